Context: an optimization exercise on an open-source flow, tuned for small area and a short achievable clock period. The choices shown serve that exercise and are no tape-out recipe. At most, simulation tests tie the RTL to the original design; equivalence was not proved. Order is by start time. A run may have started before the one above it ended, and the first run may already hold edits. Some runs may be left out. An edit can pass the tests and still lose a function that they never use. The RTL of runs 7, 8, 25, 29, 30, 45 to 47, 51 and 54 to 56 was laid out without a check of its function. Power is estimated from default activity; no workload was simulated.

$ cat flow/run.sh
#!/bin/bash
# synth_recipe.tcl (not shown) runs the flow's synth.tcl, then flattens the netlist and writes it again
# the make line also repeats each setting of config.mk as NAME=value (left out here)
make -C /OpenROAD-flow-scripts/flow DESIGN_CONFIG=/design/flow/config.mk WORK_HOME=/design/flow/orfs CLKGATE_MAP_FILE= SYNTH_SCRIPT=/design/flow/synth_recipe.tcl finish
$ cat flow/config.mk
export PLATFORM = sky130hd
export DESIGN_NAME = timing_recovery_top
export DESIGN_NICKNAME = timing_recovery_top
export VERILOG_FILES = /design/flow/design.v
export SDC_FILE = /design/flow/constraint.sdc
export NUM_CORES = 4
export LEC_CHECK = 0
export CAP_MARGIN = 20
export CORE_MARGIN = 2
export CORE_UTILIZATION = 40
export SLEW_MARGIN = 20
$ cat flow/constraint.sdc
create_clock -name core_clock -period 12.0 [get_ports {clk}]
set_input_delay 2.4000 -clock core_clock [delete_from_list [all_inputs] [get_ports {clk}]]
set_output_delay 2.4000 -clock core_clock [all_outputs]
set_load 0.01 [all_outputs]
$ cat flow/design.v
`timescale 1ns/100ps
`default_nettype none
module gardner_ted #(
  parameter int OSF = 20   
) (
  input  logic        clk,
  input  logic        reset_n,
  input  logic [31:0] sample_i,       
  input  logic        sym_strobe_i,   
  output logic [18:0] err_o,          
  output logic [31:0] sym_o,          
  output logic        sym_valid_o
);
  localparam int IQ_W   = 16;                            
  localparam int ERR_W  = 18;                            
  localparam int H_TAP  = OSF/2 - 1;                     
  localparam int P_TAP  = OSF - 1;                       
  localparam int SHIFT  = IQ_W + $clog2(OSF) - ERR_W;    
  localparam int DIFF_W = IQ_W + 1;
  localparam int PROD_W = IQ_W + DIFF_W;
  localparam int SUM_W  = PROD_W + 1;
  logic [2*IQ_W-1:0] dline [1:OSF-1];   
  always_ff @(posedge clk) begin
    if (!reset_n) begin
      for (int k = 1; k < OSF; k++) begin
        dline[k] <= '0;
      end
    end else begin
      dline[1] <= sample_i;
      for (int k = 2; k < OSF; k++) begin
        dline[k] <= dline[k-1];
      end
    end
  end
  logic [2*IQ_W-1:0] tap_h, tap_p;
  assign tap_h = dline[H_TAP];
  assign tap_p = dline[P_TAP];
  logic signed [IQ_W-1:0] c_i, c_q, h_i, h_q, p_i, p_q;
  assign c_i = sample_i[2*IQ_W-1:IQ_W];
  assign c_q = sample_i[IQ_W-1:0];
  assign h_i = tap_h[2*IQ_W-1:IQ_W];
  assign h_q = tap_h[IQ_W-1:0];
  assign p_i = tap_p[2*IQ_W-1:IQ_W];
  assign p_q = tap_p[IQ_W-1:0];
  logic signed [DIFF_W-1:0] d_i, d_q;
  logic signed [PROD_W-1:0] prod_i, prod_q;
  logic signed [SUM_W-1:0]  err_sum, err_shr;
  logic signed [ERR_W-1:0]  err_scaled;
  assign d_i = {c_i[IQ_W-1], c_i} - {p_i[IQ_W-1], p_i};   
  assign d_q = {c_q[IQ_W-1], c_q} - {p_q[IQ_W-1], p_q};
  assign prod_i  = h_i * d_i;
  assign prod_q  = h_q * d_q;
  assign err_sum = prod_i + prod_q;
  assign err_shr    = err_sum >>> SHIFT;      
  assign err_scaled = err_shr[ERR_W-1:0];     
  logic                    err_vld_q;   
  logic                    sym_vld_q;   
  logic signed [ERR_W-1:0] err_q;
  logic [2*IQ_W-1:0]       sym_q;
  always_ff @(posedge clk) begin
    if (!reset_n) begin
      err_vld_q <= 1'b0;
      sym_vld_q <= 1'b0;
    end else begin
      err_vld_q <= sym_strobe_i;   
      sym_vld_q <= sym_strobe_i;
    end
  end
  always_ff @(posedge clk) begin
    if (sym_strobe_i) begin
      err_q <= err_scaled;
      sym_q <= sample_i;   
    end
  end
  assign err_o       = {err_q, err_vld_q};
  assign sym_o       = sym_q;
  assign sym_valid_o = sym_vld_q;
endmodule
`default_nettype wire
`timescale 1ns/100ps
`default_nettype none
module loop_filter_pi #(
  parameter int KP_SHIFT = 4,   
  parameter int KI_SHIFT = 8    
) (
  input  logic               clk,
  input  logic               reset_n,
  input  logic [18:0]        err_i,    
  output logic signed [11:0] ctrl_o
);
  localparam int ERR_W  = 18;
  localparam int CTRL_W = 12;
  localparam int SUM_W  = ERR_W + 1;   
  localparam logic signed [CTRL_W-1:0] CTRL_MAX = {1'b0, {(CTRL_W-1){1'b1}}};
  localparam logic signed [CTRL_W-1:0] CTRL_MIN = {1'b1, {(CTRL_W-1){1'b0}}};
  function automatic logic signed [CTRL_W-1:0] sat_ctrl(input logic signed [SUM_W-1:0] x);
    logic signed [CTRL_W-1:0] y;
    if (x > CTRL_MAX) begin
      y = CTRL_MAX;
    end else if (x < CTRL_MIN) begin
      y = CTRL_MIN;
    end else begin
      y = x[CTRL_W-1:0];
    end
    sat_ctrl = y;
  endfunction
  logic signed [ERR_W-1:0]  err;
  logic                     err_valid;
  logic signed [ERR_W-1:0]  p_term, i_term;
  logic signed [CTRL_W-1:0] integ, integ_nxt, ctrl_nxt;
  logic signed [SUM_W-1:0]  integ_sum, ctrl_sum;
  logic signed [CTRL_W-1:0] ctrl_q;
  assign err       = err_i[ERR_W:1];
  assign err_valid = err_i[0];
  assign p_term = err >>> KP_SHIFT;   
  assign i_term = err >>> KI_SHIFT;   
  assign integ_sum = integ + i_term;
  assign integ_nxt = sat_ctrl(integ_sum);   
  assign ctrl_sum = p_term + integ_nxt;     
  assign ctrl_nxt = sat_ctrl(ctrl_sum);
  always_ff @(posedge clk) begin
    if (!reset_n) begin
      integ  <= '0;
      ctrl_q <= '0;
    end else if (err_valid) begin
      integ  <= integ_nxt;
      ctrl_q <= ctrl_nxt;   
    end
  end
  assign ctrl_o = ctrl_q;
endmodule
`default_nettype wire
`timescale 1ns/100ps
`default_nettype none
module symbol_nco
#(
  parameter int OSF = 20   
) (
  input  logic                     clk,
  input  logic                     reset_n,
  input  logic signed [11:0]       ctrl_i,        
  output logic                     sym_strobe_o   
);
  localparam int FRAC_W = 12;                
  localparam int CTRL_W = FRAC_W;            
  localparam int STEP  = 2 ** FRAC_W;       
  localparam int MOD   = OSF * STEP;        
  localparam int PH_W  = $clog2(MOD);
  localparam int INC_W = FRAC_W + 1;        
  localparam int SUM_W = PH_W + 1;
  logic [PH_W-1:0]  phase;
  logic [INC_W-1:0] incr;
  logic [SUM_W-1:0] sum;
  logic             wrap;
  logic             strobe_q;
  assign incr = INC_W'(STEP) + INC_W'(ctrl_i);   
  assign sum  = SUM_W'(phase) + SUM_W'(incr);
  assign wrap = (sum >= SUM_W'(MOD));            
  always_ff @(posedge clk) begin
    if (!reset_n) begin
      phase    <= '0;
      strobe_q <= 1'b0;
    end else begin
      if (wrap) begin
        phase <= PH_W'(sum - SUM_W'(MOD));   
      end else begin
        phase <= PH_W'(sum);
      end
      strobe_q <= wrap;   
    end
  end
  assign sym_strobe_o = strobe_q;
endmodule
`default_nettype wire
`timescale 1ns/100ps
`default_nettype none
module timing_recovery_top #(
  parameter int OSF      = 20,   
  parameter int KP_SHIFT = 4,    
  parameter int KI_SHIFT = 8     
) (
  input  logic               clk,
  input  logic               reset_n,
  input  logic [31:0]        sample_i,     
  output logic [31:0]        sym_o,        
  output logic               sym_valid_o,
  output logic [18:0]        err_o,        
  output logic signed [11:0] ctrl_o
);
  logic               sym_strobe;   
  logic [18:0]        err;          
  logic signed [11:0] ctrl;         
  gardner_ted #(
    .OSF (OSF)
  ) u_ted (
    .clk          (clk),
    .reset_n      (reset_n),
    .sample_i     (sample_i),
    .sym_strobe_i (sym_strobe),
    .err_o        (err),
    .sym_o        (sym_o),
    .sym_valid_o  (sym_valid_o)
  );
  loop_filter_pi #(
    .KP_SHIFT (KP_SHIFT),
    .KI_SHIFT (KI_SHIFT)
  ) u_lf (
    .clk     (clk),
    .reset_n (reset_n),
    .err_i   (err),
    .ctrl_o  (ctrl)
  );
  symbol_nco #(
    .OSF (OSF)
  ) u_nco (
    .clk          (clk),
    .reset_n      (reset_n),
    .ctrl_i       (ctrl),
    .sym_strobe_o (sym_strobe)
  );
  assign err_o  = err;    
  assign ctrl_o = ctrl;   
endmodule
`default_nettype wire
==> run summary, run 1 <==
- Post-Syn Instances: 3,387
- Final number of setup-violating endpoints: 0
- Htree depth: 3
- Yosys top cell area share: 36.7%
- Pin count of the biggest net entering global routing: 330
- Worst IR drop on VDD: 0.131 mV
- Layout area overhead: 15.0%
- Clock skew: 0.0349 ns
- FF-to-FF setup slack: 2.29 ns
- CTS Root Cell: clkbuf_16
- Hold_ws: 0.408 ns
- Sequential fraction of the synthesis area: 41.0%
- Primary FF master, synth: dfxtp_1
- CP max stage delay: 0.54 ns
- Chip height: 302 microns
- Final ANT Viol Nets: 0
- Met3 Use GR: 3.00%
- Post-Syn Area: 0.0355 sq mm
- Yosys warning count: 4
- Most Crowded Layer GR: met2
- Part of the cycle the worst path needs: 95.7%
- Via/cell ratio: 4.50
- Crit path capture type: flop
- Reg2reg end: u_ted.err_q[17]
- Initial core utilization: 40.3%
- # Max-Cap Violations: 0
- 1st-iter DRT viols: 973
- Buffers added on ports: 97
- Total congestion overflow: 0
- Post-synthesis average cell area: 10.5 sq um
- I/O pin count: 98
- GRT Total Usage: 16.3%
- DPL Wire Length: 52,200 microns
- Routing usage on met1: 22.2%
- Hold Path Sink: u_ted.dline[7][3]
- Initial antenna violation count: 1
- WP data required: 12.38 ns
- Crit path time final: 11.48 ns
- FF-to-FF Start: u_ted.dline[19][17]
- Unrepaired setup endpoints after global routing: false
- Clock buffer count from CTS: 73
- Ranking of synthesized cells by area: dfxtp_1 (37%), fa_1 (19%), and2_1 (14%)
- Met2 Usage GRT: 26.4%
- CTS tree: done
- Fmax: 0.0871 GHz
- Cts hold-fix bufs: 0
- Synth top cells by count: and2_1 (810), dfxtp_1 (651), inv_1 (482)
- FF+latch count, synth: 701
- Final Hold Fails: 0
- CP arrival: 11.86 ns
- WL per Instance: 15.0 microns
- Worst Tran Pin Value: 1.13 ns
- Clk sinks: 701
- Hold crit path type: reg -> reg
- Layout cell share with drive strength beyond 1: 6.66%
- Number of global-route vias before repair: 21,900
- Pwr per Cell Area: 120 mW/mm^2
- Crit path max fanout: 3
- Syn Nets: 3,955
- # fillers: 8,423
- Async SR Flop Fraction: 0%
- Max-slew headroom: 24.8%
- Worst-path clk slew: 0.06 ns
- Critical path type: in -> reg
- DRT Wirelength: 71,300 microns
- Count leader, synth: and2_1
- Skew-Pair Late Insertion Delay: 0.63 ns
- Unique masters post-synth: 63
- GPL Wtd Cong: 0.818
- P_leak: 17.7 nW
- Hold_sp: u_ted.dline[6][3]
- NumNets Final: 4,096
- Worst path most repeated cell: xnor2_1
- Status: timing/DRC/antenna clean
- Clock Tree Buf Depth: 3
- Via count: 21,400
- Critical path startpoint category: input port
- DRC viols: 0
- Hold path cells: 1
- Number of diodes: 0
- Cell accounting for the most synthesized area: dfxtp_1
- Router iterations before antenna repair: 7
- Post-synth EDFFs: 50
- Die area: 0.0911 sq mm
- Final slew viol count: 0
- Die Span X: 302 microns
- Crit-path slowest cell: fa_1
- # rows: 109
- Final Util: 46.3%
- Total core area: 0.0881 sq mm
- R2R cell count: 40
- Buf/Inv on CP: 8
- CP top delay family: adder cells
- Global-route wire length before repair: 116,000 microns
==> state kept, by name (all words and copies together), names as in the netlist <==
name and flops:
u_nco.phase 17, u_lf.integ 12, u_ted.sym_q 32, u_lf.ctrl_q 12
u_ted.err_q 18, u_ted.err_vld_q 1, u_nco.strobe_q 1, u_ted.dline 608
==> repair_timing <==
action | in CTS | in global routing
resized for setup | 0 | 6
setup endpoints to repair | 0 | 1
setup buffers | 0 | 1
==> per-layer routing <==
| layer | vias to the layer above | wire, microns | part of all wire [%] |
|---|---|---|---|
| met4 | 0 | 1740 | 2.4 |
| li1 | 10500 | - | - |
| met5 | - | 0 | 0 |
| met3 | 105 | 2930 | 4.1 |
| met2 | 350 | 32800 | 46 |
| met1 | 10400 | 33900 | 48 |
==> report_power, final <==
part | switching (mW) | internal (mW) | leakage [nW]
Clock | 0.964 | 1.35 | 1.25
Combinational | 0.125 | 0.0771 | 10.8
Sequential | 0.00381 | 2.37 | 5.73
Total | 1.09 | 3.79 | 17.7
==> per-stage QoR <==
stage	instance area, sq um	power [mW]	setup TNS [ns]	instances	worst slack (ns)
final	40800	4.89	0	4752	0.519
after global routing	40800	5.08	0	4752	0.0268
after CTS	40700	4.97	0	4751	0.206
after detailed placement	38200	2.63	-0.434	4617	-0.434
after global placement	38200	2.63	-0.403	4617	-0.403
after floorplan	35500	2.53	0	3387	0.350
==> logic make-up after synthesis <==
logic type	synth area share (%)
DFF	41.0
adders and majority gates	26.0
buffers and inverters	6.50
AOI/OAI and AO/OA	3.64
xor gates and xnor gates	3.18
and+or+nand+nor	19.6
muxes	0.0565
==> layout by cell type (no fill, tap or decap), types with 13 or more instances in the layout <==
master / Yosys / routed
nor2b_1: 59 / 59
nor3_1: 21 / 21
clkbuf_8: 0 / 13
edfxtp_1: 50 / 50
nor2_1: 70 / 70
clkbuf_16: 0 / 77
clkdlybuf4s50_1: 0 / 95
inv_1: 482 / 482
clkbuf_1: 127 / 14
and2_1: 810 / 810
buf_4: 1 / 93
fa_1: 339 / 338
nand2_1: 174 / 174
nand2b_1: 31 / 30
xor2_1: 25 / 25
ha_1: 195 / 195
dfxtp_1: 651 / 650
xnor2_1: 88 / 88
a21oi_1: 58 / 57
o21a_1: 15 / 15
a21o_1: 16 / 16
o21ai_0: 54 / 54
==> layout make-up <==
cell class	instances	area (sq um)	share of cell area (%)
clock buffers	104	2160	5.29
clock inverters	30	379	0.930
inverters	484	1820	4.46
multi-input cells	2073	18700	45.7
flip-flops and latches	701	14500	35.6
well taps	1165	1460	3.57
repair buffers	195	1780	4.36
==> worst max path at each step <==
stage	from	to	slack, ns	cells past startpoint
detailed placement	sample_i[16]	u_ted.err_q[17]	-0.43	41
floorplan	sample_i[16]	u_ted.err_q[17]	0.35	40
global placement	sample_i[17]	u_ted.err_q[17]	-0.40	40
finish	sample_i[16]	u_ted.err_q[17]	0.52	42
global route	sample_i[16]	u_ted.err_q[17]	0.03	42
CTS	sample_i[16]	u_ted.err_q[17]	0.21	41
==> run 2: changes to the inputs <==
==> flow/design.v (replaced) <==
`timescale 1ns/100ps
`default_nettype none
module gardner_ted (
  input  logic        clk,
  input  logic        reset_n,
  input  logic [31:0] sample_i,       
  input  logic        sym_strobe_i,   
  input  logic        p_load_i,       
  output logic [18:0] err_o,          
  output logic [31:0] sym_o,          
  output logic        sym_valid_o
);
  logic [31:0] dline [1:9];
  logic [31:0] p_q;
  always_ff @(posedge clk) begin
    dline[1] <= sample_i;
    for (int k = 2; k <= 9; k++) dline[k] <= dline[k-1];
    if (p_load_i) p_q <= dline[9];
  end
  logic signed [15:0] c_i, c_q, h_i, h_q, p_i, p_q_;
  assign c_i = sample_i[31:16];
  assign c_q = sample_i[15:0];
  assign h_i = dline[9][31:16];
  assign h_q = dline[9][15:0];
  assign p_i = p_q[31:16];
  assign p_q_ = p_q[15:0];
  logic signed [16:0] d_i, d_q;
  logic signed [33:0] err_sum;
  assign d_i = c_i - p_i;
  assign d_q = c_q - p_q_;
  assign err_sum = h_i * d_i + h_q * d_q;
  logic        vld_q;
  logic [17:0] err_q;
  always_ff @(posedge clk) begin
    if (!reset_n) vld_q <= 1'b0;
    else          vld_q <= sym_strobe_i;
    err_q <= err_sum[20:3];
  end
  assign err_o       = {err_q, vld_q};
  assign sym_o       = dline[1];
  assign sym_valid_o = vld_q;
endmodule
`default_nettype wire
`timescale 1ns/100ps
`default_nettype none
module loop_filter_pi (
  input  logic               clk,
  input  logic               reset_n,
  input  logic [18:0]        err_i,    
  output logic signed [11:0] ctrl_o
);
  logic signed [17:0] err;
  logic signed [12:0] isum;
  logic signed [11:0] integ, integ_nxt, ctrl_nxt, ctrl_q;
  logic signed [14:0] csum;
  assign err = err_i[18:1];
  assign isum      = integ + (err >>> 8);
  assign integ_nxt = (isum > 13'sd2047) ? 12'sd2047 : (isum < -13'sd2048) ? -12'sd2048 : isum[11:0];
  assign csum      = (err >>> 4) + integ_nxt;
  assign ctrl_nxt  = (csum > 15'sd2047) ? 12'sd2047 : (csum < -15'sd2048) ? -12'sd2048 : csum[11:0];
  always_ff @(posedge clk) begin
    if (!reset_n) begin
      integ  <= '0;
      ctrl_q <= '0;
    end else if (err_i[0]) begin
      integ  <= integ_nxt;
      ctrl_q <= ctrl_nxt;
    end
  end
  assign ctrl_o = ctrl_q;
endmodule
`default_nettype wire
`timescale 1ns/100ps
`default_nettype none
module symbol_nco (
  input  logic               clk,
  input  logic               reset_n,
  input  logic signed [11:0] ctrl_i,        
  output logic               sym_strobe_o,  
  output logic               p_load_o       
);
  localparam int MOD = 81920;   
  logic [16:0] phase;
  logic [12:0] incr;
  logic [16:0] sum;
  logic        wrap;
  logic        strobe_q;
  logic [17:0] ahead;
  assign incr = 13'd4096 + {ctrl_i[11], ctrl_i};   
  assign sum  = phase + 17'(incr);                 
  assign wrap = (sum >= 17'(MOD));
  assign ahead    = 18'(phase) + 18'(incr) + 18'({incr, 3'b000});
  assign p_load_o = (ahead < 18'(MOD));
  always_ff @(posedge clk) begin
    if (!reset_n) begin
      phase    <= '0;
      strobe_q <= 1'b0;
    end else begin
      phase    <= wrap ? 17'(sum - 17'(MOD)) : sum;
      strobe_q <= wrap;
    end
  end
  assign sym_strobe_o = strobe_q;
endmodule
`default_nettype wire
`timescale 1ns/100ps
`default_nettype none
module timing_recovery_top (
  input  logic               clk,
  input  logic               reset_n,
  input  logic [31:0]        sample_i,     
  output logic [31:0]        sym_o,        
  output logic               sym_valid_o,
  output logic [18:0]        err_o,        
  output logic signed [11:0] ctrl_o
);
  logic               sym_strobe;   
  logic               p_load;       
  logic [18:0]        err;          
  logic signed [11:0] ctrl;         
  gardner_ted u_ted (
    .clk          (clk),
    .reset_n      (reset_n),
    .sample_i     (sample_i),
    .sym_strobe_i (sym_strobe),
    .p_load_i     (p_load),
    .err_o        (err),
    .sym_o        (sym_o),
    .sym_valid_o  (sym_valid_o)
  );
  loop_filter_pi u_lf (
    .clk     (clk),
    .reset_n (reset_n),
    .err_i   (err),
    .ctrl_o  (ctrl)
  );
  symbol_nco u_nco (
    .clk          (clk),
    .reset_n      (reset_n),
    .ctrl_i       (ctrl),
    .sym_strobe_o (sym_strobe),
    .p_load_o     (p_load)
  );
  assign err_o  = err;
  assign ctrl_o = ctrl;
endmodule
`default_nettype wire
==> run summary, run 2 <==
- Yosys top cell area share: 27.3%
- FF-to-FF Start: u_ted.p_q[0]
- Ranking of synthesized cells by area: fa_1 (27%), dfxtp_1 (27%), ha_1 (10%)
- Postcts setup bufs: 0
- DPL Wire Length: 43,500 microns
- Number of diodes: 0
- # fillers: 5,870
- # Max-Cap Violations: 0
- Final number of setup-violating endpoints: 0
- Router iterations before antenna repair: 7
- Clock skew: 0.0215 ns
- Synth top cells by count: inv_1 (478), fa_1 (350), dfxtp_1 (349)
- CTS Root Cell: clkbuf_16
- Routing usage on met1: 20.7%
- DRC viols: 0
- Reg2reg end: u_ted.err_q[17]
- Largest regs: u_ted.dline (288), u_ted.p_q (32), u_ted.err_q (18)
- Critical path startpoint category: input port
- Crit path time final: 11.23 ns
- Cts hold-fix bufs: 0
- NumNets Final: 3,130
- CP arrival: 11.68 ns
- Worst-path clk slew: 0.06 ns
- Total congestion overflow: 0
- Clock Tree Buf Depth: 3
- # rows: 92
- Cell accounting for the most synthesized area: fa_1
- Crit-path slowest cell: fa_1
- Via count: 16,200
- CP max stage delay: 0.57 ns
- Yosys warning count: 4
- 1st-iter DRT viols: 734
- Syn Nets: 3,018
- Layout cell share with drive strength beyond 1: 5.77%
- Hold_sp: u_ted.dline[3][6]
- Primary FF master, synth: dfxtp_1
- Setup TNS Final: 0 ns
- FF+latch count, synth: 381
- Final ANT Viol Nets: 0
- Status: timing/DRC/antenna clean
- Global-route wire length before repair: 90,000 microns
- Worst path most repeated cell: xnor2_1
- Crit path capture type: flop
- Async SR Flop Fraction: 0%
- Post-synthesis average cell area: 10.6 sq um
- Max FFs per register: 288
- GRT Total Usage: 17.0%
- Post-synth EDFFs: 32
- Unrepaired setup endpoints after global routing: false
- WL per Instance: 15.9 microns
- Unique masters post-synth: 86
- Die area: 0.0661 sq mm
- Chip height: 257 microns
- Most Crowded Layer GR: met2
- Post-cts sizing count: 0
- I/O pin count: 98
- Post-Syn Instances: 2,420
- Total core area: 0.0632 sq mm
- Die Span X: 257 microns
- Critical path type: in -> reg
- Via/cell ratio: 4.74
- R2R cell count: 34
- FF-to-FF setup slack: 2.77 ns
- Hold_ws: 0.312 ns
- Clk sinks: 381
- Met2 Usage GRT: 30.4%
- Final slew viol count: 0
- CTS tree: done
- Largest Register: u_ted.dline
- Count leader, synth: inv_1
- Commonest cells after routing, fill and taps aside: inv_1 (478), fa_1 (350), dfxtp_1 (349)
- Post-Syn Area: 0.0256 sq mm
- Number of global-route vias before repair: 17,800
- Worst Tran Pin Value: 1.08 ns
- Final Hold Fails: 0
- Clock buffer count from CTS: 40
- Initial antenna violation count: 0
- Buffers added on ports: 97
- GPL Wtd Cong: 0.859
- Layout area overhead: 13.3%
- Post-route cell area: 0.0290 sq mm
- Crit path max fanout: 7
- Hold path cells: 0
- WP data required: 12.45 ns
- Max-slew headroom: 27.6%
- Fmax: 0.0890 GHz
- Pin count of the biggest net entering global routing: 33
- Commonest non-fill, non-tap cell in the layout: inv_1
- Hold Path Sink: u_ted.dline[4][6]
- Met3 Use GR: 2.17%
- Hold crit path type: reg -> reg
- Sequential fraction of the synthesis area: 31.0%
- DRT Wirelength: 54,200 microns
- Skew-Pair Late Insertion Delay: 0.57 ns
- Part of the cycle the worst path needs: 93.6%
- Initial core utilization: 40.5%
- Htree depth: 2
- Placed Instance Area: 0.0277 sq mm
## run 2: stage by stage
step	util, %	cells	setup slack (ns)
after floorplan	-	2420	1.47
after global placement	43.8	3336	0.418
after detailed placement	43.8	3336	0.262
after CTS	45.9	3409	0.855
after global routing	45.9	3409	0.239
final	45.9	3409	0.766
## run 2: critical path, delay by kind of cell
| kind | cells | cell delay, ns |
|---|---|---|
| buffers and inverters | 6 | 0.74 |
| xor gates and xnor gates | 12 | 2.44 |
| and+or+nand+nor | 2 | 0.35 |
| adders and majority gates | 10 | 4.79 |
| AOI/OAI and AO/OA | 6 | 0.97 |
## run 2: cell type report
class                   count  area [sq um]  share of cell area (%)
clock buffers              53          1150                    3.96
clock inverters            20           200                   0.689
inverters                 479          1800                    6.20
multi-input cells        1502         15700                    54.0
flip-flops and latches    381          7950                    27.4
well taps                 846          1060                    3.65
repair buffers            128          1200                    4.15
## run 2: layer usage
metal | part of all wire (%) | vias up
li1 | - | 7665
met1 | 42 | 8051
met2 | 51 | 322
met3 | 3.4 | 121
met4 | 3.9 | 0
met5 | 0 | -
## run 2: how the worst max path moves through the flow
stage | from | to | slack [ns] | depth (start not counted)
3_5_place_dp | sample_i[0] | u_ted.err_q[17] | 0.26 | 36
5_1_grt | sample_i[0] | u_ted.err_q[17] | 0.24 | 36
6_report | sample_i[0] | u_ted.err_q[17] | 0.77 | 36
4_1_cts | sample_i[0] | u_ted.err_q[17] | 0.86 | 36
3_3_place_gp | sample_i[0] | u_ted.err_q[17] | 0.42 | 36
2_1_floorplan | sample_i[0] | u_ted.err_q[17] | 1.47 | 35
## run 2: logic make-up after synthesis
kind of cell,count (synthesis),share of synthesized area [%]
and+or+nand+nor,581,12.0
adders and majority gates,570,38.0
buffers and inverters,537,7.90
DFF,381,31.0
AOI/OAI and AO/OA,219,6.19
xor gates and xnor gates,129,4.75
muxes,3,0.122
Power of run 2 is left out: the tool's default activity adds up to more than one toggle a clock period on the data nets, which glitch-free logic cannot reach.
## Run 3: large edit since run 2, in outline
flow/design.v: 147 -> 776 lines; modules unchanged: 3
  gardner_ted: edited, 40 -> 669 lines, shown in part
==> module gardner_ted, changes in run 3, first 41 of 666 lines <==
@@ -11,3 +11,3 @@
   logic [31:0] dline [1:9];
-  logic [31:0] p_q;
+  logic [31:0] p_q;    
   always_ff @(posedge clk) begin
@@ -17,16 +17,645 @@
   end
-  logic signed [15:0] c_i, c_q, h_i, h_q, p_i, p_q_;
-  assign c_i = sample_i[31:16];
-  assign c_q = sample_i[15:0];
+  logic [15:0] h_i, h_q;
+  logic [16:0] d_i, d_q;
   assign h_i = dline[9][31:16];
   assign h_q = dline[9][15:0];
-  assign p_i = p_q[31:16];
-  assign p_q_ = p_q[15:0];
-  logic signed [16:0] d_i, d_q;
-  logic signed [33:0] err_sum;
-  assign d_i = c_i - p_i;
-  assign d_q = c_q - p_q_;
-  assign err_sum = h_i * d_i + h_q * d_q;
+  assign d_i = {sample_i[31], sample_i[31:16]} - {p_q[31], p_q[31:16]};
+  assign d_q = {sample_i[15], sample_i[15:0]}  - {p_q[15], p_q[15:0]};
+  logic [7:0] one_i, two_i, neg_i, one_q, two_q, neg_q;
+  always_comb begin
+    for (int k = 0; k < 8; k++) begin
+      logic b0, b1, b2;
+      b0 = (k == 0) ? 1'b0 : h_i[2*k-1];
+      b1 = h_i[2*k];
+      b2 = h_i[2*k+1];
+      one_i[k] = b0 ^ b1;
+      two_i[k] = (b2 & ~b1 & ~b0) | (~b2 & b1 & b0);
+      neg_i[k] = b2 & ~(b1 & b0);
+      b0 = (k == 0) ? 1'b0 : h_q[2*k-1];
+      b1 = h_q[2*k];
+      b2 = h_q[2*k+1];
+      one_q[k] = b0 ^ b1;
+      two_q[k] = (b2 & ~b1 & ~b0) | (~b2 & b1 & b0);
+      neg_q[k] = b2 & ~(b1 & b0);
+    end
+  end
==> run summary, run 3 <==
- Highest metal used: met4
- Crit path capture type: flop
- Global-route wire length before repair: 87,300 microns
- Clock Tree Buf Depth: 3
- Post-Route M1 WL: 23,300 microns
- FF+latch count, synth: 381
- Max-slew headroom: 31.7%
- Unique masters post-synth: 78
- Initial core utilization: 40.4%
- Skew-Pair Late Insertion Delay: 0.56 ns
- Clock skew: 0.0243 ns
- Count leader, synth: dfxtp_1
- DRT Wirelength: 53,900 microns
- Layout area overhead: 14.5%
- CTS tree: done
- WP data required: 12.44 ns
- Yosys warning count: 4
- Post-cts sizing count: 0
- NumNets Final: 2,605
- 1st-iter DRT viols: 956
- Fmax: 0.0902 GHz
- Initial antenna violation count: 0
- Post-Syn Area: 0.0223 sq mm
- Number of global-route vias before repair: 16,200
- Post-route insts no fill: 3,030
- Via/cell ratio: 5.14
- Cts hold-fix bufs: 0
- Sequential fraction of the synthesis area: 35.7%
- Syn Nets: 2,520
- # Max-Cap Violations: 0
- DRC viols: 0
- Post-Syn Instances: 2,166
- Async SR Flop Fraction: 0%
- GRT Total Usage: 19.4%
- Final slew viol count: 0
- Worst-path clk slew: 0.07 ns
- Post-synth EDFFs: 32
- WL per Instance: 17.8 microns
- Met2 WL: 25,900 microns
- Commonest cells after routing, fill and taps aside: dfxtp_1 (349), inv_1 (266), xnor2_1 (187)
- Chip height: 240 microns
- Router iterations before antenna repair: 5
- Hold_ws: 0.314 ns
- Total core area: 0.0551 sq mm
- DPL Wire Length: 41,100 microns
- Die area: 0.0576 sq mm
- Yosys top cell area share: 31.4%
- Status: timing/DRC/antenna clean
- Post-synthesis average cell area: 10.3 sq um
- Critical path startpoint category: input port
- GPL Wtd Cong: 0.887
- Placed Instance Area: 0.0241 sq mm
- Setup TNS Final: 0 ns
- Max FFs per register: 288
- CP arrival: 11.53 ns
- I/O pin count: 98
- Layout cell share with drive strength beyond 1: 6.44%
- Crit path time final: 11.09 ns
- Pin count of the biggest net entering global routing: 37
- DR WL met3: 2650 microns
- Final number of setup-violating endpoints: 0
- CTS Root Cell: clkbuf_16
- Crit path max fanout: 4
- Postcts setup bufs: 0
- Placed insts: 2,957
- Clock buffer count from CTS: 39
- Die Span X: 240 microns
- Worst Tran Pin Value: 1.03 ns
- # rows: 86
- Post-route cell area: 0.0255 sq mm
- Synth top cells by count: dfxtp_1 (349), inv_1 (266), xnor2_1 (188)
- Htree depth: 2
- Final Hold Fails: 0
- Clk sinks: 381
- Largest Register: u_ted.dline
- Final ANT Viol Nets: 0
- Total congestion overflow: 0
- Crit-path slowest cell: fa_1
- Primary FF master, synth: dfxtp_1
- Critical path type: in -> reg
- Part of the cycle the worst path needs: 92.4%
- Hold crit path type: reg -> reg
- Cell accounting for the most synthesized area: dfxtp_1
- Unrepaired setup endpoints after global routing: false
- Via count: 15,600
- CP max stage delay: 0.53 ns
- Largest regs: u_ted.dline (288), u_ted.p_q (32), u_ted.err_q (18)
- Buffers added on ports: 97
- Commonest non-fill, non-tap cell in the layout: dfxtp_1
- Ranking of synthesized cells by area: dfxtp_1 (31%), fa_1 (16%), ha_1 (8.2%)
- Number of diodes: 0
## run 3: changes by cell type after synthesis, sizes merged, moves of 26 or more
cell | before | now
fa | 350 | 174
nand2 | 189 | 92
a22oi | 1 | 135
and2 | 203 | 13
xor2 | 25 | 86
nor2b | 51 | 23
o21ai | 46 | 89
ha | 214 | 146
xnor2 | 101 | 191
inv | 478 | 266
o22ai | 3 | 29
## run 3: through the flow
stage               setup slack [ns]  utilization, %
finish                         0.907            46.3
global route                   0.308            46.3
CTS                            0.924            46.2
detailed placement             0.346            43.8
global placement               0.498            43.8
floorplan                       1.31               -
## run 3: logic make-up after synthesis
| family | Yosys count | share of synthesized area, % |
|---|---|---|
| AO/OA/AOI/OAI | 472 | 14.3 |
| adder cells (fa/ha/maj) | 320 | 23.8 |
| buffers and inverters | 365 | 6.45 |
| flip-flops | 381 | 35.7 |
| AND/OR/NAND/NOR | 325 | 7.22 |
| multiplexers | 22 | 1.03 |
| XOR/XNOR | 281 | 11.4 |
## run 3: cell type report
class / instances / area (sq um)
Inverter: 267 / 1000
Tap cell: 748 / 936
Multi-Input combinational cell: 1420 / 12900
Clock inverter: 20 / 233
Fill cell: 5179 / 29600
Sequential cell: 381 / 7950
Clock buffer: 52 / 1140
Timing Repair Buffer: 142 / 1310
## run 3: worst max-delay path, delay by kind of cell
family / cells / cell delay, ns
buffers and inverters: 7 / 0.85
adder cells (fa/ha/maj): 8 / 3.50
AND/OR/NAND/NOR: 4 / 0.66
XOR/XNOR: 13 / 2.88
AO/OA/AOI/OAI: 6 / 1.24
## run 3: final timing paths
path	end	depth (start not counted)	slack, ns	start
setup / recovery	u_ted.err_q[17]	38	0.91	sample_i[16]
hold / removal	u_ted.dline[4][4]	0	0.31	u_ted.dline[3][4]
setup reg to reg	u_ted.err_q[17]	36	2.99	u_ted.p_q[16]
hold reg to reg	u_ted.dline[4][4]	0	0.31	u_ted.dline[3][4]
## run 3: metal layers
metal  vias up  global-route usage, %
li1       7419                      -
met2       401                   33.1
met1      7638                   24.7
met3       111                   2.93
met5         -                      0
met4         0                   7.47
Power of run 3 is left out for the same reason.
==> run 4: changes to the inputs <==
--- a/flow/design.v
+++ b/flow/design.v
@@ -44,2 +44,3 @@
   logic pp_i0_0, pp_i0_1, pp_i0_2, pp_i0_3, pp_i0_4, pp_i0_5, pp_i0_6, pp_i0_7, pp_i0_8, pp_i0_9, pp_i0_10, pp_i0_11, pp_i0_12, pp_i0_13, pp_i0_14, pp_i0_15, pp_i0_16, pp_i0_17, pp_i1_0, pp_i1_1, pp_i1_2, pp_i1_3, pp_i1_4, pp_i1_5, pp_i1_6, pp_i1_7, pp_i1_8, pp_i1_9, pp_i1_10, pp_i1_11, pp_i1_12, pp_i1_13, pp_i1_14, pp_i1_15, pp_i1_16, pp_i1_17, pp_i2_0, pp_i2_1, pp_i2_2, pp_i2_3, pp_i2_4, pp_i2_5, pp_i2_6, pp_i2_7, pp_i2_8, pp_i2_9, pp_i2_10, pp_i2_11, pp_i2_12, pp_i2_13, pp_i2_14, pp_i2_15, pp_i2_16, pp_i3_0, pp_i3_1, pp_i3_2, pp_i3_3, pp_i3_4, pp_i3_5, pp_i3_6, pp_i3_7, pp_i3_8, pp_i3_9, pp_i3_10, pp_i3_11, pp_i3_12, pp_i3_13, pp_i3_14, pp_i4_0, pp_i4_1, pp_i4_2, pp_i4_3, pp_i4_4, pp_i4_5, pp_i4_6, pp_i4_7, pp_i4_8, pp_i4_9, pp_i4_10, pp_i4_11, pp_i4_12, pp_i5_0, pp_i5_1, pp_i5_2, pp_i5_3, pp_i5_4, pp_i5_5, pp_i5_6, pp_i5_7, pp_i5_8, pp_i5_9, pp_i5_10, pp_i6_0, pp_i6_1, pp_i6_2, pp_i6_3, pp_i6_4, pp_i6_5, pp_i6_6, pp_i6_7, pp_i6_8, pp_i7_0, pp_i7_1, pp_i7_2, pp_i7_3, pp_i7_4, pp_i7_5, pp_i7_6, pp_q0_0, pp_q0_1, pp_q0_2, pp_q0_3, pp_q0_4, pp_q0_5, pp_q0_6, pp_q0_7, pp_q0_8, pp_q0_9, pp_q0_10, pp_q0_11, pp_q0_12, pp_q0_13, pp_q0_14, pp_q0_15, pp_q0_16, pp_q0_17, pp_q1_0, pp_q1_1, pp_q1_2, pp_q1_3, pp_q1_4, pp_q1_5, pp_q1_6, pp_q1_7, pp_q1_8, pp_q1_9, pp_q1_10, pp_q1_11, pp_q1_12, pp_q1_13, pp_q1_14, pp_q1_15, pp_q1_16, pp_q1_17, pp_q2_0, pp_q2_1, pp_q2_2, pp_q2_3, pp_q2_4, pp_q2_5, pp_q2_6, pp_q2_7, pp_q2_8, pp_q2_9, pp_q2_10, pp_q2_11, pp_q2_12, pp_q2_13, pp_q2_14, pp_q2_15, pp_q2_16, pp_q3_0, pp_q3_1, pp_q3_2, pp_q3_3, pp_q3_4, pp_q3_5, pp_q3_6, pp_q3_7, pp_q3_8, pp_q3_9, pp_q3_10, pp_q3_11, pp_q3_12, pp_q3_13, pp_q3_14, pp_q4_0, pp_q4_1, pp_q4_2, pp_q4_3, pp_q4_4, pp_q4_5, pp_q4_6, pp_q4_7, pp_q4_8, pp_q4_9, pp_q4_10, pp_q4_11, pp_q4_12, pp_q5_0, pp_q5_1, pp_q5_2, pp_q5_3, pp_q5_4, pp_q5_5, pp_q5_6, pp_q5_7, pp_q5_8, pp_q5_9, pp_q5_10, pp_q6_0, pp_q6_1, pp_q6_2, pp_q6_3, pp_q6_4, pp_q6_5, pp_q6_6, pp_q6_7, pp_q6_8, pp_q7_0, pp_q7_1, pp_q7_2, pp_q7_3, pp_q7_4, pp_q7_5, pp_q7_6, s1, c2, s3, c4, s5, c6, s7, c8, s9, c10, s11, c12, s13, c14, s15, c16, s17, c18, s19, c20, s21, c22, s23, c24, s25, c26, s27, c28, s29, c30, s31, c32, s33, c34, s35, c36, s37, c38, s39, c40, s41, c42, s43, c44, s45, c46, s47, c48, s49, c50, s51, c52, s53, c54, s55, c56, s57, c58, s59, c60, s61, c62, s63, c64, s65, c66, s67, c68, s69, c70, s71, c72, s73, c74, s75, c76, s77, c78, s79, c80, s81, c82, s83, c84, s85, c86, s87, c88, s89, c90, s91, c92, s93, c94, s95, c96, s97, c98, s99, c100, s101, c102, s103, c104, s105, c106, s107, c108, s109, c110, s111, c112, s113, c114, s115, c116, s117, c118, s119, c120, s121, c122, s123, c124, s125, c126, s127, c128, s129, c130, s131, c132, s133, c134, s135, c136, s137, c138, s139, c140, s141, c142, s143, c144, s145, c146, s147, c148, s149, c150, s151, c152, s153, c154, s155, c156, s157, c158, s159, c160, s161, c162, s163, c164, s165, c166, s167, c168, s169, c170, s171, c172, s173, c174, s175, c176, s177, c178, s179, c180, s181, c182, s183, c184, s185, c186, s187, c188, s189, c190, s191, c192, s193, c194, s195, c196, s197, c198, s199, c200, s201, c202, s203, c204, s205, c206, s207, c208, s209, c210, s211, c212, s213, c214, s215, c216, s217, c218, s219, c220, s221, c222, s223, c224, s225, c226, s227, c228, s229, c230, s231, c232, s233, c234, s235, c236, s237, c238, s239, c240, s241, c242, s243, c244, s245, c246, s247, c248, s249, c250, s251, c252, s253, c254, s255, c256, s257, c258, s259, c260, s261, c262, s263, c264, s265, c266, s267, c268, s269, c270, s271, c272, s273, c274, s275, c276, s277, c278, s279, c280, s281, c282, s283, c284, s285, c286, s287, c288, s289, c290, s291, c292, s293, c294, s295, c296, s297, c298, s299, c300, s301, c302, s303, c304, s305, c306, s307, c308, s309, c310, s311, c312, s313, c314, s315, c316, s317, c318, s319, c320, s321, c322, s323, c324, s325, c326, s327, c328, s329, c330, s331, c332, s333, c334, s335, c336, s337, c338, s339, c340, s341, c342, s343, c344, s345, c346, s347, c348, s349, c350, s351, c352, s353, c354, s355, c356, s357, c358, s359, c360, s361, c362, s363, c364, s365, c366, s367, c368, s369, c370, s371, c372, s373, c374, s375, c376, s377, c378, s379, c380, s381, c382, s383, c384, s385, c386, s387, c388, s389, c390, s391, c392, s393, c394, s395, c396, s397, c398;
+  logic [62:0] t_q;   
   assign pp_i0_0 = ((one_i[0] & d_i[0]) | (two_i[0] & 1'b0)) ^ neg_i[0];
@@ -616,48 +617,112 @@
   assign c356 = (s313 & s315) | (s313 & c310) | (s315 & c310);
-  assign s357 = s317 ^ pp_q0_0;
-  assign c358 = s317 & pp_q0_0;
-  assign s359 = pp_i0_1 ^ pp_q0_1 ^ c318;
-  assign c360 = (pp_i0_1 & pp_q0_1) | (pp_i0_1 & c318) | (pp_q0_1 & c318);
-  assign s361 = s319 ^ pp_q1_0 ^ neg_q[1];
-  assign c362 = (s319 & pp_q1_0) | (s319 & neg_q[1]) | (pp_q1_0 & neg_q[1]);
-  assign s363 = s321 ^ c246 ^ c320;
-  assign c364 = (s321 & c246) | (s321 & c320) | (c246 & c320);
-  assign s365 = s323 ^ c248 ^ c322;
-  assign c366 = (s323 & c248) | (s323 & c322) | (c248 & c322);
-  assign s367 = s325 ^ c252 ^ c324;
-  assign c368 = (s325 & c252) | (s325 & c324) | (c252 & c324);
-  assign s369 = s327 ^ c256 ^ c326;
-  assign c370 = (s327 & c256) | (s327 & c326) | (c256 & c326);
-  assign s371 = s329 ^ c260 ^ c328;
-  assign c372 = (s329 & c260) | (s329 & c328) | (c260 & c328);
-  assign s373 = s331 ^ c264 ^ c330;
-  assign c374 = (s331 & c264) | (s331 & c330) | (c264 & c330);
-  assign s375 = s333 ^ c268 ^ c332;
-  assign c376 = (s333 & c268) | (s333 & c332) | (c268 & c332);
-  assign s377 = s335 ^ c272 ^ c334;
-  assign c378 = (s335 & c272) | (s335 & c334) | (c272 & c334);
-  assign s379 = s337 ^ c276 ^ c336;
-  assign c380 = (s337 & c276) | (s337 & c336) | (c276 & c336);
-  assign s381 = s339 ^ c280 ^ c338;
-  assign c382 = (s339 & c280) | (s339 & c338) | (c280 & c338);
-  assign s383 = s341 ^ c284 ^ c340;
-  assign c384 = (s341 & c284) | (s341 & c340) | (c284 & c340);
-  assign s385 = s343 ^ c288 ^ c342;
-  assign c386 = (s343 & c288) | (s343 & c342) | (c288 & c342);
-  assign s387 = s345 ^ c292 ^ c344;
-  assign c388 = (s345 & c292) | (s345 & c344) | (c292 & c344);
-  assign s389 = s347 ^ c296 ^ c346;
-  assign c390 = (s347 & c296) | (s347 & c346) | (c296 & c346);
-  assign s391 = s349 ^ c300 ^ c348;
-  assign c392 = (s349 & c300) | (s349 & c348) | (c300 & c348);
-  assign s393 = s351 ^ c304 ^ c350;
-  assign c394 = (s351 & c304) | (s351 & c350) | (c304 & c350);
-  assign s395 = s353 ^ c308 ^ c352;
-  assign c396 = (s353 & c308) | (s353 & c352) | (c308 & c352);
-  assign s397 = s355 ^ c312 ^ c354;
-  assign c398 = (s355 & c312) | (s355 & c354) | (c312 & c354);
+  assign s357 = t_q[0] ^ t_q[1];
+  assign c358 = t_q[0] & t_q[1];
+  assign s359 = t_q[3] ^ t_q[4] ^ t_q[5];
+  assign c360 = (t_q[3] & t_q[4]) | (t_q[3] & t_q[5]) | (t_q[4] & t_q[5]);
+  assign s361 = t_q[6] ^ t_q[7] ^ t_q[8];
+  assign c362 = (t_q[6] & t_q[7]) | (t_q[6] & t_q[8]) | (t_q[7] & t_q[8]);
+  assign s363 = t_q[9] ^ t_q[10] ^ t_q[11];
+  assign c364 = (t_q[9] & t_q[10]) | (t_q[9] & t_q[11]) | (t_q[10] & t_q[11]);
+  assign s365 = t_q[12] ^ t_q[13] ^ t_q[14];
+  assign c366 = (t_q[12] & t_q[13]) | (t_q[12] & t_q[14]) | (t_q[13] & t_q[14]);
+  assign s367 = t_q[15] ^ t_q[16] ^ t_q[17];
+  assign c368 = (t_q[15] & t_q[16]) | (t_q[15] & t_q[17]) | (t_q[16] & t_q[17]);
+  assign s369 = t_q[18] ^ t_q[19] ^ t_q[20];
+  assign c370 = (t_q[18] & t_q[19]) | (t_q[18] & t_q[20]) | (t_q[19] & t_q[20]);
+  assign s371 = t_q[21] ^ t_q[22] ^ t_q[23];
+  assign c372 = (t_q[21] & t_q[22]) | (t_q[21] & t_q[23]) | (t_q[22] & t_q[23]);
+  assign s373 = t_q[24] ^ t_q[25] ^ t_q[26];
+  assign c374 = (t_q[24] & t_q[25]) | (t_q[24] & t_q[26]) | (t_q[25] & t_q[26]);
+  assign s375 = t_q[27] ^ t_q[28] ^ t_q[29];
+  assign c376 = (t_q[27] & t_q[28]) | (t_q[27] & t_q[29]) | (t_q[28] & t_q[29]);
+  assign s377 = t_q[30] ^ t_q[31] ^ t_q[32];
+  assign c378 = (t_q[30] & t_q[31]) | (t_q[30] & t_q[32]) | (t_q[31] & t_q[32]);
+  assign s379 = t_q[33] ^ t_q[34] ^ t_q[35];
+  assign c380 = (t_q[33] & t_q[34]) | (t_q[33] & t_q[35]) | (t_q[34] & t_q[35]);
+  assign s381 = t_q[36] ^ t_q[37] ^ t_q[38];
+  assign c382 = (t_q[36] & t_q[37]) | (t_q[36] & t_q[38]) | (t_q[37] & t_q[38]);
+  assign s383 = t_q[39] ^ t_q[40] ^ t_q[41];
+  assign c384 = (t_q[39] & t_q[40]) | (t_q[39] & t_q[41]) | (t_q[40] & t_q[41]);
+  assign s385 = t_q[42] ^ t_q[43] ^ t_q[44];
+  assign c386 = (t_q[42] & t_q[43]) | (t_q[42] & t_q[44]) | (t_q[43] & t_q[44]);
+  assign s387 = t_q[45] ^ t_q[46] ^ t_q[47];
+  assign c388 = (t_q[45] & t_q[46]) | (t_q[45] & t_q[47]) | (t_q[46] & t_q[47]);
+  assign s389 = t_q[48] ^ t_q[49] ^ t_q[50];
+  assign c390 = (t_q[48] & t_q[49]) | (t_q[48] & t_q[50]) | (t_q[49] & t_q[50]);
+  assign s391 = t_q[51] ^ t_q[52] ^ t_q[53];
+  assign c392 = (t_q[51] & t_q[52]) | (t_q[51] & t_q[53]) | (t_q[52] & t_q[53]);
+  assign s393 = t_q[54] ^ t_q[55] ^ t_q[56];
+  assign c394 = (t_q[54] & t_q[55]) | (t_q[54] & t_q[56]) | (t_q[55] & t_q[56]);
+  assign s395 = t_q[57] ^ t_q[58] ^ t_q[59];
+  assign c396 = (t_q[57] & t_q[58]) | (t_q[57] & t_q[59]) | (t_q[58] & t_q[59]);
+  assign s397 = t_q[60] ^ t_q[61] ^ t_q[62];
+  assign c398 = (t_q[60] & t_q[61]) | (t_q[60] & t_q[62]) | (t_q[61] & t_q[62]);
   logic [20:0] err_full;
   logic        vld_q;
-  logic [17:0] err_q;
-  assign err_full = {s397, s395, s393, s391, s389, s387, s385, s383, s381, s379, s377, s375, s373, s371, s369, s367, s365, s363, s361, s359, s357} + {c396, c394, c392, c390, c388, c386, c384, c382, c380, c378, c376, c374, c372, c370, c368, c366, c364, c362, c360, c358, neg_q[0]};
+  always_ff @(posedge clk) begin
+    t_q[0] <= s317;
+    t_q[1] <= pp_q0_0;
+    t_q[2] <= neg_q[0];
+    t_q[3] <= pp_i0_1;
+    t_q[4] <= pp_q0_1;
+    t_q[5] <= c318;
+    t_q[6] <= s319;
+    t_q[7] <= pp_q1_0;
+    t_q[8] <= neg_q[1];
+    t_q[9] <= s321;
+    t_q[10] <= c246;
+    t_q[11] <= c320;
+    t_q[12] <= s323;
+    t_q[13] <= c248;
+    t_q[14] <= c322;
+    t_q[15] <= s325;
+    t_q[16] <= c252;
+    t_q[17] <= c324;
+    t_q[18] <= s327;
+    t_q[19] <= c256;
+    t_q[20] <= c326;
+    t_q[21] <= s329;
+    t_q[22] <= c260;
+    t_q[23] <= c328;
+    t_q[24] <= s331;
+    t_q[25] <= c264;
+    t_q[26] <= c330;
+    t_q[27] <= s333;
+    t_q[28] <= c268;
+    t_q[29] <= c332;
+    t_q[30] <= s335;
+    t_q[31] <= c272;
+    t_q[32] <= c334;
+    t_q[33] <= s337;
+    t_q[34] <= c276;
+    t_q[35] <= c336;
+    t_q[36] <= s339;
+    t_q[37] <= c280;
+    t_q[38] <= c338;
+    t_q[39] <= s341;
+    t_q[40] <= c284;
+    t_q[41] <= c340;
+    t_q[42] <= s343;
+    t_q[43] <= c288;
+    t_q[44] <= c342;
+    t_q[45] <= s345;
+    t_q[46] <= c292;
+    t_q[47] <= c344;
+    t_q[48] <= s347;
+    t_q[49] <= c296;
+    t_q[50] <= c346;
+    t_q[51] <= s349;
+    t_q[52] <= c300;
+    t_q[53] <= c348;
+    t_q[54] <= s351;
+    t_q[55] <= c304;
+    t_q[56] <= c350;
+    t_q[57] <= s353;
+    t_q[58] <= c308;
+    t_q[59] <= c352;
+    t_q[60] <= s355;
+    t_q[61] <= c312;
+    t_q[62] <= c354;
+  end
+  assign err_full = {s397, s395, s393, s391, s389, s387, s385, s383, s381, s379, s377, s375, s373, s371, s369, s367, s365, s363, s361, s359, s357} + {c396, c394, c392, c390, c388, c386, c384, c382, c380, c378, c376, c374, c372, c370, c368, c366, c364, c362, c360, c358, t_q[2]};
   always_ff @(posedge clk) begin
@@ -665,5 +730,4 @@
     else          vld_q <= sym_strobe_i;
-    err_q <= err_full[20:3];
   end
-  assign err_o       = {err_q, vld_q};
+  assign err_o       = {err_full[20:3], vld_q};
   assign sym_o       = dline[1];
==> run summary, run 4 <==
- Global-route wire length before repair: 85,200 microns
- NumNets Final: 2,532
- Status: timing/DRC/antenna clean
- Compound-Gate Fraction of Synth Area: 13.2%
- Htree depth: 2
- Postcts setup bufs: 0
- CP arrival: 11.11 ns
- Crit path capture type: flop
- Number of diodes: 0
- Placed Instance Area: 0.0245 sq mm
- R2R cell count: 45
- Final number of setup-violating endpoints: 0
- Commonest non-fill, non-tap cell in the layout: dfxtp_1
- Post-Syn Area: 0.0226 sq mm
- FF-to-FF setup slack: 1.48 ns
- Die Span X: 242 microns
- Storage cell area: 0.00885 sq mm
- Buffers added on ports: 97
- Yosys top cell area share: 34.9%
- DRT Wirelength: 52,300 microns
- Syn Nets: 2,436
- Unrepaired setup endpoints after global routing: false
- Crit path max fanout: 7
- Clk sinks: 426
- Dpl ws: 0.999 ns
- Sequential fraction of the synthesis area: 39.1%
- Worst setup margin: 1.38 ns
- Final ANT Viol Nets: 0
- Clock buffer count from CTS: 45
- Final Hold Fails: 0
- Final Util: 46.4%
- 1st-iter DRT viols: 935
- Via count: 15,000
- Initial antenna violation count: 0
- Combinational family with the most area after synthesis: adder cells
- Fmax: 0.0942 GHz
- Primary FF master, synth: dfxtp_1
- Number of global-route vias before repair: 15,600
- Crit-path slowest cell: a2111oi_0
- Die area: 0.0585 sq mm
- FF-to-FF Start: u_ted.t_q[3]
- Hold crit path type: reg -> reg
- GRT Total Usage: 18.1%
- Post-route cell area: 0.0261 sq mm
- Total core area: 0.0562 sq mm
- # rows: 87
- Cell accounting for the most synthesized area: dfxtp_1
- Final slew viol count: 0
- Critical path startpoint category: input port
- Via/cell ratio: 5.08
- WP data required: 12.49 ns
- Mux share of post-synthesis cell area: 0.736%
- Count leader, synth: dfxtp_1
- Post-synthesis average cell area: 10.9 sq um
- GPL Wtd Cong: 0.871
- Setup TNS Final: 0 ns
- Chip height: 242 microns
- Total congestion overflow: 0
- Largest regs: u_ted.dline (288), u_ted.t_q (63), u_ted.p_q (32)
- Clock Tree Buf Depth: 3
- DPL Wire Length: 39,500 microns
- # fillers: 5,227
- CTS tree: done
- Cts hold-fix bufs: 0
- Layout cell share with drive strength beyond 1: 6.38%
- Layout area overhead: 15.2%
- Max-slew headroom: 27.4%
- Router iterations before antenna repair: 5
- Post-synthesis xor/xnor area fraction: 11.2%
- Unique masters post-synth: 71
- CTS Root Cell: clkbuf_16
- Async SR Flop Fraction: 0%
- Max FFs per register: 288
- DRC viols: 0
- Commonest cells after routing, fill and taps aside: dfxtp_1 (394), inv_1 (219), xnor2_1 (198)
- Worst setup path startpoint: sample_i[16]
- Synth top cells by count: dfxtp_1 (394), inv_1 (219), xnor2_1 (202)
- Worst Tran Pin Value: 1.08 ns
- Ranking of synthesized cells by area: dfxtp_1 (35%), fa_1 (15%), ha_1 (8.2%)
- CP max stage delay: 0.69 ns
- # Max-Cap Violations: 0
- Clock skew: 0.0199 ns
- CP endpoint: u_ted.t_q[60]
- Post-synthesis adder-cell area fraction: 23.7%
- Skew-Pair Late Insertion Delay: 0.58 ns
- Part of the cycle the worst path needs: 88.5%
- Yosys warning count: 4
- WL per Instance: 17.6 microns
- Multi-input logic area: 0.0126 sq mm
- FF+latch count, synth: 426
- Crit path time final: 10.62 ns
- I/O pin count: 98
- Largest Register: u_ted.dline
- Post-Syn Instances: 2,079
- Post-cts sizing count: 0
- Pin count of the biggest net entering global routing: 40
- Reg2reg end: u_lf.ctrl_q[3]
- Critical path type: in -> reg
- Worst path most repeated cell: xnor2_1
- Post-synth EDFFs: 32
- Worst-path clk slew: 0.06 ns
- Initial core utilization: 40.3%
- Synthesized-area fraction occupied by and/or/nand/nor cells: 6.59%
==> run 4: metal layers <==
metal,vias to the layer above,part of all wire (%),routed length (microns),track usage (%)
li1,7189,-,-,-
met1,7347,44,23200,23.7
met2,409,47,24500,30.3
met3,103,5.4,2810,3.07
met4,0,3.3,1740,6.41
met5,-,0,0,0
==> run 4: stage by stage <==
stage	hold slack, ns	instances
finish	0.318	2965
global route	0.326	2965
CTS	0.321	2965
detailed placement	0.312	2884
global placement	0.310	2884
floorplan	0.310	2079
==> run 4: final cells by class <==
cell class,instances,area share [%]
clock buffer,68,5.28
clock inverter,13,0.519
inverter,222,3.25
multi-input combinational,1339,48.4
sequential,426,34.0
tap,756,3.63
timing repair buffer,141,4.99
==> run 4: how the worst min path moves through the flow <==
| stage | start | end | slack (ns) | cells after the start |
|---|---|---|---|---|
| floorplan | u_ted.dline[2][0] | u_ted.dline[3][0] | 0.31 | 0 |
| global placement | u_ted.dline[4][21] | u_ted.dline[5][21] | 0.31 | 0 |
| detailed placement | u_ted.dline[2][17] | u_ted.dline[3][17] | 0.31 | 0 |
| CTS | u_ted.dline[2][17] | u_ted.dline[3][17] | 0.32 | 0 |
| global route | u_ted.dline[5][31] | u_ted.dline[6][31] | 0.33 | 0 |
| finish | u_ted.dline[2][17] | u_ted.dline[3][17] | 0.32 | 0 |
==> run 4: critical path: cells and delay by family <==
family | cells | cell delay (ns)
adder cells (fa/ha/maj) | 6 | 2.42
XOR/XNOR | 15 | 3.22
buffers and inverters | 6 | 0.72
AO/OA/AOI/OAI | 7 | 2.14
AND/OR/NAND/NOR | 2 | 0.19
==> run 4: cell families (layout without fill, tap and decap cells) <==
group                      count (synthesis)  in the layout
and+or+nand+nor                          279            279
xor gates and xnor gates                 285            285
adders and majority gates                323            323
AOI/OAI and AO/OA                        436            436
DFF                                      426            426
muxes                                     16             16
buffers and inverters                    314            444
Power of run 4 is left out for the same reason.
==> run 5: changes to the inputs <==
--- a/flow/config.mk
+++ b/flow/config.mk
@@ -7,2 +7,3 @@
 export LEC_CHECK = 0
+export ABC_CLOCK_PERIOD_IN_PS = 4000
 export CAP_MARGIN = 20
@@ -10,2 +11,3 @@
 export CORE_UTILIZATION = 40
+export SETUP_SLACK_MARGIN = 5
 export SLEW_MARGIN = 20
==> run summary, run 5 <==
- Part of the cycle the worst path needs: 72.1%
- Worst-path clk slew: 0.07 ns
- Total core area: 0.0562 sq mm
- # rows: 87
- Via/cell ratio: 5.18
- Initial core utilization: 40.3%
- Primary FF master, synth: dfxtp_1
- CTS Root Cell: clkbuf_16
- DRT Wirelength: 57,800 microns
- Global-route wire length before repair: 92,000 microns
- Number of global-route vias before repair: 16,700
- WP data required: 12.52 ns
- Yosys warning count: 4
- Syn Nets: 2,436
- Crit path time final: 8.65 ns
- Unrepaired setup endpoints after global routing: true
- Dpl ws: 1.80 ns
- CP arrival: 9.17 ns
- Clock Tree Buf Depth: 3
- Via count: 15,900
- Final Util: 50.0%
- Clock buffer count from CTS: 45
- I/O pin count: 98
- Multi-input logic area: 0.0139 sq mm
- WL per Instance: 18.9 microns
- Largest regs: u_ted.dline (288), u_ted.t_q (63), u_ted.p_q (32)
- Worst Tran Pin Value: 1.15 ns
- Worst path most repeated cell: xnor2_1
- Placed Instance Area: 0.0247 sq mm
- 1st-iter DRT viols: 1,141
- Layout area overhead: 24.1%
- Post-Syn Area: 0.0226 sq mm
- Buffers added on ports: 97
- # Max-Cap Violations: 0
- Critical path startpoint category: input port
- Total congestion overflow: 0
- Sequential fraction of the synthesis area: 39.1%
- FF+latch count, synth: 426
- Cell accounting for the most synthesized area: dfxtp_1
- Post-Syn Instances: 2,079
- Async SR Flop Fraction: 0%
- Final ANT Viol Nets: 0
- Yosys top cell area share: 34.9%
- Clk sinks: 426
- Synth top cells by count: dfxtp_1 (394), inv_1 (219), xnor2_1 (202)
- CTS tree: done
- Unique masters post-synth: 71
- GPL Wtd Cong: 0.887
- Clock skew: 0.0285 ns
- Crit path capture type: flop
- DRC viols: 0
- Skew-Pair Late Insertion Delay: 0.58 ns
- Die Span X: 242 microns
- Max-slew headroom: 23.0%
- Buf/Inv on CP: 7
- CP max stage delay: 0.50 ns
- Commonest cells after routing, fill and taps aside: dfxtp_1 (393), inv_1 (196), xnor2_1 (182)
- Storage cell area: 0.00885 sq mm
- FF-to-FF setup slack: 3.38 ns
- Count leader, synth: dfxtp_1
- CP top delay family: XOR/XNOR gates
- Worst setup margin: 3.35 ns
- Pin count of the biggest net entering global routing: 40
- Final Hold Fails: 0
- Post-synth EDFFs: 32
- Final number of setup-violating endpoints: 0
- Fmax: 0.116 GHz
- Final slew viol count: 0
- Setup TNS Final: 0 ns
- Cts hold-fix bufs: 0
- Post-synthesis average cell area: 10.9 sq um
- Max FFs per register: 288
- Chip height: 242 microns
- GRT Total Usage: 19.9%
- Router iterations before antenna repair: 6
- Largest Register: u_ted.dline
- Htree depth: 2
- NumNets Final: 2,625
- Layout cell share with drive strength beyond 1: 20.2%
- Number of diodes: 0
- Ranking of synthesized cells by area: dfxtp_1 (35%), fa_1 (15%), ha_1 (8.2%)
- Post-route cell area: 0.0281 sq mm
- Die area: 0.0585 sq mm
- DPL Wire Length: 40,500 microns
- Commonest non-fill, non-tap cell in the layout: dfxtp_1
- Crit-path slowest cell: fa_1
- Hold crit path type: reg -> reg
- Initial antenna violation count: 0
- # fillers: 5,076
- Status: timing/DRC/antenna clean
- Critical path type: in -> reg
- Crit path max fanout: 5
run 5: path summary, 6_finish.rpt:
path,to,start,cells after the start
max,u_ted.t_q[60],sample_i[16],37
min,u_ted.dline[5][9],u_ted.dline[4][9],0
max reg2reg,u_lf.ctrl_q[5],u_ted.t_q[3],45
min reg2reg,u_ted.dline[5][9],u_ted.dline[4][9],0
run 5: metal layers:
layer  routed length [microns]  vias to the layer above  global-route usage [%]
met5                         0                        -                       0
li1                          -                     7370                       -
met3                      3600                      128                    3.26
met4                      2550                        0                    8.97
met2                     27500                      540                    33.3
met1                     24100                     7812                    25.3
run 5: layout make-up:
class	count	share of cell area (%)
tap	756	3.37
timing repair buffer	233	7.30
multi-input combinational	1340	49.6
sequential	426	31.5
clock inverter	23	0.673
inverter	222	3.06
clock buffer	59	4.45
run 5: stage by stage:
| stage | std cells | hold slack (ns) |
|---|---|---|
| after floorplan | 2079 | 0.310 |
| after global placement | 2871 | 0.310 |
| after detailed placement | 2871 | 0.312 |
| after CTS | 3040 | 0.306 |
| after global routing | 3059 | 0.319 |
| final | 3059 | 0.308 |
run 5: repair_timing:
item / 4_1_cts / 5_1_grt
endpoints found under the hold margin: 0 / 0
pin swaps: 141 / 69
gates cloned: 1 / 0
setup endpoints to repair: 53 / 46
resized for setup: 225 / 71
setup buffers: 86 / 19
run 5: cells by family (layout without fill, tap and decap cells):
logic type                 count (synthesis)  after routing  share of synthesized area, %
xor gates and xnor gates                 285            285                          11.2
muxes                                     16             16                         0.736
adders and majority gates                323            323                          23.7
AOI/OAI and AO/OA                        436            436                          13.2
DFF                                      426            426                          39.1
and+or+nand+nor                          279            280                          6.59
buffers and inverters                    314            537                          5.47
Power of run 5 is left out for the same reason.
==> run 6: changes to the inputs <==
--- a/flow/config.mk
+++ b/flow/config.mk
@@ -11,3 +11,2 @@
 export CORE_UTILIZATION = 40
-export SETUP_SLACK_MARGIN = 5
 export SLEW_MARGIN = 20
==> run summary, run 6 <==
- Clock skew: 0.0199 ns
- Total core area: 0.0562 sq mm
- GRT Total Usage: 18.1%
- Total congestion overflow: 0
- Worst path most repeated cell: xnor2_1
- # Max-Cap Violations: 0
- Status: timing/DRC/antenna clean
- Unique masters post-synth: 71
- Part of the cycle the worst path needs: 88.5%
- Setup TNS Final: 0 ns
- DRC viols: 0
- Number of global-route vias before repair: 15,600
- DPL Wire Length: 39,500 microns
- Router iterations before antenna repair: 5
- Fmax: 0.0942 GHz
- Cts hold-fix bufs: 0
- Critical path startpoint category: input port
- Clock Tree Buf Depth: 3
- Layout area overhead: 15.2%
- Largest regs: u_ted.dline (288), u_ted.t_q (63), u_ted.p_q (32)
- Ranking of synthesized cells by area: dfxtp_1 (35%), fa_1 (15%), ha_1 (8.2%)
- Clk sinks: 426
- Number of diodes: 0
- Hold crit path type: reg -> reg
- GPL Wtd Cong: 0.871
- Final number of setup-violating endpoints: 0
- Largest Register: u_ted.dline
- Final slew viol count: 0
- Via count: 15,000
- # fillers: 5,227
- Via/cell ratio: 5.08
- Post-Syn Instances: 2,079
- CP max stage delay: 0.69 ns
- Buffers added on ports: 97
- Unrepaired setup endpoints after global routing: false
- Post-Syn Area: 0.0226 sq mm
- NumNets Final: 2,532
- Die area: 0.0585 sq mm
- Commonest non-fill, non-tap cell in the layout: dfxtp_1
- Count leader, synth: dfxtp_1
- Skew-Pair Late Insertion Delay: 0.58 ns
- Max FFs per register: 288
- # rows: 87
- Post-cts sizing count: 0
- Critical path type: in -> reg
- Syn Nets: 2,436
- Primary FF master, synth: dfxtp_1
- WL per Instance: 17.6 microns
- Synth top cells by count: dfxtp_1 (394), inv_1 (219), xnor2_1 (202)
- Crit-path slowest cell: a2111oi_0
- Async SR Flop Fraction: 0%
- Clock buffer count from CTS: 45
- Post-synth EDFFs: 32
- Htree depth: 2
- I/O pin count: 98
- Worst-path clk slew: 0.06 ns
- Storage cell area: 0.00885 sq mm
- Final ANT Viol Nets: 0
- CTS Root Cell: clkbuf_16
- WP data required: 12.49 ns
- Global-route wire length before repair: 85,200 microns
- Commonest cells after routing, fill and taps aside: dfxtp_1 (394), inv_1 (219), xnor2_1 (198)
- Cell accounting for the most synthesized area: dfxtp_1
- Crit path time final: 10.62 ns
- Yosys warning count: 4
- DRT Wirelength: 52,300 microns
- FF+latch count, synth: 426
- Chip height: 242 microns
- Postcts setup bufs: 0
- Buf/Inv on CP: 6
- CTS tree: done
- Post-synthesis average cell area: 10.9 sq um
- Initial core utilization: 40.3%
- Crit path capture type: flop
- Pin count of the biggest net entering global routing: 40
- CP arrival: 11.11 ns
- Max-slew headroom: 27.4%
- Die Span X: 242 microns
- Initial antenna violation count: 0
- Sequential fraction of the synthesis area: 39.1%
- Crit path max fanout: 7
- Layout cell share with drive strength beyond 1: 6.38%
- CP top delay family: XOR/XNOR gates
- Worst Tran Pin Value: 1.08 ns
- 1st-iter DRT viols: 935
- Multi-input logic area: 0.0126 sq mm
- Yosys top cell area share: 34.9%
- Final Hold Fails: 0
[run 6: changes by cell type in the layout (fill, tap and decap cells not counted), moves of 16 or more]
cell,previous run,this run
o21ai_2,20,2
a21oi_2,23,0
clkdlybuf4s50_1,76,97
buf_4,119,44
o21ai_0,35,65
fa_1,138,175
ha_1,132,148
fa_2,37,0
inv_1,196,219
xnor2_1,182,198
buf_6,20,0
a21oi_1,40,69
inv_2,23,0
[run 6: layer usage]
layer  vias to the layer above  global-route usage [%]  share of wire [%]
met2                       409                    30.3                 47
li1                       7189                       -                  -
met3                       103                    3.07                5.4
met4                         0                    6.41                3.3
met1                      7347                    23.7                 44
met5                         -                       0                  0
[run 6: cells by family (layout without fill, tap and decap cells)]
group / Yosys count / after routing / synth area share [%]
AO/OA/AOI/OAI: 436 / 436 / 13.2
XOR/XNOR: 285 / 285 / 11.2
adder cells (fa/ha/maj): 323 / 323 / 23.7
buffers and inverters: 314 / 444 / 5.47
flip-flops: 426 / 426 / 39.1
multiplexers: 16 / 16 / 0.736
AND/OR/NAND/NOR: 279 / 279 / 6.59
[run 6: path summary, 6_finish.rpt]
path	cells past startpoint	slack, ns	to	startpoint
worst min register to register	0	0.32	u_ted.dline[3][17]	u_ted.dline[2][17]
worst max-delay path	36	1.38	u_ted.t_q[60]	sample_i[16]
worst max register to register	45	1.48	u_lf.ctrl_q[3]	u_ted.t_q[3]
worst min-delay path	0	0.32	u_ted.dline[3][17]	u_ted.dline[2][17]
[run 6: layout make-up]
type	count	area share, %
multi-input combinational	1339	48.4
sequential	426	34.0
clock buffer	68	5.28
timing repair buffer	141	4.99
tap	756	3.63
inverter	222	3.25
clock inverter	13	0.519
[run 6: through the flow]
step	setup WS [ns]	cells	hold slack (ns)	utilization (%)	area [sq um]
after floorplan	2.35	2079	0.310	-	22600
after global placement	1.19	2884	0.310	43.7	24500
after detailed placement	0.999	2884	0.312	43.7	24500
after CTS	1.45	2965	0.321	46.4	26100
after global routing	0.383	2965	0.326	46.4	26100
final	1.38	2965	0.318	46.4	26100
Power of run 6 is left out for the same reason.
==> run 7: too many edits to list; what changed since run 6 <==
flow/design.v: 840 -> 893 lines; modules unchanged: 3
  gardner_ted: edited, 733 -> 786 lines, not shown
--- a/flow/config.mk
+++ b/flow/config.mk
@@ -7,3 +7,2 @@
 export LEC_CHECK = 0
-export ABC_CLOCK_PERIOD_IN_PS = 4000
 export CAP_MARGIN = 20
@@ -11,2 +10,3 @@
 export CORE_UTILIZATION = 40
+export SETUP_SLACK_MARGIN = 5
 export SLEW_MARGIN = 20
==> run summary, run 7 <==
- Status: timing/DRC/antenna clean
- Post-synthesis xor/xnor area fraction: 8.75%
- Unique masters post-synth: 80
- 1st-iter DRT viols: 989
- Router iterations before antenna repair: 5
- Worst-path clk slew: 0.06 ns
- Worst setup margin: 4.93 ns
- Chip height: 250 microns
- Crit-path slowest cell: fa_1
- Yosys top cell area share: 34.8%
- GPL Wtd Cong: 0.955
- Clock Tree Buf Depth: 3
- Critical path startpoint category: flop
- CTS tree: done
- CP max stage delay: 0.55 ns
- Initial antenna violation count: 0
- Crit path time final: 7.07 ns
- DRC viols: 0
- Synth top cells by count: dfxtp_1 (421), o21ai_0 (225), nand2_1 (215)
- Post-synth EDFFs: 32
- Mux share of post-synthesis cell area: 4.24%
- Clock buffer count from CTS: 46
- Skew-Pair Late Insertion Delay: 0.60 ns
- Worst Tran Pin Value: 1.14 ns
- Count leader, synth: dfxtp_1
- Layout area overhead: 18.0%
- Crit path capture type: flop
- Worst path most repeated cell: inv_2
- Layout cell share with drive strength beyond 1: 12.7%
- Clk sinks: 453
- Sequential fraction of the synthesis area: 38.7%
- # Max-Cap Violations: 0
- DPL Wire Length: 49,200 microns
- Clock skew: 0.0320 ns
- Via count: 17,200
- Syn Nets: 2,704
- CTS Root Cell: clkbuf_16
- Hold_ws: 0.309 ns
- Total congestion overflow: 0
- Fmax: 0.142 GHz
- Commonest non-fill, non-tap cell in the layout: dfxtp_1
- Global-route wire length before repair: 101,000 microns
- Async SR Flop Fraction: 0%
- Final ANT Viol Nets: 0
- Final number of setup-violating endpoints: 0
- Post-synthesis average cell area: 10.3 sq um
- Post-synthesis adder-cell area fraction: 22.3%
- Initial core utilization: 40.3%
- Largest regs: u_ted.dline (288), u_ted.t_q (69), u_ted.p_q (32)
- Post-Syn Instances: 2,356
- Critical path type: reg -> reg
- Yosys warning count: 4
- Htree depth: 2
- Primary FF master, synth: dfxtp_1
- Commonest cells after routing, fill and taps aside: dfxtp_1 (419), o21ai_0 (218), nand2_1 (215)
- WL per Instance: 19.8 microns
- Buf/Inv on CP: 6
- Final Hold Fails: 0
- Cts hold-fix bufs: 0
- Max FFs per register: 288
- Setup TNS Final: 0 ns
- DRT Wirelength: 65,500 microns
- NumNets Final: 2,835
- Die Span X: 250 microns
- WP data required: 12.48 ns
- # fillers: 5,547
- Via/cell ratio: 5.19
- Ranking of synthesized cells by area: dfxtp_1 (35%), fa_1 (16%), xnor2_1 (6.9%)
- Number of diodes: 0
- Combinational family with the most area after synthesis: adder cells
- Largest Register: u_ted.dline
- Max-slew headroom: 24.3%
- CP arrival: 7.55 ns
- Final slew viol count: 0
- Hold crit path type: reg -> reg
- Final Util: 47.5%
- Part of the cycle the worst path needs: 58.9%
- Dpl ws: 3.11 ns
- Die area: 0.0626 sq mm
- Unrepaired setup endpoints after global routing: true
- Cell accounting for the most synthesized area: dfxtp_1
- I/O pin count: 98
- Number of global-route vias before repair: 17,500
- Compound-Gate Fraction of Synth Area: 11.9%
- # rows: 90
- CP top delay family: compound AO/OA/AOI/OAI gates
- Synthesized-area fraction occupied by and/or/nand/nor cells: 8.83%
- GRT Total Usage: 21.0%
- Total core area: 0.0601 sq mm
- Pin count of the biggest net entering global routing: 47
- Buffers added on ports: 97
- FF+latch count, synth: 453
- Crit path max fanout: 5
- Post-Syn Area: 0.0242 sq mm
-- run 7: cell count changes after synthesis, sizes merged, moves of 30 or more --
| cell | delta |
|---|---|
| nor2 | +56 |
| mux2 | +37 |
| a22oi | -143 |
| ha | -32 |
| o21ai | +155 |
| clkbuf | -33 |
| mux2i | +44 |
| buf | +30 |
| nand2 | +149 |
-- run 7: metal layers --
layer  global-route usage, %  up-vias  share of wire, %  routed length [microns]
met5                       0        -                 0                        0
li1                        -     8072                 -                        -
met3                    2.87      124               5.5                     3590
met4                    8.61        0               4.3                     2810
met1                    28.2     8433                45                    29200
met2                    34.2      528                46                    29900
-- run 7: timing repair --
| action | 4_1_cts | 5_1_grt |
|---|---|---|
| gates resized for setup | 66 | 55 |
| setup buffers | 30 | 17 |
| pin swaps | 35 | 49 |
| endpoints found under the hold margin | 0 | 0 |
| setup endpoints to repair | 17 | 12 |
| cloned | 1 | 1 |
-- run 7: worst reg2reg max path: cells and delay by family, from the launching register on --
family,cells,cell delay (ns)
AOI/OAI and AO/OA,14,3.16
adders and majority gates,5,1.61
and+or+nand+nor,6,0.67
buffers and inverters,6,0.56
muxes,1,0.39
DFF,1,0.32
xor gates and xnor gates,1,0.25
-- run 7: worst paths after layout --
| path | start | to | slack, ns | cells after the start |
|---|---|---|---|---|
| worst max-delay path | u_ted.t_q[5] | u_lf.ctrl_q[5] | 4.93 | 33 |
| worst min-delay path | u_ted.dline[5][23] | u_ted.dline[6][23] | 0.31 | 0 |
| worst max register to register | u_ted.t_q[5] | u_lf.ctrl_q[5] | 4.93 | 33 |
| worst min register to register | u_ted.dline[5][23] | u_ted.dline[6][23] | 0.31 | 0 |
-- run 7: cell type report --
type	instances	area [sq um]	share of cell area (%)
multi-input combinational	1599	14200	49.6
clock inverter	23	315	1.10
inverter	216	811	2.84
timing repair buffer	171	1580	5.54
clock buffer	61	1330	4.66
tap	782	978	3.42
sequential	453	9390	32.9
-- run 7: stage by stage --
stage                     instances  instance area [sq um]
after global routing           3305                  28600
after floorplan                2356                  24200
after detailed placement       3172                  26000
after global placement         3172                  26000
final                          3305                  28600
after CTS                      3287                  28200
Power of run 7 is left out for the same reason.
==> run 8: changes to the inputs <==
--- a/flow/design.v
+++ b/flow/design.v
@@ -707,3 +707,222 @@
   logic        vld_q;
-  assign err_full = {x655, c648, c646, c644, c642, c640, c638, c636, c634, c632, c630, c628, c626, c624, c622, c620, c618, c616, c614, c612, t_q[2]} + {1'b0, s649, s647, s645, s643, s641, s639, s637, s635, s633, s631, s629, s627, s625, s623, s621, s619, s617, s615, s613, s611};
+  logic [20:0] err_full_g0, err_full_p0, err_full_x;
+  assign err_full_g0 = ({x655, c648, c646, c644, c642, c640, c638, c636, c634, c632, c630, c628, c626, c624, c622, c620, c618, c616, c614, c612, t_q[2]}) & ({1'b0, s649, s647, s645, s643, s641, s639, s637, s635, s633, s631, s629, s627, s625, s623, s621, s619, s617, s615, s613, s611});
+  assign err_full_x  = ({x655, c648, c646, c644, c642, c640, c638, c636, c634, c632, c630, c628, c626, c624, c622, c620, c618, c616, c614, c612, t_q[2]}) ^ ({1'b0, s649, s647, s645, s643, s641, s639, s637, s635, s633, s631, s629, s627, s625, s623, s621, s619, s617, s615, s613, s611});
+  assign err_full_p0 = err_full_x;
+  logic [20:0] err_full_g1, err_full_p1;
+  assign err_full_g1[0] = err_full_g0[0];
+  assign err_full_p1[0] = err_full_p0[0];
+  assign err_full_g1[1] = err_full_g0[1] | (err_full_p0[1] & err_full_g0[0]);
+  assign err_full_p1[1] = err_full_p0[1] & err_full_p0[0];
+  assign err_full_g1[2] = err_full_g0[2] | (err_full_p0[2] & err_full_g0[1]);
+  assign err_full_p1[2] = err_full_p0[2] & err_full_p0[1];
+  assign err_full_g1[3] = err_full_g0[3] | (err_full_p0[3] & err_full_g0[2]);
+  assign err_full_p1[3] = err_full_p0[3] & err_full_p0[2];
+  assign err_full_g1[4] = err_full_g0[4] | (err_full_p0[4] & err_full_g0[3]);
+  assign err_full_p1[4] = err_full_p0[4] & err_full_p0[3];
+  assign err_full_g1[5] = err_full_g0[5] | (err_full_p0[5] & err_full_g0[4]);
+  assign err_full_p1[5] = err_full_p0[5] & err_full_p0[4];
+  assign err_full_g1[6] = err_full_g0[6] | (err_full_p0[6] & err_full_g0[5]);
+  assign err_full_p1[6] = err_full_p0[6] & err_full_p0[5];
+  assign err_full_g1[7] = err_full_g0[7] | (err_full_p0[7] & err_full_g0[6]);
+  assign err_full_p1[7] = err_full_p0[7] & err_full_p0[6];
+  assign err_full_g1[8] = err_full_g0[8] | (err_full_p0[8] & err_full_g0[7]);
+  assign err_full_p1[8] = err_full_p0[8] & err_full_p0[7];
+  assign err_full_g1[9] = err_full_g0[9] | (err_full_p0[9] & err_full_g0[8]);
+  assign err_full_p1[9] = err_full_p0[9] & err_full_p0[8];
+  assign err_full_g1[10] = err_full_g0[10] | (err_full_p0[10] & err_full_g0[9]);
+  assign err_full_p1[10] = err_full_p0[10] & err_full_p0[9];
+  assign err_full_g1[11] = err_full_g0[11] | (err_full_p0[11] & err_full_g0[10]);
+  assign err_full_p1[11] = err_full_p0[11] & err_full_p0[10];
+  assign err_full_g1[12] = err_full_g0[12] | (err_full_p0[12] & err_full_g0[11]);
+  assign err_full_p1[12] = err_full_p0[12] & err_full_p0[11];
+  assign err_full_g1[13] = err_full_g0[13] | (err_full_p0[13] & err_full_g0[12]);
+  assign err_full_p1[13] = err_full_p0[13] & err_full_p0[12];
+  assign err_full_g1[14] = err_full_g0[14] | (err_full_p0[14] & err_full_g0[13]);
+  assign err_full_p1[14] = err_full_p0[14] & err_full_p0[13];
+  assign err_full_g1[15] = err_full_g0[15] | (err_full_p0[15] & err_full_g0[14]);
+  assign err_full_p1[15] = err_full_p0[15] & err_full_p0[14];
+  assign err_full_g1[16] = err_full_g0[16] | (err_full_p0[16] & err_full_g0[15]);
+  assign err_full_p1[16] = err_full_p0[16] & err_full_p0[15];
+  assign err_full_g1[17] = err_full_g0[17] | (err_full_p0[17] & err_full_g0[16]);
+  assign err_full_p1[17] = err_full_p0[17] & err_full_p0[16];
+  assign err_full_g1[18] = err_full_g0[18] | (err_full_p0[18] & err_full_g0[17]);
+  assign err_full_p1[18] = err_full_p0[18] & err_full_p0[17];
+  assign err_full_g1[19] = err_full_g0[19] | (err_full_p0[19] & err_full_g0[18]);
+  assign err_full_p1[19] = err_full_p0[19] & err_full_p0[18];
+  assign err_full_g1[20] = err_full_g0[20] | (err_full_p0[20] & err_full_g0[19]);
+  assign err_full_p1[20] = err_full_p0[20] & err_full_p0[19];
+  logic [20:0] err_full_g2, err_full_p2;
+  assign err_full_g2[0] = err_full_g1[0];
+  assign err_full_p2[0] = err_full_p1[0];
+  assign err_full_g2[1] = err_full_g1[1];
+  assign err_full_p2[1] = err_full_p1[1];
+  assign err_full_g2[2] = err_full_g1[2] | (err_full_p1[2] & err_full_g1[0]);
+  assign err_full_p2[2] = err_full_p1[2] & err_full_p1[0];
+  assign err_full_g2[3] = err_full_g1[3] | (err_full_p1[3] & err_full_g1[1]);
+  assign err_full_p2[3] = err_full_p1[3] & err_full_p1[1];
+  assign err_full_g2[4] = err_full_g1[4] | (err_full_p1[4] & err_full_g1[2]);
+  assign err_full_p2[4] = err_full_p1[4] & err_full_p1[2];
+  assign err_full_g2[5] = err_full_g1[5] | (err_full_p1[5] & err_full_g1[3]);
+  assign err_full_p2[5] = err_full_p1[5] & err_full_p1[3];
+  assign err_full_g2[6] = err_full_g1[6] | (err_full_p1[6] & err_full_g1[4]);
+  assign err_full_p2[6] = err_full_p1[6] & err_full_p1[4];
+  assign err_full_g2[7] = err_full_g1[7] | (err_full_p1[7] & err_full_g1[5]);
+  assign err_full_p2[7] = err_full_p1[7] & err_full_p1[5];
+  assign err_full_g2[8] = err_full_g1[8] | (err_full_p1[8] & err_full_g1[6]);
+  assign err_full_p2[8] = err_full_p1[8] & err_full_p1[6];
+  assign err_full_g2[9] = err_full_g1[9] | (err_full_p1[9] & err_full_g1[7]);
+  assign err_full_p2[9] = err_full_p1[9] & err_full_p1[7];
+  assign err_full_g2[10] = err_full_g1[10] | (err_full_p1[10] & err_full_g1[8]);
+  assign err_full_p2[10] = err_full_p1[10] & err_full_p1[8];
+  assign err_full_g2[11] = err_full_g1[11] | (err_full_p1[11] & err_full_g1[9]);
+  assign err_full_p2[11] = err_full_p1[11] & err_full_p1[9];
+  assign err_full_g2[12] = err_full_g1[12] | (err_full_p1[12] & err_full_g1[10]);
+  assign err_full_p2[12] = err_full_p1[12] & err_full_p1[10];
+  assign err_full_g2[13] = err_full_g1[13] | (err_full_p1[13] & err_full_g1[11]);
+  assign err_full_p2[13] = err_full_p1[13] & err_full_p1[11];
+  assign err_full_g2[14] = err_full_g1[14] | (err_full_p1[14] & err_full_g1[12]);
+  assign err_full_p2[14] = err_full_p1[14] & err_full_p1[12];
+  assign err_full_g2[15] = err_full_g1[15] | (err_full_p1[15] & err_full_g1[13]);
+  assign err_full_p2[15] = err_full_p1[15] & err_full_p1[13];
+  assign err_full_g2[16] = err_full_g1[16] | (err_full_p1[16] & err_full_g1[14]);
+  assign err_full_p2[16] = err_full_p1[16] & err_full_p1[14];
+  assign err_full_g2[17] = err_full_g1[17] | (err_full_p1[17] & err_full_g1[15]);
+  assign err_full_p2[17] = err_full_p1[17] & err_full_p1[15];
+  assign err_full_g2[18] = err_full_g1[18] | (err_full_p1[18] & err_full_g1[16]);
+  assign err_full_p2[18] = err_full_p1[18] & err_full_p1[16];
+  assign err_full_g2[19] = err_full_g1[19] | (err_full_p1[19] & err_full_g1[17]);
+  assign err_full_p2[19] = err_full_p1[19] & err_full_p1[17];
+  assign err_full_g2[20] = err_full_g1[20] | (err_full_p1[20] & err_full_g1[18]);
+  assign err_full_p2[20] = err_full_p1[20] & err_full_p1[18];
+  logic [20:0] err_full_g3, err_full_p3;
+  assign err_full_g3[0] = err_full_g2[0];
+  assign err_full_p3[0] = err_full_p2[0];
+  assign err_full_g3[1] = err_full_g2[1];
+  assign err_full_p3[1] = err_full_p2[1];
+  assign err_full_g3[2] = err_full_g2[2];
+  assign err_full_p3[2] = err_full_p2[2];
+  assign err_full_g3[3] = err_full_g2[3];
+  assign err_full_p3[3] = err_full_p2[3];
+  assign err_full_g3[4] = err_full_g2[4] | (err_full_p2[4] & err_full_g2[0]);
+  assign err_full_p3[4] = err_full_p2[4] & err_full_p2[0];
+  assign err_full_g3[5] = err_full_g2[5] | (err_full_p2[5] & err_full_g2[1]);
+  assign err_full_p3[5] = err_full_p2[5] & err_full_p2[1];
+  assign err_full_g3[6] = err_full_g2[6] | (err_full_p2[6] & err_full_g2[2]);
+  assign err_full_p3[6] = err_full_p2[6] & err_full_p2[2];
+  assign err_full_g3[7] = err_full_g2[7] | (err_full_p2[7] & err_full_g2[3]);
+  assign err_full_p3[7] = err_full_p2[7] & err_full_p2[3];
+  assign err_full_g3[8] = err_full_g2[8] | (err_full_p2[8] & err_full_g2[4]);
+  assign err_full_p3[8] = err_full_p2[8] & err_full_p2[4];
+  assign err_full_g3[9] = err_full_g2[9] | (err_full_p2[9] & err_full_g2[5]);
+  assign err_full_p3[9] = err_full_p2[9] & err_full_p2[5];
+  assign err_full_g3[10] = err_full_g2[10] | (err_full_p2[10] & err_full_g2[6]);
+  assign err_full_p3[10] = err_full_p2[10] & err_full_p2[6];
+  assign err_full_g3[11] = err_full_g2[11] | (err_full_p2[11] & err_full_g2[7]);
+  assign err_full_p3[11] = err_full_p2[11] & err_full_p2[7];
+  assign err_full_g3[12] = err_full_g2[12] | (err_full_p2[12] & err_full_g2[8]);
+  assign err_full_p3[12] = err_full_p2[12] & err_full_p2[8];
+  assign err_full_g3[13] = err_full_g2[13] | (err_full_p2[13] & err_full_g2[9]);
+  assign err_full_p3[13] = err_full_p2[13] & err_full_p2[9];
+  assign err_full_g3[14] = err_full_g2[14] | (err_full_p2[14] & err_full_g2[10]);
+  assign err_full_p3[14] = err_full_p2[14] & err_full_p2[10];
+  assign err_full_g3[15] = err_full_g2[15] | (err_full_p2[15] & err_full_g2[11]);
+  assign err_full_p3[15] = err_full_p2[15] & err_full_p2[11];
+  assign err_full_g3[16] = err_full_g2[16] | (err_full_p2[16] & err_full_g2[12]);
+  assign err_full_p3[16] = err_full_p2[16] & err_full_p2[12];
+  assign err_full_g3[17] = err_full_g2[17] | (err_full_p2[17] & err_full_g2[13]);
+  assign err_full_p3[17] = err_full_p2[17] & err_full_p2[13];
+  assign err_full_g3[18] = err_full_g2[18] | (err_full_p2[18] & err_full_g2[14]);
+  assign err_full_p3[18] = err_full_p2[18] & err_full_p2[14];
+  assign err_full_g3[19] = err_full_g2[19] | (err_full_p2[19] & err_full_g2[15]);
+  assign err_full_p3[19] = err_full_p2[19] & err_full_p2[15];
+  assign err_full_g3[20] = err_full_g2[20] | (err_full_p2[20] & err_full_g2[16]);
+  assign err_full_p3[20] = err_full_p2[20] & err_full_p2[16];
+  logic [20:0] err_full_g4, err_full_p4;
+  assign err_full_g4[0] = err_full_g3[0];
+  assign err_full_p4[0] = err_full_p3[0];
+  assign err_full_g4[1] = err_full_g3[1];
+  assign err_full_p4[1] = err_full_p3[1];
+  assign err_full_g4[2] = err_full_g3[2];
+  assign err_full_p4[2] = err_full_p3[2];
+  assign err_full_g4[3] = err_full_g3[3];
+  assign err_full_p4[3] = err_full_p3[3];
+  assign err_full_g4[4] = err_full_g3[4];
+  assign err_full_p4[4] = err_full_p3[4];
+  assign err_full_g4[5] = err_full_g3[5];
+  assign err_full_p4[5] = err_full_p3[5];
+  assign err_full_g4[6] = err_full_g3[6];
+  assign err_full_p4[6] = err_full_p3[6];
+  assign err_full_g4[7] = err_full_g3[7];
+  assign err_full_p4[7] = err_full_p3[7];
+  assign err_full_g4[8] = err_full_g3[8] | (err_full_p3[8] & err_full_g3[0]);
+  assign err_full_p4[8] = err_full_p3[8] & err_full_p3[0];
+  assign err_full_g4[9] = err_full_g3[9] | (err_full_p3[9] & err_full_g3[1]);
+  assign err_full_p4[9] = err_full_p3[9] & err_full_p3[1];
+  assign err_full_g4[10] = err_full_g3[10] | (err_full_p3[10] & err_full_g3[2]);
+  assign err_full_p4[10] = err_full_p3[10] & err_full_p3[2];
+  assign err_full_g4[11] = err_full_g3[11] | (err_full_p3[11] & err_full_g3[3]);
+  assign err_full_p4[11] = err_full_p3[11] & err_full_p3[3];
+  assign err_full_g4[12] = err_full_g3[12] | (err_full_p3[12] & err_full_g3[4]);
+  assign err_full_p4[12] = err_full_p3[12] & err_full_p3[4];
+  assign err_full_g4[13] = err_full_g3[13] | (err_full_p3[13] & err_full_g3[5]);
+  assign err_full_p4[13] = err_full_p3[13] & err_full_p3[5];
+  assign err_full_g4[14] = err_full_g3[14] | (err_full_p3[14] & err_full_g3[6]);
+  assign err_full_p4[14] = err_full_p3[14] & err_full_p3[6];
+  assign err_full_g4[15] = err_full_g3[15] | (err_full_p3[15] & err_full_g3[7]);
+  assign err_full_p4[15] = err_full_p3[15] & err_full_p3[7];
+  assign err_full_g4[16] = err_full_g3[16] | (err_full_p3[16] & err_full_g3[8]);
+  assign err_full_p4[16] = err_full_p3[16] & err_full_p3[8];
+  assign err_full_g4[17] = err_full_g3[17] | (err_full_p3[17] & err_full_g3[9]);
+  assign err_full_p4[17] = err_full_p3[17] & err_full_p3[9];
+  assign err_full_g4[18] = err_full_g3[18] | (err_full_p3[18] & err_full_g3[10]);
+  assign err_full_p4[18] = err_full_p3[18] & err_full_p3[10];
+  assign err_full_g4[19] = err_full_g3[19] | (err_full_p3[19] & err_full_g3[11]);
+  assign err_full_p4[19] = err_full_p3[19] & err_full_p3[11];
+  assign err_full_g4[20] = err_full_g3[20] | (err_full_p3[20] & err_full_g3[12]);
+  assign err_full_p4[20] = err_full_p3[20] & err_full_p3[12];
+  logic [20:0] err_full_g5, err_full_p5;
+  assign err_full_g5[0] = err_full_g4[0];
+  assign err_full_p5[0] = err_full_p4[0];
+  assign err_full_g5[1] = err_full_g4[1];
+  assign err_full_p5[1] = err_full_p4[1];
+  assign err_full_g5[2] = err_full_g4[2];
+  assign err_full_p5[2] = err_full_p4[2];
+  assign err_full_g5[3] = err_full_g4[3];
+  assign err_full_p5[3] = err_full_p4[3];
+  assign err_full_g5[4] = err_full_g4[4];
+  assign err_full_p5[4] = err_full_p4[4];
+  assign err_full_g5[5] = err_full_g4[5];
+  assign err_full_p5[5] = err_full_p4[5];
+  assign err_full_g5[6] = err_full_g4[6];
+  assign err_full_p5[6] = err_full_p4[6];
+  assign err_full_g5[7] = err_full_g4[7];
+  assign err_full_p5[7] = err_full_p4[7];
+  assign err_full_g5[8] = err_full_g4[8];
+  assign err_full_p5[8] = err_full_p4[8];
+  assign err_full_g5[9] = err_full_g4[9];
+  assign err_full_p5[9] = err_full_p4[9];
+  assign err_full_g5[10] = err_full_g4[10];
+  assign err_full_p5[10] = err_full_p4[10];
+  assign err_full_g5[11] = err_full_g4[11];
+  assign err_full_p5[11] = err_full_p4[11];
+  assign err_full_g5[12] = err_full_g4[12];
+  assign err_full_p5[12] = err_full_p4[12];
+  assign err_full_g5[13] = err_full_g4[13];
+  assign err_full_p5[13] = err_full_p4[13];
+  assign err_full_g5[14] = err_full_g4[14];
+  assign err_full_p5[14] = err_full_p4[14];
+  assign err_full_g5[15] = err_full_g4[15];
+  assign err_full_p5[15] = err_full_p4[15];
+  assign err_full_g5[16] = err_full_g4[16] | (err_full_p4[16] & err_full_g4[0]);
+  assign err_full_p5[16] = err_full_p4[16] & err_full_p4[0];
+  assign err_full_g5[17] = err_full_g4[17] | (err_full_p4[17] & err_full_g4[1]);
+  assign err_full_p5[17] = err_full_p4[17] & err_full_p4[1];
+  assign err_full_g5[18] = err_full_g4[18] | (err_full_p4[18] & err_full_g4[2]);
+  assign err_full_p5[18] = err_full_p4[18] & err_full_p4[2];
+  assign err_full_g5[19] = err_full_g4[19] | (err_full_p4[19] & err_full_g4[3]);
+  assign err_full_p5[19] = err_full_p4[19] & err_full_p4[3];
+  assign err_full_g5[20] = err_full_g4[20] | (err_full_p4[20] & err_full_g4[4]);
+  assign err_full_p5[20] = err_full_p4[20] & err_full_p4[4];
+  assign err_full = err_full_x ^ {err_full_g5[19:0], 1'b0};
   always_ff @(posedge clk) begin
==> run summary, run 8 <==
- Status: timing/DRC/antenna clean
- Worst path most repeated cell: a21oi_4
- Largest cell class: multi-input gates
- Cts hold-fix bufs: 0
- Compound-Gate Fraction of Synth Area: 10.4%
- Storage cell area: 0.00939 sq mm
- Final number of setup-violating endpoints: 0
- Seq_cells: 453
- WL per Instance: 20.1 microns
- Fmax: 0.136 GHz
- Count leader, synth: dfxtp_1
- Async SR Flop Fraction: 0%
- Worst setup margin: 4.67 ns
- # rows: 89
- Final Hold Fails: 0
- Final slew viol count: 0
- Global-route wire length before repair: 97,900 microns
- Post-synthesis xor/xnor area fraction: 9.46%
- Total congestion overflow: 0
- 1st-iter DRT viols: 1,022
- Highest metal used: met5
- Layout cell share with drive strength beyond 1: 11.3%
- GRT Total Usage: 21.0%
- FF+latch count, synth: 453
- Clock Tree Buf Depth: 3
- Final ANT Viol Nets: 0
- GPL Wtd Cong: 0.973
- Yosys warning count: 4
- Crit path max fanout: 6
- DRT Wirelength: 64,300 microns
- Seq/total area: 33.7%
- WP data required: 12.52 ns
- Via/cell ratio: 5.14
- Buffers added on ports: 97
- Multi-input logic area: 0.0138 sq mm
- CP arrival: 7.85 ns
- Die Span X: 248 microns
- Cell accounting for the most synthesized area: dfxtp_1
- CTS Root Cell: clkbuf_16
- Synth top cells by count: dfxtp_1 (421), nand2_1 (223), inv_1 (207)
- Number of diodes: 0
- Critical path startpoint category: flop
- Chip height: 248 microns
- Crit path capture type: flop
- I/O pin count: 98
- Combinational family with the most area after synthesis: adder cells
- Critical path type: reg -> reg
- Post-synth EDFFs: 32
- Router iterations before antenna repair: 7
- Post-synthesis adder-cell area fraction: 22.8%
- Part of the cycle the worst path needs: 61.1%
- Syn Nets: 2,631
- Mux share of post-synthesis cell area: 4.57%
- DR WL met3: 3490 microns
- Worst Tran Pin Value: 1.04 ns
- Ranking of synthesized cells by area: dfxtp_1 (35%), fa_1 (17%), xnor2_1 (7.3%)
- Clk tree area frac: 5.54%
- Multi-input gate count: 1,533
- Commonest non-fill, non-tap cell in the layout: dfxtp_1
- Synthesized-area fraction occupied by and/or/nand/nor cells: 8.28%
- Layout area overhead: 17.0%
- CTS tree: done
- Largest regs: u_ted.dline (288), u_ted.t_q (69), u_ted.p_q (32)
- Htree depth: 2
- Max FFs per register: 288
- Final Util: 47.3%
- Clock skew: 0.0203 ns
- Unrepaired setup endpoints after global routing: true
- # fillers: 5,379
- Commonest cells after routing, fill and taps aside: dfxtp_1 (419), nand2_1 (221), inv_1 (205)
- Largest Register: u_ted.dline
- Post-Route M1 WL: 27,800 microns
- Initial antenna violation count: 2
- Post-Syn Instances: 2,283
- Buf/Inv on CP: 3
- Total core area: 0.0589 sq mm
- Via count: 16,500
- Non-clk bufs: 154
- Post-synthesis average cell area: 10.4 sq um
- Unique masters post-synth: 74
- Buffering overhead: 5.07%
- Clk_buf instances: 60
- NumNets Final: 2,747
- Number of global-route vias before repair: 16,700
- # Max-Cap Violations: 0
- Met2 WL: 29,200 microns
- Inverters: 211
- Skew-Pair Late Insertion Delay: 0.60 ns
- DRC viols: 0
- Max-slew headroom: 28.7%
- Hold crit path type: reg -> reg
- Clk sinks: 453
- Die area: 0.0615 sq mm
- Setup TNS Final: 0 ns
- CP max stage delay: 0.51 ns
- Post-Syn Area: 0.0238 sq mm
- Sequential fraction of the synthesis area: 39.4%
- Initial core utilization: 40.4%
- Yosys top cell area share: 35.4%
- Primary FF master, synth: dfxtp_1
- Crit-path slowest cell: fa_1
- Dpl ws: 4.08 ns
- Worst-path clk slew: 0.06 ns
- Crit path time final: 7.33 ns
- Multi-input combinational area share: 49.4%
- Pin count of the biggest net entering global routing: 50
- Tap Count: 773
- CP top delay family: compound AO/OA/AOI/OAI gates
- Clock buffer count from CTS: 46
- DPL Wire Length: 48,400 microns
-- run 8: cell count changes in the layout (fill, tap and decap cells not counted), sizes merged, moves of 8 or more --
cell | previous run | this run
o21ai | 232 | 205
buf | 73 | 57
o21a | 20 | 9
and3 | 20 | 10
nand2 | 215 | 224
o211ai | 10 | 1
xnor2 | 190 | 199
a21oi | 81 | 73
a22oi | 18 | 26
inv | 219 | 211
nor3 | 36 | 28
-- run 8: metal layers --
metal  GRT usage [%]  vias up
li1                -     7711
met1            27.6     8022
met2            33.5      571
met3            2.82      150
met4            11.9        2
met5               0        -
-- run 8: path summary, 6_finish.rpt --
| check | depth (start not counted) | slack (ns) | end | start |
|---|---|---|---|---|
| setup / recovery | 34 | 4.67 | u_lf.ctrl_q[7] | u_ted.t_q[5] |
| hold / removal | 0 | 0.32 | u_ted.dline[5][19] | u_ted.dline[4][19] |
| setup reg to reg | 34 | 4.67 | u_lf.ctrl_q[7] | u_ted.t_q[5] |
| hold reg to reg | 0 | 0.32 | u_ted.dline[5][19] | u_ted.dline[4][19] |
-- run 8: through the flow --
| stage | hold slack [ns] | cell area [sq um] | instances |
|---|---|---|---|
| after floorplan | 0.310 | 23900 | 2283 |
| after global placement | 0.310 | 25600 | 3087 |
| after detailed placement | 0.312 | 25600 | 3087 |
| after CTS | 0.320 | 27500 | 3188 |
| after global routing | 0.319 | 27900 | 3204 |
| final | 0.317 | 27900 | 3204 |
-- run 8: cell families (layout without fill, tap and decap cells) --
| kind of cell | count (synthesis) | in the layout |
|---|---|---|
| AND/OR/NAND/NOR | 450 | 452 |
| AO/OA/AOI/OAI | 407 | 407 |
| adder cells (fa/ha/maj) | 316 | 316 |
| buffers and inverters | 299 | 445 |
| multiplexers | 103 | 103 |
| flip-flops | 453 | 453 |
| XOR/XNOR | 255 | 255 |
-- run 8: timing repair --
item	in CTS	in global routing
setup buffers	19	15
hold endpoints to repair	0	0
pin swaps	35	32
gates cloned	2	1
resized for setup	41	42
endpoints found under the setup margin	17	14
Power of run 8 is left out for the same reason.
## Run 9: large edit since run 8, in outline
flow/design.v: 1112 -> 895 lines; modules unchanged: 2
  gardner_ted: edited, 1005 -> 786 lines, shown in part
  symbol_nco: edited, 30 -> 32 lines
==> module gardner_ted, changes in run 9, first 9 of 224 lines <==
@@ -705,222 +705,3 @@
   logic        vld_q;
-  logic [20:0] err_full_g0, err_full_p0, err_full_x;
-  assign err_full_g0 = ({x655, c648, c646, c644, c642, c640, c638, c636, c634, c632, c630, c628, c626, c624, c622, c620, c618, c616, c614, c612, t_q[2]}) & ({1'b0, s649, s647, s645, s643, s641, s639, s637, s635, s633, s631, s629, s627, s625, s623, s621, s619, s617, s615, s613, s611});
-  assign err_full_x  = ({x655, c648, c646, c644, c642, c640, c638, c636, c634, c632, c630, c628, c626, c624, c622, c620, c618, c616, c614, c612, t_q[2]}) ^ ({1'b0, s649, s647, s645, s643, s641, s639, s637, s635, s633, s631, s629, s627, s625, s623, s621, s619, s617, s615, s613, s611});
-  assign err_full_p0 = err_full_x;
-  logic [20:0] err_full_g1, err_full_p1;
-  assign err_full_g1[0] = err_full_g0[0];
-  assign err_full_p1[0] = err_full_p0[0];
==> module symbol_nco, changes in run 9 <==
@@ -14,2 +14,3 @@
   logic [17:0] ahead;
+  logic        load_q;
   assign incr = 13'd4096 + {ctrl_i[11], ctrl_i};   
@@ -17,4 +18,3 @@
   assign wrap = (sum >= 17'(MOD));
-  assign ahead    = 18'(phase) + 18'(incr) + 18'({incr, 3'b000});
-  assign p_load_o = (ahead < 18'(MOD));
+  assign ahead = 18'(phase) + 18'({incr, 1'b0}) + 18'({incr, 3'b000});
   always_ff @(posedge clk) begin
@@ -27,4 +27,6 @@
     end
+    load_q <= (ahead < 18'(MOD));
   end
   assign sym_strobe_o = strobe_q;
+  assign p_load_o     = load_q;
 endmodule
==> run summary, run 9 <==
- Status: timing/DRC/antenna clean
- Placed insts: 3,132
- Largest Register: u_ted.dline
- Hold crit path type: reg -> reg
- Yosys top cell area share: 35.2%
- Crit path capture type: flop
- Via count: 16,600
- Final Hold Fails: 0
- Max FFs per register: 288
- Post-Syn Instances: 2,328
- Met2 Usage GRT: 35.1%
- Critical path type: reg -> reg
- Via/cell ratio: 5.11
- WP data required: 12.52 ns
- Die Span X: 249 microns
- Hold Path Sink: u_ted.dline[9][30]
- Final slew viol count: 0
- Ranking of synthesized cells by area: dfxtp_1 (35%), fa_1 (16%), xnor2_1 (7.1%)
- Buffers added on ports: 97
- Post-synthesis average cell area: 10.3 sq um
- GRT Total Usage: 20.6%
- Fmax: 0.143 GHz
- Chip height: 249 microns
- Clk sinks: 454
- Most Crowded Layer GR: met2
- Dpl ws: 3.67 ns
- Syn Nets: 2,674
- Sequential fraction of the synthesis area: 39.2%
- Post-synth EDFFs: 32
- DRC viols: 0
- Reg2reg end: u_lf.ctrl_q[1]
- Synth top cells by count: dfxtp_1 (422), inv_1 (216), nand2_1 (216)
- Max-slew headroom: 25.9%
- Crit path max fanout: 5
- Worst-path clk slew: 0.06 ns
- Layout cell share with drive strength beyond 1: 11.9%
- # rows: 89
- CTS tree: done
- Met3 Use GR: 2.75%
- Clock buffer count from CTS: 46
- Pin count of the biggest net entering global routing: 56
- Hold_sp: u_ted.dline[8][30]
- Hold path cells: 0
- Initial antenna violation count: 0
- Commonest non-fill, non-tap cell in the layout: dfxtp_1
- CP arrival: 7.49 ns
- Postcts setup bufs: 18
- FF-to-FF setup slack: 5.02 ns
- Total congestion overflow: 0
- Largest regs: u_ted.dline (288), u_ted.t_q (69), u_ted.p_q (32)
- Final ANT Viol Nets: 0
- FF-to-FF Start: u_ted.t_q[5]
- R2R cell count: 35
- Count leader, synth: dfxtp_1
- Final number of setup-violating endpoints: 0
- NumNets Final: 2,791
- WL per Instance: 19.6 microns
- Total core area: 0.0592 sq mm
- FF+latch count, synth: 454
- Crit-path slowest cell: fa_1
- Critical path startpoint category: flop
- Routing usage on met1: 26.7%
- Number of diodes: 0
- Layout area overhead: 16.9%
- Worst path most repeated cell: a21oi_2
- Unique masters post-synth: 79
- Cts hold-fix bufs: 0
- # fillers: 5,501
- Die area: 0.0620 sq mm
- Post-route insts no fill: 3,255
- Commonest cells after routing, fill and taps aside: dfxtp_1 (420), nand2_1 (214), inv_1 (214)
- Skew-Pair Late Insertion Delay: 0.61 ns
- Router iterations before antenna repair: 5
- Async SR Flop Fraction: 0%
- # Max-Cap Violations: 0
- Primary FF master, synth: dfxtp_1
- Post-Syn Area: 0.0240 sq mm
- Worst Tran Pin Value: 1.08 ns
- Clock Tree Buf Depth: 3
- Htree depth: 2
- CP top delay family: compound AO/OA/AOI/OAI gates
- CTS Root Cell: clkbuf_16
- Global-route wire length before repair: 99,200 microns
- Crit path time final: 6.98 ns
- GPL Wtd Cong: 0.911
- 1st-iter DRT viols: 1,092
- DPL Wire Length: 47,800 microns
- DRT Wirelength: 63,800 microns
- Worst setup margin: 5.02 ns
- Number of global-route vias before repair: 17,100
- Buf/Inv on CP: 5
- Cell accounting for the most synthesized area: dfxtp_1
- Part of the cycle the worst path needs: 58.1%
- CP max stage delay: 0.54 ns
- Yosys warning count: 4
- Initial core utilization: 40.6%
- I/O pin count: 98
- Unrepaired setup endpoints after global routing: true
- Clock skew: 0.0368 ns
- Setup TNS Final: 0 ns
- Post-cts sizing count: 59
run 9: cell types whose count changed after synthesis, moves of 6 or more:
cell     previous run  this run
nor2_2              0         7
nor3_1             28        45
a22oi_2             9         0
buf_1              10         3
inv_1             207       216
nand2_1           223       216
o21ai_0           197       206
nor2_1            100       111
a21o_1             23        15
buf_2               4        10
run 9: cell families after synthesis:
group / count (synthesis) / share of synthesized area [%]
and+or+nand+nor: 487 / 9.19
DFF: 454 / 39.2
AOI/OAI and AO/OA: 413 / 10.2
buffers and inverters: 312 / 5.48
adders and majority gates: 312 / 22.4
xor gates and xnor gates: 252 / 9.19
muxes: 98 / 4.31
run 9: cell type report:
type | count | area [sq um] | share of cell area, %
sequential | 454 | 9410 | 33.5
clock inverter | 19 | 210 | 0.748
clock buffer | 66 | 1410 | 5.03
inverter | 220 | 826 | 2.94
multi-input combinational | 1563 | 13800 | 49.1
timing repair buffer | 160 | 1480 | 5.25
tap | 773 | 967 | 3.44
run 9: routing by layer:
layer,vias to the layer above,wire length (microns)
met4,0,2230
met3,103,3270
met1,8185,27700
li1,7890,-
met2,462,30600
met5,-,0
run 9: worst reg2reg max path, delay by kind of cell, from the launching register on:
family,cells,cell delay (ns)
flops,1,0.32
simple gates,4,0.64
buf+inv,5,0.31
fa+ha+maj,5,1.83
xor+xnor,2,0.33
compound gates,19,3.50
run 9: per-stage QoR:
step | util, % | hold slack (ns) | area [sq um]
final | 47.4 | 0.312 | 28100
after global routing | 47.4 | 0.310 | 28100
after CTS | 46.9 | 0.307 | 27800
after detailed placement | 43.4 | 0.312 | 25700
after global placement | 43.4 | 0.310 | 25700
after floorplan | - | 0.310 | 24000
run 9: worst max-delay path by stage:
stage,from,depth (start not counted),slack [ns],to
2_1_floorplan,u_ted.t_q[3],36,5.04,u_lf.ctrl_q[9]
3_3_place_gp,u_ted.t_q[3],35,3.99,u_lf.ctrl_q[9]
3_5_place_dp,u_ted.t_q[3],35,3.67,u_lf.ctrl_q[1]
4_1_cts,u_ted.t_q[3],34,4.99,u_lf.ctrl_q[3]
5_1_grt,u_ted.t_q[5],34,4.69,u_lf.ctrl_q[1]
6_report,u_ted.t_q[5],35,5.02,u_lf.ctrl_q[1]
Power of run 9 is left out for the same reason.
==> run 10: changes to the inputs <==
--- a/flow/design.v
+++ b/flow/design.v
@@ -798,10 +798,24 @@
   logic signed [17:0] err;
+  logic signed [9:0]  a;       
+  logic signed [13:0] b;       
+  logic signed [11:0] integ, integ_nxt, ctrl_q, ctrl_nxt;
   logic signed [12:0] isum;
-  logic signed [11:0] integ, integ_nxt, ctrl_nxt, ctrl_q;
-  logic signed [14:0] csum;
+  logic signed [14:0] s1, s2, s3;
+  logic               ovp, ovn;
   assign err = err_i[18:1];
-  assign isum      = integ + (err >>> 8);
-  assign integ_nxt = (isum > 13'sd2047) ? 12'sd2047 : (isum < -13'sd2048) ? -12'sd2048 : isum[11:0];
-  assign csum      = (err >>> 4) + integ_nxt;
-  assign ctrl_nxt  = (csum > 15'sd2047) ? 12'sd2047 : (csum < -15'sd2048) ? -12'sd2048 : csum[11:0];
+  assign a   = err[17:8];
+  assign b   = err[17:4];
+  assign isum = integ + a;
+  assign ovp  = (isum[12:11] == 2'b01);
+  assign ovn  = (isum[12:11] == 2'b10);
+  assign integ_nxt = ovp ? 12'sd2047 : ovn ? -12'sd2048 : isum[11:0];
+  function automatic logic signed [11:0] sat12(input logic signed [14:0] x);
+    if (x > 15'sd2047)       sat12 = 12'sd2047;
+    else if (x < -15'sd2048) sat12 = -12'sd2048;
+    else                     sat12 = x[11:0];
+  endfunction
+  assign s1 = b + integ + a;        
+  assign s2 = b + 15'sd2047;        
+  assign s3 = b - 15'sd2048;        
+  assign ctrl_nxt = ovp ? sat12(s2) : ovn ? sat12(s3) : sat12(s1);
   always_ff @(posedge clk) begin
==> run summary, run 10 <==
- Worst Tran Pin Value: 1.05 ns
- DRT Wirelength: 71,300 microns
- Final ANT Viol Nets: 0
- Largest regs: u_ted.dline (288), u_ted.t_q (69), u_ted.p_q (32)
- DRC viols: 0
- CP top delay family: buffers and inverters
- Htree depth: 2
- Crit path time final: 6.86 ns
- Max-slew headroom: 28.3%
- Final Hold Fails: 0
- Final slew viol count: 0
- Crit-path cells: inv_1, fa_1, fa_1, nand2b_1, a21oi_2, a2bb2oi_1, xnor2_1, inv_1, clkdlybuf4s50_1
- Setup TNS Final: 0 ns
- Unique masters post-synth: 75
- Synth top cells by count: dfxtp_1 (422), nand2_1 (238), inv_1 (226)
- CP max stage delay: 0.62 ns
- # Max-Cap Violations: 0
- Hold_ws: 0.320 ns
- Max FFs per register: 288
- Chip height: 256 microns
- Async SR Flop Fraction: 0%
- Die Span X: 256 microns
- WP data required: 9.60 ns
- Ranking of synthesized cells by area: dfxtp_1 (33%), fa_1 (17%), xnor2_1 (7.1%)
- Final number of setup-violating endpoints: 0
- WL per Instance: 20.7 microns
- Layout cell share with drive strength beyond 1: 7.83%
- Status: timing/DRC/antenna clean
- Total congestion overflow: 0
- Router iterations before antenna repair: 7
- Critical path startpoint category: flop
- Yosys top cell area share: 33.4%
- FF+latch count, synth: 454
- Crit path capture type: output pin
- Largest Register: u_ted.dline
- FF-to-FF Start: u_ted.t_q[3]
- DPL Wire Length: 54,500 microns
- CTS tree: done
- Yosys warning count: 4
- Worst setup path startpoint: u_ted.t_q[3]
- I/O pin count: 98
- Initial antenna violation count: 1
- Post-Syn Area: 0.0253 sq mm
- CP arrival: 4.46 ns
- Crit path max fanout: 6
- Post-synthesis average cell area: 10.2 sq um
- Fmax: 0.146 GHz
- Cell accounting for the most synthesized area: dfxtp_1
- CTS Root Cell: clkbuf_16
- Via count: 18,000
- Primary FF master, synth: dfxtp_1
- GPL Wtd Cong: 0.938
- Clk sinks: 454
- Clock Tree Buf Depth: 3
- Unrepaired setup endpoints after global routing: true
- Global-route wire length before repair: 111,000 microns
- Critical path type: reg -> out
- Final Util: 46.1%
- # rows: 92
- Part of the cycle the worst path needs: 57.2%
- Post-synth EDFFs: 32
- Skew-Pair Late Insertion Delay: 0.60 ns
- Number of diodes: 0
- Pin count of the biggest net entering global routing: 53
- Hold crit path type: reg -> reg
- Sequential fraction of the synthesis area: 37.2%
- Via/cell ratio: 5.23
- Layout area overhead: 14.5%
- Post-Syn Instances: 2,489
- Hold_sp: u_ted.dline[6][31]
- Commonest non-fill, non-tap cell in the layout: dfxtp_1
- Buffers added on ports: 97
- # fillers: 5,896
- GRT Total Usage: 21.8%
- 1st-iter DRT viols: 1,195
- Syn Nets: 2,855
- Crit-path slowest cell: clkdlybuf4s50_1
- Clock buffer count from CTS: 48
- Initial core utilization: 40.3%
- NumNets Final: 2,934
- Number of global-route vias before repair: 18,400
- Clock skew: 0.0255 ns
- Count leader, synth: dfxtp_1
- Buf/Inv on CP: 3
- Die area: 0.0653 sq mm
- Total core area: 0.0629 sq mm
- Worst-path clk slew: 0.07 ns
- Commonest cells after routing, fill and taps aside: dfxtp_1 (421), nand2_1 (238), inv_1 (226)
## run 10: cell types whose count changed after synthesis, sizes merged, moves of 11 or more
cell / before / now
a21oi: 71 / 88
a22oi: 20 / 33
clkbuf: 50 / 63
fa: 198 / 209
inv: 219 / 232
maj3: 0 / 12
nand2: 216 / 238
nor2: 118 / 96
nor3: 45 / 32
xnor2: 195 / 210
## run 10: per-stage QoR
stage	instances	setup WS, ns	cell area [sq um]
after detailed placement	3363	4.59	27200
after CTS	3453	5.03	28900
after floorplan	2489	5.80	25300
after global placement	3363	4.73	27100
final	3453	5.14	29000
after global routing	3453	4.98	29000
## run 10: path summary, 6_finish.rpt
check                        to  slack [ns]  cells after the start
max                    err_o[6]        5.14                      9
min          u_ted.dline[7][31]        0.32                      0
max reg2reg      u_lf.ctrl_q[8]        5.44                     23
min reg2reg  u_ted.dline[7][31]        0.32                      0
## run 10: area by class of cell
type | count | area, sq um | share of cell area, %
Multi-Input combinational cell | 1702 | 14700 | 50.6
Sequential cell | 454 | 9410 | 32.5
Clock buffer | 72 | 1510 | 5.21
Timing Repair Buffer | 128 | 1210 | 4.16
Tap cell | 846 | 1060 | 3.65
Inverter | 234 | 878 | 3.03
Clock inverter | 17 | 245 | 0.846
## run 10: cells by family after synthesis
| kind of cell | synth area share [%] |
|---|---|
| AO/OA/AOI/OAI | 12.1 |
| XOR/XNOR | 9.49 |
| adder cells (fa/ha/maj) | 23.1 |
| buffers and inverters | 5.28 |
| flip-flops | 37.2 |
| multiplexers | 4.08 |
| AND/OR/NAND/NOR | 8.82 |
## run 10: metal layers
layer	GRT usage [%]	routed length, microns	vias to the layer above
li1	-	-	8453
met1	28.0	30200	8801
met2	36.5	33600	631
met3	3.32	4200	163
met4	9.57	3240	0
met5	0	0	-
## run 10: what timing repair did
| action | in CTS | in global routing |
|---|---|---|
| hold buffers | 0 | 0 |
| pin swaps | 0 | 0 |
| resized for setup | 3 | 10 |
| setup buffers | 1 | 0 |
| hold endpoints to repair | 0 | 0 |
| endpoints found under the setup margin | 13 | 17 |
Power of run 10 is left out for the same reason.
==> run 11: changes to the inputs <==
--- a/flow/design.v
+++ b/flow/design.v
@@ -7,3 +7,3 @@
   input  logic        sym_strobe_i,   
-  input  logic        p_load_i,       
+  input  logic        hp_load_i,      
   output logic [18:0] err_o,          
@@ -12,4 +12,3 @@
 );
-  logic [31:0] dline [1:9];
-  logic [31:0] p_q;     
+  logic [31:0] dline [1:10];
   logic [20:0] hp_q;    
@@ -17,4 +16,3 @@
     dline[1] <= sample_i;
-    for (int k = 2; k <= 9; k++) dline[k] <= dline[k-1];
-    if (p_load_i) p_q <= dline[9];
+    for (int k = 2; k <= 10; k++) dline[k] <= dline[k-1];
   end
@@ -24,4 +22,4 @@
   assign stb = sym_strobe_i;
-  assign dg  = stb ? dline[9] : p_q;
-  assign mm  = stb ? sample_i : dline[7];
+  assign dg  = stb ? dline[9] : dline[10];
+  assign mm  = sample_i;
   assign g_i = dg[31:16];
@@ -778,3 +776,3 @@
     t_q[68] <= x610;
-    hp_q <= err_full;
+    if (hp_load_i) hp_q <= err_full;
   end
@@ -798,24 +796,10 @@
   logic signed [17:0] err;
-  logic signed [9:0]  a;       
-  logic signed [13:0] b;       
-  logic signed [11:0] integ, integ_nxt, ctrl_q, ctrl_nxt;
   logic signed [12:0] isum;
-  logic signed [14:0] s1, s2, s3;
-  logic               ovp, ovn;
+  logic signed [11:0] integ, integ_nxt, ctrl_nxt, ctrl_q;
+  logic signed [14:0] csum;
   assign err = err_i[18:1];
-  assign a   = err[17:8];
-  assign b   = err[17:4];
-  assign isum = integ + a;
-  assign ovp  = (isum[12:11] == 2'b01);
-  assign ovn  = (isum[12:11] == 2'b10);
-  assign integ_nxt = ovp ? 12'sd2047 : ovn ? -12'sd2048 : isum[11:0];
-  function automatic logic signed [11:0] sat12(input logic signed [14:0] x);
-    if (x > 15'sd2047)       sat12 = 12'sd2047;
-    else if (x < -15'sd2048) sat12 = -12'sd2048;
-    else                     sat12 = x[11:0];
-  endfunction
-  assign s1 = b + integ + a;        
-  assign s2 = b + 15'sd2047;        
-  assign s3 = b - 15'sd2048;        
-  assign ctrl_nxt = ovp ? sat12(s2) : ovn ? sat12(s3) : sat12(s1);
+  assign isum      = integ + (err >>> 8);
+  assign integ_nxt = (isum > 13'sd2047) ? 12'sd2047 : (isum < -13'sd2048) ? -12'sd2048 : isum[11:0];
+  assign csum      = (err >>> 4) + integ_nxt;
+  assign ctrl_nxt  = (csum > 15'sd2047) ? 12'sd2047 : (csum < -15'sd2048) ? -12'sd2048 : csum[11:0];
   always_ff @(posedge clk) begin
@@ -839,3 +823,3 @@
   output logic               sym_strobe_o,  
-  output logic               p_load_o       
+  output logic               hp_load_o      
 );
@@ -848,3 +832,3 @@
   logic [17:0] ahead;
-  logic        load_q;
+  logic [2:0]  la_q;    
   assign incr = 13'd4096 + {ctrl_i[11], ctrl_i};   
@@ -861,6 +845,6 @@
     end
-    load_q <= (ahead < 18'(MOD));
+    la_q <= {la_q[1:0], (ahead < 18'(MOD))};
   end
   assign sym_strobe_o = strobe_q;
-  assign p_load_o     = load_q;
+  assign hp_load_o    = la_q[2];
 endmodule
@@ -879,3 +863,3 @@
   logic               sym_strobe;   
-  logic               p_load;       
+  logic               hp_load;       
   logic [18:0]        err;          
@@ -887,3 +871,3 @@
     .sym_strobe_i (sym_strobe),
-    .p_load_i     (p_load),
+    .hp_load_i     (hp_load),
     .err_o        (err),
@@ -903,3 +887,3 @@
     .sym_strobe_o (sym_strobe),
-    .p_load_o     (p_load)
+    .hp_load_o     (hp_load)
   );
==> run summary, run 11 <==
- GRT Total Usage: 20.3%
- Number of global-route vias before repair: 16,500
- Hold crit path type: reg -> reg
- Cts hold-fix bufs: 0
- Max-slew headroom: 22.4%
- Crit-path slowest cell: fa_1
- Worst setup path startpoint: u_ted.t_q[5]
- Crit path capture type: flop
- Routing usage on met1: 26.3%
- CTS tree: done
- Layout area overhead: 19.8%
- DRT Wirelength: 60,000 microns
- FF-to-FF Start: u_ted.t_q[5]
- Die Span X: 245 microns
- Commonest cells after routing, fill and taps aside: dfxtp_1 (432), inv_1 (203), fa_1 (195)
- Buffers added on ports: 97
- CTS Root Cell: clkbuf_16
- Router iterations before antenna repair: 5
- WL per Instance: 19.7 microns
- Async SR Flop Fraction: 0%
- # Max-Cap Violations: 0
- Critical path startpoint category: flop
- NumNets Final: 2,583
- Sequential fraction of the synthesis area: 40.1%
- CP arrival: 7.71 ns
- Initial antenna violation count: 1
- DPL Wire Length: 43,600 microns
- Crit path max fanout: 6
- Placed Instance Area: 0.0249 sq mm
- Final ANT Viol Nets: 0
- R2R cell count: 33
- Syn Nets: 2,475
- Met2 WL: 27,000 microns
- Final slew viol count: 0
- I/O pin count: 98
- Pin count of the biggest net entering global routing: 42
- Met3 Use GR: 5.87%
- CP top delay family: compound AO/OA/AOI/OAI gates
- Reg2reg end: u_lf.ctrl_q[6]
- Crit path depth: 33
- Clock skew: 0.0182 ns
- Chip height: 245 microns
- Clock Tree Buf Depth: 3
- Part of the cycle the worst path needs: 60.1%
- Clk sinks: 456
- Post-synth EDFFs: 21
- Unique masters post-synth: 66
- Ranking of synthesized cells by area: dfxtp_1 (37%), fa_1 (17%), ha_1 (6.1%)
- Clock buffer count from CTS: 49
- FF+latch count, synth: 456
- Largest Register: u_ted.dline
- Max FFs per register: 320
- Number of diodes: 0
- Yosys top cell area share: 37.4%
- Final Util: 48.4%
- Most Crowded Layer GR: met2
- Count leader, synth: dfxtp_1
- FF-to-FF setup slack: 4.78 ns
- Total congestion overflow: 0
- Met2 Usage GRT: 31.8%
- Postcts setup bufs: 33
- Htree depth: 2
- Worst-path clk slew: 0.06 ns
- Total core area: 0.0576 sq mm
- WP data required: 12.49 ns
- Cell accounting for the most synthesized area: dfxtp_1
- Crit path time final: 7.22 ns
- Primary FF master, synth: dfxtp_1
- Synth top cells by count: dfxtp_1 (435), inv_1 (206), fa_1 (198)
- Skew-Pair Late Insertion Delay: 0.59 ns
- Global-route wire length before repair: 94,100 microns
- Commonest non-fill, non-tap cell in the layout: dfxtp_1
- Final number of setup-violating endpoints: 0
- DRC viols: 0
- Via/cell ratio: 5.18
- Fmax: 0.139 GHz
- CP max stage delay: 0.55 ns
- Post-route cell area: 0.0279 sq mm
- Unrepaired setup endpoints after global routing: true
- # rows: 88
- Via count: 15,800
- Yosys warning count: 4
- Post-cts sizing count: 66
- 1st-iter DRT viols: 1,104
- Largest regs: u_ted.dline (320), u_ted.t_q (69), u_ted.hp_q (21)
- CP endpoint: u_lf.ctrl_q[6]
- Final Hold Fails: 0
- Setup TNS Final: 0 ns
- Initial core utilization: 40.4%
- Highest metal used: met4
- Hold path cells: 0
- DR WL met3: 4710 microns
- Layout cell share with drive strength beyond 1: 12.6%
- Post-Route M1 WL: 26,200 microns
- Die area: 0.0601 sq mm
- GPL Wtd Cong: 0.917
- Post-synthesis average cell area: 10.9 sq um
- Worst path most repeated cell: a21o_1
- Post-Syn Area: 0.0233 sq mm
- Buf/Inv on CP: 4
- Worst Tran Pin Value: 1.16 ns
- Critical path type: reg -> reg
- Status: timing/DRC/antenna clean
- Post-Syn Instances: 2,129
## run 11: cell types whose count changed after synthesis, sizes merged, moves of 13 or more
cell | before | now
o21ai | 213 | 39
nand2 | 238 | 71
a22oi | 33 | 169
xnor2 | 210 | 157
xor2 | 59 | 105
a21oi | 88 | 48
mux2 | 42 | 11
clkbuf | 63 | 88
inv | 232 | 209
o211ai | 5 | 28
mux2i | 56 | 39
dfxtp | 422 | 435
## run 11: how the worst min path moves through the flow
stage                         end  slack, ns                from
6_report        u_ted.dline[3][6]       0.32   u_ted.dline[2][6]
5_1_grt         u_ted.dline[3][6]       0.33   u_ted.dline[2][6]
2_1_floorplan       u_nco.la_q[1]       0.31       u_nco.la_q[0]
4_1_cts        u_ted.dline[4][25]       0.32  u_ted.dline[3][25]
3_5_place_dp   u_ted.dline[8][17]       0.31  u_ted.dline[7][17]
3_3_place_gp    u_ted.dline[4][1]       0.31   u_ted.dline[3][1]
## run 11: per-stage QoR
| step | setup WS, ns | std cells | hold WS, ns |
|---|---|---|---|
| 6_report | 4.78 | 3040 | 0.319 |
| 5_1_grt | 4.47 | 3040 | 0.326 |
| 4_1_cts | 4.84 | 3020 | 0.319 |
| 3_5_place_dp | 2.93 | 2896 | 0.312 |
| 3_3_place_gp | 3.20 | 2896 | 0.310 |
| 2_1_floorplan | 5.00 | 2129 | 0.310 |
## run 11: cell families (layout without fill, tap and decap cells)
| family | after synthesis | after routing | share of synthesized area, % |
|---|---|---|---|
| buffers and inverters | 332 | 477 | 5.71 |
| and+or+nand+nor | 316 | 316 | 6.72 |
| muxes | 50 | 50 | 2.21 |
| adders and majority gates | 312 | 312 | 23.2 |
| DFF | 456 | 456 | 40.1 |
| xor gates and xnor gates | 262 | 262 | 9.86 |
| AOI/OAI and AO/OA | 401 | 402 | 12.2 |
## run 11: cell type report
type                            instances  area, sq um
Clock buffer                           68         1500
Sequential cell                       456         9340
Multi-Input combinational cell       1342        13300
Tap cell                              765          957
Clock inverter                         21          367
Fill cell                            5162        29700
Timing Repair Buffer                  179         1650
Inverter                              209          785
Power of run 11 is left out for the same reason.
==> run 12: changes to the inputs <==
==> flow/flow/run.sh (new file) <==
#!/bin/bash
set -euo pipefail
bash standard.sh SETUP_SLACK_MARGIN=7 finish > standard_flow.log 2>&1
==> flow/standard.sh (new file) <==
#!/bin/bash
# synth_recipe.tcl (not shown) runs the flow's synth.tcl, then flattens the netlist and writes it again
# the make line also repeats each setting of config.mk as NAME=value (left out here)
make -C /OpenROAD-flow-scripts/flow DESIGN_CONFIG=/design/flow/config.mk WORK_HOME=/design/flow/orfs CLKGATE_MAP_FILE= SYNTH_SCRIPT=/design/flow/synth_recipe.tcl "${@:-finish}"
--- a/flow/config.mk
+++ b/flow/config.mk
@@ -10,3 +10,2 @@
 export CORE_UTILIZATION = 40
-export SETUP_SLACK_MARGIN = 5
 export SLEW_MARGIN = 20
removed: flow/run.sh
==> run summary, run 12 <==
- Hold Path Sink: u_ted.dline[5][22]
- Number of global-route vias before repair: 16,700
- FF-to-FF setup slack: 4.76 ns
- Via/cell ratio: 5.18
- Cell accounting for the most synthesized area: dfxtp_1
- Yosys top cell area share: 37.4%
- # Max-Cap Violations: 0
- Total core area: 0.0576 sq mm
- Post-Syn Area: 0.0233 sq mm
- Post-route insts no fill: 3,109
- Unique masters post-synth: 66
- Initial core utilization: 40.4%
- Clock buffer count from CTS: 48
- Largest regs: u_ted.dline (320), u_ted.t_q (69), u_ted.hp_q (21)
- Worst Tran Pin Value: 0.856 ns
- Post-route cell area: 0.0292 sq mm
- Part of the cycle the worst path needs: 60.4%
- Buffers added on ports: 97
- # fillers: 5,045
- Dpl ws: 3.16 ns
- Clk sinks: 456
- Clock Tree Buf Depth: 3
- Crit-path slowest cell: fa_1
- Max FFs per register: 320
- Placed Instance Area: 0.0252 sq mm
- Primary FF master, synth: dfxtp_1
- Hold crit path type: reg -> reg
- CP max stage delay: 0.54 ns
- Critical path type: reg -> reg
- Final ANT Viol Nets: 0
- Crit path time final: 7.24 ns
- Pin count of the biggest net entering global routing: 37
- Post-Syn Instances: 2,129
- Layout cell share with drive strength beyond 1: 24.8%
- Post-synth EDFFs: 21
- Critical path startpoint category: flop
- CP arrival: 7.75 ns
- GRT Total Usage: 20.3%
- WL per Instance: 19.7 microns
- Global-route wire length before repair: 94,200 microns
- Worst-path clk slew: 0.06 ns
- 1st-iter DRT viols: 999
- R2R cell count: 33
- # rows: 88
- Status: timing/DRC/antenna clean
- WP data required: 12.51 ns
- Count leader, synth: dfxtp_1
- Final Hold Fails: 0
- Cts hold-fix bufs: 0
- Yosys warning count: 4
- Crit path max fanout: 11
- FF+latch count, synth: 456
- Crit path capture type: flop
- GPL Wtd Cong: 0.894
- Htree depth: 2
- NumNets Final: 2,651
- Unrepaired setup endpoints after global routing: true
- FF-to-FF Start: u_ted.t_q[5]
- Post-synthesis average cell area: 10.9 sq um
- Commonest non-fill, non-tap cell in the layout: dfxtp_1
- Largest Register: u_ted.dline
- Hold_ws: 0.320 ns
- Sequential fraction of the synthesis area: 40.1%
- Synth top cells by count: dfxtp_1 (435), inv_1 (206), fa_1 (198)
- Die area: 0.0601 sq mm
- Chip height: 245 microns
- Placed insts: 2,897
- Final slew viol count: 0
- DRC viols: 0
- Commonest cells after routing, fill and taps aside: dfxtp_1 (431), inv_1 (179), xnor2_1 (144)
- Worst setup margin: 4.76 ns
- Ranking of synthesized cells by area: dfxtp_1 (37%), fa_1 (17%), ha_1 (6.1%)
- I/O pin count: 98
- Fmax: 0.138 GHz
- Number of diodes: 0
- Final Util: 50.6%
- Hold path cells: 0
- Async SR Flop Fraction: 0%
- Router iterations before antenna repair: 5
- Total congestion overflow: 0
- Skew-Pair Late Insertion Delay: 0.60 ns
- Via count: 16,100
- Reg2reg end: u_lf.ctrl_q[5]
- Hold_sp: u_ted.dline[4][22]
- CTS Root Cell: clkbuf_16
- Layout area overhead: 25.3%
- CTS tree: done
- Syn Nets: 2,475
- DPL Wire Length: 42,600 microns
- Initial antenna violation count: 0
- DRT Wirelength: 61,100 microns
- Setup TNS Final: 0 ns
- Max-slew headroom: 42.5%
- Clock skew: 0.0182 ns
- Final number of setup-violating endpoints: 0
- Die Span X: 245 microns
-- run 12: timing repair --
item                                    CTS  global route
gates cloned                              3             1
endpoints found under the setup margin   79            58
pin swaps                                94            72
resized for setup                       405           149
setup buffers                            62            57
hold endpoints to repair                  0             0
-- run 12: kinds of logic after synthesis --
logic type / share of synthesized area [%]
AOI/OAI and AO/OA: 12.2
xor gates and xnor gates: 9.86
adders and majority gates: 23.2
buffers and inverters: 5.71
DFF: 40.1
muxes: 2.21
and+or+nand+nor: 6.72
-- run 12: final cells by class --
class	count	area, sq um	area share [%]
Inverter	209	792	2.72
Tap cell	765	957	3.28
Timing Repair Buffer	247	2330	8.00
Clock inverter	20	220	0.755
Clock buffer	69	1360	4.66
Sequential cell	456	9340	32.0
Multi-Input combinational cell	1343	14100	48.5
-- run 12: how the worst max path moves through the flow --
| stage | slack (ns) | end | from |
|---|---|---|---|
| finish | 4.76 | u_lf.ctrl_q[5] | u_ted.t_q[5] |
| CTS | 4.90 | u_lf.ctrl_q[5] | u_ted.t_q[5] |
| floorplan | 5.13 | u_lf.ctrl_q[10] | u_ted.t_q[5] |
| global placement | 3.48 | u_lf.ctrl_q[8] | u_ted.t_q[5] |
| global route | 4.54 | u_lf.ctrl_q[5] | u_ted.t_q[5] |
| detailed placement | 3.16 | u_lf.ctrl_q[5] | u_ted.t_q[5] |
-- run 12: worst max-delay path: cells and delay by family, from the launching register on --
family | cells | cell delay [ns]
AOI/OAI and AO/OA | 16 | 3.70
buffers and inverters | 7 | 0.85
adders and majority gates | 4 | 1.29
xor gates and xnor gates | 2 | 0.34
DFF | 1 | 0.32
and+or+nand+nor | 4 | 0.67
-- run 12: metal layers --
| layer | GRT usage [%] | up-vias | wire (microns) |
|---|---|---|---|
| li1 | - | 7488 | - |
| met1 | 27.2 | 8033 | 27200 |
| met2 | 32.1 | 475 | 27900 |
| met3 | 4.24 | 118 | 3640 |
| met4 | 7.69 | 0 | 2340 |
| met5 | 0 | - | 0 |
Power of run 12 is left out for the same reason.
==> run 13: changes to the inputs <==
==> flow/flow/run.sh (replaced) <==
#!/bin/bash
# The standard layout (standard.sh) with two changes: synthesis leaves
# adders to ABC instead of mapping them onto full/half-adder cells first
# (ADDER_MAP_FILE empty; registers are mapped exactly as in the standard
# synthesis), and the timing repair steps aim for 5 ns of setup slack.
set -euo pipefail
bash standard.sh ADDER_MAP_FILE= SETUP_SLACK_MARGIN=5 finish > standard_flow.log 2>&1
==> run summary, run 13 <==
- Post-Syn Area: 0.0255 sq mm
- Largest regs: u_ted.dline (320), u_ted.t_q (69), u_ted.hp_q (21)
- # fillers: 5,975
- Number of global-route vias before repair: 18,700
- Critical path startpoint category: flop
- Synth top cells by count: xnor2_1 (511), dfxtp_1 (435), nor2_1 (252)
- Layout cell share with drive strength beyond 1: 7.88%
- GPL Wtd Cong: 0.917
- Final Util: 46.2%
- WL per Instance: 18.8 microns
- Crit path max fanout: 7
- Combinational family with the most area after synthesis: XOR/XNOR gates
- R2R cell count: 23
- FF+latch count, synth: 456
- Dpl ws: 4.77 ns
- Layout area overhead: 14.2%
- Post-Syn Instances: 2,743
- Buffers added on ports: 97
- Syn Nets: 2,777
- Yosys warning count: 4
- Die Span X: 256 microns
- Worst Tran Pin Value: 1.10 ns
- Unique masters post-synth: 89
- Sequential fraction of the synthesis area: 36.7%
- Clk sinks: 456
- Final slew viol count: 0
- Initial core utilization: 40.4%
- Cts hold-fix bufs: 0
- 1st-iter DRT viols: 1,451
- Post-synth EDFFs: 21
- WP data required: 9.60 ns
- Count leader, synth: xnor2_1
- Critical path type: reg -> out
- Max FFs per register: 320
- CTS Root Cell: clkbuf_16
- CP arrival: 4.29 ns
- Crit path capture type: output pin
- Router iterations before antenna repair: 5
- Setup TNS Final: 0 ns
- # Max-Cap Violations: 0
- DPL Wire Length: 51,200 microns
- Via/cell ratio: 5.36
- Yosys top cell area share: 34.2%
- Pin count of the biggest net entering global routing: 38
- Commonest cells after routing, fill and taps aside: xnor2_1 (508), dfxtp_1 (434), nor2_1 (252)
- Total core area: 0.0630 sq mm
- Primary FF master, synth: dfxtp_1
- Async SR Flop Fraction: 0%
- Unrepaired setup endpoints after global routing: false
- Via count: 19,600
- Fmax: 0.150 GHz
- GRT Total Usage: 20.4%
- Worst setup margin: 5.31 ns
- Reg2reg end: u_lf.ctrl_q[10]
- Post-synthesis adder-cell area fraction: 7.15%
- Cell accounting for the most synthesized area: dfxtp_1
- Ranking of synthesized cells by area: dfxtp_1 (34%), xnor2_1 (18%), maj3_1 (6.8%)
- Final number of setup-violating endpoints: 0
- Final ANT Viol Nets: 0
- Worst setup path startpoint: u_ted.t_q[6]
- Largest Register: u_ted.dline
- Skew-Pair Late Insertion Delay: 0.61 ns
- Final Hold Fails: 0
- Post-synthesis average cell area: 9.28 sq um
- Worst-path clk slew: 0.06 ns
- Clock Tree Buf Depth: 3
- Number of diodes: 0
- CTS tree: done
- Global-route wire length before repair: 106,000 microns
- Status: timing/DRC/antenna clean
- FF-to-FF setup slack: 5.48 ns
- Clock buffer count from CTS: 49
- Synthesized-area fraction occupied by and/or/nand/nor cells: 11.2%
- CP endpoint: err_o[11]
- Hold path cells: 0
- Chip height: 256 microns
- I/O pin count: 98
- Hold crit path type: reg -> reg
- Commonest non-fill, non-tap cell in the layout: xnor2_1
- Post-synthesis xor/xnor area fraction: 24.3%
- Crit path time final: 6.69 ns
- DRT Wirelength: 68,600 microns
- Total congestion overflow: 0
- Die area: 0.0657 sq mm
- FF-to-FF Start: u_ted.t_q[6]
- NumNets Final: 2,800
- Mux share of post-synthesis cell area: 2.86%
- Max-slew headroom: 26.3%
- Compound-Gate Fraction of Synth Area: 14.5%
- Initial antenna violation count: 0
- Htree depth: 2
- # rows: 92
- Part of the cycle the worst path needs: 55.7%
- Clock skew: 0.0243 ns
- DRC viols: 0
run 13: kinds of logic (layout without fill, tap and decap cells):
| logic type | count (synthesis) | count (layout) |
|---|---|---|
| compound gates | 514 | 514 |
| xor+xnor | 681 | 681 |
| fa+ha+maj | 181 | 181 |
| buf+inv | 202 | 265 |
| flops | 456 | 456 |
| mux | 71 | 71 |
| simple gates | 638 | 638 |
run 13: layout make-up:
class / instances / area, sq um / area share (%)
clock buffers: 61 / 1370 / 4.73
clock inverters: 30 / 462 / 1.59
inverters: 24 / 90.1 / 0.310
multi-input cells: 2085 / 15400 / 52.9
flip-flops and latches: 456 / 9340 / 32.1
well taps: 846 / 1060 / 3.64
repair buffers: 150 / 1350 / 4.66
run 13: worst min path at each step:
stage | from | end | slack (ns)
after global placement | u_ted.dline[8][6] | u_ted.dline[9][6] | 0.31
final | u_nco.la_q[1] | u_nco.la_q[2] | 0.31
after detailed placement | u_ted.dline[2][28] | u_ted.dline[3][28] | 0.31
after floorplan | u_nco.la_q[0] | u_nco.la_q[1] | 0.31
after global routing | u_ted.dline[7][25] | u_ted.dline[8][25] | 0.32
after CTS | u_nco.la_q[1] | u_nco.la_q[2] | 0.32
run 13: stage by stage:
stage | instance area (sq um) | hold WS, ns | std cells
floorplan | 25500 | 0.310 | 2743
global placement | 27200 | 0.310 | 3558
detailed placement | 27200 | 0.312 | 3559
CTS | 29000 | 0.320 | 3650
global route | 29100 | 0.318 | 3652
finish | 29100 | 0.315 | 3652
run 13: worst max-delay path, cell delays in order (launching register included):
cell and delay [ns]:
dfxtp_1 0.43, xnor3_1 0.39, a21boi_1 0.20, o31ai_4 0.24, nand3_2 0.15, o211ai_4 0.33, o221ai_1 0.28, o21ai_0 0.25
nor2b_1 0.59, inv_1 0.27, clkdlybuf4s50_1 0.56
run 13: what timing repair did:
item                                    CTS  global route
resized for setup                         2             4
pin swaps                                 0             1
setup buffers                             0             2
endpoints found under the setup margin   12            13
run 13: routing by layer:
| layer | wire [microns] | track usage (%) |
|---|---|---|
| met5 | 0 | 0 |
| met1 | 30000 | 25.8 |
| met3 | 3250 | 2.73 |
| met2 | 31200 | 33.3 |
| met4 | 4140 | 11.9 |
Power of run 13 is left out for the same reason.
==> run 14: changes to the inputs <==
==> flow/flow/run.sh (replaced) <==
#!/bin/bash
# The standard layout (standard.sh) with two changes: synthesis leaves
# adders to ABC instead of mapping them onto full/half-adder cells first
# (ADDER_MAP_FILE empty; registers are mapped exactly as in the standard
# synthesis), and the timing repair steps aim for 7 ns of setup slack.
set -euo pipefail
bash standard.sh ADDER_MAP_FILE= SETUP_SLACK_MARGIN=7 finish > standard_flow.log 2>&1
==> run summary, run 14 <==
- Number of global-route vias before repair: 19,500
- Reg2reg end: u_lf.ctrl_q[5]
- Largest regs: u_ted.dline (320), u_ted.t_q (69), u_ted.hp_q (21)
- Max FFs per register: 320
- Hold crit path type: reg -> reg
- CP arrival: 6.57 ns
- DPL Wire Length: 53,600 microns
- Htree depth: 2
- Worst-path clk slew: 0.07 ns
- Layout cell share with drive strength beyond 1: 21.9%
- GPL Wtd Cong: 0.922
- CP top delay family: compound AO/OA/AOI/OAI gates
- Final Hold Fails: 0
- Yosys top cell area share: 34.2%
- DRT Wirelength: 75,800 microns
- Die area: 0.0657 sq mm
- Hold_sp: u_ted.dline[2][18]
- I/O pin count: 98
- Multi-input logic area: 0.0169 sq mm
- CTS Root Cell: clkbuf_16
- Critical path startpoint category: flop
- Crit-path cells: xor3_2, a21oi_2, o21ai_2, a21oi_2, o211ai_4, buf_12, a211oi_4, buf_12, xnor2_4, maj3_2, maj3_2, maj3_2, a31o_4, a221o_4, buf_4, nor2_2, nor2_1, maj3_1, a222oi_1, xnor2_1, a221o_1
- WL per Instance: 20.0 microns
- Sequential fraction of the synthesis area: 36.7%
- Total congestion overflow: 0
- Layout area overhead: 24.8%
- Synth top cells by count: xnor2_1 (511), dfxtp_1 (435), nor2_1 (252)
- Unrepaired setup endpoints after global routing: true
- Part of the cycle the worst path needs: 50.6%
- Via count: 20,600
- Crit path depth: 21
- # fillers: 5,737
- Skew-Pair Late Insertion Delay: 0.61 ns
- Worst setup path startpoint: u_ted.t_q[22]
- Crit-path slowest cell: xor3_2
- Cell accounting for the most synthesized area: dfxtp_1
- Worst Tran Pin Value: 1.21 ns
- Post-Syn Area: 0.0255 sq mm
- WP data required: 12.50 ns
- Clock Tree Buf Depth: 3
- Critical path type: reg -> reg
- Post-Syn Instances: 2,743
- Crit path capture type: flop
- Via/cell ratio: 5.44
- Die Span X: 256 microns
- Global-route wire length before repair: 115,000 microns
- R2R cell count: 21
- CTS tree: done
- FF-to-FF setup slack: 5.93 ns
- Initial antenna violation count: 2
- Initial core utilization: 40.4%
- Clk sinks: 456
- Count leader, synth: xnor2_1
- Ranking of synthesized cells by area: dfxtp_1 (34%), xnor2_1 (18%), maj3_1 (6.8%)
- Largest Register: u_ted.dline
- Hold_ws: 0.320 ns
- Primary FF master, synth: dfxtp_1
- Hold Path Sink: u_ted.dline[3][18]
- Crit path max fanout: 10
- # rows: 92
- Setup TNS Final: 0 ns
- Clock buffer count from CTS: 48
- Chip height: 256 microns
- Commonest cells after routing, fill and taps aside: xnor2_1 (479), dfxtp_1 (410), nor2_1 (243)
- Post-synthesis average cell area: 9.28 sq um
- Async SR Flop Fraction: 0%
- Final slew viol count: 0
- Commonest non-fill, non-tap cell in the layout: xnor2_1
- Pin count of the biggest net entering global routing: 42
- Final number of setup-violating endpoints: 0
- CP endpoint: u_lf.ctrl_q[5]
- Worst path most repeated cell: maj3_2
- Crit path time final: 6.07 ns
- Max-slew headroom: 18.7%
- Yosys warning count: 4
- CP max stage delay: 0.53 ns
- DRC viols: 0
- FF+latch count, synth: 456
- Status: timing/DRC/antenna clean
- Hold path cells: 0
- Syn Nets: 2,777
- GRT Total Usage: 22.2%
- Buf/Inv on CP: 3
- Storage cell area: 0.00938 sq mm
- Post-synth EDFFs: 21
- Final ANT Viol Nets: 0
- Router iterations before antenna repair: 6
- 1st-iter DRT viols: 1,544
- Buffers added on ports: 97
- NumNets Final: 2,939
- # Max-Cap Violations: 0
- Fmax: 0.165 GHz
- Clock skew: 0.0387 ns
- Unique masters post-synth: 89
- Total core area: 0.0630 sq mm
- FF-to-FF Start: u_ted.t_q[22]
-- run 14: worst register-to-register path: stages (launching register included) --
cell      delay (ns)
dfxtp_2         0.33
xor3_2          0.53
a21oi_2         0.18
o21ai_2         0.08
a21oi_2         0.20
o211ai_4        0.12
buf_12          0.16
a211oi_4        0.26
buf_12          0.17
xnor2_4         0.08
maj3_2          0.33
maj3_2          0.32
maj3_2          0.32
a31o_4          0.24
a221o_4         0.49
buf_4           0.16
nor2_2          0.40
nor2_1          0.23
maj3_1          0.44
a222oi_1        0.37
xnor2_1         0.22
a221o_1         0.36
-- run 14: cells by family after synthesis --
kind of cell / synth area share, %
xor+xnor: 24.3
simple gates: 11.2
fa+ha+maj: 7.15
buf+inv: 3.29
flops: 36.7
compound gates: 14.5
mux: 2.86
-- run 14: repair_timing --
item | 4_1_cts | 5_1_grt
gates resized for setup | 317 | 183
setup buffers | 103 | 35
hold buffers | 0 | 0
endpoints found under the setup margin | 77 | 69
cloned | 1 | 4
pin swaps | 85 | 60
-- run 14: per-stage QoR --
| step | utilization (%) | std cells | cell area (sq um) | setup WS, ns |
|---|---|---|---|---|
| 2_1_floorplan | - | 2743 | 25700 | 6.47 |
| 3_3_place_gp | 43.4 | 3556 | 27300 | 5.39 |
| 3_5_place_dp | 43.4 | 3558 | 27300 | 5.34 |
| 4_1_cts | 48.9 | 3749 | 30800 | 6.00 |
| 5_1_grt | 50.5 | 3788 | 31800 | 5.73 |
| 6_report | 50.5 | 3789 | 31800 | 5.93 |
-- run 14: metal layers --
metal  track usage, %  routed length (microns)  up-vias
met3             3.55                     4480      158
met2             36.8                    35100      700
met4             9.70                     3640        2
met5                0                       13        -
met1             28.4                    32600     9884
li1                 -                        -     9855
-- run 14: cell type report --
| class | count | area share (%) |
|---|---|---|
| Antenna cell | 1 | 0.00787 |
| Clock buffer | 62 | 4.30 |
| Clock inverter | 25 | 0.925 |
| Inverter | 24 | 0.327 |
| Multi-Input combinational cell | 2086 | 53.2 |
| Sequential cell | 456 | 29.5 |
| Tap cell | 846 | 3.33 |
| Timing Repair Buffer | 289 | 8.42 |
Power of run 14 is left out for the same reason.
## Run 15: large edit since run 14, in outline
flow/design.v: 893 -> 1178 lines; modules unchanged: 3
  loop_filter_pi: edited, 26 -> 311 lines, shown in part
==> module loop_filter_pi, changes in run 15, first 25 of 305 lines <==
@@ -6,11 +6,296 @@
 );
-  logic signed [17:0] err;
-  logic signed [12:0] isum;
-  logic signed [11:0] integ, integ_nxt, ctrl_nxt, ctrl_q;
-  logic signed [14:0] csum;
+  logic [17:0] err;
+  logic [14:0] a15, b15, i15;       
+  logic [11:0] integ, ctrl_q;
   assign err = err_i[18:1];
-  assign isum      = integ + (err >>> 8);
-  assign integ_nxt = (isum > 13'sd2047) ? 12'sd2047 : (isum < -13'sd2048) ? -12'sd2048 : isum[11:0];
-  assign csum      = (err >>> 4) + integ_nxt;
-  assign ctrl_nxt  = (csum > 15'sd2047) ? 12'sd2047 : (csum < -15'sd2048) ? -12'sd2048 : csum[11:0];
+  assign a15 = {{5{err[17]}}, err[17:8]};
+  assign b15 = {err[17], err[17:4]};
+  assign i15 = {{3{integ[11]}}, integ};
+  logic [12:0] isum, isum_a, isum_b, isum_x;
+  assign isum_a = a15[12:0];
+  assign isum_b = i15[12:0];
+  assign isum_x = isum_a ^ isum_b;
+  logic [13:0] isum_g0, isum_p0;
+  assign isum_g0 = {isum_a & isum_b, 1'b0};
+  assign isum_p0 = {isum_x, 1'b0};
+  logic [13:0] isum_g1, isum_p1;
removed: flow/flow/run.sh
removed: flow/standard.sh
==> flow/run.sh (new file) <==
#!/bin/bash
# synth_recipe.tcl (not shown) runs the flow's synth.tcl, then flattens the netlist and writes it again
# the make line also repeats each setting of config.mk as NAME=value (left out here)
make -C /OpenROAD-flow-scripts/flow DESIGN_CONFIG=/design/flow/config.mk WORK_HOME=/design/flow/orfs CLKGATE_MAP_FILE= SYNTH_SCRIPT=/design/flow/synth_recipe.tcl finish
--- a/flow/config.mk
+++ b/flow/config.mk
@@ -10,2 +10,3 @@
 export CORE_UTILIZATION = 40
+export SETUP_SLACK_MARGIN = 5
 export SLEW_MARGIN = 20
==> run summary, run 15 <==
- CTS tree: done
- Final slew viol count: 0
- Via/cell ratio: 5.41
- Critical path startpoint category: flop
- Pin count of the biggest net entering global routing: 49
- Post-synthesis xor/xnor area fraction: 9.43%
- GRT Total Usage: 21.0%
- Max FFs per register: 320
- Hold path cells: 0
- Post-Syn Area: 0.0245 sq mm
- NumNets Final: 2,676
- Clock Tree Buf Depth: 3
- Fmax: 0.147 GHz
- Post-Syn Instances: 2,278
- Count leader, synth: dfxtp_1
- Synthesized-area fraction occupied by and/or/nand/nor cells: 6.26%
- DRC viols: 0
- Via count: 17,000
- Critical path type: reg -> out
- Final number of setup-violating endpoints: 0
- CP max stage delay: 0.54 ns
- Initial antenna violation count: 1
- Commonest non-fill, non-tap cell in the layout: dfxtp_1
- Clk sinks: 456
- Total core area: 0.0605 sq mm
- Layout cell share with drive strength beyond 1: 7.64%
- Crit path depth: 12
- Initial core utilization: 40.5%
- Final Hold Fails: 0
- Synth top cells by count: dfxtp_1 (435), inv_1 (222), fa_1 (206)
- Hold crit path type: reg -> reg
- Post-synthesis adder-cell area fraction: 23.3%
- Clock skew: 0.0372 ns
- GPL Wtd Cong: 0.957
- Syn Nets: 2,636
- Compound-Gate Fraction of Synth Area: 14.1%
- I/O pin count: 98
- Buf/Inv on CP: 4
- Sequential fraction of the synthesis area: 38.1%
- Cell accounting for the most synthesized area: dfxtp_1
- Largest regs: u_ted.dline (320), u_ted.t_q (69), u_ted.hp_q (21)
- WP data required: 9.60 ns
- Crit path capture type: output pin
- CP arrival: 4.42 ns
- Total congestion overflow: 0
- CP top delay family: compound AO/OA/AOI/OAI gates
- # Max-Cap Violations: 0
- Crit-path slowest cell: fa_1
- Yosys warning count: 4
- Ranking of synthesized cells by area: dfxtp_1 (36%), fa_1 (17%), ha_1 (6.0%)
- Crit path time final: 6.82 ns
- Unrepaired setup endpoints after global routing: true
- Commonest cells after routing, fill and taps aside: dfxtp_1 (433), inv_1 (222), fa_1 (205)
- Die area: 0.0633 sq mm
- Mux share of post-synthesis cell area: 2.76%
- Post-synth EDFFs: 21
- Largest Register: u_ted.dline
- CTS Root Cell: clkbuf_16
- # rows: 90
- DPL Wire Length: 48,200 microns
- Worst-path clk slew: 0.06 ns
- Number of diodes: 0
- Max-slew headroom: 22.7%
- Buffers added on ports: 97
- Router iterations before antenna repair: 7
- Crit path max fanout: 6
- Setup TNS Final: 0 ns
- FF+latch count, synth: 456
- Worst Tran Pin Value: 1.16 ns
- Layout area overhead: 13.8%
- Primary FF master, synth: dfxtp_1
- Chip height: 252 microns
- Yosys top cell area share: 35.5%
- 1st-iter DRT viols: 1,482
- Clock buffer count from CTS: 49
- R2R cell count: 21
- Number of global-route vias before repair: 17,400
- Part of the cycle the worst path needs: 56.8%
- Status: timing/DRC/antenna clean
- Combinational family with the most area after synthesis: adder cells
- Crit-path cells: inv_1, fa_1, inv_1, fa_2, a211o_1, a2111oi_4, or4_4, a21boi_0, or4_4, o311ai_4, buf_6, clkdlybuf4s50_1
- Die Span X: 252 microns
- WL per Instance: 20.8 microns
- Global-route wire length before repair: 103,000 microns
- Final ANT Viol Nets: 0
- Skew-Pair Late Insertion Delay: 0.60 ns
- Async SR Flop Fraction: 0%
- Unique masters post-synth: 88
- Htree depth: 2
- Post-synthesis average cell area: 10.8 sq um
- DRT Wirelength: 65,200 microns
## run 15: changes by cell type after synthesis, moves of 22 or more
cell,change
o22ai_1,-36
a221oi_1,-117
xnor2_1,-357
a22oi_1,+152
maj3_1,-163
nor2_1,-186
a21oi_1,-36
nand2b_1,-22
ha_1,+118
fa_1,+206
inv_1,+198
clkbuf_1,-39
xor2_1,-45
nand2_1,-112
## run 15: what timing repair did
| action | CTS | global route |
|---|---|---|
| gates resized for setup | 2 | 11 |
| pin swaps | 0 | 2 |
| setup buffers | 0 | 2 |
| cloned | 0 | 0 |
| endpoints found under the setup margin | 2 | 13 |
| hold buffers | 0 | 0 |
## run 15: routing by layer
layer	track usage (%)	share of wire, %	up-vias
met5	0	0.018	-
met4	5.71	2.8	2
met3	4.25	7.3	112
met2	33.1	45	633
met1	29.3	45	8423
li1	-	-	7809
## run 15: cell type report
cell class / instances / area, sq um
fillers: 5515 / 32600
multi-input cells: 1454 / 13800
flip-flops and latches: 456 / 9340
clock buffers: 60 / 1360
repair buffers: 128 / 1210
well taps: 782 / 978
inverters: 229 / 863
clock inverters: 30 / 359
## run 15: through the flow
stage | std cells | setup slack, ns | utilization, % | hold slack, ns | cell area (sq um)
floorplan | 2278 | 5.95 | - | 0.310 | 24500
global placement | 3047 | 5.23 | 43.1 | 0.310 | 26100
detailed placement | 3047 | 5.14 | 43.1 | 0.312 | 26100
CTS | 3137 | 5.00 | 46.0 | 0.315 | 27800
global route | 3139 | 4.97 | 46.1 | 0.318 | 27900
finish | 3139 | 5.18 | 46.1 | 0.307 | 27900
## run 15: cell families after synthesis
family / after synthesis
AO/OA/AOI/OAI: 490
XOR/XNOR: 263
adder cells (fa/ha/maj): 335
buffers and inverters: 368
flip-flops: 456
multiplexers: 66
AND/OR/NAND/NOR: 300
## run 15: path summary, 6_finish.rpt
| check | startpoint | end | slack [ns] |
|---|---|---|---|
| hold reg to reg | u_ted.dline[7][12] | u_ted.dline[8][12] | 0.31 |
| setup / recovery | u_ted.t_q[3] | err_o[16] | 5.18 |
| hold / removal | u_ted.dline[7][12] | u_ted.dline[8][12] | 0.31 |
| setup reg to reg | u_ted.t_q[3] | u_lf.ctrl_q[6] | 5.38 |
Power of run 15 is left out for the same reason.
==> run 16: changes to the inputs <==
==> flow/flow/run.sh (new file) <==
#!/bin/bash
set -euo pipefail
bash standard.sh SETUP_SLACK_MARGIN=7 finish > standard_flow.log 2>&1
==> flow/standard.sh (new file) <==
#!/bin/bash
# synth_recipe.tcl (not shown) runs the flow's synth.tcl, then flattens the netlist and writes it again
# the make line also repeats each setting of config.mk as NAME=value (left out here)
make -C /OpenROAD-flow-scripts/flow DESIGN_CONFIG=/design/flow/config.mk WORK_HOME=/design/flow/orfs CLKGATE_MAP_FILE= SYNTH_SCRIPT=/design/flow/synth_recipe.tcl "${@:-finish}"
--- a/flow/config.mk
+++ b/flow/config.mk
@@ -10,3 +10,2 @@
 export CORE_UTILIZATION = 40
-export SETUP_SLACK_MARGIN = 5
 export SLEW_MARGIN = 20
removed: flow/run.sh
==> run summary, run 16 <==
- Status: timing/DRC/antenna clean
- Critical path startpoint category: flop
- Post-Route M1 WL: 31,600 microns
- Clk sinks: 456
- Highest metal used: met4
- Clock buffer count from CTS: 49
- Buf/Inv on CP: 4
- Crit path max fanout: 2
- Yosys top cell area share: 35.5%
- Total core area: 0.0605 sq mm
- DPL Wire Length: 47,700 microns
- Final slew viol count: 0
- Number of diodes: 0
- Post-Syn Instances: 2,278
- Compound-Gate Fraction of Synth Area: 14.1%
- WL per Instance: 20.8 microns
- CP top delay family: adder cells
- WP data required: 9.60 ns
- Clock Tree Buf Depth: 3
- Largest regs: u_ted.dline (320), u_ted.t_q (69), u_ted.hp_q (21)
- Syn Nets: 2,636
- Commonest cells after routing, fill and taps aside: dfxtp_1 (431), inv_1 (206), fa_1 (171)
- Router iterations before antenna repair: 5
- Die Span X: 252 microns
- Skew-Pair Late Insertion Delay: 0.60 ns
- FF+latch count, synth: 456
- Initial core utilization: 40.5%
- Hold crit path type: reg -> reg
- DRT Wirelength: 68,300 microns
- Layout cell share with drive strength beyond 1: 23.6%
- CP arrival: 3.83 ns
- Primary FF master, synth: dfxtp_1
- Worst-path clk slew: 0.06 ns
- Final number of setup-violating endpoints: 0
- Synth top cells by count: dfxtp_1 (435), inv_1 (222), fa_1 (206)
- CP max stage delay: 0.55 ns
- Final ANT Viol Nets: 0
- Mux share of post-synthesis cell area: 2.76%
- Fmax: 0.160 GHz
- Post-cts sizing count: 431
- Crit-path cells: inv_2, fa_1, inv_2, fa_2, a211o_1, a2111oi_4, or4_4, buf_4, a21boi_2, or4_4, o311ai_4, buf_2
- Max-slew headroom: 41.8%
- Global-route wire length before repair: 105,000 microns
- Hold_sp: u_ted.dline[5][2]
- Pin count of the biggest net entering global routing: 47
- Yosys warning count: 4
- CTS tree: done
- Via/cell ratio: 5.38
- Max FFs per register: 320
- NumNets Final: 2,822
- Crit path capture type: output pin
- Buffers added on ports: 97
- Unique masters post-synth: 88
- 1st-iter DRT viols: 1,236
- Chip height: 252 microns
- Largest Register: u_ted.dline
- Worst Tran Pin Value: 0.869 ns
- Postcts setup bufs: 105
- Via count: 17,700
- Critical path type: reg -> out
- # Max-Cap Violations: 0
- Post-synthesis xor/xnor area fraction: 9.43%
- Initial antenna violation count: 0
- FF-to-FF Start: u_ted.t_q[3]
- I/O pin count: 98
- Crit-path slowest cell: fa_1
- Post-synth EDFFs: 21
- # rows: 90
- Post-synthesis adder-cell area fraction: 23.3%
- DR WL met3: 3680 microns
- Synthesized-area fraction occupied by and/or/nand/nor cells: 6.26%
- Final Hold Fails: 0
- Clock skew: 0.0258 ns
- CTS Root Cell: clkbuf_16
- Cts hold-fix bufs: 0
- Combinational family with the most area after synthesis: adder cells
- DRC viols: 0
- Part of the cycle the worst path needs: 51.9%
- Cell accounting for the most synthesized area: dfxtp_1
- Worst setup path startpoint: u_ted.t_q[3]
- Post-synthesis average cell area: 10.8 sq um
- Layout area overhead: 24.7%
- Htree depth: 2
- Number of global-route vias before repair: 17,900
- Sequential fraction of the synthesis area: 38.1%
- Setup TNS Final: 0 ns
- Crit path time final: 6.23 ns
- Async SR Flop Fraction: 0%
- GPL Wtd Cong: 0.894
- Count leader, synth: dfxtp_1
- Total congestion overflow: 0
- Unrepaired setup endpoints after global routing: true
- Commonest non-fill, non-tap cell in the layout: dfxtp_1
- Met2 WL: 31,100 microns
- Post-Syn Area: 0.0245 sq mm
- Die area: 0.0633 sq mm
- Ranking of synthesized cells by area: dfxtp_1 (36%), fa_1 (17%), ha_1 (6.0%)
- GRT Total Usage: 21.5%
==> run 16: cell count changes in the layout (fill, tap and decap cells not counted), sizes merged, moves of 2 or more <==
| cell | previous run | this run |
|---|---|---|
| clkdlybuf4s50 | 96 | 47 |
| inv | 233 | 235 |
| clkinv | 16 | 10 |
| buf | 31 | 219 |
| clkbuf | 60 | 65 |
| dlygate4sd2 | 0 | 3 |
==> run 16: metrics by stage <==
stage	area (sq um)	hold slack [ns]	setup WS, ns	utilization [%]	std cells
detailed placement	26500	0.312	5.51	43.8	3050
finish	30600	0.315	5.77	50.6	3284
floorplan	25100	0.310	6.44	-	2278
global route	30600	0.316	5.64	50.6	3284
CTS	29800	0.316	5.76	49.2	3245
global placement	26500	0.310	5.54	43.8	3050
==> run 16: worst paths after layout <==
path                                     endpoint  slack (ns)  depth (start not counted)
worst min register to register  u_ted.dline[6][2]        0.32                          0
worst min-delay path            u_ted.dline[6][2]        0.32                          0
worst max register to register     u_lf.ctrl_q[4]        5.85                         23
worst max-delay path                    err_o[16]        5.77                         12
==> run 16: routing by layer <==
metal	vias up	global-route usage (%)
met2	538	34.2
met4	0	6.34
met3	121	2.99
met5	-	0
met1	8908	30.5
li1	8096	-
==> run 16: worst register-to-register path: stages, from the launching register on <==
cell       delay, ns
dfxtp_2         0.32
inv_2           0.03
fa_1            0.55
inv_2           0.05
fa_2            0.40
a211o_1         0.30
a2111oi_4       0.40
buf_4           0.19
nor2_2          0.04
xnor2_2         0.28
inv_2           0.10
fa_1            0.51
ha_2            0.22
fa_2            0.41
a211o_1         0.36
a2111oi_4       0.41
o21bai_2        0.14
a31oi_4         0.21
xnor2_2         0.13
buf_4           0.17
a31o_4          0.21
nand2_1         0.07
a2111o_1        0.41
o211ai_1        0.16
==> run 16: final cells by class <==
type / instances / area (sq um)
Clock buffer: 62 / 1340
Tap cell: 782 / 978
Timing Repair Buffer: 273 / 2530
Multi-Input combinational cell: 1455 / 15200
Sequential cell: 456 / 9350
Inverter: 229 / 888
Fill cell: 5247 / 29900
Clock inverter: 27 / 324
Power of run 16 is left out for the same reason.
## Run 17: large edit since run 16, in outline
flow/design.v: 1178 -> 1155 lines; modules unchanged: 3
  gardner_ted: edited, 784 -> 761 lines, shown in part
==> module gardner_ted as of run 17, first 33 of 761 lines <==
module gardner_ted (
  input  logic        clk,
  input  logic        reset_n,
  input  logic [31:0] sample_i,       
  input  logic        sym_strobe_i,   
  input  logic        hp_load_i,      
  output logic [18:0] err_o,          
  output logic [31:0] sym_o,          
  output logic        sym_valid_o
);
  logic [31:0] dline [1:10];
  logic [20:0] hp_q;    
  always_ff @(posedge clk) begin
    dline[1] <= sample_i;
    for (int k = 2; k <= 10; k++) dline[k] <= dline[k-1];
  end
  logic        stb;
  logic [31:0] dg, mm;
  logic [15:0] g_i, g_q, m_i, m_q;
  assign stb = sym_strobe_i;
  assign dg  = stb ? dline[9] : dline[10];
  assign mm  = sample_i;
  assign g_i = dg[31:16];
  assign g_q = dg[15:0];
  assign m_i = mm[31:16];
  assign m_q = mm[15:0];
  logic [7:0] one_i, two_i, neg_i, one_q, two_q, neg_q;
  always_comb begin
    for (int k = 0; k < 8; k++) begin
      logic b0, b1, b2;
      b0 = (k == 0) ? 1'b0 : g_i[2*k-1];
      b1 = g_i[2*k];
      b2 = g_i[2*k+1];
removed: flow/flow/run.sh
removed: flow/standard.sh
==> flow/run.sh (new file) <==
#!/bin/bash
# synth_recipe.tcl (not shown) runs the flow's synth.tcl, then flattens the netlist and writes it again
# the make line also repeats each setting of config.mk as NAME=value (left out here)
make -C /OpenROAD-flow-scripts/flow DESIGN_CONFIG=/design/flow/config.mk WORK_HOME=/design/flow/orfs CLKGATE_MAP_FILE= SYNTH_SCRIPT=/design/flow/synth_recipe.tcl finish
--- a/flow/config.mk
+++ b/flow/config.mk
@@ -10,2 +10,3 @@
 export CORE_UTILIZATION = 40
+export SETUP_SLACK_MARGIN = 5
 export SLEW_MARGIN = 20
==> run summary, run 17 <==
- CP top delay family: adder cells
- Router iterations before antenna repair: 6
- Via count: 16,600
- Largest Register: u_ted.dline
- Post-synthesis average cell area: 10.8 sq um
- Die Span X: 250 microns
- FF+latch count, synth: 436
- Critical path startpoint category: input port
- Hold_ws: 0.319 ns
- Primary FF master, synth: dfxtp_1
- DRC viols: 0
- Pin count of the biggest net entering global routing: 35
- Worst path most repeated cell: fa_1
- Layout area overhead: 13.6%
- Largest regs: u_ted.dline (320), u_ted.t_q (49), u_ted.hp_q (21)
- Count leader, synth: dfxtp_1
- Ranking of synthesized cells by area: dfxtp_1 (34%), fa_1 (17%), xnor2_1 (7.0%)
- Crit-path slowest cell: clkdlybuf4s50_1
- Commonest cells after routing, fill and taps aside: dfxtp_1 (414), inv_1 (220), fa_1 (204)
- Fmax: 0.143 GHz
- Clock Tree Buf Depth: 3
- Skew-Pair Late Insertion Delay: 0.59 ns
- Initial antenna violation count: 0
- CP max stage delay: 0.89 ns
- Worst Tran Pin Value: 1.19 ns
- WL per Instance: 21.0 microns
- Status: timing/DRC/antenna clean
- # rows: 90
- Layout cell share with drive strength beyond 1: 7.96%
- Htree depth: 2
- 1st-iter DRT viols: 1,548
- DRT Wirelength: 65,200 microns
- DPL Wire Length: 49,100 microns
- Setup TNS Final: 0 ns
- Via/cell ratio: 5.35
- Max-slew headroom: 19.8%
- Max FFs per register: 320
- Crit path capture type: flop
- Sequential fraction of the synthesis area: 36.9%
- CTS tree: done
- Clock buffer count from CTS: 46
- Hold crit path type: reg -> reg
- CP arrival: 7.50 ns
- Initial core utilization: 40.2%
- Clock skew: 0.0173 ns
- NumNets Final: 2,644
- Final number of setup-violating endpoints: 0
- Crit-path cells: clkdlybuf4s50_1, a22oi_1, xnor2_1, fa_1, fa_1, fa_1, fa_1, fa_1, inv_1, fa_1, fa_1, xnor2_1, xnor2_1
- Worst-path clk slew: 0.06 ns
- Syn Nets: 2,590
- Yosys warning count: 4
- Total congestion overflow: 0
- Total core area: 0.0601 sq mm
- Clk sinks: 436
- CTS Root Cell: clkbuf_16
- Global-route wire length before repair: 102,000 microns
- Part of the cycle the worst path needs: 58.2%
- Cell accounting for the most synthesized area: dfxtp_1
- Final slew viol count: 0
- I/O pin count: 98
- Crit path time final: 6.99 ns
- Post-synth EDFFs: 21
- Crit path max fanout: 17
- Unique masters post-synth: 95
- Unrepaired setup endpoints after global routing: true
- Synth top cells by count: dfxtp_1 (415), inv_1 (222), fa_1 (204)
- Post-Syn Instances: 2,235
- Final Hold Fails: 0
- WP data required: 12.51 ns
- GRT Total Usage: 21.2%
- Yosys top cell area share: 34.3%
- Number of global-route vias before repair: 16,900
- Chip height: 250 microns
- Post-route cell area: 0.0275 sq mm
- # Max-Cap Violations: 0
- Commonest non-fill, non-tap cell in the layout: dfxtp_1
- Buf/Inv on CP: 2
- Critical path type: in -> reg
- Placed Instance Area: 0.0258 sq mm
- GPL Wtd Cong: 0.967
- Die area: 0.0625 sq mm
- Post-Syn Area: 0.0242 sq mm
- Async SR Flop Fraction: 0%
- Final ANT Viol Nets: 0
- Buffers added on ports: 97
## run 17: through the flow
step           setup WS [ns]  cells  util (%)
6_report                5.01   3107      45.7
3_5_place_dp            4.41   3019      43.0
4_1_cts                 5.02   3103      45.6
2_1_floorplan           5.26   2235         -
5_1_grt                 4.87   3106      45.7
3_3_place_gp            4.42   3019      43.0
## run 17: final cells by class
type | count | area [sq um]
timing repair buffer | 135 | 1260
fill | 5642 | 32700
antenna | 1 | 2.50
sequential | 436 | 8940
clock buffer | 61 | 1240
inverter | 229 | 868
multi-input combinational | 1441 | 13800
clock inverter | 22 | 340
tap | 782 | 978
## run 17: what timing repair did
action                     4_1_cts  5_1_grt
hold buffers                     0        0
setup endpoints to repair        3        6
setup buffers                    1        3
gates resized for setup          4        4
gates cloned                     0        0
## run 17: path summary, 6_finish.rpt
path / startpoint / to / slack (ns) / cells after the start
worst max-delay path: sample_i[16] / u_ted.t_q[48] / 5.01 / 13
worst min-delay path: u_ted.dline[3][20] / u_ted.dline[4][20] / 0.32 / 0
worst max register to register: u_nco.strobe_q / u_ted.t_q[48] / 5.30 / 18
worst min register to register: u_ted.dline[3][20] / u_ted.dline[4][20] / 0.32 / 0
## run 17: cell families (layout without fill, tap and decap cells)
group / after synthesis / after routing / synth area share (%)
compound gates: 477 / 477 / 14.5
xor+xnor: 267 / 267 / 9.73
fa+ha+maj: 331 / 331 / 23.3
buf+inv: 358 / 447 / 5.98
flops: 436 / 436 / 36.9
mux: 69 / 69 / 2.93
other cells: 0 / 1 / 0
simple gates: 297 / 297 / 6.56
## run 17: per-layer routing
metal  global-route usage [%]  up-vias  share of wire (%)
met5                        0        -                  0
met4                     8.18        0                3.5
met3                     3.39      128                6.5
met2                     32.4      586                 44
met1                     30.1     8208                 46
li1                         -     7696                  -
Power of run 17 is left out for the same reason.
--- run 18: outline of the changes from run 17 ---
flow/design.v: 1155 -> 1175 lines; modules unchanged: 3
  gardner_ted: edited, 761 -> 781 lines, not shown
==> run summary, run 18 <==
- Status: timing/DRC/antenna clean
- Crit path time final: 6.80 ns
- WP data required: 12.46 ns
- Crit path depth: 13
- Number of diodes: 0
- # Max-Cap Violations: 0
- FF-to-FF setup slack: 5.43 ns
- Crit-path slowest cell: clkdlybuf4s50_1
- CP endpoint: u_ted.t_q[41]
- Worst path most repeated cell: fa_1
- CP max stage delay: 0.90 ns
- Critical path startpoint category: input port
- Final ANT Viol Nets: 0
- I/O pin count: 98
- DRC viols: 0
- GPL Wtd Cong: 0.919
- Reg2reg end: u_ted.t_q[41]
- Via/cell ratio: 5.20
- Layout area overhead: 14.6%
- Max-slew headroom: 24.2%
- Sequential fraction of the synthesis area: 37.4%
- Clk sinks: 429
- CP top delay family: adder cells
- Via count: 15,800
- Part of the cycle the worst path needs: 56.6%
- Number of global-route vias before repair: 16,400
- Hold_ws: 0.319 ns
- Largest regs: u_ted.dline (320), u_ted.t_q (42), u_ted.hp_q (21)
- Clock buffer count from CTS: 46
- Hold crit path type: reg -> reg
- Post-synthesis xor/xnor area fraction: 9.99%
- # fillers: 5,376
- Critical path type: in -> reg
- CTS Root Cell: clkbuf_16
- Final number of setup-violating endpoints: 0
- Pin count of the biggest net entering global routing: 33
- Compound-Gate Fraction of Synth Area: 13.7%
- Commonest non-fill, non-tap cell in the layout: dfxtp_1
- CTS tree: done
- Cell accounting for the most synthesized area: dfxtp_1
- NumNets Final: 2,605
- Skew-Pair Late Insertion Delay: 0.60 ns
- # rows: 88
- DRT Wirelength: 62,700 microns
- Worst Tran Pin Value: 1.13 ns
- Die Span X: 246 microns
- Mux share of post-synthesis cell area: 2.89%
- Commonest cells after routing, fill and taps aside: dfxtp_1 (406), inv_1 (246), fa_1 (206)
- Yosys top cell area share: 34.7%
- Total core area: 0.0579 sq mm
- Crit path max fanout: 14
- R2R cell count: 18
- Global-route wire length before repair: 98,100 microns
- Htree depth: 2
- Cts hold-fix bufs: 0
- Largest Register: u_ted.dline
- Chip height: 246 microns
- Worst setup path startpoint: sample_i[25]
- WL per Instance: 20.6 microns
- Worst-path clk slew: 0.06 ns
- Fmax: 0.147 GHz
- 1st-iter DRT viols: 1,112
- Post-synth EDFFs: 21
- Buf/Inv on CP: 2
- Synth top cells by count: dfxtp_1 (408), inv_1 (247), fa_1 (206)
- Ranking of synthesized cells by area: dfxtp_1 (35%), fa_1 (18%), xnor2_1 (6.9%)
- Router iterations before antenna repair: 6
- Async SR Flop Fraction: 0%
- Initial core utilization: 40.6%
- Synthesized-area fraction occupied by and/or/nand/nor cells: 5.17%
- Crit path capture type: flop
- Yosys warning count: 4
- Post-Syn Area: 0.0235 sq mm
- Unique masters post-synth: 75
- CP arrival: 7.26 ns
- Syn Nets: 2,546
- Clock Tree Buf Depth: 3
- Die area: 0.0607 sq mm
- Buffers added on ports: 97
- Unrepaired setup endpoints after global routing: false
- Post-Syn Instances: 2,178
- Post-synthesis average cell area: 10.8 sq um
- Max FFs per register: 320
- GRT Total Usage: 21.2%
- Total congestion overflow: 0
- Final Hold Fails: 0
- Crit-path cells: clkdlybuf4s50_1, a22oi_1, xnor2_1, fa_1, fa_1, fa_1, fa_1, fa_1, inv_1, fa_1, fa_1, xnor2_1, xnor2_1
- Combinational family with the most area after synthesis: adder cells
- Count leader, synth: dfxtp_1
- FF+latch count, synth: 429
- Initial antenna violation count: 0
- Layout cell share with drive strength beyond 1: 7.30%
- Setup TNS Final: 0 ns
- Primary FF master, synth: dfxtp_1
- Clock skew: 0.0301 ns
- Post-synthesis adder-cell area fraction: 24.4%
- DPL Wire Length: 46,600 microns
- Final slew viol count: 0
- FF-to-FF Start: u_nco.strobe_q
-- run 18: how the worst min path moves through the flow --
stage / depth (start not counted) / start / slack (ns) / endpoint
2_1_floorplan: 0 / u_nco.la_q[0] / 0.31 / u_nco.la_q[1]
3_5_place_dp: 0 / u_ted.dline[2][6] / 0.31 / u_ted.dline[3][6]
4_1_cts: 0 / u_ted.dline[5][0] / 0.32 / u_ted.dline[6][0]
5_1_grt: 0 / u_ted.dline[7][13] / 0.33 / u_ted.dline[8][13]
3_3_place_gp: 0 / u_ted.dline[8][9] / 0.31 / u_ted.dline[9][9]
6_report: 0 / u_ted.dline[3][28] / 0.32 / u_ted.dline[4][28]
-- run 18: timing repair --
action                                  4_1_cts  5_1_grt
gates resized for setup                       0       11
endpoints found under the setup margin        0        4
setup buffers                                 0        2
-- run 18: final cells by class --
| cell class | count | area (sq um) | area share (%) |
|---|---|---|---|
| Clock buffer | 60 | 1280 | 4.77 |
| Sequential cell | 429 | 8800 | 32.7 |
| Timing Repair Buffer | 137 | 1290 | 4.79 |
| Inverter | 250 | 942 | 3.50 |
| Tap cell | 765 | 957 | 3.55 |
| Multi-Input combinational cell | 1373 | 13200 | 49.1 |
| Clock inverter | 25 | 418 | 1.55 |
-- run 18: kinds of logic (layout without fill, tap and decap cells) --
family,after synthesis,in the layout
AO/OA/AOI/OAI,459,459
XOR/XNOR,268,268
adder cells (fa/ha/maj),334,334
buffers and inverters,376,472
flip-flops,429,429
multiplexers,67,67
AND/OR/NAND/NOR,245,245
-- run 18: stage by stage --
stage	utilization (%)	setup WS, ns	std cells	instance area (sq um)
2_1_floorplan	-	5.29	2178	23500
3_3_place_gp	43.4	4.54	2950	25200
3_5_place_dp	43.4	4.48	2950	25200
4_1_cts	46.4	5.10	3035	26900
5_1_grt	46.5	5.02	3039	26900
6_report	46.5	5.20	3039	26900
-- run 18: per-layer routing --
metal / share of wire [%] / up-vias / GRT usage [%]
met2: 47 / 491 / 34.2
met1: 44 / 7783 / 28.2
met3: 5.7 / 125 / 3.93
li1: - / 7413 / -
met5: 0 / - / 0
met4: 3.3 / 0 / 7.73
Power of run 18 is left out for the same reason.
==> run 19: changes to the inputs <==
==> flow/flow/run.sh (new file) <==
#!/bin/bash
# The standard layout (standard.sh) with these make settings: SETUP_SLACK_MARGIN=7
# (ADDER_MAP_FILE empty leaves adders to ABC instead of full/half-adder cells;
# registers are mapped as in the standard synthesis. SETUP_SLACK_MARGIN makes the
# timing repair aim for that much setup slack.)
set -euo pipefail
bash standard.sh SETUP_SLACK_MARGIN=7 finish > standard_flow.log 2>&1
==> flow/standard.sh (new file) <==
#!/bin/bash
# synth_recipe.tcl (not shown) runs the flow's synth.tcl, then flattens the netlist and writes it again
# the make line also repeats each setting of config.mk as NAME=value (left out here)
make -C /OpenROAD-flow-scripts/flow DESIGN_CONFIG=/design/flow/config.mk WORK_HOME=/design/flow/orfs CLKGATE_MAP_FILE= SYNTH_SCRIPT=/design/flow/synth_recipe.tcl "${@:-finish}"
--- a/flow/config.mk
+++ b/flow/config.mk
@@ -10,3 +10,2 @@
 export CORE_UTILIZATION = 40
-export SETUP_SLACK_MARGIN = 5
 export SLEW_MARGIN = 20
removed: flow/run.sh
==> run summary, run 19 <==
- # rows: 88
- Die area: 0.0607 sq mm
- DR WL met3: 3730 microns
- Post-synthesis average cell area: 10.8 sq um
- CTS Root Cell: clkbuf_16
- Final slew viol count: 0
- Status: timing/DRC/antenna clean
- Chip height: 246 microns
- Initial core utilization: 40.6%
- Skew-Pair Late Insertion Delay: 0.59 ns
- Unrepaired setup endpoints after global routing: true
- Syn Nets: 2,546
- Largest regs: u_ted.dline (320), u_ted.t_q (42), u_ted.hp_q (21)
- Total congestion overflow: 0
- Post-synth EDFFs: 21
- Post-Syn Instances: 2,178
- Post-Route M1 WL: 27,900 microns
- Hold crit path type: reg -> reg
- Clock buffer count from CTS: 45
- Worst setup margin: 6.21 ns
- Setup TNS Final: 0 ns
- Cell accounting for the most synthesized area: dfxtp_1
- Count leader, synth: dfxtp_1
- FF+latch count, synth: 429
- Fmax: 0.173 GHz
- Buffers added on ports: 97
- WP data required: 12.46 ns
- Synth top cells by count: dfxtp_1 (408), inv_1 (247), fa_1 (206)
- Crit path max fanout: 4
- Final Hold Fails: 0
- GPL Wtd Cong: 0.913
- Post-Syn Area: 0.0235 sq mm
- Yosys warning count: 4
- Number of global-route vias before repair: 17,500
- Max FFs per register: 320
- Total core area: 0.0579 sq mm
- Highest metal used: met4
- Clock skew: 0.0127 ns
- NumNets Final: 2,740
- Sequential fraction of the synthesis area: 37.4%
- Dpl ws: 4.87 ns
- Met2 WL: 32,400 microns
- Part of the cycle the worst path needs: 48.2%
- Htree depth: 2
- CP arrival: 6.25 ns
- Router iterations before antenna repair: 6
- DPL Wire Length: 46,000 microns
- Via/cell ratio: 5.27
- Worst-path clk slew: 0.06 ns
- Crit path time final: 5.79 ns
- Crit path capture type: flop
- WL per Instance: 21.5 microns
- Global-route wire length before repair: 104,000 microns
- Layout area overhead: 27.2%
- Via count: 16,700
- Commonest cells after routing, fill and taps aside: dfxtp_1 (400), inv_1 (197), xnor2_1 (165)
- DRC viols: 0
- # Max-Cap Violations: 0
- Number of diodes: 0
- Commonest non-fill, non-tap cell in the layout: dfxtp_1
- Pin count of the biggest net entering global routing: 35
- Clock Tree Buf Depth: 3
- CTS tree: done
- Final ANT Viol Nets: 0
- Critical path startpoint category: input port
- Worst Tran Pin Value: 0.917 ns
- Critical path type: in -> reg
- Initial antenna violation count: 1
- Hold_ws: 0.321 ns
- Ranking of synthesized cells by area: dfxtp_1 (35%), fa_1 (18%), xnor2_1 (6.9%)
- Async SR Flop Fraction: 0%
- Yosys top cell area share: 34.7%
- Layout cell share with drive strength beyond 1: 27.8%
- Unique masters post-synth: 75
- Final number of setup-violating endpoints: 0
- GRT Total Usage: 22.4%
- 1st-iter DRT viols: 1,275
- Largest Register: u_ted.dline
- Max-slew headroom: 38.4%
- I/O pin count: 98
- Clk sinks: 429
- Die Span X: 246 microns
- Primary FF master, synth: dfxtp_1
- DRT Wirelength: 68,100 microns
run 19: path summary, 6_finish.rpt:
path                            slack (ns)          startpoint                  to  cells after the start
worst min register to register        0.32  u_ted.dline[5][27]  u_ted.dline[6][27]                      0
worst max-delay path                  6.21        sample_i[20]       u_ted.t_q[28]                     15
worst min-delay path                  0.32  u_ted.dline[5][27]  u_ted.dline[6][27]                      0
worst max register to register        6.35      u_nco.strobe_q       u_ted.t_q[41]                     20
run 19: through the flow:
step	util [%]	instance area, sq um	instances
2_1_floorplan	-	24000	2178
3_3_place_gp	44.0	25500	2958
3_5_place_dp	44.0	25500	2958
4_1_cts	50.2	29100	3144
5_1_grt	51.6	29900	3174
6_report	51.6	29900	3174
run 19: per-layer routing:
layer,up-vias,track usage (%)
met5,-,0
met4,0,11.4
met3,191,3.26
met2,598,37.5
met1,8259,28.3
li1,7682,-
run 19: final cells by class:
class,instances,area (sq um)
clock buffer,56,1240
clock inverter,28,337
fill,5085,28000
inverter,250,963
multi-input combinational,1373,14900
sequential,429,8810
tap,765,957
timing repair buffer,273,2640
run 19: cell families (layout without fill, tap and decap cells):
| kind of cell | count (synthesis) | in the layout | share of synthesized area, % |
|---|---|---|---|
| buf+inv | 376 | 607 | 6.45 |
| flops | 429 | 429 | 37.4 |
| compound gates | 459 | 459 | 13.7 |
| mux | 67 | 67 | 2.89 |
| simple gates | 245 | 245 | 5.17 |
| xor+xnor | 268 | 268 | 9.99 |
| fa+ha+maj | 334 | 334 | 24.4 |
run 19: timing repair:
item                                    4_1_cts  5_1_grt
pin swaps                                   131      129
gates cloned                                  2        1
resized for setup                           457      171
setup buffers                               100       28
hold buffers                                  0        0
endpoints found under the setup margin       56       61
run 19: worst max-delay path: stages:
cell	delay, ns
buf_6	0.10
buf_12	0.11
buf_12	0.13
buf_6	0.11
a22oi_2	0.17
xnor2_2	0.10
fa_2	0.58
inv_2	0.04
fa_1	0.49
inv_1	0.05
fa_1	0.46
fa_1	0.52
inv_1	0.05
fa_1	0.51
fa_2	0.43
Power of run 19 is left out for the same reason.
==> run 20: changes to the inputs <==
==> flow/flow/run.sh (replaced) <==
#!/bin/bash
# The standard layout (standard.sh) with these make settings: ADDER_MAP_FILE= SETUP_SLACK_MARGIN=7
# (ADDER_MAP_FILE empty leaves adders to ABC instead of full/half-adder cells;
# registers are mapped as in the standard synthesis. SETUP_SLACK_MARGIN makes the
# timing repair aim for that much setup slack.)
set -euo pipefail
bash standard.sh ADDER_MAP_FILE= SETUP_SLACK_MARGIN=7 finish > standard_flow.log 2>&1
==> run summary, run 20 <==
- Status: timing/DRC/antenna clean
- Largest regs: u_ted.dline (320), u_ted.t_q (42), u_ted.hp_q (21)
- DPL Wire Length: 54,500 microns
- Unique masters post-synth: 98
- Crit path capture type: flop
- Skew-Pair Late Insertion Delay: 0.61 ns
- Number of global-route vias before repair: 21,000
- Total core area: 0.0646 sq mm
- Primary FF master, synth: dfxtp_1
- Combinational family with the most area after synthesis: XOR/XNOR gates
- Final slew viol count: 0
- GPL Wtd Cong: 0.954
- Compound-Gate Fraction of Synth Area: 15.8%
- Post-synthesis adder-cell area fraction: 6.62%
- Synthesized-area fraction occupied by and/or/nand/nor cells: 12.0%
- Post-Syn Area: 0.0262 sq mm
- Hold crit path type: reg -> reg
- Post-synthesis xor/xnor area fraction: 24.7%
- DR WL met3: 5430 microns
- # Max-Cap Violations: 0
- Critical path startpoint category: input port
- Layout area overhead: 30.3%
- Met2 Usage GRT: 38.9%
- CP arrival: 5.60 ns
- Cell accounting for the most synthesized area: dfxtp_1
- Layout cell share with drive strength beyond 1: 28.9%
- Die Span X: 260 microns
- Chip height: 260 microns
- WL per Instance: 21.1 microns
- Ranking of synthesized cells by area: dfxtp_1 (31%), xnor2_1 (20%), maj3_1 (5.5%)
- Yosys warning count: 4
- Final Hold Fails: 0
- Most Crowded Layer GR: met2
- NumNets Final: 3,094
- Syn Nets: 2,937
- Post-Route M1 WL: 35,400 microns
- Crit-path slowest cell: xor3_2
- Met3 Use GR: 3.76%
- Routing usage on met1: 31.0%
- 1st-iter DRT viols: 1,719
- Async SR Flop Fraction: 0%
- Via/cell ratio: 5.60
- # rows: 93
- Max FFs per register: 320
- Worst-path clk slew: 0.07 ns
- Synth top cells by count: xnor2_1 (583), dfxtp_1 (408), nor2_1 (253)
- Post-Syn Instances: 2,903
- Via count: 22,100
- Clock buffer count from CTS: 45
- Total congestion overflow: 0
- Fmax: 0.195 GHz
- Commonest cells after routing, fill and taps aside: xnor2_1 (468), dfxtp_1 (388), nor2_1 (236)
- Post-synthesis average cell area: 9.02 sq um
- Critical path type: in -> reg
- Highest metal used: met5
- CTS tree: done
- Mux share of post-synthesis cell area: 2.69%
- WP data required: 12.47 ns
- Max-slew headroom: 28.5%
- Part of the cycle the worst path needs: 42.8%
- DRT Wirelength: 83,500 microns
- Sequential fraction of the synthesis area: 33.6%
- CTS Root Cell: clkbuf_16
- Final ANT Viol Nets: 0
- Post-synth EDFFs: 21
- Number of diodes: 0
- Crit-path cells: buf_4, xnor2_2, a221oi_4, xor2_2, xnor2_2, maj3_2, xor3_2, xnor2_2, xnor2_2, and2_4, o21ba_2, o21a_1, nor2_1, a211oi_2, xor2_1
- Cts hold-fix bufs: 0
- I/O pin count: 98
- Global-route wire length before repair: 125,000 microns
- Met2 WL: 38,400 microns
- Crit path time final: 5.13 ns
- Final number of setup-violating endpoints: 0
- Clock Tree Buf Depth: 3
- Die area: 0.0675 sq mm
- Count leader, synth: xnor2_1
- Buffers added on ports: 97
- Htree depth: 2
- CP top delay family: XOR/XNOR gates
- Initial core utilization: 40.5%
- Commonest non-fill, non-tap cell in the layout: xnor2_1
- Clock skew: 0.0410 ns
- Router iterations before antenna repair: 6
- GRT Total Usage: 24.0%
- FF+latch count, synth: 429
- Initial antenna violation count: 1
- Clk sinks: 429
- CP max stage delay: 0.48 ns
- Unrepaired setup endpoints after global routing: true
- Worst Tran Pin Value: 1.07 ns
- Pin count of the biggest net entering global routing: 71
- DRC viols: 0
- Crit path max fanout: 14
- Buf/Inv on CP: 1
- Yosys top cell area share: 31.2%
- Setup TNS Final: 0 ns
- Worst path most repeated cell: xnor2_2
- Largest Register: u_ted.dline
## run 20: area by class of cell
cell class | count | area [sq um]
Fill cell | 5665 | 30500
Multi-Input combinational cell | 2210 | 19100
Sequential cell | 429 | 8860
Timing Repair Buffer | 324 | 3360
Clock buffer | 63 | 1330
Tap cell | 855 | 1070
Clock inverter | 19 | 196
Inverter | 50 | 195
## run 20: cells by family (layout without fill, tap and decap cells)
group           count (synthesis)  count (layout)
simple gates                  667             667
mux                            60              60
flops                         429             429
xor+xnor                      725             725
fa+ha+maj                     170             170
buf+inv                       264             456
compound gates                588             588
## run 20: timing repair
item | CTS | global route
cloned | 15 | 2
hold endpoints to repair | 0 | 0
pin swaps | 116 | 140
setup buffers | 102 | 60
resized for setup | 483 | 204
setup endpoints to repair | 63 | 47
## run 20: worst register-to-register path: cells and delay by family, from the launching register on
kind | cells | cell delay [ns]
AOI/OAI and AO/OA | 3 | 0.48
xor gates and xnor gates | 3 | 0.52
adders and majority gates | 4 | 1.51
buffers and inverters | 4 | 0.91
DFF | 1 | 0.35
muxes | 1 | 0.24
and+or+nand+nor | 2 | 0.84
## run 20: worst paths after layout
kind | endpoint | startpoint | cells past startpoint | slack [ns]
setup reg to reg | u_ted.t_q[41] | u_nco.strobe_q | 17 | 7.03
setup / recovery | u_ted.t_q[41] | sample_i[28] | 15 | 6.87
hold reg to reg | u_ted.dline[3][30] | u_ted.dline[2][30] | 0 | 0.31
hold / removal | u_ted.dline[3][30] | u_ted.dline[2][30] | 0 | 0.31
## run 20: metrics by stage
stage | instance area, sq um | hold WS (ns) | instances | utilization, % | setup slack, ns
floorplan | 27400 | 0.310 | 2903 | - | 6.58
global placement | 28300 | 0.310 | 3689 | 43.9 | 5.33
detailed placement | 28300 | 0.312 | 3689 | 43.9 | 5.28
CTS | 32600 | 0.323 | 3888 | 50.5 | 6.83
global route | 34100 | 0.322 | 3950 | 52.8 | 6.78
finish | 34100 | 0.307 | 3950 | 52.8 | 6.87
Power of run 20 is not shown: the default activity estimate is doubtful for this run.
==> run 21: changes to the inputs <==
==> flow/flow/run.sh (replaced) <==
#!/bin/bash
# The standard layout (standard.sh) with these make settings: SETUP_SLACK_MARGIN=6
# (ADDER_MAP_FILE empty leaves adders to ABC instead of full/half-adder cells;
# registers are mapped as in the standard synthesis. SETUP_SLACK_MARGIN makes the
# timing repair aim for that much setup slack.)
set -euo pipefail
bash standard.sh SETUP_SLACK_MARGIN=6 finish > standard_flow.log 2>&1
==> run summary, run 21 <==
- Final slew viol count: 0
- DR WL met3: 3130 microns
- Final ANT Viol Nets: 0
- Hold crit path type: reg -> reg
- CP top delay family: adder cells
- Setup TNS Final: 0 ns
- Total congestion overflow: 0
- Worst path most repeated cell: fa_2
- Post-synth EDFFs: 21
- Worst Tran Pin Value: 0.986 ns
- DRC viols: 0
- Buffers added on ports: 97
- Total core area: 0.0579 sq mm
- Buf/Inv on CP: 3
- Sequential fraction of the synthesis area: 37.4%
- R2R cell count: 20
- Post-route insts no fill: 3,062
- FF-to-FF Start: u_nco.strobe_q
- Dpl ws: 4.86 ns
- Number of diodes: 0
- Via count: 16,000
- # rows: 88
- CTS tree: done
- Status: timing/DRC/antenna clean
- Crit-path slowest cell: fa_1
- DPL Wire Length: 46,100 microns
- Clock buffer count from CTS: 46
- Die area: 0.0607 sq mm
- Unrepaired setup endpoints after global routing: false
- Part of the cycle the worst path needs: 49.3%
- 1st-iter DRT viols: 1,158
- Initial core utilization: 40.6%
- Post-Syn Area: 0.0235 sq mm
- Htree depth: 2
- Worst setup path startpoint: sample_i[20]
- CP endpoint: u_ted.t_q[41]
- Placed insts: 2,949
- Yosys top cell area share: 34.7%
- Chip height: 246 microns
- GRT Total Usage: 20.9%
- Worst-path clk slew: 0.06 ns
- WP data required: 12.46 ns
- Crit path time final: 5.92 ns
- Fmax: 0.169 GHz
- Cts hold-fix bufs: 0
- Clock skew: 0.0223 ns
- Via/cell ratio: 5.22
- WL per Instance: 20.4 microns
- Reg2reg end: u_ted.t_q[41]
- Async SR Flop Fraction: 0%
- Clock Tree Buf Depth: 3
- Ranking of synthesized cells by area: dfxtp_1 (35%), fa_1 (18%), xnor2_1 (6.9%)
- FF-to-FF setup slack: 6.23 ns
- Unique masters post-synth: 75
- Post-Route M1 WL: 26,900 microns
- GPL Wtd Cong: 0.937
- Skew-Pair Late Insertion Delay: 0.58 ns
- Largest Register: u_ted.dline
- CP arrival: 6.38 ns
- Worst setup margin: 6.08 ns
- Die Span X: 246 microns
- Crit path capture type: flop
- Count leader, synth: dfxtp_1
- Crit path depth: 14
- NumNets Final: 2,630
- Initial antenna violation count: 0
- Commonest cells after routing, fill and taps aside: dfxtp_1 (406), inv_1 (240), fa_1 (193)
- Cell accounting for the most synthesized area: dfxtp_1
- CTS Root Cell: clkbuf_16
- Primary FF master, synth: dfxtp_1
- Post-route cell area: 0.0272 sq mm
- Number of global-route vias before repair: 16,300
- Highest metal used: met4
- Pin count of the biggest net entering global routing: 35
- Critical path startpoint category: input port
- Hold path cells: 0
- Yosys warning count: 4
- I/O pin count: 98
- DRT Wirelength: 62,400 microns
- Max FFs per register: 320
- # Max-Cap Violations: 0
- Syn Nets: 2,546
- Commonest non-fill, non-tap cell in the layout: dfxtp_1
- Layout cell share with drive strength beyond 1: 12.0%
- CP max stage delay: 0.50 ns
- Synth top cells by count: dfxtp_1 (408), inv_1 (247), fa_1 (206)
- Final Hold Fails: 0
- Final number of setup-violating endpoints: 0
- Layout area overhead: 15.7%
- Max-slew headroom: 33.8%
- Critical path type: in -> reg
- FF+latch count, synth: 429
- Global-route wire length before repair: 97,200 microns
- Crit path max fanout: 5
- Post-synthesis average cell area: 10.8 sq um
- Crit-path cells: buf_6, bufbuf_16, a22oi_2, xnor2_2, fa_2, fa_2, fa_2, fa_2, fa_1, inv_2, fa_2, fa_2, xnor2_2, xnor2_1
- Router iterations before antenna repair: 6
- Met2 WL: 30,200 microns
- Largest regs: u_ted.dline (320), u_ted.t_q (42), u_ted.hp_q (21)
- Placed Instance Area: 0.0252 sq mm
- Post-Syn Instances: 2,178
- Clk sinks: 429
==> run 21: cell count changes in the layout (fill, tap and decap cells not counted), sizes merged, moves of 39 or more <==
cell / delta
buf: -169
nand2: -91
a22oi: +162
inv: +203
maj3: -170
nor2: -197
xor2: -49
xnor2: -401
ha: +128
fa: +206
o21ai: -68
a21oi: -39
a221oi: -131
==> run 21: cell type report <==
cell class	instances	area (sq um)
Clock buffer	60	1250
Tap cell	765	957
Sequential cell	429	8800
Multi-Input combinational cell	1373	13500
Fill cell	5466	30700
Timing Repair Buffer	162	1500
Clock inverter	23	253
Inverter	250	953
==> run 21: timing repair <==
item,in CTS,in global routing
endpoints found under the setup margin,33,31
cloned,3,0
resized for setup,104,119
pin swaps,5,13
setup buffers,17,10
==> run 21: cells by family after synthesis <==
| family | count (synthesis) | share of synthesized area (%) |
|---|---|---|
| adders and majority gates | 334 | 24.4 |
| and+or+nand+nor | 245 | 5.17 |
| DFF | 429 | 37.4 |
| buffers and inverters | 376 | 6.45 |
| xor gates and xnor gates | 268 | 9.99 |
| muxes | 67 | 2.89 |
| AOI/OAI and AO/OA | 459 | 13.7 |
==> run 21: layer usage <==
layer | up-vias | global-route usage, %
met3 | 93 | 2.52
met1 | 7980 | 27.6
li1 | 7454 | -
met4 | 0 | 7.44
met2 | 461 | 35.2
met5 | - | 0
==> run 21: worst min-delay path by stage <==
stage                            start            endpoint
floorplan                u_nco.la_q[0]       u_nco.la_q[1]
global placement         u_nco.la_q[1]       u_nco.la_q[2]
detailed placement  u_ted.dline[2][28]  u_ted.dline[3][28]
CTS                 u_ted.dline[8][23]  u_ted.dline[9][23]
global route        u_ted.dline[8][23]  u_ted.dline[9][23]
finish              u_ted.dline[8][23]  u_ted.dline[9][23]
==> run 21: through the flow <==
stage          hold WS [ns]  utilization, %
5_1_grt               0.315            47.0
3_5_place_dp          0.312            43.5
3_3_place_gp          0.310            43.5
4_1_cts               0.314            46.8
6_report              0.317            47.0
2_1_floorplan         0.310               -
Power of run 21 is not shown: default switching activity piles up to over one toggle a cycle in this logic, so the estimate is an artifact.
==> run 22: changes to the inputs <==
==> flow/flow/run.sh (replaced) <==
#!/bin/bash
# The standard layout (standard.sh) with these make settings: SETUP_SLACK_MARGIN=9
# (ADDER_MAP_FILE empty leaves adders to ABC instead of full/half-adder cells;
# registers are mapped as in the standard synthesis. SETUP_SLACK_MARGIN makes the
# timing repair aim for that much setup slack.)
set -euo pipefail
bash standard.sh SETUP_SLACK_MARGIN=9 finish > standard_flow.log 2>&1
==> run summary, run 22 <==
- GRT Total Usage: 22.8%
- Clk sinks: 429
- Post-synth EDFFs: 21
- Htree depth: 2
- Largest Register: u_ted.dline
- CP max stage delay: 0.53 ns
- Buf/Inv on CP: 7
- Number of diodes: 0
- Clock Tree Buf Depth: 3
- CP top delay family: adder cells
- Status: timing/DRC/antenna clean
- Sequential fraction of the synthesis area: 37.4%
- Async SR Flop Fraction: 0%
- # fillers: 4,966
- Highest metal used: met4
- Clock buffer count from CTS: 46
- Fmax: 0.176 GHz
- Max FFs per register: 320
- CTS tree: done
- Yosys warning count: 4
- Die Span X: 246 microns
- Final ANT Viol Nets: 0
- Crit path time final: 5.69 ns
- Hold path cells: 0
- Synth top cells by count: dfxtp_1 (408), inv_1 (247), fa_1 (206)
- Crit-path cells: buf_12, buf_12, buf_4, a22oi_2, xnor2_2, fa_1, inv_2, fa_2, inv_2, fa_1, fa_1, inv_1, fa_1, inv_1, fa_2
- Reg2reg end: u_ted.t_q[41]
- Number of global-route vias before repair: 17,500
- Worst Tran Pin Value: 0.925 ns
- FF-to-FF setup slack: 6.46 ns
- 1st-iter DRT viols: 1,268
- Global-route wire length before repair: 105,000 microns
- Post-synthesis average cell area: 10.8 sq um
- Unique masters post-synth: 75
- CP arrival: 6.14 ns
- Hold Path Sink: u_ted.dline[9][25]
- Hold crit path type: reg -> reg
- Hold_sp: u_ted.dline[8][25]
- Initial antenna violation count: 1
- Via count: 16,900
- Crit path max fanout: 5
- Primary FF master, synth: dfxtp_1
- FF+latch count, synth: 429
- Router iterations before antenna repair: 6
- Via/cell ratio: 5.29
- Post-Route M1 WL: 31,200 microns
- Count leader, synth: dfxtp_1
- Chip height: 246 microns
- Total congestion overflow: 0
- Die area: 0.0607 sq mm
- Final slew viol count: 0
- Worst path most repeated cell: fa_1
- # rows: 88
- Clock skew: 0.0240 ns
- # Max-Cap Violations: 0
- Ranking of synthesized cells by area: dfxtp_1 (35%), fa_1 (18%), xnor2_1 (6.9%)
- DPL Wire Length: 46,000 microns
- Critical path type: in -> reg
- Cell accounting for the most synthesized area: dfxtp_1
- Skew-Pair Late Insertion Delay: 0.58 ns
- Final Hold Fails: 0
- R2R cell count: 15
- Met2 WL: 31,200 microns
- Crit path capture type: flop
- Post-Syn Area: 0.0235 sq mm
- Buffers added on ports: 97
- FF-to-FF Start: u_nco.strobe_q
- Post-Syn Instances: 2,178
- Syn Nets: 2,546
- Largest regs: u_ted.dline (320), u_ted.t_q (42), u_ted.hp_q (21)
- Pin count of the biggest net entering global routing: 29
- Total core area: 0.0579 sq mm
- Part of the cycle the worst path needs: 47.4%
- Commonest non-fill, non-tap cell in the layout: dfxtp_1
- Setup TNS Final: 0 ns
- CTS Root Cell: clkbuf_16
- Cts hold-fix bufs: 0
- GPL Wtd Cong: 0.917
- Worst-path clk slew: 0.08 ns
- Commonest cells after routing, fill and taps aside: dfxtp_1 (353), inv_1 (198), xnor2_1 (161)
- Unrepaired setup endpoints after global routing: true
- Layout cell share with drive strength beyond 1: 36.5%
- Final number of setup-violating endpoints: 0
- DRT Wirelength: 68,700 microns
- Layout area overhead: 32.5%
- WL per Instance: 21.4 microns
- Initial core utilization: 40.6%
- DRC viols: 0
- WP data required: 12.45 ns
- DR WL met3: 4420 microns
- NumNets Final: 2,771
- Yosys top cell area share: 34.7%
- Max-slew headroom: 37.9%
- Crit-path slowest cell: fa_2
- Critical path startpoint category: input port
- I/O pin count: 98
run 22: logic make-up (layout without fill, tap and decap cells):
family	after synthesis	count (layout)	synth area share, %
AO/OA/AOI/OAI	459	459	13.7
XOR/XNOR	268	268	9.99
adder cells (fa/ha/maj)	334	334	24.4
buffers and inverters	376	636	6.45
flip-flops	429	429	37.4
multiplexers	67	67	2.89
AND/OR/NAND/NOR	245	245	5.17
run 22: per-layer routing:
metal	vias up	global-route usage (%)
met3	107	4.22
li1	7749	-
met4	0	6.13
met5	-	0
met1	8532	31.8
met2	556	36.3
run 22: how the worst max path moves through the flow:
stage | from | end | slack, ns | cells past startpoint
finish | sample_i[20] | u_ted.t_q[28] | 6.31 | 15
global route | sample_i[20] | u_ted.t_q[41] | 6.23 | 16
CTS | u_nco.strobe_q | u_ted.t_q[41] | 6.34 | 17
detailed placement | sample_i[22] | u_ted.t_q[41] | 4.79 | 15
global placement | sample_i[22] | u_ted.t_q[41] | 4.85 | 15
floorplan | sample_i[19] | u_ted.t_q[41] | 5.89 | 16
run 22: repair_timing:
item                       in CTS  in global routing
gates resized for setup       881                131
pin swaps                     163                119
setup buffers                 122                 49
gates cloned                    5                  2
setup endpoints to repair     146                135
run 22: layout make-up:
type | count | area, sq um | area share [%]
repair buffers | 303 | 3090 | 9.91
clock inverters | 22 | 297 | 0.952
well taps | 765 | 957 | 3.07
inverters | 250 | 972 | 3.12
clock buffers | 61 | 1300 | 4.18
multi-input cells | 1373 | 15600 | 50.1
flip-flops and latches | 429 | 8910 | 28.6
run 22: through the flow:
stage | cell area, sq um | utilization (%) | cells | hold slack, ns | worst slack [ns]
after floorplan | 24800 | - | 2178 | 0.310 | 5.89
after global placement | 26000 | 44.9 | 2942 | 0.310 | 4.85
after detailed placement | 26000 | 44.9 | 2942 | 0.312 | 4.79
after CTS | 30200 | 52.1 | 3152 | 0.322 | 6.34
after global routing | 31100 | 53.8 | 3203 | 0.324 | 6.23
final | 31100 | 53.8 | 3203 | 0.313 | 6.31
Power of run 22 is left out for the same reason.
==> run 23: changes to the inputs <==
==> flow/flow/run.sh (replaced) <==
#!/bin/bash
set -euo pipefail
bash standard.sh SETUP_SLACK_MARGIN=6 finish > standard_flow.log 2>&1
==> run summary, run 23 <==
- CTS tree: done
- Final number of setup-violating endpoints: 0
- Unique masters post-synth: 75
- Clk sinks: 429
- Critical path type: in -> reg
- CP arrival: 6.38 ns
- Placed insts: 2,949
- Die Span X: 246 microns
- # fillers: 5,466
- CTS Root Cell: clkbuf_16
- Crit path time final: 5.92 ns
- Synth top cells by count: dfxtp_1 (408), inv_1 (247), fa_1 (206)
- Die area: 0.0607 sq mm
- GRT Total Usage: 20.9%
- Async SR Flop Fraction: 0%
- Crit path capture type: flop
- Final ANT Viol Nets: 0
- Post-route cell area: 0.0272 sq mm
- Placed Instance Area: 0.0252 sq mm
- Count leader, synth: dfxtp_1
- Final Hold Fails: 0
- Largest Register: u_ted.dline
- Critical path startpoint category: input port
- Commonest non-fill, non-tap cell in the layout: dfxtp_1
- Clock Tree Buf Depth: 3
- I/O pin count: 98
- Post-route insts no fill: 3,062
- Worst-path clk slew: 0.06 ns
- Yosys top cell area share: 34.7%
- Storage cell area: 0.00880 sq mm
- Initial antenna violation count: 0
- Cell accounting for the most synthesized area: dfxtp_1
- Cts hold-fix bufs: 0
- Max FFs per register: 320
- DRT Wirelength: 62,400 microns
- Max-slew headroom: 33.8%
- Htree depth: 2
- Primary FF master, synth: dfxtp_1
- Buffers added on ports: 97
- Router iterations before antenna repair: 6
- Chip height: 246 microns
- Sequential fraction of the synthesis area: 37.4%
- Number of global-route vias before repair: 16,300
- 1st-iter DRT viols: 1,158
- Post-synth EDFFs: 21
- Via/cell ratio: 5.22
- Crit path max fanout: 5
- Hold_ws: 0.317 ns
- Hold crit path type: reg -> reg
- Clock skew: 0.0223 ns
- Unrepaired setup endpoints after global routing: false
- Skew-Pair Late Insertion Delay: 0.58 ns
- Number of diodes: 0
- Status: timing/DRC/antenna clean
- Layout area overhead: 15.7%
- WP data required: 12.46 ns
- Layout cell share with drive strength beyond 1: 12.0%
- # rows: 88
- Worst Tran Pin Value: 0.986 ns
- Worst setup margin: 6.08 ns
- DRC viols: 0
- WL per Instance: 20.4 microns
- Total congestion overflow: 0
- DPL Wire Length: 46,100 microns
- GPL Wtd Cong: 0.937
- Post-Syn Instances: 2,178
- Yosys warning count: 4
- Largest regs: u_ted.dline (320), u_ted.t_q (42), u_ted.hp_q (21)
- Final Util: 47.0%
- Global-route wire length before repair: 97,200 microns
- Initial core utilization: 40.6%
- Multi-input logic area: 0.0135 sq mm
- Part of the cycle the worst path needs: 49.3%
- Final slew viol count: 0
- Post-synthesis average cell area: 10.8 sq um
- Via count: 16,000
- Post-Syn Area: 0.0235 sq mm
- Clock buffer count from CTS: 46
- NumNets Final: 2,630
- Setup TNS Final: 0 ns
- Dpl ws: 4.86 ns
- Commonest cells after routing, fill and taps aside: dfxtp_1 (406), inv_1 (240), fa_1 (193)
- Fmax: 0.169 GHz
- # Max-Cap Violations: 0
- Pin count of the biggest net entering global routing: 35
- Ranking of synthesized cells by area: dfxtp_1 (35%), fa_1 (18%), xnor2_1 (6.9%)
- Total core area: 0.0579 sq mm
- FF+latch count, synth: 429
- Syn Nets: 2,546
## run 23: cell counts after synthesis
No cell type changed its count.
## run 23: critical path, stage by stage
cell       delay, ns
buf_6           0.11
bufbuf_16       0.27
a22oi_2         0.19
xnor2_2         0.16
fa_2            0.46
fa_2            0.36
fa_2            0.40
fa_2            0.39
fa_1            0.50
inv_2           0.04
fa_2            0.39
fa_2            0.42
xnor2_2         0.15
xnor2_1         0.12
## run 23: kinds of logic (layout without fill, tap and decap cells)
| group | Yosys count | in the layout | share of synthesized area [%] |
|---|---|---|---|
| compound gates | 459 | 459 | 13.7 |
| xor+xnor | 268 | 268 | 9.99 |
| fa+ha+maj | 334 | 334 | 24.4 |
| buf+inv | 376 | 495 | 6.45 |
| flops | 429 | 429 | 37.4 |
| mux | 67 | 67 | 2.89 |
| simple gates | 245 | 245 | 5.17 |
## run 23: layout make-up
cell class	instances	area share (%)
Multi-Input combinational cell	1373	49.6
Sequential cell	429	32.3
Timing Repair Buffer	162	5.50
Clock buffer	60	4.61
Tap cell	765	3.52
Inverter	250	3.50
Clock inverter	23	0.929
## run 23: final timing paths
| path | end | startpoint | slack [ns] | depth (start not counted) |
|---|---|---|---|---|
| worst max-delay path | u_ted.t_q[41] | sample_i[20] | 6.08 | 14 |
| worst min-delay path | u_ted.dline[9][23] | u_ted.dline[8][23] | 0.32 | 0 |
| worst max register to register | u_ted.t_q[41] | u_nco.strobe_q | 6.23 | 20 |
| worst min register to register | u_ted.dline[9][23] | u_ted.dline[8][23] | 0.32 | 0 |
## run 23: repair_timing
action / 4_1_cts / 5_1_grt
endpoints found under the hold margin: 0 / 0
gates resized for setup: 104 / 119
setup endpoints to repair: 33 / 31
setup buffers: 17 / 10
pin swaps: 5 / 13
gates cloned: 3 / 0
## run 23: metal layers
layer / part of all wire [%] / track usage [%] / wire length (microns)
met3: 5.0 / 2.52 / 3130
met1: 43 / 27.6 / 26900
met5: 0 / 0 / 0
met2: 48 / 35.2 / 30200
met4: 3.5 / 7.44 / 2210
Power of run 23 is left out for the same reason.
==> run 24: changes to the inputs <==
==> flow/flow/run.sh (replaced) <==
#!/bin/bash
set -euo pipefail
bash standard.sh SETUP_SLACK_MARGIN=6.4 finish > standard_flow.log 2>&1
==> run summary, run 24 <==
- Post-synthesis xor/xnor area fraction: 9.99%
- Placed Instance Area: 0.0253 sq mm
- Critical path startpoint category: input port
- Placed insts: 2,944
- CTS Root Cell: clkbuf_16
- Unique masters post-synth: 75
- Post-Syn Area: 0.0235 sq mm
- Combinational family with the most area after synthesis: adder cells
- Number of global-route vias before repair: 17,000
- Synthesized-area fraction occupied by and/or/nand/nor cells: 5.17%
- Primary FF master, synth: dfxtp_1
- Mux share of post-synthesis cell area: 2.89%
- Htree depth: 2
- Skew-Pair Late Insertion Delay: 0.60 ns
- Clock buffer count from CTS: 45
- Final number of setup-violating endpoints: 0
- Hold crit path type: reg -> reg
- Synth top cells by count: dfxtp_1 (408), inv_1 (247), fa_1 (206)
- GRT Total Usage: 21.2%
- Most Crowded Layer GR: met2
- Die area: 0.0607 sq mm
- Total core area: 0.0579 sq mm
- Unrepaired setup endpoints after global routing: true
- Buffers added on ports: 97
- Post-route insts no fill: 3,075
- NumNets Final: 2,647
- DRT Wirelength: 63,200 microns
- Count leader, synth: dfxtp_1
- Cell accounting for the most synthesized area: dfxtp_1
- 1st-iter DRT viols: 841
- GPL Wtd Cong: 0.896
- FF+latch count, synth: 429
- Die Span X: 246 microns
- Yosys warning count: 4
- Layout cell share with drive strength beyond 1: 19.3%
- Critical path type: in -> reg
- Setup TNS Final: 0 ns
- Hold_ws: 0.288 ns
- Compound-Gate Fraction of Synth Area: 13.7%
- WL per Instance: 20.6 microns
- Met2 Usage GRT: 35.2%
- Syn Nets: 2,546
- Async SR Flop Fraction: 0%
- R2R cell count: 15
- WP data required: 12.46 ns
- # fillers: 5,317
- Ranking of synthesized cells by area: dfxtp_1 (35%), fa_1 (18%), xnor2_1 (6.9%)
- Post-route cell area: 0.0282 sq mm
- Via count: 16,200
- Initial antenna violation count: 1
- Final ANT Viol Nets: 0
- Worst-path clk slew: 0.06 ns
- Post-Syn Instances: 2,178
- DPL Wire Length: 45,300 microns
- # rows: 88
- Met3 Use GR: 2.94%
- Total congestion overflow: 0
- Sequential fraction of the synthesis area: 37.4%
- Dpl ws: 4.73 ns
- Routing usage on met1: 27.8%
- Fmax: 0.176 GHz
- Post-synthesis adder-cell area fraction: 24.4%
- Status: timing/DRC/antenna clean
- DRC viols: 0
- Commonest cells after routing, fill and taps aside: dfxtp_1 (404), inv_1 (220), xnor2_1 (169)
- Max-slew headroom: 31.3%
- Post-synthesis average cell area: 10.8 sq um
- Final Hold Fails: 0
- # Max-Cap Violations: 0
- Cts hold-fix bufs: 0
- Worst Tran Pin Value: 1.03 ns
- Initial core utilization: 40.6%
- Largest Register: u_ted.dline
- Worst setup margin: 6.32 ns
- Via/cell ratio: 5.28
- Clock skew: 0.0398 ns
- Chip height: 246 microns
- Number of diodes: 0
- Yosys top cell area share: 34.7%
- Final Util: 48.7%
- Post-synth EDFFs: 21
- Crit path capture type: flop
- Global-route wire length before repair: 99,400 microns
- Clk sinks: 429
- Crit path max fanout: 4
- Part of the cycle the worst path needs: 47.3%
- Largest regs: u_ted.dline (320), u_ted.t_q (42), u_ted.hp_q (21)
- Hold path cells: 0
- CP arrival: 6.14 ns
- Pin count of the biggest net entering global routing: 33
- CTS tree: done
- Max FFs per register: 320
- Crit path time final: 5.68 ns
- Commonest non-fill, non-tap cell in the layout: dfxtp_1
- Router iterations before antenna repair: 5
- I/O pin count: 98
- Final slew viol count: 0
- Clock Tree Buf Depth: 3
- Layout area overhead: 20.1%
-- run 24: cell types whose count changed in the layout (fill, tap and decap cells not counted), moves of 9 or more --
| cell | previous run | this run |
|---|---|---|
| fa_2 | 13 | 43 |
| inv_1 | 240 | 220 |
| xnor2_1 | 182 | 169 |
| buf_6 | 1 | 20 |
| a22oi_2 | 16 | 46 |
| xnor2_2 | 3 | 17 |
| inv_2 | 6 | 26 |
| fa_1 | 193 | 163 |
| a22oi_1 | 164 | 134 |
| ha_1 | 121 | 106 |
| buf_4 | 58 | 75 |
| ha_2 | 6 | 15 |
-- run 24: logic make-up after synthesis --
group	after synthesis
muxes	67
AOI/OAI and AO/OA	459
DFF	429
and+or+nand+nor	245
xor gates and xnor gates	268
buffers and inverters	376
adders and majority gates	334
-- run 24: worst paths after layout --
check                 start             to  slack (ns)
max            sample_i[17]  u_ted.t_q[41]        6.32
min reg2reg   u_nco.la_q[0]  u_nco.la_q[1]        0.29
min           u_nco.la_q[0]  u_nco.la_q[1]        0.29
max reg2reg  u_nco.strobe_q  u_ted.t_q[28]        6.44
-- run 24: area by class of cell --
cell class	count	area (sq um)	area share (%)
Clock inverter	27	340	1.21
Sequential cell	429	8800	31.2
Inverter	250	953	3.38
Clock buffer	51	1190	4.22
Tap cell	765	957	3.39
Multi-Input combinational cell	1373	14200	50.4
Timing Repair Buffer	180	1740	6.18
-- run 24: per-layer routing --
metal  part of all wire, %  wire length, microns
met1                    43                 27100
met2                    48                 30600
met3                   4.8                  3060
met4                   3.9                  2490
met5                     0                     0
-- run 24: worst max-delay path, cell delays in order --
cell and delay [ns]:
buf_6 0.10, buf_12 0.13, a22oi_2 0.22, xnor2_2 0.16, fa_2 0.49, fa_2 0.40
fa_2 0.35, fa_2 0.37, fa_1 0.52, inv_2 0.04, fa_2 0.33, fa_2 0.36
xnor2_2 0.15, xnor2_1 0.12
-- run 24: what timing repair did --
action                     CTS  global route
setup buffers               37            15
pin swaps                   40            76
gates cloned                 0             0
setup endpoints to repair   50            34
resized for setup          304           143
Power of run 24 is left out for the same reason.
==> run 25: changes to the inputs <==
--- a/flow/design.v
+++ b/flow/design.v
@@ -8,2 +8,3 @@
   input  logic        hp_load_i,      
+  input  logic        dsel_i,         
   output logic [18:0] err_o,          
@@ -22,3 +23,3 @@
   assign stb = sym_strobe_i;
-  assign dg  = stb ? dline[9] : dline[10];
+  assign dg  = dsel_i ? dline[10] : dline[9];
   assign mm  = sample_i;
@@ -1105,3 +1106,4 @@
   output logic               sym_strobe_o,  
-  output logic               hp_load_o      
+  output logic               hp_load_o,     
+  output logic               dsel_o         
 );
@@ -1131,2 +1133,3 @@
   assign hp_load_o    = la_q[2];
+  assign dsel_o       = la_q[1];
 endmodule
@@ -1146,2 +1149,3 @@
   logic               hp_load;       
+  logic               dsel;          
   logic [18:0]        err;          
@@ -1154,2 +1158,3 @@
     .hp_load_i     (hp_load),
+    .dsel_i        (dsel),
     .err_o        (err),
@@ -1169,3 +1174,4 @@
     .sym_strobe_o (sym_strobe),
-    .hp_load_o     (hp_load)
+    .hp_load_o     (hp_load),
+    .dsel_o        (dsel)
   );
==> flow/flow/run.sh (replaced) <==
#!/bin/bash
set -euo pipefail
bash standard.sh SETUP_SLACK_MARGIN=6 finish > standard_flow.log 2>&1
==> run summary, run 25 <==
- Status: timing/DRC/antenna clean
- Final slew viol count: 0
- Via count: 16,100
- Number of diodes: 0
- Setup TNS Final: 0 ns
- Yosys top cell area share: 34.5%
- Hold_ws: 0.316 ns
- DRT Wirelength: 61,700 microns
- I/O pin count: 98
- Buffers added on ports: 97
- Largest Register: u_ted.dline
- DRC viols: 0
- Number of global-route vias before repair: 16,500
- Crit path max fanout: 6
- Chip height: 247 microns
- CTS tree: done
- Router iterations before antenna repair: 5
- Synth top cells by count: dfxtp_1 (408), inv_1 (253), fa_1 (206)
- CP arrival: 3.60 ns
- 1st-iter DRT viols: 1,231
- Reg2reg end: u_lf.ctrl_q[2]
- Critical path type: reg -> out
- FF-to-FF setup slack: 6.15 ns
- Max FFs per register: 320
- Post-synthesis average cell area: 10.7 sq um
- Commonest non-fill, non-tap cell in the layout: dfxtp_1
- Cell accounting for the most synthesized area: dfxtp_1
- Crit path capture type: output pin
- Unique masters post-synth: 83
- Clock Tree Buf Depth: 3
- Count leader, synth: dfxtp_1
- CTS Root Cell: clkbuf_16
- Post-synth EDFFs: 21
- Primary FF master, synth: dfxtp_1
- DPL Wire Length: 46,300 microns
- Initial antenna violation count: 0
- Post-Syn Area: 0.0237 sq mm
- Initial core utilization: 40.3%
- Max-slew headroom: 25.3%
- R2R cell count: 18
- GRT Total Usage: 20.5%
- CP endpoint: err_o[15]
- Skew-Pair Late Insertion Delay: 0.58 ns
- # rows: 89
- Hold_sp: u_ted.dline[4][13]
- Fmax: 0.167 GHz
- FF-to-FF Start: u_ted.t_q[11]
- Clock skew: 0.0163 ns
- GPL Wtd Cong: 0.903
- Ranking of synthesized cells by area: dfxtp_1 (34%), fa_1 (17%), ha_1 (6.8%)
- Htree depth: 2
- Final Hold Fails: 0
- Post-Syn Instances: 2,207
- Largest regs: u_ted.dline (320), u_ted.t_q (42), u_ted.hp_q (21)
- CP max stage delay: 0.61 ns
- Total core area: 0.0588 sq mm
- WL per Instance: 20.0 microns
- Layout area overhead: 15.8%
- Final number of setup-violating endpoints: 0
- Worst setup path startpoint: u_ted.t_q[23]
- Async SR Flop Fraction: 0%
- Worst-path clk slew: 0.07 ns
- Crit-path cells: ha_1, ha_1, a21oi_2, nand3_1, o31ai_2, xor2_4, inv_1, clkdlybuf4s50_1
- Layout cell share with drive strength beyond 1: 11.4%
- Clock buffer count from CTS: 46
- Total congestion overflow: 0
- CP top delay family: buffers and inverters
- Sequential fraction of the synthesis area: 37.1%
- Post-route insts no fill: 3,083
- Crit path time final: 6.00 ns
- Commonest cells after routing, fill and taps aside: dfxtp_1 (407), inv_1 (247), fa_1 (193)
- Critical path startpoint category: flop
- Part of the cycle the worst path needs: 50.0%
- Dpl ws: 4.84 ns
- NumNets Final: 2,643
- Crit-path slowest cell: clkdlybuf4s50_1
- Die Span X: 247 microns
- Crit path depth: 8
- Worst Tran Pin Value: 1.12 ns
- Syn Nets: 2,575
- Worst setup margin: 6.00 ns
- WP data required: 9.60 ns
- Placed insts: 2,979
- Die area: 0.0612 sq mm
- Pin count of the biggest net entering global routing: 29
- FF+latch count, synth: 429
- Worst path most repeated cell: ha_1
- # Max-Cap Violations: 0
- Cts hold-fix bufs: 0
- Unrepaired setup endpoints after global routing: true
- Via/cell ratio: 5.21
- Yosys warning count: 4
- Buf/Inv on CP: 2
- Global-route wire length before repair: 96,800 microns
- Hold crit path type: reg -> reg
- Final ANT Viol Nets: 0
- Clk sinks: 429
[run 25: cell types whose count changed after synthesis, sizes merged, moves of 8 or more]
cell / previous run / this run
nand2b: 25 / 14
o21ai: 57 / 69
a21oi: 84 / 71
nor2: 58 / 66
nand2: 65 / 75
[run 25: per-layer routing]
layer / wire [microns] / part of all wire, % / track usage [%]
met1: 29000 / 47 / 29.3
met2: 27500 / 45 / 31.8
met3: 3810 / 6.2 / 3.81
met4: 1400 / 2.3 / 5.62
met5: 0 / 0 / 0
[run 25: cells by family after synthesis]
kind of cell	share of synthesized area [%]
AOI/OAI and AO/OA	13.6
xor gates and xnor gates	9.97
adders and majority gates	24.2
buffers and inverters	6.38
DFF	37.1
muxes	3.01
and+or+nand+nor	5.75
[run 25: cell type report]
type	count	area [sq um]
Fill cell	5419	31400
Multi-Input combinational cell	1399	13800
Sequential cell	429	8800
Timing Repair Buffer	143	1350
Clock buffer	57	1280
Inverter	256	975
Tap cell	773	967
Clock inverter	26	253
[run 25: how the worst min path moves through the flow]
stage,endpoint,slack [ns],cells past startpoint
after floorplan,u_nco.la_q[1],0.31,0
after global placement,u_ted.dline[7][28],0.31,0
after detailed placement,u_ted.dline[3][30],0.31,0
after CTS,u_ted.dline[9][27],0.32,0
after global routing,u_ted.dline[5][13],0.32,0
final,u_ted.dline[5][13],0.32,0
[run 25: through the flow]
step / utilization (%) / cell area [sq um]
2_1_floorplan: - / 23900
3_3_place_gp: 43.1 / 25400
3_5_place_dp: 43.1 / 25400
4_1_cts: 46.2 / 27200
5_1_grt: 46.6 / 27400
6_report: 46.6 / 27400
[run 25: timing repair]
item | in CTS | in global routing
endpoints found under the setup margin | 37 | 30
pin swaps | 4 | 9
setup buffers | 9 | 11
gates resized for setup | 111 | 72
cloned | 0 | 1
Power of run 25 is left out for the same reason.
==> run 26: changes to the inputs <==
--- a/flow/design.v
+++ b/flow/design.v
@@ -8,3 +8,2 @@
   input  logic        hp_load_i,      
-  input  logic        dsel_i,         
   output logic [18:0] err_o,          
@@ -23,3 +22,3 @@
   assign stb = sym_strobe_i;
-  assign dg  = dsel_i ? dline[10] : dline[9];
+  assign dg  = stb ? dline[9] : dline[10];
   assign mm  = sample_i;
@@ -1106,4 +1105,3 @@
   output logic               sym_strobe_o,  
-  output logic               hp_load_o,     
-  output logic               dsel_o         
+  output logic               hp_load_o      
 );
@@ -1133,3 +1131,2 @@
   assign hp_load_o    = la_q[2];
-  assign dsel_o       = la_q[1];
 endmodule
@@ -1149,3 +1146,2 @@
   logic               hp_load;       
-  logic               dsel;          
   logic [18:0]        err;          
@@ -1158,3 +1154,2 @@
     .hp_load_i     (hp_load),
-    .dsel_i        (dsel),
     .err_o        (err),
@@ -1174,4 +1169,3 @@
     .sym_strobe_o (sym_strobe),
-    .hp_load_o     (hp_load),
-    .dsel_o        (dsel)
+    .hp_load_o     (hp_load)
   );
--- a/flow/config.mk
+++ b/flow/config.mk
@@ -9,3 +9,3 @@
 export CORE_MARGIN = 2
-export CORE_UTILIZATION = 40
+export CORE_UTILIZATION = 60
 export SLEW_MARGIN = 20
==> run summary, run 26 <==
- Primary FF master, synth: dfxtp_1
- Fmax: 0.167 GHz
- Critical path type: in -> reg
- CTS tree: done
- Number of diodes: 0
- NumNets Final: 2,628
- Global-route wire length before repair: 95,800 microns
- Skew-Pair Late Insertion Delay: 0.58 ns
- Async SR Flop Fraction: 0%
- FF-to-FF Start: u_nco.strobe_q
- Crit-path slowest cell: fa_2
- Worst Tran Pin Value: 1.12 ns
- Via count: 16,200
- Final Hold Fails: 0
- Initial antenna violation count: 0
- DPL Wire Length: 43,900 microns
- Crit-path cells: dlygate4sd2_1, buf_8, a22oi_2, xor2_2, fa_2, inv_1, fa_1, inv_1, fa_1, inv_1, fa_1, inv_2, fa_2, fa_2, xnor2_2, xnor2_1
- Critical path startpoint category: input port
- GRT Total Usage: 30.4%
- Unique masters post-synth: 75
- Cts hold-fix bufs: 0
- R2R cell count: 18
- # rows: 72
- CP max stage delay: 0.60 ns
- Placed Instance Area: 0.0249 sq mm
- CP endpoint: u_ted.t_q[41]
- Total congestion overflow: 0
- Pin count of the biggest net entering global routing: 33
- Setup TNS Final: 0 ns
- Yosys top cell area share: 34.7%
- Layout area overhead: 14.0%
- Crit path max fanout: 7
- Hold crit path type: reg -> reg
- Clock skew: 0.0280 ns
- Chip height: 202 microns
- I/O pin count: 98
- Count leader, synth: dfxtp_1
- Router iterations before antenna repair: 6
- Crit path capture type: flop
- Post-Syn Instances: 2,178
- Worst-path clk slew: 0.06 ns
- Final slew viol count: 0
- Yosys warning count: 4
- Largest regs: u_ted.dline (320), u_ted.t_q (42), u_ted.hp_q (21)
- Post-Syn Area: 0.0235 sq mm
- Clk sinks: 429
- Commonest cells after routing, fill and taps aside: dfxtp_1 (407), inv_1 (240), fa_1 (194)
- DRC viols: 0
- Via/cell ratio: 5.76
- Initial core utilization: 60.8%
- Buffers added on ports: 97
- WP data required: 12.44 ns
- Total core area: 0.0386 sq mm
- DRT Wirelength: 60,100 microns
- 1st-iter DRT viols: 1,206
- Layout cell share with drive strength beyond 1: 11.7%
- Largest Register: u_ted.dline
- CTS Root Cell: clkbuf_16
- Unrepaired setup endpoints after global routing: true
- Status: timing/DRC/antenna clean
- Htree depth: 2
- Ranking of synthesized cells by area: dfxtp_1 (35%), fa_1 (18%), xnor2_1 (6.9%)
- GPL Wtd Cong: 0.943
- Sequential fraction of the synthesis area: 37.4%
- Crit path time final: 6.00 ns
- Clock buffer count from CTS: 43
- Final Util: 69.3%
- Final number of setup-violating endpoints: 0
- Final ANT Viol Nets: 0
- FF+latch count, synth: 429
- Commonest non-fill, non-tap cell in the layout: dfxtp_1
- # Max-Cap Violations: 0
- Dpl ws: 4.84 ns
- Synth top cells by count: dfxtp_1 (408), inv_1 (247), fa_1 (206)
- Post-synthesis average cell area: 10.8 sq um
- Syn Nets: 2,546
- Cell accounting for the most synthesized area: dfxtp_1
- Worst setup path startpoint: sample_i[19]
- Number of global-route vias before repair: 16,800
- Part of the cycle the worst path needs: 50.0%
- Max-slew headroom: 24.5%
- Clock Tree Buf Depth: 3
- Reg2reg end: u_ted.t_q[41]
- Worst setup margin: 6.00 ns
- Post-route cell area: 0.0268 sq mm
- Max FFs per register: 320
- Post-synth EDFFs: 21
- FF-to-FF setup slack: 6.18 ns
- Die area: 0.0408 sq mm
- CP arrival: 6.45 ns
- WL per Instance: 21.4 microns
- Die Span X: 202 microns
run 26: changes by cell type in the layout (fill, tap and decap cells not counted), moves of 6 or more:
cell	change
buf_4	+20
o31ai_1	+7
a22oi_2	+9
nand2_1	-7
nand2b_1	+11
o21ai_1	-9
a22oi_1	-7
inv_1	-7
buf_2	+6
a21o_1	-7
a21oi_1	+12
xnor2_1	+12
run 26: worst min path at each step:
stage	endpoint	cells past startpoint	slack (ns)	startpoint
CTS	u_ted.dline[6][11]	0	0.32	u_ted.dline[5][11]
global placement	u_ted.dline[7][14]	0	0.31	u_ted.dline[6][14]
floorplan	u_nco.la_q[1]	0	0.31	u_nco.la_q[0]
detailed placement	u_ted.dline[3][22]	0	0.31	u_ted.dline[2][22]
global route	u_ted.dline[5][10]	0	0.33	u_ted.dline[4][10]
finish	u_ted.dline[4][25]	0	0.32	u_ted.dline[3][25]
run 26: through the flow:
step                      cells  hold slack [ns]
final                      2811            0.323
after global routing       2811            0.329
after CTS                  2801            0.324
after detailed placement   2697            0.312
after global placement     2696            0.310
after floorplan            2178            0.310
run 26: worst max-delay path: cells and delay by family:
family                     cells  cell delay (ns)
adders and majority gates      6             2.86
AOI/OAI and AO/OA              1             0.20
xor gates and xnor gates       3             0.38
buffers and inverters          6             0.60
run 26: layer usage:
metal / GRT usage [%] / wire length (microns) / vias up
li1: - / - / 7467
met1: 40.5 / 25300 / 8000
met2: 50.0 / 28800 / 582
met3: 5.00 / 3720 / 140
met4: 11.3 / 2230 / 0
met5: 0 / 0 / -
run 26: repair_timing:
item                       4_1_cts  5_1_grt
setup buffers                   26       10
gates resized for setup        140       40
pin swaps                       20        7
setup endpoints to repair       33       23
run 26: logic make-up after synthesis:
logic type      count (synthesis)  synth area share, %
compound gates                459                 13.7
flops                         429                 37.4
buf+inv                       376                 6.45
fa+ha+maj                     334                 24.4
xor+xnor                      268                 9.99
simple gates                  245                 5.17
mux                            67                 2.89
run 26: cell type report:
cell class	count	area, sq um
clock inverter	20	224
fill	2936	11900
inverter	250	952
clock buffer	58	1210
timing repair buffer	163	1480
multi-input combinational	1373	13500
sequential	429	8800
tap	518	648
Power of run 26 is left out for the same reason.
==> run 27: changes to the inputs <==
==> flow/flow/run.sh (replaced) <==
#!/bin/bash
# The standard layout (standard.sh, unchanged synthesis and steps) with
# two make settings: the timing repair steps aim for 6 ns of setup slack
# (SETUP_SLACK_MARGIN=6), and every input and output port still gets its own
# buffer, but a buf_1 rather than the default delay buffer (BUFFER_PORTS_ARGS);
# the repair steps resize the ones on critical paths. The make output goes to
# standard_flow.log; each ORFS step also keeps its own log under orfs/logs.
set -euo pipefail
bash standard.sh SETUP_SLACK_MARGIN=6 "BUFFER_PORTS_ARGS=-buffer_cell sky130_fd_sc_hd__buf_1" finish > standard_flow.log 2>&1
--- a/flow/config.mk
+++ b/flow/config.mk
@@ -9,3 +9,3 @@
 export CORE_MARGIN = 2
-export CORE_UTILIZATION = 60
+export CORE_UTILIZATION = 40
 export SLEW_MARGIN = 20
==> run summary, run 27 <==
- Primary FF master, synth: dfxtp_1
- Cell accounting for the most synthesized area: dfxtp_1
- GRT Total Usage: 20.5%
- DRT Wirelength: 61,200 microns
- Post-synth EDFFs: 21
- Storage cell area: 0.00880 sq mm
- Pin count of the biggest net entering global routing: 34
- Crit path time final: 5.83 ns
- Clk sinks: 429
- Clock Tree Buf Depth: 3
- Final slew viol count: 0
- Die Span X: 246 microns
- CP arrival: 6.32 ns
- Final number of setup-violating endpoints: 0
- DPL Wire Length: 45,800 microns
- Crit path max fanout: 18
- Most Crowded Layer GR: met2
- Clock skew: 0.0271 ns
- Buffers added on ports: 97
- Highest metal used: met4
- Clock buffer count from CTS: 46
- WP data required: 12.49 ns
- Fmax: 0.172 GHz
- Worst setup path startpoint: sample_i[19]
- Post-Syn Area: 0.0235 sq mm
- # fillers: 5,432
- Final ANT Viol Nets: 0
- CTS Root Cell: clkbuf_16
- 1st-iter DRT viols: 1,304
- Part of the cycle the worst path needs: 48.6%
- Yosys warning count: 4
- FF-to-FF Start: u_nco.strobe_q
- Met2 WL: 28,800 microns
- Layout cell share with drive strength beyond 1: 10.4%
- Worst-path clk slew: 0.07 ns
- Post-synthesis average cell area: 10.8 sq um
- WL per Instance: 20.1 microns
- Via count: 15,900
- Post-Route M1 WL: 27,000 microns
- Hold path cells: 0
- Commonest cells after routing, fill and taps aside: dfxtp_1 (406), inv_1 (243), fa_1 (197)
- CTS tree: done
- Critical path startpoint category: input port
- Syn Nets: 2,546
- Unrepaired setup endpoints after global routing: false
- Crit path capture type: flop
- Setup TNS Final: 0 ns
- Unique masters post-synth: 75
- Yosys top cell area share: 34.7%
- Ranking of synthesized cells by area: dfxtp_1 (35%), fa_1 (18%), xnor2_1 (6.9%)
- Status: timing/DRC/antenna clean
- Commonest non-fill, non-tap cell in the layout: dfxtp_1
- Initial antenna violation count: 0
- Hold crit path type: reg -> reg
- FF-to-FF setup slack: 6.26 ns
- Htree depth: 2
- FF+latch count, synth: 429
- Multi-input logic area: 0.0134 sq mm
- Sequential fraction of the synthesis area: 37.4%
- Largest regs: u_ted.dline (320), u_ted.t_q (42), u_ted.hp_q (21)
- # rows: 88
- Chip height: 246 microns
- Max-slew headroom: 29.8%
- Post-Syn Instances: 2,178
- Number of global-route vias before repair: 16,500
- Router iterations before antenna repair: 6
- I/O pin count: 98
- Hold_sp: u_ted.dline[6][6]
- Skew-Pair Late Insertion Delay: 0.59 ns
- Hold Path Sink: u_ted.dline[7][6]
- DRC viols: 0
- Initial core utilization: 40.6%
- Largest Register: u_ted.dline
- GPL Wtd Cong: 0.921
- # Max-Cap Violations: 0
- Routing usage on met1: 27.4%
- Met3 Use GR: 2.57%
- Async SR Flop Fraction: 0%
- Die area: 0.0607 sq mm
- Met2 Usage GRT: 33.5%
- Synth top cells by count: dfxtp_1 (408), inv_1 (247), fa_1 (206)
- DR WL met3: 2890 microns
- R2R cell count: 20
- Cts hold-fix bufs: 0
- Critical path type: in -> reg
- Total core area: 0.0579 sq mm
- Reg2reg end: u_ted.t_q[26]
- Global-route wire length before repair: 96,100 microns
- Final Hold Fails: 0
- Max FFs per register: 320
- Dpl ws: 5.20 ns
- Count leader, synth: dfxtp_1
- Via/cell ratio: 5.22
- Layout area overhead: 12.9%
- Worst Tran Pin Value: 1.05 ns
- Total congestion overflow: 0
- Worst setup margin: 6.17 ns
- NumNets Final: 2,612
[run 27: kinds of logic after synthesis]
group / Yosys count / synth area share [%]
AOI/OAI and AO/OA: 459 / 13.7
xor gates and xnor gates: 268 / 9.99
adders and majority gates: 334 / 24.4
buffers and inverters: 376 / 6.45
DFF: 429 / 37.4
muxes: 67 / 2.89
and+or+nand+nor: 245 / 5.17
[run 27: repair_timing]
action | 4_1_cts | 5_1_grt
setup buffers | 3 | 2
setup endpoints to repair | 30 | 25
gates resized for setup | 25 | 39
pin swaps | 0 | 1
[run 27: worst max-delay path, cell delays in order]
cell	delay, ns
buf_1	0.06
buf_4	0.26
a22oi_1	0.16
xor2_1	0.24
fa_1	0.55
inv_1	0.05
fa_1	0.38
inv_1	0.07
fa_1	0.18
inv_1	0.06
fa_1	0.44
fa_1	0.49
inv_1	0.05
fa_1	0.57
inv_1	0.07
ha_1	0.26
[run 27: area by class of cell]
cell class | instances | area share, %
Sequential cell | 429 | 33.2
Timing Repair Buffer | 144 | 2.86
Antenna cell | 1 | 0.00943
Clock inverter | 25 | 1.24
Multi-Input combinational cell | 1373 | 50.6
Clock buffer | 60 | 4.96
Inverter | 250 | 3.56
Tap cell | 765 | 3.61
[run 27: through the flow]
step	util [%]	cell area [sq um]	hold slack [ns]	std cells
3_5_place_dp	42.6	24700	0.312	2956
2_1_floorplan	-	23700	0.310	2178
3_3_place_gp	42.6	24700	0.310	2956
6_report	45.8	26500	0.322	3047
4_1_cts	45.6	26400	0.320	3044
5_1_grt	45.8	26500	0.330	3046
[run 27: worst max-delay path by stage]
stage / to / slack [ns] / cells past startpoint
6_report: u_ted.t_q[26] / 6.17 / 16
4_1_cts: u_ted.t_q[26] / 6.00 / 17
3_5_place_dp: u_ted.t_q[41] / 5.20 / 13
3_3_place_gp: u_ted.t_q[41] / 5.24 / 13
2_1_floorplan: u_ted.t_q[41] / 5.89 / 16
5_1_grt: u_ted.t_q[41] / 6.01 / 16
Power of run 27 is left out for the same reason.
==> run 28: changes to the inputs <==
==> flow/flow/run.sh (replaced) <==
#!/bin/bash
set -euo pipefail
bash standard.sh SETUP_SLACK_MARGIN=6 finish > standard_flow.log 2>&1
--- a/flow/config.mk
+++ b/flow/config.mk
@@ -10,2 +10,4 @@
 export CORE_UTILIZATION = 40
+export CTS_BUF_LIST = sky130_fd_sc_hd__clkbuf_8
+export CTS_CLUSTER_SIZE = 30
 export SLEW_MARGIN = 20
==> run summary, run 28 <==
- Status: timing/DRC/antenna clean
- WL per Instance: 20.3 microns
- Setup TNS Final: 0 ns
- Worst path most repeated cell: fa_1
- Buf/Inv on CP: 4
- Post-Syn Area: 0.0235 sq mm
- Highest metal used: met4
- Crit path time final: 5.89 ns
- Clock skew: 0.0288 ns
- Combinational family with the most area after synthesis: adder cells
- Syn Nets: 2,546
- DRT Wirelength: 63,100 microns
- Max-slew headroom: 30.3%
- I/O pin count: 98
- Final Hold Fails: 0
- DPL Wire Length: 46,100 microns
- Cts hold-fix bufs: 0
- Hold_sp: u_ted.dline[3][0]
- Post-synthesis adder-cell area fraction: 24.4%
- Crit-path slowest cell: fa_1
- FF-to-FF Start: u_nco.strobe_q
- Commonest non-fill, non-tap cell in the layout: dfxtp_1
- Number of global-route vias before repair: 16,600
- GRT Total Usage: 21.0%
- Part of the cycle the worst path needs: 49.0%
- Crit path depth: 14
- Sequential fraction of the synthesis area: 37.4%
- R2R cell count: 19
- Yosys top cell area share: 34.7%
- Count leader, synth: dfxtp_1
- Hold crit path type: reg -> reg
- Mux share of post-synthesis cell area: 2.89%
- Largest Register: u_ted.dline
- WP data required: 12.56 ns
- Most Crowded Layer GR: met2
- Post-synthesis xor/xnor area fraction: 9.99%
- Final ANT Viol Nets: 0
- Skew-Pair Late Insertion Delay: 0.67 ns
- Htree depth: 3
- Synthesized-area fraction occupied by and/or/nand/nor cells: 5.17%
- Pin count of the biggest net entering global routing: 35
- Clock Tree Buf Depth: 3
- CTS tree: done
- Via/cell ratio: 5.24
- Routing usage on met1: 27.3%
- Via count: 16,300
- Post-synthesis average cell area: 10.8 sq um
- Cell accounting for the most synthesized area: dfxtp_1
- Post-synth EDFFs: 21
- Initial antenna violation count: 1
- Crit path capture type: flop
- NumNets Final: 2,656
- Post-Route M1 WL: 26,800 microns
- GPL Wtd Cong: 0.937
- CP max stage delay: 0.50 ns
- 1st-iter DRT viols: 1,062
- Router iterations before antenna repair: 8
- Reg2reg end: u_ted.t_q[41]
- Yosys warning count: 4
- Commonest cells after routing, fill and taps aside: dfxtp_1 (406), inv_1 (265), fa_1 (194)
- # Max-Cap Violations: 0
- Layout cell share with drive strength beyond 1: 12.6%
- Final number of setup-violating endpoints: 0
- DRC viols: 0
- Met2 WL: 30,800 microns
- Unrepaired setup endpoints after global routing: false
- Global-route wire length before repair: 97,200 microns
- Final slew viol count: 0
- Buffers added on ports: 97
- Worst-path clk slew: 0.08 ns
- Hold path cells: 0
- Total congestion overflow: 0
- # rows: 88
- Critical path startpoint category: input port
- Post-Syn Instances: 2,178
- Worst Tran Pin Value: 1.04 ns
- Die Span X: 246 microns
- Fmax: 0.170 GHz
- Hold Path Sink: u_ted.dline[4][0]
- Largest regs: u_ted.dline (320), u_ted.t_q (42), u_ted.hp_q (21)
- DR WL met3: 3550 microns
- Clock buffer count from CTS: 71
- Compound-Gate Fraction of Synth Area: 13.7%
- Layout area overhead: 15.9%
- CTS Root Cell: clkbuf_8
- Unique masters post-synth: 75
- Clk sinks: 429
- Max FFs per register: 320
- FF+latch count, synth: 429
- Initial core utilization: 40.6%
- Met3 Use GR: 3.40%
- Die area: 0.0607 sq mm
- Total core area: 0.0579 sq mm
- CP arrival: 6.45 ns
- CP top delay family: adder cells
- Async SR Flop Fraction: 0%
- Met2 Usage GRT: 34.5%
- Crit path max fanout: 10
- Crit-path cells: dlygate4sd2_1, a22oi_1, xnor2_1, fa_1, inv_1, fa_1, fa_1, inv_1, fa_1, inv_1, fa_1, fa_2, xnor2_2, xnor2_1
- Chip height: 246 microns
- Critical path type: in -> reg
- Primary FF master, synth: dfxtp_1
- FF-to-FF setup slack: 6.27 ns
- Synth top cells by count: dfxtp_1 (408), inv_1 (247), fa_1 (206)
- Ranking of synthesized cells by area: dfxtp_1 (35%), fa_1 (18%), xnor2_1 (6.9%)
-- run 28: cell counts after synthesis --
Identical to the previous run, type by type.
-- run 28: area by class of cell --
class	instances	area, sq um
clock buffer	85	1170
clock inverter	42	350
inverter	250	950
fill	5461	30700
multi-input combinational	1373	13500
antenna	2	5.00
timing repair buffer	163	1540
tap	765	957
sequential	429	8800
-- run 28: per-stage QoR --
stage / utilization [%] / cell area [sq um] / std cells / hold slack (ns) / worst slack, ns
3_3_place_gp: 43.5 / 25200 / 2949 / 0.310 / 4.94
2_1_floorplan: - / 23700 / 2178 / 0.310 / 5.89
4_1_cts: 46.4 / 26900 / 3083 / 0.306 / 5.99
5_1_grt: 47.0 / 27200 / 3109 / 0.306 / 6.00
3_5_place_dp: 43.5 / 25200 / 2949 / 0.312 / 4.86
6_report: 47.0 / 27200 / 3109 / 0.313 / 6.11
-- run 28: timing repair --
item | CTS | global route
pin swaps | 4 | 7
endpoints found under the setup margin | 31 | 29
setup buffers | 7 | 20
endpoints found under the hold margin | 0 | 0
gates cloned | 0 | 4
gates resized for setup | 72 | 79
-- run 28: worst max-delay path by stage --
stage / startpoint / to
finish: sample_i[13] / u_ted.t_q[41]
CTS: sample_i[8] / u_ted.t_q[41]
global placement: sample_i[18] / u_ted.t_q[26]
global route: u_ted.t_q[28] / err_o[17]
floorplan: sample_i[19] / u_ted.t_q[41]
detailed placement: sample_i[18] / u_ted.t_q[28]
-- run 28: worst reg2reg max path, cell delays in order, from the launching register on --
cell	delay, ns
dfxtp_2	0.32
clkbuf_8	0.30
buf_12	0.26
mux2i_2	0.48
inv_1	0.11
or3_1	0.35
o21ai_0	0.08
buf_4	0.23
a22oi_1	0.11
xnor2_1	0.17
fa_1	0.52
fa_1	0.48
fa_1	0.50
inv_1	0.05
fa_1	0.50
inv_1	0.05
fa_1	0.47
fa_2	0.40
xnor2_2	0.15
xnor2_1	0.12
-- run 28: cell families after synthesis --
kind of cell	Yosys count
compound gates	459
xor+xnor	268
fa+ha+maj	334
buf+inv	376
flops	429
mux	67
simple gates	245
Power of run 28 is left out for the same reason.
--- run 29: outline of the changes from run 28 ---
flow/design.v: 1175 -> 1166 lines; modules unchanged: 3
  gardner_ted: edited, 781 -> 772 lines, not shown
==> flow/flow/run.sh (replaced) <==
#!/bin/bash
# The standard layout (standard.sh, unchanged synthesis and steps) with
# two make settings: the timing repair steps aim for 6 ns of setup slack
# (SETUP_SLACK_MARGIN=6), and every input and output port still gets its own
# buffer, but a buf_1 rather than the default delay buffer (BUFFER_PORTS_ARGS);
# the repair steps resize the ones on critical paths. The make output goes to
# standard_flow.log; each ORFS step also keeps its own log under orfs/logs.
set -euo pipefail
bash standard.sh SETUP_SLACK_MARGIN=6 "BUFFER_PORTS_ARGS=-buffer_cell sky130_fd_sc_hd__buf_1" finish > standard_flow.log 2>&1
--- a/flow/config.mk
+++ b/flow/config.mk
@@ -10,4 +10,2 @@
 export CORE_UTILIZATION = 40
-export CTS_BUF_LIST = sky130_fd_sc_hd__clkbuf_8
-export CTS_CLUSTER_SIZE = 30
 export SLEW_MARGIN = 20
==> run summary, run 29 <==
- Via/cell ratio: 5.22
- Final ANT Viol Nets: 0
- GRT Total Usage: 20.9%
- Crit path capture type: flop
- Router iterations before antenna repair: 6
- Unique masters post-synth: 89
- Hold crit path type: reg -> reg
- Layout cell share with drive strength beyond 1: 11.4%
- Synth top cells by count: dfxtp_1 (405), inv_1 (252), fa_1 (209)
- DRT Wirelength: 61,800 microns
- WL per Instance: 20.2 microns
- Commonest non-fill, non-tap cell in the layout: dfxtp_1
- Initial core utilization: 40.2%
- Fmax: 0.167 GHz
- Primary FF master, synth: dfxtp_1
- Hold_ws: 0.316 ns
- Post-Syn Instances: 2,199
- # Max-Cap Violations: 0
- Total congestion overflow: 0
- Clk sinks: 426
- Syn Nets: 2,569
- CP arrival: 6.48 ns
- Sequential fraction of the synthesis area: 37.0%
- Number of global-route vias before repair: 16,600
- Critical path startpoint category: input port
- Post-route insts no fill: 3,063
- Pin count of the biggest net entering global routing: 41
- Final slew viol count: 0
- Clock skew: 0.0236 ns
- Largest regs: u_ted.dline (320), u_ted.t_q (39), u_ted.hp_q (21)
- Die Span X: 247 microns
- Crit path time final: 5.99 ns
- Max FFs per register: 320
- Post-synth EDFFs: 21
- Clock buffer count from CTS: 46
- Post-Syn Area: 0.0236 sq mm
- CP max stage delay: 0.56 ns
- DPL Wire Length: 46,500 microns
- Layout area overhead: 13.1%
- Crit-path slowest cell: fa_1
- Clock Tree Buf Depth: 3
- Final number of setup-violating endpoints: 0
- 1st-iter DRT viols: 1,113
- Chip height: 247 microns
- Die area: 0.0610 sq mm
- Via count: 16,000
- # rows: 89
- Count leader, synth: dfxtp_1
- Crit path max fanout: 17
- Htree depth: 2
- Async SR Flop Fraction: 0%
- Total core area: 0.0587 sq mm
- NumNets Final: 2,623
- Final Hold Fails: 0
- Part of the cycle the worst path needs: 49.9%
- Setup TNS Final: 0 ns
- WP data required: 12.49 ns
- FF+latch count, synth: 426
- Worst Tran Pin Value: 0.996 ns
- GPL Wtd Cong: 0.976
- Placed insts: 2,975
- Unrepaired setup endpoints after global routing: true
- Global-route wire length before repair: 97,400 microns
- Yosys warning count: 4
- Cell accounting for the most synthesized area: dfxtp_1
- Worst-path clk slew: 0.07 ns
- Commonest cells after routing, fill and taps aside: dfxtp_1 (404), inv_1 (251), fa_1 (197)
- Max-slew headroom: 33.5%
- I/O pin count: 98
- Status: timing/DRC/antenna clean
- Largest Register: u_ted.dline
- CTS tree: done
- Initial antenna violation count: 1
- Yosys top cell area share: 34.3%
- CTS Root Cell: clkbuf_16
- Buffers added on ports: 97
- Critical path type: in -> reg
- DRC viols: 0
- Number of diodes: 0
- Crit-path cells: buf_2, nand2_1, xor2_1, fa_1, fa_1, inv_1, fa_1, ha_1, ha_2, ha_4, ha_4, ha_4, inv_1, or3_1, o211ai_1
- Ranking of synthesized cells by area: dfxtp_1 (34%), fa_1 (18%), xnor2_1 (7.0%)
- Skew-Pair Late Insertion Delay: 0.58 ns
- Post-synthesis average cell area: 10.7 sq um
[run 29: worst paths after layout]
path                       from  slack [ns]  depth (start not counted)                 end
min          u_ted.dline[6][14]        0.32                          0  u_ted.dline[7][14]
min reg2reg  u_ted.dline[6][14]        0.32                          0  u_ted.dline[7][14]
max reg2reg      u_nco.strobe_q        6.18                         20       u_ted.t_q[38]
max                 sample_i[0]        6.01                         15       u_ted.t_q[10]
[run 29: cell families after synthesis]
kind of cell	count (synthesis)	synth area share, %
flip-flops	426	37.0
adder cells (fa/ha/maj)	347	24.9
AND/OR/NAND/NOR	301	6.40
buffers and inverters	380	6.53
XOR/XNOR	266	9.87
multiplexers	54	2.35
AO/OA/AOI/OAI	425	12.9
[run 29: layout make-up]
type | instances | area (sq um)
timing repair buffer | 128 | 684
clock buffer | 63 | 1330
inverter | 258 | 972
multi-input combinational | 1393 | 13700
tap | 773 | 967
clock inverter | 22 | 343
fill | 5481 | 32000
sequential | 426 | 8740
[run 29: critical path, delay by kind of cell]
| family | cells | cell delay [ns] |
|---|---|---|
| and+or+nand+nor | 2 | 0.43 |
| AOI/OAI and AO/OA | 1 | 0.17 |
| buffers and inverters | 3 | 0.44 |
| adders and majority gates | 8 | 2.48 |
| xor gates and xnor gates | 1 | 0.54 |
[run 29: routing by layer]
metal  part of all wire (%)  global-route usage, %  vias up  wire length, microns
li1                       -                      -     7450                     -
met1                     45                   28.8     7921                 28100
met2                     45                   32.9      529                 27900
met3                    6.6                   3.99       98                  4100
met4                    2.8                   6.84        0                  1730
met5                      0                      0        -                     0
[run 29: metrics by stage]
stage / cell area (sq um) / util [%] / worst slack [ns]
final: 26700 / 45.5 / 6.01
after global routing: 26700 / 45.5 / 5.94
after CTS: 26600 / 45.4 / 5.99
after detailed placement: 24800 / 42.2 / 4.95
after global placement: 24700 / 42.2 / 4.99
after floorplan: 23900 / - / 5.88
[run 29: repair_timing]
action | in CTS | in global routing
pin swaps | 0 | 4
setup endpoints to repair | 24 | 21
hold buffers | 0 | 0
gates resized for setup | 63 | 44
setup buffers | 3 | 0
Power of run 29 is left out for the same reason.
==> run 30: too many edits to list; what changed since run 29 <==
flow/design.v: 1166 -> 1163 lines; modules unchanged: 3
  gardner_ted: edited, 772 -> 769 lines, not shown
==> run summary, run 30 <==
- Die Span X: 247 microns
- CP max stage delay: 0.53 ns
- Post-route insts no fill: 3,105
- Post-synthesis average cell area: 10.7 sq um
- Critical path startpoint category: input port
- Buf/Inv on CP: 7
- DRT Wirelength: 61,600 microns
- Skew-Pair Late Insertion Delay: 0.58 ns
- Storage cell area: 0.00872 sq mm
- WP data required: 12.46 ns
- Htree depth: 2
- Part of the cycle the worst path needs: 49.4%
- Fmax: 0.169 GHz
- Multi-input logic area: 0.0138 sq mm
- Clock skew: 0.0323 ns
- Worst Tran Pin Value: 0.873 ns
- Yosys warning count: 4
- Hold crit path type: reg -> reg
- FF-to-FF setup slack: 6.25 ns
- FF+latch count, synth: 425
- Total congestion overflow: 0
- Cts hold-fix bufs: 0
- Crit path time final: 5.93 ns
- Final Util: 46.0%
- Initial core utilization: 40.3%
- Ranking of synthesized cells by area: dfxtp_1 (34%), fa_1 (18%), ha_1 (6.7%)
- Total core area: 0.0588 sq mm
- CP endpoint: u_ted.t_q[37]
- Placed insts: 3,001
- Via/cell ratio: 5.27
- Count leader, synth: dfxtp_1
- GRT Total Usage: 20.4%
- Largest regs: u_ted.dline (320), u_ted.t_q (38), u_ted.hp_q (21)
- Commonest non-fill, non-tap cell in the layout: dfxtp_1
- CP top delay family: adder cells
- Setup TNS Final: 0 ns
- Critical path type: in -> reg
- WL per Instance: 19.8 microns
- Crit-path cells: buf_2, buf_6, buf_4, a22oi_2, xor2_1, fa_2, inv_1, fa_1, inv_1, fa_1, inv_1, fa_1, inv_1, fa_1, fa_2, xnor2_2, xnor2_1
- Unrepaired setup endpoints after global routing: false
- Synth top cells by count: dfxtp_1 (404), inv_1 (268), fa_1 (211)
- Via count: 16,400
- Pin count of the biggest net entering global routing: 54
- Async SR Flop Fraction: 0%
- Sequential fraction of the synthesis area: 36.8%
- # fillers: 5,534
- Max FFs per register: 320
- Post-Syn Instances: 2,220
- Placed Instance Area: 0.0248 sq mm
- FF-to-FF Start: u_nco.strobe_q
- R2R cell count: 17
- Cell accounting for the most synthesized area: dfxtp_1
- Clock buffer count from CTS: 45
- DPL Wire Length: 45,000 microns
- Unique masters post-synth: 77
- Status: timing/DRC/antenna clean
- Yosys top cell area share: 34.1%
- Crit-path slowest cell: fa_2
- Crit path max fanout: 7
- Clk sinks: 425
- NumNets Final: 2,670
- Layout cell share with drive strength beyond 1: 12.0%
- Final slew viol count: 0
- Number of diodes: 0
- CTS Root Cell: clkbuf_16
- Max-slew headroom: 41.4%
- Clock Tree Buf Depth: 3
- Post-route cell area: 0.0270 sq mm
- Crit path capture type: flop
- Router iterations before antenna repair: 6
- Final number of setup-violating endpoints: 0
- CP arrival: 6.39 ns
- CTS tree: done
- Final ANT Viol Nets: 0
- # rows: 89
- Primary FF master, synth: dfxtp_1
- Commonest cells after routing, fill and taps aside: dfxtp_1 (402), inv_1 (262), fa_1 (195)
- Post-Syn Area: 0.0237 sq mm
- Buffers added on ports: 97
- GPL Wtd Cong: 0.956
- Initial antenna violation count: 0
- Layout area overhead: 14.1%
- Die area: 0.0612 sq mm
- Final Hold Fails: 0
- DRC viols: 0
- Post-synth EDFFs: 21
- Worst-path clk slew: 0.07 ns
- Largest Register: u_ted.dline
- Crit path depth: 17
- Chip height: 247 microns
- Syn Nets: 2,591
- Global-route wire length before repair: 96,300 microns
- Reg2reg end: u_ted.t_q[37]
- I/O pin count: 98
- Number of global-route vias before repair: 16,900
- # Max-Cap Violations: 0
- 1st-iter DRT viols: 1,327
- Worst setup path startpoint: sample_i[20]
[run 30: per-layer routing]
metal,global-route usage [%],wire length (microns),share of wire [%],up-vias
li1,-,-,-,7575
met2,32.0,27600,45,558
met4,7.19,2110,3.4,0
met5,0,0,0,-
met1,27.9,27300,44,8114
met3,4.13,4490,7.3,119
[run 30: stage by stage]
| step | worst slack (ns) | hold slack (ns) |
|---|---|---|
| final | 6.07 | 0.314 |
| after global routing | 5.96 | 0.321 |
| after CTS | 5.95 | 0.307 |
| after detailed placement | 4.92 | 0.312 |
| after global placement | 4.90 | 0.310 |
| after floorplan | 5.64 | 0.310 |
[run 30: logic make-up after synthesis]
logic type | count (synthesis) | share of synthesized area, %
compound gates | 435 | 12.9
xor+xnor | 259 | 9.57
flops | 425 | 36.8
simple gates | 284 | 6.10
mux | 68 | 2.91
fa+ha+maj | 348 | 24.9
buf+inv | 401 | 6.82
[run 30: how the worst min path moves through the flow]
stage	to	depth (start not counted)	from	slack [ns]
floorplan	u_nco.la_q[1]	0	u_nco.la_q[0]	0.31
global placement	u_ted.dline[9][19]	0	u_ted.dline[8][19]	0.31
detailed placement	u_ted.dline[3][19]	0	u_ted.dline[2][19]	0.31
CTS	u_ted.dline[9][15]	0	u_ted.dline[8][15]	0.31
global route	u_ted.dline[4][14]	0	u_ted.dline[3][14]	0.32
finish	u_ted.dline[5][29]	0	u_ted.dline[4][29]	0.31
[run 30: layout make-up]
type | instances | area share (%)
clock buffer | 59 | 4.58
clock inverter | 21 | 0.999
inverter | 272 | 3.79
multi-input combinational | 1395 | 51.1
sequential | 425 | 32.2
tap | 773 | 3.58
timing repair buffer | 160 | 3.74
[run 30: repair_timing]
item | in CTS | in global routing
setup buffers | 2 | 18
gates cloned | 1 | 3
resized for setup | 62 | 88
hold endpoints to repair | 0 | 0
pin swaps | 1 | 28
setup endpoints to repair | 33 | 17
Power of run 30 is left out for the same reason.
==> run 31: changes to the inputs <==
==> flow/design.v: back to that of run 18 <==
--- a/flow/config.mk
+++ b/flow/config.mk
@@ -7,2 +7,3 @@
 export LEC_CHECK = 0
+export ABC_AREA = 1
 export CAP_MARGIN = 20
==> run summary, run 31 <==
- Status: timing/DRC/antenna clean
- Layout area overhead: 13.3%
- Largest regs: u_ted.dline (320), u_ted.t_q (42), u_ted.hp_q (21)
- Post-synthesis average cell area: 9.24 sq um
- Critical path type: in -> reg
- CTS Root Cell: clkbuf_16
- Post-synth EDFFs: 21
- Largest Register: u_ted.dline
- Worst setup margin: 6.04 ns
- Clock Tree Buf Depth: 3
- Count leader, synth: dfxtp_1
- Via count: 18,300
- Layout cell share with drive strength beyond 1: 10.8%
- Total congestion overflow: 0
- Skew-Pair Late Insertion Delay: 0.60 ns
- Post-synthesis xor/xnor area fraction: 9.62%
- Pin count of the biggest net entering global routing: 51
- NumNets Final: 3,141
- Initial core utilization: 40.5%
- Initial antenna violation count: 1
- # fillers: 5,796
- Crit path time final: 5.96 ns
- DPL Wire Length: 53,200 microns
- Final Hold Fails: 0
- Hold crit path type: reg -> reg
- Synthesized-area fraction occupied by and/or/nand/nor cells: 12.5%
- Hold_ws: 0.298 ns
- Crit path max fanout: 5
- Chip height: 251 microns
- Worst-path clk slew: 0.06 ns
- Via/cell ratio: 5.10
- I/O pin count: 98
- Crit path capture type: flop
- Setup TNS Final: 0 ns
- Number of diodes: 0
- CP arrival: 6.43 ns
- Critical path startpoint category: input port
- Sequential fraction of the synthesis area: 35.9%
- Commonest non-fill, non-tap cell in the layout: dfxtp_1
- Unrepaired setup endpoints after global routing: true
- WL per Instance: 19.5 microns
- Dpl ws: 5.19 ns
- Synth top cells by count: dfxtp_1 (408), inv_1 (398), nand2_1 (385)
- DRT Wirelength: 70,000 microns
- Die Span X: 251 microns
- Post-Syn Area: 0.0245 sq mm
- Clock skew: 0.0350 ns
- Cell accounting for the most synthesized area: dfxtp_1
- Yosys warning count: 4
- 1st-iter DRT viols: 1,380
- Mux share of post-synthesis cell area: 0.138%
- Clk sinks: 429
- Post-Syn Instances: 2,650
- Clock buffer count from CTS: 45
- FF+latch count, synth: 429
- CTS tree: done
- Compound-Gate Fraction of Synth Area: 9.67%
- Buffers added on ports: 97
- Fmax: 0.168 GHz
- Post-route cell area: 0.0278 sq mm
- Number of global-route vias before repair: 18,500
- Final number of setup-violating endpoints: 0
- Placed Instance Area: 0.0254 sq mm
- # Max-Cap Violations: 0
- DRC viols: 0
- Unique masters post-synth: 49
- Die area: 0.0632 sq mm
- Ranking of synthesized cells by area: dfxtp_1 (33%), fa_1 (17%), xor2_1 (7.4%)
- GRT Total Usage: 22.0%
- WP data required: 12.47 ns
- Primary FF master, synth: dfxtp_1
- Commonest cells after routing, fill and taps aside: dfxtp_1 (406), nand2_1 (384), inv_1 (371)
- Combinational family with the most area after synthesis: adder cells
- Worst Tran Pin Value: 1.10 ns
- Part of the cycle the worst path needs: 49.7%
- Total core area: 0.0605 sq mm
- Htree depth: 2
- Async SR Flop Fraction: 0%
- Yosys top cell area share: 33.4%
- Max FFs per register: 320
- Final ANT Viol Nets: 0
- GPL Wtd Cong: 0.971
- # rows: 90
- Post-synthesis adder-cell area fraction: 23.4%
- FF-to-FF setup slack: 6.17 ns
- Final slew viol count: 0
- Global-route wire length before repair: 107,000 microns
- Syn Nets: 3,018
- Max-slew headroom: 26.9%
- Router iterations before antenna repair: 6
==> run 31: kinds of logic (layout without fill, tap and decap cells) <==
group / Yosys count / after routing
simple gates: 702 / 702
buf+inv: 524 / 680
flops: 429 / 429
compound gates: 389 / 389
fa+ha+maj: 334 / 334
xor+xnor: 269 / 269
mux: 3 / 3
==> run 31: area by class of cell <==
type / count / area [sq um] / area share, %
clock buffers: 59 / 1220 / 4.39
clock inverters: 21 / 218 / 0.784
inverters: 421 / 1700 / 6.14
multi-input cells: 1697 / 13700 / 49.3
flip-flops and latches: 429 / 8800 / 31.7
well taps: 782 / 978 / 3.53
repair buffers: 171 / 1120 / 4.03
repair inverters: 8 / 47.5 / 0.171
==> run 31: layer usage <==
layer | wire length (microns) | share of wire (%) | global-route usage [%] | vias up
li1 | - | - | - | 8696
met1 | 32600 | 47 | 31.3 | 8908
met2 | 31000 | 44 | 34.6 | 599
met3 | 4590 | 6.6 | 3.81 | 108
met4 | 1780 | 2.5 | 5.83 | 0
met5 | 0 | 0 | 0 | -
==> run 31: path summary, 6_finish.rpt <==
kind | startpoint | endpoint | cells after the start
max reg2reg | u_nco.strobe_q | u_ted.t_q[28] | 21
min reg2reg | u_ted.dline[7][2] | u_ted.dline[8][2] | 0
min | u_ted.dline[7][2] | u_ted.dline[8][2] | 0
max | sample_i[21] | u_ted.t_q[28] | 14
==> run 31: critical path, cell delays in order <==
cell,delay [ns]
buf_2,0.21
clkinvlp_4,0.23
o22ai_1,0.30
xor2_2,0.27
fa_2,0.54
fa_1,0.53
fa_1,0.16
inv_1,0.05
fa_1,0.37
fa_1,0.49
inv_1,0.05
fa_1,0.36
inv_1,0.07
fa_1,0.41
==> run 31: what timing repair did <==
| item | CTS | global route |
|---|---|---|
| pin swaps | 0 | 7 |
| endpoints found under the hold margin | 0 | 0 |
| setup buffers | 28 | 39 |
| resized for setup | 15 | 55 |
| endpoints found under the setup margin | 22 | 30 |
| hold buffers | 0 | 0 |
| cloned | 0 | 9 |
==> run 31: stage by stage <==
step	util [%]	std cells
final	45.9	3588
after CTS	44.9	3540
after global placement	42.0	3432
after detailed placement	42.0	3432
after global routing	45.9	3588
after floorplan	-	2650
Power of run 31 is left out for the same reason.
==> run 32: changes to the inputs <==
==> flow/flow/run.sh (replaced) <==
#!/bin/bash
# The standard layout (standard.sh, unchanged synthesis and steps) with
# two make settings: the timing repair steps aim for 6.5 ns of setup slack
# (SETUP_SLACK_MARGIN=6.5), and every input and output port still gets its own
# buffer, but a buf_1 rather than the default delay buffer (BUFFER_PORTS_ARGS);
# the repair steps resize the ones on critical paths. The make output goes to
# standard_flow.log; each ORFS step also keeps its own log under orfs/logs.
set -euo pipefail
bash standard.sh SETUP_SLACK_MARGIN=6.5 "BUFFER_PORTS_ARGS=-buffer_cell sky130_fd_sc_hd__buf_1" finish > standard_flow.log 2>&1
--- a/flow/config.mk
+++ b/flow/config.mk
@@ -7,3 +7,2 @@
 export LEC_CHECK = 0
-export ABC_AREA = 1
 export CAP_MARGIN = 20
==> run summary, run 32 <==
- CP max stage delay: 0.50 ns
- Via count: 16,500
- Crit path max fanout: 10
- Total core area: 0.0579 sq mm
- Setup TNS Final: 0 ns
- CTS Root Cell: clkbuf_16
- Initial antenna violation count: 2
- Layout cell share with drive strength beyond 1: 18.9%
- FF-to-FF setup slack: 6.47 ns
- Pin count of the biggest net entering global routing: 33
- Post-route cell area: 0.0280 sq mm
- Yosys top cell area share: 34.7%
- Chip height: 246 microns
- Reg2reg end: u_ted.t_q[28]
- Final slew viol count: 0
- Initial core utilization: 40.6%
- WL per Instance: 20.8 microns
- R2R cell count: 18
- Final Hold Fails: 0
- # fillers: 5,298
- # rows: 88
- Buffers added on ports: 97
- Post-Syn Instances: 2,178
- Max-slew headroom: 33.1%
- Commonest non-fill, non-tap cell in the layout: dfxtp_1
- Die Span X: 246 microns
- Storage cell area: 0.00880 sq mm
- 1st-iter DRT viols: 1,203
- Clock buffer count from CTS: 47
- NumNets Final: 2,673
- Critical path type: in -> reg
- FF+latch count, synth: 429
- # Max-Cap Violations: 0
- Post-synthesis average cell area: 10.8 sq um
- FF-to-FF Start: u_nco.strobe_q
- I/O pin count: 98
- Hold crit path type: reg -> reg
- CTS tree: done
- Clk sinks: 429
- CP top delay family: adder cells
- Primary FF master, synth: dfxtp_1
- Cell accounting for the most synthesized area: dfxtp_1
- DRC viols: 0
- Clock Tree Buf Depth: 3
- Status: timing/DRC/antenna clean
- Via/cell ratio: 5.30
- Post-synth EDFFs: 21
- Crit path capture type: flop
- Number of diodes: 0
- Placed Instance Area: 0.0247 sq mm
- Syn Nets: 2,546
- CP arrival: 6.11 ns
- WP data required: 12.47 ns
- Part of the cycle the worst path needs: 47.0%
- DPL Wire Length: 45,500 microns
- Global-route wire length before repair: 99,700 microns
- Worst-path clk slew: 0.06 ns
- Crit-path cells: buf_4, a22oi_2, xnor2_2, fa_2, inv_1, fa_1, fa_1, inv_1, fa_2, fa_1, inv_1, fa_2, fa_2, xnor2_2, xnor2_1
- Buf/Inv on CP: 4
- Crit path time final: 5.64 ns
- GPL Wtd Cong: 0.911
- Placed insts: 2,953
- Layout area overhead: 19.0%
- Count leader, synth: dfxtp_1
- Synth top cells by count: dfxtp_1 (408), inv_1 (247), fa_1 (206)
- Htree depth: 2
- Worst Tran Pin Value: 1.00 ns
- Ranking of synthesized cells by area: dfxtp_1 (35%), fa_1 (18%), xnor2_1 (6.9%)
- Async SR Flop Fraction: 0%
- Multi-input logic area: 0.0142 sq mm
- Hold Path Sink: u_nco.la_q[1]
- Yosys warning count: 4
- Post-Syn Area: 0.0235 sq mm
- DRT Wirelength: 64,600 microns
- Clock skew: 0.0341 ns
- Largest regs: u_ted.dline (320), u_ted.t_q (42), u_ted.hp_q (21)
- Worst path most repeated cell: fa_2
- Hold path cells: 0
- Die area: 0.0607 sq mm
- Skew-Pair Late Insertion Delay: 0.59 ns
- Router iterations before antenna repair: 6
- Final number of setup-violating endpoints: 0
- Fmax: 0.177 GHz
- Number of global-route vias before repair: 17,100
- Post-route insts no fill: 3,106
- Crit-path slowest cell: fa_1
- GRT Total Usage: 21.5%
- Largest Register: u_ted.dline
- Unique masters post-synth: 75
- Sequential fraction of the synthesis area: 37.4%
- Critical path startpoint category: input port
- Total congestion overflow: 0
- Commonest cells after routing, fill and taps aside: dfxtp_1 (405), inv_1 (232), xnor2_1 (169)
- Max FFs per register: 320
- Final ANT Viol Nets: 0
- Hold_sp: u_nco.la_q[0]
- Unrepaired setup endpoints after global routing: true
[run 32: cell count changes in the layout (fill, tap and decap cells not counted), sizes merged, moves of 124 or more]
cell	delta
nand2	-335
o22ai	-184
a22oi	+180
inv	-135
xor2	-125
xnor2	+124
[run 32: logic make-up after synthesis]
logic type                 share of synthesized area (%)
and+or+nand+nor                                     5.17
DFF                                                 37.4
AOI/OAI and AO/OA                                   13.7
xor gates and xnor gates                            9.99
muxes                                               2.89
buffers and inverters                               6.45
adders and majority gates                           24.4
[run 32: worst max-delay path by stage]
stage / endpoint / from / cells after the start / slack (ns)
after floorplan: u_ted.t_q[41] / sample_i[19] / 16 / 5.89
after global placement: u_ted.t_q[41] / sample_i[10] / 13 / 5.14
after detailed placement: u_ted.t_q[41] / sample_i[24] / 15 / 5.06
after CTS: u_ted.t_q[41] / sample_i[20] / 16 / 6.37
after global routing: u_ted.t_q[28] / u_nco.strobe_q / 18 / 6.26
final: u_ted.t_q[41] / sample_i[29] / 15 / 6.36
[run 32: timing repair]
item	4_1_cts	5_1_grt
pin swaps	29	49
resized for setup	192	123
gates cloned	1	3
setup buffers	33	30
endpoints found under the setup margin	45	35
hold buffers	0	0
[run 32: stage by stage]
stage | setup WS, ns | util (%) | hold slack, ns
floorplan | 5.89 | - | 0.310
global placement | 5.14 | 42.7 | 0.310
detailed placement | 5.06 | 42.7 | 0.312
CTS | 6.37 | 46.9 | 0.294
global route | 6.26 | 48.3 | 0.304
finish | 6.36 | 48.3 | 0.298
[run 32: area by class of cell]
type                            count  area share, %
Clock buffer                       59           4.47
Clock inverter                     26           1.15
Inverter                          250           3.41
Multi-Input combinational cell   1374           50.7
Sequential cell                   429           31.5
Tap cell                          765           3.42
Timing Repair Buffer              203           5.41
[run 32: metal layers]
metal	global-route usage [%]	up-vias	wire (microns)
met1	27.4	8177	27000
met5	0	-	0
li1	-	7555	-
met2	35.1	572	30600
met3	3.97	154	3940
met4	10.4	0	3090
Power of run 32 is left out for the same reason.
==> run 33: changes to the inputs <==
--- a/flow/design.v
+++ b/flow/design.v
@@ -1145,3 +1145,3 @@
   logic               sym_strobe;   
-  logic               hp_load;       
+  logic               hp_load;      
   logic [18:0]        err;          
@@ -1153,3 +1153,3 @@
     .sym_strobe_i (sym_strobe),
-    .hp_load_i     (hp_load),
+    .hp_load_i    (hp_load),
     .err_o        (err),
@@ -1169,3 +1169,3 @@
     .sym_strobe_o (sym_strobe),
-    .hp_load_o     (hp_load)
+    .hp_load_o    (hp_load)
   );
==> flow/flow/run.sh (replaced) <==
#!/bin/bash
# The standard layout (standard.sh, unchanged synthesis and steps) with
# two make settings: the timing repair steps aim for 6 ns of setup slack
# (SETUP_SLACK_MARGIN=6), and every input and output port still gets its own
# buffer, but a buf_1 rather than the default delay buffer (BUFFER_PORTS_ARGS);
# the repair steps resize the ones on critical paths. The make output goes to
# standard_flow.log; each ORFS step also keeps its own log under orfs/logs.
set -euo pipefail
bash standard.sh SETUP_SLACK_MARGIN=6 "BUFFER_PORTS_ARGS=-buffer_cell sky130_fd_sc_hd__buf_1" finish > standard_flow.log 2>&1
==> run summary, run 33 <==
- Ranking of synthesized cells by area: dfxtp_1 (35%), fa_1 (18%), xnor2_1 (6.9%)
- Skew-Pair Late Insertion Delay: 0.59 ns
- Sequential fraction of the synthesis area: 37.4%
- Via count: 15,900
- Die Span X: 246 microns
- Combinational family with the most area after synthesis: adder cells
- Chip height: 246 microns
- Layout area overhead: 12.9%
- Htree depth: 2
- Yosys warning count: 4
- FF-to-FF setup slack: 6.26 ns
- Worst-path clk slew: 0.07 ns
- Cell accounting for the most synthesized area: dfxtp_1
- CP arrival: 6.32 ns
- WP data required: 12.49 ns
- Max-slew headroom: 29.8%
- Final slew viol count: 0
- Largest Register: u_ted.dline
- Hold path cells: 0
- FF+latch count, synth: 429
- Async SR Flop Fraction: 0%
- Router iterations before antenna repair: 6
- Total congestion overflow: 0
- DPL Wire Length: 45,800 microns
- Storage cell area: 0.00880 sq mm
- Die area: 0.0607 sq mm
- Post-Syn Area: 0.0235 sq mm
- Crit path max fanout: 18
- Global-route wire length before repair: 96,100 microns
- CTS tree: done
- Post-synthesis average cell area: 10.8 sq um
- # rows: 88
- Final ANT Viol Nets: 0
- Multi-input logic area: 0.0134 sq mm
- Final number of setup-violating endpoints: 0
- Post-Syn Instances: 2,178
- Compound-Gate Fraction of Synth Area: 13.7%
- 1st-iter DRT viols: 1,304
- Clock Tree Buf Depth: 3
- Largest regs: u_ted.dline (320), u_ted.t_q (42), u_ted.hp_q (21)
- I/O pin count: 98
- NumNets Final: 2,612
- Via/cell ratio: 5.22
- Number of global-route vias before repair: 16,500
- # fillers: 5,432
- Initial antenna violation count: 0
- Final Hold Fails: 0
- Critical path type: in -> reg
- Total core area: 0.0579 sq mm
- Setup TNS Final: 0 ns
- # Max-Cap Violations: 0
- Max FFs per register: 320
- Post-synthesis xor/xnor area fraction: 9.99%
- Critical path startpoint category: input port
- CTS Root Cell: clkbuf_16
- Reg2reg end: u_ted.t_q[26]
- R2R cell count: 20
- Part of the cycle the worst path needs: 48.6%
- Buffers added on ports: 97
- Clock skew: 0.0271 ns
- Clk sinks: 429
- Synthesized-area fraction occupied by and/or/nand/nor cells: 5.17%
- DRT Wirelength: 61,200 microns
- Unrepaired setup endpoints after global routing: false
- Crit path capture type: flop
- Clock buffer count from CTS: 46
- Post-synth EDFFs: 21
- Crit path time final: 5.83 ns
- Count leader, synth: dfxtp_1
- Hold Path Sink: u_ted.dline[7][6]
- Mux share of post-synthesis cell area: 2.89%
- Pin count of the biggest net entering global routing: 34
- GPL Wtd Cong: 0.921
- Fmax: 0.172 GHz
- Status: timing/DRC/antenna clean
- Commonest cells after routing, fill and taps aside: dfxtp_1 (406), inv_1 (243), fa_1 (197)
- WL per Instance: 20.1 microns
- Commonest non-fill, non-tap cell in the layout: dfxtp_1
- GRT Total Usage: 20.5%
- Hold crit path type: reg -> reg
- FF-to-FF Start: u_nco.strobe_q
- Post-synthesis adder-cell area fraction: 24.4%
- Unique masters post-synth: 75
- Worst Tran Pin Value: 1.05 ns
- Yosys top cell area share: 34.7%
- Layout cell share with drive strength beyond 1: 10.4%
- Syn Nets: 2,546
- DRC viols: 0
- Primary FF master, synth: dfxtp_1
- Initial core utilization: 40.6%
- Synth top cells by count: dfxtp_1 (408), inv_1 (247), fa_1 (206)
- Hold_sp: u_ted.dline[6][6]
==> run 33: changes by cell type in the layout (fill, tap and decap cells not counted), sizes merged <==
cell      delta
diode        +1
clkinvlp     -2
inv          -1
buf         -64
bufbuf       -1
mux2         -1
clkbuf       +7
clkinv       +2
==> run 33: worst max path at each step <==
| stage | start | endpoint | cells after the start |
|---|---|---|---|
| after floorplan | sample_i[19] | u_ted.t_q[41] | 16 |
| after global placement | sample_i[16] | u_ted.t_q[41] | 13 |
| after detailed placement | sample_i[16] | u_ted.t_q[41] | 13 |
| after CTS | u_nco.strobe_q | u_ted.t_q[26] | 17 |
| after global routing | sample_i[19] | u_ted.t_q[41] | 16 |
| final | sample_i[19] | u_ted.t_q[26] | 16 |
==> run 33: stage by stage <==
stage	setup slack, ns	hold WS [ns]	util (%)	instances	cell area (sq um)
5_1_grt	6.01	0.330	45.8	3046	26500
3_3_place_gp	5.24	0.310	42.6	2956	24700
4_1_cts	6.00	0.320	45.6	3044	26400
3_5_place_dp	5.20	0.312	42.6	2956	24700
2_1_floorplan	5.89	0.310	-	2178	23700
6_report	6.17	0.322	45.8	3047	26500
==> run 33: per-layer routing <==
metal / global-route usage (%) / wire length (microns)
met1: 27.4 / 27000
met2: 33.5 / 28800
met5: 0 / 0
met3: 2.57 / 2890
met4: 8.79 / 2600
==> run 33: timing repair <==
action	4_1_cts	5_1_grt
endpoints found under the setup margin	30	25
resized for setup	25	39
hold buffers	0	0
setup buffers	3	2
gates cloned	0	0
pin swaps	0	1
==> run 33: area by class of cell <==
type | instances | share of cell area, %
clock inverter | 25 | 1.24
antenna | 1 | 0.00943
inverter | 250 | 3.56
sequential | 429 | 33.2
timing repair buffer | 144 | 2.86
clock buffer | 60 | 4.96
multi-input combinational | 1373 | 50.6
tap | 765 | 3.61
==> run 33: worst max-delay path: stages <==
cell	delay (ns)
buf_1	0.06
buf_4	0.26
a22oi_1	0.16
xor2_1	0.24
fa_1	0.55
inv_1	0.05
fa_1	0.38
inv_1	0.07
fa_1	0.18
inv_1	0.06
fa_1	0.44
fa_1	0.49
inv_1	0.05
fa_1	0.57
inv_1	0.07
ha_1	0.26
Power of run 33 is left out for the same reason.
==> run 34: changes to the inputs <==
--- a/flow/config.mk
+++ b/flow/config.mk
@@ -10,2 +10,4 @@
 export CORE_UTILIZATION = 40
+export CTS_CLUSTER_DIAMETER = 120
+export CTS_CLUSTER_SIZE = 30
 export SLEW_MARGIN = 20
==> run summary, run 34 <==
- Status: timing/DRC/antenna clean
- CTS Root Cell: clkbuf_16
- Primary FF master, synth: dfxtp_1
- Hold crit path type: reg -> reg
- Total congestion overflow: 0
- GRT Total Usage: 20.2%
- Die Span X: 246 microns
- Initial antenna violation count: 0
- CTS tree: done
- Total core area: 0.0579 sq mm
- Final slew viol count: 0
- NumNets Final: 2,594
- I/O pin count: 98
- Final ANT Viol Nets: 0
- Yosys warning count: 4
- DPL Wire Length: 45,800 microns
- Router iterations before antenna repair: 6
- # rows: 88
- Buffers added on ports: 97
- Unrepaired setup endpoints after global routing: false
- Async SR Flop Fraction: 0%
- Layout area overhead: 8.57%
- Post-synth EDFFs: 21
- Pin count of the biggest net entering global routing: 33
- Crit-path slowest cell: fa_1
- Unique masters post-synth: 75
- Post-Syn Area: 0.0235 sq mm
- Largest Register: u_ted.dline
- Critical path startpoint category: input port
- Commonest non-fill, non-tap cell in the layout: dfxtp_1
- Crit path max fanout: 18
- Commonest cells after routing, fill and taps aside: dfxtp_1 (406), inv_1 (243), fa_1 (197)
- CP top delay family: adder cells
- Post-Syn Instances: 2,178
- Via count: 15,700
- Post-synthesis average cell area: 10.8 sq um
- Layout cell share with drive strength beyond 1: 8.61%
- Largest regs: u_ted.dline (320), u_ted.t_q (42), u_ted.hp_q (21)
- Worst Tran Pin Value: 1.07 ns
- Max-slew headroom: 28.5%
- CP max stage delay: 0.57 ns
- Final number of setup-violating endpoints: 0
- Syn Nets: 2,546
- Die area: 0.0607 sq mm
- Cts hold-fix bufs: 0
- 1st-iter DRT viols: 1,262
- Global-route wire length before repair: 94,500 microns
- Worst path most repeated cell: fa_1
- Fmax: 0.170 GHz
- Buf/Inv on CP: 7
- Number of global-route vias before repair: 16,000
- Initial core utilization: 40.6%
- # Max-Cap Violations: 0
- Count leader, synth: dfxtp_1
- Ranking of synthesized cells by area: dfxtp_1 (35%), fa_1 (18%), xnor2_1 (6.9%)
- Yosys top cell area share: 34.7%
- Synth top cells by count: dfxtp_1 (408), inv_1 (247), fa_1 (206)
- Setup TNS Final: 0 ns
- Clk sinks: 429
- DRT Wirelength: 60,400 microns
- Cell accounting for the most synthesized area: dfxtp_1
- Critical path type: in -> reg
- FF+latch count, synth: 429
- Via/cell ratio: 5.23
- Worst-path clk slew: 0.11 ns
- Sequential fraction of the synthesis area: 37.4%
- Crit-path cells: buf_1, buf_4, a22oi_1, xor2_1, fa_1, inv_1, fa_1, inv_1, fa_1, inv_1, fa_1, fa_1, inv_1, fa_1, inv_1, ha_1
- Clock buffer count from CTS: 19
- Htree depth: 1
- Part of the cycle the worst path needs: 49.0%
- WL per Instance: 20.2 microns
- Skew-Pair Late Insertion Delay: 0.57 ns
- DRC viols: 0
- Crit path time final: 5.87 ns
- Final Hold Fails: 0
- Max FFs per register: 320
- Crit path capture type: flop
- Clock skew: 0.0243 ns
- Clock Tree Buf Depth: 3
- WP data required: 12.46 ns
- Chip height: 246 microns
- GPL Wtd Cong: 0.921
- CP arrival: 6.33 ns
## run 34: cell counts after synthesis
Identical to the previous run, type by type.
## run 34: timing repair
action,in CTS,in global routing
resized for setup,25,41
endpoints found under the setup margin,30,25
setup buffers,4,10
pin swaps,0,1
## run 34: logic make-up after synthesis
group	count (synthesis)	share of synthesized area (%)
mux	67	2.89
buf+inv	376	6.45
simple gates	245	5.17
flops	429	37.4
compound gates	459	13.7
xor+xnor	268	9.99
fa+ha+maj	334	24.4
## run 34: cell type report
class,count,area (sq um)
inverters,250,946
clock inverters,5,60.1
flip-flops and latches,429,8800
well taps,765,957
diodes,1,2.50
fillers,5532,32400
repair buffers,153,828
multi-input cells,1373,13400
clock buffers,21,493
## run 34: final timing paths
kind | slack [ns] | startpoint | cells past startpoint | endpoint
setup / recovery | 6.13 | sample_i[19] | 16 | u_ted.t_q[26]
hold / removal | 0.33 | u_ted.dline[7][8] | 0 | u_ted.dline[8][8]
setup reg to reg | 6.26 | u_nco.strobe_q | 20 | u_ted.t_q[26]
hold reg to reg | 0.33 | u_ted.dline[7][8] | 0 | u_ted.dline[8][8]
## run 34: layer usage
layer	GRT usage (%)	routed length, microns
met1	27.3	26700
met2	32.9	28200
met3	2.11	2900
met4	8.22	2610
met5	0	0
## run 34: through the flow
| stage | hold slack (ns) | setup slack, ns | std cells | cell area [sq um] | utilization [%] |
|---|---|---|---|---|---|
| after floorplan | 0.310 | 5.89 | 2178 | 23700 | - |
| after CTS | 0.332 | 5.97 | 2986 | 25300 | 43.7 |
| after global placement | 0.310 | 5.24 | 2956 | 24700 | 42.6 |
| after detailed placement | 0.312 | 5.20 | 2956 | 24700 | 42.6 |
| after global routing | 0.341 | 6.00 | 2996 | 25500 | 44.1 |
| final | 0.329 | 6.13 | 2997 | 25500 | 44.1 |
Power of run 34 is left out for the same reason.
--- run 35: outline of the changes from run 34 ---
flow/design.v: 1175 -> 1359 lines; modules unchanged: 3
  gardner_ted: edited, 781 -> 965 lines, shown in part
==> module gardner_ted as of run 35, first 40 of 965 lines <==
module gardner_ted (
  input  logic        clk,
  input  logic        reset_n,
  input  logic [31:0] sample_i,       
  input  logic        sym_strobe_i,   
  input  logic        hp_load_i,      
  output logic [18:0] err_o,          
  output logic [31:0] sym_o,          
  output logic        sym_valid_o
);
  logic [31:0] dline [1:10];
  logic [20:0] hp_q;    
  always_ff @(posedge clk) begin
    dline[1] <= sample_i;
    for (int k = 2; k <= 10; k++) dline[k] <= dline[k-1];
  end
  logic        stb;
  logic [31:0] dg, mm;
  logic [15:0] g_i, g_q, m_i, m_q;
  assign stb = sym_strobe_i;
  assign dg  = stb ? dline[9] : dline[10];
  assign mm  = sample_i;
  assign g_i = dg[31:16];
  assign g_q = dg[15:0];
  assign m_i = mm[31:16];
  assign m_q = mm[15:0];
  logic [7:0] one_i, two_i, neg_i, one_q, two_q, neg_q;
  always_comb begin
    for (int k = 0; k < 8; k++) begin
      logic b0, b1, b2;
      b0 = (k == 0) ? 1'b0 : g_i[2*k-1];
      b1 = g_i[2*k];
      b2 = g_i[2*k+1];
      one_i[k] = b0 ^ b1;
      two_i[k] = (b2 & ~b1 & ~b0) | (~b2 & b1 & b0);
      neg_i[k] = b2 & ~(b1 & b0);
      b0 = (k == 0) ? 1'b0 : g_q[2*k-1];
      b1 = g_q[2*k];
      b2 = g_q[2*k+1];
      one_q[k] = b0 ^ b1;
--- a/flow/config.mk
+++ b/flow/config.mk
@@ -10,4 +10,2 @@
 export CORE_UTILIZATION = 40
-export CTS_CLUSTER_DIAMETER = 120
-export CTS_CLUSTER_SIZE = 30
 export SLEW_MARGIN = 20
==> run summary, run 35 <==
- CTS Root Cell: clkbuf_16
- Status: timing/DRC/antenna clean
- Buf/Inv on CP: 3
- Sequential fraction of the synthesis area: 38.0%
- Clock Tree Buf Depth: 3
- Worst-path clk slew: 0.06 ns
- Buffers added on ports: 97
- Unique masters post-synth: 76
- Post-synth EDFFs: 21
- Crit path time final: 5.89 ns
- DRT Wirelength: 61,800 microns
- Part of the cycle the worst path needs: 49.1%
- Layout cell share with drive strength beyond 1: 11.4%
- CP max stage delay: 0.55 ns
- CTS tree: done
- R2R cell count: 14
- Crit-path cells: buf_1, buf_4, a22oi_1, xnor2_1, fa_1, fa_2, fa_1, fa_1, fa_1, fa_1, inv_1, ha_1
- Post-Syn Area: 0.0232 sq mm
- Primary FF master, synth: dfxtp_1
- Yosys warning count: 4
- Layout area overhead: 13.0%
- Clk sinks: 429
- Crit path capture type: flop
- Synthesized-area fraction occupied by and/or/nand/nor cells: 5.22%
- Mux share of post-synthesis cell area: 3.05%
- NumNets Final: 2,511
- Number of diodes: 0
- # fillers: 5,382
- Max FFs per register: 320
- Largest Register: u_ted.dline
- Post-synthesis adder-cell area fraction: 24.8%
- Largest regs: u_ted.dline (320), u_ted.t_q (42), u_ted.hp_q (21)
- Htree depth: 2
- Synth top cells by count: dfxtp_1 (408), fa_1 (206), a22oi_1 (183)
- Compound-Gate Fraction of Synth Area: 13.5%
- Critical path type: in -> reg
- Hold_sp: u_ted.dline[3][1]
- Final slew viol count: 0
- Pin count of the biggest net entering global routing: 53
- Number of global-route vias before repair: 16,300
- Async SR Flop Fraction: 0%
- Fmax: 0.170 GHz
- Chip height: 245 microns
- FF+latch count, synth: 429
- Final ANT Viol Nets: 0
- Commonest cells after routing, fill and taps aside: dfxtp_1 (406), fa_1 (188), a22oi_1 (167)
- Worst Tran Pin Value: 0.993 ns
- Worst setup path startpoint: sample_i[20]
- GPL Wtd Cong: 0.987
- Total core area: 0.0575 sq mm
- Commonest non-fill, non-tap cell in the layout: dfxtp_1
- Reg2reg end: u_ted.t_q[24]
- Ranking of synthesized cells by area: dfxtp_1 (35%), fa_1 (18%), ha_1 (7.0%)
- Hold_ws: 0.324 ns
- I/O pin count: 98
- Post-synthesis average cell area: 11.2 sq um
- WP data required: 12.47 ns
- Router iterations before antenna repair: 5
- Final number of setup-violating endpoints: 0
- WL per Instance: 21.0 microns
- FF-to-FF setup slack: 6.26 ns
- Combinational family with the most area after synthesis: adder cells
- Clock buffer count from CTS: 45
- Count leader, synth: dfxtp_1
- DRC viols: 0
- Clock skew: 0.0214 ns
- Initial core utilization: 40.3%
- # Max-Cap Violations: 0
- Post-Syn Instances: 2,073
- Crit path max fanout: 18
- Crit path depth: 12
- Skew-Pair Late Insertion Delay: 0.58 ns
- Critical path startpoint category: input port
- Worst path most repeated cell: fa_1
- Global-route wire length before repair: 97,900 microns
- Cell accounting for the most synthesized area: dfxtp_1
- Final Hold Fails: 0
- Via/cell ratio: 5.27
- 1st-iter DRT viols: 1,077
- Via count: 15,500
- Syn Nets: 2,442
- Max-slew headroom: 33.1%
- Initial antenna violation count: 0
- DPL Wire Length: 46,500 microns
- # rows: 88
- CP endpoint: u_ted.t_q[24]
- CP top delay family: adder cells
- Post-synthesis xor/xnor area fraction: 10.4%
- Die area: 0.0599 sq mm
- Setup TNS Final: 0 ns
- Die Span X: 245 microns
- Unrepaired setup endpoints after global routing: false
- FF-to-FF Start: u_nco.strobe_q
- Crit-path slowest cell: fa_1
- CP arrival: 6.36 ns
- Total congestion overflow: 0
- GRT Total Usage: 21.3%
- Yosys top cell area share: 35.3%
- Hold crit path type: reg -> reg
[run 35: cell types whose count changed in the layout (fill, tap and decap cells not counted), moves of 18 or more]
cell	change
xnor2_1	-58
a21oi_1	-19
xor2_1	+66
clkbuf_16	+27
nand2_1	-18
inv_1	-93
[run 35: layout make-up]
cell class	count	area (sq um)	share of cell area, %
Timing Repair Buffer	152	818	3.13
Clock inverter	18	233	0.889
Multi-Input combinational cell	1360	13500	51.5
Inverter	154	589	2.25
Tap cell	765	957	3.66
Clock buffer	64	1310	5.00
Sequential cell	429	8800	33.6
[run 35: worst min path at each step]
| stage | endpoint | slack (ns) | cells after the start |
|---|---|---|---|
| 2_1_floorplan | u_nco.la_q[1] | 0.31 | 0 |
| 3_3_place_gp | u_nco.la_q[2] | 0.31 | 0 |
| 4_1_cts | u_ted.dline[8][5] | 0.32 | 0 |
| 3_5_place_dp | u_ted.dline[3][25] | 0.31 | 0 |
| 6_report | u_ted.dline[4][1] | 0.32 | 0 |
| 5_1_grt | u_ted.dline[9][7] | 0.33 | 0 |
[run 35: per-layer routing]
layer | global-route usage [%] | vias up | wire, microns
met5 | 0 | - | 0
met4 | 8.59 | 0 | 2580
met3 | 4.36 | 116 | 3880
met2 | 32.8 | 441 | 27500
met1 | 29.2 | 7752 | 27800
li1 | - | 7210 | -
[run 35: through the flow]
step / area (sq um) / utilization (%) / cells / setup WS, ns
after CTS: 26100 / 45.3 / 2937 / 6.02
after floorplan: 23500 / - / 2073 / 5.91
after detailed placement: 24400 / 42.5 / 2850 / 5.12
after global placement: 24400 / 42.4 / 2849 / 5.15
final: 26200 / 45.5 / 2942 / 6.11
after global routing: 26200 / 45.5 / 2942 / 5.98
[run 35: logic make-up (layout without fill, tap and decap cells)]
group	after synthesis	in the layout
buffers and inverters	284	388
XOR/XNOR	275	275
AO/OA/AOI/OAI	436	436
adder cells (fa/ha/maj)	335	335
flip-flops	429	429
multiplexers	69	69
AND/OR/NAND/NOR	245	245
[run 35: timing repair]
item,CTS,global route
resized for setup,19,39
endpoints found under the setup margin,22,22
pin swaps,1,0
hold buffers,0,0
setup buffers,5,5
Power of run 35 is left out for the same reason.
==> run 36: changes to the inputs <==
==> flow/design.v: back to that of run 33 <==
--- a/flow/config.mk
+++ b/flow/config.mk
@@ -10,2 +10,4 @@
 export CORE_UTILIZATION = 40
+export CTS_CLUSTER_DIAMETER = 100
+export CTS_CLUSTER_SIZE = 25
 export SLEW_MARGIN = 20
==> run summary, run 36 <==
- Number of global-route vias before repair: 16,200
- Total congestion overflow: 0
- Fmax: 0.172 GHz
- Status: timing/DRC/antenna clean
- FF+latch count, synth: 429
- Primary FF master, synth: dfxtp_1
- Unique masters post-synth: 75
- Via/cell ratio: 5.25
- Crit path time final: 5.82 ns
- Setup TNS Final: 0 ns
- Hold crit path type: reg -> reg
- WL per Instance: 20.1 microns
- Buffers added on ports: 97
- Largest regs: u_ted.dline (320), u_ted.t_q (42), u_ted.hp_q (21)
- Async SR Flop Fraction: 0%
- Crit path capture type: flop
- Global-route wire length before repair: 95,400 microns
- Post-Syn Area: 0.0235 sq mm
- Initial antenna violation count: 0
- DRT Wirelength: 60,600 microns
- CTS tree: done
- 1st-iter DRT viols: 1,212
- Total core area: 0.0579 sq mm
- Chip height: 246 microns
- Synth top cells by count: dfxtp_1 (408), inv_1 (247), fa_1 (206)
- Largest Register: u_ted.dline
- GPL Wtd Cong: 0.921
- Clk sinks: 429
- # Max-Cap Violations: 0
- Pin count of the biggest net entering global routing: 33
- Layout area overhead: 9.82%
- # fillers: 5,503
- Final ANT Viol Nets: 0
- Post-Syn Instances: 2,178
- Final slew viol count: 0
- Final number of setup-violating endpoints: 0
- Critical path type: in -> reg
- CTS Root Cell: clkbuf_16
- Unrepaired setup endpoints after global routing: false
- Via count: 15,800
- Clock buffer count from CTS: 26
- Commonest cells after routing, fill and taps aside: dfxtp_1 (406), inv_1 (243), fa_1 (197)
- Htree depth: 1
- Count leader, synth: dfxtp_1
- Storage cell area: 0.00880 sq mm
- Router iterations before antenna repair: 6
- NumNets Final: 2,600
- Yosys warning count: 4
- Syn Nets: 2,546
- Sequential fraction of the synthesis area: 37.4%
- Multi-input logic area: 0.0134 sq mm
- Part of the cycle the worst path needs: 48.5%
- Ranking of synthesized cells by area: dfxtp_1 (35%), fa_1 (18%), xnor2_1 (6.9%)
- Skew-Pair Late Insertion Delay: 0.60 ns
- Die Span X: 246 microns
- Crit path max fanout: 9
- Layout cell share with drive strength beyond 1: 9.09%
- Post-synthesis average cell area: 10.8 sq um
- I/O pin count: 98
- Die area: 0.0607 sq mm
- Initial core utilization: 40.6%
- Post-synth EDFFs: 21
- DRC viols: 0
- Commonest non-fill, non-tap cell in the layout: dfxtp_1
- WP data required: 12.47 ns
- Cts hold-fix bufs: 0
- Critical path startpoint category: input port
- Worst Tran Pin Value: 1.05 ns
- Number of diodes: 0
- # rows: 88
- Clock skew: 0.0284 ns
- Clock Tree Buf Depth: 3
- Yosys top cell area share: 34.7%
- GRT Total Usage: 20.3%
- DPL Wire Length: 45,800 microns
- Cell accounting for the most synthesized area: dfxtp_1
- Worst-path clk slew: 0.09 ns
- Max-slew headroom: 29.8%
- Max FFs per register: 320
- CP arrival: 6.29 ns
- Final Hold Fails: 0
run 36: stage by stage:
step	instances	hold slack [ns]	area (sq um)	setup WS [ns]	utilization [%]
floorplan	2178	0.310	23700	5.89	-
global placement	2956	0.310	24700	5.24	42.6
detailed placement	2956	0.312	24700	5.20	42.6
CTS	2999	0.320	25600	5.96	44.2
global route	3008	0.323	25800	6.00	44.6
finish	3008	0.322	25800	6.18	44.6
run 36: worst paths after layout:
check	from	to	slack, ns	cells past startpoint
setup / recovery	sample_i[14]	u_ted.t_q[41]	6.18	14
setup reg to reg	u_nco.strobe_q	u_ted.t_q[26]	6.26	20
hold reg to reg	u_ted.dline[8][11]	u_ted.dline[9][11]	0.32	0
hold / removal	u_ted.dline[8][11]	u_ted.dline[9][11]	0.32	0
run 36: cell families after synthesis:
logic type               synth area share (%)
XOR/XNOR                                 9.99
AND/OR/NAND/NOR                          5.17
adder cells (fa/ha/maj)                  24.4
buffers and inverters                    6.45
flip-flops                               37.4
multiplexers                             2.89
AO/OA/AOI/OAI                            13.7
run 36: final cells by class:
class	instances	share of cell area, %
Timing Repair Buffer	152	3.16
Sequential cell	429	34.1
Clock inverter	11	0.737
Tap cell	765	3.71
Multi-Input combinational cell	1373	52.1
Inverter	250	3.66
Clock buffer	28	2.55
run 36: critical path, stage by stage:
cell	delay, ns
buf_1	0.37
a22oi_1	0.18
xnor2_1	0.17
fa_1	0.39
inv_1	0.13
fa_1	0.45
fa_1	0.49
inv_1	0.05
fa_1	0.49
inv_1	0.05
fa_1	0.46
fa_2	0.39
xnor2_2	0.14
xnor2_1	0.13
run 36: metal layers:
layer / share of wire, % / up-vias / track usage [%]
met5: 0 / - / 0
met4: 3.6 / 0 / 6.57
met3: 4.9 / 88 / 2.23
met2: 48 / 482 / 33.8
met1: 44 / 7831 / 27.4
li1: - / 7377 / -
run 36: what timing repair did:
action / 4_1_cts / 5_1_grt
endpoints found under the setup margin: 31 / 26
gates cloned: 0 / 0
pin swaps: 0 / 1
setup buffers: 4 / 9
resized for setup: 25 / 41
Power of run 36 is left out for the same reason.
==> run 37: changes to the inputs <==
==> flow/design.v: back to that of run 35 <==
==> run summary, run 37 <==
- Final Hold Fails: 0
- Layout cell share with drive strength beyond 1: 9.50%
- Most Crowded Layer GR: met2
- Worst Tran Pin Value: 1.10 ns
- GPL Wtd Cong: 0.987
- Commonest non-fill, non-tap cell in the layout: dfxtp_1
- Crit path time final: 5.90 ns
- Final Util: 44.1%
- Clock buffer count from CTS: 23
- Post-route insts no fill: 2,891
- Ranking of synthesized cells by area: dfxtp_1 (35%), fa_1 (18%), ha_1 (7.0%)
- Yosys warning count: 4
- Final number of setup-violating endpoints: 0
- Placed Instance Area: 0.0244 sq mm
- Primary FF master, synth: dfxtp_1
- Clk sinks: 429
- Clock skew: 0.0192 ns
- Via count: 15,300
- Count leader, synth: dfxtp_1
- Setup TNS Final: 0 ns
- Largest Register: u_ted.dline
- Skew-Pair Late Insertion Delay: 0.57 ns
- Dpl ws: 5.12 ns
- R2R cell count: 15
- Yosys top cell area share: 35.3%
- DRC viols: 0
- Met3 Use GR: 3.75%
- # Max-Cap Violations: 0
- Largest regs: u_ted.dline (320), u_ted.t_q (42), u_ted.hp_q (21)
- WL per Instance: 21.1 microns
- Cts hold-fix bufs: 0
- Post-Syn Area: 0.0232 sq mm
- Syn Nets: 2,442
- I/O pin count: 98
- Worst setup path startpoint: sample_i[20]
- Commonest cells after routing, fill and taps aside: dfxtp_1 (406), fa_1 (188), a22oi_1 (167)
- # rows: 88
- Die Span X: 245 microns
- Post-synthesis average cell area: 11.2 sq um
- CTS Root Cell: clkbuf_16
- Synth top cells by count: dfxtp_1 (408), fa_1 (206), a22oi_1 (183)
- NumNets Final: 2,487
- Die area: 0.0599 sq mm
- Buffers added on ports: 97
- Router iterations before antenna repair: 5
- Cell accounting for the most synthesized area: dfxtp_1
- Part of the cycle the worst path needs: 49.2%
- DPL Wire Length: 46,500 microns
- Initial core utilization: 40.3%
- FF+latch count, synth: 429
- Sequential fraction of the synthesis area: 38.0%
- Met2 Usage GRT: 31.8%
- Total congestion overflow: 0
- Worst-path clk slew: 0.09 ns
- Crit path max fanout: 18
- Placed insts: 2,850
- Max FFs per register: 320
- Pin count of the biggest net entering global routing: 53
- Reg2reg end: u_ted.t_q[24]
- Post-synth EDFFs: 21
- Critical path type: in -> reg
- 1st-iter DRT viols: 1,094
- Max-slew headroom: 26.0%
- Fmax: 0.170 GHz
- Final slew viol count: 0
- Worst setup margin: 6.10 ns
- Crit path capture type: flop
- Total core area: 0.0575 sq mm
- Via/cell ratio: 5.29
- Unrepaired setup endpoints after global routing: false
- CP arrival: 6.36 ns
- Async SR Flop Fraction: 0%
- Hold_ws: 0.327 ns
- Chip height: 245 microns
- CTS tree: done
- Status: timing/DRC/antenna clean
- Post-route cell area: 0.0253 sq mm
- Number of global-route vias before repair: 16,000
- FF-to-FF setup slack: 6.26 ns
- WP data required: 12.46 ns
- Htree depth: 1
- Final ANT Viol Nets: 0
- Layout area overhead: 9.32%
- Global-route wire length before repair: 96,900 microns
- Number of diodes: 0
- Routing usage on met1: 29.2%
- FF-to-FF Start: u_nco.strobe_q
- Clock Tree Buf Depth: 3
- Critical path startpoint category: input port
- Post-Syn Instances: 2,073
- Initial antenna violation count: 0
- Hold crit path type: reg -> reg
- Unique masters post-synth: 76
- CP endpoint: u_ted.t_q[24]
- DRT Wirelength: 61,000 microns
- GRT Total Usage: 20.9%
==> run 37: cell types whose count changed after synthesis, moves of 10 or more <==
cell,change
xnor2_1,-62
nand2_1,-16
a21oi_1,-20
o31ai_1,-10
inv_1,-94
xor2_1,+68
nor2_1,+11
a211oi_1,-11
==> run 37: critical path: stages <==
cell     delay [ns]
buf_1          0.08
buf_4          0.26
a22oi_1        0.15
xnor2_1        0.35
fa_1           0.55
fa_2           0.38
fa_1           0.45
fa_1           0.45
fa_1           0.48
fa_1           0.51
inv_1          0.04
ha_1           0.26
==> run 37: cells by family (layout without fill, tap and decap cells) <==
logic type               after synthesis  after routing  synth area share (%)
flip-flops                           429            429                  38.0
AND/OR/NAND/NOR                      245            245                  5.22
AO/OA/AOI/OAI                        436            436                  13.5
adder cells (fa/ha/maj)              335            335                  24.8
XOR/XNOR                             275            275                  10.4
multiplexers                          69             69                  3.05
buffers and inverters                284            337                  5.01
==> run 37: layout make-up <==
| type | count | area [sq um] |
|---|---|---|
| clock buffers | 26 | 597 |
| inverters | 154 | 589 |
| fillers | 5458 | 32200 |
| flip-flops and latches | 429 | 8800 |
| repair buffers | 150 | 820 |
| well taps | 765 | 957 |
| multi-input cells | 1360 | 13500 |
| clock inverters | 7 | 90.1 |
==> run 37: how the worst min path moves through the flow <==
stage	startpoint	end	depth (start not counted)	slack (ns)
global route	u_ted.dline[8][2]	u_ted.dline[9][2]	0	0.33
global placement	u_nco.la_q[1]	u_nco.la_q[2]	0	0.31
floorplan	u_nco.la_q[0]	u_nco.la_q[1]	0	0.31
CTS	u_ted.dline[7][5]	u_ted.dline[8][5]	0	0.33
finish	u_ted.dline[7][12]	u_ted.dline[8][12]	0	0.33
detailed placement	u_ted.dline[2][25]	u_ted.dline[3][25]	0	0.31
==> run 37: timing repair <==
item,in CTS,in global routing
resized for setup,18,36
setup buffers,5,3
pin swaps,1,1
setup endpoints to repair,21,22
==> run 37: metal layers <==
metal | up-vias | wire length, microns
met2 | 426 | 26700
met3 | 106 | 3650
met4 | 0 | 2910
li1 | 7132 | -
met1 | 7627 | 27800
met5 | - | 0
Power of run 37 is left out for the same reason.
==> run 38: changes to the inputs <==
==> flow/flow/run.sh (replaced) <==
#!/bin/bash
# The standard layout (standard.sh, unchanged synthesis and steps) with
# two make settings: the timing repair steps aim for 5.6 ns of setup slack
# (SETUP_SLACK_MARGIN=5.6), and every input and output port still gets its own
# buffer, but a buf_1 rather than the default delay buffer (BUFFER_PORTS_ARGS);
# the repair steps resize the ones on critical paths. The make output goes to
# standard_flow.log; each ORFS step also keeps its own log under orfs/logs.
set -euo pipefail
bash standard.sh SETUP_SLACK_MARGIN=5.6 "BUFFER_PORTS_ARGS=-buffer_cell sky130_fd_sc_hd__buf_1" finish > standard_flow.log 2>&1
==> run summary, run 38 <==
- Status: timing/DRC/antenna clean
- GPL Wtd Cong: 0.909
- Die Span X: 245 microns
- Primary FF master, synth: dfxtp_1
- # Max-Cap Violations: 0
- Commonest cells after routing, fill and taps aside: dfxtp_1 (406), fa_1 (206), a22oi_1 (183)
- Via count: 15,100
- Post-Syn Area: 0.0232 sq mm
- Initial antenna violation count: 2
- Total core area: 0.0575 sq mm
- Initial core utilization: 40.3%
- Crit path max fanout: 14
- Fmax: 0.160 GHz
- Worst Tran Pin Value: 1.01 ns
- Critical path startpoint category: input port
- Yosys warning count: 4
- CTS Root Cell: clkbuf_16
- # fillers: 5,450
- DPL Wire Length: 43,100 microns
- Via/cell ratio: 5.24
- Dpl ws: 5.04 ns
- Hold crit path type: reg -> reg
- Post-route insts no fill: 2,890
- Final Util: 43.7%
- CTS tree: done
- Crit path capture type: flop
- Multi-input logic area: 0.0133 sq mm
- # rows: 88
- Skew-Pair Late Insertion Delay: 0.58 ns
- Unrepaired setup endpoints after global routing: false
- Layout cell share with drive strength beyond 1: 6.35%
- Critical path type: in -> reg
- I/O pin count: 98
- GRT Total Usage: 19.0%
- Largest regs: u_ted.dline (320), u_ted.t_q (42), u_ted.hp_q (21)
- Sequential fraction of the synthesis area: 38.0%
- Max FFs per register: 320
- Number of global-route vias before repair: 15,300
- Count leader, synth: dfxtp_1
- 1st-iter DRT viols: 1,072
- Crit path time final: 6.23 ns
- Final slew viol count: 0
- Async SR Flop Fraction: 0%
- DRT Wirelength: 56,300 microns
- Htree depth: 1
- Largest Register: u_ted.dline
- Router iterations before antenna repair: 6
- Pin count of the biggest net entering global routing: 56
- FF+latch count, synth: 429
- Setup TNS Final: 0 ns
- Post-Syn Instances: 2,073
- Final ANT Viol Nets: 0
- Post-synthesis average cell area: 11.2 sq um
- Buffers added on ports: 97
- Worst-path clk slew: 0.09 ns
- Placed insts: 2,849
- Commonest non-fill, non-tap cell in the layout: dfxtp_1
- Clock buffer count from CTS: 25
- Worst setup margin: 5.77 ns
- Post-route cell area: 0.0251 sq mm
- Storage cell area: 0.00880 sq mm
- Final Hold Fails: 0
- Layout area overhead: 8.51%
- Clock skew: 0.0266 ns
- Hold_ws: 0.317 ns
- Global-route wire length before repair: 88,600 microns
- Die area: 0.0599 sq mm
- Total congestion overflow: 0
- Ranking of synthesized cells by area: dfxtp_1 (35%), fa_1 (18%), ha_1 (7.0%)
- DRC viols: 0
- WP data required: 12.45 ns
- Cell accounting for the most synthesized area: dfxtp_1
- Clock Tree Buf Depth: 3
- Number of diodes: 0
- Cts hold-fix bufs: 0
- Placed Instance Area: 0.0243 sq mm
- Max-slew headroom: 32.3%
- Part of the cycle the worst path needs: 51.9%
- Clk sinks: 429
- Yosys top cell area share: 35.3%
- Synth top cells by count: dfxtp_1 (408), fa_1 (206), a22oi_1 (183)
- CP arrival: 6.68 ns
- Unique masters post-synth: 76
- NumNets Final: 2,485
- Syn Nets: 2,442
- Final number of setup-violating endpoints: 0
- Post-synth EDFFs: 21
- WL per Instance: 19.5 microns
- Chip height: 245 microns
==> run 38: cell counts after synthesis <==
No cell type changed its count.
==> run 38: cells by family after synthesis <==
logic type / after synthesis / share of synthesized area [%]
flops: 429 / 38.0
fa+ha+maj: 335 / 24.8
buf+inv: 284 / 5.01
xor+xnor: 275 / 10.4
mux: 69 / 3.05
simple gates: 245 / 5.22
compound gates: 436 / 13.5
==> run 38: path summary, 6_finish.rpt <==
| check | start | to | slack, ns | depth (start not counted) |
|---|---|---|---|---|
| max | sample_i[25] | u_ted.t_q[32] | 5.77 | 11 |
| min | u_ted.dline[7][2] | u_ted.dline[8][2] | 0.32 | 0 |
| max reg2reg | u_nco.strobe_q | u_ted.t_q[28] | 5.86 | 15 |
| min reg2reg | u_ted.dline[7][2] | u_ted.dline[8][2] | 0.32 | 0 |
==> run 38: cell type report <==
cell class | instances | area share (%)
clock buffer | 26 | 2.59
clock inverter | 10 | 0.562
inverter | 154 | 2.31
multi-input combinational | 1360 | 52.7
sequential | 429 | 35.0
tap | 765 | 3.81
timing repair buffer | 146 | 3.00
==> run 38: critical path, cell delays in order <==
cell	delay [ns]
buf_1	0.59
a22oi_1	0.22
xor2_1	0.24
fa_1	0.48
fa_1	0.47
fa_1	0.48
fa_1	0.44
fa_1	0.49
fa_1	0.38
inv_1	0.08
fa_1	0.40
==> run 38: what timing repair did <==
| item | 4_1_cts | 5_1_grt |
|---|---|---|
| setup endpoints to repair | 2 | 15 |
| setup buffers | 0 | 5 |
| endpoints found under the hold margin | 0 | 0 |
| resized for setup | 1 | 12 |
==> run 38: metal layers <==
metal | GRT usage (%) | part of all wire [%] | up-vias
met3 | 2.59 | 4.9 | 85
li1 | - | - | 7138
met2 | 31.8 | 48 | 375
met4 | 6.99 | 3.7 | 4
met1 | 25.0 | 43 | 7547
met5 | 0 | 0.039 | -
Power of run 38 is left out for the same reason.
==> run 39: changes to the inputs <==
==> flow/flow/run.sh (replaced) <==
#!/bin/bash
# The standard layout (standard.sh, unchanged synthesis and steps) with
# two make settings: the timing repair steps aim for 6 ns of setup slack
# (SETUP_SLACK_MARGIN=6), and every input and output port still gets its own
# buffer, but a buf_1 rather than the default delay buffer (BUFFER_PORTS_ARGS);
# the repair steps resize the ones on critical paths. The make output goes to
# standard_flow.log; each ORFS step also keeps its own log under orfs/logs.
set -euo pipefail
bash standard.sh SETUP_SLACK_MARGIN=6 "BUFFER_PORTS_ARGS=-buffer_cell sky130_fd_sc_hd__buf_1" finish > standard_flow.log 2>&1
--- a/flow/config.mk
+++ b/flow/config.mk
@@ -13 +13,2 @@
 export SLEW_MARGIN = 20
+export TNS_END_PERCENT = 5
==> run summary, run 39 <==
- Unrepaired setup endpoints after global routing: true
- Crit path capture type: flop
- CP arrival: 6.45 ns
- I/O pin count: 98
- Post-route insts no fill: 2,893
- Synth top cells by count: dfxtp_1 (408), fa_1 (206), a22oi_1 (183)
- Via count: 15,400
- WP data required: 12.47 ns
- CP top delay family: adder cells
- Cell accounting for the most synthesized area: dfxtp_1
- CTS tree: done
- WL per Instance: 20.1 microns
- Number of global-route vias before repair: 15,800
- Status: timing/DRC/antenna clean
- Global-route wire length before repair: 92,600 microns
- Critical path type: in -> reg
- Yosys top cell area share: 35.3%
- Final ANT Viol Nets: 0
- Setup TNS Final: 0 ns
- DRC viols: 0
- Commonest cells after routing, fill and taps aside: dfxtp_1 (407), fa_1 (190), a22oi_1 (168)
- Yosys warning count: 4
- Max FFs per register: 320
- Total core area: 0.0575 sq mm
- Unique masters post-synth: 76
- Buffers added on ports: 97
- Hold crit path type: reg -> reg
- Buf/Inv on CP: 4
- DRT Wirelength: 58,200 microns
- Post-Syn Area: 0.0232 sq mm
- Placed insts: 2,851
- Layout cell share with drive strength beyond 1: 8.88%
- Max-slew headroom: 36.8%
- Initial core utilization: 40.3%
- Critical path startpoint category: input port
- Skew-Pair Late Insertion Delay: 0.58 ns
- Largest regs: u_ted.dline (320), u_ted.t_q (42), u_ted.hp_q (21)
- Worst Tran Pin Value: 0.945 ns
- Initial antenna violation count: 1
- Layout area overhead: 9.03%
- Post-Syn Instances: 2,073
- Final slew viol count: 0
- Ranking of synthesized cells by area: dfxtp_1 (35%), fa_1 (18%), ha_1 (7.0%)
- Placed Instance Area: 0.0244 sq mm
- Syn Nets: 2,442
- Die area: 0.0599 sq mm
- Pin count of the biggest net entering global routing: 53
- FF+latch count, synth: 429
- Final Hold Fails: 0
- Crit path time final: 5.98 ns
- Storage cell area: 0.00880 sq mm
- Worst-path clk slew: 0.09 ns
- Post-synth EDFFs: 21
- Crit-path cells: buf_1, mux2_2, fa_1, fa_1, fa_1, inv_1, fa_1, inv_1, fa_1, fa_1, inv_1
- Die Span X: 245 microns
- Via/cell ratio: 5.31
- CTS Root Cell: clkbuf_16
- Crit-path slowest cell: fa_1
- CP max stage delay: 0.54 ns
- Clock skew: 0.0293 ns
- NumNets Final: 2,489
- 1st-iter DRT viols: 1,170
- Crit path max fanout: 8
- Final number of setup-violating endpoints: 0
- DPL Wire Length: 43,800 microns
- GRT Total Usage: 19.7%
- Async SR Flop Fraction: 0%
- Post-route cell area: 0.0253 sq mm
- Clock buffer count from CTS: 22
- Count leader, synth: dfxtp_1
- Clk sinks: 429
- Post-synthesis average cell area: 11.2 sq um
- Part of the cycle the worst path needs: 49.8%
- Total congestion overflow: 0
- Clock Tree Buf Depth: 3
- Number of diodes: 0
- Fmax: 0.167 GHz
- Chip height: 245 microns
- Sequential fraction of the synthesis area: 38.0%
- Primary FF master, synth: dfxtp_1
- Htree depth: 1
- Router iterations before antenna repair: 8
- # Max-Cap Violations: 0
- Largest Register: u_ted.dline
- # rows: 88
- # fillers: 5,454
- GPL Wtd Cong: 0.883
- Multi-input logic area: 0.0134 sq mm
- Commonest non-fill, non-tap cell in the layout: dfxtp_1
- Worst path most repeated cell: fa_1
run 39: path summary, 6_finish.rpt:
| check | from | endpoint | slack (ns) | cells past startpoint |
|---|---|---|---|---|
| max | sample_i[31] | u_ted.t_q[28] | 6.02 | 11 |
| min reg2reg | u_ted.dline[7][5] | u_ted.dline[8][5] | 0.33 | 0 |
| max reg2reg | u_nco.strobe_q | u_ted.t_q[28] | 6.17 | 15 |
| min | u_ted.dline[7][5] | u_ted.dline[8][5] | 0.33 | 0 |
run 39: metal layers:
layer	wire, microns	part of all wire [%]	global-route usage [%]
met1	26300	45	27.5
met5	16	0.028	0
met4	1310	2.2	4.95
met2	27500	47	32.4
met3	3020	5.2	2.44
run 39: cell type report:
class                           instances  share of cell area, %
Sequential cell                       429                   34.9
Timing Repair Buffer                  153                   3.34
Clock inverter                          5                  0.233
Clock buffer                           27                   2.34
Inverter                              154                   2.32
Multi-Input combinational cell       1360                   53.1
Tap cell                              765                   3.79
run 39: cell families after synthesis:
group	count (synthesis)	synth area share, %
AO/OA/AOI/OAI	436	13.5
XOR/XNOR	275	10.4
adder cells (fa/ha/maj)	335	24.8
buffers and inverters	284	5.01
flip-flops	429	38.0
multiplexers	69	3.05
AND/OR/NAND/NOR	245	5.22
run 39: repair_timing:
item / 4_1_cts / 5_1_grt
gates resized for setup: 28 / 21
pin swaps: 0 / 2
setup buffers: 6 / 4
endpoints found under the setup margin: 24 / 28
hold buffers: 0 / 0
run 39: worst register-to-register path: cells and delay by family (launching register included):
family                   cells  cell delay, ns
adder cells (fa/ha/maj)      6            3.01
multiplexers                 1            0.58
XOR/XNOR                     1            0.19
buffers and inverters        4            0.49
AO/OA/AOI/OAI                1            0.15
flip-flops                   1            0.56
AND/OR/NAND/NOR              2            0.73
run 39: metrics by stage:
step / setup WS (ns) / hold slack [ns] / utilization (%)
CTS: 5.98 / 0.331 / 43.8
detailed placement: 5.06 / 0.312 / 42.4
global placement: 5.08 / 0.310 / 42.4
global route: 5.91 / 0.335 / 43.9
floorplan: 5.91 / 0.310 / -
finish: 6.02 / 0.328 / 43.9
Power of run 39 is left out for the same reason.
==> run 40: changes to the inputs <==
--- a/flow/config.mk
+++ b/flow/config.mk
@@ -13,2 +13,2 @@
 export SLEW_MARGIN = 20
-export TNS_END_PERCENT = 5
+export TNS_END_PERCENT = 30
==> run summary, run 40 <==
- Count leader, synth: dfxtp_1
- Clock buffer count from CTS: 23
- WL per Instance: 20.2 microns
- Unique masters post-synth: 76
- Cell accounting for the most synthesized area: dfxtp_1
- Async SR Flop Fraction: 0%
- Placed Instance Area: 0.0243 sq mm
- Layout cell share with drive strength beyond 1: 9.61%
- Max FFs per register: 320
- Via count: 15,400
- Post-synth EDFFs: 21
- Sequential fraction of the synthesis area: 38.0%
- Syn Nets: 2,442
- CTS tree: done
- Via/cell ratio: 5.34
- Buffers added on ports: 97
- R2R cell count: 15
- # Max-Cap Violations: 0
- Synth top cells by count: dfxtp_1 (408), fa_1 (206), a22oi_1 (183)
- Largest Register: u_ted.dline
- Unrepaired setup endpoints after global routing: true
- Worst setup path startpoint: sample_i[31]
- Number of global-route vias before repair: 16,000
- GPL Wtd Cong: 0.933
- I/O pin count: 98
- Max-slew headroom: 41.3%
- Clock skew: 0.0176 ns
- Initial core utilization: 40.3%
- Ranking of synthesized cells by area: dfxtp_1 (35%), fa_1 (18%), ha_1 (7.0%)
- Layout area overhead: 9.39%
- Htree depth: 1
- Crit path time final: 6.06 ns
- Total congestion overflow: 0
- GRT Total Usage: 19.9%
- Die Span X: 245 microns
- FF-to-FF setup slack: 6.09 ns
- # rows: 88
- Hold_sp: u_ted.dline[4][0]
- Final Hold Fails: 0
- FF+latch count, synth: 429
- Commonest cells after routing, fill and taps aside: dfxtp_1 (407), fa_1 (190), a22oi_1 (168)
- Fmax: 0.165 GHz
- Die area: 0.0599 sq mm
- DRC viols: 0
- Hold crit path type: reg -> reg
- 1st-iter DRT viols: 1,210
- Worst Tran Pin Value: 0.872 ns
- Largest regs: u_ted.dline (320), u_ted.t_q (42), u_ted.hp_q (21)
- Primary FF master, synth: dfxtp_1
- CTS Root Cell: clkbuf_16
- Final slew viol count: 0
- WP data required: 12.47 ns
- Status: timing/DRC/antenna clean
- Post-Syn Instances: 2,073
- Clock Tree Buf Depth: 3
- Total core area: 0.0575 sq mm
- Clk sinks: 429
- Final number of setup-violating endpoints: 0
- Commonest non-fill, non-tap cell in the layout: dfxtp_1
- NumNets Final: 2,485
- Global-route wire length before repair: 93,200 microns
- Part of the cycle the worst path needs: 50.5%
- Setup TNS Final: 0 ns
- Yosys top cell area share: 35.3%
- Chip height: 245 microns
- Critical path type: in -> reg
- Pin count of the biggest net entering global routing: 53
- Hold path cells: 0
- Worst-path clk slew: 0.09 ns
- Initial antenna violation count: 1
- Number of diodes: 0
- Final ANT Viol Nets: 0
- Router iterations before antenna repair: 5
- Skew-Pair Late Insertion Delay: 0.57 ns
- Yosys warning count: 4
- Critical path startpoint category: input port
- Post-synthesis average cell area: 11.2 sq um
- Crit path capture type: flop
- Crit path max fanout: 8
- Post-route cell area: 0.0253 sq mm
- DPL Wire Length: 43,900 microns
- DRT Wirelength: 58,400 microns
- Post-Syn Area: 0.0232 sq mm
- CP arrival: 6.53 ns
- FF-to-FF Start: u_nco.strobe_q
-- run 40: cell counts after synthesis --
No cell type changed its count.
-- run 40: routing by layer --
metal  part of all wire [%]  GRT usage, %
met5                  0.022             0
met4                    2.9          5.61
met3                    6.5          3.91
met2                     46          32.1
met1                     44          27.0
-- run 40: critical path: stages --
cell and delay, ns:
buf_1 0.41, mux2_2 0.41, fa_1 0.54, fa_1 0.46, fa_1 0.52, inv_1 0.06
fa_1 0.55, inv_1 0.07, fa_1 0.53, fa_1 0.52, inv_1 0.05
-- run 40: final cells by class --
class / count / area (sq um)
fillers: 5450 / 32100
clock inverters: 8 / 109
clock buffers: 24 / 579
multi-input cells: 1360 / 13500
flip-flops and latches: 429 / 8800
well taps: 765 / 957
inverters: 154 / 586
repair buffers: 148 / 800
-- run 40: worst paths after layout --
path	end
worst max register to register	u_ted.t_q[28]
worst min register to register	u_ted.dline[5][0]
worst min-delay path	u_ted.dline[5][0]
worst max-delay path	u_ted.t_q[28]
-- run 40: metrics by stage --
| stage | cells | utilization, % | worst slack [ns] | hold WS, ns |
|---|---|---|---|---|
| floorplan | 2073 | - | 5.91 | 0.310 |
| global placement | 2845 | 42.4 | 5.05 | 0.311 |
| detailed placement | 2845 | 42.4 | 5.00 | 0.312 |
| CTS | 2885 | 43.9 | 5.97 | 0.330 |
| global route | 2888 | 44.1 | 5.91 | 0.332 |
| finish | 2888 | 44.1 | 5.94 | 0.329 |
-- run 40: logic make-up after synthesis --
family,share of synthesized area (%)
AOI/OAI and AO/OA,13.5
xor gates and xnor gates,10.4
adders and majority gates,24.8
buffers and inverters,5.01
DFF,38.0
muxes,3.05
and+or+nand+nor,5.22
-- run 40: what timing repair did --
action                     CTS  global route
pin swaps                    0             1
gates resized for setup     46            32
setup endpoints to repair   28            23
setup buffers                8             3
hold buffers                 0             0
Power of run 40 is left out for the same reason.
==> run 41: changes to the inputs <==
==> flow/flow/run.sh (replaced) <==
#!/bin/bash
# The standard layout (standard.sh, unchanged synthesis and steps) with
# two make settings: the timing repair steps aim for 6.2 ns of setup slack
# (SETUP_SLACK_MARGIN=6.2), and every input and output port still gets its own
# buffer, but a buf_1 rather than the default delay buffer (BUFFER_PORTS_ARGS);
# the repair steps resize the ones on critical paths. The make output goes to
# standard_flow.log; each ORFS step also keeps its own log under orfs/logs.
set -euo pipefail
bash standard.sh SETUP_SLACK_MARGIN=6.2 "BUFFER_PORTS_ARGS=-buffer_cell sky130_fd_sc_hd__buf_1" finish > standard_flow.log 2>&1
--- a/flow/config.mk
+++ b/flow/config.mk
@@ -13,2 +13 @@
 export SLEW_MARGIN = 20
-export TNS_END_PERCENT = 30
==> run summary, run 41 <==
- Status: timing/DRC/antenna clean
- Worst-path clk slew: 0.10 ns
- Crit-path cells: buf_6, buf_12, a22oi_2, xor2_2, fa_1, fa_1, fa_1, inv_2, fa_1, inv_2, fa_1, fa_1, inv_1
- Clock buffer count from CTS: 22
- CTS Root Cell: clkbuf_16
- GRT Total Usage: 19.5%
- Max-slew headroom: 39.5%
- DPL Wire Length: 42,800 microns
- Layout cell share with drive strength beyond 1: 12.5%
- Die Span X: 245 microns
- Clock skew: 0.0288 ns
- Via/cell ratio: 5.29
- # Max-Cap Violations: 0
- Ranking of synthesized cells by area: dfxtp_1 (35%), fa_1 (18%), ha_1 (7.0%)
- Post-Syn Instances: 2,073
- Die area: 0.0599 sq mm
- Post-route cell area: 0.0258 sq mm
- Crit path time final: 5.73 ns
- FF+latch count, synth: 429
- Chip height: 245 microns
- WP data required: 12.48 ns
- Cell accounting for the most synthesized area: dfxtp_1
- WL per Instance: 20.0 microns
- Crit-path slowest cell: fa_1
- Total congestion overflow: 0
- I/O pin count: 98
- # rows: 88
- Total core area: 0.0575 sq mm
- Post-Syn Area: 0.0232 sq mm
- Post-synth EDFFs: 21
- DRC viols: 0
- 1st-iter DRT viols: 1,137
- Crit path capture type: flop
- Via count: 15,400
- Layout area overhead: 11.4%
- Primary FF master, synth: dfxtp_1
- Pin count of the biggest net entering global routing: 53
- Unique masters post-synth: 76
- Setup TNS Final: 0 ns
- Commonest cells after routing, fill and taps aside: dfxtp_1 (406), fa_1 (176), a22oi_1 (157)
- Cts hold-fix bufs: 0
- Syn Nets: 2,442
- FF-to-FF Start: u_nco.strobe_q
- Critical path type: in -> reg
- CP max stage delay: 0.53 ns
- Worst path most repeated cell: fa_1
- Clk sinks: 429
- Critical path startpoint category: input port
- Final slew viol count: 0
- Initial antenna violation count: 0
- GPL Wtd Cong: 0.901
- Skew-Pair Late Insertion Delay: 0.57 ns
- Number of global-route vias before repair: 16,100
- Largest Register: u_ted.dline
- FF-to-FF setup slack: 6.38 ns
- NumNets Final: 2,513
- Final ANT Viol Nets: 0
- Router iterations before antenna repair: 5
- Initial core utilization: 40.3%
- Yosys warning count: 4
- Commonest non-fill, non-tap cell in the layout: dfxtp_1
- Buffers added on ports: 97
- Final number of setup-violating endpoints: 0
- Max FFs per register: 320
- Hold_sp: u_ted.dline[3][20]
- Final Hold Fails: 0
- Synth top cells by count: dfxtp_1 (408), fa_1 (206), a22oi_1 (183)
- Placed Instance Area: 0.0244 sq mm
- Fmax: 0.174 GHz
- Async SR Flop Fraction: 0%
- Unrepaired setup endpoints after global routing: true
- Hold crit path type: reg -> reg
- Largest regs: u_ted.dline (320), u_ted.t_q (42), u_ted.hp_q (21)
- Worst Tran Pin Value: 0.897 ns
- DRT Wirelength: 58,200 microns
- Clock Tree Buf Depth: 3
- Count leader, synth: dfxtp_1
- Part of the cycle the worst path needs: 47.8%
- Worst setup path startpoint: sample_i[23]
- Crit path max fanout: 4
- Global-route wire length before repair: 91,700 microns
- Yosys top cell area share: 35.3%
- Post-synthesis average cell area: 11.2 sq um
- CP arrival: 6.21 ns
- Htree depth: 1
- Sequential fraction of the synthesis area: 38.0%
- CTS tree: done
run 41: cells by family after synthesis:
family	share of synthesized area [%]
AO/OA/AOI/OAI	13.5
flip-flops	38.0
XOR/XNOR	10.4
AND/OR/NAND/NOR	5.22
adder cells (fa/ha/maj)	24.8
multiplexers	3.05
buffers and inverters	5.01
run 41: metrics by stage:
step                      setup WS [ns]  utilization, %  cells  hold WS [ns]
final                              6.27            44.9   2917         0.330
after global routing               6.12            44.9   2916         0.337
after CTS                          6.20            44.1   2898         0.328
after detailed placement           5.03            42.5   2851         0.312
after global placement             5.07            42.5   2851         0.310
after floorplan                    5.91               -   2073         0.310
run 41: final cells by class:
cell class	instances	area (sq um)
repair buffers	177	1090
multi-input cells	1360	13700
inverters	154	586
fillers	5363	31700
clock buffers	25	562
well taps	765	957
flip-flops and latches	429	8800
diodes	1	2.50
clock inverters	6	77.6
run 41: final timing paths:
path                        endpoint  cells past startpoint
hold / removal    u_ted.dline[4][20]                      0
setup / recovery       u_ted.t_q[28]                     13
setup reg to reg       u_ted.t_q[32]                     15
hold reg to reg   u_ted.dline[4][20]                      0
run 41: routing by layer:
metal  wire length [microns]  global-route usage, %
met1                   26200                   26.4
met2                   26700                   31.1
met3                    2980                   3.13
met4                    2330                   8.16
met5                       0                      0
run 41: repair_timing:
action | 4_1_cts | 5_1_grt
setup buffers | 16 | 18
resized for setup | 50 | 73
endpoints found under the setup margin | 33 | 26
gates cloned | 0 | 0
pin swaps | 3 | 16
run 41: critical path, delay by kind of cell:
family,cells,cell delay [ns]
adder cells (fa/ha/maj),6,3.02
buffers and inverters,5,0.35
AO/OA/AOI/OAI,1,0.24
XOR/XNOR,1,0.21
Power of run 41 is left out for the same reason.
==> run 42: changes to the inputs <==
==> flow/flow/run.sh (replaced) <==
#!/bin/bash
# The standard layout (standard.sh, unchanged synthesis and steps) with
# two make settings: the timing repair steps aim for 6.8 ns of setup slack
# (SETUP_SLACK_MARGIN=6.8), and every input and output port still gets its own
# buffer, but a buf_1 rather than the default delay buffer (BUFFER_PORTS_ARGS);
# the repair steps resize the ones on critical paths. The make output goes to
# standard_flow.log; each ORFS step also keeps its own log under orfs/logs.
set -euo pipefail
bash standard.sh SETUP_SLACK_MARGIN=6.8 "BUFFER_PORTS_ARGS=-buffer_cell sky130_fd_sc_hd__buf_1" finish > standard_flow.log 2>&1
==> run summary, run 42 <==
- Die Span X: 245 microns
- Layout area overhead: 21.0%
- CP max stage delay: 0.52 ns
- Routing usage on met1: 28.1%
- Yosys warning count: 4
- Skew-Pair Late Insertion Delay: 0.57 ns
- Clk sinks: 429
- Pin count of the biggest net entering global routing: 53
- Reg2reg end: u_ted.t_q[28]
- FF-to-FF setup slack: 6.44 ns
- Buf/Inv on CP: 5
- Crit path capture type: flop
- NumNets Final: 2,598
- Fmax: 0.175 GHz
- Crit path depth: 13
- Ranking of synthesized cells by area: dfxtp_1 (35%), fa_1 (18%), ha_1 (7.0%)
- Via/cell ratio: 5.36
- Initial core utilization: 40.3%
- Crit-path slowest cell: fa_1
- CP top delay family: adder cells
- Final Util: 48.8%
- Final slew viol count: 0
- Sequential fraction of the synthesis area: 38.0%
- CTS Root Cell: clkbuf_16
- WP data required: 12.45 ns
- FF+latch count, synth: 429
- Htree depth: 1
- Commonest cells after routing, fill and taps aside: dfxtp_1 (404), fa_1 (143), a22oi_1 (141)
- Buffers added on ports: 97
- CTS tree: done
- Critical path type: in -> reg
- Placed Instance Area: 0.0245 sq mm
- # Max-Cap Violations: 0
- Part of the cycle the worst path needs: 47.5%
- Async SR Flop Fraction: 0%
- Final ANT Viol Nets: 0
- Post-route cell area: 0.0280 sq mm
- Initial antenna violation count: 0
- Unrepaired setup endpoints after global routing: true
- 1st-iter DRT viols: 1,280
- Critical path startpoint category: input port
- Most Crowded Layer GR: met2
- Clock skew: 0.0343 ns
- # fillers: 5,088
- DRC viols: 0
- GPL Wtd Cong: 0.904
- Hold_sp: u_ted.dline[2][27]
- GRT Total Usage: 20.7%
- Yosys top cell area share: 35.3%
- Post-Syn Area: 0.0232 sq mm
- Hold crit path type: reg -> reg
- Die area: 0.0599 sq mm
- CP arrival: 6.15 ns
- Primary FF master, synth: dfxtp_1
- Post-Syn Instances: 2,073
- FF-to-FF Start: u_nco.strobe_q
- Hold path cells: 0
- Max FFs per register: 320
- WL per Instance: 20.9 microns
- Worst Tran Pin Value: 0.860 ns
- Clock buffer count from CTS: 23
- Largest Register: u_ted.dline
- R2R cell count: 15
- DPL Wire Length: 43,600 microns
- Unique masters post-synth: 76
- Final number of setup-violating endpoints: 0
- Number of diodes: 0
- Largest regs: u_ted.dline (320), u_ted.t_q (42), u_ted.hp_q (21)
- Met3 Use GR: 2.42%
- Total congestion overflow: 0
- Number of global-route vias before repair: 16,400
- # rows: 88
- Global-route wire length before repair: 96,800 microns
- Max-slew headroom: 42.3%
- Crit-path cells: buf_8, buf_12, a22oi_2, xor2_2, fa_2, fa_1, fa_1, inv_1, fa_1, inv_1, fa_1, fa_1, inv_1
- Post-synth EDFFs: 21
- Worst path most repeated cell: fa_1
- Total core area: 0.0575 sq mm
- Syn Nets: 2,442
- Clock Tree Buf Depth: 3
- Status: timing/DRC/antenna clean
- Crit path time final: 5.70 ns
- Count leader, synth: dfxtp_1
- Hold Path Sink: u_ted.dline[3][27]
- Setup TNS Final: 0 ns
- Commonest non-fill, non-tap cell in the layout: dfxtp_1
- Worst-path clk slew: 0.09 ns
- Chip height: 245 microns
- Synth top cells by count: dfxtp_1 (408), fa_1 (206), a22oi_1 (183)
- Hold_ws: 0.312 ns
- Router iterations before antenna repair: 8
- Met2 Usage GRT: 34.6%
- Crit path max fanout: 5
- DRT Wirelength: 62,800 microns
- Final Hold Fails: 0
- Via count: 16,100
- Cell accounting for the most synthesized area: dfxtp_1
- Post-synthesis average cell area: 11.2 sq um
- I/O pin count: 98
- Layout cell share with drive strength beyond 1: 23.7%
## run 42: cell counts after synthesis
Identical to the previous run, type by type.
## run 42: routing by layer
metal / share of wire, % / wire length [microns]
met2: 48 / 29800
met1: 43 / 27200
met4: 3.6 / 2270
met3: 5.5 / 3440
met5: 0 / 0
## run 42: final cells by class
class	instances	area, sq um	share of cell area, %
Inverter	154	589	2.10
Timing Repair Buffer	261	2200	7.85
Multi-Input combinational cell	1360	14800	52.7
Sequential cell	429	8800	31.4
Clock inverter	7	113	0.402
Clock buffer	26	597	2.13
Tap cell	765	957	3.41
## run 42: metrics by stage
step | setup WS (ns) | instances
floorplan | 5.91 | 2073
global placement | 5.30 | 2851
detailed placement | 5.29 | 2851
CTS | 6.29 | 2955
global route | 6.21 | 3002
finish | 6.30 | 3002
## run 42: worst max-delay path by stage
| stage | to | from | slack (ns) |
|---|---|---|---|
| 3_3_place_gp | u_ted.t_q[28] | sample_i[5] | 5.30 |
| 6_report | u_ted.t_q[28] | sample_i[21] | 6.30 |
| 4_1_cts | u_ted.t_q[28] | sample_i[21] | 6.29 |
| 5_1_grt | u_ted.t_q[28] | sample_i[21] | 6.21 |
| 2_1_floorplan | u_ted.t_q[28] | sample_i[18] | 5.91 |
| 3_5_place_dp | u_ted.t_q[28] | sample_i[5] | 5.29 |
## run 42: repair_timing
item	4_1_cts	5_1_grt
gates resized for setup	213	195
hold buffers	0	0
setup buffers	68	46
gates cloned	3	1
pin swaps	53	90
endpoints found under the setup margin	51	42
endpoints found under the hold margin	0	0
## run 42: logic make-up after synthesis
logic type / count (synthesis) / share of synthesized area, %
XOR/XNOR: 275 / 10.4
adder cells (fa/ha/maj): 335 / 24.8
AO/OA/AOI/OAI: 436 / 13.5
AND/OR/NAND/NOR: 245 / 5.22
flip-flops: 429 / 38.0
multiplexers: 69 / 3.05
buffers and inverters: 284 / 5.01
Power of run 42 is left out for the same reason.
==> run 43: changes to the inputs <==
==> flow/flow/run.sh (replaced) <==
#!/bin/bash
# The standard layout (standard.sh, unchanged synthesis and steps) with
# two make settings: the timing repair steps aim for 6.4 ns of setup slack
# (SETUP_SLACK_MARGIN=6.4), and every input and output port still gets its own
# buffer, but a buf_1 rather than the default delay buffer (BUFFER_PORTS_ARGS);
# the repair steps resize the ones on critical paths. The make output goes to
# standard_flow.log; each ORFS step also keeps its own log under orfs/logs.
set -euo pipefail
bash standard.sh SETUP_SLACK_MARGIN=6.4 "BUFFER_PORTS_ARGS=-buffer_cell sky130_fd_sc_hd__buf_1" finish > standard_flow.log 2>&1
==> run summary, run 43 <==
- Router iterations before antenna repair: 6
- Crit path capture type: flop
- Clk sinks: 429
- Setup TNS Final: 0 ns
- Crit path time final: 5.65 ns
- Clock Tree Buf Depth: 3
- Worst setup margin: 6.35 ns
- Synth top cells by count: dfxtp_1 (408), fa_1 (206), a22oi_1 (183)
- FF-to-FF Start: u_nco.strobe_q
- Most Crowded Layer GR: met2
- I/O pin count: 98
- Unique masters post-synth: 76
- Largest Register: u_ted.dline
- Met3 Use GR: 3.83%
- Via/cell ratio: 5.27
- FF-to-FF setup slack: 6.50 ns
- Critical path startpoint category: input port
- Commonest non-fill, non-tap cell in the layout: dfxtp_1
- Number of global-route vias before repair: 15,800
- Worst Tran Pin Value: 0.871 ns
- Crit path max fanout: 5
- Sequential fraction of the synthesis area: 38.0%
- Pin count of the biggest net entering global routing: 53
- Final number of setup-violating endpoints: 0
- GPL Wtd Cong: 0.903
- Buffers added on ports: 97
- Chip height: 245 microns
- Hold_ws: 0.297 ns
- CP endpoint: u_ted.t_q[28]
- Status: timing/DRC/antenna clean
- Total core area: 0.0575 sq mm
- Met2 Usage GRT: 31.9%
- Worst-path clk slew: 0.09 ns
- Initial antenna violation count: 0
- Crit-path slowest cell: fa_1
- Clock buffer count from CTS: 22
- Async SR Flop Fraction: 0%
- Reg2reg end: u_ted.t_q[28]
- Number of diodes: 0
- NumNets Final: 2,520
- WP data required: 12.46 ns
- Htree depth: 1
- Routing usage on met1: 26.5%
- Initial core utilization: 40.3%
- Global-route wire length before repair: 91,400 microns
- # Max-Cap Violations: 0
- Worst path most repeated cell: fa_1
- DPL Wire Length: 43,200 microns
- Unrepaired setup endpoints after global routing: true
- Max-slew headroom: 41.3%
- CP arrival: 6.11 ns
- Post-synthesis average cell area: 11.2 sq um
- Primary FF master, synth: dfxtp_1
- Layout area overhead: 12.8%
- Post-route cell area: 0.0261 sq mm
- Critical path type: in -> reg
- Die Span X: 245 microns
- Post-Syn Instances: 2,073
- FF+latch count, synth: 429
- Die area: 0.0599 sq mm
- Skew-Pair Late Insertion Delay: 0.59 ns
- Count leader, synth: dfxtp_1
- GRT Total Usage: 19.6%
- CTS tree: done
- Cell accounting for the most synthesized area: dfxtp_1
- Syn Nets: 2,442
- Yosys warning count: 4
- Hold crit path type: reg -> reg
- Via count: 15,400
- Clock skew: 0.0395 ns
- Final Hold Fails: 0
- Worst setup path startpoint: sample_i[19]
- CP max stage delay: 0.50 ns
- Dpl ws: 5.26 ns
- R2R cell count: 15
- Placed Instance Area: 0.0244 sq mm
- Largest regs: u_ted.dline (320), u_ted.t_q (42), u_ted.hp_q (21)
- Max FFs per register: 320
- Commonest cells after routing, fill and taps aside: dfxtp_1 (406), fa_1 (161), inv_1 (151)
- 1st-iter DRT viols: 1,078
- Ranking of synthesized cells by area: dfxtp_1 (35%), fa_1 (18%), ha_1 (7.0%)
- Final ANT Viol Nets: 0
- WL per Instance: 20.2 microns
- Crit-path cells: buf_6, buf_12, a22oi_2, xor2_1, fa_1, fa_1, fa_1, inv_1, fa_1, inv_1, fa_1, fa_1, inv_1
- DRT Wirelength: 59,000 microns
- DRC viols: 0
- # fillers: 5,335
- Part of the cycle the worst path needs: 47.1%
- Post-synth EDFFs: 21
- Final slew viol count: 0
- Layout cell share with drive strength beyond 1: 14.4%
- CTS Root Cell: clkbuf_16
- Post-Syn Area: 0.0232 sq mm
- # rows: 88
- Total congestion overflow: 0
- Fmax: 0.177 GHz
- Yosys top cell area share: 35.3%
==> run 43: through the flow <==
step | util (%) | cells
3_5_place_dp | 42.5 | 2850
6_report | 45.5 | 2924
5_1_grt | 45.5 | 2924
3_3_place_gp | 42.5 | 2850
4_1_cts | 44.6 | 2911
2_1_floorplan | - | 2073
==> run 43: worst min path at each step <==
stage                                  start                  to  slack, ns  cells after the start
after CTS                 u_ted.dline[3][25]  u_ted.dline[4][25]       0.29                      0
after global routing      u_ted.dline[3][25]  u_ted.dline[4][25]       0.32                      0
after global placement    u_ted.dline[8][20]  u_ted.dline[9][20]       0.31                      0
final                     u_ted.dline[3][25]  u_ted.dline[4][25]       0.30                      0
after detailed placement  u_ted.dline[6][30]  u_ted.dline[7][30]       0.31                      0
after floorplan                u_nco.la_q[0]       u_nco.la_q[1]       0.31                      0
==> run 43: critical path, delay by kind of cell <==
kind                       cells  cell delay, ns
adders and majority gates      6            2.90
xor gates and xnor gates       1            0.20
AOI/OAI and AO/OA              1            0.20
buffers and inverters          5            0.40
==> run 43: what timing repair did <==
action / CTS / global route
endpoints found under the setup margin: 37 / 29
hold buffers: 0 / 0
pin swaps: 14 / 30
setup buffers: 29 / 10
gates resized for setup: 94 / 86
gates cloned: 0 / 3
==> run 43: metal layers <==
| layer | wire, microns | vias to the layer above |
|---|---|---|
| li1 | - | 7194 |
| met1 | 26300 | 7699 |
| met2 | 27300 | 438 |
| met3 | 3760 | 82 |
| met4 | 1600 | 0 |
| met5 | 0 | - |
==> run 43: logic make-up after synthesis <==
kind of cell             synth area share, %
flip-flops                              38.0
AND/OR/NAND/NOR                         5.22
adder cells (fa/ha/maj)                 24.8
XOR/XNOR                                10.4
buffers and inverters                   5.01
AO/OA/AOI/OAI                           13.5
multiplexers                            3.05
==> run 43: final cells by class <==
class                           instances  area [sq um]  share of cell area, %
Multi-Input combinational cell       1360         13800                   52.8
Sequential cell                       429          8800                   33.7
Timing Repair Buffer                  184          1290                   4.95
Tap cell                              765           957                   3.66
Clock buffer                           26           607                   2.32
Inverter                              154           586                   2.24
Clock inverter                          6          80.1                  0.306
Power of run 43 is left out for the same reason.
==> run 44: changes to the inputs <==
--- a/flow/config.mk
+++ b/flow/config.mk
@@ -12,2 +12,3 @@
 export CTS_CLUSTER_SIZE = 25
+export PLACE_DENSITY = 0.75
 export SLEW_MARGIN = 20
==> run summary, run 44 <==
- Setup TNS Final: 0 ns
- Via count: 16,000
- Critical path startpoint category: input port
- Global-route wire length before repair: 94,500 microns
- Layout cell share with drive strength beyond 1: 16.1%
- Htree depth: 1
- Count leader, synth: dfxtp_1
- Via/cell ratio: 5.46
- Hold_sp: u_ted.dline[3][8]
- Clk sinks: 429
- WL per Instance: 20.8 microns
- Sequential fraction of the synthesis area: 38.0%
- Synthesized-area fraction occupied by and/or/nand/nor cells: 5.22%
- Mux share of post-synthesis cell area: 3.05%
- Buf/Inv on CP: 4
- # fillers: 5,165
- Met2 Usage GRT: 33.8%
- Combinational family with the most area after synthesis: adder cells
- Critical path type: in -> reg
- DRT Wirelength: 60,900 microns
- 1st-iter DRT viols: 1,192
- DPL Wire Length: 44,100 microns
- Placed Instance Area: 0.0245 sq mm
- Crit path capture type: flop
- Final number of setup-violating endpoints: 0
- Skew-Pair Late Insertion Delay: 0.56 ns
- Clock Tree Buf Depth: 3
- GPL Wtd Cong: 0.960
- Post-synthesis average cell area: 11.2 sq um
- Final Hold Fails: 0
- Initial core utilization: 40.3%
- Hold path cells: 0
- Worst path most repeated cell: fa_2
- Cell accounting for the most synthesized area: dfxtp_1
- Final Util: 45.9%
- Primary FF master, synth: dfxtp_1
- Post-Syn Instances: 2,073
- Largest regs: u_ted.dline (320), u_ted.t_q (42), u_ted.hp_q (21)
- Worst Tran Pin Value: 0.805 ns
- Initial antenna violation count: 0
- FF-to-FF setup slack: 6.42 ns
- Hold crit path type: reg -> reg
- Number of diodes: 0
- Post-synthesis adder-cell area fraction: 24.8%
- Unique masters post-synth: 76
- Pin count of the biggest net entering global routing: 53
- Post-synth EDFFs: 21
- Crit-path cells: buf_4, a22oi_2, xor2_2, fa_2, fa_1, fa_2, fa_2, inv_2, fa_1, fa_2, inv_2, fa_1, inv_1
- CP max stage delay: 0.51 ns
- Yosys warning count: 4
- CP top delay family: adder cells
- Reg2reg end: u_ted.t_q[28]
- Syn Nets: 2,442
- Total core area: 0.0575 sq mm
- Yosys top cell area share: 35.3%
- Hold Path Sink: u_ted.dline[4][8]
- WP data required: 12.50 ns
- Cts hold-fix bufs: 0
- CP arrival: 6.23 ns
- Compound-Gate Fraction of Synth Area: 13.5%
- R2R cell count: 16
- Number of global-route vias before repair: 16,700
- Post-Syn Area: 0.0232 sq mm
- FF+latch count, synth: 429
- Chip height: 245 microns
- Largest Register: u_ted.dline
- Layout area overhead: 13.8%
- Met3 Use GR: 3.42%
- GRT Total Usage: 20.1%
- Die area: 0.0599 sq mm
- Part of the cycle the worst path needs: 47.7%
- CTS tree: done
- Worst-path clk slew: 0.09 ns
- Max-slew headroom: 45.7%
- FF-to-FF Start: u_nco.strobe_q
- Fmax: 0.175 GHz
- Clock skew: 0.0178 ns
- Status: timing/DRC/antenna clean
- Commonest cells after routing, fill and taps aside: dfxtp_1 (406), fa_1 (155), inv_1 (147)
- # rows: 88
- Final ANT Viol Nets: 0
- Crit path time final: 5.73 ns
- Router iterations before antenna repair: 6
- Die Span X: 245 microns
- Buffers added on ports: 97
- CTS Root Cell: clkbuf_16
- Async SR Flop Fraction: 0%
- Post-synthesis xor/xnor area fraction: 10.4%
- Post-route cell area: 0.0264 sq mm
- Routing usage on met1: 26.0%
- DRC viols: 0
- Clock buffer count from CTS: 21
- Total congestion overflow: 0
- Ranking of synthesized cells by area: dfxtp_1 (35%), fa_1 (18%), ha_1 (7.0%)
- NumNets Final: 2,525
- Synth top cells by count: dfxtp_1 (408), fa_1 (206), a22oi_1 (183)
- Commonest non-fill, non-tap cell in the layout: dfxtp_1
- Final slew viol count: 0
- Max FFs per register: 320
- Hold_ws: 0.326 ns
- Unrepaired setup endpoints after global routing: true
- I/O pin count: 98
- Crit-path slowest cell: fa_1
- Most Crowded Layer GR: met2
- # Max-Cap Violations: 0
- Crit path max fanout: 15
[run 44: cell counts after synthesis]
No cell type changed its count.
[run 44: metrics by stage]
step | worst slack [ns] | cells
4_1_cts | 6.30 | 2911
2_1_floorplan | 5.91 | 2073
6_report | 6.27 | 2926
3_5_place_dp | 5.20 | 2848
3_3_place_gp | 5.16 | 2847
5_1_grt | 6.22 | 2926
[run 44: timing repair]
item                                    in CTS  in global routing
resized for setup                          129                103
pin swaps                                   19                 39
gates cloned                                 2                  2
endpoints found under the setup margin      46                 28
setup buffers                               33                 13
[run 44: worst max-delay path by stage]
stage / from / slack, ns / depth (start not counted) / to
2_1_floorplan: sample_i[18] / 5.91 / 13 / u_ted.t_q[28]
3_3_place_gp: sample_i[5] / 5.16 / 12 / u_ted.t_q[28]
3_5_place_dp: sample_i[5] / 5.20 / 12 / u_ted.t_q[28]
4_1_cts: sample_i[19] / 6.30 / 13 / u_ted.t_q[28]
5_1_grt: sample_i[28] / 6.22 / 13 / u_ted.t_q[28]
6_report: sample_i[24] / 6.27 / 13 / u_ted.t_q[28]
[run 44: worst register-to-register path, delay by kind of cell (launching register included)]
kind	cells	cell delay, ns
xor gates and xnor gates	1	0.19
muxes	1	0.49
adders and majority gates	8	3.69
AOI/OAI and AO/OA	1	0.20
buffers and inverters	5	0.61
DFF	1	0.35
[run 44: kinds of logic after synthesis]
kind of cell / after synthesis
AOI/OAI and AO/OA: 436
DFF: 429
adders and majority gates: 335
buffers and inverters: 284
xor gates and xnor gates: 275
and+or+nand+nor: 245
muxes: 69
[run 44: routing by layer]
layer  vias up  routed length, microns  share of wire [%]
li1       7195                       -                  -
met1      7996                   24800                 41
met2       662                   29000                 48
met3       114                    4850                8.0
met4         0                    2220                3.6
met5         -                       0                  0
[run 44: cell type report]
class	instances	area, sq um	share of cell area [%]
Clock buffer	23	533	2.02
Clock inverter	5	35.0	0.133
Inverter	154	589	2.23
Multi-Input combinational cell	1360	14000	53.2
Sequential cell	429	8800	33.4
Tap cell	765	957	3.63
Timing Repair Buffer	190	1420	5.37
Power of run 44 is left out for the same reason.
==> run 45: too many edits to list; what changed since run 44 <==
flow/design.v: 1359 -> 1350 lines; modules unchanged: 3
  gardner_ted: edited, 965 -> 956 lines, not shown
--- a/flow/config.mk
+++ b/flow/config.mk
@@ -12,3 +12,2 @@
 export CTS_CLUSTER_SIZE = 25
-export PLACE_DENSITY = 0.75
 export SLEW_MARGIN = 20
==> run summary, run 45 <==
- Critical path type: in -> reg
- Clock skew: 0.0205 ns
- Pin count of the biggest net entering global routing: 52
- Number of global-route vias before repair: 16,400
- Setup TNS Final: 0 ns
- Yosys top cell area share: 35.0%
- DRT Wirelength: 63,300 microns
- Ranking of synthesized cells by area: dfxtp_1 (35%), fa_1 (18%), ha_1 (6.9%)
- GPL Wtd Cong: 0.911
- Chip height: 245 microns
- Global-route wire length before repair: 98,000 microns
- Final Hold Fails: 0
- Crit path time final: 5.73 ns
- Count leader, synth: dfxtp_1
- GRT Total Usage: 21.2%
- Skew-Pair Late Insertion Delay: 0.60 ns
- CP arrival: 6.21 ns
- WP data required: 12.48 ns
- Die area: 0.0598 sq mm
- Clock buffer count from CTS: 25
- Router iterations before antenna repair: 6
- Post-Syn Instances: 2,132
- Die Span X: 245 microns
- Max-slew headroom: 27.9%
- Final number of setup-violating endpoints: 0
- Fmax: 0.174 GHz
- Cts hold-fix bufs: 0
- Post-synthesis average cell area: 10.9 sq um
- Status: timing/DRC/antenna clean
- Htree depth: 1
- Yosys warning count: 4
- Dpl ws: 5.10 ns
- Crit path max fanout: 5
- # rows: 88
- Cell accounting for the most synthesized area: dfxtp_1
- Hold_ws: 0.313 ns
- Via/cell ratio: 5.30
- Max FFs per register: 320
- Post-route insts no fill: 2,993
- Total congestion overflow: 0
- Number of diodes: 0
- Worst setup margin: 6.27 ns
- FF+latch count, synth: 426
- Placed insts: 2,908
- Total core area: 0.0575 sq mm
- Initial core utilization: 40.3%
- Primary FF master, synth: dfxtp_1
- Unique masters post-synth: 73
- Storage cell area: 0.00874 sq mm
- Initial antenna violation count: 0
- Final slew viol count: 0
- # Max-Cap Violations: 0
- Buffers added on ports: 97
- Layout cell share with drive strength beyond 1: 16.2%
- DPL Wire Length: 44,800 microns
- Commonest non-fill, non-tap cell in the layout: dfxtp_1
- Hold crit path type: reg -> reg
- Post-synth EDFFs: 21
- # fillers: 5,346
- Synth top cells by count: dfxtp_1 (405), fa_1 (209), inv_1 (180)
- Worst Tran Pin Value: 1.07 ns
- Worst-path clk slew: 0.10 ns
- CTS Root Cell: clkbuf_16
- Clock Tree Buf Depth: 3
- 1st-iter DRT viols: 1,291
- Critical path startpoint category: input port
- Via count: 15,900
- NumNets Final: 2,588
- Async SR Flop Fraction: 0%
- CTS tree: done
- Part of the cycle the worst path needs: 47.8%
- Largest regs: u_ted.dline (320), u_ted.t_q (39), u_ted.hp_q (21)
- WL per Instance: 21.1 microns
- DRC viols: 0
- Unrepaired setup endpoints after global routing: true
- Sequential fraction of the synthesis area: 37.8%
- Syn Nets: 2,503
- Final ANT Viol Nets: 0
- Multi-input logic area: 0.0140 sq mm
- Clk sinks: 426
- Commonest cells after routing, fill and taps aside: dfxtp_1 (404), inv_1 (166), fa_1 (151)
- Largest Register: u_ted.dline
- Post-Syn Area: 0.0231 sq mm
- I/O pin count: 98
- Crit path capture type: flop
- Layout area overhead: 15.6%
-- run 45: final timing paths --
check / startpoint / end / slack [ns] / cells after the start
max: sample_i[22] / u_ted.t_q[25] / 6.27 / 13
min: u_ted.dline[2][16] / u_ted.dline[3][16] / 0.31 / 0
max reg2reg: u_nco.strobe_q / u_ted.t_q[25] / 6.39 / 17
min reg2reg: u_ted.dline[2][16] / u_ted.dline[3][16] / 0.31 / 0
-- run 45: kinds of logic after synthesis --
logic type,after synthesis,synth area share [%]
compound gates,440,13.0
xor+xnor,280,10.7
fa+ha+maj,348,25.5
buf+inv,309,5.41
flops,426,37.8
mux,38,1.69
simple gates,291,6.01
-- run 45: cell type report --
class / count / share of cell area (%)
sequential: 426 / 32.7
timing repair buffer: 182 / 5.84
inverter: 184 / 2.61
multi-input combinational: 1398 / 52.3
clock buffer: 27 / 2.37
clock inverter: 11 / 0.636
tap: 765 / 3.58
-- run 45: metal layers --
layer  GRT usage, %  vias to the layer above  share of wire (%)
met2           35.5                      566                 47
met3           3.64                      148                7.0
met5              0                        -                  0
met1           27.0                     7822                 41
li1               -                     7318                  -
met4           8.50                        0                4.7
-- run 45: stage by stage --
| step | instance area [sq um] | util, % |
|---|---|---|
| 2_1_floorplan | 23800 | - |
| 3_3_place_gp | 24600 | 42.8 |
| 4_1_cts | 26400 | 45.9 |
| 3_5_place_dp | 24600 | 42.8 |
| 6_report | 26700 | 46.5 |
| 5_1_grt | 26700 | 46.5 |
-- run 45: repair_timing --
item	in CTS	in global routing
gates cloned	8	2
setup endpoints to repair	38	27
resized for setup	179	63
pin swaps	45	47
setup buffers	26	11
-- run 45: critical path, stage by stage --
cell and delay [ns]:
buf_6 0.12, buf_12 0.15, a22oi_2 0.23, xor2_2 0.14
fa_2 0.61, fa_2 0.46, fa_1 0.49, inv_1 0.07
fa_1 0.54, inv_1 0.06, fa_1 0.41, inv_1 0.10
fa_2 0.42
Power of run 45 is left out for the same reason.
## Run 46: large edit since run 45, in outline
flow/design.v: 1350 -> 1344 lines; modules unchanged: 3
  gardner_ted: edited, 956 -> 950 lines, not shown
==> run summary, run 46 <==
- NumNets Final: 2,585
- Syn Nets: 2,516
- Largest Register: u_ted.dline
- Compound-Gate Fraction of Synth Area: 13.0%
- Part of the cycle the worst path needs: 48.4%
- Hold crit path type: reg -> reg
- Post-route cell area: 0.0265 sq mm
- FF-to-FF setup slack: 6.40 ns
- Layout area overhead: 14.2%
- Fmax: 0.172 GHz
- Met2 Usage GRT: 35.0%
- Yosys warning count: 4
- 1st-iter DRT viols: 1,113
- Clk sinks: 424
- Crit path max fanout: 7
- I/O pin count: 98
- Ranking of synthesized cells by area: dfxtp_1 (35%), fa_1 (18%), ha_1 (6.8%)
- FF+latch count, synth: 424
- Global-route wire length before repair: 97,600 microns
- Total congestion overflow: 0
- Crit path capture type: flop
- Post-Syn Area: 0.0232 sq mm
- Initial core utilization: 40.3%
- Final ANT Viol Nets: 0
- Final Hold Fails: 0
- Post-Syn Instances: 2,145
- Yosys top cell area share: 34.7%
- Max FFs per register: 320
- Post-synthesis xor/xnor area fraction: 9.77%
- Via/cell ratio: 5.28
- GRT Total Usage: 20.9%
- Synthesized-area fraction occupied by and/or/nand/nor cells: 5.67%
- Max-slew headroom: 30.1%
- Clock Tree Buf Depth: 3
- GPL Wtd Cong: 0.954
- Met2 WL: 29,700 microns
- DPL Wire Length: 45,000 microns
- Cell accounting for the most synthesized area: dfxtp_1
- Critical path startpoint category: input port
- Skew-Pair Late Insertion Delay: 0.57 ns
- Critical path type: in -> reg
- Reg2reg end: u_ted.t_q[11]
- Commonest non-fill, non-tap cell in the layout: dfxtp_1
- CTS tree: done
- Unrepaired setup endpoints after global routing: true
- Met3 Use GR: 2.76%
- Routing usage on met1: 27.6%
- Combinational family with the most area after synthesis: adder cells
- Number of global-route vias before repair: 16,600
- Number of diodes: 0
- Unique masters post-synth: 64
- Die area: 0.0600 sq mm
- Hold_sp: u_ted.dline[3][0]
- R2R cell count: 21
- Crit path time final: 5.80 ns
- Initial antenna violation count: 0
- Hold Path Sink: u_ted.dline[4][0]
- Most Crowded Layer GR: met2
- Final slew viol count: 0
- Router iterations before antenna repair: 6
- Status: timing/DRC/antenna clean
- Cts hold-fix bufs: 0
- Worst Tran Pin Value: 1.05 ns
- Mux share of post-synthesis cell area: 3.03%
- WL per Instance: 20.7 microns
- Die Span X: 245 microns
- DRT Wirelength: 62,000 microns
- Setup TNS Final: 0 ns
- Placed Instance Area: 0.0246 sq mm
- Hold path cells: 0
- Commonest cells after routing, fill and taps aside: dfxtp_1 (401), inv_1 (193), fa_1 (167)
- Post-synthesis average cell area: 10.8 sq um
- Chip height: 245 microns
- Buffers added on ports: 97
- Via count: 15,800
- Async SR Flop Fraction: 0%
- Primary FF master, synth: dfxtp_1
- DR WL met3: 3350 microns
- Highest metal used: met4
- Synth top cells by count: dfxtp_1 (403), fa_1 (211), inv_1 (206)
- Worst-path clk slew: 0.09 ns
- FF-to-FF Start: u_nco.strobe_q
- Pin count of the biggest net entering global routing: 32
- WP data required: 12.44 ns
- Sequential fraction of the synthesis area: 37.5%
- Count leader, synth: dfxtp_1
- Total core area: 0.0576 sq mm
- Post-Route M1 WL: 26,400 microns
- Final number of setup-violating endpoints: 0
- # rows: 88
- DRC viols: 0
- Post-synth EDFFs: 21
- Htree depth: 1
- # Max-Cap Violations: 0
- CP arrival: 6.24 ns
- Largest regs: u_ted.dline (320), u_ted.t_q (37), u_ted.hp_q (21)
- Clock skew: 0.0271 ns
- CTS Root Cell: clkbuf_16
- Clock buffer count from CTS: 23
- Post-synthesis adder-cell area fraction: 25.3%
- Layout cell share with drive strength beyond 1: 14.8%
[run 46: changes by cell type after synthesis, moves of 14 or more]
cell     before  now
a21oi_1      81   66
a22o_1        1   15
a22oi_1     160  184
inv_1       180  206
mux2i_1      29   58
nor2_1       85   66
o21ai_0      41   65
o22ai_1      18    4
xor2_1      143  112
[run 46: metrics by stage]
step / util, % / setup WS, ns / hold slack, ns / std cells
floorplan: - / 5.78 / 0.310 / 2145
global placement: 42.7 / 4.93 / 0.311 / 2911
detailed placement: 42.7 / 4.90 / 0.312 / 2911
CTS: 45.3 / 6.27 / 0.321 / 2971
global route: 46.1 / 6.11 / 0.333 / 2987
finish: 46.1 / 6.20 / 0.320 / 2987
[run 46: layout make-up]
cell class / instances / area (sq um)
fillers: 5291 / 31100
well taps: 765 / 957
clock inverters: 7 / 121
clock buffers: 26 / 597
multi-input cells: 1385 / 14100
repair buffers: 170 / 1260
flip-flops and latches: 424 / 8700
inverters: 210 / 801
[run 46: timing repair]
action                     in CTS  in global routing
pin swaps                      31                 31
cloned                          2                  1
setup buffers                  25                 15
resized for setup             199                 69
setup endpoints to repair      40                 35
[run 46: worst max-delay path: stages]
cell	delay, ns
buf_8	0.11
buf_12	0.14
buf_8	0.12
a22oi_2	0.13
xor2_1	0.25
fa_2	0.51
fa_2	0.43
fa_2	0.39
fa_2	0.42
fa_1	0.50
fa_2	0.38
inv_2	0.06
fa_2	0.41
[run 46: worst max-delay path by stage]
stage                 startpoint       endpoint  slack [ns]  cells past startpoint
floorplan           sample_i[17]  u_ted.t_q[12]        5.78                     19
global placement     sample_i[5]  u_ted.t_q[12]        4.93                     18
detailed placement   sample_i[3]  u_ted.t_q[11]        4.90                     18
CTS                  sample_i[4]  u_ted.t_q[15]        6.27                     18
global route        sample_i[22]  u_ted.t_q[15]        6.11                     16
finish              sample_i[22]  u_ted.t_q[27]        6.20                     13
[run 46: kinds of logic after synthesis]
kind of cell | after synthesis
muxes | 69
adders and majority gates | 344
AOI/OAI and AO/OA | 441
and+or+nand+nor | 272
DFF | 424
xor gates and xnor gates | 259
buffers and inverters | 336
Power of run 46 is left out for the same reason.
--- run 47: outline of the changes from run 46 ---
flow/design.v: 1344 -> 1359 lines; modules unchanged: 3
  gardner_ted: edited, 950 -> 965 lines, not shown
==> run summary, run 47 <==
- Htree depth: 1
- Post-route insts no fill: 3,109
- CP max stage delay: 0.38 ns
- Number of diodes: 0
- Commonest non-fill, non-tap cell in the layout: dfxtp_1
- Crit-path cells: ha_4, ha_4, inv_2, fa_2, nor2b_2, o211a_1, o21a_1, o311a_1, or3_4, and2_4, inv_8, buf_6
- Clock buffer count from CTS: 24
- Hold crit path type: reg -> reg
- Clk sinks: 429
- Clock skew: 0.0340 ns
- Sequential fraction of the synthesis area: 36.9%
- Buffers added on ports: 97
- Async SR Flop Fraction: 0%
- Initial core utilization: 40.5%
- Multi-input logic area: 0.0144 sq mm
- Part of the cycle the worst path needs: 46.3%
- Unrepaired setup endpoints after global routing: true
- Post-synth EDFFs: 21
- Fmax: 0.180 GHz
- Number of global-route vias before repair: 16,500
- Critical path startpoint category: flop
- Largest Register: u_ted.dline
- Post-Syn Area: 0.0238 sq mm
- Setup TNS Final: 0 ns
- GPL Wtd Cong: 0.910
- Router iterations before antenna repair: 5
- Critical path type: reg -> out
- Synth top cells by count: dfxtp_1 (408), xnor2_1 (190), xor2_1 (173)
- Unique masters post-synth: 76
- Storage cell area: 0.00880 sq mm
- Final Hold Fails: 0
- DPL Wire Length: 45,100 microns
- Final number of setup-violating endpoints: 0
- Chip height: 248 microns
- Layout area overhead: 11.5%
- Met2 Usage GRT: 31.0%
- Worst path most repeated cell: ha_4
- 1st-iter DRT viols: 1,073
- I/O pin count: 98
- Die Span X: 248 microns
- # fillers: 5,513
- Clock Tree Buf Depth: 3
- Count leader, synth: dfxtp_1
- Post-Syn Instances: 2,258
- Max-slew headroom: 24.4%
- Worst-path clk slew: 0.09 ns
- Crit path time final: 5.56 ns
- Most Crowded Layer GR: met2
- Crit path max fanout: 4
- Initial antenna violation count: 0
- Layout cell share with drive strength beyond 1: 11.7%
- Commonest cells after routing, fill and taps aside: dfxtp_1 (405), xnor2_1 (186), xor2_1 (167)
- CP arrival: 3.16 ns
- Yosys warning count: 4
- # rows: 89
- Skew-Pair Late Insertion Delay: 0.59 ns
- Via count: 16,500
- Pin count of the biggest net entering global routing: 43
- Yosys top cell area share: 34.3%
- Primary FF master, synth: dfxtp_1
- Final ANT Viol Nets: 0
- WP data required: 9.60 ns
- NumNets Final: 2,650
- Crit path capture type: output pin
- Placed insts: 3,040
- Max FFs per register: 320
- Total congestion overflow: 0
- Worst setup margin: 6.44 ns
- Post-route cell area: 0.0266 sq mm
- # Max-Cap Violations: 0
- WL per Instance: 19.4 microns
- Cell accounting for the most synthesized area: dfxtp_1
- Total core area: 0.0589 sq mm
- Met3 Use GR: 3.33%
- GRT Total Usage: 19.6%
- Via/cell ratio: 5.31
- DRT Wirelength: 60,200 microns
- CTS tree: done
- Routing usage on met1: 27.4%
- Final slew viol count: 0
- DRC viols: 0
- Die area: 0.0615 sq mm
- Cts hold-fix bufs: 0
- Dpl ws: 5.21 ns
- Syn Nets: 2,583
- Ranking of synthesized cells by area: dfxtp_1 (34%), fa_1 (14%), xnor2_1 (7.0%)
- Crit-path slowest cell: or3_4
- FF+latch count, synth: 429
- Largest regs: u_ted.dline (320), u_ted.t_q (42), u_ted.hp_q (21)
- Worst Tran Pin Value: 1.13 ns
- Status: timing/DRC/antenna clean
- Post-synthesis average cell area: 10.6 sq um
- Placed Instance Area: 0.0251 sq mm
- Global-route wire length before repair: 94,300 microns
- CTS Root Cell: clkbuf_16
run 47: changes by cell type after synthesis, sizes merged, moves of 20 or more:
cell and change:
a21o +20, nor2 +34, xnor2 +44, fa -49, inv -71, xor2 +62, maj3 +27
run 47: worst paths after layout:
path	endpoint	from	cells past startpoint	slack, ns
worst max-delay path	err_o[18]	u_ted.t_q[9]	12	6.44
worst min-delay path	u_ted.dline[9][17]	u_ted.dline[8][17]	0	0.32
worst max register to register	u_lf.ctrl_q[10]	u_ted.t_q[9]	24	6.47
worst min register to register	u_ted.dline[9][17]	u_ted.dline[8][17]	0	0.32
run 47: cells by family after synthesis:
kind of cell / share of synthesized area, %
multiplexers: 2.41
buffers and inverters: 4.61
AND/OR/NAND/NOR: 6.60
adder cells (fa/ha/maj): 21.8
flip-flops: 36.9
XOR/XNOR: 13.6
AO/OA/AOI/OAI: 14.1
run 47: timing repair:
action | CTS | global route
gates cloned | 0 | 1
hold endpoints to repair | 0 | 0
resized for setup | 57 | 80
pin swaps | 11 | 23
endpoints found under the setup margin | 37 | 29
setup buffers | 13 | 18
run 47: final cells by class:
type	count	share of cell area, %
Multi-Input combinational cell	1559	54.2
Sequential cell	429	33.1
Timing Repair Buffer	172	4.04
Tap cell	773	3.64
Clock buffer	25	2.35
Inverter	139	2.02
Clock inverter	12	0.589
run 47: worst max-delay path, delay by kind of cell, from the launching register on:
family	cells	cell delay, ns
AOI/OAI and AO/OA	3	0.81
DFF	1	0.34
adders and majority gates	3	0.60
buffers and inverters	3	0.20
and+or+nand+nor	3	0.63
run 47: through the flow:
| step | hold WS (ns) | utilization (%) |
|---|---|---|
| finish | 0.321 | 45.1 |
| floorplan | 0.310 | - |
| global route | 0.328 | 45.1 |
| detailed placement | 0.312 | 42.5 |
| global placement | 0.310 | 42.5 |
| CTS | 0.324 | 44.4 |
run 47: layer usage:
layer / up-vias / routed length, microns
met3: 89 / 3480
met5: - / 0
met4: 0 / 1980
met2: 466 / 26900
li1: 7828 / -
met1: 8119 / 27800
Power of run 47 is left out for the same reason.
==> run 48: changes to the inputs <==
--- a/flow/design.v
+++ b/flow/design.v
@@ -311,3 +311,3 @@
   assign s262 = t264 ^ s259;
-  assign c263 = (c249 & s256) | (s259 & t264);
+  assign c263 = t264 ? s259 : c249;
   assign s265 = c255 ^ c252;
@@ -325,3 +325,3 @@
   assign s276 = t278 ^ s270;
-  assign c277 = (s267 & c257) | (s270 & t278);
+  assign c277 = t278 ? s270 : s267;
   assign t281 = s273 ^ c260;
@@ -342,3 +342,3 @@
   assign s293 = t295 ^ s287;
-  assign c294 = (c274 & s284) | (s287 & t295);
+  assign c294 = t295 ? s287 : c274;
   assign t298 = c277 ^ s290;
@@ -362,6 +362,6 @@
   assign s313 = t315 ^ s304;
-  assign c314 = (c285 & c288) | (s304 & t315);
+  assign c314 = t315 ? s304 : c285;
   assign t318 = s307 ^ s310;
   assign s316 = t318 ^ c291;
-  assign c317 = (s307 & s310) | (c291 & t318);
+  assign c317 = t318 ? c291 : s307;
   assign t321 = c294 ^ s313;
@@ -385,6 +385,6 @@
   assign s336 = t338 ^ s330;
-  assign c337 = (s324 & s327) | (s330 & t338);
+  assign c337 = t338 ? s330 : s324;
   assign t341 = c311 ^ c314;
   assign s339 = t341 ^ s333;
-  assign c340 = (c311 & c314) | (s333 & t341);
+  assign c340 = t341 ? s333 : c311;
   assign t344 = s336 ^ c317;
@@ -411,6 +411,6 @@
   assign s362 = t364 ^ s350;
-  assign c363 = (c328 & c331) | (s350 & t364);
+  assign c363 = t364 ? s350 : c328;
   assign t367 = s353 ^ s356;
   assign s365 = t367 ^ c334;
-  assign c366 = (s353 & s356) | (c334 & t367);
+  assign c366 = t367 ? c334 : s353;
   assign t370 = c337 ^ s359;
@@ -440,6 +440,6 @@
   assign s391 = t393 ^ s382;
-  assign c392 = (s376 & s379) | (s382 & t393);
+  assign c392 = t393 ? s382 : s376;
   assign t396 = s385 ^ c360;
   assign s394 = t396 ^ c363;
-  assign c395 = (s385 & c360) | (c363 & t396);
+  assign c395 = t396 ? c363 : s385;
   assign t399 = s388 ^ s391;
@@ -472,9 +472,9 @@
   assign s423 = t425 ^ s411;
-  assign c424 = (c383 & s408) | (s411 & t425);
+  assign c424 = t425 ? s411 : c383;
   assign t428 = s414 ^ s417;
   assign s426 = t428 ^ c386;
-  assign c427 = (s414 & s417) | (c386 & t428);
+  assign c427 = t428 ? c386 : s414;
   assign t431 = c389 ^ c392;
   assign s429 = t431 ^ s420;
-  assign c430 = (c389 & c392) | (s420 & t431);
+  assign c430 = t431 ? s420 : c389;
   assign t434 = s423 ^ s426;
@@ -507,9 +507,9 @@
   assign s458 = t460 ^ s446;
-  assign c459 = (s440 & s443) | (s446 & t460);
+  assign c459 = t460 ? s446 : s440;
   assign t463 = s449 ^ c421;
   assign s461 = t463 ^ c424;
-  assign c462 = (s449 & c421) | (c424 & t463);
+  assign c462 = t463 ? c424 : s449;
   assign t466 = s452 ^ s455;
   assign s464 = t466 ^ c427;
-  assign c465 = (s452 & s455) | (c427 & t466);
+  assign c465 = t466 ? c427 : s452;
   assign t469 = s458 ^ c430;
@@ -545,9 +545,9 @@
   assign s496 = t498 ^ s481;
-  assign c497 = (c450 & s478) | (s481 & t498);
+  assign c497 = t498 ? s481 : c450;
   assign t501 = s484 ^ s487;
   assign s499 = t501 ^ s490;
-  assign c500 = (s484 & s487) | (s490 & t501);
+  assign c500 = t501 ? s490 : s484;
   assign t504 = c453 ^ c456;
   assign s502 = t504 ^ c459;
-  assign c503 = (c453 & c456) | (c459 & t504);
+  assign c503 = t504 ? c459 : c453;
   assign t507 = s493 ^ s496;
@@ -583,9 +583,9 @@
   assign s534 = t536 ^ s516;
-  assign c535 = (c485 & c488) | (s516 & t536);
+  assign c535 = t536 ? s516 : c485;
   assign t539 = s519 ^ s522;
   assign s537 = t539 ^ s525;
-  assign c538 = (s519 & s522) | (s525 & t539);
+  assign c538 = t539 ? s525 : s519;
   assign t542 = s528 ^ c491;
   assign s540 = t542 ^ c494;
-  assign c541 = (s528 & c491) | (c494 & t542);
+  assign c541 = t542 ? c494 : s528;
   assign t545 = c497 ^ s531;
@@ -630,9 +630,9 @@
   assign s581 = t583 ^ s563;
-  assign c582 = (c529 & s560) | (s563 & t583);
+  assign c582 = t583 ? s563 : c529;
   assign t586 = s566 ^ s569;
   assign s584 = t586 ^ s572;
-  assign c585 = (s566 & s569) | (s572 & t586);
+  assign c585 = t586 ? s572 : s566;
   assign t589 = c532 ^ c535;
   assign s587 = t589 ^ c538;
-  assign c588 = (c532 & c535) | (c538 & t589);
+  assign c588 = t589 ? c538 : c532;
   assign t592 = s575 ^ s578;
@@ -674,12 +674,12 @@
   assign s625 = t627 ^ s604;
-  assign c626 = (c570 & c573) | (s604 & t627);
+  assign c626 = t627 ? s604 : c570;
   assign t630 = s607 ^ s610;
   assign s628 = t630 ^ s613;
-  assign c629 = (s607 & s610) | (s613 & t630);
+  assign c629 = t630 ? s613 : s607;
   assign t633 = s616 ^ s619;
   assign s631 = t633 ^ c576;
-  assign c632 = (s616 & s619) | (c576 & t633);
+  assign c632 = t633 ? c576 : s616;
   assign t636 = c579 ^ c582;
   assign s634 = t636 ^ c585;
-  assign c635 = (c579 & c582) | (c585 & t636);
+  assign c635 = t636 ? c585 : c579;
   assign t639 = s622 ^ s625;
@@ -721,12 +721,12 @@
   assign s672 = t674 ^ s654;
-  assign c673 = (c617 & s651) | (s654 & t674);
+  assign c673 = t674 ? s654 : c617;
   assign t677 = s657 ^ s660;
   assign s675 = t677 ^ s663;
-  assign c676 = (s657 & s660) | (s663 & t677);
+  assign c676 = t677 ? s663 : s657;
   assign t680 = c620 ^ c623;
   assign s678 = t680 ^ c626;
-  assign c679 = (c620 & c623) | (c626 & t680);
+  assign c679 = t680 ? c626 : c620;
   assign t683 = c629 ^ s666;
   assign s681 = t683 ^ s669;
-  assign c682 = (c629 & s666) | (s669 & t683);
+  assign c682 = t683 ? s669 : c629;
   assign t686 = s672 ^ s675;
@@ -767,9 +767,9 @@
   assign s718 = t720 ^ s703;
-  assign c719 = (s698 & s700) | (s703 & t720);
+  assign c719 = t720 ? s703 : s698;
   assign t723 = s706 ^ s709;
   assign s721 = t723 ^ c667;
-  assign c722 = (s706 & s709) | (c667 & t723);
+  assign c722 = t723 ? c667 : s706;
   assign t726 = c670 ^ c673;
   assign s724 = t726 ^ c676;
-  assign c725 = (c670 & c673) | (c676 & t726);
+  assign c725 = t726 ? c676 : c670;
   assign t729 = s712 ^ s715;
@@ -811,9 +811,9 @@
   assign s762 = t764 ^ s747;
-  assign c763 = (s742 & s744) | (s747 & t764);
+  assign c763 = t764 ? s747 : s742;
   assign t767 = s750 ^ s753;
   assign s765 = t767 ^ c713;
-  assign c766 = (s750 & s753) | (c713 & t767);
+  assign c766 = t767 ? c713 : s750;
   assign t770 = c716 ^ c719;
   assign s768 = t770 ^ s756;
-  assign c769 = (c716 & c719) | (s756 & t770);
+  assign c769 = t770 ? s756 : c716;
   assign t773 = s759 ^ s762;
@@ -852,9 +852,9 @@
   assign s803 = t805 ^ s791;
-  assign c804 = (s785 & s788) | (s791 & t805);
+  assign c804 = t805 ? s791 : s785;
   assign t808 = s794 ^ c757;
   assign s806 = t808 ^ c760;
-  assign c807 = (s794 & c757) | (c760 & t808);
+  assign c807 = t808 ? c760 : s794;
   assign t811 = c763 ^ s797;
   assign s809 = t811 ^ s800;
-  assign c810 = (c763 & s797) | (s800 & t811);
+  assign c810 = t811 ? s800 : c763;
   assign t814 = s803 ^ c766;
==> run summary, run 48 <==
- 1st-iter DRT viols: 1,323
- CTS Root Cell: clkbuf_16
- Crit path time final: 5.51 ns
- Global-route wire length before repair: 99,500 microns
- DPL Wire Length: 47,000 microns
- Chip height: 249 microns
- Worst-path clk slew: 0.09 ns
- Post-synth EDFFs: 21
- Compound-Gate Fraction of Synth Area: 14.5%
- Largest regs: u_ted.dline (320), u_ted.t_q (42), u_ted.hp_q (21)
- Post-Syn Area: 0.0241 sq mm
- Total core area: 0.0592 sq mm
- Worst setup margin: 6.49 ns
- Combinational family with the most area after synthesis: adder cells
- Worst path most repeated cell: maj3_1
- FF+latch count, synth: 429
- Commonest non-fill, non-tap cell in the layout: dfxtp_1
- Clk sinks: 429
- Final number of setup-violating endpoints: 0
- Hold crit path type: reg -> reg
- Post-Syn Instances: 2,317
- Pin count of the biggest net entering global routing: 33
- Fmax: 0.182 GHz
- Highest metal used: met4
- GPL Wtd Cong: 0.913
- CTS tree: done
- Final Hold Fails: 0
- # Max-Cap Violations: 0
- Htree depth: 1
- Syn Nets: 2,599
- Router iterations before antenna repair: 8
- Commonest cells after routing, fill and taps aside: dfxtp_1 (404), xnor2_1 (249), xor2_1 (182)
- WP data required: 12.51 ns
- Yosys top cell area share: 34.0%
- Clock Tree Buf Depth: 3
- Crit-path cells: buf_1, a22oi_1, xnor2_1, fa_1, inv_1, fa_1, maj3_1, maj3_1, xor2_1, maj3_1, o21ai_1, xor2_1
- Die area: 0.0621 sq mm
- Total congestion overflow: 0
- # fillers: 5,604
- Largest Register: u_ted.dline
- Synthesized-area fraction occupied by and/or/nand/nor cells: 6.51%
- Critical path startpoint category: input port
- Primary FF master, synth: dfxtp_1
- # rows: 89
- WL per Instance: 20.3 microns
- DR WL met3: 4000 microns
- Worst Tran Pin Value: 1.04 ns
- NumNets Final: 2,652
- Status: timing/DRC/antenna clean
- Crit path capture type: flop
- Setup TNS Final: 0 ns
- GRT Total Usage: 20.2%
- Final slew viol count: 0
- Crit-path slowest cell: buf_1
- Final ANT Viol Nets: 0
- Unique masters post-synth: 84
- Clock skew: 0.0325 ns
- Crit path max fanout: 11
- Cell accounting for the most synthesized area: dfxtp_1
- Post-synthesis average cell area: 10.4 sq um
- Count leader, synth: dfxtp_1
- Unrepaired setup endpoints after global routing: true
- Post-synthesis adder-cell area fraction: 19.1%
- Skew-Pair Late Insertion Delay: 0.60 ns
- Via count: 17,100
- FF-to-FF setup slack: 6.61 ns
- Number of global-route vias before repair: 17,100
- CP max stage delay: 0.49 ns
- Post-synthesis xor/xnor area fraction: 16.1%
- Max-slew headroom: 30.6%
- Ranking of synthesized cells by area: dfxtp_1 (34%), fa_1 (9.9%), xnor2_1 (9.1%)
- Buffers added on ports: 97
- Post-route cell area: 0.0265 sq mm
- Yosys warning count: 4
- I/O pin count: 98
- Mux share of post-synthesis cell area: 2.80%
- Multi-input logic area: 0.0145 sq mm
- Max FFs per register: 320
- Part of the cycle the worst path needs: 45.9%
- Sequential fraction of the synthesis area: 36.6%
- Initial antenna violation count: 0
- Initial core utilization: 40.6%
- Critical path type: in -> reg
- Number of diodes: 0
- Storage cell area: 0.00881 sq mm
- Via/cell ratio: 5.41
- Layout cell share with drive strength beyond 1: 8.78%
- CP arrival: 6.01 ns
- Async SR Flop Fraction: 0%
- Die Span X: 249 microns
- Dpl ws: 5.57 ns
- Post-Route M1 WL: 29,200 microns
- Met2 WL: 29,500 microns
- Layout area overhead: 10.2%
- Placed Instance Area: 0.0251 sq mm
- DRC viols: 0
- Clock buffer count from CTS: 26
- DRT Wirelength: 64,000 microns
- Synth top cells by count: dfxtp_1 (408), xnor2_1 (251), xor2_1 (182)
==> run 48: path summary, 6_finish.rpt <==
kind / startpoint / endpoint / depth (start not counted)
min reg2reg: u_ted.dline[5][2] / u_ted.dline[6][2] / 0
min: u_ted.dline[5][2] / u_ted.dline[6][2] / 0
max reg2reg: u_ted.t_q[9] / u_lf.ctrl_q[5] / 23
max: sample_i[28] / u_ted.t_q[41] / 12
==> run 48: per-stage QoR <==
step | std cells | hold slack, ns | util (%)
floorplan | 2317 | 0.310 | -
finish | 3154 | 0.322 | 44.8
detailed placement | 3084 | 0.312 | 42.3
CTS | 3141 | 0.325 | 44.3
global route | 3154 | 0.318 | 44.8
global placement | 3084 | 0.310 | 42.3
==> run 48: area by class of cell <==
class                           instances  share of cell area, %
Inverter                              124                   1.78
Sequential cell                       429                   33.2
Timing Repair Buffer                  155                   3.43
Multi-Input combinational cell       1634                   54.6
Clock buffer                           26                   2.45
Clock inverter                         13                  0.845
Tap cell                              773                   3.65
==> run 48: what timing repair did <==
action,4_1_cts,5_1_grt
resized for setup,44,57
hold buffers,0,0
setup endpoints to repair,31,36
pin swaps,13,15
setup buffers,16,13
cloned,2,0
==> run 48: per-layer routing <==
layer,vias up,GRT usage [%]
li1,8066,-
met1,8424,27.9
met2,500,33.5
met3,74,3.04
met4,0,4.06
met5,-,0
==> run 48: critical path: cells and delay by family <==
kind	cells	cell delay (ns)
adders and majority gates	5	2.11
AOI/OAI and AO/OA	2	0.33
xor gates and xnor gates	3	0.55
buffers and inverters	2	0.61
==> run 48: kinds of logic (layout without fill, tap and decap cells) <==
logic type               after synthesis  after routing
AO/OA/AOI/OAI                        507            508
adder cells (fa/ha/maj)              308            308
buffers and inverters                255            318
AND/OR/NAND/NOR                      315            315
multiplexers                          66             66
flip-flops                           429            429
XOR/XNOR                             437            437
Power of run 48 is left out for the same reason.
==> run 49: changes to the inputs <==
==> flow/flow/run.sh (replaced) <==
#!/bin/bash
# The standard layout (standard.sh, unchanged synthesis and steps) with
# two make settings: the timing repair steps aim for 6.8 ns of setup slack
# (SETUP_SLACK_MARGIN=6.8), and every input and output port still gets its own
# buffer, but a buf_1 rather than the default delay buffer (BUFFER_PORTS_ARGS);
# the repair steps resize the ones on critical paths. The make output goes to
# standard_flow.log; each ORFS step also keeps its own log under orfs/logs.
set -euo pipefail
bash standard.sh SETUP_SLACK_MARGIN=6.8 "BUFFER_PORTS_ARGS=-buffer_cell sky130_fd_sc_hd__buf_1" finish > standard_flow.log 2>&1
==> run summary, run 49 <==
- Status: timing/DRC/antenna clean
- Final number of setup-violating endpoints: 0
- Sequential fraction of the synthesis area: 36.6%
- CTS tree: done
- Final slew viol count: 0
- Via/cell ratio: 5.36
- Unrepaired setup endpoints after global routing: true
- Worst setup margin: 6.53 ns
- Number of diodes: 0
- Post-Syn Area: 0.0241 sq mm
- Die area: 0.0621 sq mm
- Hold crit path type: reg -> reg
- Unique masters post-synth: 84
- CTS Root Cell: clkbuf_16
- I/O pin count: 98
- Fmax: 0.183 GHz
- Post-route cell area: 0.0277 sq mm
- Dpl ws: 5.81 ns
- DRT Wirelength: 61,600 microns
- Yosys top cell area share: 34.0%
- WL per Instance: 19.3 microns
- Initial core utilization: 40.6%
- Compound-Gate Fraction of Synth Area: 14.5%
- Synthesized-area fraction occupied by and/or/nand/nor cells: 6.51%
- DRC viols: 0
- Crit path time final: 5.47 ns
- Die Span X: 249 microns
- Cell accounting for the most synthesized area: dfxtp_1
- Buffers added on ports: 97
- Critical path type: reg -> reg
- Crit path capture type: flop
- Pin count of the biggest net entering global routing: 33
- Primary FF master, synth: dfxtp_1
- Number of global-route vias before repair: 17,300
- Count leader, synth: dfxtp_1
- Crit-path slowest cell: fa_1
- Setup TNS Final: 0 ns
- Clock skew: 0.0162 ns
- Post-synthesis average cell area: 10.4 sq um
- Clock buffer count from CTS: 25
- Worst Tran Pin Value: 1.10 ns
- Skew-Pair Late Insertion Delay: 0.58 ns
- Clk sinks: 429
- # rows: 89
- Commonest cells after routing, fill and taps aside: dfxtp_1 (404), xnor2_1 (235), xor2_1 (176)
- Largest regs: u_ted.dline (320), u_ted.t_q (42), u_ted.hp_q (21)
- Ranking of synthesized cells by area: dfxtp_1 (34%), fa_1 (9.9%), xnor2_1 (9.1%)
- Post-Syn Instances: 2,317
- Layout cell share with drive strength beyond 1: 16.8%
- Initial antenna violation count: 0
- Final Hold Fails: 0
- CP arrival: 5.93 ns
- Final ANT Viol Nets: 0
- Critical path startpoint category: flop
- FF+latch count, synth: 429
- Crit path max fanout: 4
- Total core area: 0.0592 sq mm
- Syn Nets: 2,599
- Yosys warning count: 4
- 1st-iter DRT viols: 973
- Max FFs per register: 320
- Htree depth: 1
- Worst path most repeated cell: buf_4
- Post-synthesis adder-cell area fraction: 19.1%
- Async SR Flop Fraction: 0%
- CP max stage delay: 0.45 ns
- Cts hold-fix bufs: 0
- Post-synth EDFFs: 21
- Part of the cycle the worst path needs: 45.6%
- Mux share of post-synthesis cell area: 2.80%
- Max-slew headroom: 26.2%
- Commonest non-fill, non-tap cell in the layout: dfxtp_1
- Chip height: 249 microns
- Post-route insts no fill: 3,197
- Combinational family with the most area after synthesis: adder cells
- Placed Instance Area: 0.0254 sq mm
- # Max-Cap Violations: 0
- DPL Wire Length: 45,100 microns
- Router iterations before antenna repair: 5
- Largest Register: u_ted.dline
- Placed insts: 3,090
- Worst-path clk slew: 0.09 ns
- Global-route wire length before repair: 96,700 microns
- GPL Wtd Cong: 0.904
- NumNets Final: 2,696
- Synth top cells by count: dfxtp_1 (408), xnor2_1 (251), xor2_1 (182)
- Total congestion overflow: 0
- Clock Tree Buf Depth: 3
- Layout area overhead: 14.9%
- GRT Total Usage: 19.5%
- Via count: 17,100
- WP data required: 12.46 ns
- # fillers: 5,445
- Post-synthesis xor/xnor area fraction: 16.1%
-- run 49: cell counts after synthesis --
Identical to the previous run, type by type.
-- run 49: layout make-up --
type,count,area (sq um),area share (%)
inverters,124,477,1.72
repair buffers,199,1330,4.81
well taps,773,967,3.50
clock inverters,10,145,0.525
flip-flops and latches,429,8810,31.8
clock buffers,27,643,2.33
multi-input cells,1635,15300,55.3
-- run 49: routing by layer --
metal	global-route usage [%]	share of wire, %	vias to the layer above
met1	26.3	45	8406
li1	-	-	8157
met4	5.23	2.6	0
met3	2.60	5.6	92
met2	32.8	47	471
met5	0	0	-
-- run 49: final timing paths --
kind | startpoint | endpoint | slack [ns] | depth (start not counted)
hold / removal | u_ted.dline[8][10] | u_ted.dline[9][10] | 0.33 | 0
setup reg to reg | u_ted.t_q[9] | u_lf.ctrl_q[7] | 6.53 | 28
hold reg to reg | u_ted.dline[8][10] | u_ted.dline[9][10] | 0.33 | 0
setup / recovery | u_ted.t_q[9] | u_lf.ctrl_q[7] | 6.53 | 28
-- run 49: what timing repair did --
| item | in CTS | in global routing |
|---|---|---|
| hold endpoints to repair | 0 | 0 |
| cloned | 2 | 0 |
| setup endpoints to repair | 56 | 46 |
| gates resized for setup | 127 | 105 |
| pin swaps | 15 | 38 |
| setup buffers | 35 | 33 |
-- run 49: cell families (layout without fill, tap and decap cells) --
| kind of cell | after synthesis | after routing |
|---|---|---|
| AO/OA/AOI/OAI | 507 | 509 |
| XOR/XNOR | 437 | 437 |
| adder cells (fa/ha/maj) | 308 | 308 |
| buffers and inverters | 255 | 360 |
| flip-flops | 429 | 429 |
| multiplexers | 66 | 66 |
| AND/OR/NAND/NOR | 315 | 315 |
-- run 49: metrics by stage --
stage               hold WS [ns]  util (%)
floorplan                  0.310         -
global placement           0.310      42.9
detailed placement         0.312      42.9
CTS                        0.329      45.6
global route               0.330      46.7
finish                     0.325      46.7
-- run 49: worst max-delay path: cells and delay by family, from the launching register on --
kind                       cells  cell delay (ns)
DFF                            1             0.34
adders and majority gates      5             1.39
AOI/OAI and AO/OA              9             1.32
xor gates and xnor gates       1             0.14
and+or+nand+nor                4             0.97
buffers and inverters          9             1.17
Power of run 49 is left out for the same reason.
==> run 50: changes to the inputs <==
==> flow/flow/run.sh (replaced) <==
#!/bin/bash
# The standard layout (standard.sh, unchanged synthesis and steps) with
# two make settings: the timing repair steps aim for 6.6 ns of setup slack
# (SETUP_SLACK_MARGIN=6.6), and every input and output port still gets its own
# buffer, but a buf_1 rather than the default delay buffer (BUFFER_PORTS_ARGS);
# the repair steps resize the ones on critical paths. The make output goes to
# standard_flow.log; each ORFS step also keeps its own log under orfs/logs.
set -euo pipefail
bash standard.sh SETUP_SLACK_MARGIN=6.6 "BUFFER_PORTS_ARGS=-buffer_cell sky130_fd_sc_hd__buf_1" finish > standard_flow.log 2>&1
==> run summary, run 50 <==
- Status: timing/DRC/antenna clean
- Part of the cycle the worst path needs: 45.2%
- Combinational family with the most area after synthesis: adder cells
- # Max-Cap Violations: 0
- Cell accounting for the most synthesized area: dfxtp_1
- GPL Wtd Cong: 0.916
- Primary FF master, synth: dfxtp_1
- Synthesized-area fraction occupied by and/or/nand/nor cells: 6.51%
- NumNets Final: 2,669
- Initial core utilization: 40.6%
- Count leader, synth: dfxtp_1
- Async SR Flop Fraction: 0%
- Storage cell area: 0.00881 sq mm
- FF-to-FF setup slack: 6.72 ns
- Buffering overhead: 3.87%
- 1st-iter DRT viols: 1,024
- Commonest non-fill, non-tap cell in the layout: dfxtp_1
- DRT Wirelength: 60,300 microns
- Buffers added on ports: 97
- Synth top cells by count: dfxtp_1 (408), xnor2_1 (251), xor2_1 (182)
- Number of global-route vias before repair: 17,200
- Post-synthesis average cell area: 10.4 sq um
- Pin count of the biggest net entering global routing: 33
- Chip height: 249 microns
- Fmax: 0.184 GHz
- Multi-input logic area: 0.0149 sq mm
- Max FFs per register: 320
- Die area: 0.0621 sq mm
- FF-to-FF Start: u_ted.t_q[9]
- Syn Nets: 2,599
- R2R cell count: 25
- Reg2reg end: u_lf.ctrl_q[4]
- Crit path max fanout: 4
- Unrepaired setup endpoints after global routing: true
- Post-Syn Area: 0.0241 sq mm
- Post-synthesis adder-cell area fraction: 19.1%
- Yosys warning count: 4
- Clk sinks: 429
- Clock skew: 0.0225 ns
- Sequential fraction of the synthesis area: 36.6%
- Hold crit path type: reg -> reg
- Crit path time final: 5.42 ns
- Clk tree area frac: 3.32%
- CP arrival: 3.02 ns
- Clock buffer count from CTS: 27
- DRC viols: 0
- Total congestion overflow: 0
- Unique masters post-synth: 84
- Die Span X: 249 microns
- Layout area overhead: 12.5%
- Commonest cells after routing, fill and taps aside: dfxtp_1 (402), xnor2_1 (246), xor2_1 (177)
- Seq_cells: 429
- Worst setup path startpoint: u_ted.t_q[9]
- GRT Total Usage: 19.1%
- # fillers: 5,587
- Via/cell ratio: 5.36
- Mux share of post-synthesis cell area: 2.80%
- Crit path capture type: output pin
- WL per Instance: 19.0 microns
- Worst Tran Pin Value: 1.04 ns
- CTS tree: done
- Router iterations before antenna repair: 6
- Layout cell share with drive strength beyond 1: 12.9%
- CP endpoint: err_o[17]
- Largest regs: u_ted.dline (320), u_ted.t_q (42), u_ted.hp_q (21)
- I/O pin count: 98
- Final ANT Viol Nets: 0
- Seq/total area: 32.6%
- Htree depth: 1
- Inverters: 124
- Max-slew headroom: 30.3%
- Non-clk bufs: 171
- Post-Syn Instances: 2,317
- Multi-input gate count: 1,634
- Initial antenna violation count: 1
- Clock Tree Buf Depth: 3
- Skew-Pair Late Insertion Delay: 0.60 ns
- Setup TNS Final: 0 ns
- CTS Root Cell: clkbuf_16
- Worst-path clk slew: 0.09 ns
- Global-route wire length before repair: 95,100 microns
- Tap Count: 773
- Worst setup margin: 6.58 ns
- Dpl ws: 5.66 ns
- Final Hold Fails: 0
- DPL Wire Length: 45,300 microns
- Post-synth EDFFs: 21
- FF+latch count, synth: 429
- Total core area: 0.0592 sq mm
- Multi-input combinational area share: 54.9%
- Clk_buf instances: 28
- Final number of setup-violating endpoints: 0
- Post-synthesis xor/xnor area fraction: 16.1%
- Via count: 17,000
- Critical path type: reg -> out
- Ranking of synthesized cells by area: dfxtp_1 (34%), fa_1 (9.9%), xnor2_1 (9.1%)
- WP data required: 9.60 ns
- Number of diodes: 0
- Yosys top cell area share: 34.0%
- Largest Register: u_ted.dline
- Critical path startpoint category: flop
- # rows: 89
- Compound-Gate Fraction of Synth Area: 14.5%
- Largest cell class: multi-input gates
- Final slew viol count: 0
## run 50: changes by cell type in the layout (fill, tap and decap cells not counted), moves of 11 or more
cell	previous run	this run
fa_1	92	106
a22oi_2	27	11
fa_2	27	13
a22oi_1	152	168
buf_4	84	65
xnor2_1	235	246
ha_1	103	114
## run 50: per-stage QoR
step / area [sq um] / hold WS, ns / utilization, % / cells
2_1_floorplan: 24300 / 0.310 / - / 2317
3_3_place_gp: 25200 / 0.310 / 42.5 / 3089
3_5_place_dp: 25200 / 0.312 / 42.5 / 3089
4_1_cts: 26700 / 0.331 / 45.1 / 3155
5_1_grt: 27100 / 0.333 / 45.7 / 3172
6_report: 27100 / 0.328 / 45.7 / 3172
## run 50: worst min path at each step
stage / start / endpoint / depth (start not counted)
floorplan: u_nco.la_q[0] / u_nco.la_q[1] / 0
global placement: u_ted.dline[4][13] / u_ted.dline[5][13] / 0
detailed placement: u_ted.dline[5][29] / u_ted.dline[6][29] / 0
CTS: u_ted.dline[7][16] / u_ted.dline[8][16] / 0
global route: u_ted.dline[3][0] / u_ted.dline[4][0] / 0
finish: u_ted.dline[5][0] / u_ted.dline[6][0] / 0
## run 50: kinds of logic (layout without fill, tap and decap cells)
logic type               Yosys count  after routing
XOR/XNOR                         437            437
multiplexers                      66             66
buffers and inverters            255            336
adder cells (fa/ha/maj)          308            308
AND/OR/NAND/NOR                  315            315
flip-flops                       429            429
AO/OA/AOI/OAI                    507            508
## run 50: routing by layer
layer / vias up / track usage [%] / routed length [microns]
met3: 95 / 2.97 / 3690
met4: 0 / 5.58 / 1520
met1: 8280 / 26.1 / 27400
met2: 522 / 31.3 / 27800
met5: - / 0 / 0
li1: 8092 / - / -
## run 50: worst max-delay path, cell delays in order, from the launching register on
cell and delay, ns:
dfxtp_2 0.34, ha_4 0.24, ha_4 0.16, buf_4 0.13
buf_6 0.11, a211oi_4 0.27, nor2_2 0.09, o31a_1 0.38
a221oi_4 0.35, xnor2_2 0.18, buf_4 0.18
## run 50: what timing repair did
action / in CTS / in global routing
gates cloned: 1 / 0
gates resized for setup: 92 / 89
setup buffers: 24 / 17
setup endpoints to repair: 44 / 39
hold buffers: 0 / 0
pin swaps: 19 / 24
Power of run 50 is left out for the same reason.
==> run 51: changes to the inputs <==
--- a/flow/design.v
+++ b/flow/design.v
@@ -1112,5 +1112,6 @@
   assign integ_nxt = ovp ? 12'h7ff : ovn ? 12'h800 : isum[11:0];
-  logic [14:0] cs_s, cs_c;
-  assign cs_s = a15 ^ b15 ^ i15;
-  assign cs_c = (a15 & b15) | (a15 & i15) | (b15 & i15);
+  logic [14:0] cs_s, cs_c, cs_t;
+  assign cs_t = a15 ^ b15;
+  assign cs_s = cs_t ^ i15;
+  always_comb for (int k = 0; k < 15; k++) cs_c[k] = cs_t[k] ? i15[k] : a15[k];
   logic [14:0] ysum, ysum_a, ysum_b, ysum_x;
==> run summary, run 51 <==
- Status: timing/DRC/antenna clean
- Ranking of synthesized cells by area: dfxtp_1 (34%), xnor2_1 (10%), fa_1 (9.3%)
- Fmax: 0.184 GHz
- R2R cell count: 23
- Met3 Use GR: 2.45%
- I/O pin count: 98
- Htree depth: 1
- Post-Syn Area: 0.0239 sq mm
- Clock Tree Buf Depth: 3
- Commonest non-fill, non-tap cell in the layout: dfxtp_1
- Layout cell share with drive strength beyond 1: 11.8%
- Layout area overhead: 12.5%
- GRT Total Usage: 20.4%
- Initial core utilization: 40.5%
- Final ANT Viol Nets: 0
- Post-synthesis xor/xnor area fraction: 16.7%
- Chip height: 249 microns
- Crit path time final: 5.43 ns
- Cts hold-fix bufs: 0
- Largest Register: u_ted.dline
- FF-to-FF Start: u_ted.t_q[9]
- Primary FF master, synth: dfxtp_1
- Part of the cycle the worst path needs: 45.2%
- CTS tree: done
- Max FFs per register: 320
- Met2 Usage GRT: 32.8%
- Die Span X: 249 microns
- Clock skew: 0.0274 ns
- CP endpoint: err_o[18]
- Global-route wire length before repair: 100,000 microns
- Commonest cells after routing, fill and taps aside: dfxtp_1 (404), xnor2_1 (270), xor2_1 (179)
- Routing usage on met1: 28.6%
- Cell accounting for the most synthesized area: dfxtp_1
- Post-Syn Instances: 2,328
- DRC viols: 0
- Largest regs: u_ted.dline (320), u_ted.t_q (42), u_ted.hp_q (21)
- Post-synthesis adder-cell area fraction: 19.1%
- Initial antenna violation count: 0
- Pin count of the biggest net entering global routing: 38
- Yosys warning count: 4
- Crit path max fanout: 4
- DRT Wirelength: 64,200 microns
- # rows: 89
- CTS Root Cell: clkbuf_16
- Most Crowded Layer GR: met2
- Synth top cells by count: dfxtp_1 (408), xnor2_1 (274), a22oi_1 (181)
- DPL Wire Length: 47,800 microns
- Combinational family with the most area after synthesis: adder cells
- Via count: 17,300
- Number of global-route vias before repair: 17,100
- Setup TNS Final: 0 ns
- Crit path capture type: output pin
- GPL Wtd Cong: 0.908
- Reg2reg end: u_lf.ctrl_q[5]
- Skew-Pair Late Insertion Delay: 0.58 ns
- Worst-path clk slew: 0.09 ns
- Total congestion overflow: 0
- Syn Nets: 2,599
- Via/cell ratio: 5.40
- Yosys top cell area share: 34.1%
- Total core area: 0.0590 sq mm
- WL per Instance: 20.1 microns
- 1st-iter DRT viols: 1,124
- Max-slew headroom: 30.4%
- # Max-Cap Violations: 0
- Sequential fraction of the synthesis area: 36.8%
- Clk sinks: 429
- Number of diodes: 0
- Critical path startpoint category: flop
- FF+latch count, synth: 429
- Clock buffer count from CTS: 26
- Final slew viol count: 0
- Unrepaired setup endpoints after global routing: true
- Final number of setup-violating endpoints: 0
- Unique masters post-synth: 72
- Final Hold Fails: 0
- WP data required: 9.60 ns
- Critical path type: reg -> out
- FF-to-FF setup slack: 6.66 ns
- Count leader, synth: dfxtp_1
- Hold crit path type: reg -> reg
- Buffers added on ports: 97
- Worst Tran Pin Value: 1.04 ns
- Mux share of post-synthesis cell area: 2.90%
- Async SR Flop Fraction: 0%
- NumNets Final: 2,682
- Compound-Gate Fraction of Synth Area: 13.8%
- CP arrival: 3.03 ns
- Synthesized-area fraction occupied by and/or/nand/nor cells: 6.30%
- Post-synth EDFFs: 21
- Worst setup path startpoint: u_ted.t_q[9]
- Router iterations before antenna repair: 5
- Die area: 0.0618 sq mm
- Post-synthesis average cell area: 10.3 sq um
- # fillers: 5,563
[run 51: kinds of logic after synthesis]
family	after synthesis
compound gates	484
buf+inv	259
simple gates	318
mux	68
flops	429
xor+xnor	455
fa+ha+maj	315
[run 51: repair_timing]
action,in CTS,in global routing
resized for setup,90,89
setup buffers,32,20
endpoints found under the setup margin,40,37
cloned,1,0
pin swaps,22,22
[run 51: worst min path at each step]
stage / startpoint / to / depth (start not counted)
finish: u_ted.dline[6][17] / u_ted.dline[7][17] / 0
floorplan: u_nco.la_q[0] / u_nco.la_q[1] / 0
global route: u_ted.dline[6][17] / u_ted.dline[7][17] / 0
CTS: u_ted.dline[8][17] / u_ted.dline[9][17] / 0
detailed placement: u_ted.dline[4][11] / u_ted.dline[5][11] / 0
global placement: u_ted.dline[4][11] / u_ted.dline[5][11] / 0
[run 51: worst max-delay path: stages, from the launching register on]
cell	delay [ns]
dfxtp_2	0.34
ha_4	0.28
ha_4	0.13
inv_2	0.04
fa_2	0.35
nand2b_4	0.17
a21oi_4	0.15
o211ai_1	0.18
a32oi_2	0.30
xnor2_1	0.17
buf_6	0.16
buf_12	0.10
buf_6	0.09
[run 51: final cells by class]
class | count | area [sq um] | area share (%)
clock buffer | 30 | 697 | 2.59
clock inverter | 10 | 194 | 0.720
inverter | 129 | 499 | 1.85
multi-input combinational | 1641 | 14600 | 54.3
sequential | 429 | 8800 | 32.7
tap | 773 | 967 | 3.59
timing repair buffer | 184 | 1150 | 4.26
[run 51: per-layer routing]
layer / part of all wire, % / up-vias
met1: 46 / 8487
met3: 5.5 / 100
li1: - / 8143
met5: 0 / -
met2: 46 / 535
met4: 2.8 / 0
[run 51: through the flow]
stage | hold slack, ns | std cells | cell area [sq um] | setup slack (ns) | utilization, %
after CTS | 0.324 | 3176 | 26600 | 6.56 | 45.1
final | 0.325 | 3196 | 26900 | 6.57 | 45.6
after floorplan | 0.310 | 2328 | 24200 | 6.54 | -
after global placement | 0.310 | 3103 | 25100 | 5.58 | 42.5
after global routing | 0.329 | 3196 | 26900 | 6.45 | 45.6
after detailed placement | 0.312 | 3103 | 25100 | 5.64 | 42.5
Power of run 51 is left out for the same reason.
==> run 52: changes to the inputs <==
--- a/flow/design.v
+++ b/flow/design.v
@@ -1112,6 +1112,5 @@
   assign integ_nxt = ovp ? 12'h7ff : ovn ? 12'h800 : isum[11:0];
-  logic [14:0] cs_s, cs_c, cs_t;
-  assign cs_t = a15 ^ b15;
-  assign cs_s = cs_t ^ i15;
-  always_comb for (int k = 0; k < 15; k++) cs_c[k] = cs_t[k] ? i15[k] : a15[k];
+  logic [14:0] cs_s, cs_c;
+  assign cs_s = a15 ^ b15 ^ i15;
+  assign cs_c = (a15 & b15) | (a15 & i15) | (b15 & i15);
   logic [14:0] ysum, ysum_a, ysum_b, ysum_x;
--- a/flow/config.mk
+++ b/flow/config.mk
@@ -10,4 +10,4 @@
 export CORE_UTILIZATION = 40
-export CTS_CLUSTER_DIAMETER = 100
-export CTS_CLUSTER_SIZE = 25
+export CTS_CLUSTER_DIAMETER = 80
+export CTS_CLUSTER_SIZE = 30
 export SLEW_MARGIN = 20
==> run summary, run 52 <==
- Worst setup path startpoint: u_ted.t_q[9]
- Clock skew: 0.0356 ns
- Worst path most repeated cell: ha_4
- Hold_ws: 0.312 ns
- Die area: 0.0621 sq mm
- Worst-path clk slew: 0.10 ns
- Via/cell ratio: 5.33
- FF-to-FF setup slack: 6.72 ns
- Synth top cells by count: dfxtp_1 (408), xnor2_1 (251), xor2_1 (182)
- Crit-path slowest cell: fa_2
- Sequential fraction of the synthesis area: 36.6%
- Fmax: 0.183 GHz
- Commonest cells after routing, fill and taps aside: dfxtp_1 (402), xnor2_1 (245), xor2_1 (178)
- Unique masters post-synth: 84
- # Max-Cap Violations: 0
- Routing usage on met1: 26.3%
- Critical path type: reg -> out
- CP max stage delay: 0.36 ns
- Unrepaired setup endpoints after global routing: true
- Router iterations before antenna repair: 5
- Number of diodes: 0
- Clock Tree Buf Depth: 3
- Post-synthesis average cell area: 10.4 sq um
- Skew-Pair Late Insertion Delay: 0.63 ns
- Primary FF master, synth: dfxtp_1
- Post-route cell area: 0.0271 sq mm
- Placed Instance Area: 0.0252 sq mm
- Layout area overhead: 12.8%
- Largest Register: u_ted.dline
- Met3 Use GR: 2.77%
- Met2 Usage GRT: 30.9%
- Part of the cycle the worst path needs: 45.4%
- WL per Instance: 19.0 microns
- Die Span X: 249 microns
- Max FFs per register: 320
- Cell accounting for the most synthesized area: dfxtp_1
- Clock buffer count from CTS: 28
- Highest metal used: met4
- Total congestion overflow: 0
- DR WL met3: 3260 microns
- Chip height: 249 microns
- CTS tree: done
- Ranking of synthesized cells by area: dfxtp_1 (34%), fa_1 (9.9%), xnor2_1 (9.1%)
- Final number of setup-violating endpoints: 0
- Most Crowded Layer GR: met2
- Global-route wire length before repair: 94,900 microns
- # rows: 89
- Crit-path cells: ha_4, ha_4, inv_2, fa_2, nor2b_4, o211ai_1, buf_4, a2bb2oi_4, a31oi_4, o21ai_4, xnor2_4, clkinvlp_4, buf_6
- Largest regs: u_ted.dline (320), u_ted.t_q (42), u_ted.hp_q (21)
- Final Hold Fails: 0
- Htree depth: 1
- DPL Wire Length: 45,300 microns
- Setup TNS Final: 0 ns
- CTS Root Cell: clkbuf_16
- CP arrival: 3.05 ns
- Final ANT Viol Nets: 0
- GPL Wtd Cong: 0.916
- Worst Tran Pin Value: 1.04 ns
- GRT Total Usage: 19.0%
- Count leader, synth: dfxtp_1
- Buffers added on ports: 97
- DRT Wirelength: 60,100 microns
- DRC viols: 0
- Hold crit path type: reg -> reg
- FF+latch count, synth: 429
- Async SR Flop Fraction: 0%
- Initial antenna violation count: 0
- Initial core utilization: 40.6%
- I/O pin count: 98
- Critical path startpoint category: flop
- Crit path capture type: output pin
- Yosys warning count: 4
- Post-Syn Instances: 2,317
- Reg2reg end: u_lf.ctrl_q[10]
- Cts hold-fix bufs: 0
- Clk sinks: 429
- Via count: 16,900
- Status: timing/DRC/antenna clean
- Number of global-route vias before repair: 17,100
- WP data required: 9.60 ns
- Max-slew headroom: 30.3%
- Crit path max fanout: 3
- Total core area: 0.0592 sq mm
- 1st-iter DRT viols: 1,120
- Syn Nets: 2,599
- Post-synth EDFFs: 21
- Pin count of the biggest net entering global routing: 33
- Commonest non-fill, non-tap cell in the layout: dfxtp_1
- NumNets Final: 2,659
- Post-Syn Area: 0.0241 sq mm
- Final slew viol count: 0
- Post-Route M1 WL: 27,500 microns
- FF-to-FF Start: u_ted.t_q[9]
- R2R cell count: 24
- Met2 WL: 27,700 microns
- Layout cell share with drive strength beyond 1: 12.4%
- Crit path time final: 5.45 ns
- CP endpoint: err_o[18]
- Yosys top cell area share: 34.0%
[run 52: cell count changes after synthesis, sizes merged, moves of 6 or more]
| cell | delta |
|---|---|
| a211o | +9 |
| a211oi | +6 |
| a21o | +9 |
| buf | +6 |
| fa | +8 |
| maj3 | -18 |
| nand2 | -11 |
| nor2b | +6 |
| o21a | +7 |
| or3 | +7 |
| xnor2 | -21 |
[run 52: logic make-up (layout without fill, tap and decap cells)]
family	count (synthesis)	after routing	synth area share [%]
flip-flops	429	429	36.6
AO/OA/AOI/OAI	507	508	14.5
AND/OR/NAND/NOR	315	315	6.51
adder cells (fa/ha/maj)	308	308	19.1
XOR/XNOR	437	437	16.1
buffers and inverters	255	330	4.35
multiplexers	66	66	2.80
[run 52: worst min path at each step]
stage                             from                  to  cells past startpoint
finish              u_ted.dline[5][16]  u_ted.dline[6][16]                      0
detailed placement  u_ted.dline[5][29]  u_ted.dline[6][29]                      0
floorplan                u_nco.la_q[0]       u_nco.la_q[1]                      0
global placement    u_ted.dline[4][13]  u_ted.dline[5][13]                      0
CTS                 u_ted.dline[5][16]  u_ted.dline[6][16]                      0
global route        u_ted.dline[5][16]  u_ted.dline[6][16]                      0
[run 52: critical path, delay by kind of cell (launching register included)]
family                     cells  cell delay, ns
buffers and inverters          4            0.49
DFF                            1            0.34
and+or+nand+nor                1            0.13
AOI/OAI and AO/OA              4            0.59
xor gates and xnor gates       1            0.15
adders and majority gates      3            0.76
[run 52: final cells by class]
class / count / area [sq um]
multi-input combinational: 1634 / 14800
tap: 773 / 967
clock buffer: 29 / 726
sequential: 429 / 8810
inverter: 124 / 477
timing repair buffer: 160 / 933
clock inverter: 17 / 419
fill: 5542 / 32100
[run 52: timing repair]
action | CTS | global route
endpoints found under the setup margin | 43 | 43
gates resized for setup | 80 | 90
gates cloned | 1 | 0
setup buffers | 19 | 11
pin swaps | 11 | 19
[run 52: metrics by stage]
stage          setup slack, ns  util [%]  instances
5_1_grt                   6.41      45.8       3166
2_1_floorplan             6.56         -       2317
4_1_cts                   6.35      45.3       3155
6_report                  6.55      45.8       3166
3_5_place_dp              5.66      42.5       3089
3_3_place_gp              5.74      42.5       3089
Power of run 52 is left out for the same reason.
==> run 53: changes to the inputs <==
--- a/flow/config.mk
+++ b/flow/config.mk
@@ -10,4 +10,4 @@
 export CORE_UTILIZATION = 40
-export CTS_CLUSTER_DIAMETER = 80
-export CTS_CLUSTER_SIZE = 30
+export CTS_CLUSTER_DIAMETER = 70
+export CTS_CLUSTER_SIZE = 35
 export SLEW_MARGIN = 20
==> run summary, run 53 <==
- Setup TNS Final: 0 ns
- Final ANT Viol Nets: 0
- # fillers: 5,517
- Count leader, synth: dfxtp_1
- Number of global-route vias before repair: 17,200
- DRT Wirelength: 60,700 microns
- Post-synth EDFFs: 21
- # Max-Cap Violations: 0
- Clk sinks: 429
- Cts hold-fix bufs: 0
- Largest regs: u_ted.dline (320), u_ted.t_q (42), u_ted.hp_q (21)
- DRC viols: 0
- Cell accounting for the most synthesized area: dfxtp_1
- Worst Tran Pin Value: 1.06 ns
- Synth top cells by count: dfxtp_1 (408), xnor2_1 (251), xor2_1 (182)
- Clock buffer count from CTS: 27
- Status: timing/DRC/antenna clean
- Yosys top cell area share: 34.0%
- Number of diodes: 0
- Hold crit path type: reg -> reg
- 1st-iter DRT viols: 974
- Post-Syn Area: 0.0241 sq mm
- Yosys warning count: 4
- Met3 Use GR: 2.80%
- Critical path type: reg -> out
- Syn Nets: 2,599
- Ranking of synthesized cells by area: dfxtp_1 (34%), fa_1 (9.9%), xnor2_1 (9.1%)
- Htree depth: 1
- Chip height: 249 microns
- Clock skew: 0.0403 ns
- FF-to-FF setup slack: 6.68 ns
- Router iterations before antenna repair: 5
- Via/cell ratio: 5.34
- Post-route insts no fill: 3,177
- Met2 Usage GRT: 31.2%
- Unrepaired setup endpoints after global routing: true
- Post-Route M1 WL: 28,100 microns
- Critical path startpoint category: flop
- FF+latch count, synth: 429
- GPL Wtd Cong: 0.916
- Routing usage on met1: 26.3%
- Crit path max fanout: 3
- Crit path capture type: output pin
- Pin count of the biggest net entering global routing: 36
- CP arrival: 3.08 ns
- NumNets Final: 2,668
- WP data required: 9.60 ns
- Max FFs per register: 320
- Initial antenna violation count: 0
- Total congestion overflow: 0
- Layout area overhead: 13.9%
- Via count: 17,000
- Global-route wire length before repair: 95,200 microns
- # rows: 89
- Clock Tree Buf Depth: 3
- WL per Instance: 19.1 microns
- Highest metal used: met4
- Largest Register: u_ted.dline
- Unique masters post-synth: 84
- Post-synthesis average cell area: 10.4 sq um
- Met2 WL: 27,900 microns
- DPL Wire Length: 45,300 microns
- Sequential fraction of the synthesis area: 36.6%
- Commonest non-fill, non-tap cell in the layout: dfxtp_1
- DR WL met3: 3170 microns
- Placed insts: 3,089
- Die area: 0.0621 sq mm
- Final Hold Fails: 0
- CTS tree: done
- Buffers added on ports: 97
- Max-slew headroom: 28.6%
- CTS Root Cell: clkbuf_16
- I/O pin count: 98
- Total core area: 0.0592 sq mm
- Crit path time final: 5.48 ns
- Worst-path clk slew: 0.11 ns
- Post-Syn Instances: 2,317
- Initial core utilization: 40.6%
- Async SR Flop Fraction: 0%
- Most Crowded Layer GR: met2
- Die Span X: 249 microns
- Primary FF master, synth: dfxtp_1
- GRT Total Usage: 19.1%
- Fmax: 0.183 GHz
- Skew-Pair Late Insertion Delay: 0.63 ns
- Final number of setup-violating endpoints: 0
- Part of the cycle the worst path needs: 45.6%
- Layout cell share with drive strength beyond 1: 12.9%
- Commonest cells after routing, fill and taps aside: dfxtp_1 (402), xnor2_1 (245), xor2_1 (178)
- Final slew viol count: 0
[run 53: cell counts after synthesis]
No cell type changed its count.
[run 53: area by class of cell]
type / instances / area, sq um / area share (%)
clock inverters: 19 / 523 / 1.91
multi-input cells: 1634 / 14900 / 54.3
inverters: 124 / 477 / 1.74
flip-flops and latches: 429 / 8810 / 32.1
well taps: 773 / 967 / 3.53
repair buffers: 170 / 1060 / 3.86
clock buffers: 28 / 689 / 2.52
[run 53: final timing paths]
kind | endpoint | cells past startpoint | startpoint
max | err_o[18] | 13 | u_ted.t_q[9]
min | u_ted.dline[5][9] | 0 | u_ted.dline[4][9]
max reg2reg | u_lf.ctrl_q[10] | 25 | u_ted.t_q[9]
min reg2reg | u_ted.dline[5][9] | 0 | u_ted.dline[4][9]
[run 53: cell families (layout without fill, tap and decap cells)]
kind of cell | Yosys count | count (layout) | synth area share [%]
flip-flops | 429 | 429 | 36.6
multiplexers | 66 | 66 | 2.80
buffers and inverters | 255 | 341 | 4.35
adder cells (fa/ha/maj) | 308 | 308 | 19.1
AND/OR/NAND/NOR | 315 | 315 | 6.51
AO/OA/AOI/OAI | 507 | 508 | 14.5
XOR/XNOR | 437 | 437 | 16.1
[run 53: metrics by stage]
stage	setup slack [ns]	utilization [%]	hold slack [ns]	cell area, sq um
6_report	6.52	46.3	0.319	27400
5_1_grt	6.41	46.3	0.316	27400
4_1_cts	6.36	45.4	0.315	26900
3_5_place_dp	5.66	42.5	0.312	25200
3_3_place_gp	5.74	42.5	0.310	25200
2_1_floorplan	6.56	-	0.310	24300
[run 53: worst max-delay path: stages (launching register included)]
cell	delay [ns]
dfxtp_2	0.34
ha_4	0.27
ha_4	0.13
inv_2	0.04
fa_2	0.36
nor2b_4	0.13
o211ai_1	0.10
buf_4	0.16
a2bb2oi_4	0.16
a31oi_4	0.12
o21ai_4	0.23
xnor2_4	0.16
clkinvlp_4	0.14
buf_6	0.14
[run 53: repair_timing]
| item | in CTS | in global routing |
|---|---|---|
| setup buffers | 18 | 22 |
| endpoints found under the setup margin | 44 | 39 |
| pin swaps | 13 | 26 |
| cloned | 1 | 0 |
| resized for setup | 85 | 84 |
Power of run 53 is left out for the same reason.
==> run 54: changes to the inputs <==
--- a/flow/design.v
+++ b/flow/design.v
@@ -300,3 +300,3 @@
   assign s251 = t253 ^ c241;
-  assign c252 = (pp_q1_124 & s245) | (c241 & t253);
+  assign c252 = t253 ? c241 : pp_q1_124;
   assign s254 = s248 ^ c244;
@@ -339,3 +339,3 @@
   assign s290 = t292 ^ c271;
-  assign c291 = (pp_q2_142 & c268) | (c271 & t292);
+  assign c291 = t292 ? c271 : pp_q2_142;
   assign t295 = c274 ^ s284;
@@ -382,3 +382,3 @@
   assign s333 = t335 ^ c308;
-  assign c334 = (c302 & c305) | (c308 & t335);
+  assign c334 = t335 ? c308 : c302;
   assign t338 = s324 ^ s327;
@@ -408,3 +408,3 @@
   assign s359 = t361 ^ c325;
-  assign c360 = (pp_q4_173 & s347) | (c325 & t361);
+  assign c360 = t361 ? c325 : pp_q4_173;
   assign t364 = c328 ^ c331;
@@ -437,3 +437,3 @@
   assign s388 = t390 ^ c357;
-  assign c389 = (c351 & c354) | (c357 & t390);
+  assign c389 = t390 ? c357 : c351;
   assign t393 = s376 ^ s379;
@@ -469,3 +469,3 @@
   assign s420 = t422 ^ c380;
-  assign c421 = (s405 & c377) | (c380 & t422);
+  assign c421 = t422 ? c380 : s405;
   assign t425 = c383 ^ s408;
@@ -501,6 +501,6 @@
   assign s452 = t454 ^ c409;
-  assign c453 = (pp_q5_187 & c406) | (c409 & t454);
+  assign c453 = t454 ? c409 : pp_q5_187;
   assign t457 = c412 ^ c415;
   assign s455 = t457 ^ c418;
-  assign c456 = (c412 & c415) | (c418 & t457);
+  assign c456 = t457 ? c418 : c412;
   assign t460 = s440 ^ s443;
@@ -542,3 +542,3 @@
   assign s493 = t495 ^ c447;
-  assign c494 = (c441 & c444) | (c447 & t495);
+  assign c494 = t495 ? c447 : c441;
   assign t498 = c450 ^ s478;
@@ -580,3 +580,3 @@
   assign s531 = t533 ^ c482;
-  assign c532 = (c476 & c479) | (c482 & t533);
+  assign c532 = t533 ? c482 : c476;
   assign t536 = c485 ^ c488;
@@ -624,6 +624,6 @@
   assign s575 = t577 ^ c517;
-  assign c576 = (pp_q7_206 & s557) | (c517 & t577);
+  assign c576 = t577 ? c517 : pp_q7_206;
   assign t580 = c520 ^ c523;
   assign s578 = t580 ^ c526;
-  assign c579 = (c520 & c523) | (c526 & t580);
+  assign c579 = t580 ? c526 : c520;
   assign t583 = c529 ^ s560;
@@ -671,3 +671,3 @@
   assign s622 = t624 ^ c567;
-  assign c623 = (c561 & c564) | (c567 & t624);
+  assign c623 = t624 ? c567 : c561;
   assign t627 = c570 ^ c573;
@@ -715,6 +715,6 @@
   assign s666 = t668 ^ c605;
-  assign c667 = (pp_q6_201 & pp_q7_208) | (c605 & t668);
+  assign c667 = t668 ? c605 : pp_q6_201;
   assign t671 = c608 ^ c611;
   assign s669 = t671 ^ c614;
-  assign c670 = (c608 & c611) | (c614 & t671);
+  assign c670 = t671 ? c614 : c608;
   assign t674 = c617 ^ s651;
@@ -761,6 +761,6 @@
   assign s712 = t714 ^ c655;
-  assign c713 = (pp_q7_209 & c652) | (c655 & t714);
+  assign c713 = t714 ? c655 : pp_q7_209;
   assign t717 = c658 ^ c661;
   assign s715 = t717 ^ c664;
-  assign c716 = (c658 & c661) | (c664 & t717);
+  assign c716 = t717 ? c664 : c658;
   assign t720 = s698 ^ s700;
@@ -805,6 +805,6 @@
   assign s756 = t758 ^ c701;
-  assign c757 = (pp_q7_210 & c699) | (c701 & t758);
+  assign c757 = t758 ? c701 : pp_q7_210;
   assign t761 = c704 ^ c707;
   assign s759 = t761 ^ c710;
-  assign c760 = (c704 & c707) | (c710 & t761);
+  assign c760 = t761 ? c710 : c704;
   assign t764 = s742 ^ s744;
@@ -846,6 +846,6 @@
   assign s797 = t799 ^ c745;
-  assign c798 = (pp_q7_211 & c743) | (c745 & t799);
+  assign c798 = t799 ? c745 : pp_q7_211;
   assign t802 = c748 ^ c751;
   assign s800 = t802 ^ c754;
-  assign c801 = (c748 & c751) | (c754 & t802);
+  assign c801 = t802 ? c754 : c748;
   assign t805 = s785 ^ s788;
--- a/flow/config.mk
+++ b/flow/config.mk
@@ -10,4 +10,4 @@
 export CORE_UTILIZATION = 40
-export CTS_CLUSTER_DIAMETER = 70
-export CTS_CLUSTER_SIZE = 35
+export CTS_CLUSTER_DIAMETER = 100
+export CTS_CLUSTER_SIZE = 25
 export SLEW_MARGIN = 20
==> run summary, run 54 <==
- Status: timing/DRC/antenna clean
- Max FFs per register: 320
- DPL Wire Length: 48,100 microns
- Cts hold-fix bufs: 0
- Crit path capture type: output pin
- Commonest non-fill, non-tap cell in the layout: dfxtp_1
- Hold path cells: 0
- WL per Instance: 19.8 microns
- Commonest cells after routing, fill and taps aside: dfxtp_1 (401), xnor2_1 (279), a22oi_1 (161)
- Clock Tree Buf Depth: 3
- FF-to-FF Start: u_ted.t_q[9]
- Via/cell ratio: 5.40
- Die Span X: 251 microns
- Worst Tran Pin Value: 0.699 ns
- Hold_sp: u_ted.dline[7][27]
- Skew-Pair Late Insertion Delay: 0.59 ns
- Post-Syn Area: 0.0245 sq mm
- CTS tree: done
- Via count: 17,600
- Yosys top cell area share: 33.4%
- Total core area: 0.0605 sq mm
- 1st-iter DRT viols: 1,106
- Initial antenna violation count: 0
- Worst path most repeated cell: ha_4
- Htree depth: 1
- Final number of setup-violating endpoints: 0
- Total congestion overflow: 0
- Critical path type: reg -> out
- Primary FF master, synth: dfxtp_1
- Met3 Use GR: 2.02%
- Largest Register: u_ted.dline
- # rows: 90
- Met2 Usage GRT: 33.3%
- CP arrival: 3.44 ns
- Worst-path clk slew: 0.09 ns
- Global-route wire length before repair: 100,000 microns
- Crit-path slowest cell: a221o_1
- GRT Total Usage: 20.1%
- GPL Wtd Cong: 0.923
- Critical path startpoint category: flop
- Storage cell area: 0.00881 sq mm
- Final Hold Fails: 0
- NumNets Final: 2,726
- I/O pin count: 98
- Crit path max fanout: 2
- Post-synth EDFFs: 21
- Fmax: 0.171 GHz
- Post-route cell area: 0.0277 sq mm
- DRT Wirelength: 64,400 microns
- R2R cell count: 27
- Buf/Inv on CP: 3
- Router iterations before antenna repair: 6
- Chip height: 251 microns
- # fillers: 5,606
- Sequential fraction of the synthesis area: 36.0%
- Number of diodes: 0
- Hold crit path type: reg -> reg
- DRC viols: 0
- Die area: 0.0632 sq mm
- # Max-Cap Violations: 0
- Pin count of the biggest net entering global routing: 45
- Part of the cycle the worst path needs: 48.7%
- Ranking of synthesized cells by area: dfxtp_1 (33%), xnor2_1 (10%), fa_1 (8.0%)
- Yosys warning count: 4
- Clk sinks: 429
- Clock skew: 0.0225 ns
- Crit path time final: 5.84 ns
- Routing usage on met1: 27.4%
- Crit-path cells: ha_4, ha_4, inv_2, fa_2, nor2b_2, o21ai_2, a21boi_2, o21a_2, a221o_1, a31oi_4, xor2_4, clkinvlp_4, buf_6
- Layout area overhead: 13.0%
- Unrepaired setup endpoints after global routing: true
- Placed Instance Area: 0.0257 sq mm
- Number of global-route vias before repair: 17,500
- FF-to-FF setup slack: 6.47 ns
- Post-Syn Instances: 2,366
- Buffers added on ports: 97
- Initial core utilization: 40.5%
- Final ANT Viol Nets: 0
- Reg2reg end: u_lf.ctrl_q[3]
- Hold Path Sink: u_ted.dline[8][27]
- Multi-input logic area: 0.0155 sq mm
- Setup TNS Final: 0 ns
- Syn Nets: 2,627
- Count leader, synth: dfxtp_1
- Post-synthesis average cell area: 10.3 sq um
- Final slew viol count: 0
- Max-slew headroom: 52.8%
- Synth top cells by count: dfxtp_1 (408), xnor2_1 (291), a22oi_1 (174)
- CTS Root Cell: clkbuf_16
- Cell accounting for the most synthesized area: dfxtp_1
- Unique masters post-synth: 104
- CP max stage delay: 0.40 ns
- Most Crowded Layer GR: met2
- Clock buffer count from CTS: 23
- CP top delay family: compound AO/OA/AOI/OAI gates
- FF+latch count, synth: 429
- Async SR Flop Fraction: 0%
- WP data required: 9.60 ns
- Layout cell share with drive strength beyond 1: 14.7%
- Largest regs: u_ted.dline (320), u_ted.t_q (42), u_ted.hp_q (21)
-- run 54: cell types whose count changed in the layout (fill, tap and decap cells not counted), sizes merged, moves of 12 or more --
cell    before  now
buf        154  196
xnor2      253  295
maj3        60   89
a21oi       87   66
fa         119   98
nand2       79   97
xor2       183  169
nand2b      16   29
clkinv      14    2
nor3        17    5
-- run 54: timing repair --
action | CTS | global route
gates cloned | 1 | 0
gates resized for setup | 115 | 95
pin swaps | 18 | 58
setup buffers | 26 | 30
setup endpoints to repair | 47 | 36
endpoints found under the hold margin | 0 | 0
-- run 54: kinds of logic after synthesis --
logic type	synth area share [%]
buffers and inverters	4.12
and+or+nand+nor	6.93
muxes	2.97
adders and majority gates	18.3
xor gates and xnor gates	17.1
DFF	36.0
AOI/OAI and AO/OA	14.6
-- run 54: worst max-delay path by stage --
stage / slack, ns / start / end / cells after the start
floorplan: 6.08 / sample_i[19] / u_ted.t_q[41] / 16
global placement: 5.23 / sample_i[21] / u_ted.t_q[41] / 15
detailed placement: 5.19 / sample_i[20] / u_ted.t_q[41] / 15
CTS: 6.06 / u_ted.t_q[8] / err_o[18] / 13
global route: 6.07 / u_ted.t_q[9] / err_o[18] / 13
finish: 6.16 / u_ted.t_q[9] / err_o[18] / 13
-- run 54: final cells by class --
class / count / area share [%]
Tap cell: 782 / 3.54
Clock buffer: 26 / 2.16
Inverter: 118 / 1.66
Sequential cell: 429 / 31.9
Clock inverter: 7 / 0.371
Multi-Input combinational cell: 1696 / 55.9
Timing Repair Buffer: 197 / 4.52
-- run 54: stage by stage --
stage | instances | hold WS, ns | utilization, % | worst slack, ns
6_report | 3255 | 0.327 | 45.7 | 6.16
5_1_grt | 3255 | 0.327 | 45.7 | 6.07
4_1_cts | 3225 | 0.310 | 44.6 | 6.06
3_5_place_dp | 3165 | 0.312 | 42.4 | 5.19
3_3_place_gp | 3165 | 0.310 | 42.4 | 5.23
2_1_floorplan | 2366 | 0.310 | - | 6.08
-- run 54: per-layer routing --
| layer | up-vias | routed length (microns) |
|---|---|---|
| li1 | 8328 | - |
| met1 | 8625 | 29100 |
| met2 | 511 | 30000 |
| met3 | 101 | 3170 |
| met4 | 0 | 2080 |
| met5 | - | 0 |
Power of run 54 is left out for the same reason.
## Run 55: large edit since run 54, in outline
flow/design.v: 1359 -> 1359 lines; modules unchanged: 3
  gardner_ted: edited, 965 -> 965 lines, not shown
==> run summary, run 55 <==
- Status: timing/DRC/antenna clean
- FF-to-FF Start: u_ted.t_q[8]
- DPL Wire Length: 55,900 microns
- Router iterations before antenna repair: 6
- Buffers added on ports: 97
- WL per Instance: 20.3 microns
- Critical path type: reg -> out
- Hold_sp: u_ted.dline[2][17]
- Clock skew: 0.0273 ns
- Worst path most repeated cell: a21oi_2
- # Max-Cap Violations: 0
- Via/cell ratio: 5.69
- 1st-iter DRT viols: 1,619
- WP data required: 9.60 ns
- Part of the cycle the worst path needs: 48.0%
- Htree depth: 1
- Placed insts: 3,669
- Multi-input logic area: 0.0178 sq mm
- Storage cell area: 0.00881 sq mm
- Largest Register: u_ted.dline
- Final Hold Fails: 0
- Worst setup margin: 6.25 ns
- Global-route wire length before repair: 118,000 microns
- Dpl ws: 5.36 ns
- DRT Wirelength: 76,900 microns
- Post-synth EDFFs: 21
- Final slew viol count: 0
- Crit-path cells: ha_4, ha_4, buf_4, a21o_1, a21oi_2, o21ai_1, a21oi_2, o21ai_1, a21oi_2, nand2b_1, a21boi_2, o41ai_4, xor2_2, clkinv_2, buf_6
- Layout cell share with drive strength beyond 1: 16.8%
- Unrepaired setup endpoints after global routing: true
- Worst setup path startpoint: u_ted.t_q[9]
- Syn Nets: 3,023
- Placed Instance Area: 0.0278 sq mm
- Final number of setup-violating endpoints: 0
- Fmax: 0.174 GHz
- Clock Tree Buf Depth: 3
- Final ANT Viol Nets: 0
- Worst-path clk slew: 0.09 ns
- Via count: 21,600
- CTS Root Cell: clkbuf_16
- Hold_ws: 0.325 ns
- GRT Total Usage: 21.2%
- Die area: 0.0688 sq mm
- Count leader, synth: dfxtp_1
- Async SR Flop Fraction: 0%
- Skew-Pair Late Insertion Delay: 0.62 ns
- Layout area overhead: 15.9%
- Max-slew headroom: 39.3%
- CTS tree: done
- Hold crit path type: reg -> reg
- Number of global-route vias before repair: 20,600
- Initial antenna violation count: 0
- Total core area: 0.0659 sq mm
- Yosys top cell area share: 30.6%
- Crit path max fanout: 2
- Total congestion overflow: 0
- Clk sinks: 429
- Pin count of the biggest net entering global routing: 39
- Chip height: 262 microns
- Post-Syn Area: 0.0267 sq mm
- CP arrival: 3.35 ns
- Commonest non-fill, non-tap cell in the layout: dfxtp_1
- Critical path startpoint category: flop
- DRC viols: 0
- Synth top cells by count: dfxtp_1 (408), xnor2_1 (379), nand2_1 (203)
- Post-route cell area: 0.0309 sq mm
- CP max stage delay: 0.34 ns
- Cell accounting for the most synthesized area: dfxtp_1
- Unique masters post-synth: 104
- GPL Wtd Cong: 0.919
- Crit path capture type: output pin
- Primary FF master, synth: dfxtp_1
- Yosys warning count: 4
- Number of diodes: 0
- Setup TNS Final: 0 ns
- Final Util: 46.9%
- FF+latch count, synth: 429
- Post-Syn Instances: 2,829
- Clock buffer count from CTS: 28
- I/O pin count: 98
- Commonest cells after routing, fill and taps aside: dfxtp_1 (399), xnor2_1 (357), nand2_1 (198)
- Initial core utilization: 40.5%
- Max FFs per register: 320
- Post-route insts no fill: 3,795
- Die Span X: 262 microns
- Sequential fraction of the synthesis area: 33.0%
- # rows: 94
- Crit-path slowest cell: dfxtp_2
- Post-synthesis average cell area: 9.43 sq um
- NumNets Final: 3,112
- Crit path time final: 5.75 ns
- # fillers: 6,202
- Largest regs: u_ted.dline (320), u_ted.t_q (42), u_ted.hp_q (21)
- Ranking of synthesized cells by area: dfxtp_1 (31%), xnor2_1 (12%), ha_1 (6.1%)
- Worst Tran Pin Value: 0.902 ns
run 55: path summary, 6_finish.rpt:
| kind | endpoint | slack, ns | depth (start not counted) |
|---|---|---|---|
| setup / recovery | err_o[17] | 6.25 | 15 |
| hold / removal | u_ted.dline[3][17] | 0.33 | 0 |
| setup reg to reg | u_lf.ctrl_q[6] | 6.35 | 31 |
| hold reg to reg | u_ted.dline[3][17] | 0.33 | 0 |
run 55: timing repair:
| item | 4_1_cts | 5_1_grt |
|---|---|---|
| hold buffers | 0 | 0 |
| pin swaps | 33 | 74 |
| setup buffers | 53 | 27 |
| cloned | 1 | 2 |
| setup endpoints to repair | 68 | 51 |
| resized for setup | 153 | 170 |
| endpoints found under the hold margin | 0 | 0 |
run 55: area by class of cell:
class | instances | area share, %
Inverter | 147 | 1.85
Clock buffer | 29 | 2.28
Clock inverter | 14 | 0.955
Multi-Input combinational cell | 2087 | 57.6
Timing Repair inverter | 1 | 0.0162
Sequential cell | 429 | 28.5
Timing Repair Buffer | 224 | 5.25
Tap cell | 864 | 3.50
run 55: metal layers:
| metal | wire, microns | up-vias | global-route usage [%] |
|---|---|---|---|
| li1 | - | 10200 | - |
| met1 | 34600 | 10500 | 29.1 |
| met2 | 35900 | 728 | 35.3 |
| met3 | 4340 | 102 | 2.44 |
| met4 | 1960 | 0 | 5.59 |
| met5 | 0 | - | 0 |
run 55: kinds of logic (layout without fill, tap and decap cells):
family,Yosys count,count (layout),share of synthesized area [%]
buffers and inverters,313,415,4.99
XOR/XNOR,491,491,17.1
adder cells (fa/ha/maj),294,294,13.5
flip-flops,429,429,33.0
AND/OR/NAND/NOR,530,530,9.33
multiplexers,66,66,2.91
AO/OA/AOI/OAI,706,706,19.2
run 55: critical path, delay by kind of cell, from the launching register on:
| kind | cells | cell delay, ns |
|---|---|---|
| xor gates and xnor gates | 1 | 0.25 |
| buffers and inverters | 3 | 0.39 |
| AOI/OAI and AO/OA | 8 | 1.24 |
| and+or+nand+nor | 1 | 0.13 |
| adders and majority gates | 2 | 0.40 |
| DFF | 1 | 0.34 |
Power of run 55 is left out for the same reason.
## Run 56: large edit since run 55, in outline
flow/design.v: 1359 -> 1578 lines; modules unchanged: 3
  gardner_ted: edited, 965 -> 1184 lines, not shown
==> run summary, run 56 <==
- Status: timing/DRC/antenna clean
- Combinational family with the most area after synthesis: adder cells
- Highest metal used: met4
- Post-synthesis average cell area: 10.4 sq um
- Critical path startpoint category: flop
- Fmax: 0.180 GHz
- Pin count of the biggest net entering global routing: 57
- Clock buffer count from CTS: 25
- Final ANT Viol Nets: 0
- Number of diodes: 0
- GRT Total Usage: 19.9%
- Post-synth EDFFs: 21
- Syn Nets: 2,579
- Yosys warning count: 4
- FF+latch count, synth: 429
- Clk sinks: 429
- CP arrival: 3.15 ns
- Storage cell area: 0.00880 sq mm
- CP max stage delay: 0.38 ns
- Routing usage on met1: 26.2%
- Skew-Pair Late Insertion Delay: 0.58 ns
- Hold crit path type: reg -> reg
- Post-Syn Instances: 2,290
- FF-to-FF setup slack: 6.54 ns
- Multi-input logic area: 0.0147 sq mm
- Synth top cells by count: dfxtp_1 (408), xnor2_1 (247), xor2_1 (187)
- # rows: 89
- Met3 Use GR: 3.31%
- Most Crowded Layer GR: met2
- Commonest non-fill, non-tap cell in the layout: dfxtp_1
- Met2 Usage GRT: 33.1%
- Final number of setup-violating endpoints: 0
- Final Hold Fails: 0
- CP top delay family: compound AO/OA/AOI/OAI gates
- Part of the cycle the worst path needs: 46.3%
- Final slew viol count: 0
- Die area: 0.0617 sq mm
- Clock skew: 0.0516 ns
- Die Span X: 248 microns
- Final Util: 45.5%
- Via count: 16,900
- # Max-Cap Violations: 0
- Largest Register: u_ted.dline
- Crit-path slowest cell: a211o_4
- CTS Root Cell: clkbuf_16
- Primary FF master, synth: dfxtp_1
- Unique masters post-synth: 85
- Layout area overhead: 12.4%
- I/O pin count: 98
- Mux share of post-synthesis cell area: 2.37%
- Async SR Flop Fraction: 0%
- Worst-path clk slew: 0.10 ns
- NumNets Final: 2,665
- Compound-Gate Fraction of Synth Area: 14.0%
- Total congestion overflow: 0
- Commonest cells after routing, fill and taps aside: dfxtp_1 (405), xnor2_1 (239), xor2_1 (184)
- Crit path max fanout: 4
- CTS tree: done
- Router iterations before antenna repair: 6
- Sequential fraction of the synthesis area: 36.8%
- Synthesized-area fraction occupied by and/or/nand/nor cells: 6.52%
- DRC viols: 0
- DRT Wirelength: 62,400 microns
- Unrepaired setup endpoints after global routing: true
- Chip height: 248 microns
- Post-synthesis adder-cell area fraction: 19.8%
- DPL Wire Length: 45,300 microns
- Max-slew headroom: 37.2%
- WL per Instance: 19.7 microns
- Largest regs: u_ted.dline (320), u_ted.t_q (42), u_ted.hp_q (21)
- Crit path capture type: output pin
- Layout cell share with drive strength beyond 1: 12.4%
- Initial core utilization: 40.5%
- Post-Route M1 WL: 27,200 microns
- Global-route wire length before repair: 98,200 microns
- Yosys top cell area share: 34.2%
- Initial antenna violation count: 0
- Number of global-route vias before repair: 17,300
- Clock Tree Buf Depth: 3
- Cell accounting for the most synthesized area: dfxtp_1
- WP data required: 9.60 ns
- Ranking of synthesized cells by area: dfxtp_1 (34%), fa_1 (10%), xnor2_1 (9.0%)
- Buf/Inv on CP: 3
- Post-Syn Area: 0.0239 sq mm
- Crit-path cells: ha_4, ha_4, fa_2, a211o_4, a21bo_4, a21oi_4, xor2_4, clkinvlp_4, buf_6, buf_6
- Count leader, synth: dfxtp_1
- Critical path type: reg -> out
- Buffers added on ports: 97
- Via/cell ratio: 5.34
- 1st-iter DRT viols: 1,369
- Met2 WL: 29,000 microns
- # fillers: 5,571
- Total core area: 0.0590 sq mm
- DR WL met3: 4160 microns
- GPL Wtd Cong: 0.920
- Setup TNS Final: 0 ns
- Max FFs per register: 320
- Crit path time final: 5.55 ns
- Htree depth: 1
- Worst Tran Pin Value: 0.938 ns
- Post-synthesis xor/xnor area fraction: 16.3%
-- run 56: cell count changes after synthesis, sizes merged, moves of 33 or more --
cell    change
a221o      -33
fa         +93
nand2     -128
xnor2     -133
nor2       -41
a21oi      -49
maj3       -73
a22oi      +71
xor2       +94
a221oi     -80
-- run 56: worst reg2reg max path, cell delays in order (launching register included) --
cell,delay [ns]
dfxtp_2,0.34
ha_4,0.24
ha_4,0.17
fa_2,0.37
a211o_4,0.38
a21bo_4,0.25
a21oi_4,0.17
xor2_4,0.23
clkinvlp_4,0.16
buf_6,0.13
buf_6,0.12
fa_1,0.57
ha_4,0.23
and4_4,0.17
a2111oi_4,0.32
o31ai_2,0.14
a21oi_2,0.26
mux2i_2,0.30
a31oi_4,0.12
or2_4,0.32
buf_6,0.13
a21oi_4,0.13
o32ai_2,0.09
-- run 56: cell families after synthesis --
group,after synthesis
AO/OA/AOI/OAI,492
XOR/XNOR,438
flip-flops,429
adder cells (fa/ha/maj),316
AND/OR/NAND/NOR,315
buffers and inverters,245
multiplexers,55
-- run 56: area by class of cell --
type	instances	share of cell area, %
Multi-Input combinational cell	1616	54.7
Clock buffer	26	2.34
Timing Repair Buffer	186	4.33
Inverter	118	1.72
Tap cell	773	3.60
Sequential cell	429	32.8
Clock inverter	12	0.577
-- run 56: final timing paths --
check / start / to / cells past startpoint
setup reg to reg: u_ted.t_q[8] / u_lf.ctrl_q[6] / 22
hold reg to reg: u_ted.dline[2][17] / u_ted.dline[3][17] / 0
setup / recovery: u_ted.t_q[8] / err_o[14] / 10
hold / removal: u_ted.dline[2][17] / u_ted.dline[3][17] / 0
-- run 56: what timing repair did --
action	in CTS	in global routing
setup endpoints to repair	52	33
gates cloned	0	0
setup buffers	26	21
resized for setup	84	85
hold buffers	0	0
pin swaps	13	32
-- run 56: through the flow --
step	cell area [sq um]	hold slack, ns	std cells	setup WS [ns]
3_3_place_gp	25100	0.311	3075	5.49
5_1_grt	26900	0.325	3160	6.31
4_1_cts	26400	0.315	3139	6.37
2_1_floorplan	24100	0.310	2290	6.56
3_5_place_dp	25100	0.312	3075	5.44
6_report	26900	0.312	3160	6.45
Power of run 56 is left out for the same reason.
==> run 57: changes to the inputs <==
==> flow/design.v: back to that of run 48 <==
--- a/flow/config.mk
+++ b/flow/config.mk
@@ -12,2 +12,3 @@
 export CTS_CLUSTER_SIZE = 25
+export GPL_ROUTABILITY_DRIVEN = 0
 export SLEW_MARGIN = 20
==> run summary, run 57 <==
- Total congestion overflow: 0
- Die Span X: 249 microns
- Worst-path clk slew: 0.09 ns
- CP max stage delay: 0.34 ns
- Clk sinks: 429
- # Max-Cap Violations: 0
- Worst path most repeated cell: ha_4
- Yosys warning count: 4
- Fmax: 0.182 GHz
- Worst Tran Pin Value: 1.08 ns
- FF-to-FF Start: u_ted.t_q[8]
- Crit path capture type: output pin
- Router iterations before antenna repair: 8
- Compound-Gate Fraction of Synth Area: 14.5%
- Via count: 16,800
- Final ANT Viol Nets: 0
- I/O pin count: 98
- Ranking of synthesized cells by area: dfxtp_1 (34%), fa_1 (9.9%), xnor2_1 (9.1%)
- Post-route cell area: 0.0268 sq mm
- Largest Register: u_ted.dline
- Status: timing/DRC/antenna clean
- Layout area overhead: 11.2%
- Initial core utilization: 40.6%
- # rows: 89
- GRT Total Usage: 18.8%
- Cell accounting for the most synthesized area: dfxtp_1
- Commonest cells after routing, fill and taps aside: dfxtp_1 (404), xnor2_1 (243), xor2_1 (180)
- Final Hold Fails: 0
- Layout cell share with drive strength beyond 1: 11.8%
- Die area: 0.0621 sq mm
- Part of the cycle the worst path needs: 45.8%
- Async SR Flop Fraction: 0%
- Post-synthesis xor/xnor area fraction: 16.1%
- 1st-iter DRT viols: 1,079
- Total core area: 0.0592 sq mm
- Global-route wire length before repair: 94,200 microns
- Critical path type: reg -> out
- DRT Wirelength: 59,500 microns
- Post-Syn Area: 0.0241 sq mm
- Worst setup path startpoint: u_ted.t_q[8]
- Final number of setup-violating endpoints: 0
- Unique masters post-synth: 84
- Post-Syn Instances: 2,317
- Post-route insts no fill: 3,154
- Crit path time final: 5.49 ns
- WP data required: 9.60 ns
- CTS Root Cell: clkbuf_16
- DPL Wire Length: 44,600 microns
- Post-synthesis adder-cell area fraction: 19.1%
- Critical path startpoint category: flop
- Crit-path slowest cell: dfxtp_2
- Clock Tree Buf Depth: 3
- Dpl ws: 5.68 ns
- WL per Instance: 18.9 microns
- Yosys top cell area share: 34.0%
- Count leader, synth: dfxtp_1
- NumNets Final: 2,652
- Clock skew: 0.0315 ns
- # fillers: 5,551
- Skew-Pair Late Insertion Delay: 0.60 ns
- DRC viols: 0
- Placed insts: 3,085
- Largest regs: u_ted.dline (320), u_ted.t_q (42), u_ted.hp_q (21)
- Unrepaired setup endpoints after global routing: true
- Setup TNS Final: 0 ns
- CP arrival: 3.09 ns
- Mux share of post-synthesis cell area: 2.80%
- Post-synth EDFFs: 21
- Clock buffer count from CTS: 25
- Initial antenna violation count: 0
- Placed Instance Area: 0.0252 sq mm
- Combinational family with the most area after synthesis: adder cells
- Final Util: 45.2%
- Syn Nets: 2,599
- Max FFs per register: 320
- Synthesized-area fraction occupied by and/or/nand/nor cells: 6.51%
- Crit path max fanout: 2
- Hold_ws: 0.321 ns
- Sequential fraction of the synthesis area: 36.6%
- Worst setup margin: 6.51 ns
- Max-slew headroom: 27.6%
- CTS tree: done
- Hold_sp: u_ted.dline[5][9]
- Htree depth: 1
- Post-synthesis average cell area: 10.4 sq um
- Chip height: 249 microns
- Number of global-route vias before repair: 16,900
- FF+latch count, synth: 429
- Pin count of the biggest net entering global routing: 33
- Buffers added on ports: 97
- Primary FF master, synth: dfxtp_1
- Final slew viol count: 0
- Hold crit path type: reg -> reg
- Commonest non-fill, non-tap cell in the layout: dfxtp_1
- Crit-path cells: ha_4, ha_4, inv_2, fa_2, nor2b_2, o211ai_1, a2bb2oi_2, a31oi_4, o21ai_4, xnor2_4, clkinvlp_4, buf_6
- Via/cell ratio: 5.34
- Synth top cells by count: dfxtp_1 (408), xnor2_1 (251), xor2_1 (182)
[run 57: cell count changes after synthesis, moves of 5 or more]
cell,delta
mux2i_1,+12
a211oi_1,+11
a22oi_1,+8
a22o_1,+7
o22ai_1,-7
inv_1,+6
nand2b_1,-6
nand3_1,-6
a31oi_1,-5
fa_1,-5
o21ai_1,-5
or3_1,+5
xor2_1,-5
[run 57: cells by family (layout without fill, tap and decap cells)]
kind of cell | after synthesis | in the layout
flip-flops | 429 | 429
adder cells (fa/ha/maj) | 308 | 308
multiplexers | 66 | 66
XOR/XNOR | 437 | 438
AND/OR/NAND/NOR | 315 | 315
buffers and inverters | 255 | 317
other | 0 | 1
AO/OA/AOI/OAI | 507 | 507
[run 57: worst max-delay path, delay by kind of cell, from the launching register on]
kind                     cells  cell delay, ns
buffers and inverters        3            0.32
adder cells (fa/ha/maj)      3            0.72
XOR/XNOR                     1            0.16
AND/OR/NAND/NOR              1            0.14
AO/OA/AOI/OAI                4            0.81
flip-flops                   1            0.34
[run 57: worst paths after layout]
path / to / slack [ns] / cells past startpoint
max reg2reg: u_lf.ctrl_q[0] / 6.71 / 24
min reg2reg: u_ted.dline[6][9] / 0.32 / 0
min: u_ted.dline[6][9] / 0.32 / 0
max: err_o[18] / 6.51 / 12
[run 57: layout make-up]
cell class,instances,area (sq um),area share (%)
diodes,1,2.50,0.00935
repair buffers,156,915,3.42
flip-flops and latches,429,8810,32.9
inverters,124,477,1.78
well taps,773,967,3.61
multi-input cells,1634,14800,55.3
clock buffers,27,633,2.37
clock inverters,10,166,0.622
[run 57: routing by layer]
| layer | vias up | share of wire [%] | GRT usage (%) |
|---|---|---|---|
| met5 | - | 0 | 0 |
| met4 | 0 | 2.6 | 5.22 |
| met3 | 81 | 5.4 | 2.35 |
| met2 | 513 | 46 | 30.7 |
| met1 | 8187 | 46 | 26.3 |
| li1 | 8066 | - | - |
[run 57: timing repair]
item                                   4_1_cts  5_1_grt
setup buffers                               18       12
hold buffers                                 0        0
gates cloned                                 1        0
resized for setup                           72       99
endpoints found under the hold margin        0        0
setup endpoints to repair                   44       41
pin swaps                                   15       22
Power of run 57 is left out for the same reason.
==> run 58: changes to the inputs <==
--- a/flow/config.mk
+++ b/flow/config.mk
@@ -9,6 +9,5 @@
 export CORE_MARGIN = 2
-export CORE_UTILIZATION = 40
+export CORE_UTILIZATION = 50
 export CTS_CLUSTER_DIAMETER = 100
 export CTS_CLUSTER_SIZE = 25
-export GPL_ROUTABILITY_DRIVEN = 0
 export SLEW_MARGIN = 20
==> run summary, run 58 <==
- Ranking of synthesized cells by area: dfxtp_1 (34%), fa_1 (9.9%), xnor2_1 (9.1%)
- NumNets Final: 2,656
- Crit path capture type: output pin
- DRC viols: 0
- CTS Root Cell: clkbuf_16
- # Max-Cap Violations: 0
- Count leader, synth: dfxtp_1
- Commonest non-fill, non-tap cell in the layout: dfxtp_1
- Yosys top cell area share: 34.0%
- Worst Tran Pin Value: 1.07 ns
- Chip height: 223 microns
- Placed Instance Area: 0.0250 sq mm
- Global-route wire length before repair: 93,000 microns
- Crit path time final: 5.49 ns
- Cell accounting for the most synthesized area: dfxtp_1
- Post-route cell area: 0.0264 sq mm
- Clock skew: 0.0313 ns
- Layout area overhead: 9.55%
- Post-synthesis average cell area: 10.4 sq um
- Number of global-route vias before repair: 16,400
- Clk sinks: 429
- Syn Nets: 2,599
- CP arrival: 3.09 ns
- FF-to-FF Start: u_ted.t_q[9]
- Pin count of the biggest net entering global routing: 36
- Yosys warning count: 4
- Status: timing/DRC/antenna clean
- Final number of setup-violating endpoints: 0
- Unique masters post-synth: 84
- 1st-iter DRT viols: 1,415
- WP data required: 9.60 ns
- Setup TNS Final: 0 ns
- Worst-path clk slew: 0.10 ns
- GRT Total Usage: 23.8%
- Unrepaired setup endpoints after global routing: true
- Part of the cycle the worst path needs: 45.8%
- # rows: 80
- Post-Syn Area: 0.0241 sq mm
- Critical path type: reg -> out
- Dpl ws: 5.84 ns
- Final Util: 55.3%
- Commonest cells after routing, fill and taps aside: dfxtp_1 (402), xnor2_1 (244), xor2_1 (181)
- Initial core utilization: 50.5%
- Worst setup margin: 6.51 ns
- Final slew viol count: 0
- Buffers added on ports: 97
- Clock Tree Buf Depth: 3
- I/O pin count: 98
- Post-synth EDFFs: 21
- Via/cell ratio: 5.65
- Largest Register: u_ted.dline
- Via count: 16,900
- Async SR Flop Fraction: 0%
- Fmax: 0.182 GHz
- Synth top cells by count: dfxtp_1 (408), xnor2_1 (251), xor2_1 (182)
- Worst setup path startpoint: u_ted.t_q[9]
- Total congestion overflow: 0
- Htree depth: 1
- Layout cell share with drive strength beyond 1: 11.0%
- CTS tree: done
- FF+latch count, synth: 429
- Skew-Pair Late Insertion Delay: 0.56 ns
- Primary FF master, synth: dfxtp_1
- DRT Wirelength: 59,800 microns
- Final Hold Fails: 0
- WL per Instance: 20.0 microns
- Initial antenna violation count: 0
- Largest regs: u_ted.dline (320), u_ted.t_q (42), u_ted.hp_q (21)
- DPL Wire Length: 45,200 microns
- Critical path startpoint category: flop
- Hold crit path type: reg -> reg
- Number of diodes: 0
- Max FFs per register: 320
- Die area: 0.0499 sq mm
- GPL Wtd Cong: 0.883
- Die Span X: 223 microns
- # fillers: 4,226
- Crit path max fanout: 5
- Cts hold-fix bufs: 0
- Final ANT Viol Nets: 0
- Hold_sp: u_ted.dline[7][2]
- Clock buffer count from CTS: 21
- Total core area: 0.0476 sq mm
- Sequential fraction of the synthesis area: 36.6%
- Post-Syn Instances: 2,317
- Max-slew headroom: 28.5%
- Router iterations before antenna repair: 6
[run 58: kinds of logic (layout without fill, tap and decap cells)]
group	count (synthesis)	after routing	synth area share, %
adder cells (fa/ha/maj)	308	308	19.1
flip-flops	429	429	36.6
XOR/XNOR	437	437	16.1
buffers and inverters	255	315	4.35
AND/OR/NAND/NOR	315	315	6.51
multiplexers	66	66	2.80
AO/OA/AOI/OAI	507	509	14.5
[run 58: layout make-up]
type                    instances  area (sq um)  area share [%]
inverters                     124           478            1.81
clock buffers                  24           537            2.04
multi-input cells            1635         14800            56.1
well taps                     615           769            2.92
flip-flops and latches        429          8810            33.4
clock inverters                 4          26.3          0.0997
repair buffers                163           960            3.64
[run 58: critical path: stages, from the launching register on]
cell and delay (ns):
dfxtp_2 0.34, ha_4 0.27, ha_4 0.13, inv_2 0.04, fa_2 0.35, nor2b_2 0.13, o211ai_1 0.17, a2bb2oi_2 0.23
a31oi_4 0.12, o21ai_4 0.23, xnor2_4 0.21, buf_12 0.15, inv_6 0.03, buf_6 0.12
[run 58: worst paths after layout]
path | end | cells past startpoint | slack (ns)
setup / recovery | err_o[18] | 13 | 6.51
setup reg to reg | u_lf.ctrl_q[5] | 23 | 6.68
hold / removal | u_ted.dline[8][2] | 0 | 0.32
hold reg to reg | u_ted.dline[8][2] | 0 | 0.32
[run 58: timing repair]
action,in CTS,in global routing
setup buffers,19,14
gates cloned,2,1
resized for setup,57,84
pin swaps,13,18
endpoints found under the setup margin,44,39
hold endpoints to repair,0,0
[run 58: routing by layer]
metal	track usage, %	wire length (microns)
met5	0.978	62
met4	5.51	1470
met3	3.95	3720
met2	38.2	26800
met1	33.5	27700
[run 58: metrics by stage]
| stage | instances | hold slack, ns |
|---|---|---|
| 6_report | 2994 | 0.317 |
| 5_1_grt | 2994 | 0.328 |
| 4_1_cts | 2978 | 0.322 |
| 3_5_place_dp | 2929 | 0.312 |
| 3_3_place_gp | 2929 | 0.310 |
| 2_1_floorplan | 2317 | 0.310 |
Power of run 58 is left out for the same reason.

[port drivers added, routing unchanged]
How much do the figures lean on ideal ports? The routed layouts below were timed once more, with nothing changed but the port constraints.
Step 1 sets driving cells, clkbuf_16 on the clock port and buf_2 on the other inputs (assumed; they add their load-dependent delay and slew).
Step 2 times the ports against the registers' clock, not the clock port: input delays grow and output delays shrink by t, the midpoint of the rising clock arrivals with the driver on.
Slacks: ideal ports / drivers / drivers and shift; pairs: ideal ports / drivers.
run	t, ns	slack for setup (ns)	latest minus earliest clock arrival (ns)	worst register clock-pin slew, ns
run 1	0.687	0.519 / 0.563 / -0.124	0.045 / 0.044	0.07 / 0.07
run 2	0.619	0.766 / 0.802 / 0.183	0.023 / 0.023	0.06 / 0.06
run 3	0.605	0.907 / 0.939 / 0.335	0.025 / 0.025	0.07 / 0.07
run 4	0.625	1.381 / 1.420 / 0.795	0.020 / 0.020	0.06 / 0.06
run 5	0.624	3.349 / 3.353 / 2.729	0.028 / 0.028	0.07 / 0.07
run 6	0.625	1.381 / 1.420 / 0.795	0.020 / 0.020	0.06 / 0.06
run 7	0.642	4.935 / 4.935 / 4.935	0.033 / 0.032	0.07 / 0.07
run 8	0.643	4.670 / 4.670 / 4.670	0.021 / 0.021	0.06 / 0.06
run 9	0.647	5.024 / 5.024 / 5.024	0.036 / 0.037	0.07 / 0.07
run 10	0.646	5.141 / 5.081 / 5.029	0.028 / 0.028	0.07 / 0.07
run 11	0.635	4.783 / 4.783 / 4.783	0.020 / 0.021	0.06 / 0.06
run 12	0.641	4.756 / 4.756 / 4.756	0.019 / 0.019	0.07 / 0.07
run 13	0.659	5.314 / 5.250 / 5.477	0.025 / 0.025	0.07 / 0.07
run 14	0.653	5.931 / 5.931 / 5.931	0.040 / 0.040	0.07 / 0.07
run 15	0.644	5.180 / 5.116 / 5.129	0.038 / 0.038	0.08 / 0.08
run 16	0.643	5.768 / 5.712 / 5.847	0.026 / 0.025	0.07 / 0.07
run 17	0.635	5.011 / 5.041 / 4.405	0.021 / 0.021	0.06 / 0.06
run 18	0.644	5.203 / 5.227 / 4.583	0.031 / 0.030	0.08 / 0.08
run 19	0.646	6.210 / 6.244 / 5.598	0.014 / 0.014	0.07 / 0.07
run 20	0.653	6.870 / 6.887 / 6.241	0.045 / 0.045	0.07 / 0.07
run 21	0.635	6.085 / 6.086 / 5.481	0.027 / 0.026	0.06 / 0.06
run 22	0.633	6.312 / 6.329 / 5.696	0.026 / 0.025	0.08 / 0.08
run 23	0.635	6.085 / 6.086 / 5.481	0.027 / 0.026	0.06 / 0.06
run 24	0.641	6.320 / 6.348 / 5.710	0.041 / 0.041	0.07 / 0.07
run 25	0.635	6.005 / 5.940 / 5.416	0.018 / 0.018	0.07 / 0.07
run 26	0.621	5.996 / 6.037 / 5.417	0.030 / 0.029	0.07 / 0.07
run 27	0.639	6.170 / 6.183 / 5.548	0.029 / 0.029	0.07 / 0.07
run 28	0.715	6.114 / 6.083 / 5.432	0.031 / 0.030	0.08 / 0.08
run 29	0.623	6.012 / 6.012 / 5.388	0.028 / 0.027	0.07 / 0.07
run 30	0.631	6.071 / 6.114 / 5.483	0.033 / 0.033	0.07 / 0.07
run 31	0.647	6.041 / 6.072 / 5.426	0.041 / 0.041	0.07 / 0.07
run 32	0.639	6.357 / 6.393 / 5.754	0.034 / 0.034	0.07 / 0.07
run 33	0.639	6.170 / 6.183 / 5.548	0.029 / 0.029	0.07 / 0.07
run 34	0.617	6.125 / 6.160 / 5.543	0.026 / 0.026	0.12 / 0.12
run 35	0.633	6.106 / 6.128 / 5.509	0.021 / 0.021	0.07 / 0.07
run 36	0.643	6.177 / 6.154 / 5.568	0.029 / 0.028	0.10 / 0.10
run 37	0.632	6.101 / 6.124 / 5.509	0.022 / 0.022	0.10 / 0.10
run 38	0.625	5.769 / 5.805 / 5.181	0.027 / 0.027	0.10 / 0.10
run 39	0.626	6.018 / 6.054 / 5.428	0.034 / 0.034	0.10 / 0.10
run 40	0.621	5.941 / 5.960 / 5.339	0.018 / 0.018	0.10 / 0.10
run 41	0.621	6.267 / 6.301 / 5.681	0.030 / 0.029	0.10 / 0.10
run 42	0.621	6.302 / 6.330 / 5.708	0.037 / 0.037	0.10 / 0.10
run 43	0.633	6.349 / 6.379 / 5.746	0.042 / 0.042	0.10 / 0.10
run 44	0.600	6.272 / 6.296 / 5.696	0.020 / 0.020	0.10 / 0.10
run 45	0.656	6.269 / 6.303 / 5.647	0.026 / 0.026	0.10 / 0.10
run 46	0.623	6.198 / 6.221 / 5.598	0.034 / 0.034	0.10 / 0.10
run 47	0.631	6.438 / 6.380 / 5.903	0.035 / 0.034	0.10 / 0.10
run 48	0.645	6.492 / 6.452 / 5.874	0.032 / 0.033	0.09 / 0.09
run 49	0.629	6.532 / 6.488 / 6.309	0.017 / 0.016	0.10 / 0.10
run 50	0.649	6.578 / 6.516 / 6.031	0.024 / 0.023	0.10 / 0.10
run 51	0.631	6.574 / 6.513 / 6.169	0.028 / 0.028	0.10 / 0.10
run 52	0.673	6.547 / 6.486 / 6.176	0.037 / 0.036	0.11 / 0.11
run 53	0.672	6.525 / 6.463 / 6.056	0.041 / 0.042	0.12 / 0.12
run 54	0.633	6.157 / 6.098 / 5.920	0.022 / 0.023	0.10 / 0.10
run 55	0.667	6.246 / 6.184 / 6.030	0.028 / 0.028	0.10 / 0.10
run 56	0.624	6.446 / 6.382 / 6.118	0.053 / 0.054	0.10 / 0.10
run 57	0.643	6.509 / 6.451 / 6.094	0.035 / 0.035	0.10 / 0.10
run 58	0.602	6.509 / 6.454 / 6.122	0.034 / 0.034	0.10 / 0.10
Met with ideal ports but missed after step 2: setup timing in run 1. For run 28, which loses most, drivers alone change the setup slack by -0.031 ns; drivers and shift together by -0.682 ns.
